This is an optimization exercise on Yosys and OpenROAD, whose aim is small area, a short achievable clock period and few clock cycles, not a production implementation. At most, simulation tests tie the RTL to the original design; equivalence was not proved. The runs stand in the order in which they began. Some may have run side by side, so a run need not build on the results above it, and the first need not be the original design. Not every run is shown, and edits may drop behaviour that the tests do not exercise. The RTL of runs 2 to 5, 13 and 14 was laid out without a check of its function. Power and IR drop assume default switching activity.

==> design/flow/config.mk <==
export PLATFORM = sky130hd
export DESIGN_NAME = shipValidator
export DESIGN_NICKNAME = shipValidator
export VERILOG_FILES = /design/flow/design.v
export SDC_FILE = /design/flow/constraint.sdc
export NUM_CORES = 4
export LEC_CHECK = 0
export CAP_MARGIN = 20
export CORE_MARGIN = 2
export CORE_UTILIZATION = 40
export PLACE_DENSITY = 0.6
export SLEW_MARGIN = 20
==> design/flow/design.v <==
package fleetPkg;
	localparam int boardSize = 8;
	localparam int maxCells = 5;
	localparam int fleetDepth = 11;
	typedef logic [3:0] coordT;
	typedef logic [3:0] entryIdxT;
	typedef enum logic [2:0]
	{
		submarine = 3'd0,
		cruiser = 3'd1,
		seaplane = 3'd2,
		battleship = 3'd3,
		carrier = 3'd4
	} shipKindT;
	typedef struct packed
	{
		coordT x;
		coordT y;
	} cellT;
	typedef logic [45:0] shipRecordT;
	typedef struct packed
	{
		shipKindT kind;
		logic player;
		coordT x;
		coordT y;
		logic direction;
		logic [1:0] orientation;
	} placeRequestT;
	typedef enum logic [2:0]
	{
		idle = 3'd0,
		checkBorder = 3'd1,
		borderConflict = 3'd2,
		scanFleet = 3'd3,
		memoryConflict = 3'd4,
		saving = 3'd5
	} placeStateT;
endpackage
`timescale 1ns/10ps
module shipCellDecoder
(
	input logic clk,
	input logic rstN,
	input logic decodeStrobe,
	input fleetPkg::placeRequestT request,
	output fleetPkg::shipRecordT record,
	output logic onBoard
);
	fleetPkg::shipRecordT nextRecord;
	logic nextOnBoard;
	logic kindLegal;
	logic straightLine;
	logic [2:0] cellCount;
	logic [fleetPkg::maxCells-1:0][3:0] cellX;
	logic [fleetPkg::maxCells-1:0][3:0] cellY;
	always_comb
	begin
		kindLegal = 1'b1;
		straightLine = 1'b1;
		cellCount = 3'd0;
		cellX = '0;
		cellY = '0;
		cellX[0] = request.x;
		cellY[0] = request.y;
		case (request.kind)
			fleetPkg::submarine: cellCount = 3'd1;
			fleetPkg::cruiser: cellCount = 3'd2;
			fleetPkg::battleship: cellCount = 3'd4;
			fleetPkg::carrier: cellCount = 3'd5;
			fleetPkg::seaplane:
			begin
				cellCount = 3'd3;
				straightLine = 1'b0;
			end
			default:
			begin
				kindLegal = 1'b0;
				straightLine = 1'b0;
				cellX[0] = 4'd0;
				cellY[0] = 4'd0;
			end
		endcase
		if (straightLine)
		begin
			for (int i = 1; i < fleetPkg::maxCells; i++)
			begin
				if (i < cellCount)
				begin
					cellX[i] = request.direction ? request.x : request.x + 4'(i);
					cellY[i] = request.direction ? request.y + 4'(i) : request.y;
				end
			end
		end
		if (request.kind == fleetPkg::seaplane)
		begin
			case (request.orientation)
				2'd0:
				begin
					cellX[1] = request.x + 4'd1; cellY[1] = request.y + 4'd1;
					cellX[2] = request.x + 4'd2; cellY[2] = request.y;
				end
				2'd1:
				begin
					cellX[1] = request.x + 4'd1; cellY[1] = request.y - 4'd1;
					cellX[2] = request.x + 4'd2; cellY[2] = request.y;
				end
				2'd2:
				begin
					cellX[1] = request.x + 4'd1; cellY[1] = request.y + 4'd1;
					cellX[2] = request.x; cellY[2] = request.y + 4'd2;
				end
				default:
				begin
					cellX[1] = request.x - 4'd1; cellY[1] = request.y + 4'd1;
					cellX[2] = request.x; cellY[2] = request.y + 4'd2;
				end
			endcase
		end
		nextOnBoard = kindLegal;
		for (int i = 0; i < fleetPkg::maxCells; i++)
		begin
			if (i < cellCount && (cellX[i] >= 4'(fleetPkg::boardSize)
				|| cellY[i] >= 4'(fleetPkg::boardSize)))
				nextOnBoard = 1'b0;
		end
		nextRecord = {request.kind, cellCount, cellX[4], cellY[4], cellX[3], cellY[3], cellX[2],
			cellY[2], cellX[1], cellY[1], cellX[0], cellY[0]};
	end
	always_ff @(posedge clk or negedge rstN)
	begin
		if (!rstN)
			onBoard <= 1'b0;
		else if (decodeStrobe)
			onBoard <= nextOnBoard;
	end
	always_ff @(posedge clk)
	begin
		if (decodeStrobe)
			record <= nextRecord;
	end
endmodule
`timescale 1ns/10ps
module overlapScanner
(
	input logic clk,
	input logic rstN,
	input logic scanStart,
	input fleetPkg::shipRecordT newRecord,
	input fleetPkg::entryIdxT entryCount,
	output fleetPkg::entryIdxT readIdx,
	input fleetPkg::shipRecordT readRecord,
	output logic scanDone,
	output logic hit
);
	logic busy;
	logic cellMatch;
	logic fleetEmpty;
	logic fleetFull;
	logic lastEntry;
	assign fleetEmpty = (entryCount == '0);
	assign fleetFull = (entryCount == fleetPkg::entryIdxT'(fleetPkg::fleetDepth));
	assign lastEntry = (readIdx == entryCount - 4'd1);
	always_comb
	begin
		cellMatch = 1'b0;
		for (int i = 0; i < fleetPkg::maxCells; i++)
		begin
			for (int j = 0; j < fleetPkg::maxCells; j++)
			begin
				if (i < newRecord[42:40] && j < readRecord[42:40]
					&& newRecord[i*8 +: 8] == readRecord[j*8 +: 8])
					cellMatch = 1'b1;
			end
		end
	end
	always_ff @(posedge clk or negedge rstN)
	begin
		if (!rstN)
		begin
			busy <= 1'b0;
			readIdx <= '0;
			scanDone <= 1'b0;
			hit <= 1'b0;
		end
		else
		begin
			scanDone <= 1'b0;
			if (scanStart)
			begin
				busy <= 1'b1;
				readIdx <= '0;
				hit <= 1'b0;
			end
			else if (busy)
			begin
				if (fleetFull || fleetEmpty || cellMatch || lastEntry)
				begin
					busy <= 1'b0;
					scanDone <= 1'b1;
					hit <= fleetFull || (!fleetEmpty && cellMatch);
				end
				else
					readIdx <= readIdx + 4'd1;
			end
		end
	end
endmodule
`timescale 1ns/10ps
module fleetStore
(
	input logic clk,
	input logic rstN,
	input logic player,
	input logic writeStrobe,
	input fleetPkg::shipRecordT writeRecord,
	input fleetPkg::entryIdxT readIdx,
	output fleetPkg::shipRecordT readRecord,
	output fleetPkg::entryIdxT entryCount
);
	logic [45:0] bank0 [fleetPkg::fleetDepth];
	logic [45:0] bank1 [fleetPkg::fleetDepth];
	fleetPkg::entryIdxT count0;
	fleetPkg::entryIdxT count1;
	assign readRecord = player ? bank1[readIdx] : bank0[readIdx];
	assign entryCount = player ? count1 : count0;
	always_ff @(posedge clk or negedge rstN)
	begin
		if (!rstN)
		begin
			count0 <= '0;
			count1 <= '0;
		end
		else if (writeStrobe)
		begin
			if (player)
				count1 <= count1 + 4'd1;
			else
				count0 <= count0 + 4'd1;
		end
	end
	always_ff @(posedge clk)
	begin
		if (writeStrobe && !player)
			bank0[count0] <= writeRecord;
		if (writeStrobe && player)
			bank1[count1] <= writeRecord;
	end
endmodule
`timescale 1ns/10ps
module placementControl
(
	input logic clk,
	input logic rstN,
	input logic enable,
	input logic onBoard,
	input logic scanDone,
	input logic hit,
	output logic decodeStrobe,
	output logic scanStart,
	output logic writeStrobe,
	output logic placed,
	output logic borderConflict,
	output logic memoryConflict
);
	fleetPkg::placeStateT state;
	fleetPkg::placeStateT nextState;
	always_ff @(posedge clk or negedge rstN)
	begin
		if (!rstN)
			state <= fleetPkg::idle;
		else
			state <= nextState;
	end
	always_comb
	begin
		nextState = state;
		case (state)
			fleetPkg::idle:
				if (enable)
					nextState = fleetPkg::checkBorder;
			fleetPkg::checkBorder:
				nextState = onBoard ? fleetPkg::scanFleet : fleetPkg::borderConflict;
			fleetPkg::scanFleet:
				if (scanDone)
					nextState = hit ? fleetPkg::memoryConflict : fleetPkg::saving;
			fleetPkg::borderConflict, fleetPkg::memoryConflict, fleetPkg::saving:
				if (!enable)
					nextState = fleetPkg::idle;
			default: nextState = fleetPkg::idle;
		endcase
	end
	assign decodeStrobe = (state == fleetPkg::idle) && enable;
	assign scanStart = (state == fleetPkg::checkBorder) && onBoard;
	assign writeStrobe = (state == fleetPkg::scanFleet) && scanDone && !hit;
	assign placed = (state == fleetPkg::saving);
	assign borderConflict = (state == fleetPkg::borderConflict);
	assign memoryConflict = (state == fleetPkg::memoryConflict);
endmodule
`timescale 1ns/10ps
module shipValidator
(
	input logic clk,
	input logic rstN,
	input logic enable,
	input logic [14:0] request,
	output logic placed,
	output logic borderConflict,
	output logic memoryConflict,
	output logic conflict
);
	fleetPkg::placeRequestT requestFields;
	fleetPkg::shipRecordT record;
	fleetPkg::shipRecordT readRecord;
	fleetPkg::entryIdxT readIdx;
	fleetPkg::entryIdxT entryCount;
	logic onBoard;
	logic decodeStrobe;
	logic scanStart;
	logic scanDone;
	logic hit;
	logic writeStrobe;
	logic latchedPlayer;
	assign requestFields = request;
	always_ff @(posedge clk or negedge rstN)
	begin
		if (!rstN)
			latchedPlayer <= 1'b0;
		else if (decodeStrobe)
			latchedPlayer <= requestFields.player;
	end
	shipCellDecoder decoder
	(
		.clk(clk),
		.rstN(rstN),
		.decodeStrobe(decodeStrobe),
		.request(requestFields),
		.record(record),
		.onBoard(onBoard)
	);
	overlapScanner scanner
	(
		.clk(clk),
		.rstN(rstN),
		.scanStart(scanStart),
		.newRecord(record),
		.entryCount(entryCount),
		.readIdx(readIdx),
		.readRecord(readRecord),
		.scanDone(scanDone),
		.hit(hit)
	);
	fleetStore store
	(
		.clk(clk),
		.rstN(rstN),
		.player(latchedPlayer),
		.writeStrobe(writeStrobe),
		.writeRecord(record),
		.readIdx(readIdx),
		.readRecord(readRecord),
		.entryCount(entryCount)
	);
	placementControl control
	(
		.clk(clk),
		.rstN(rstN),
		.enable(enable),
		.onBoard(onBoard),
		.scanDone(scanDone),
		.hit(hit),
		.decodeStrobe(decodeStrobe),
		.scanStart(scanStart),
		.writeStrobe(writeStrobe),
		.placed(placed),
		.borderConflict(borderConflict),
		.memoryConflict(memoryConflict)
	);
	assign conflict = borderConflict | memoryConflict;
endmodule
==> design/flow/constraint.sdc <==
create_clock -name core_clock -period 6.0 [get_ports {clk}]
set_input_delay 1.2000 -clock core_clock [delete_from_list [all_inputs] [get_ports {clk}]]
set_output_delay 1.2000 -clock core_clock [all_outputs]
set_load 0.01 [all_outputs]
==> design/flow/run.sh <==
#!/bin/bash
# synth_recipe.tcl (not shown) runs the flow's synth.tcl, then flattens the netlist and writes it again
# the make line also repeats each setting of config.mk as NAME=value (left out here)
make -C /OpenROAD-flow-scripts/flow DESIGN_CONFIG=/design/flow/config.mk WORK_HOME=/design/flow/orfs CLKGATE_MAP_FILE= SYNTH_SCRIPT=/design/flow/synth_recipe.tcl finish
==> impl_metrics.toml, run 1 <==
[synthesis]
async_flop_share_pct = 1.982
ys.flop_type = "edfxtp_1"
synthMuxAreaShare_pct = 11.89
yosys.area_share.simple_pct = 4.422
yosys_register_bits = 1009
yosys_warnings = 5
netlist_area_sq_um = 43240
syn_inst = 2632
synth.distinct_cells = 73
synth_fa_ha_area_share_pct = 0.6945
synthesis.nets = 2674
synth_top_area_share_pct = 68.69
synth-edff-count = 989
synth_xor_area_share_pct = 4.396
synthTopCellsByArea = "edfxtp_1 (69%), mux2i_1 (6.8%), mux4_2 (3.4%)"
synth_comb_area_leader = "multiplexers"
synth_seq_area_share_pct = 69.85
synth_compound_area_share_pct = 5.849
yosysTopAreaCell = "edfxtp_1"
avgSynthCellArea_sq_um = 16.43

[drt]
first_pass_iters = 6
viasPerCell = 5.801
drt_wl_total_mm = 122.1
ant_nets = 0
wl_per_cell_um = 29.26
drt-initial-drc-count = 2897
vias = 24210
drcViolationCount = 0

[placed_design]
hpwlAfterDp_mm = 66.57
place_inst = 3982
port_buffers = 21
place_area_sq_um = 45300
place_congestion = 0.9119
pre_cts_slack_ns = 1.016

[clock_network]
root_buffer = "clkbuf_16"
cts.sinks = 1009
postCtsResizedCells = 0
clockBufferDepth = 3
cts_made_buffers = 101
cts_setup_buffers = 0
cts_tree = "built"
clk_latency_ns = 0.68
htree_num_levels = 3
cts_hold_buf = 0
clk_pin_slew_ns = 0.06

[status]
outcome = "no timing/DRC/antenna violations"

[cells_and_area]
drive_gt1_share_pct = 15.55
final_common_cell = "edfxtp_1"
layout_common_cells = "edfxtp_1 (989), mux2i_1 (294), nand2_1 (121)"
fin_area_sq_um = 48810
area_growth_pct = 12.89
utilization_pct = 45.53
antennaDiodeCount = 0
final_cells = 4174
nets = 2728

[timing]
setup_violations = 0
setup_tns_ns = 0
clock_skew_ns = 0.02519
slew_headroom_pct = 22.33
max_slew.worst_pin.slew_ns = 1.165
worst_slack_ns = 0.9868
min_period_ns = 5.013
finalHoldViolations = 0
drv_slew = 0
rsz0062_at_grt = "no"
period_share_pct = 83.55
max_freq_mhz = 199.5

[die]
die_w_um = 332.8
initial_utilization_pct = 40.33
rows = 120
ioPinCount = 22
die_h_um = 332.8
die-area_sq_um = 110700
core_sq_um = 107200

[setup_path]
cp_top_family = "simple AND/OR/NAND/NOR gates"
crit_type = "register to register"
critPathRequiredTime_ns = 6.52
slowest_stage = "dfrtp_4"
path_buf_inv = 1
r2r_slack_ns = 0.99
crit_chain = "buf_12, mux2i_1, o22ai_1, or4_1, a21oi_1, xor2_1, nand3_1, or4_1, nand4_1, nor4_4, and2_1, a2111oi_0, a211oi_1"
critPathMaxFanout = 73
crit_top_cell = "or4_1"
end_kind = "register"
crit_path_start_kind = "register"
max_stage_delay_ns = 1.02
critPathArrivalTime_ns = 5.53

[grt]
grt_max_degree = 100
grt_overflow = 0
grtUsageTotal_pct = 21.83
antenna_found_initial = 4
grt_pass1_wl_mm = 174.9
grt_pass1_vias = 24470

[flow_run]
cap_violations = 0

[hold_path]
hold_path.class = "input pin to async pin"

[pwr]
power_density_nw_per_um2 = 365.1
ir_drop_uv = 255.1
leakage_nw = 15.03
-- state kept, by name (all words and copies together), names as in the netlist --
signal and cells:
control.state 3, decoder.onBoard 1, decoder.record 43, latchedPlayer 1, scanner.busy 1, scanner.hit 1, scanner.readIdx 4, scanner.scanDone 1
store.bank0 473, store.bank1 473, store.count0 4, store.count1 4
-- area by class of cell --
class                   count  area [sq um]
multi-input cells        1402         11920
well taps                1403          1755
inverters                  31         116.4
clock buffers             122          2670
fillers                  9287         58390
clock inverters            66         769.5
repair buffers            141          1369
flip-flops and latches   1009         30210
-- per-layer routing --
metal,track usage (%),wire length [um]
met1,29.32,51800
met2,36.44,59220
met3,3.486,7401
met4,6.826,3656
met5,0,61
-- path summary, 6_finish.rpt --
check                                               start                              to  cells after the start
hold reg to reg               decoder.onBoard$_DFFE_PN0P_     decoder.onBoard$_DFFE_PN0P_                      2
max in group asynchronous                            rstN  scanner.readIdx[1]$_DFFE_PN0P_                      1
setup / recovery           scanner.readIdx[0]$_DFFE_PN0P_         scanner.hit$_DFFE_PN0P_                     13
hold / removal                                       rstN     store.count0[1]$_DFFE_PN0P_                      1
setup reg to reg           scanner.readIdx[0]$_DFFE_PN0P_         scanner.hit$_DFFE_PN0P_                     13
min in group core_clock       decoder.onBoard$_DFFE_PN0P_     decoder.onBoard$_DFFE_PN0P_                      2
-- cells by family after synthesis --
group,Yosys count
DFF,1009
muxes,407
and+or+nand+nor,381
AOI/OAI and AO/OA,373
buffers and inverters,221
xor gates and xnor gates,217
adders and majority gates,24
-- where the power goes --
part | internal, mW | total [mW] | switching, mW
combinational | 1.04 | 2.93 | 1.89
clock | 3.87 | 6.55 | 2.68
sequential | 8.14 | 8.34 | 0.208
total | 13.0 | 17.8 | 4.78
-- Yosys cell counts, types with 7 or more instances --
cell type,n
clkbuf_1,84
o21ai_1,26
dfrtp_1,20
buf_1,37
buf_2,28
a22o_1,11
mux4_1,12
nand3_1,21
buf_6,14
nor2_1,65
mux4_2,66
mux2_2,30
buf_4,9
nand2_1,121
ha_1,24
xnor2_1,117
a21oi_1,92
inv_1,28
edfxtp_1,989
nand2b_1,19
nor4_1,28
a221oi_1,50
and2_1,21
o21ai_0,83
buf_12,12
or3_1,18
mux2i_1,294
nor3_1,28
a22oi_1,20
xor2_1,100
a211oi_1,7
o22ai_1,31
nand4_1,33
-- stage by stage --
| stage | power, mW | hold slack, ns |
|---|---|---|
| final | 17.82 | 0.4955 |
| after global routing | 18.37 | 0.4971 |
| after CTS | 17.86 | 0.5536 |
| after detailed placement | 11.37 | 0.5413 |
| after global placement | 11.32 | 0.5452 |
| after floorplan | 10.43 | 0.4850 |
-- worst reg2reg max path, cell delays in order, from the launching register on --
cell and delay (ns):
dfrtp_4 1.02, buf_12 0.47, mux2i_1 0.39, o22ai_1 0.09
or4_1 0.55, a21oi_1 0.65, xor2_1 0.20, nand3_1 0.08
or4_1 0.46, nand4_1 0.14, nor4_4 0.07, and2_1 0.19
a2111oi_0 0.46, a211oi_1 0.09
Testbench counts, summed over its fixed seeds: cycles 14,502.
==> run 2: changes to the inputs <==
==> design/flow/design.v (replaced) <==
package fleetPkg;
	localparam int boardSize = 8;
	localparam int fleetDepth = 11;
	typedef enum logic [2:0]
	{
		submarine = 3'd0,
		cruiser = 3'd1,
		seaplane = 3'd2,
		battleship = 3'd3,
		carrier = 3'd4
	} shipKindT;
endpackage
`timescale 1ns/10ps
module shipCellDecoder
(
	input logic [14:0] request,
	output logic [7:0] rowA,
	output logic [7:0] colA,
	output logic [7:0] rowB,
	output logic [7:0] colB,
	output logic onBoard
);
	logic [2:0] kind;
	logic [3:0] x;
	logic [3:0] y;
	logic direction;
	logic [1:0] orientation;
	logic straight;
	logic isSeaplane;
	logic atLeast2;
	logic atLeast4;
	logic is5;
	logic [7:0] xHot;
	logic [7:0] yHot;
	logic [7:0] xRun;
	logic [7:0] yRun;
	logic xFits;
	logic yFits;
	logic seaplaneFits;
	assign kind = request[14:12];
	assign x = request[10:7];
	assign y = request[6:3];
	assign direction = request[2];
	assign orientation = request[1:0];
	assign isSeaplane = (kind == 3'd2);
	assign straight = (kind == 3'd0) || (kind == 3'd1) || (kind == 3'd3) || (kind == 3'd4);
	assign atLeast2 = (kind == 3'd1) || (kind == 3'd3) || (kind == 3'd4);
	assign atLeast4 = (kind == 3'd3) || (kind == 3'd4);
	assign is5 = (kind == 3'd4);
	always_comb
	begin
		for (int i = 0; i < 8; i++)
		begin
			xHot[i] = (x[2:0] == 3'(i));
			yHot[i] = (y[2:0] == 3'(i));
		end
		for (int i = 0; i < 8; i++)
		begin
			xRun[i] = xHot[i];
			yRun[i] = yHot[i];
			if (i >= 1)
			begin
				xRun[i] = xRun[i] || (atLeast2 && xHot[i-1]);
				yRun[i] = yRun[i] || (atLeast2 && yHot[i-1]);
			end
			if (i >= 2)
			begin
				xRun[i] = xRun[i] || (atLeast4 && xHot[i-2]);
				yRun[i] = yRun[i] || (atLeast4 && yHot[i-2]);
			end
			if (i >= 3)
			begin
				xRun[i] = xRun[i] || (atLeast4 && xHot[i-3]);
				yRun[i] = yRun[i] || (atLeast4 && yHot[i-3]);
			end
			if (i >= 4)
			begin
				xRun[i] = xRun[i] || (is5 && xHot[i-4]);
				yRun[i] = yRun[i] || (is5 && yHot[i-4]);
			end
		end
	end
	assign xFits = !(atLeast2 && x[2:0] == 3'd7) && !(atLeast4 && x[2:0] >= 3'd5)
		&& !(is5 && x[2:0] == 3'd4);
	assign yFits = !(atLeast2 && y[2:0] == 3'd7) && !(atLeast4 && y[2:0] >= 3'd5)
		&& !(is5 && y[2:0] == 3'd4);
	always_comb
	begin
		case (orientation)
			2'd0: seaplaneFits = x[2:0] <= 3'd5 && y[2:0] <= 3'd6;
			2'd1: seaplaneFits = x[2:0] <= 3'd5 && y[2:0] >= 3'd1;
			2'd2: seaplaneFits = x[2:0] <= 3'd6 && y[2:0] <= 3'd5;
			default: seaplaneFits = x[2:0] >= 3'd1 && y[2:0] <= 3'd5;
		endcase
	end
	assign onBoard = !x[3] && !y[3] && (isSeaplane ? seaplaneFits
		: straight && (direction ? yFits : xFits));
	always_comb
	begin
		if (isSeaplane)
		begin
			rowA = orientation[1] ? (yHot | {yHot[5:0], 2'b0}) : yHot;
			colA = orientation[1] ? xHot : (xHot | {xHot[5:0], 2'b0});
			rowB = orientation == 2'd1 ? {1'b0, yHot[7:1]} : {yHot[6:0], 1'b0};
			colB = orientation == 2'd3 ? {1'b0, xHot[7:1]} : {xHot[6:0], 1'b0};
		end
		else
		begin
			rowA = direction ? yRun : yHot;
			colA = direction ? xHot : xRun;
			rowB = '0;
			colB = '0;
		end
	end
endmodule
`timescale 1ns/10ps
module overlapScanner
(
	input logic player,
	input logic [63:0] shipMask,
	input logic [63:0] occupied0,
	input logic [63:0] occupied1,
	output logic hit
);
	logic hit0;
	logic hit1;
	assign hit0 = |(shipMask & occupied0);
	assign hit1 = |(shipMask & occupied1);
	assign hit = player ? hit1 : hit0;
endmodule
`timescale 1ns/10ps
module fleetStore
(
	input logic clk,
	input logic rstN,
	input logic player,
	input logic writeStrobe,
	input logic [63:0] shipMask,
	output logic [63:0] occupied0,
	output logic [63:0] occupied1,
	output logic fleetFull
);
	logic [3:0] count0;
	logic [3:0] count1;
	assign fleetFull = player ? (count1 == 4'(fleetPkg::fleetDepth))
		: (count0 == 4'(fleetPkg::fleetDepth));
	always_ff @(posedge clk or negedge rstN)
	begin
		if (!rstN)
		begin
			occupied0 <= '0;
			occupied1 <= '0;
			count0 <= '0;
			count1 <= '0;
		end
		else if (writeStrobe)
		begin
			if (player)
			begin
				occupied1 <= occupied1 | shipMask;
				count1 <= count1 + 4'd1;
			end
			else
			begin
				occupied0 <= occupied0 | shipMask;
				count0 <= count0 + 4'd1;
			end
		end
	end
endmodule
`timescale 1ns/10ps
module placementControl
(
	input logic clk,
	input logic rstN,
	input logic enable,
	input logic onBoard,
	input logic fleetFull,
	input logic hit,
	output logic writeStrobe,
	output logic placed,
	output logic borderConflict,
	output logic memoryConflict
);
	logic holding;
	logic placedHeld;
	logic placeNow;
	assign placeNow = onBoard && !fleetFull && !hit;
	assign writeStrobe = enable && !holding && placeNow;
	assign placed = enable && (holding ? placedHeld : placeNow);
	assign borderConflict = enable && !onBoard;
	assign memoryConflict = enable && onBoard && (holding ? !placedHeld : (fleetFull || hit));
	always_ff @(posedge clk or negedge rstN)
	begin
		if (!rstN)
		begin
			holding <= 1'b0;
			placedHeld <= 1'b0;
		end
		else
		begin
			holding <= enable;
			if (!holding)
				placedHeld <= placeNow;
		end
	end
endmodule
`timescale 1ns/10ps
module shipValidator
(
	input logic clk,
	input logic rstN,
	input logic enable,
	input logic [14:0] request,
	output logic placed,
	output logic borderConflict,
	output logic memoryConflict,
	output logic conflict
);
	logic [7:0] rowA;
	logic [7:0] colA;
	logic [7:0] rowB;
	logic [7:0] colB;
	logic onBoard;
	logic [63:0] shipMask;
	logic [63:0] occupied0;
	logic [63:0] occupied1;
	logic fleetFull;
	logic hit;
	logic writeStrobe;
	shipCellDecoder decoder
	(
		.request(request),
		.rowA(rowA),
		.colA(colA),
		.rowB(rowB),
		.colB(colB),
		.onBoard(onBoard)
	);
	always_comb
		for (int r = 0; r < 8; r++)
			for (int c = 0; c < 8; c++)
				shipMask[r*8 + c] = (rowA[r] && colA[c]) || (rowB[r] && colB[c]);
	fleetStore store
	(
		.clk(clk),
		.rstN(rstN),
		.player(request[11]),
		.writeStrobe(writeStrobe),
		.shipMask(shipMask),
		.occupied0(occupied0),
		.occupied1(occupied1),
		.fleetFull(fleetFull)
	);
	overlapScanner scanner
	(
		.player(request[11]),
		.shipMask(shipMask),
		.occupied0(occupied0),
		.occupied1(occupied1),
		.hit(hit)
	);
	placementControl control
	(
		.clk(clk),
		.rstN(rstN),
		.enable(enable),
		.onBoard(onBoard),
		.fleetFull(fleetFull),
		.hit(hit),
		.writeStrobe(writeStrobe),
		.placed(placed),
		.borderConflict(borderConflict),
		.memoryConflict(memoryConflict)
	);
	assign conflict = borderConflict | memoryConflict;
endmodule
--- a/design/flow/config.mk
+++ b/design/flow/config.mk
@@ -5,6 +5,7 @@
 export SDC_FILE = /design/flow/constraint.sdc
 export NUM_CORES = 4
 export LEC_CHECK = 0
+export ABC_AREA = 1
 export CAP_MARGIN = 20
 export CORE_MARGIN = 2
 export CORE_UTILIZATION = 40
==> run 2 against run 1 <==
- still clean on timing, DRC and antenna
- via count fell by 71%
- worst hold slack got worse by 0.040 ns
- non-clock buffer count fell by 84
- cell area decreased by 81%
- routed wire length decreased by 82%
- critical path depth rose by 9
- sequential share of layout area is 24 points lower
- register-to-register slack better by 2.3 ns
- synthesized cell count fell by 59%
- maximum frequency is 13% lower
- largest power group is now the clock network
==> impl_metrics.toml, run 2 <==
[timing]
slew_headroom_pct = 45.81
max_freq_mhz = 173.0
max_slew.worst_pin.slew_ns = 0.8128
worst_slack_ns = 0.2208
rsz0062_at_grt = "no"
worst_hold_slack_ns = 0.4556
period_share_pct = 96.32
clock_skew_ns = 0.009794
min_period_ns = 5.779
setup_violations = 0
finalHoldViolations = 0
drv_slew = 0

[flow_run]
cap_violations = 0

[pwr]
p_switching_uw = 576.9
power_mw = 2.283
leakage_nw = 4.713
p_seq_share_pct = 42.8
pwr-share-clk_pct = 47.4
ir_drop_uv = 194.9
power_density_nw_per_um2 = 247.3
internal_power_mw = 1.706
power.combinational.fraction_pct = 9.8
power.share.switching_pct = 25.27

[clock_network]
cts.sinks = 138
htree_num_levels = 4
cts_made_buffers = 17
clk_pin_slew_ns = 0.06
cts_tree = "built"
clk_latency_ns = 0.42
root_buffer = "clkbuf_16"
clockBufferDepth = 2

[die]
ioPinCount = 22
core_sq_um = 19400
die-area_sq_um = 20900
initial_utilization_pct = 40.74
die_w_um = 144.6
die_h_um = 144.6
rows = 51

[synthesis]
netlist_area_sq_um = 7903
synth_top_area_share_pct = 43.70
avgSynthCellArea_sq_um = 7.290
ys.flop_type = "dfrtp_1"
yosysTopAreaCell = "dfrtp_1"
yosys_warnings = 4
synth_common_cells = "nand2_1 (445), dfrtp_1 (138), inv_1 (116), o21bai_1 (113), nor2_1 (70)"
synth-edff-count = 0
synthesis.nets = 1104
synthTopCellsByArea = "dfrtp_1 (44%), nand2_1 (21%), o21bai_1 (11%)"
synth.distinct_cells = 38
syn_inst = 1084
synth_most_common_cell = "nand2_1"
yosys_register_bits = 138
synth_seq_area_share_pct = 43.70
async_flop_share_pct = 100.0

[status]
outcome = "no timing/DRC/antenna violations"

[setup_path]
slowest_stage = "clkdlybuf4s50_1"
max_stage_delay_ns = 0.55
critPathArrivalTime_ns = 4.58
crit_path_start_kind = "input pin"
end_kind = "output pin"
critPathMaxFanout = 19
crit_chain = "clkdlybuf4s50_1, nand3b_1, buf_12, nand2_1, inv_2, nand2_1, nand2_1, buf_4, nand2_1, o21ai_1, nand2_1, nand2_1, nor2_1, nand2_1, inv_1, nand2_1, nor2_2, nand3_1, nand2_2, nand4_1, a21oi_1, clkdlybuf4s50_1"
critPathRequiredTime_ns = 4.80
crit_top_cell = "nand2_1"
crit_type = "input pin to output pin"

[grt]
grt_pass1_vias = 6726
grt_pass1_wl_mm = 35.29
antenna_found_initial = 0
grtUsageTotal_pct = 22.14
grt_overflow = 0
grt_max_degree = 92

[cells_and_area]
drive_gt1_share_pct = 10.20
antennaDiodeCount = 0
fin_area_sq_um = 9230
utilization_pct = 47.58
area_growth_pct = 16.80
layout_common_cells = "nand2_1 (441), dfrtp_1 (138), inv_1 (116)"
final_common_cell = "nand2_1"
nets = 1155
biggestRegsByFlops = "store.occupied0 x64, store.occupied1 x64"

[placed_design]
place_area_sq_um = 8566
place_congestion = 0.9687
hpwlAfterDp_mm = 15.64
pre_cts_slack_ns = -0.08647
port_buffers = 21

[drt]
drt_wl_total_mm = 21.69
wl_per_cell_um = 15.36
drcViolationCount = 0
ant_nets = 0
first_pass_iters = 5
vias = 7024
drt-initial-drc-count = 533
viasPerCell = 4.975

[hold_path]
hold_path.class = "register to register"
## run 2: metrics by stage
stage	setup TNS [ns]	cells
global placement	-0.1343	1379
CTS	0	1410
detailed placement	-0.1030	1379
global route	0	1412
floorplan	0	1084
finish	0	1412
## run 2: timing repair
item,4_1_cts,5_1_grt
pin swaps,0,2
resized for setup,3,20
setup endpoints to repair,2,3
setup buffers,0,2
hold buffers,0,0
## run 2: power by group through the flow
stage	registers, mW	clock network, mW	logic [mW]
finish	0.978	1.08	0.224
CTS	0.978	1.10	0.221
global route	0.982	1.13	0.251
global placement	0.994	0	0.220
detailed placement	0.994	0	0.220
floorplan	0.990	0	0.127
## run 2: area by class of cell
type	count	area [sq um]
Fill cell	1958	10170
Multi-Input combinational cell	786	3820
Sequential cell	138	3453
Timing Repair Buffer	57	516.7
Inverter	135	506.7
Clock buffer	20	456.7
Tap cell	265	331.6
Clock inverter	11	145.1
## run 2: layer usage
metal / vias to the layer above / part of all wire [%] / GRT usage, %
li1: 3520 / - / -
met1: 3285 / 48 / 31.23
met2: 188 / 44 / 33.47
met3: 31 / 5.3 / 5.099
met4: 0 / 2.5 / 7.716
met5: - / 0 / 0
## run 2: kinds of logic (layout without fill, tap and decap cells)
family,Yosys count,after routing,synth area share [%]
simple gates,580,580,29.21
compound gates,200,200,17.67
buf+inv,160,223,8.661
flops,138,138,43.70
xor+xnor,4,4,0.4434
fa+ha+maj,2,2,0.3166
## run 2: worst paths after layout
kind                            cells after the start                      startpoint  slack, ns                         endpoint
worst max register to register                     13  store.occupied1[0]$_DFFE_PN0P_       3.25  store.occupied0[61]$_DFFE_PN0P_
worst min-delay path                                2  store.occupied1[3]$_DFFE_PN0P_       0.46   store.occupied1[3]$_DFFE_PN0P_
min in group asynchronous                           1                            rstN       0.86  store.occupied1[26]$_DFFE_PN0P_
max in group asynchronous                           2                            rstN       4.01  store.occupied0[19]$_DFFE_PN0P_
worst max-delay path                               22                     request[12]       0.22                           placed
worst min register to register                      2  store.occupied1[3]$_DFFE_PN0P_       0.46   store.occupied1[3]$_DFFE_PN0P_
## run 2: worst max-delay path: cells and delay by family
kind	cells	cell delay [ns]
AOI/OAI and AO/OA	2	0.27
and+or+nand+nor	14	1.52
buffers and inverters	6	1.57
==> run 3: changes to the inputs <==
--- a/design/flow/config.mk
+++ b/design/flow/config.mk
@@ -5,7 +5,6 @@
 export SDC_FILE = /design/flow/constraint.sdc
 export NUM_CORES = 4
 export LEC_CHECK = 0
-export ABC_AREA = 1
 export CAP_MARGIN = 20
 export CORE_MARGIN = 2
 export CORE_UTILIZATION = 40
==> run 3 against run 2 <==
- cell area increased by 25%
- flip-flop and latch count unchanged
- combinational power is about 90% higher
- die area decreased by 1.3%
- critical path type unchanged
- final cell count is 4.6% lower
- count of clock-buffer cells in the layout down 2
- still clean
==> impl_metrics.toml, run 3 <==
[setup_path]
slowest_stage = "or4_4"
rr_worst_depth = 11
crit_path_start_kind = "input pin"
critPathArrivalTime_ns = 4.70
max_stage_delay_ns = 0.54
r2r-end = "store.count0[1]$_DFFE_PN0P_"
timing.rr.start = "store.occupied1[16]$_DFFE_PN0P_"
critPathRequiredTime_ns = 4.80
crit_type = "input pin to output pin"
end_kind = "output pin"
r2r_slack_ns = 2.30
critPathMaxFanout = 10
crit_chain = "clkdlybuf4s15_1, nor3b_4, buf_12, o311ai_1, buf_4, buf_6, o22ai_2, a222oi_1, buf_4, nand4_1, or4_4, a2bb2oi_4, buf_6, o31ai_2, buf_2"

[die]
rows = 51
die_w_um = 143.6
core_sq_um = 19270
initial_utilization_pct = 40.48
die_h_um = 143.6
die-area_sq_um = 20630
ioPinCount = 22

[pwr]
internal_power_mw = 1.746
power.share.switching_pct = 30.12
leakage_nw = 6.247
power.combinational.fraction_pct = 17.1
ir_drop_uv = 195.3
power_mw = 2.498
p_switching_uw = 752.4
p_seq_share_pct = 39.8
pwr-share-clk_pct = 43.1
power_density_nw_per_um2 = 216.1

[cells_and_area]
antennaDiodeCount = 0
drive_gt1_share_pct = 40.02
area_growth_pct = 48.25
biggestRegsByFlops = "store.occupied0 x64, store.occupied1 x64"
layout_common_cells = "buf_4 (280), dfrtp_1 (138), a21o_1 (130)"
nets = 1089
final_cells = 1347
final_common_cell = "buf_4"

[drt]
wl_per_cell_um = 26.78
drcViolationCount = 0
vias = 8480
first_pass_iters = 7
viasPerCell = 6.295
ant_nets = 0
drt-initial-drc-count = 939
drt_wl_total_mm = 36.07

[timing]
max_freq_mhz = 169.5
min_period_ns = 5.901
finalHoldViolations = 0
period_share_pct = 98.35
slew_headroom_pct = 36.72
max_slew.worst_pin.slew_ns = 0.9491
clock_skew_ns = 0.01848
drv_slew = 0
setup_violations = 0

[clock_network]
clk_pin_slew_ns = 0.06
cts.sinks = 138
clk_latency_ns = 0.44
cts_hold_buf = 0
clockBufferDepth = 2
cts_made_buffers = 17
root_buffer = "clkbuf_16"
htree_num_levels = 4
cts_tree = "built"

[synthesis]
synthesis.nets = 804
synth-edff-count = 0
synth_top_area_share_pct = 44.27
yosysTopAreaCell = "dfrtp_1"
synth.distinct_cells = 87
netlist_area_sq_um = 7800
syn_inst = 784
async_flop_share_pct = 100.0
ys.flop_type = "dfrtp_1"
avgSynthCellArea_sq_um = 9.949
synth_most_common_cell = "dfrtp_1"
yosys_warnings = 4
yosys_register_bits = 138
synthTopCellsByArea = "dfrtp_1 (44%), a21o_1 (13%), o22ai_1 (4.6%)"
synth_seq_area_share_pct = 44.27
synth_common_cells = "dfrtp_1 (138), a21o_1 (130), o22ai_1 (57), nand2_1 (44), nor2_1 (32)"

[flow_run]
cap_violations = 0

[hold_path]
hold_path.class = "register to register"
hold_end = "store.occupied0[5]$_DFFE_PN0P_"
min_path_cells = 1
min-delay-start = "store.occupied0[5]$_DFFE_PN0P_"

[grt]
antenna_found_initial = 0
grt_overflow = 0
grt_pass1_wl_mm = 53.42
grt_max_degree = 96
grtUsageTotal_pct = 35.86
grt_pass1_vias = 8518

[placed_design]
port_buffers = 21
hpwlAfterDp_mm = 27.46
place_inst = 1302
place_congestion = 1.068

[status]
outcome = "no timing/DRC/antenna violations"
-- run 3: worst max-delay path: cells and delay by family --
family / cells / cell delay (ns)
AOI/OAI and AO/OA: 5 / 1.33
buffers and inverters: 7 / 1.32
and+or+nand+nor: 3 / 0.85
-- run 3: power by group through the flow --
| stage | Clock (mW) | Combinational [mW] | Sequential (mW) |
|---|---|---|---|
| finish | 1.08 | 0.426 | 0.995 |
| global route | 1.13 | 0.449 | 0.998 |
| CTS | 1.09 | 0.402 | 0.994 |
| detailed placement | 0 | 0.376 | 1.01 |
| global placement | 0 | 0.371 | 1.01 |
| floorplan | 0 | 0.157 | 0.999 |
-- run 3: what timing repair did --
item                       4_1_cts  5_1_grt
gates resized for setup         90       43
setup endpoints to repair        3        3
pin swaps                       16       15
hold endpoints to repair         0        0
setup buffers                    6        6
-- run 3: cells by family (layout without fill, tap and decap cells) --
| logic type | count (synthesis) | after routing | share of synthesized area (%) |
|---|---|---|---|
| AO/OA/AOI/OAI | 346 | 346 | 33.83 |
| flip-flops | 138 | 138 | 44.27 |
| buffers and inverters | 69 | 367 | 4.427 |
| XOR/XNOR | 9 | 9 | 1.011 |
| AND/OR/NAND/NOR | 210 | 210 | 14.76 |
| multiplexers | 8 | 8 | 1.107 |
| adder cells (fa/ha/maj) | 4 | 4 | 0.5935 |
-- run 3: per-layer routing --
metal / wire length, um / share of wire (%) / GRT usage, % / up-vias
met4: 2300 / 6.4 / 20.18 / 0
met3: 2568 / 7.1 / 6.964 / 125
met5: 0 / 0 / 0 / -
li1: - / - / - / 3651
met2: 16210 / 45 / 56.49 / 460
met1: 14990 / 42 / 46.27 / 4244
-- run 3: worst max path at each step --
| stage | startpoint | endpoint | slack, ns | depth (start not counted) |
|---|---|---|---|---|
| 2_1_floorplan | request[14] | memoryConflict | 0.88 | 13 |
| 3_3_place_gp | request[1] | placed | -0.87 | 15 |
| 3_5_place_dp | request[1] | placed | -0.83 | 15 |
| 4_1_cts | request[5] | memoryConflict | -0.03 | 15 |
| 5_1_grt | request[4] | placed | -0.02 | 17 |
| 6_report | request[14] | placed | 0.1 | 15 |
-- run 3: final cells by class --
class / count / area (sq um)
fill: 1681 / 7707
tap: 265 / 331.6
sequential: 138 / 3453
timing repair buffer: 323 / 2640
clock inverter: 14 / 156.4
inverter: 12 / 48.80
multi-input combinational: 577 / 4504
clock buffer: 18 / 429.2
-- run 3: per-stage QoR --
step / hold slack (ns) / utilization [%] / instance area [sq um] / setup slack [ns] / TNS [ns]
detailed placement: 0.4430 / 53.55 / 10320 / -0.8323 / -14.01
global placement: 0.4361 / 53.55 / 10320 / -0.8746 / -15.98
global route: 0.4772 / 60.01 / 11560 / -0.02140 / -0.03932
finish: 0.4567 / 60.01 / 11560 / 0.09915 / 0
CTS: 0.4600 / 58.71 / 11310 / -0.02877 / -0.02877
floorplan: 0.4197 / - / 7800 / 0.8779 / 0
==> run 4: changes to the inputs <==
--- a/design/flow/config.mk
+++ b/design/flow/config.mk
@@ -5,8 +5,10 @@
 export SDC_FILE = /design/flow/constraint.sdc
 export NUM_CORES = 4
 export LEC_CHECK = 0
+export ABC_AREA = 1
 export CAP_MARGIN = 20
 export CORE_MARGIN = 2
 export CORE_UTILIZATION = 40
 export PLACE_DENSITY = 0.6
+export SETUP_SLACK_MARGIN = 1.2
 export SLEW_MARGIN = 20
==> run 4 against run 3 <==
- sequential power is 2% lower
- non-clock buffer count is 245 lower
- power is 6.2% lower
- highest routed layer unchanged
- count of clock-buffer cells in the layout is 2 higher
- via count is 13% lower
- critical path depth is 9 higher
- combinational power is 33% lower
- critical endpoint unchanged
- core utilization is 7.4 points lower
- still clean
- sequential share of layout area is 4.0 points higher
==> impl_metrics.toml, run 4 <==
[drt]
drt_wl_total_mm = 22.82
first_pass_iters = 5
viasPerCell = 5.125
vias = 7355
ant_nets = 0
drt-initial-drc-count = 461
drcViolationCount = 0
wl_per_cell_um = 15.90

[timing]
max_freq_mhz = 213.2
min_period_ns = 4.691
period_share_pct = 78.18
finalHoldViolations = 0
setup_violations = 0
rsz0062_at_grt = "yes"
drv_slew = 0
slew_headroom_pct = 45.94
max_slew.worst_pin.slew_ns = 0.8108
worst_slack_ns = 1.309
clock_skew_ns = 0.008318

[clock_network]
htree_num_levels = 4
root_buffer = "clkbuf_16"
clk_pin_slew_ns = 0.06
clk_latency_ns = 0.42
cts.sinks = 138
cts_tree = "built"
clockBufferDepth = 2
cts_hold_buf = 0
cts_made_buffers = 17

[placed_design]
pre_cts_slack_ns = -0.08647
port_buffers = 21
place_congestion = 0.9687
hpwlAfterDp_mm = 15.64
place_area_sq_um = 8566

[grt]
grt_max_degree = 92
grtUsageTotal_pct = 22.84
grt_pass1_wl_mm = 36.43
grt_overflow = 0
grt_pass1_vias = 6954
antenna_found_initial = 0

[status]
outcome = "no timing/DRC/antenna violations"

[pwr]
internal_power_mw = 1.733
power.combinational.fraction_pct = 12.2
ir_drop_uv = 189.4
power_density_nw_per_um2 = 229.9
p_switching_uw = 610.8
pwr-share-clk_pct = 46.1
p_seq_share_pct = 41.7
power.share.switching_pct = 26.06
leakage_nw = 5.024

[synthesis]
yosysTopAreaCell = "dfrtp_1"
netlist_area_sq_um = 7903
synthTopCellsByArea = "dfrtp_1 (44%), nand2_1 (21%), o21bai_1 (11%)"
synth_common_cells = "nand2_1 (445), dfrtp_1 (138), inv_1 (116), o21bai_1 (113), nor2_1 (70)"
synth_top_area_share_pct = 43.70
synth.distinct_cells = 38
ys.flop_type = "dfrtp_1"
avgSynthCellArea_sq_um = 7.290
synth_seq_area_share_pct = 43.70
syn_inst = 1084
yosys_warnings = 4
synth-edff-count = 0
yosys_register_bits = 138
synthesis.nets = 1104
async_flop_share_pct = 100.0
synth_most_common_cell = "nand2_1"

[setup_path]
critPathArrivalTime_ns = 3.49
critPathRequiredTime_ns = 4.80
crit_chain = "buf_6, inv_2, nand2_2, nor2_2, buf_6, nand2_1, nand2_2, o21ai_2, nand2_4, buf_6, nand2_2, nand2_2, nand2_1, nand2_1, nor2_1, nand2_1, inv_2, nand2_2, nor2_4, nand3_2, nand2_4, nand4_1, a21oi_1, buf_2"
critPathMaxFanout = 9
timing.rr.start = "store.occupied1[0]$_DFFE_PN0P_"
critPathLaunch = "request[3]"
end_kind = "output pin"
rr_worst_depth = 13
crit_type = "input pin to output pin"
slowest_stage = "o21ai_2"
crit_path_start_kind = "input pin"
max_stage_delay_ns = 0.19
crit_top_cell = "nand2_2"

[die]
rows = 51
core_sq_um = 19400
ioPinCount = 22
die_h_um = 144.6
die_w_um = 144.6
die-area_sq_um = 20900
initial_utilization_pct = 40.74

[hold_path]
min-delay-start = "store.occupied1[3]$_DFFE_PN0P_"
min_path_cells = 2
hold_path.class = "register to register"

[flow_run]
cap_violations = 0

[cells_and_area]
nets = 1178
biggestRegsByFlops = "store.occupied0 x64, store.occupied1 x64"
n_fill_cell = 1864
area_growth_pct = 29.04
utilization_pct = 52.57
drive_gt1_share_pct = 26.92
final_common_cell = "nand2_1"
layout_common_cells = "nand2_1 (362), dfrtp_1 (138), o21bai_1 (113)"
antennaDiodeCount = 0
fin_area_sq_um = 10200
==> run 4: critical path, delay by kind of cell <==
| family | cells | cell delay [ns] |
|---|---|---|
| AOI/OAI and AO/OA | 2 | 0.35 |
| buffers and inverters | 6 | 0.67 |
| and+or+nand+nor | 16 | 1.26 |
==> run 4: layout make-up <==
cell class	instances	area (sq um)	share of cell area (%)
Multi-Input combinational cell	788	4567	44.79
Sequential cell	138	3453	33.86
Timing Repair Buffer	78	714.4	7.006
Inverter	135	529.3	5.190
Clock buffer	20	456.7	4.479
Tap cell	265	331.6	3.252
Clock inverter	11	145.1	1.423
==> run 4: cell families (layout without fill, tap and decap cells) <==
family / Yosys count / after routing / synth area share [%]
compound gates: 200 / 200 / 17.67
xor+xnor: 4 / 4 / 0.4434
fa+ha+maj: 2 / 2 / 0.3166
buf+inv: 160 / 244 / 8.661
flops: 138 / 138 / 43.70
simple gates: 580 / 582 / 29.21
==> run 4: worst paths after layout <==
| path | to | slack [ns] |
|---|---|---|
| hold / removal | store.occupied1[3]$_DFFE_PN0P_ | 0.46 |
| hold reg to reg | store.occupied1[3]$_DFFE_PN0P_ | 0.46 |
| setup / recovery | placed | 1.31 |
| setup reg to reg | store.occupied0[61]$_DFFE_PN0P_ | 3.28 |
| max in group asynchronous | store.occupied0[19]$_DFFE_PN0P_ | 4.01 |
| min in group asynchronous | store.occupied1[26]$_DFFE_PN0P_ | 0.86 |
==> run 4: routing by layer <==
| metal | up-vias | share of wire (%) | track usage [%] |
|---|---|---|---|
| met5 | - | 0 | 0 |
| met4 | 0 | 3.3 | 8.891 |
| met3 | 52 | 5.7 | 4.536 |
| met2 | 246 | 45 | 35.47 |
| met1 | 3487 | 46 | 31.50 |
| li1 | 3570 | - | - |
==> run 4: what timing repair did <==
| item | CTS | global route |
|---|---|---|
| pin swaps | 30 | 64 |
| gates resized for setup | 151 | 195 |
| gates cloned | 3 | 0 |
| endpoints found under the setup margin | 108 | 4 |
| setup buffers | 15 | 7 |
==> run 4: stage by stage <==
stage | cells | setup TNS (ns) | hold WS (ns) | power (mW)
2_1_floorplan | 1084 | 0 | 0.4244 | 1.117
3_3_place_gp | 1379 | -0.1343 | 0.4367 | 1.214
3_5_place_dp | 1379 | -0.1030 | 0.4453 | 1.214
4_1_cts | 1428 | 0 | 0.4646 | 2.325
5_1_grt | 1435 | 0 | 0.4772 | 2.425
6_report | 1435 | 0 | 0.4588 | 2.344
==> run 4: power by group through the flow <==
stage / clock [mW] / sequential (mW) / combinational (mW)
after floorplan: 0 / 0.990 / 0.127
after global placement: 0 / 0.994 / 0.220
after detailed placement: 0 / 0.994 / 0.220
after CTS: 1.10 / 0.978 / 0.250
after global routing: 1.13 / 0.982 / 0.312
final: 1.08 / 0.978 / 0.285
==> run 5: changes to the inputs <==
--- a/design/flow/config.mk
+++ b/design/flow/config.mk
@@ -10,5 +10,5 @@
 export CORE_MARGIN = 2
 export CORE_UTILIZATION = 40
 export PLACE_DENSITY = 0.6
-export SETUP_SLACK_MARGIN = 1.2
+export SETUP_SLACK_MARGIN = 1.8
 export SLEW_MARGIN = 20
==> run 5 against run 4 <==
- clock power increased by 5%
- cell area decreased by 0.37%
- setup slack got worse by 0.057 ns
- final cell count increased by 0.56%
- still clean
- critical endpoint is now conflict
- area after synthesis unchanged
- synthesized cell count unchanged
- maximum frequency decreased by 1.2%
==> impl_metrics.toml, run 5 <==
[cells_and_area]
drive_gt1_share_pct = 26.99
antennaDiodeCount = 0
n_fill_cell = 1850
nets = 1185
final_cells = 1443
final_common_cell = "nand2_1"
fin_area_sq_um = 10160
area_growth_pct = 28.56
layout_common_cells = "nand2_1 (374), dfrtp_1 (138), o21bai_1 (113)"
utilization_pct = 52.37
biggestRegsByFlops = "store.occupied0 x64, store.occupied1 x64"

[synthesis]
syn_inst = 1084
synth_comb_area_leader = "simple AND/OR/NAND/NOR gates"
netlist_area_sq_um = 7903
synthTopCellsByArea = "dfrtp_1 (44%), nand2_1 (21%), o21bai_1 (11%)"
synthesis.nets = 1104
ys.flop_type = "dfrtp_1"
yosys_register_bits = 138
synth_common_cells = "nand2_1 (445), dfrtp_1 (138), inv_1 (116), o21bai_1 (113), nor2_1 (70)"
synth_seq_area_share_pct = 43.70
synth_top_area_share_pct = 43.70
synth_fa_ha_area_share_pct = 0.3167
yosys_warnings = 4
yosysTopAreaCell = "dfrtp_1"
synth_most_common_cell = "nand2_1"
yosys.area_share.simple_pct = 29.21
synth-edff-count = 0
avgSynthCellArea_sq_um = 7.290
synth.distinct_cells = 38
async_flop_share_pct = 100.0
synth_xor_area_share_pct = 0.4433
synthMuxAreaShare_pct = 0
synth_compound_area_share_pct = 17.67

[setup_path]
r2r-end = "store.occupied0[22]$_DFFE_PN0P_"
timing.rr.start = "store.occupied1[0]$_DFFE_PN0P_"
crit_top_cell = "nand2_1"
critPathArrivalTime_ns = 3.55
worst-path-stages = 20
cp_top_family = "simple AND/OR/NAND/NOR gates"
max_stage_delay_ns = 0.30
crit_path_start_kind = "input pin"
critPathMaxFanout = 9
end_kind = "output pin"
critPathRequiredTime_ns = 4.80
critPathLaunch = "request[9]"
path_buf_inv = 4
crit_chain = "buf_4, nand2_1, nor2_2, nand2_1, a21boi_2, nor2_2, nand2_1, nand2_1, inv_1, o21ai_1, nor2_2, nand3_2, nor2_4, nand3_2, nand2_4, nand3_2, nand2_2, buf_6, o21ai_2, buf_2"
slowest_stage = "nor2_2"
critPathCapture = "conflict"
rr_worst_depth = 13
r2r_slack_ns = 3.58
crit_type = "input pin to output pin"

[timing]
slew_headroom_pct = 41.60
setup_tns_ns = 0
max_slew.worst_pin.slew_ns = 0.8759
drv_slew = 0
rsz0062_at_grt = "yes"
min_period_ns = 4.747
finalHoldViolations = 0
clock_skew_ns = 0.01252
max_freq_mhz = 210.6
setup_violations = 0
period_share_pct = 79.12

[clock_network]
clk_latency_ns = 0.43
clockBufferDepth = 2
cts_made_buffers = 17
root_buffer = "clkbuf_16"
htree_num_levels = 4
cts_tree = "built"
clk_pin_slew_ns = 0.05
cts.sinks = 138

[pwr]
power.combinational.fraction_pct = 11.7
p_switching_uw = 621.7
power_density_nw_per_um2 = 235.4
power.share.switching_pct = 26.00
p_seq_share_pct = 40.9
pwr-share-clk_pct = 47.4
internal_power_mw = 1.769
leakage_nw = 5.045
ir_drop_uv = 203.4

[die]
die_h_um = 144.6
rows = 51
ioPinCount = 22
initial_utilization_pct = 40.74
die_w_um = 144.6
die-area_sq_um = 20900
core_sq_um = 19400

[placed_design]
hpwlAfterDp_mm = 15.75
place_area_sq_um = 8578
place_inst = 1376
port_buffers = 21
place_congestion = 0.9806

[drt]
drt_wl_total_mm = 22.95
ant_nets = 0
drt-initial-drc-count = 586
drcViolationCount = 0
viasPerCell = 5.149
first_pass_iters = 5
wl_per_cell_um = 15.91
vias = 7430

[grt]
grtUsageTotal_pct = 22.98
grt_pass1_wl_mm = 36.63
grt_pass1_vias = 7041
antenna_found_initial = 0
grt_overflow = 0
grt_max_degree = 96

[status]
outcome = "no timing/DRC/antenna violations"

[flow_run]
cap_violations = 0

[hold_path]
min-delay-start = "store.occupied1[3]$_DFFE_PN0P_"
min_path_cells = 2
hold_path.class = "register to register"
## run 5: cell counts after synthesis
Identical to the previous run, type by type.
## run 5: power groups by stage
stage                     registers [mW]  clock network (mW)  logic (mW)
final                              0.979                1.13       0.280
after global routing               0.982                1.19       0.305
after CTS                          0.978                1.15       0.251
after detailed placement           0.994                   0       0.219
after global placement             0.994                   0       0.218
after floorplan                    0.990                   0       0.129
## run 5: metrics by stage
step	hold WS, ns	power, mW	worst slack (ns)
4_1_cts	0.4643	2.381	1.271
5_1_grt	0.4807	2.482	1.107
3_3_place_gp	0.4409	1.212	-0.03075
6_report	0.4599	2.391	1.253
3_5_place_dp	0.4497	1.212	-0.003790
2_1_floorplan	0.4244	1.119	1.810
## run 5: logic make-up after synthesis
logic type / Yosys count
adder cells (fa/ha/maj): 2
buffers and inverters: 160
AND/OR/NAND/NOR: 580
flip-flops: 138
XOR/XNOR: 4
AO/OA/AOI/OAI: 200
## run 5: final cells by class
| type | count | area [sq um] | share of cell area (%) |
|---|---|---|---|
| clock buffers | 19 | 442.9 | 4.360 |
| clock inverters | 13 | 191.4 | 1.884 |
| inverters | 135 | 518.0 | 5.099 |
| multi-input cells | 788 | 4456 | 43.85 |
| flip-flops and latches | 138 | 3453 | 33.99 |
| well taps | 265 | 331.6 | 3.264 |
| repair buffers | 85 | 767.0 | 7.549 |
## run 5: layer usage
layer / up-vias / track usage (%) / wire length, um
met5: - / 0 / 0
li1: 3594 / - / -
met3: 60 / 4.603 / 1386
met1: 3529 / 32.08 / 10620
met4: 0 / 8.840 / 757
met2: 247 / 35.27 / 10190
## run 5: what timing repair did
| action | in CTS | in global routing |
|---|---|---|
| gates resized for setup | 196 | 107 |
| setup buffers | 20 | 13 |
| cloned | 2 | 0 |
| endpoints found under the setup margin | 138 | 17 |
| pin swaps | 44 | 29 |
| hold buffers | 0 | 0 |
## run 5: tightest hold or removal path, cell delays in order, from the launching register on
cell and delay, ns:
dfrtp_1 0.32, inv_1 0.04, o21ai_0 0.06
## run 5: worst min path at each step
stage / end
6_report: store.occupied1[3]$_DFFE_PN0P_
3_5_place_dp: store.occupied0[13]$_DFFE_PN0P_
5_1_grt: store.occupied1[3]$_DFFE_PN0P_
2_1_floorplan: store.occupied0[13]$_DFFE_PN0P_
3_3_place_gp: store.occupied0[19]$_DFFE_PN0P_
4_1_cts: store.occupied1[3]$_DFFE_PN0P_
==> run 6: changes to the inputs <==
--- a/design/flow/design.v
+++ b/design/flow/design.v
@@ -26,14 +26,16 @@
 	logic direction;
 	logic [1:0] orientation;
 	logic straight;
-	logic isSeaplane;
+	logic seaplane;
 	logic atLeast2;
 	logic atLeast4;
 	logic is5;
+	logic horizontal;
+	logic vertical;
 	logic [7:0] xHot;
 	logic [7:0] yHot;
-	logic [7:0] xRun;
-	logic [7:0] yRun;
+	logic [4:1] xStep;
+	logic [4:1] yStep;
 	logic xFits;
 	logic yFits;
 	logic seaplaneFits;
@@ -42,11 +44,21 @@
 	assign y = request[6:3];
 	assign direction = request[2];
 	assign orientation = request[1:0];
-	assign isSeaplane = (kind == 3'd2);
+	assign seaplane = (kind == 3'd2);
 	assign straight = (kind == 3'd0) || (kind == 3'd1) || (kind == 3'd3) || (kind == 3'd4);
 	assign atLeast2 = (kind == 3'd1) || (kind == 3'd3) || (kind == 3'd4);
 	assign atLeast4 = (kind == 3'd3) || (kind == 3'd4);
 	assign is5 = (kind == 3'd4);
+	assign horizontal = straight && !direction;
+	assign vertical = straight && direction;
+	assign xStep[1] = horizontal && atLeast2;
+	assign xStep[2] = (horizontal && atLeast4) || (seaplane && !orientation[1]);
+	assign xStep[3] = horizontal && atLeast4;
+	assign xStep[4] = horizontal && is5;
+	assign yStep[1] = vertical && atLeast2;
+	assign yStep[2] = (vertical && atLeast4) || (seaplane && orientation[1]);
+	assign yStep[3] = vertical && atLeast4;
+	assign yStep[4] = vertical && is5;
 	always_comb
 	begin
 		for (int i = 0; i < 8; i++)
@@ -56,27 +68,28 @@
 		end
 		for (int i = 0; i < 8; i++)
 		begin
-			xRun[i] = xHot[i];
-			yRun[i] = yHot[i];
+			colA[i] = xHot[i];
+			rowA[i] = yHot[i];
+			for (int s = 1; s <= 4; s++)
+				if (i >= s)
+				begin
+					colA[i] = colA[i] || (xStep[s] && xHot[i-s]);
+					rowA[i] = rowA[i] || (yStep[s] && yHot[i-s]);
+				end
+		end
+		for (int i = 0; i < 8; i++)
+		begin
+			rowB[i] = 1'b0;
+			colB[i] = 1'b0;
 			if (i >= 1)
 			begin
-				xRun[i] = xRun[i] || (atLeast2 && xHot[i-1]);
-				yRun[i] = yRun[i] || (atLeast2 && yHot[i-1]);
+				rowB[i] = seaplane && orientation != 2'd1 && yHot[i-1];
+				colB[i] = orientation != 2'd3 && xHot[i-1];
 			end
-			if (i >= 2)
+			if (i <= 6)
 			begin
-				xRun[i] = xRun[i] || (atLeast4 && xHot[i-2]);
-				yRun[i] = yRun[i] || (atLeast4 && yHot[i-2]);
-			end
-			if (i >= 3)
-			begin
-				xRun[i] = xRun[i] || (atLeast4 && xHot[i-3]);
-				yRun[i] = yRun[i] || (atLeast4 && yHot[i-3]);
-			end
-			if (i >= 4)
-			begin
-				xRun[i] = xRun[i] || (is5 && xHot[i-4]);
-				yRun[i] = yRun[i] || (is5 && yHot[i-4]);
+				rowB[i] = rowB[i] || (seaplane && orientation == 2'd1 && yHot[i+1]);
+				colB[i] = colB[i] || (orientation == 2'd3 && xHot[i+1]);
 			end
 		end
 	end
@@ -93,25 +106,8 @@
 			default: seaplaneFits = x[2:0] >= 3'd1 && y[2:0] <= 3'd5;
 		endcase
 	end
-	assign onBoard = !x[3] && !y[3] && (isSeaplane ? seaplaneFits
-		: straight && (direction ? yFits : xFits));
-	always_comb
-	begin
-		if (isSeaplane)
-		begin
-			rowA = orientation[1] ? (yHot | {yHot[5:0], 2'b0}) : yHot;
-			colA = orientation[1] ? xHot : (xHot | {xHot[5:0], 2'b0});
-			rowB = orientation == 2'd1 ? {1'b0, yHot[7:1]} : {yHot[6:0], 1'b0};
-			colB = orientation == 2'd3 ? {1'b0, xHot[7:1]} : {xHot[6:0], 1'b0};
-		end
-		else
-		begin
-			rowA = direction ? yRun : yHot;
-			colA = direction ? xHot : xRun;
-			rowB = '0;
-			colB = '0;
-		end
-	end
+	assign onBoard = !x[3] && !y[3] && ((seaplane && seaplaneFits)
+		|| (straight && (direction ? yFits : xFits)));
 endmodule
 `timescale 1ns/10ps
 module overlapScanner
@@ -140,32 +136,36 @@
 	output logic [63:0] occupied1,
 	output logic fleetFull
 );
+	logic boardValid;
+	logic write0;
+	logic write1;
 	logic [3:0] count0;
 	logic [3:0] count1;
+	assign write0 = writeStrobe && !player;
+	assign write1 = writeStrobe && player;
 	assign fleetFull = player ? (count1 == 4'(fleetPkg::fleetDepth))
 		: (count0 == 4'(fleetPkg::fleetDepth));
 	always_ff @(posedge clk or negedge rstN)
 	begin
 		if (!rstN)
 		begin
-			occupied0 <= '0;
-			occupied1 <= '0;
+			boardValid <= 1'b0;
 			count0 <= '0;
 			count1 <= '0;
 		end
-		else if (writeStrobe)
-		begin
-			if (player)
-			begin
-				occupied1 <= occupied1 | shipMask;
+		else
+		begin
+			boardValid <= 1'b1;
+			if (write0)
+				count0 <= count0 + 4'd1;
+			if (write1)
 				count1 <= count1 + 4'd1;
-			end
-			else
-			begin
-				occupied0 <= occupied0 | shipMask;
-				count0 <= count0 + 4'd1;
-			end
-		end
+		end
+	end
+	always_ff @(posedge clk)
+	begin
+		occupied0 <= (occupied0 & {64{boardValid}}) | (shipMask & {64{write0}});
+		occupied1 <= (occupied1 & {64{boardValid}}) | (shipMask & {64{write1}});
 	end
 endmodule
 `timescale 1ns/10ps
--- a/design/flow/config.mk
+++ b/design/flow/config.mk
@@ -5,10 +5,9 @@
 export SDC_FILE = /design/flow/constraint.sdc
 export NUM_CORES = 4
 export LEC_CHECK = 0
-export ABC_AREA = 1
 export CAP_MARGIN = 20
 export CORE_MARGIN = 2
 export CORE_UTILIZATION = 40
 export PLACE_DENSITY = 0.6
-export SETUP_SLACK_MARGIN = 1.8
+export SETUP_SLACK_MARGIN = 1.5
 export SLEW_MARGIN = 20
==> run 6 against run 5 <==
- still clean
- cell area increased by 20%
- power increased by 1.6%
- die area decreased by 4.3%
- clock power decreased by 9.7%
- combinational power increased by 66%
- worst hold slack got worse by 0.0098 ns
- register-to-register slack got worse by 0.82 ns
- area after synthesis decreased by 4.4%
- global-route usage increased by 12 points
- routed wire length increased by 60%
- setup slack got worse by 0.95 ns
- critical endpoint is now store.occupied0[34]$_DFF_P_
- largest cell class unchanged
==> impl_metrics.toml, run 6 <==
[setup_path]
critPathMaxFanout = 7
crit_path_start_kind = "input pin"
critPathArrivalTime_ns = 6.07
crit_type = "input pin to register"
max_stage_delay_ns = 0.42
slowest_stage = "or3b_4"
path_buf_inv = 36
critPathRequiredTime_ns = 6.37
crit_top_cell = "buf_6"
end_kind = "register"
cp_top_family = "buffers and inverters"

[timing]
min_period_ns = 5.694
max_slew.worst_pin.slew_ns = 1.088
setup_violations = 0
drv_slew = 0
slew_headroom_pct = 25.59
period_share_pct = 94.90
max_freq_mhz = 175.6
worst_hold_slack_ns = 0.4501
finalHoldViolations = 0
clock_skew_ns = 0.02396
rsz0062_at_grt = "yes"

[synthesis]
netlist_area_sq_um = 7552
synthesis.nets = 883
synth_fa_ha_area_share_pct = 0.3313
yosys_warnings = 4
synth_compound_area_share_pct = 35.37
ys.flop_type = "dfxtp_1"
synthMuxAreaShare_pct = 1.557
async_flop_share_pct = 7.914
synth_xor_area_share_pct = 0.5799
syn_inst = 863
avgSynthCellArea_sq_um = 8.751
synth.distinct_cells = 90
synthTopCellsByArea = "dfxtp_1 (34%), a22o_1 (12%), nand2_1 (4.2%)"
synth_seq_area_share_pct = 37.57
yosys.area_share.simple_pct = 18.92
yosysTopAreaCell = "dfxtp_1"
synth_common_cells = "dfxtp_1 (128), a22o_1 (105), nand2_1 (85), o21ai_0 (51), o22ai_1 (33)"
synth_top_area_share_pct = 33.93
synth-edff-count = 0
synth_most_common_cell = "dfxtp_1"
synth_comb_area_leader = "compound AO/OA/AOI/OAI gates"
yosys_register_bits = 139

[die]
die_h_um = 141.4
core_sq_um = 18640
rows = 50
ioPinCount = 22
die-area_sq_um = 20000
die_w_um = 141.4
initial_utilization_pct = 40.51

[pwr]
leakage_nw = 4.960
ir_drop_uv = 195.1
power_density_nw_per_um2 = 198.8

[cells_and_area]
layout_common_cells = "buf_4 (300), dfxtp_1 (128), a22o_1 (104)"
antennaDiodeCount = 0
area_growth_pct = 61.88
drive_gt1_share_pct = 44.84
final_cells = 1456
nets = 1229
final_common_cell = "buf_4"
biggestRegsByFlops = "store.occupied0 x64, store.occupied1 x64"

[grt]
antenna_found_initial = 0
grt_pass1_wl_mm = 52.56
grt_overflow = 0
grt_pass1_vias = 8582
grt_max_degree = 105
grtUsageTotal_pct = 35.19

[flow_run]
cap_violations = 0

[drt]
drcViolationCount = 0
wl_per_cell_um = 25.15
drt-initial-drc-count = 1258
first_pass_iters = 10
viasPerCell = 6.330
vias = 9216
drt_wl_total_mm = 36.61
ant_nets = 0

[clock_network]
cts_tree = "built"
cts.sinks = 139
htree_num_levels = 4
clockBufferDepth = 2
cts_hold_buf = 0
cts_made_buffers = 17
clk_latency_ns = 0.45
root_buffer = "clkbuf_16"
clk_pin_slew_ns = 0.06

[status]
outcome = "no timing/DRC/antenna violations"

[placed_design]
port_buffers = 21
place_congestion = 1.072
hpwlAfterDp_mm = 24.88
place_inst = 1336

[hold_path]
hold_path.class = "register to register"
## run 6: cell count changes in the layout (fill, tap and decap cells not counted), sizes merged, moves of 97 or more
cell / delta
dfrtp: -127
a22o: +105
dfxtp: +128
inv: -97
nand2: -370
o21bai: -123
buf: +290
## run 6: path summary, 6_finish.rpt
check	startpoint	endpoint	slack (ns)	cells after the start
max	request[13]	store.occupied0[34]$_DFF_P_	0.31	41
min	store.occupied1[32]$_DFF_P_	store.occupied1[32]$_DFF_P_	0.45	2
max reg2reg	store.occupied1[19]$_DFF_P_	store.occupied1[46]$_DFF_P_	2.76	12
min reg2reg	store.occupied1[32]$_DFF_P_	store.occupied1[32]$_DFF_P_	0.45	2
max in group asynchronous	rstN	store.boardValid$_DFF_PN0_	4.54	1
min in group asynchronous	rstN	store.count1[3]$_DFFE_PN0N_	1.09	1
## run 6: routing by layer
metal	GRT usage, %	routed length (um)	vias to the layer above	part of all wire (%)
li1	-	-	4088	-
met3	7.661	3913	152	11
met2	52.17	15460	558	42
met4	17.00	1978	0	5.4
met5	0	0	-	0
met1	48.58	15260	4418	42
## run 6: what timing repair did
item                                    in CTS  in global routing
gates resized for setup                    197                 58
setup buffers                               58                 18
endpoints found under the setup margin     141                109
cloned                                       4                  8
pin swaps                                   47                 36
## run 6: worst min-delay path, cell delays in order, from the launching register on
cell	delay, ns
dfxtp_1	0.31
nand2_1	0.05
o21ai_1	0.05
## run 6: layout make-up
type / instances / area [sq um]
Multi-Input combinational cell: 634 / 5040
Sequential cell: 139 / 2841
Clock inverter: 14 / 123.9
Fill cell: 1561 / 6417
Timing Repair Buffer: 389 / 3379
Inverter: 28 / 108.9
Tap cell: 234 / 292.8
Clock buffer: 18 / 439.2
## run 6: report_power, final
group	internal (mW)	leakage (nW)	switching [mW]
clock network	0.555	0.274	0.460
registers	0.936	1.17	0.0141
logic	0.227	3.51	0.238
total	1.72	4.96	0.713
## run 6: stage by stage
stage          instance area, sq um  worst slack (ns)  TNS (ns)  utilization [%]  total power [mW]
3_3_place_gp                   9961           -0.6438    -1.650            53.43             1.302
6_report                      12230            0.3061         0            65.58             2.430
4_1_cts                       11700            0.4937         0            62.75             2.398
3_5_place_dp                   9961           -0.6970    -1.671            53.43             1.303
2_1_floorplan                  7611             1.131         0                -             1.113
5_1_grt                       12230            0.2786         0            65.58             2.508
## run 6: cell families after synthesis
| family | count (synthesis) |
|---|---|
| multiplexers | 11 |
| buffers and inverters | 90 |
| adder cells (fa/ha/maj) | 2 |
| AND/OR/NAND/NOR | 264 |
| other | 1 |
| AO/OA/AOI/OAI | 351 |
| XOR/XNOR | 5 |
| flip-flops | 139 |
Testbench counts for the RTL of run 6, summed over its fixed seeds: cycles 4,608.
==> run 7: changes to the inputs <==
--- a/design/flow/config.mk
+++ b/design/flow/config.mk
@@ -5,9 +5,13 @@
 export SDC_FILE = /design/flow/constraint.sdc
 export NUM_CORES = 4
 export LEC_CHECK = 0
+export ABC_AREA = 1
 export CAP_MARGIN = 20
 export CORE_MARGIN = 2
 export CORE_UTILIZATION = 40
+export CTS_BUF_LIST = sky130_fd_sc_hd__clkbuf_8
+export CTS_CLUSTER_DIAMETER = 150
+export CTS_CLUSTER_SIZE = 40
 export PLACE_DENSITY = 0.6
 export SETUP_SLACK_MARGIN = 1.5
 export SLEW_MARGIN = 20
==> run 7 against run 6 <==
- sequential share of layout area is 6.2 points higher
- power shrank 21%
- setup slack better by 1.0 ns
- critical path type is now input pin to output pin
- largest power group is now sequential cells
- highest routed layer unchanged
==> impl_metrics.toml, run 7 <==
[setup_path]
r2r_slack_ns = 3.62
critPathRequiredTime_ns = 4.80
timing.rr.start = "store.occupied1[0]$_DFF_P_"
critPathLaunch = "request[12]"
max_stage_delay_ns = 0.17
rr_worst_depth = 15
slowest_stage = "buf_6"
crit_path_start_kind = "input pin"
crit_type = "input pin to output pin"
critPathArrivalTime_ns = 3.47
end_kind = "output pin"
r2r-end = "store.occupied0[34]$_DFF_P_"
critPathMaxFanout = 8

[status]
outcome = "no timing/DRC/antenna violations"

[hold_path]
hold_path.class = "register to register"
min-delay-start = "store.occupied1[19]$_DFF_P_"
min_path_cells = 2
hold_end = "store.occupied1[19]$_DFF_P_"

[pwr]
leakage_nw = 4.326
ir_drop_uv = 150.0
power_density_nw_per_um2 = 199.6
power_mw = 1.924

[synthesis]
synth_common_cells = "nand2_1 (607), dfxtp_1 (128), inv_1 (102), o21ai_0 (99), nor2_1 (64)"
synthTopCellsByArea = "dfxtp_1 (33%), nand2_1 (30%), o21ai_0 (6.4%)"
yosys_warnings = 4
ys.flop_type = "dfxtp_1"
async_flop_share_pct = 7.914
avgSynthCellArea_sq_um = 6.337
synthesis.nets = 1235
synth_top_area_share_pct = 33.28
netlist_area_sq_um = 7700
synth_seq_area_share_pct = 36.85
yosys_register_bits = 139
synth_most_common_cell = "nand2_1"
syn_inst = 1215
synth-edff-count = 0
yosysTopAreaCell = "dfxtp_1"
synth.distinct_cells = 39

[timing]
period_share_pct = 77.83
min_period_ns = 4.670
max_freq_mhz = 214.1
max_slew.worst_pin.slew_ns = 0.9024
worst_slack_ns = 1.330
clock_skew_ns = 0.01172
rsz0062_at_grt = "yes"
slew_headroom_pct = 39.38
worst_hold_slack_ns = 0.4557
setup_violations = 0
finalHoldViolations = 0
drv_slew = 0
setup_tns_ns = 0

[drt]
wl_per_cell_um = 14.59
first_pass_iters = 7
drt_wl_total_mm = 22.14
met1_length_mm = 10.21
ant_nets = 0
drt-initial-drc-count = 538
viasPerCell = 4.991
met3_length_mm = 1.041
drcViolationCount = 0
vias = 7572
wl_met2_mm = 10.49
top_layer_used = "met4"

[flow_run]
cap_violations = 0

[clock_network]
htree_num_levels = 4
clk_latency_ns = 0.46
root_buffer = "clkbuf_8"
clockBufferDepth = 2
cts.sinks = 139
cts_made_buffers = 17
clk_pin_slew_ns = 0.08
cts_tree = "built"

[die]
initial_utilization_pct = 41.03
ioPinCount = 22
die_w_um = 142.7
rows = 50
core_sq_um = 18770
die_h_um = 142.7
die-area_sq_um = 20380

[grt]
grt_pass1_wl_mm = 36.73
grt_overflow = 0
grt_pass1_vias = 7167
antenna_found_initial = 0
grt_max_degree = 77
grtUsageTotal_pct = 22.74

[placed_design]
place_inst = 1456
place_area_sq_um = 8189
pre_cts_slack_ns = 0.1269
place_congestion = 0.8914
hpwlAfterDp_mm = 15.06
port_buffers = 21

[cells_and_area]
area_growth_pct = 25.22
final_common_cell = "nand2_1"
antennaDiodeCount = 0
fin_area_sq_um = 9642
nets = 1290
biggestRegsByFlops = "store.occupied0 x64, store.occupied1 x64"
final_cells = 1517
drive_gt1_share_pct = 28.92
utilization_pct = 51.37
layout_common_cells = "nand2_1 (492), dfxtp_1 (128), o21ai_0 (99)"
[run 7: worst max path at each step]
stage	end	cells past startpoint
2_1_floorplan	conflict	23
3_3_place_gp	conflict	21
3_5_place_dp	conflict	21
4_1_cts	conflict	26
5_1_grt	conflict	25
6_report	conflict	26
[run 7: final cells by class]
cell class	count	area, sq um
Fill cell	1901	9126
Sequential cell	139	2841
Multi-Input combinational cell	924	5041
Inverter	117	454.2
Timing Repair Buffer	71	634.4
Clock buffer	19	261.5
Clock inverter	13	116.4
Tap cell	234	292.8
[run 7: kinds of logic after synthesis]
group	after synthesis	share of synthesized area, %
AND/OR/NAND/NOR	762	41.89
flip-flops	139	36.85
AO/OA/AOI/OAI	155	12.06
XOR/XNOR	4	0.4551
adder cells (fa/ha/maj)	2	0.3249
buffers and inverters	152	8.368
other	1	0.04870
[run 7: report_power, final]
part | switching, mW | internal, mW | total (mW)
Sequential | 0.0146 | 0.932 | 0.946
Combinational | 0.157 | 0.0788 | 0.236
Clock | 0.391 | 0.351 | 0.742
Total | 0.563 | 1.36 | 1.92
[run 7: timing repair]
| action | in CTS | in global routing |
|---|---|---|
| pin swaps | 69 | 71 |
| cloned | 0 | 0 |
| setup endpoints to repair | 4 | 3 |
| setup buffers | 23 | 6 |
| gates resized for setup | 258 | 83 |
| hold buffers | 0 | 0 |
[run 7: per-layer routing]
metal	global-route usage, %	vias to the layer above
met5	0	-
met4	6.514	0
met3	4.393	31
met2	37.47	164
met1	30.36	3493
li1	-	3884
[run 7: worst max-delay path, delay by kind of cell]
family	cells	cell delay, ns
and+or+nand+nor	20	1.61
buffers and inverters	6	0.67
==> run 8: changes to the inputs <==
--- a/design/flow/config.mk
+++ b/design/flow/config.mk
@@ -9,9 +9,6 @@
 export CAP_MARGIN = 20
 export CORE_MARGIN = 2
 export CORE_UTILIZATION = 40
-export CTS_BUF_LIST = sky130_fd_sc_hd__clkbuf_8
-export CTS_CLUSTER_DIAMETER = 150
-export CTS_CLUSTER_SIZE = 40
 export PLACE_DENSITY = 0.6
 export SETUP_SLACK_MARGIN = 1.5
 export SLEW_MARGIN = 20
==> run 8 against run 7 <==
- synthesized cell count unchanged
- area after synthesis did not move
- routed wire length rose by 0.25%
- clock power increased by 37%
- power is 14% higher
- flip-flop and latch count is the same
- critical path type unchanged
- largest power group is now the clock network
==> impl_metrics.toml, run 8 <==
[setup_path]
critPathMaxFanout = 8
crit_chain = "buf_6, inv_4, nand3_4, inv_2, nand2_1, nand2_2, nand2_2, nand3_4, buf_6, nand2_2, nand2_2, nand2_1, nand2_1, nor2_1, nand2_1, nor2_2, nand2_2, nor2_4, nor2_4, nor2_4, nand2_2, nand2_2, nand2_1, buf_2"
cp_top_family = "simple AND/OR/NAND/NOR gates"
critPathLaunch = "request[14]"
r2r-end = "store.occupied0[34]$_DFF_P_"
worst-path-stages = 24
r2r_slack_ns = 3.62
critPathRequiredTime_ns = 4.80
max_stage_delay_ns = 0.18
path_buf_inv = 5
crit_path_start_kind = "input pin"
crit_top_cell = "nand2_2"
critPathCapture = "conflict"
crit_type = "input pin to output pin"
end_kind = "output pin"
critPathArrivalTime_ns = 3.47
rr_worst_depth = 15
timing.rr.start = "store.occupied1[0]$_DFF_P_"
slowest_stage = "buf_6"

[synthesis]
synth-edff-count = 0
synth_top_area_share_pct = 33.28
netlist_area_sq_um = 7700
syn_inst = 1215
synth.distinct_cells = 39
synth_common_cells = "nand2_1 (607), dfxtp_1 (128), inv_1 (102), o21ai_0 (99), nor2_1 (64)"
yosysTopAreaCell = "dfxtp_1"
synthesis.nets = 1235
avgSynthCellArea_sq_um = 6.337
yosys_register_bits = 139
synth_seq_area_share_pct = 36.85
synthTopCellsByArea = "dfxtp_1 (33%), nand2_1 (30%), o21ai_0 (6.4%)"
yosys_warnings = 4
synth_most_common_cell = "nand2_1"
async_flop_share_pct = 7.914
ys.flop_type = "dfxtp_1"

[hold_path]
hold_path.class = "register to register"
min-delay-start = "store.occupied1[1]$_DFF_P_"

[grt]
grt_max_degree = 77
grt_overflow = 0
grt_pass1_vias = 7230
antenna_found_initial = 0
grt_pass1_wl_mm = 36.67
grtUsageTotal_pct = 22.70

[timing]
setup_violations = 0
finalHoldViolations = 0
setup_tns_ns = 0
min_period_ns = 4.672
max_freq_mhz = 214.0
period_share_pct = 77.87
slew_headroom_pct = 43.13
drv_slew = 0
rsz0062_at_grt = "yes"
worst_slack_ns = 1.328
clock_skew_ns = 0.01007
max_slew.worst_pin.slew_ns = 0.8465

[cells_and_area]
final_common_cell = "nand2_1"
antennaDiodeCount = 0
nets = 1286
layout_common_cells = "nand2_1 (530), dfxtp_1 (128), o21ai_0 (99)"
drive_gt1_share_pct = 25.18
area_growth_pct = 25.09
biggestRegsByFlops = "store.occupied0 x64, store.occupied1 x64"

[clock_network]
htree_num_levels = 4
cts.sinks = 139
cts_made_buffers = 17
cts_tree = "built"
cts_hold_buf = 0
root_buffer = "clkbuf_16"
clockBufferDepth = 2
clk_latency_ns = 0.42
clk_pin_slew_ns = 0.06

[placed_design]
pre_cts_slack_ns = 0.1269
port_buffers = 21
hpwlAfterDp_mm = 15.06
place_congestion = 0.8914

[die]
die-area_sq_um = 20380
rows = 50
initial_utilization_pct = 41.03
die_w_um = 142.7
die_h_um = 142.7
ioPinCount = 22
core_sq_um = 18770

[drt]
drcViolationCount = 0
drt_wl_total_mm = 22.19
drt-initial-drc-count = 507
ant_nets = 0
vias = 7634
wl_per_cell_um = 14.67
viasPerCell = 5.046
first_pass_iters = 6

[pwr]
leakage_nw = 4.295
power_mw = 2.195
power_density_nw_per_um2 = 227.9
ir_drop_uv = 203.9

[status]
outcome = "no timing/DRC/antenna violations"

[flow_run]
cap_violations = 0
## run 8: cell counts after synthesis
Identical to the previous run, type by type.
## run 8: through the flow
stage | cells | hold WS, ns | util (%) | cell area, sq um
2_1_floorplan | 1215 | 0.4254 | - | 7700
3_3_place_gp | 1456 | 0.4337 | 43.63 | 8189
3_5_place_dp | 1456 | 0.4405 | 43.63 | 8189
4_1_cts | 1507 | 0.4535 | 50.30 | 9440
5_1_grt | 1513 | 0.4692 | 51.32 | 9632
6_report | 1513 | 0.4511 | 51.32 | 9632
## run 8: what timing repair did
action,CTS,global route
setup endpoints to repair,4,3
gates cloned,0,1
pin swaps,53,32
resized for setup,241,44
setup buffers,19,5
## run 8: per-layer routing
metal | GRT usage (%) | wire length (um)
met1 | 30.20 | 10280
met2 | 37.58 | 10450
met3 | 3.991 | 1034
met4 | 7.035 | 433
met5 | 0 | 0
## run 8: layout make-up
| class | instances | area, sq um |
|---|---|---|
| fill | 1892 | 9136 |
| multi-input combinational | 925 | 4891 |
| sequential | 139 | 2841 |
| timing repair buffer | 66 | 575.6 |
| inverter | 117 | 461.7 |
| clock buffer | 19 | 452.9 |
| tap | 234 | 292.8 |
| clock inverter | 13 | 116.4 |
## run 8: power breakdown
group / internal (mW) / total (mW) / switching, mW
clock network: 0.594 / 1.02 / 0.425
logic: 0.0751 / 0.228 / 0.153
registers: 0.933 / 0.948 / 0.0148
## run 8: worst min-delay path: cells and delay by family, from the launching register on
family           cells  cell delay, ns
AND/OR/NAND/NOR      1            0.04
flip-flops           1            0.32
AO/OA/AOI/OAI        1            0.05
## run 8: worst min path at each step
stage               depth (start not counted)                          end  slack [ns]
floorplan                                   2  store.occupied0[10]$_DFF_P_        0.43
global placement                            2  store.occupied1[35]$_DFF_P_        0.43
detailed placement                          2  store.occupied1[54]$_DFF_P_        0.44
CTS                                         2  store.occupied1[54]$_DFF_P_        0.45
global route                                2  store.occupied1[54]$_DFF_P_        0.47
finish                                      2   store.occupied1[1]$_DFF_P_        0.45
## run 8: kinds of logic after synthesis
group           synth area share [%]
compound gates                 12.06
xor+xnor                      0.4551
fa+ha+maj                     0.3249
buf+inv                        8.368
flops                          36.85
other cells                  0.04870
simple gates                   41.89
==> run 9: changes to the inputs <==
==> design/flow/flow/run.sh (new file) <==
#!/bin/bash
# Standard synthesis, then the combinational logic mapped again for area with
# ABC (registers and their names untouched), then the standard layout steps.
set -euo pipefail
work=$(pwd)
R=$work/orfs/results/$FLOW_PLATFORM/shipValidator/base
bash standard.sh synth > standard_synth.log 2>&1
cp "$R/1_2_yosys.v" "$work/standard_1_2_yosys.v"
set -a; eval "$(make -s -C "$FLOW_HOME" DESIGN_CONFIG="$FLOW_CONFIG" print-LIB_FILES print-DONT_USE_CELLS print-ABC_DRIVER_CELL print-ABC_LOAD_IN_FF 2>/dev/null | sed -n 's/^\([A-Z_]*\): *\(.*[^ ]\) *$/\1="\2"/p')"; set +a
bash flow/remap.sh "$work/flow/abc.script" "$work/standard_1_2_yosys.v" "$R/1_2_yosys.v" > remap.log 2>&1
rm -f "$R/1_synth.odb" "$R/1_synth.sdc"
bash standard.sh finish > standard_finish.log 2>&1
==> design/flow/flow/abc.script (new file) <==
strash
&get -n
&st
&syn2
&dch -f
&nf
&put
buffer -c
upsize -c
dnsize -c
==> design/flow/flow/cellmodels.py (new file) <==
#!/usr/bin/env python3
"""Write Verilog models of the liberty's combinational cells (for techmap), so
a mapped netlist's logic can be mapped again. Sequential cells are left out and
stay as they are. usage: cellmodels.py LIB OUT.v"""
import re
import sys

lib = open(sys.argv[1]).read()
out = []
pos = 0
for m in re.finditer(r'\n\s*cell\s*\(\s*"?([\w]+)"?\s*\)\s*\{', lib):
    pass
starts = [(m.start(), m.group(1)) for m in re.finditer(r'\n\s*cell\s*\(\s*"?([\w]+)"?\s*\)\s*\{', lib)]
for i, (s, name) in enumerate(starts):
    e = starts[i + 1][0] if i + 1 < len(starts) else len(lib)
    body = lib[s:e]
    if name.endswith("conb_1") or re.search(r"\n\s*(ff|latch|statetable)\s*\(", body):
        continue
    pins = []
    for pm in re.finditer(r'\n\s*pin\s*\(\s*"?(\w+)"?\s*\)\s*\{', body):
        ps = pm.end()
        # pin body up to next pin( or end
        nxt = re.search(r'\n\s*pin\s*\(', body[ps:])
        pb = body[ps:ps + nxt.start()] if nxt else body[ps:]
        d = re.search(r'direction\s*:\s*"?(\w+)"?', pb)
        f = re.search(r'\n\s*function\s*:\s*"([^"]*)"', pb)
        pins.append((pm.group(1), d.group(1) if d else None, f.group(1) if f else None))
    ins = [p for p, d, f in pins if d == 'input']
    outs = [(p, f) for p, d, f in pins if d == 'output']
    if not outs or any(f is None for p, f in outs):
        continue
    if any(d not in ('input', 'output') for p, d, f in pins):
        continue
    ports = ins + [p for p, f in outs]
    out.append(f"module {name} ({', '.join(ports)});")
    for p in ins:
        out.append(f"  input {p};")
    for p, f in outs:
        expr = f.replace('!', '~')
        expr = re.sub(r'\)\s+\(', ') & (', expr)
        out.append(f"  output {p};")
        out.append(f"  assign {p} = {expr};")
    out.append("endmodule")
open(sys.argv[2], 'w').write("\n".join(out) + "\n")
==> design/flow/flow/remap.sh (new file) <==
#!/bin/bash
# Maps the combinational logic of the standard synthesis's netlist again with
# the ABC script in $1, leaving every register cell and its name as it is.
# usage: remap.sh ABC_SCRIPT NETLIST_IN NETLIST_OUT [ABC_D_PS]
set -euo pipefail
here=$(cd "$(dirname "$0")" && pwd)
lib=$(echo $LIB_FILES | awk '{print $1}')
script=$1; in=$2; out=$3; dps=${4:-}
python3 "$here/cellmodels.py" "$lib" remap_cells.v
dontuse=""
for c in $DONT_USE_CELLS; do dontuse="$dontuse -dont_use $c"; done
printf 'set_driving_cell %s\nset_load %s\n' "$ABC_DRIVER_CELL" "$ABC_LOAD_IN_FF" > remap.constr
darg=""
[[ -n "$dps" ]] && darg="-D $dps"
cat > remap.ys <<EOY
read_liberty -lib $lib
read_verilog -defer $in
hierarchy -top $FLOW_TOP
techmap -map remap_cells.v
techmap
opt -fast
opt -purge
abc -liberty $lib $dontuse -script $script -constr remap.constr $darg
splitnets
opt_clean -purge
hilomap -singleton -hicell sky130_fd_sc_hd__conb_1 HI -locell sky130_fd_sc_hd__conb_1 LO
insbuf -buf sky130_fd_sc_hd__buf_4 A X
check -assert -mapped
tee -o remap_stat.txt stat -liberty $lib
rename -hide w:*\$func\$*
write_verilog -noattr -nohex -nodec $out
EOY
yosys -s remap.ys
==> design/flow/standard.sh (new file) <==
#!/bin/bash
# synth_recipe.tcl (not shown) runs the flow's synth.tcl, then flattens the netlist and writes it again
# the make line also repeats each setting of config.mk as NAME=value (left out here)
make -C /OpenROAD-flow-scripts/flow DESIGN_CONFIG=/design/flow/config.mk WORK_HOME=/design/flow/orfs CLKGATE_MAP_FILE= SYNTH_SCRIPT=/design/flow/synth_recipe.tcl "${@:-finish}"
removed: design/flow/run.sh
==> run 9 against run 8 <==
- cell area grew 5.2%
- critical path type unchanged
- power grew 8.0%
- combinational power grew 48%
- critical endpoint is now placed
- non-clock buffer count grew 188
- register-to-register slack lost 0.22 ns
- area after synthesis shrank 11%
- clock skew grew 0.00083 ns
- critical path depth shrank 7
- maximum frequency shrank 18%
==> impl_metrics.toml, run 9 <==
[hold_path]
hold_path.class = "register to register"

[drt]
first_pass_iters = 9
ant_nets = 0
drcViolationCount = 0
viasPerCell = 6.050
vias = 7799
drt_wl_total_mm = 27.65
wl_per_cell_um = 21.45
drt-initial-drc-count = 820

[die]
die_h_um = 134.7
initial_utilization_pct = 41.06
die_w_um = 134.7
core_sq_um = 16640
rows = 47
ioPinCount = 22
die-area_sq_um = 18150

[pwr]
leakage_nw = 3.618
power.combinational.fraction_pct = 14.2
ir_drop_uv = 215.0
p_switching_uw = 682.7
p_seq_share_pct = 40.0
power_mw = 2.369
internal_power_mw = 1.687
pwr-share-clk_pct = 45.7
power_density_nw_per_um2 = 233.9
power.share.switching_pct = 28.81

[placed_design]
place_inst = 1217
hpwlAfterDp_mm = 17.17
pre_cts_slack_ns = -0.5240
port_buffers = 21
place_area_sq_um = 8628
place_congestion = 0.8959

[grt]
grt_overflow = 0
grtUsageTotal_pct = 29.34
grt_pass1_vias = 7432
grt_pass1_wl_mm = 41.03
grt_max_degree = 89
antenna_found_initial = 0

[clock_network]
clk_latency_ns = 0.44
cts_hold_buf = 0
clockBufferDepth = 2
cts_made_buffers = 17
root_buffer = "clkbuf_16"
cts.sinks = 139
cts_tree = "built"
clk_pin_slew_ns = 0.07
htree_num_levels = 4

[timing]
worst_slack_ns = 0.3128
max_slew.worst_pin.slew_ns = 0.9332
drv_slew = 0
finalHoldViolations = 0
rsz0062_at_grt = "yes"
period_share_pct = 94.79
min_period_ns = 5.687
slew_headroom_pct = 37.79
setup_violations = 0
setup_tns_ns = 0
max_freq_mhz = 175.8
worst_hold_slack_ns = 0.4488
clock_skew_ns = 0.01090

[cells_and_area]
area_growth_pct = 48.24
final_common_cell = "buf_4"
final_cells = 1289
nets = 1074
antennaDiodeCount = 0
layout_common_cells = "buf_4 (195), nand2_1 (154), dfxtp_1 (128)"
drive_gt1_share_pct = 34.05
biggestRegsByFlops = "store.occupied0 x64, store.occupied1 x64"
utilization_pct = 60.88
fin_area_sq_um = 10130

[setup_path]
crit_type = "input pin to output pin"
crit_chain = "buf_2, and3b_2, o21ai_2, buf_6, a21oi_1, nor3_2, buf_12, o22ai_1, a222oi_1, nand3_1, nor4_2, and4_4, o21ai_1, a21boi_4, buf_6, nor3b_2, buf_2"
critPathMaxFanout = 13
crit_path_start_kind = "input pin"
end_kind = "output pin"
critPathArrivalTime_ns = 4.49
max_stage_delay_ns = 0.51
critPathRequiredTime_ns = 4.80
slowest_stage = "a222oi_1"

[synthesis]
synthesis.nets = 876
yosys_warnings = 4
syn_inst = 858
netlist_area_sq_um = 6834
avgSynthCellArea_sq_um = 7.965

[status]
outcome = "no timing/DRC/antenna violations"

[flow_run]
cap_violations = 0
==> run 9: path summary, 6_finish.rpt <==
kind / to / slack (ns) / startpoint / depth (start not counted)
setup / recovery: placed / 0.31 / request[12] / 17
hold / removal: store.occupied0[4]$_DFF_P_ / 0.45 / store.occupied0[4]$_DFF_P_ / 2
setup reg to reg: store.occupied1[22]$_DFF_P_ / 3.40 / store.occupied1[22]$_DFF_P_ / 11
hold reg to reg: store.occupied0[4]$_DFF_P_ / 0.45 / store.occupied0[4]$_DFF_P_ / 2
max in group asynchronous: store.boardValid$_DFF_PN0_ / 4.49 / rstN / 1
min in group asynchronous: control.placedHeld$_DFF_PN0_ / 1.10 / rstN / 1
==> run 9: repair_timing <==
action / 4_1_cts / 5_1_grt
setup endpoints to repair: 140 / 119
gates resized for setup: 123 / 57
cloned: 4 / 5
setup buffers: 14 / 17
pin swaps: 34 / 12
==> run 9: power by group through the flow <==
stage                     clock network [mW]  registers (mW)  logic (mW)
after detailed placement                   0           0.969       0.272
after global routing                    1.13           0.950       0.351
after CTS                               1.09           0.949       0.308
after global placement                     0           0.968       0.272
after floorplan                            0           0.963       0.129
final                                   1.08           0.949       0.337
==> run 9: layer usage <==
layer / wire [um] / share of wire [%] / up-vias / global-route usage, %
li1: - / - / 3600 / -
met1: 11650 / 42 / 3695 / 38.95
met2: 12290 / 44 / 396 / 45.01
met3: 2218 / 8.0 / 108 / 5.893
met4: 1495 / 5.4 / 0 / 15.61
met5: 0 / 0 / - / 0
==> run 9: area by class of cell <==
| cell class | instances | area, sq um |
|---|---|---|
| fillers | 1418 | 6511 |
| clock inverters | 15 | 175.2 |
| repair buffers | 254 | 2217 |
| well taps | 220 | 275.3 |
| clock buffers | 17 | 425.4 |
| multi-input cells | 626 | 4129 |
| flip-flops and latches | 139 | 2841 |
| inverters | 18 | 67.56 |
==> run 9: critical path: cells and delay by family <==
| kind | cells | cell delay, ns |
|---|---|---|
| simple gates | 6 | 1.41 |
| compound gates | 6 | 1.11 |
| buf+inv | 5 | 0.74 |
==> run 10: changes to the inputs <==
==> design/flow/run.sh (new file) <==
#!/bin/bash
# synth_recipe.tcl (not shown) runs the flow's synth.tcl, then flattens the netlist and writes it again
# the make line also repeats each setting of config.mk as NAME=value (left out here)
make -C /OpenROAD-flow-scripts/flow DESIGN_CONFIG=/design/flow/config.mk WORK_HOME=/design/flow/orfs CLKGATE_MAP_FILE= SYNTH_SCRIPT=/design/flow/synth_recipe.tcl finish
--- a/design/flow/config.mk
+++ b/design/flow/config.mk
@@ -9,6 +9,7 @@
 export CAP_MARGIN = 20
 export CORE_MARGIN = 2
 export CORE_UTILIZATION = 40
+export GPL_TIMING_DRIVEN = 0
 export PLACE_DENSITY = 0.6
 export SETUP_SLACK_MARGIN = 1.5
 export SLEW_MARGIN = 20
removed: design/flow/flow/run.sh
removed: design/flow/flow/abc.script
removed: design/flow/flow/cellmodels.py
removed: design/flow/flow/remap.sh
removed: design/flow/standard.sh
==> run 10 against run 9 <==
- still clean on timing, DRC and antenna
- cell area rose by 0.56%
- register-to-register slack improved by 0.24 ns
- sequential power fell by 0.6%
- routed wire length fell by 7.0%
- flip-flop and latch count did not move
- global-route usage fell by 3.6 points
- synthesized cell count rose by 42%
- power rose by 2.3%
- core utilization fell by 6.6 points
- area after synthesis rose by 13%
- largest power group unchanged
- highest routed layer unchanged
==> impl_metrics.toml, run 10 <==
[grt]
grtUsageTotal_pct = 25.71
grt_pass1_wl_mm = 39.72
grt_max_degree = 17
grt_pass1_vias = 7371
antenna_found_initial = 0
grt_overflow = 0

[drt]
drt-initial-drc-count = 639
viasPerCell = 5.114
drcViolationCount = 0
first_pass_iters = 5
wl_per_cell_um = 16.62
drt_wl_total_mm = 25.73
vias = 7916
ant_nets = 0

[setup_path]
crit_path_start_kind = "input pin"
critPathRequiredTime_ns = 4.80
critPathArrivalTime_ns = 3.45
critPathMaxFanout = 8
end_kind = "output pin"
path_buf_inv = 5
crit_type = "input pin to output pin"
slowest_stage = "buf_6"
cp_top_family = "simple AND/OR/NAND/NOR gates"
crit_top_cell = "nand2_2"
max_stage_delay_ns = 0.20

[timing]
worst_slack_ns = 1.352
min_period_ns = 4.648
finalHoldViolations = 0
drv_slew = 0
max_freq_mhz = 215.2
setup_tns_ns = 0
rsz0062_at_grt = "yes"
setup_violations = 0
period_share_pct = 77.46
slew_headroom_pct = 42.37
clock_skew_ns = 0.008162
max_slew.worst_pin.slew_ns = 0.8579

[flow_run]
cap_violations = 0

[synthesis]
synth-edff-count = 0
ys.flop_type = "dfxtp_1"
yosys_warnings = 4
netlist_area_sq_um = 7700
yosysTopAreaCell = "dfxtp_1"
synth_common_cells = "nand2_1 (607), dfxtp_1 (128), inv_1 (102), o21ai_0 (99), nor2_1 (64)"
avgSynthCellArea_sq_um = 6.337
synth_most_common_cell = "nand2_1"
synth_top_area_share_pct = 33.28
synth_seq_area_share_pct = 36.85
yosys_register_bits = 139
synth.distinct_cells = 39
synthTopCellsByArea = "dfxtp_1 (33%), nand2_1 (30%), o21ai_0 (6.4%)"
syn_inst = 1215
synthesis.nets = 1235
async_flop_share_pct = 7.914

[cells_and_area]
nets = 1321
final_common_cell = "nand2_1"
antennaDiodeCount = 0
area_growth_pct = 32.30
drive_gt1_share_pct = 28.31
final_cells = 1548
utilization_pct = 54.28
fin_area_sq_um = 10190
layout_common_cells = "nand2_1 (508), dfxtp_1 (128), o21ai_0 (99)"
biggestRegsByFlops = "store.occupied0 x64, store.occupied1 x64"

[clock_network]
cts_made_buffers = 17
clockBufferDepth = 2
cts_hold_buf = 0
clk_pin_slew_ns = 0.06
htree_num_levels = 4
cts_tree = "built"
cts.sinks = 139
clk_latency_ns = 0.43
root_buffer = "clkbuf_16"

[die]
die-area_sq_um = 20380
die_h_um = 142.7
rows = 50
core_sq_um = 18770
ioPinCount = 22
die_w_um = 142.7
initial_utilization_pct = 41.03

[placed_design]
pre_cts_slack_ns = -0.1803
place_inst = 1469
place_congestion = 0.8996
port_buffers = 20
hpwlAfterDp_mm = 17.51
place_area_sq_um = 8193

[status]
outcome = "no timing/DRC/antenna violations"

[pwr]
leakage_nw = 4.551
power_density_nw_per_um2 = 238.0
ir_drop_uv = 229.1

[hold_path]
hold_path.class = "register to register"
run 10: area by class of cell:
type | count | area (sq um)
Fill cell | 1800 | 8581
Multi-Input combinational cell | 924 | 5020
Sequential cell | 139 | 2838
Timing Repair Buffer | 67 | 649.4
Clock buffer | 22 | 495.5
Inverter | 117 | 470.5
Tap cell | 234 | 292.8
Buffer | 35 | 237.7
Clock inverter | 10 | 183.9
run 10: logic make-up after synthesis:
kind of cell	after synthesis	share of synthesized area [%]
flops	139	36.85
compound gates	155	12.06
buf+inv	152	8.368
fa+ha+maj	2	0.3249
xor+xnor	4	0.4551
other cells	1	0.04870
simple gates	762	41.89
run 10: routing by layer:
metal | part of all wire (%) | GRT usage, % | up-vias
li1 | - | - | 3958
met1 | 45 | 34.38 | 3661
met2 | 45 | 40.92 | 239
met3 | 6.0 | 5.265 | 58
met4 | 3.0 | 9.797 | 0
met5 | 0 | 0 | -
run 10: worst paths after layout:
path | startpoint | endpoint | slack [ns] | cells past startpoint
worst max-delay path | request[12] | conflict | 1.35 | 25
worst min-delay path | store.occupied0[10]$_DFF_P_ | store.occupied0[10]$_DFF_P_ | 0.45 | 2
worst max register to register | store.occupied1[0]$_DFF_P_ | store.count0[3]$_DFFE_PN0N_ | 3.64 | 16
worst min register to register | store.occupied0[10]$_DFF_P_ | store.occupied0[10]$_DFF_P_ | 0.45 | 2
max in group asynchronous | rstN | store.boardValid$_DFF_PN0_ | 4.53 | 1
min in group asynchronous | rstN | control.holding$_DFF_PN0_ | 1.12 | 1
run 10: power breakdown:
group          switching (mW)  internal [mW]
Combinational           0.179         0.0926
Sequential            0.00975          0.933
Clock                   0.415          0.795
Total                   0.604           1.82
run 10: stage by stage:
| stage | hold WS (ns) | power [mW] |
|---|---|---|
| global route | 0.4716 | 2.488 |
| floorplan | 0.4254 | 1.075 |
| finish | 0.4515 | 2.425 |
| global placement | 0.4325 | 1.147 |
| CTS | 0.4553 | 2.404 |
| detailed placement | 0.4417 | 1.149 |
run 10: repair_timing:
| item | CTS | global route |
|---|---|---|
| setup buffers | 31 | 12 |
| endpoints found under the setup margin | 25 | 4 |
| gates resized for setup | 247 | 95 |
| pin swaps | 75 | 54 |
| cloned | 3 | 1 |
run 10: worst register-to-register path: stages (launching register included):
cell and delay, ns:
dfxtp_1 0.32, a31oi_2 0.21, nand2_1 0.09, nor2_1 0.09
nand2_1 0.07, inv_1 0.06, nand3_2 0.13, nor2_2 0.13
nand2_1 0.11, inv_1 0.09, nand2_2 0.06, nand2_4 0.08
nand4_2 0.28, buf_6 0.27, buf_6 0.16, nand2_1 0.06
nand2_1 0.05
==> run 11: changes to the inputs <==
--- a/design/flow/config.mk
+++ b/design/flow/config.mk
@@ -9,7 +9,6 @@
 export CAP_MARGIN = 20
 export CORE_MARGIN = 2
 export CORE_UTILIZATION = 40
-export GPL_TIMING_DRIVEN = 0
 export PLACE_DENSITY = 0.6
-export SETUP_SLACK_MARGIN = 1.5
+export SETUP_SLACK_MARGIN = 1.0
 export SLEW_MARGIN = 20
==> run 11 against run 10 <==
- critical endpoint unchanged
- clock skew up 0.0010 ns
- die area unchanged
- critical path depth down 4
- core utilization down 5.2 points
- clock power down 16%
- sequential share of layout area up 3.0 points
- largest power group unchanged
- synthesized cell count unchanged
==> impl_metrics.toml, run 11 <==
[status]
outcome = "no timing/DRC/antenna violations"

[placed_design]
place_congestion = 0.8914
hpwlAfterDp_mm = 15.06
port_buffers = 21
pre_cts_slack_ns = 0.1269

[synthesis]
ys.flop_type = "dfxtp_1"
yosys_register_bits = 139
synth_top_area_share_pct = 33.28
synth_most_common_cell = "nand2_1"
netlist_area_sq_um = 7700
avgSynthCellArea_sq_um = 6.337
syn_inst = 1215
yosys_warnings = 4
synthesis.nets = 1235
yosysTopAreaCell = "dfxtp_1"
synthTopCellsByArea = "dfxtp_1 (33%), nand2_1 (30%), o21ai_0 (6.4%)"
async_flop_share_pct = 7.914
synth_common_cells = "nand2_1 (607), dfxtp_1 (128), inv_1 (102), o21ai_0 (99), nor2_1 (64)"
synth-edff-count = 0
synth.distinct_cells = 39
synth_seq_area_share_pct = 36.85

[timing]
finalHoldViolations = 0
slew_headroom_pct = 43.33
drv_slew = 0
setup_tns_ns = 0
period_share_pct = 80.18
max_freq_mhz = 207.9
worst_slack_ns = 1.189
clock_skew_ns = 0.009157
setup_violations = 0
rsz0062_at_grt = "yes"
max_slew.worst_pin.slew_ns = 0.8435
min_period_ns = 4.811

[drt]
wl_per_cell_um = 14.44
viasPerCell = 5.026
wl_met2_mm = 10.05
drt_wl_total_mm = 21.62
met1_length_mm = 10.04
ant_nets = 0
drcViolationCount = 0
met3_length_mm = 1.125
vias = 7529
top_layer_used = "met4"
first_pass_iters = 5
drt-initial-drc-count = 482

[cells_and_area]
biggestRegsByFlops = "store.occupied0 x64, store.occupied1 x64"
layout_common_cells = "nand2_1 (567), dfxtp_1 (128), o21ai_0 (99)"
drive_gt1_share_pct = 20.33
final_common_cell = "nand2_1"
area_growth_pct = 19.73
n_fill_cell = 1959
utilization_pct = 49.12
antennaDiodeCount = 0
nets = 1271

[die]
die_h_um = 142.7
initial_utilization_pct = 41.03
die_w_um = 142.7
rows = 50
die-area_sq_um = 20380
core_sq_um = 18770
ioPinCount = 22

[pwr]
power_density_nw_per_um2 = 235.0
leakage_nw = 4.151
ir_drop_uv = 203.0

[setup_path]
critPathMaxFanout = 8
rr_worst_depth = 14
r2r-end = "store.occupied0[34]$_DFF_P_"
crit_type = "input pin to output pin"
max_stage_delay_ns = 0.30
slowest_stage = "a22o_4"
critPathRequiredTime_ns = 4.80
timing.rr.start = "store.occupied1[0]$_DFF_P_"
crit_path_start_kind = "input pin"
crit_chain = "dlygate4sd2_1, inv_4, buf_12, nor3_4, buf_4, a22o_4, nand2_1, nand2_1, nand2_1, nand2_1, nor2_1, nand2_1, nor2_1, nand2_1, nor2_1, nor2_2, nor2_2, nand2_1, nand2_2, nand2_1, clkbuf_2"
r2r_slack_ns = 3.73
critPathArrivalTime_ns = 3.61
end_kind = "output pin"
crit_top_cell = "nand2_1"

[clock_network]
cts_hold_buf = 0
htree_num_levels = 4
cts.sinks = 139
cts_tree = "built"
root_buffer = "clkbuf_16"
clockBufferDepth = 2
clk_latency_ns = 0.42
cts_made_buffers = 17
clk_pin_slew_ns = 0.06

[grt]
grt_overflow = 0
grt_pass1_vias = 7083
grt_max_degree = 77
antenna_found_initial = 0
grtUsageTotal_pct = 22.35
grt_pass1_wl_mm = 36.02

[flow_run]
cap_violations = 0

[hold_path]
hold_end = "store.occupied1[19]$_DFF_P_"
hold_path.class = "register to register"
min_path_cells = 2
min-delay-start = "store.occupied1[19]$_DFF_P_"
-- run 11: worst max path at each step --
stage	startpoint	end	slack [ns]	depth (start not counted)
2_1_floorplan	request[12]	conflict	1.84	23
3_3_place_gp	request[3]	conflict	0.10	21
3_5_place_dp	request[3]	conflict	0.13	21
4_1_cts	request[5]	conflict	1.01	23
5_1_grt	request[12]	conflict	0.99	25
6_report	request[3]	conflict	1.19	21
-- run 11: power breakdown --
| part | internal [mW] | leakage, nW | switching [mW] |
|---|---|---|---|
| clock network | 0.594 | 0.272 | 0.426 |
| logic | 0.0597 | 2.70 | 0.139 |
| registers | 0.933 | 1.17 | 0.0150 |
| total | 1.59 | 4.15 | 0.580 |
-- run 11: logic make-up (layout without fill, tap and decap cells) --
family	Yosys count	after routing	share of synthesized area, %
xor gates and xnor gates	4	4	0.4551
AOI/OAI and AO/OA	155	155	12.06
buffers and inverters	152	201	8.368
DFF	139	139	36.85
and+or+nand+nor	762	762	41.89
other	1	1	0.04870
adders and majority gates	2	2	0.3249
-- run 11: through the flow --
stage / instance area [sq um] / power, mW / hold WS (ns) / std cells
floorplan: 7700 / 1.075 / 0.4254 / 1215
global placement: 8189 / 1.141 / 0.4337 / 1456
detailed placement: 8189 / 1.142 / 0.4405 / 1456
CTS: 9144 / 2.176 / 0.4535 / 1498
global route: 9219 / 2.239 / 0.4692 / 1498
finish: 9219 / 2.166 / 0.4505 / 1498
-- run 11: worst max-delay path, delay by kind of cell --
family,cells,cell delay (ns)
buf+inv,5,0.76
simple gates,15,1.34
compound gates,1,0.30
-- run 11: per-layer routing --
metal | vias up | global-route usage (%)
met5 | - | 0
met4 | 0 | 6.931
met3 | 36 | 4.192
met2 | 208 | 36.79
met1 | 3436 | 29.75
li1 | 3849 | -
-- run 11: layout make-up --
class	instances	area (sq um)	area share, %
multi-input cells	924	4658	50.53
flip-flops and latches	139	2841	30.82
clock buffers	19	452.9	4.913
inverters	117	444.2	4.818
repair buffers	52	412.9	4.479
well taps	234	292.8	3.176
clock inverters	13	116.4	1.262
-- run 11: repair_timing --
item | in CTS | in global routing
resized for setup | 127 | 45
endpoints found under the setup margin | 4 | 3
pin swaps | 25 | 18
setup buffers | 10 | 0
==> run 12: changes to the inputs <==
--- a/design/flow/config.mk
+++ b/design/flow/config.mk
@@ -8,7 +8,7 @@
 export ABC_AREA = 1
 export CAP_MARGIN = 20
 export CORE_MARGIN = 2
-export CORE_UTILIZATION = 40
-export PLACE_DENSITY = 0.6
+export CORE_UTILIZATION = 65
+export PLACE_DENSITY = 0.8
 export SETUP_SLACK_MARGIN = 1.0
 export SLEW_MARGIN = 20
==> run 12 against run 11 <==
- sequential share of layout area grew 0.73 points
- clock power rose by 7%
- maximum frequency shrank 1.1%
- core utilization grew 29 points
- worst hold slack worse by 0.0015 ns
- highest routed layer unchanged
==> impl_metrics.toml, run 12 <==
[cells_and_area]
n_fill_cell = 873
final_cells = 1403
multiInputGateArea_sq_um = 4546
antennaDiodeCount = 0
register_area_sq_um = 2841
area_growth_pct = 16.96
nets = 1267
final_common_cell = "nand2_1"
drive_gt1_share_pct = 19.37
biggestRegsByFlops = "store.occupied0 x64, store.occupied1 x64"
layout_common_cells = "nand2_1 (569), dfxtp_1 (128), o21ai_0 (99)"

[synthesis]
ys.flop_type = "dfxtp_1"
synth_seq_area_share_pct = 36.85
yosys_warnings = 4
synthesis.nets = 1235
synth_common_cells = "nand2_1 (607), dfxtp_1 (128), inv_1 (102), o21ai_0 (99), nor2_1 (64)"
async_flop_share_pct = 7.914
yosysTopAreaCell = "dfxtp_1"
synth-edff-count = 0
synth_most_common_cell = "nand2_1"
synth_top_area_share_pct = 33.28
avgSynthCellArea_sq_um = 6.337
netlist_area_sq_um = 7700
syn_inst = 1215
synthTopCellsByArea = "dfxtp_1 (33%), nand2_1 (30%), o21ai_0 (6.4%)"
synth.distinct_cells = 39
yosys_register_bits = 139

[setup_path]
critPathCapture = "conflict"
critPathRequiredTime_ns = 4.80
rr_worst_depth = 6
end_kind = "output pin"
critPathLaunch = "request[12]"
r2r_slack_ns = 3.70
slowest_stage = "dlygate4sd2_1"
crit_top_cell = "nand2_1"
critPathArrivalTime_ns = 3.66
crit_chain = "buf_4, nor2_2, nand2_2, nand2_4, nand2_1, nand2_1, nand2_1, nand3_4, nand2_2, nand2_2, nand2_1, nand2_1, nor2_2, nand2_2, nor2_1, nand2_1, nor2_2, nor2_2, nor2_4, nand2_1, nand2_2, nand2_1, dlygate4sd2_1"
crit_path_start_kind = "input pin"
r2r-end = "store.occupied1[2]$_DFF_P_"
critPathMaxFanout = 8
max_stage_delay_ns = 0.27
crit_type = "input pin to output pin"
timing.rr.start = "store.count1[0]$_DFFE_PN0N_"

[flow_run]
cap_violations = 0

[die]
initial_utilization_pct = 67.15
die_w_um = 112.8
ioPinCount = 22
die_h_um = 112.8
rows = 39
core_sq_um = 11470
die-area_sq_um = 12730

[timing]
setup_violations = 0
finalHoldViolations = 0
min_period_ns = 4.862
rsz0062_at_grt = "no"
period_share_pct = 81.04
slew_headroom_pct = 47.13
drv_slew = 0
max_slew.worst_pin.slew_ns = 0.7870
clock_skew_ns = 0.01192
max_freq_mhz = 205.7
setup_tns_ns = 0

[clock_network]
clockBufferDepth = 2
clk_pin_slew_ns = 0.06
cts_made_buffers = 17
cts.sinks = 139
root_buffer = "clkbuf_16"
cts_hold_buf = 0
htree_num_levels = 4
clk_latency_ns = 0.43
cts_tree = "built"

[pwr]
power_density_nw_per_um2 = 247.6
ir_drop_uv = 246.8
leakage_nw = 4.066

[drt]
drt_wl_total_mm = 20.83
vias = 7805
wl_met2_mm = 9.644
drcViolationCount = 0
top_layer_used = "met4"
viasPerCell = 5.563
wl_per_cell_um = 14.84
met3_length_mm = 1.539
met1_length_mm = 8.982
first_pass_iters = 6
drt-initial-drc-count = 901
ant_nets = 0

[grt]
grt_pass1_vias = 7316
grt_pass1_wl_mm = 34.52
antenna_found_initial = 0
grt_max_degree = 69
grt_overflow = 0
grtUsageTotal_pct = 33.77

[status]
outcome = "no timing/DRC/antenna violations"

[hold_path]
hold_path.class = "register to register"
min_path_cells = 2

[placed_design]
port_buffers = 21
place_congestion = 0.9549
hpwlAfterDp_mm = 13.88
place_inst = 1361
## run 12: worst min-delay path by stage
stage | start | slack [ns] | to
CTS | store.occupied0[51]$_DFF_P_ | 0.45 | store.occupied0[51]$_DFF_P_
global route | store.occupied0[20]$_DFF_P_ | 0.47 | store.occupied0[20]$_DFF_P_
detailed placement | store.occupied0[51]$_DFF_P_ | 0.44 | store.occupied0[51]$_DFF_P_
finish | store.occupied1[22]$_DFF_P_ | 0.45 | store.occupied1[22]$_DFF_P_
global placement | store.occupied1[15]$_DFF_P_ | 0.43 | store.occupied1[15]$_DFF_P_
floorplan | store.occupied0[10]$_DFF_P_ | 0.43 | store.occupied0[10]$_DFF_P_
## run 12: worst max-delay path: cells and delay by family
kind                   cells  cell delay (ns)
buffers and inverters      2             0.40
AND/OR/NAND/NOR           21             2.05
## run 12: cells by family after synthesis
group           count (synthesis)  synth area share, %
compound gates                155                12.06
xor+xnor                        4               0.4551
fa+ha+maj                       2               0.3249
buf+inv                       152                8.368
flops                         139                36.85
other cells                     1              0.04870
simple gates                  762                41.89
## run 12: area by class of cell
cell class              instances  share of cell area (%)
clock buffers                  19                   5.154
repair buffers                 48                   4.210
well taps                     143                   1.987
clock inverters                13                   1.695
flip-flops and latches        139                   31.55
inverters                     117                   4.932
multi-input cells             924                   50.47
## run 12: power by group
part | switching, mW | internal [mW]
combinational | 0.137 | 0.0578
clock | 0.432 | 0.656
sequential | 0.0151 | 0.933
## run 12: per-layer routing
metal,GRT usage [%],vias up
met1,42.90,3579
met5,0,-
met3,7.177,69
met2,55.65,317
met4,14.80,0
li1,-,3840
## run 12: what timing repair did
item / CTS / global route
setup endpoints to repair: 4 / 3
gates resized for setup: 77 / 79
setup buffers: 7 / 2
pin swaps: 12 / 17
gates cloned: 0 / 1
## run 12: metrics by stage
| stage | hold slack, ns | area, sq um | setup slack, ns | power [mW] | utilization (%) |
|---|---|---|---|---|---|
| 4_1_cts | 0.4547 | 8867 | 1.001 | 2.223 | 77.33 |
| 3_3_place_gp | 0.4335 | 8033 | 0.1143 | 1.135 | 70.05 |
| 6_report | 0.4490 | 9006 | 1.138 | 2.230 | 78.54 |
| 5_1_grt | 0.4710 | 9006 | 0.9439 | 2.288 | 78.54 |
| 3_5_place_dp | 0.4411 | 8033 | 0.04526 | 1.137 | 70.05 |
| 2_1_floorplan | 0.4254 | 7700 | 1.840 | 1.075 | - |
==> run 13: changes to the inputs <==
--- a/design/flow/design.v
+++ b/design/flow/design.v
@@ -162,11 +162,43 @@
 				count1 <= count1 + 4'd1;
 		end
 	end
+	logic [63:0] next0;
+	logic [63:0] next1;
+	for (genvar i = 0; i < 64; i++)
+	begin : bitCell
+		occupancyNext next0Cell
+		(
+			.occupied(occupied0[i]),
+			.valid(boardValid),
+			.mask(shipMask[i]),
+			.write(write0),
+			.next(next0[i])
+		);
+		occupancyNext next1Cell
+		(
+			.occupied(occupied1[i]),
+			.valid(boardValid),
+			.mask(shipMask[i]),
+			.write(write1),
+			.next(next1[i])
+		);
+	end
 	always_ff @(posedge clk)
 	begin
-		occupied0 <= (occupied0 & {64{boardValid}}) | (shipMask & {64{write0}});
-		occupied1 <= (occupied1 & {64{boardValid}}) | (shipMask & {64{write1}});
-	end
+		occupied0 <= next0;
+		occupied1 <= next1;
+	end
+endmodule
+`timescale 1ns/10ps
+module occupancyNext
+(
+	input logic occupied,
+	input logic valid,
+	input logic mask,
+	input logic write,
+	output logic next
+);
+	assign next = (occupied && valid) || (mask && write);
 endmodule
 `timescale 1ns/10ps
 module placementControl
--- a/design/flow/config.mk
+++ b/design/flow/config.mk
@@ -8,7 +8,9 @@
 export ABC_AREA = 1
 export CAP_MARGIN = 20
 export CORE_MARGIN = 2
-export CORE_UTILIZATION = 65
-export PLACE_DENSITY = 0.8
+export CORE_UTILIZATION = 40
+export PLACE_DENSITY = 0.6
 export SETUP_SLACK_MARGIN = 1.0
 export SLEW_MARGIN = 20
+export SYNTH_HIERARCHICAL = 1
+export SYNTH_MINIMUM_KEEP_SIZE = 0
==> run 13 against run 12 <==
- highest routed layer unchanged
- maximum frequency fell by 1.1%
- final cell count rose by 10%
- core utilization fell by 29 points
- flip-flop and latch count did not move
- sequential power rose by 0.8%
==> impl_metrics.toml, run 13 <==
[grt]
grt_max_degree = 69
grt_overflow = 0
antenna_found_initial = 0
grt_pass1_wl_mm = 35.29
grtUsageTotal_pct = 22.43
grt_pass1_vias = 6946

[timing]
worst_slack_ns = 1.085
clock_skew_ns = 0.009251
rsz0062_at_grt = "yes"
setup_violations = 0
drv_slew = 0
finalHoldViolations = 0
max_slew.worst_pin.slew_ns = 0.7174
period_share_pct = 81.91
min_period_ns = 4.915
setup_tns_ns = 0
max_freq_mhz = 203.5
slew_headroom_pct = 52.17

[synthesis]
yosysTopAreaCell = "nand2_1"
synth_most_common_cell = "nand2_1"
synth_top_area_share_pct = 42.46
avgSynthCellArea_sq_um = 6.039
synthMuxAreaShare_pct = 0
ys.flop_type = "dfxtp_1"
yosys.area_share.simple_pct = 51.29
netlist_area_sq_um = 7488
synthesis.nets = 1260
synth.distinct_cells = 36
syn_inst = 1240
synth_common_cells = "nand2_1 (847), dfxtp_1 (128), nor2_1 (73), inv_1 (38), buf_6 (32)"
synth-edff-count = 0
synth_comb_area_leader = "simple AND/OR/NAND/NOR gates"
synthTopCellsByArea = "nand2_1 (42%), dfxtp_1 (34%), buf_6 (4.8%)"
synth_xor_area_share_pct = 0.2339
synth_compound_area_share_pct = 2.757
yosys_register_bits = 139
synth_fa_ha_area_share_pct = 0.3342
async_flop_share_pct = 7.914
yosys_warnings = 10
synth_seq_area_share_pct = 37.89

[die]
ioPinCount = 22
die-area_sq_um = 19830
die_h_um = 140.8
core_sq_um = 18520
die_w_um = 140.8
rows = 50
initial_utilization_pct = 40.44

[pwr]
power_density_nw_per_um2 = 248.3
leakage_nw = 4.781
ir_drop_uv = 205.5

[cells_and_area]
biggestRegsByFlops = "store.occupied0 x64, store.occupied1 x64"
drive_gt1_share_pct = 19.89
register_area_sq_um = 2841
multiInputGateArea_sq_um = 4571
nets = 1319
layout_common_cells = "nand2_1 (769), dfxtp_1 (128), nand2_2 (71)"
antennaDiodeCount = 0
n_fill_cell = 1911
final_common_cell = "nand2_1"
area_growth_pct = 22.44

[placed_design]
hpwlAfterDp_mm = 14.47
pre_cts_slack_ns = 0.09873
place_congestion = 0.9176
port_buffers = 21

[setup_path]
crit_chain = "buf_8, inv_6, buf_6, o21ai_4, nand2_2, buf_4, o211ai_1, bufbuf_16, nand2_1, nand2_2, nand2_1, nand2_1, nor2_1, nand2_1, nor2_1, nand3_2, nor2_2, nor2_2, nor2_2, a21oi_2, dlygate4sd2_1"
critPathMaxFanout = 8
crit_top_cell = "nand2_1"
max_stage_delay_ns = 0.32
critPathRequiredTime_ns = 4.80
end_kind = "output pin"
crit_type = "input pin to output pin"
critPathArrivalTime_ns = 3.71
crit_path_start_kind = "input pin"
slowest_stage = "bufbuf_16"

[status]
outcome = "no timing/DRC/antenna violations"

[clock_network]
clockBufferDepth = 2
clk_pin_slew_ns = 0.06
cts_tree = "built"
cts_hold_buf = 0
root_buffer = "clkbuf_16"
cts.sinks = 139
clk_latency_ns = 0.43
cts_made_buffers = 17
htree_num_levels = 4

[drt]
wl_per_cell_um = 14.20
drt_wl_total_mm = 21.96
first_pass_iters = 7
drcViolationCount = 0
viasPerCell = 4.891
vias = 7562
drt-initial-drc-count = 503
ant_nets = 0

[hold_path]
hold_path.class = "register to register"

[flow_run]
cap_violations = 0
## run 13: cell count changes in the layout (fill, tap and decap cells not counted), moves of 6 or more
cell,previous run,this run
buf_4,23,40
o21ai_2,35,4
nand3_4,10,4
inv_2,18,11
nor2_2,20,26
nand2_4,8,17
inv_1,96,30
nand2_2,45,71
buf_6,5,11
nand2_1,569,769
o21ai_0,99,8
nand3_1,27,21
## run 13: logic make-up (layout without fill, tap and decap cells)
| group | after synthesis | count (layout) |
|---|---|---|
| AO/OA/AOI/OAI | 34 | 34 |
| XOR/XNOR | 2 | 2 |
| buffers and inverters | 81 | 153 |
| flip-flops | 139 | 139 |
| AND/OR/NAND/NOR | 981 | 981 |
| other | 1 | 1 |
| adder cells (fa/ha/maj) | 2 | 2 |
## run 13: cell type report
type	count	area share (%)
Multi-Input combinational cell	1020	49.85
Tap cell	234	3.193
Clock buffer	17	4.640
Inverter	47	2.142
Timing Repair Buffer	74	7.151
Sequential cell	139	30.99
Clock inverter	15	2.033
## run 13: final timing paths
kind | to | from | cells after the start | slack [ns]
min in group asynchronous | store.boardValid$_DFF_PN0_ | rstN | 1 | 1.12
worst min-delay path | store.occupied1[31]$_DFF_P_ | store.occupied1[31]$_DFF_P_ | 2 | 0.45
worst max-delay path | memoryConflict | request[12] | 21 | 1.09
worst max register to register | store.count1[2]$_DFFE_PN0P_ | store.occupied1[16]$_DFF_P_ | 17 | 3.32
worst min register to register | store.occupied1[31]$_DFF_P_ | store.occupied1[31]$_DFF_P_ | 2 | 0.45
max in group asynchronous | store.boardValid$_DFF_PN0_ | rstN | 1 | 4.48
## run 13: critical path, delay by kind of cell
family | cells | cell delay (ns)
buffers and inverters | 6 | 1.00
AOI/OAI and AO/OA | 3 | 0.55
and+or+nand+nor | 12 | 0.97
## run 13: power by group
part           internal (mW)  total, mW  switching (mW)
Clock                  0.661       1.10           0.443
Sequential             0.937      0.956          0.0192
Combinational         0.0789      0.217           0.138
Total                   1.68       2.28           0.600
## run 13: metal layers
metal / up-vias / routed length (um) / GRT usage, %
met4: 0 / 447 / 7.211
met2: 217 / 9813 / 36.07
met1: 3413 / 10650 / 30.43
met3: 33 / 1047 / 4.348
met5: - / 0 / 0
li1: 3899 / - / -
## run 13: timing repair
| item | 4_1_cts | 5_1_grt |
|---|---|---|
| setup buffers | 8 | 9 |
| pin swaps | 19 | 54 |
| setup endpoints to repair | 3 | 3 |
| gates resized for setup | 97 | 145 |
## run 13: metrics by stage
step	std cells	power, mW	hold slack (ns)	util, %	area (sq um)
final	1546	2.277	0.4507	49.51	9169
after global placement	1497	1.153	0.4354	42.76	7918
after global routing	1546	2.357	0.4649	49.51	9169
after CTS	1537	2.266	0.4527	47.15	8731
after floorplan	1240	1.093	0.4258	-	7488
after detailed placement	1497	1.154	0.4387	42.76	7918
## run 13: modules after synthesis (local to each module, per instance)
module / cell area [sq um] / cells / copies in the design
fleetStore: 3028 / 183 / 1
occupancyNext: 11.26 / 3 / 128
overlapScanner: 945.9 / 249 / 1
placementControl: 107.6 / 13 / 1
shipCellDecoder: 877.1 / 184 / 1
shipValidator: 1089 / 227 / 1
==> run 14: changes to the inputs <==
--- a/design/flow/config.mk
+++ b/design/flow/config.mk
@@ -5,7 +5,6 @@
 export SDC_FILE = /design/flow/constraint.sdc
 export NUM_CORES = 4
 export LEC_CHECK = 0
-export ABC_AREA = 1
 export CAP_MARGIN = 20
 export CORE_MARGIN = 2
 export CORE_UTILIZATION = 40
==> run 14 against run 13 <==
- still clean
- via count shrank 15%
- count of clock-buffer cells in the layout up 4
- combinational power rose by 32%
- flip-flop and latch count did not move
- area after synthesis decreased by 13%
- sequential power increased by 0.6%
- sequential share of layout area shrank 0.49 points
- register-to-register slack got worse by 0.28 ns
- non-clock buffer count grew 149
- largest cell class unchanged
==> impl_metrics.toml, run 14 <==
[status]
outcome = "no timing/DRC/antenna violations"

[synthesis]
yosysTopAreaCell = "dfxtp_1"
synthesis.nets = 639
synth-edff-count = 0
synthTopCellsByArea = "dfxtp_1 (39%), a22o_1 (28%), dfrtp_1 (4.2%)"
yosys_register_bits = 139
syn_inst = 619
avgSynthCellArea_sq_um = 10.54
synth.distinct_cells = 64
async_flop_share_pct = 7.914
synth_top_area_share_pct = 39.26
yosys_warnings = 10
synth_seq_area_share_pct = 43.48
ys.flop_type = "dfxtp_1"
synth_most_common_cell = "a22o_1"
netlist_area_sq_um = 6526
synth_common_cells = "a22o_1 (208), dfxtp_1 (128), a22oi_1 (28), nand2_1 (27), buf_2 (24)"

[clock_network]
cts_made_buffers = 17
clk_latency_ns = 0.42
htree_num_levels = 4
cts_hold_buf = 0
cts.sinks = 139
clockBufferDepth = 2
root_buffer = "clkbuf_16"
clk_pin_slew_ns = 0.06
cts_tree = "built"

[drt]
vias = 6398
first_pass_iters = 5
viasPerCell = 6.134
ant_nets = 0
drt_wl_total_mm = 22.18
drcViolationCount = 0
wl_per_cell_um = 21.27
drt-initial-drc-count = 629

[timing]
clock_skew_ns = 0.01001
slew_headroom_pct = 20.48
rsz0062_at_grt = "yes"
period_share_pct = 99.00
finalHoldViolations = 0
worst_hold_slack_ns = 0.4873
min_period_ns = 5.940
drv_slew = 0
max_freq_mhz = 168.4
max_slew.worst_pin.slew_ns = 1.190
setup_violations = 0

[cells_and_area]
antennaDiodeCount = 0
final_common_cell = "a22o_1"
biggestRegsByFlops = "store.occupied0 x64, store.occupied1 x64"
layout_common_cells = "a22o_1 (201), buf_4 (186), dfxtp_1 (128)"
area_growth_pct = 42.75
drive_gt1_share_pct = 39.78
nets = 835

[setup_path]
max_stage_delay_ns = 0.54
timing.rr.start = "store.occupied1[29]$_DFF_P_"
rr_worst_depth = 10
r2r_slack_ns = 3.04
slowest_stage = "or4b_4"
crit_path_start_kind = "input pin"
crit_type = "input pin to output pin"
r2r-end = "store.occupied0[24]$_DFF_P_"
end_kind = "output pin"
critPathMaxFanout = 9
crit_chain = "buf_6, buf_6, a31oi_4, o31a_1, buf_4, nand2_2, o21a_4, buf_12, a22o_1, buf_4, a221oi_1, nand4_1, nor4_2, a21oi_2, or4b_4, a21boi_2, buf_2"
critPathArrivalTime_ns = 4.74
critPathRequiredTime_ns = 4.80

[die]
ioPinCount = 22
initial_utilization_pct = 40.94
die_h_um = 131.7
core_sq_um = 15940
die-area_sq_um = 17350
die_w_um = 131.7
rows = 46

[grt]
grt_pass1_wl_mm = 34.79
grt_max_degree = 103
grtUsageTotal_pct = 25.30
grt_pass1_vias = 6366
grt_overflow = 0
antenna_found_initial = 0

[hold_path]
min-delay-start = "store.occupied0[1]$_DFF_P_"
min_path_cells = 1
hold_path.class = "register to register"
hold_end = "store.occupied0[1]$_DFF_P_"

[pwr]
power_mw = 2.250
leakage_nw = 3.933
ir_drop_uv = 194.7
power_density_nw_per_um2 = 241.5

[placed_design]
hpwlAfterDp_mm = 15.08
port_buffers = 21
place_congestion = 0.9077

[flow_run]
cap_violations = 0
-- run 14: changes by cell type after synthesis, sizes merged, moves of 10 or more --
cell    before  now
a22oi        0   28
inv         46    4
nand3       30    7
nand2      857   27
nor2        79   20
a22o         0  208
nor2b        0   10
a221oi       0   16
-- run 14: repair_timing --
action	CTS	global route
gates cloned	2	0
pin swaps	36	16
setup endpoints to repair	139	3
gates resized for setup	143	13
setup buffers	21	4
-- run 14: how the worst max path moves through the flow --
stage / cells after the start / from / endpoint / slack [ns]
after floorplan: 14 / request[12] / placed / 0.81
after global routing: 16 / request[13] / placed / 0.05
final: 17 / request[13] / placed / 0.06
after CTS: 17 / request[14] / placed / 0.21
after global placement: 17 / request[14] / placed / -1.02
after detailed placement: 16 / request[14] / placed / -1.05
-- run 14: area by class of cell --
type / instances / area, sq um
clock inverters: 10 / 92.59
inverters: 4 / 15.01
multi-input cells: 430 / 3804
fillers: 1328 / 6626
flip-flops and latches: 139 / 2841
well taps: 216 / 270.3
repair buffers: 223 / 1823
clock buffers: 21 / 470.5
-- run 14: logic make-up after synthesis --
group                      count (synthesis)  share of synthesized area [%]
other                                      1                        0.05746
adders and majority gates                  4                         0.6901
DFF                                      139                          43.48
buffers and inverters                     50                          5.291
and+or+nand+nor                          116                          10.30
xor gates and xnor gates                   7                          1.170
muxes                                      3                         0.6135
AOI/OAI and AO/OA                        299                          38.40
-- run 14: worst max-delay path, delay by kind of cell --
family / cells / cell delay (ns)
compound gates: 7 / 1.61
simple gates: 4 / 1.11
buf+inv: 6 / 0.83
-- run 14: where the power goes --
part           switching (mW)  internal, mW  leakage (nW)
Sequential             0.0235         0.938          1.17
Combinational           0.147         0.139          2.49
Clock                   0.402         0.599         0.267
-- run 14: routing by layer --
layer,up-vias,track usage [%],wire length (um),part of all wire (%)
li1,2909,-,-,-
met1,3134,32.27,9523,43
met2,292,41.51,10360,47
met3,63,5.037,1435,6.5
met4,0,11.47,860,3.9
met5,-,0,0,0
-- run 14: stage by stage --
step                worst slack (ns)  setup TNS (ns)  utilization [%]  instance area, sq um  std cells
floorplan                     0.8090               0                -                  6598        619
global placement              -1.025          -2.700            50.62                  8070        985
detailed placement            -1.045          -2.779            50.62                  8070        985
CTS                           0.2140               0            57.99                  9245       1039
global route                 0.05242               0            58.44                  9316       1043
finish                       0.06028               0            58.44                  9316       1043
-- run 14: per-module statistics from Yosys, one instance, submodules excluded --
| module | area, sq um | times used | flip-flops and latches | cells |
|---|---|---|---|---|
| placementControl | 102.6 | 1 | 2 | 10 |
| shipValidator | 820.8 | 1 | 0 | 97 |
| shipCellDecoder | 819.5 | 1 | 0 | 141 |
| fleetStore | 3028 | 1 | 137 | 160 |
| occupancyNext | 8.758 | 128 | 0 | 1 |
| overlapScanner | 634.4 | 1 | 0 | 83 |
==> run 15: changes to the inputs <==
--- a/design/flow/design.v
+++ b/design/flow/design.v
@@ -162,43 +162,11 @@
 				count1 <= count1 + 4'd1;
 		end
 	end
-	logic [63:0] next0;
-	logic [63:0] next1;
-	for (genvar i = 0; i < 64; i++)
-	begin : bitCell
-		occupancyNext next0Cell
-		(
-			.occupied(occupied0[i]),
-			.valid(boardValid),
-			.mask(shipMask[i]),
-			.write(write0),
-			.next(next0[i])
-		);
-		occupancyNext next1Cell
-		(
-			.occupied(occupied1[i]),
-			.valid(boardValid),
-			.mask(shipMask[i]),
-			.write(write1),
-			.next(next1[i])
-		);
-	end
 	always_ff @(posedge clk)
 	begin
-		occupied0 <= next0;
-		occupied1 <= next1;
-	end
-endmodule
-`timescale 1ns/10ps
-module occupancyNext
-(
-	input logic occupied,
-	input logic valid,
-	input logic mask,
-	input logic write,
-	output logic next
-);
-	assign next = (occupied && valid) || (mask && write);
+		occupied0 <= (occupied0 & {64{boardValid}}) | (shipMask & {64{write0}});
+		occupied1 <= (occupied1 & {64{boardValid}}) | (shipMask & {64{write1}});
+	end
 endmodule
 `timescale 1ns/10ps
 module placementControl
==> design/flow/flow/run.sh (new file) <==
#!/bin/bash
# Standard synthesis, then the combinational logic mapped again for area with
# ABC (registers and their names untouched), then the standard layout steps.
set -euo pipefail
work=$(pwd)
R=$work/orfs/results/$FLOW_PLATFORM/shipValidator/base
bash standard.sh synth > standard_synth.log 2>&1
cp "$R/1_2_yosys.v" "$work/standard_1_2_yosys.v"
set -a; eval "$(make -s -C "$FLOW_HOME" DESIGN_CONFIG="$FLOW_CONFIG" print-LIB_FILES print-DONT_USE_CELLS print-ABC_DRIVER_CELL print-ABC_LOAD_IN_FF 2>/dev/null | sed -n 's/^\([A-Z_]*\): *\(.*[^ ]\) *$/\1="\2"/p')"; set +a
bash flow/remap.sh "$work/flow/abc.script" "$work/standard_1_2_yosys.v" "$R/1_2_yosys.v" > remap.log 2>&1
rm -f "$R/1_synth.odb" "$R/1_synth.sdc"
bash standard.sh finish > standard_finish.log 2>&1
==> design/flow/flow/abc.script (new file) <==
strash
dch
map -a
topo
buffer -c
upsize -c
dnsize -c
==> design/flow/flow/cellmodels.py (new file) <==
#!/usr/bin/env python3
"""Write Verilog models of the liberty's combinational cells (for techmap), so
a mapped netlist's logic can be mapped again. Sequential cells are left out and
stay as they are. usage: cellmodels.py LIB OUT.v"""
import re
import sys

lib = open(sys.argv[1]).read()
out = []
pos = 0
for m in re.finditer(r'\n\s*cell\s*\(\s*"?([\w]+)"?\s*\)\s*\{', lib):
    pass
starts = [(m.start(), m.group(1)) for m in re.finditer(r'\n\s*cell\s*\(\s*"?([\w]+)"?\s*\)\s*\{', lib)]
for i, (s, name) in enumerate(starts):
    e = starts[i + 1][0] if i + 1 < len(starts) else len(lib)
    body = lib[s:e]
    if name.endswith("conb_1") or re.search(r"\n\s*(ff|latch|statetable)\s*\(", body):
        continue
    pins = []
    for pm in re.finditer(r'\n\s*pin\s*\(\s*"?(\w+)"?\s*\)\s*\{', body):
        ps = pm.end()
        # pin body up to next pin( or end
        nxt = re.search(r'\n\s*pin\s*\(', body[ps:])
        pb = body[ps:ps + nxt.start()] if nxt else body[ps:]
        d = re.search(r'direction\s*:\s*"?(\w+)"?', pb)
        f = re.search(r'\n\s*function\s*:\s*"([^"]*)"', pb)
        pins.append((pm.group(1), d.group(1) if d else None, f.group(1) if f else None))
    ins = [p for p, d, f in pins if d == 'input']
    outs = [(p, f) for p, d, f in pins if d == 'output']
    if not outs or any(f is None for p, f in outs):
        continue
    if any(d not in ('input', 'output') for p, d, f in pins):
        continue
    ports = ins + [p for p, f in outs]
    out.append(f"module {name} ({', '.join(ports)});")
    for p in ins:
        out.append(f"  input {p};")
    for p, f in outs:
        expr = f.replace('!', '~')
        expr = re.sub(r'\)\s+\(', ') & (', expr)
        out.append(f"  output {p};")
        out.append(f"  assign {p} = {expr};")
    out.append("endmodule")
open(sys.argv[2], 'w').write("\n".join(out) + "\n")
==> design/flow/flow/remap.sh (new file) <==
#!/bin/bash
# Maps the combinational logic of the standard synthesis's netlist again with
# the ABC script in $1, leaving every register cell and its name as it is.
# usage: remap.sh ABC_SCRIPT NETLIST_IN NETLIST_OUT [ABC_D_PS]
set -euo pipefail
here=$(cd "$(dirname "$0")" && pwd)
lib=$(echo $LIB_FILES | awk '{print $1}')
script=$1; in=$2; out=$3; dps=${4:-}
python3 "$here/cellmodels.py" "$lib" remap_cells.v
dontuse=""
for c in $DONT_USE_CELLS; do dontuse="$dontuse -dont_use $c"; done
printf 'set_driving_cell %s\nset_load %s\n' "$ABC_DRIVER_CELL" "$ABC_LOAD_IN_FF" > remap.constr
darg=""
[[ -n "$dps" ]] && darg="-D $dps"
cat > remap.ys <<EOY
read_liberty -lib $lib
read_verilog -defer $in
hierarchy -top $FLOW_TOP
techmap -map remap_cells.v
techmap
opt -fast
opt -purge
abc -liberty $lib $dontuse -script $script -constr remap.constr $darg
splitnets
opt_clean -purge
hilomap -singleton -hicell sky130_fd_sc_hd__conb_1 HI -locell sky130_fd_sc_hd__conb_1 LO
insbuf -buf sky130_fd_sc_hd__buf_4 A X
check -assert -mapped
tee -o remap_stat.txt stat -liberty $lib
rename -hide w:*\$func\$*
write_verilog -noattr -nohex -nodec $out
EOY
yosys -s remap.ys
==> design/flow/standard.sh (new file) <==
#!/bin/bash
# synth_recipe.tcl (not shown) runs the flow's synth.tcl, then flattens the netlist and writes it again
# the make line also repeats each setting of config.mk as NAME=value (left out here)
make -C /OpenROAD-flow-scripts/flow DESIGN_CONFIG=/design/flow/config.mk WORK_HOME=/design/flow/orfs CLKGATE_MAP_FILE= SYNTH_SCRIPT=/design/flow/synth_recipe.tcl "${@:-finish}"
==> design/flow/config.mk (replaced) <==
export PLATFORM = sky130hd
export DESIGN_NAME = shipValidator
export DESIGN_NICKNAME = shipValidator
export VERILOG_FILES = /design/flow/design.v
export SDC_FILE = /design/flow/constraint.sdc
export NUM_CORES = 4
export LEC_CHECK = 0
export ABC_AREA = 1
export CAP_MARGIN = 20
export CORE_MARGIN = 2
export CORE_UTILIZATION = 40
export CTS_BUF_LIST = sky130_fd_sc_hd__clkbuf_8
export CTS_CLUSTER_DIAMETER = 40
export CTS_CLUSTER_SIZE = 10
export PLACE_DENSITY = 0.6
export SETUP_SLACK_MARGIN = 1.0
export SLEW_MARGIN = 20
removed: design/flow/run.sh
==> run 15 against run 14 <==
- die area increased by 6.2%
- critical path depth grew 8
- count of clock-buffer cells in the layout down 2
- clock power fell by about 20%
- flip-flop and latch count stayed put
- critical path type unchanged
- largest power group is now sequential cells
- highest routed layer unchanged
==> impl_metrics.toml, run 15 <==
[timing]
worst_hold_slack_ns = 0.4674
finalHoldViolations = 0
setup_violations = 0
slew_headroom_pct = 31.72
max_slew.worst_pin.slew_ns = 1.024
min_period_ns = 5.507
max_freq_mhz = 181.6
rsz0062_at_grt = "yes"
drv_slew = 0
period_share_pct = 91.79
clock_skew_ns = 0.01817

[pwr]
pwr-share-clk_pct = 39.7
power.share.switching_pct = 26.71
leakage_nw = 3.399
ir_drop_uv = 147.8
power_mw = 2.017
power.combinational.fraction_pct = 13.4
p_switching_uw = 538.8
p_seq_share_pct = 46.9
internal_power_mw = 1.478
power_density_nw_per_um2 = 211.7

[setup_path]
critPathRequiredTime_ns = 4.80
crit_type = "input pin to output pin"
rr_worst_depth = 18
r2r_slack_ns = 2.85
critPathMaxFanout = 5
crit_path_start_kind = "input pin"
timing.rr.start = "store.occupied1[0]$_DFF_P_"
end_kind = "output pin"
crit_top_cell = "buf_6"
r2r-end = "store.occupied0[11]$_DFF_P_"
slowest_stage = "nor4_2"
max_stage_delay_ns = 0.45
critPathArrivalTime_ns = 4.31

[cells_and_area]
multiInputGateArea_sq_um = 3349
n_fill_cell = 1641
fin_area_sq_um = 9530
drive_gt1_share_pct = 35.68
biggestRegsByFlops = "store.occupied0 x64, store.occupied1 x64"
register_area_sq_um = 2838
final_common_cell = "inv_1"
area_growth_pct = 37.27
layout_common_cells = "inv_1 (189), buf_4 (183), o22ai_1 (145)"
nets = 1102
antennaDiodeCount = 0

[die]
initial_utilization_pct = 40.56
die_w_um = 135.7
die_h_um = 135.7
ioPinCount = 22
die-area_sq_um = 18430
rows = 48
core_sq_um = 17120

[clock_network]
cts.sinks = 139
cts_made_buffers = 17
clockBufferDepth = 2
cts_tree = "built"
clk_pin_slew_ns = 0.07
root_buffer = "clkbuf_8"
clk_latency_ns = 0.46
htree_num_levels = 4
cts_hold_buf = 0

[drt]
drt_wl_total_mm = 22.02
first_pass_iters = 6
ant_nets = 0
drt-initial-drc-count = 510
viasPerCell = 5.318
drcViolationCount = 0
vias = 7025
wl_per_cell_um = 16.67

[grt]
grtUsageTotal_pct = 24.87
grt_pass1_wl_mm = 35.42
grt_max_degree = 62
antenna_found_initial = 0
grt_overflow = 0
grt_pass1_vias = 6892

[placed_design]
hpwlAfterDp_mm = 15.77
port_buffers = 21
place_congestion = 0.9502
place_area_sq_um = 8652

[status]
outcome = "no timing/DRC/antenna violations"

[synthesis]
netlist_area_sq_um = 6943
yosys_warnings = 4
avgSynthCellArea_sq_um = 7.935
syn_inst = 875
synthesis.nets = 893

[hold_path]
hold_path.class = "register to register"
min-delay-start = "store.occupied0[15]$_DFF_P_"
hold_end = "store.occupied0[15]$_DFF_P_"
min_path_cells = 2

[flow_run]
cap_violations = 0
[run 15: cell types whose count changed in the layout (fill, tap and decap cells not counted), sizes merged, moves of 6 or more]
cell and change:
a22o -208, o221ai +11, nor2b -10, nand2 +32
nand4 -10, buf -8, o21ai +47, nor3 +6
clkinv +8, a22oi -8, a221oi -13, nor2 +48
inv +221, o22ai +195
[run 15: per-layer routing]
| layer | vias up | routed length, um | track usage [%] |
|---|---|---|---|
| met5 | - | 0 | 0 |
| met4 | 0 | 609 | 8.912 |
| met3 | 59 | 1285 | 4.938 |
| met2 | 219 | 10610 | 42.20 |
| met1 | 3303 | 9516 | 31.36 |
| li1 | 3444 | - | - |
[run 15: worst max-delay path by stage]
| stage | start | cells after the start | end | slack [ns] |
|---|---|---|---|---|
| global route | request[13] | 25 | placed | 0.35 |
| CTS | request[12] | 23 | placed | 0.42 |
| finish | request[13] | 25 | placed | 0.49 |
| detailed placement | request[13] | 21 | placed | -0.80 |
| floorplan | request[12] | 19 | placed | 1.23 |
| global placement | request[12] | 21 | placed | -0.80 |
[run 15: cell type report]
class,instances,area share [%]
sequential,139,29.78
clock inverter,12,1.549
multi-input combinational,478,35.15
inverter,231,9.256
tap,225,2.954
timing repair buffer,217,18.58
clock buffer,19,2.744
[run 15: stage by stage]
stage	setup slack, ns	TNS [ns]	util, %	instances
after CTS	0.4212	0	54.59	1314
after detailed placement	-0.8021	-2.109	50.55	1263
after global placement	-0.7953	-2.186	50.55	1263
after global routing	0.3497	0	55.68	1321
final	0.4929	0	55.68	1321
after floorplan	1.232	0	-	875
[run 15: critical path, delay by kind of cell]
kind	cells	cell delay, ns
AND/OR/NAND/NOR	8	1.17
buffers and inverters	10	1.00
AO/OA/AOI/OAI	7	0.93
[run 15: repair_timing]
action / in CTS / in global routing
setup endpoints to repair: 139 / 50
pin swaps: 24 / 24
setup buffers: 20 / 7
cloned: 0 / 0
resized for setup: 85 / 47
[run 15: power by group through the flow]
stage          clock network [mW]  registers, mW  logic, mW
6_report                    0.801          0.946      0.271
3_3_place_gp                    0          0.967      0.235
2_1_floorplan                   0          0.966      0.118
5_1_grt                     0.860          0.947      0.290
3_5_place_dp                    0          0.967      0.237
4_1_cts                     0.820          0.946      0.254
Testbench counts for the RTL of run 15, summed over its fixed seeds: cycles 4,608.
==> run 16: changes to the inputs <==
==> design/flow/flow/abc.script (replaced) <==
strash
dch
amap
topo
buffer -c
upsize -c
dnsize -c
==> run 16 against run 15 <==
- critical path depth is 6 lower
- count of clock-buffer cells in the layout rose by 1
- combinational power up 6%
- cell area is 9.4% higher
- worst hold slack better by 0.0045 ns
- flip-flop and latch count is the same
- highest routed layer unchanged
- clock skew shrank 0.0037 ns
- die area shrank 6.5%
- first-iteration DRC count is 39% higher
- setup slack worse by 0.081 ns
- synthesized cell count fell by 9.9%
- via count rose by 5.2%
==> impl_metrics.toml, run 16 <==
[flow_run]
cap_violations = 0

[die]
die-area_sq_um = 17240
core_sq_um = 15890
die_h_um = 131.3
initial_utilization_pct = 40.80
die_w_um = 131.3
rows = 46
ioPinCount = 22

[cells_and_area]
final_cells = 1281
fin_area_sq_um = 10420
area_growth_pct = 60.81
layout_common_cells = "buf_4 (205), inv_1 (149), dfxtp_1 (128)"
final_common_cell = "buf_4"
n_fill_cell = 1263
drive_gt1_share_pct = 41.31
nets = 1070
biggestRegsByFlops = "store.occupied0 x64, store.occupied1 x64"
antennaDiodeCount = 0

[pwr]
leakage_nw = 3.681
power_density_nw_per_um2 = 198.9
ir_drop_uv = 155.4
power_mw = 2.073

[synthesis]
netlist_area_sq_um = 6481
synthesis.nets = 806
yosys_warnings = 4
avgSynthCellArea_sq_um = 8.225
syn_inst = 788

[setup_path]
critPathMaxFanout = 8
critPathArrivalTime_ns = 4.39
critPathRequiredTime_ns = 4.80
timing.rr.start = "store.occupied0[0]$_DFF_P_"
path_buf_inv = 5
critPathCapture = "conflict"
crit_path_start_kind = "input pin"
cp_top_family = "simple AND/OR/NAND/NOR gates"
rr_worst_depth = 25
worst-path-stages = 19
critPathLaunch = "request[12]"
r2r_slack_ns = 2.16
end_kind = "output pin"
max_stage_delay_ns = 0.31
crit_type = "input pin to output pin"
r2r-end = "store.occupied1[60]$_DFF_P_"
slowest_stage = "nor4_1"
crit_chain = "buf_8, nor2b_4, a21oi_4, nor2_4, nor2_4, o221ai_1, a31oi_2, buf_6, o22a_1, nor2_1, nor4_1, buf_4, nand4_1, nor4_2, nor2_2, a2111oi_4, buf_4, o22ai_2, buf_2"

[drt]
vias = 7387
viasPerCell = 5.767
wl_per_cell_um = 20.02
drt-initial-drc-count = 707
first_pass_iters = 6
drt_wl_total_mm = 25.65
ant_nets = 0
drcViolationCount = 0

[clock_network]
cts_made_buffers = 17
clk_latency_ns = 0.46
clockBufferDepth = 2
cts_hold_buf = 0
root_buffer = "clkbuf_8"
htree_num_levels = 4
cts_tree = "built"
cts.sinks = 139
clk_pin_slew_ns = 0.08

[timing]
worst_slack_ns = 0.4121
rsz0062_at_grt = "yes"
period_share_pct = 93.13
clock_skew_ns = 0.01444
max_freq_mhz = 179.0
drv_slew = 0
min_period_ns = 5.588
setup_violations = 0
finalHoldViolations = 0

[placed_design]
hpwlAfterDp_mm = 14.96
place_area_sq_um = 8367
pre_cts_slack_ns = -0.5554
place_inst = 1187
port_buffers = 21
place_congestion = 0.9734

[grt]
grt_pass1_vias = 7434
grtUsageTotal_pct = 29.36
antenna_found_initial = 0
grt_max_degree = 113
grt_overflow = 0
grt_pass1_wl_mm = 39.66

[hold_path]
min-delay-start = "store.occupied1[5]$_DFF_P_"
min_path_cells = 2
hold_path.class = "register to register"

[status]
outcome = "no timing/DRC/antenna violations"
-- run 16: stage by stage --
step                hold WS, ns  setup TNS, ns  utilization (%)
CTS                      0.4719              0            64.62
detailed placement       0.4580         -1.524            52.67
floorplan                0.4351              0                -
global placement         0.4451         -1.583            52.67
global route             0.4886              0            65.61
finish                   0.4720              0            65.61
-- run 16: worst reg2reg max path: cells and delay by family (launching register included) --
| kind | cells | cell delay (ns) |
|---|---|---|
| AOI/OAI and AO/OA | 5 | 0.92 |
| and+or+nand+nor | 5 | 0.88 |
| buffers and inverters | 15 | 1.63 |
| DFF | 1 | 0.30 |
-- run 16: report_power, final --
part	switching (mW)	total (mW)	internal, mW
registers	0.00545	0.937	0.932
clock network	0.365	0.848	0.483
logic	0.155	0.288	0.133
total	0.525	2.07	1.55
-- run 16: what timing repair did --
action                     in CTS  in global routing
pin swaps                      34                 17
hold endpoints to repair        0                  0
setup endpoints to repair     129                140
setup buffers                  37                  7
gates resized for setup       195                 20
cloned                         17                  0
-- run 16: worst min-delay path by stage --
stage | to | slack [ns]
3_3_place_gp | store.occupied0[57]$_DFF_P_ | 0.45
6_report | store.occupied1[5]$_DFF_P_ | 0.47
5_1_grt | store.occupied0[4]$_DFF_P_ | 0.49
4_1_cts | store.occupied0[57]$_DFF_P_ | 0.47
2_1_floorplan | store.occupied0[8]$_DFF_P_ | 0.44
3_5_place_dp | store.occupied0[23]$_DFF_P_ | 0.46
-- run 16: final cells by class --
class / count / area, sq um / share of cell area, %
clock inverters: 12 / 171.4 / 1.645
flip-flops and latches: 139 / 2838 / 27.23
repair buffers: 278 / 2675 / 25.67
inverters: 160 / 614.3 / 5.894
well taps: 216 / 270.3 / 2.593
clock buffers: 20 / 275.3 / 2.641
multi-input cells: 456 / 3578 / 34.33
-- run 16: per-layer routing --
metal	wire length (um)	part of all wire (%)	global-route usage, %
met1	10720	42	36.07
met2	11870	46	47.98
met3	1769	6.9	6.944
met4	1296	5.1	15.28
met5	0	0	0
==> run 17: changes to the inputs <==
==> design/flow/flow/run.sh (replaced) <==
#!/bin/bash
# The standard layout, except that the port buffers are sky130_fd_sc_hd__buf_4
# cells rather than the delay buffers buffer_ports picks by default (timing repair
# keeps each cell's footprint, so it never swaps those out).
set -euo pipefail
export BUFFER_PORTS_ARGS="-buffer_cell sky130_fd_sc_hd__buf_4"
bash standard.sh "BUFFER_PORTS_ARGS=-buffer_cell sky130_fd_sc_hd__buf_4" finish > standard_finish.log 2>&1
removed: design/flow/flow/abc.script
removed: design/flow/flow/cellmodels.py
removed: design/flow/flow/remap.sh
==> run 17 against run 16 <==
- still clean
- non-clock buffer count shrank 238
- combinational power fell by 32%
- worst hold slack lost 0.016 ns
- final cell count grew 16%
- first-iteration DRC count shrank 19%
- critical path depth up 6
- routed wire length shrank 17%
- power is 6.9% lower
- sequential share of layout area up 4.8 points
- via count about the same
- die area is 18% higher
- count of clock-buffer cells in the layout down 3
==> impl_metrics.toml, run 17 <==
[cells_and_area]
antennaDiodeCount = 0
fin_area_sq_um = 8872
layout_common_cells = "nand2_1 (574), dfxtp_1 (128), inv_1 (100)"
final_common_cell = "nand2_1"
drive_gt1_share_pct = 19.09
n_fill_cell = 1959
biggestRegsByFlops = "store.occupied0 x64, store.occupied1 x64"
utilization_pct = 47.27
nets = 1259
final_cells = 1486
area_growth_pct = 15.23

[timing]
worst_slack_ns = 1.170
setup_tns_ns = 0
max_slew.worst_pin.slew_ns = 0.9540
worst_hold_slack_ns = 0.4564
max_freq_mhz = 207.0
setup_violations = 0
period_share_pct = 80.50
finalHoldViolations = 0
drv_slew = 0
rsz0062_at_grt = "no"
slew_headroom_pct = 36.40
clock_skew_ns = 0.01489
min_period_ns = 4.830

[synthesis]
synth-edff-count = 0
synth.distinct_cells = 39
synth_seq_area_share_pct = 36.85
yosys_register_bits = 139
syn_inst = 1215
synth_top_area_share_pct = 33.28
yosysTopAreaCell = "dfxtp_1"
yosys_warnings = 4
synth_most_common_cell = "nand2_1"
netlist_area_sq_um = 7700
synth_common_cells = "nand2_1 (607), dfxtp_1 (128), inv_1 (102), o21ai_0 (99), nor2_1 (64)"
async_flop_share_pct = 7.914
avgSynthCellArea_sq_um = 6.337
synthTopCellsByArea = "dfxtp_1 (33%), nand2_1 (30%), o21ai_0 (6.4%)"
synthesis.nets = 1235
ys.flop_type = "dfxtp_1"

[setup_path]
critPathRequiredTime_ns = 4.80
crit_top_cell = "nand2_1"
slowest_stage = "buf_4"
crit_path_start_kind = "input pin"
rr_worst_depth = 15
crit_type = "input pin to output pin"
critPathCapture = "placed"
critPathArrivalTime_ns = 3.63
max_stage_delay_ns = 0.17
critPathLaunch = "request[12]"
timing.rr.start = "store.occupied0[0]$_DFF_P_"
r2r-end = "store.count1[1]$_DFFE_PN0N_"
worst-path-stages = 25
end_kind = "output pin"
critPathMaxFanout = 12
r2r_slack_ns = 3.48
path_buf_inv = 6
cp_top_family = "simple AND/OR/NAND/NOR gates"

[die]
ioPinCount = 22
die_w_um = 142.7
initial_utilization_pct = 41.03
core_sq_um = 18770
die_h_um = 142.7
die-area_sq_um = 20380
rows = 50

[pwr]
power.share.switching_pct = 29.10
pwr-share-clk_pct = 40.9
internal_power_mw = 1.368
p_switching_uw = 561.5
p_seq_share_pct = 48.9
leakage_nw = 3.973
ir_drop_uv = 150.7
power.combinational.fraction_pct = 10.2
power_density_nw_per_um2 = 217.5
power_mw = 1.929

[grt]
use_met3_pct = 4.292
grt_overflow = 0
grt_max_degree = 94
use_met1_pct = 29.99
top_usage_layer = "met2"
grt_pass1_vias = 6777
grt_pass1_wl_mm = 34.90
grtUsageTotal_pct = 21.81
gr-usage-met2_pct = 34.94
antenna_found_initial = 0

[clock_network]
cts_made_buffers = 17
clk_pin_slew_ns = 0.08
cts_hold_buf = 0
htree_num_levels = 4
clockBufferDepth = 2
clk_latency_ns = 0.47
cts_tree = "built"
root_buffer = "clkbuf_8"
cts.sinks = 139

[drt]
first_pass_iters = 5
drt_wl_total_mm = 21.28
wl_per_cell_um = 14.32
drcViolationCount = 0
viasPerCell = 4.975
ant_nets = 0
vias = 7393
drt-initial-drc-count = 573

[placed_design]
hpwlAfterDp_mm = 14.79
place_inst = 1440
place_congestion = 0.9047
port_buffers = 21
pre_cts_slack_ns = 0.7377
place_area_sq_um = 8016

[flow_run]
cap_violations = 0

[hold_path]
hold_path.class = "register to register"

[status]
outcome = "no timing/DRC/antenna violations"
-- run 17: layer usage --
| layer | up-vias | wire length [um] |
|---|---|---|
| li1 | 3822 | - |
| met1 | 3336 | 9990 |
| met2 | 190 | 9813 |
| met3 | 45 | 1170 |
| met4 | 0 | 306 |
| met5 | - | 0 |
-- run 17: worst register-to-register path, cell delays in order, from the launching register on --
cell,delay (ns)
dfxtp_1,0.32
a31oi_1,0.17
nand2_1,0.07
nor2_1,0.12
nand2_1,0.07
inv_2,0.05
nand2_1,0.04
nor2_1,0.11
nand2_1,0.10
nor2_2,0.15
nand2_2,0.08
nand2_4,0.11
nand4_4,0.44
buf_12,0.39
nand2_1,0.11
nand2_1,0.07
-- run 17: worst min-delay path by stage --
stage                                      from  slack (ns)                     endpoint  cells past startpoint
global placement     store.occupied0[2]$_DFF_P_        0.43   store.occupied0[2]$_DFF_P_                      2
global route        store.occupied0[49]$_DFF_P_        0.48  store.occupied0[49]$_DFF_P_                      2
CTS                 store.occupied0[49]$_DFF_P_        0.46  store.occupied0[49]$_DFF_P_                      2
finish              store.occupied0[11]$_DFF_P_        0.46  store.occupied0[11]$_DFF_P_                      2
floorplan           store.occupied0[10]$_DFF_P_        0.43  store.occupied0[10]$_DFF_P_                      2
detailed placement  store.occupied0[48]$_DFF_P_        0.44  store.occupied0[48]$_DFF_P_                      2
-- run 17: layout make-up --
class / count / area (sq um) / share of cell area [%]
Sequential cell: 139 / 2841 / 32.03
Multi-Input combinational cell: 924 / 4558 / 51.37
Tap cell: 234 / 292.8 / 3.300
Timing Repair Buffer: 40 / 340.3 / 3.836
Clock buffer: 17 / 234.0 / 2.637
Inverter: 117 / 439.2 / 4.950
Clock inverter: 15 / 166.4 / 1.876
-- run 17: repair_timing --
item                       4_1_cts  5_1_grt
resized for setup               10       90
pin swaps                        2       18
setup endpoints to repair        2        3
setup buffers                    1       13
-- run 17: logic make-up (layout without fill, tap and decap cells) --
logic type | Yosys count | in the layout | synth area share [%]
compound gates | 155 | 155 | 12.06
buf+inv | 152 | 189 | 8.368
xor+xnor | 4 | 4 | 0.4551
other cells | 1 | 1 | 0.04870
fa+ha+maj | 2 | 2 | 0.3249
simple gates | 762 | 762 | 41.89
flops | 139 | 139 | 36.85
-- run 17: power groups by stage --
stage	clock (mW)	sequential [mW]	combinational [mW]
floorplan	0	0.960	0.115
global placement	0	0.966	0.166
detailed placement	0	0.965	0.166
CTS	0.810	0.944	0.171
global route	0.855	0.946	0.214
finish	0.789	0.944	0.197
==> run 18: changes to the inputs <==
==> design/flow/run.sh (new file) <==
#!/bin/bash
# synth_recipe.tcl (not shown) runs the flow's synth.tcl, then flattens the netlist and writes it again
# the make line also repeats each setting of config.mk as NAME=value (left out here)
make -C /OpenROAD-flow-scripts/flow DESIGN_CONFIG=/design/flow/config.mk WORK_HOME=/design/flow/orfs CLKGATE_MAP_FILE= SYNTH_SCRIPT=/design/flow/synth_recipe.tcl finish
removed: design/flow/flow/run.sh
removed: design/flow/standard.sh
==> run 18 against run 17 <==
- still clean
- cell area rose by 2.5%
- count of clock-buffer cells in the layout rose by 2
- core utilization rose by 1.2 points
- via count rose by 1.0%
- non-clock buffer count rose by 14
- synthesized cell count did not move
- sequential share of layout area fell by 0.77 points
- combinational power rose by 3%
- die area did not move
- maximum frequency rose by 0.69%
- largest cell class unchanged
==> impl_metrics.toml, run 18 <==
[cells_and_area]
multiInputGateArea_sq_um = 4693
biggestRegsByFlops = "store.occupied0 x64, store.occupied1 x64"
area_growth_pct = 18.05
n_fill_cell = 1974
register_area_sq_um = 2841
antennaDiodeCount = 0
drive_gt1_share_pct = 21.17
layout_common_cells = "nand2_1 (559), dfxtp_1 (128), o21ai_0 (99)"
final_common_cell = "nand2_1"
nets = 1273

[synthesis]
yosys_register_bits = 139
synth_common_cells = "nand2_1 (607), dfxtp_1 (128), inv_1 (102), o21ai_0 (99), nor2_1 (64)"
yosysTopAreaCell = "dfxtp_1"
synth.distinct_cells = 39
netlist_area_sq_um = 7700
synth-edff-count = 0
synth_most_common_cell = "nand2_1"
yosys_warnings = 4
avgSynthCellArea_sq_um = 6.337
synthTopCellsByArea = "dfxtp_1 (33%), nand2_1 (30%), o21ai_0 (6.4%)"
synth_top_area_share_pct = 33.28
async_flop_share_pct = 7.914
synthesis.nets = 1235
syn_inst = 1215
ys.flop_type = "dfxtp_1"
synth_seq_area_share_pct = 36.85

[timing]
worst_hold_slack_ns = 0.4561
setup_violations = 0
slew_headroom_pct = 41.60
period_share_pct = 79.95
finalHoldViolations = 0
rsz0062_at_grt = "no"
max_freq_mhz = 208.5
min_period_ns = 4.797
clock_skew_ns = 0.009556
drv_slew = 0
max_slew.worst_pin.slew_ns = 0.8693
setup_tns_ns = 0

[drt]
ant_nets = 0
first_pass_iters = 5
wl_per_cell_um = 14.32
vias = 7467
drcViolationCount = 0
viasPerCell = 4.978
drt_wl_total_mm = 21.47
drt-initial-drc-count = 519

[flow_run]
cap_violations = 0

[die]
initial_utilization_pct = 41.03
die_w_um = 142.7
rows = 50
die-area_sq_um = 20380
die_h_um = 142.7
ioPinCount = 22
core_sq_um = 18770

[pwr]
power_density_nw_per_um2 = 207.6
leakage_nw = 4.078
power_mw = 1.887
ir_drop_uv = 151.9

[grt]
grt_pass1_vias = 7036
grtUsageTotal_pct = 22.22
antenna_found_initial = 0
grt_overflow = 0
grt_max_degree = 77
grt_pass1_wl_mm = 35.81

[status]
outcome = "no timing/DRC/antenna violations"

[setup_path]
crit_top_cell = "nand2_1"
slowest_stage = "dlygate4sd2_1"
critPathRequiredTime_ns = 4.80
critPathArrivalTime_ns = 3.60
crit_type = "input pin to output pin"
critPathMaxFanout = 8
max_stage_delay_ns = 0.28
crit_path_start_kind = "input pin"
end_kind = "output pin"
crit_chain = "dlygate4sd2_1, inv_4, nor3_4, buf_4, nand3_1, nand2_1, inv_2, nand3_4, nand2_4, nand2_4, nand2_1, nand2_1, nor2_1, nand2_1, nor2_2, nand2_2, inv_2, nand2_2, nand2_4, nand3_2, a21oi_2, buf_2"

[clock_network]
cts_tree = "built"
root_buffer = "clkbuf_8"
clk_latency_ns = 0.45
clockBufferDepth = 2
cts_made_buffers = 17
cts.sinks = 139
clk_pin_slew_ns = 0.07
htree_num_levels = 4

[placed_design]
hpwlAfterDp_mm = 15.06
place_congestion = 0.8914
port_buffers = 21

[hold_path]
hold_path.class = "register to register"
run 18: cell counts after synthesis:
Identical to the previous run, type by type.
run 18: worst max-delay path, delay by kind of cell:
family	cells	cell delay, ns
and+or+nand+nor	15	1.43
buffers and inverters	6	0.84
AOI/OAI and AO/OA	1	0.13
run 18: final timing paths:
path,from,end,slack (ns),cells after the start
min in group asynchronous,rstN,store.count1[0]$_DFFE_PN0N_,1.08,1
hold / removal,store.occupied1[54]$_DFF_P_,store.occupied1[54]$_DFF_P_,0.46,2
setup / recovery,request[3],placed,1.20,22
max in group asynchronous,rstN,store.boardValid$_DFF_PN0_,4.53,1
setup reg to reg,store.occupied1[0]$_DFF_P_,store.occupied0[63]$_DFF_P_,3.70,14
hold reg to reg,store.occupied1[54]$_DFF_P_,store.occupied1[54]$_DFF_P_,0.46,2
run 18: kinds of logic (layout without fill, tap and decap cells):
kind of cell	count (synthesis)	in the layout	synth area share, %
simple gates	762	762	41.89
compound gates	155	155	12.06
buf+inv	152	203	8.368
flops	139	139	36.85
xor+xnor	4	4	0.4551
fa+ha+maj	2	2	0.3249
other cells	1	1	0.04870
run 18: stage by stage:
| step | instances | setup WS [ns] | utilization, % | cell area [sq um] |
|---|---|---|---|---|
| 4_1_cts | 1499 | 1.008 | 47.81 | 8972 |
| 3_3_place_gp | 1456 | 0.1012 | 43.63 | 8189 |
| 6_report | 1500 | 1.203 | 48.43 | 9090 |
| 2_1_floorplan | 1215 | 1.840 | - | 7700 |
| 5_1_grt | 1500 | 0.9882 | 48.43 | 9090 |
| 3_5_place_dp | 1456 | 0.1269 | 43.63 | 8189 |
run 18: report_power, final:
| part | total, mW | internal [mW] | switching, mW | leakage (nW) |
|---|---|---|---|---|
| sequential | 0.946 | 0.932 | 0.0146 | 1.17 |
| clock | 0.739 | 0.351 | 0.387 | 0.185 |
| combinational | 0.202 | 0.0622 | 0.140 | 2.72 |
run 18: layer usage:
| layer | vias to the layer above | routed length, um | GRT usage (%) |
|---|---|---|---|
| li1 | 3852 | - | - |
| met1 | 3410 | 9935 | 29.66 |
| met2 | 170 | 9932 | 36.11 |
| met3 | 35 | 1113 | 4.460 |
| met4 | 0 | 490 | 7.191 |
| met5 | - | 0 | 0 |
run 18: cell type report:
cell class | instances | area share [%]
Clock inverter | 13 | 1.280
Multi-Input combinational cell | 924 | 51.63
Tap cell | 234 | 3.221
Inverter | 117 | 4.886
Sequential cell | 139 | 31.26
Clock buffer | 19 | 2.877
Timing Repair Buffer | 54 | 4.845
run 18: repair_timing:
item	4_1_cts	5_1_grt
resized for setup	127	56
endpoints found under the setup margin	4	3
hold buffers	0	0
setup buffers	11	1
cloned	0	0
pin swaps	27	19
==> run 19: changes to the inputs <==
==> design/flow/flow/run.sh (new file) <==
#!/bin/bash
# The standard synthesis, then its combinational logic replaced by the
# hand-mapped netlist that flow/gennet.py writes (every register keeps the
# standard synthesis's name, cell type and Q net), then the standard layout
# with sky130_fd_sc_hd__buf_4 port buffers.
set -euo pipefail
work=$(pwd)
R=$work/orfs/results/$FLOW_PLATFORM/shipValidator/base
bash standard.sh synth > standard_synth.log 2>&1
cp "$R/1_2_yosys.v" "$work/standard_1_2_yosys.v"
python3 flow/gennet.py "$work/standard_1_2_yosys.v" "$work/gennet_1_2_yosys.v" > gennet.log 2>&1
cp "$work/gennet_1_2_yosys.v" "$R/1_2_yosys.v"
rm -f "$R/1_synth.odb" "$R/1_synth.sdc"
export BUFFER_PORTS_ARGS="-buffer_cell sky130_fd_sc_hd__buf_4"
bash standard.sh "BUFFER_PORTS_ARGS=-buffer_cell sky130_fd_sc_hd__buf_4" finish > standard_finish.log 2>&1
==> design/flow/flow/gennet.py (new file) <==
#!/usr/bin/env python3
"""Writes a hand-mapped gate netlist of shipValidator (the RTL in rtl/) for
sky130hd. Every register keeps the instance name, cell type and Q net that the
standard synthesis gave it; those are read from the standard netlist.
usage: gennet.py STANDARD_NETLIST OUT_NETLIST"""
import re
import sys

std = open(sys.argv[1]).read()

# Registers of the standard synthesis: RTL name -> (cell, instance, Q net)
regs = {}
for m in re.finditer(r'(sky130_fd_sc_hd__df\w+)\s+(\\\S+|\w+)\s*\((.*?)\);', std, re.S):
    cell, inst, body = m.group(1), m.group(2), m.group(3)
    q = re.search(r'\.Q\(([^()]*)\)', body).group(1).strip()
    key = inst.lstrip('\\').split('$')[0]
    regs[key] = (cell, inst, q)

expect = {}
for p in (0, 1):
    for i in range(64):
        expect[f'store.occupied{p}[{i}]'] = 'sky130_fd_sc_hd__dfxtp_1'
    for i in range(4):
        expect[f'store.count{p}[{i}]'] = 'sky130_fd_sc_hd__dfrtp_1'
expect['store.boardValid'] = 'sky130_fd_sc_hd__dfrtp_1'
expect['control.holding'] = 'sky130_fd_sc_hd__dfrtp_1'
expect['control.placedHeld'] = 'sky130_fd_sc_hd__dfrtp_1'
if set(regs) != set(expect) or any(regs[k][0] != v for k, v in expect.items()):
    sys.exit('registers of the standard netlist differ from the expected ones: '
             + repr(sorted(set(regs) ^ set(expect))))

P = 'sky130_fd_sc_hd__'
lines = []
wires = []
count = [0]


def net(hint='n'):
    count[0] += 1
    name = f'g_{hint}_{count[0]}'
    wires.append(name)
    return name


def gate(cell, out_pin='Y', hint='n', out=None, **pins):
    o = out if out else net(hint)
    count[0] += 1
    conns = ', '.join(f'.{k}({v} )' for k, v in pins.items())
    lines.append(f'  {P}{cell} u_{count[0]} ({conns}, .{out_pin}({o}));')
    return o


def X(cell, hint='n', out=None, **pins):
    return gate(cell, 'X', hint, out, **pins)


def Y(cell, hint='n', out=None, **pins):
    return gate(cell, 'Y', hint, out, **pins)


def q(key):
    return regs[key][2]


req = lambda i: f'request[{i}]'
k0, k1, k2 = req(12), req(13), req(14)
pl = req(11)
x = [req(7), req(8), req(9)]
x3 = req(10)
y = [req(3), req(4), req(5)]
y3 = req(6)
d = req(2)
o0, o1 = req(0), req(1)

xn = [Y('inv_1', 'xn', A=v) for v in x]
yn = [Y('inv_1', 'yn', A=v) for v in y]
k1n = Y('inv_1', A=k1)
dn = Y('inv_1', A=d)
o0n = Y('inv_1', A=o0)
o1n = Y('inv_1', A=o1)


def hot(v, vn):
    return [Y('nor3_1', 'hot', A=(vn[0] if c & 1 else v[0]), B=(vn[1] if c & 2 else v[1]),
              C=(vn[2] if c & 4 else v[2])) for c in range(8)]


xHot = hot(x, xn)
yHot = hot(y, yn)

# Step signals; kinds 5 to 7 are don't-cares here (onBoard is 0 for them)
k0n = Y('inv_1', A=k0)
k2n = Y('inv_1', A=k2)
g20N = Y('nor2_1', A=k2, B=k0)                         # not length >= 2
g4N = Y('a21oi_1', A1=k1, A2=k0, B1=k2)                # not length >= 4
xs = {1: Y('nor2_1', A=d, B=g20N),
      2: Y('nand3_1', A=Y('nand2_1', A=dn, B=k2), B=Y('nand3_1', A=dn, B=k1, C=k0),
           C=Y('nand3_1', A=k1, B=k0n, C=o1n)),
      3: Y('nor2_1', A=d, B=g4N),
      4: Y('nor2_1', A=d, B=k2n)}
ys = {1: Y('nor2_1', A=dn, B=g20N),
      2: Y('nand3_1', A=Y('nand2_1', A=d, B=k2), B=Y('nand3_1', A=d, B=k1, C=k0),
           C=Y('nand3_1', A=k1, B=k0n, C=o1)),
      3: Y('nor2_1', A=dn, B=g4N),
      4: Y('nor2_1', A=dn, B=k2n)}
sea = Y('nor2_1', A=k0, B=k1n)
oIs1 = Y('nor2_1', A=o1, B=o0n)
bDn = X('and2_1', A=sea, B=oIs1)
bUp = Y('nor2b_1', A=oIs1, B_N=sea)
cL = X('and2_1', A=o1, B=o0)
cR = Y('nand2_1', A=o1, B=o0)


def run(h, s):
    out = []
    for c in range(8):
        if c == 0:
            out.append(h[0])
        elif c == 1:
            out.append(Y('inv_1', 'run', A=Y('a21oi_1', A1=s[1], A2=h[0], B1=h[1])))
        elif c == 2:
            out.append(Y('inv_1', 'run', A=Y('a221oi_1', A1=s[1], A2=h[1], B1=s[2], B2=h[0], C1=h[2])))
        elif c == 3:
            a = Y('a22oi_1', A1=s[1], A2=h[2], B1=s[2], B2=h[1])
            b = Y('a21oi_1', A1=s[3], A2=h[0], B1=h[3])
            out.append(Y('nand2_1', 'run', A=a, B=b))
        else:
            a = Y('a22oi_1', A1=s[1], A2=h[c - 1], B1=s[2], B2=h[c - 2])
            b = Y('a221oi_1', A1=s[3], A2=h[c - 3], B1=s[4], B2=h[c - 4], C1=h[c])
            out.append(Y('nand2_1', 'run', A=a, B=b))
    return out


colA = run(xHot, xs)
rowA = run(yHot, ys)


def side(h, lo, hi):
    # cell c uses h[c-1] with lo, h[c+1] with hi
    out = []
    for c in range(8):
        if c == 0:
            out.append(X('and2_1', 'side', A=h[1], B=hi))
        elif c == 7:
            out.append(X('and2_1', 'side', A=h[6], B=lo))
        else:
            out.append(X('a22o_1', 'side', A1=h[c - 1], A2=lo, B1=h[c + 1], B2=hi))
    return out


colB = side(xHot, cR, cL)
rowB = side(yHot, bUp, bDn)

mask = [X('a22o_1', 'm', A1=rowA[i // 8], A2=colA[i % 8], B1=rowB[i // 8], B2=colB[i % 8])
        for i in range(64)]

occ = [[q(f'store.occupied{p}[{i}]') for i in range(64)] for p in (0, 1)]
hit = []
hitN = []
for p in (0, 1):
    tN = [Y('nand2_1', 't', A=mask[i], B=occ[p][i]) for i in range(64)]
    a = [Y('nand4_1', 'ta', A=tN[4 * j], B=tN[4 * j + 1], C=tN[4 * j + 2], D=tN[4 * j + 3])
         for j in range(16)]
    b = [Y('nor2_1', 'tb', A=a[2 * j], B=a[2 * j + 1]) for j in range(8)]
    c = [Y('nand4_1', 'tc', A=b[4 * j], B=b[4 * j + 1], C=b[4 * j + 2], D=b[4 * j + 3])
         for j in range(2)]
    hit.append(c)
    hitN.append(Y('nor2_1', 'hitn', A=c[0], B=c[1]))

# Border check, exact for every kind
kn0 = Y('inv_1', A=k0)
isSub = Y('nor3_1', A=k2, B=k1, C=k0)
isCru = Y('nor3b_1', A=k2, B=k1, C_N=k0)
isSea = Y('nor3b_1', A=k2, B=k0, C_N=k1)
isBat = X('and3b_1', A_N=k2, B=k1, C=k0)
isCar = Y('nor3b_1', A=k1, B=k0, C_N=k2)


def fits(v, vn):
    v7 = X('and3_1', A=v[0], B=v[1], C=v[2])
    v01 = Y('nor2_1', A=v[1], B=v[0])
    cru = Y('nor2b_1', A=v7, B_N=isCru)
    bat = X('o21a_1', A1=vn[2], A2=v01, B1=isBat)
    car = X('and2_1', A=isCar, B=vn[2])
    return Y('nand2_1', A=Y('nor2_1', A=isSub, B=cru), B=Y('nor2_1', A=bat, B=car))


fitsH = fits(x, xn)
fitsV = fits(y, yn)
straightFits = X('a22o_1', A1=fitsH, A2=dn, B1=fitsV, B2=d)
xle5 = Y('nand2_1', A=x[2], B=x[1])
xle6 = Y('nand3_1', A=x[2], B=x[1], C=x[0])
xge1 = X('or3_1', A=x[2], B=x[1], C=x[0])
yle5 = Y('nand2_1', A=y[2], B=y[1])
yle6 = Y('nand3_1', A=y[2], B=y[1], C=y[0])
yge1 = X('or3_1', A=y[2], B=y[1], C=y[0])
seaFits = X('mux4_1', A0=X('and2_1', A=xle5, B=yle6), A1=X('and2_1', A=xle5, B=yge1),
            A2=X('and2_1', A=xle6, B=yle5), A3=X('and2_1', A=xge1, B=yle5), S0=o0, S1=o1)
inner = X('a21o_1', A1=isSea, A2=seaFits, B1=straightFits)
onBoard = Y('nor3b_1', 'onboard', A=x3, B=y3, C_N=inner)

# Fleet counts and full flags
cnt = [[q(f'store.count{p}[{i}]') for i in range(4)] for p in (0, 1)]
full = [X('and4b_1', 'full', A_N=cnt[p][2], B=cnt[p][3], C=cnt[p][1], D=cnt[p][0]) for p in (0, 1)]

holding = q('control.holding')
pH = q('control.placedHeld')
valid = q('store.boardValid')
en = 'enable'

# Everything but onBoard and the hits comes from registers, enable and the
# player, ahead of the request decode
plN = Y('inv_1', A=pl)
enN = Y('inv_1', A=en)
E1 = X('and4bb_1', A_N=holding, B_N=full[1], C=en, D=pl)     # enable, !holding, player 1, room
E0 = X('and4bb_1', A_N=holding, B_N=full[0], C=en, D=plN)    # enable, !holding, player 0, room
F1 = X('and2b_1', A_N=full[1], B=pl)
F0 = Y('nor2_1', A=full[0], B=pl)
fullSel = X('mux2_1', A0=full[0], A1=full[1], S=pl)
pHN = Y('inv_1', A=pH)
Z = X('mux2_1', A0=fullSel, A1=pHN, S=holding)               # memory conflict unless hits decide
ZN = Y('inv_1', A=Z)

A1 = X('and2_1', A=E1, B=onBoard)
A0 = X('and2_1', A=E0, B=onBoard)
P1 = X('and2_1', A=F1, B=onBoard)
P0 = X('and2_1', A=F0, B=onBoard)
H1 = X('and4b_1', A_N=holding, B=en, C=onBoard, D=pl)
H0 = X('and4bb_1', A_N=holding, B_N=pl, C=en, D=onBoard)
MfullN = Y('nand3_1', A=en, B=onBoard, C=Z)
border = Y('nor2b_1', out='borderConflict', A=onBoard, B_N=en)
CfixN = X('a21o_1', A1=onBoard, A2=ZN, B1=enN)              # not enable & (!onBoard | Z)
BpN = Y('nand3_1', A=en, B=holding, C=pH)
# Memory hit of player p: H_p & (hit[p][0] | hit[p][1])
GN = [Y('o21ai_1', A1=hit[p][0], A2=hit[p][1], B1=[H0, H1][p]) for p in (0, 1)]
Y('nand3_1', out='memoryConflict', A=GN[0], B=GN[1], C=MfullN)
Y('nand3_1', out='conflict', A=GN[0], B=GN[1], C=CfixN)
Y('nand3_1', out='placed', A=Y('nand2_1', A=A1, B=hitN[1]), B=Y('nand2_1', A=A0, B=hitN[0]), C=BpN)

we = [Y('nor3b_1', 'we', A=hit[0][0], B=hit[0][1], C_N=A0),
      Y('nor3b_1', 'we', A=hit[1][0], B=hit[1][1], C_N=A1)]
placeNow = Y('nand2_1', A=Y('nand2_1', A=P1, B=hitN[1]), B=Y('nand2_1', A=P0, B=hitN[0]))

# Register inputs
D = {}
for p in (0, 1):
    for i in range(64):
        D[f'store.occupied{p}[{i}]'] = X('a22o_1', 'd', A1=occ[p][i], A2=valid, B1=mask[i], B2=we[p])
    c = cnt[p]
    t1 = X('and2_1', A=we[p], B=c[0])
    t2 = X('and3_1', A=we[p], B=c[0], C=c[1])
    t3 = X('and4_1', A=we[p], B=c[0], C=c[1], D=c[2])
    D[f'store.count{p}[0]'] = X('xor2_1', A=c[0], B=we[p])
    D[f'store.count{p}[1]'] = X('xor2_1', A=c[1], B=t1)
    D[f'store.count{p}[2]'] = X('xor2_1', A=c[2], B=t2)
    D[f'store.count{p}[3]'] = X('xor2_1', A=c[3], B=t3)
one = net('one')
count[0] += 1
lines.append(f'  {P}conb_1 u_{count[0]} (.HI({one}), .LO());')
D['store.boardValid'] = one
D['control.holding'] = en
D['control.placedHeld'] = X('mux2_1', A0=placeNow, A1=pH, S=holding)

regl = []
for key, (cell, inst, qn) in sorted(regs.items()):
    if cell.startswith(P + 'dfrtp'):
        regl.append(f'  {cell} {inst} (.CLK(clk), .D({D[key]} ), .Q({qn} ), .RESET_B(rstN));')
    else:
        regl.append(f'  {cell} {inst} (.CLK(clk), .D({D[key]} ), .Q({qn} ));')

qnets = sorted({v[2] for v in regs.values()})
out = ['module shipValidator(clk, rstN, enable, request, placed, borderConflict, memoryConflict, conflict);',
       '  input clk;', '  input rstN;', '  input enable;', '  input [14:0] request;',
       '  output placed;', '  output borderConflict;', '  output memoryConflict;', '  output conflict;']
out += [f'  wire {w};' for w in wires]
out += [f'  wire {qn} ;' for qn in qnets]
out += lines + regl + ['endmodule']
open(sys.argv[2], 'w').write('\n'.join(out) + '\n')
print(f'{len(lines)} gates, {len(regl)} registers')
==> design/flow/standard.sh (new file) <==
#!/bin/bash
# synth_recipe.tcl (not shown) runs the flow's synth.tcl, then flattens the netlist and writes it again
# the make line also repeats each setting of config.mk as NAME=value (left out here)
make -C /OpenROAD-flow-scripts/flow DESIGN_CONFIG=/design/flow/config.mk WORK_HOME=/design/flow/orfs CLKGATE_MAP_FILE= SYNTH_SCRIPT=/design/flow/synth_recipe.tcl "${@:-finish}"
removed: design/flow/run.sh
==> run 19 against run 18 <==
- count of clock-buffer cells in the layout is 1 lower
- area after synthesis is 16% lower
- die area is 16% lower
- setup slack worse by 0.043 ns
- combinational power is 2% lower
- register-to-register slack worse by 0.22 ns
- clock power is 8.8% higher
- first-iteration DRC count is 7.5% higher
- cell area is 15% lower
- final cell count is 34% lower
- flip-flop and latch count stayed put
- worst hold slack better by 0.017 ns
==> impl_metrics.toml, run 19 <==
[status]
outcome = "no timing/DRC/antenna violations"

[clock_network]
clk_pin_slew_ns = 0.09
cts_tree = "built"
htree_num_levels = 4
clk_latency_ns = 0.45
cts_made_buffers = 17
clockBufferDepth = 2
cts.sinks = 139
root_buffer = "clkbuf_8"
cts_hold_buf = 0

[timing]
setup_tns_ns = 0
max_slew.worst_pin.slew_ns = 1.096
finalHoldViolations = 0
slew_headroom_pct = 26.96
worst_hold_slack_ns = 0.4731
setup_violations = 0
max_freq_mhz = 206.6
clock_skew_ns = 0.02030
min_period_ns = 4.840
rsz0062_at_grt = "no"
period_share_pct = 80.67
drv_slew = 0

[setup_path]
critPathArrivalTime_ns = 3.64
end_kind = "output pin"
max_stage_delay_ns = 0.36
crit_path_start_kind = "input pin"
cp_top_family = "simple AND/OR/NAND/NOR gates"
critPathMaxFanout = 11
slowest_stage = "a221oi_2"
crit_chain = "buf_4, a21oi_2, nor2_1, a221oi_2, nand2_4, a22o_1, nand2_1, nand4_1, nor2_1, nand4_1, nor2_2, nand2_1, nand3_1, buf_4"
path_buf_inv = 2
critPathRequiredTime_ns = 4.80
crit_type = "input pin to output pin"

[cells_and_area]
drive_gt1_share_pct = 16.12
layout_common_cells = "a22o_1 (190), nand2_1 (141), dfxtp_1 (128)"
n_fill_cell = 1532
antennaDiodeCount = 0
fin_area_sq_um = 7691
area_growth_pct = 19.10
nets = 774
multiInputGateArea_sq_um = 3822
register_area_sq_um = 2841
biggestRegsByFlops = "store.occupied0 x64, store.occupied1 x64"
final_common_cell = "a22o_1"

[drt]
wl_per_cell_um = 19.16
first_pass_iters = 5
vias = 5945
ant_nets = 0
viasPerCell = 6.036
drt-initial-drc-count = 558
drt_wl_total_mm = 18.87
drcViolationCount = 0

[die]
die_h_um = 131.1
rows = 46
core_sq_um = 15830
initial_utilization_pct = 40.80
die_w_um = 131.1
die-area_sq_um = 17180
ioPinCount = 22

[grt]
grtUsageTotal_pct = 22.38
grt_overflow = 0
grt_max_degree = 107
grt_pass1_vias = 5523
grt_pass1_wl_mm = 29.65
antenna_found_initial = 0

[pwr]
pwr-share-clk_pct = 41.2
power_mw = 1.953
leakage_nw = 3.146
p_switching_uw = 526.8
ir_drop_uv = 137.4
power_density_nw_per_um2 = 253.9
p_seq_share_pct = 48.8
internal_power_mw = 1.426
power.combinational.fraction_pct = 10.1
power.share.switching_pct = 26.98

[synthesis]
syn_inst = 702
yosys_warnings = 4
avgSynthCellArea_sq_um = 9.199
synthesis.nets = 720
netlist_area_sq_um = 6457

[hold_path]
hold_path.class = "register to register"

[flow_run]
cap_violations = 0

[placed_design]
hpwlAfterDp_mm = 12.44
place_area_sq_um = 6972
port_buffers = 21
place_congestion = 0.9182
run 19: power by group through the flow:
stage | Combinational (mW) | Sequential [mW] | Clock (mW)
2_1_floorplan | 0.101 | 0.976 | 0
3_3_place_gp | 0.170 | 0.972 | 0
3_5_place_dp | 0.172 | 0.974 | 0
4_1_cts | 0.174 | 0.953 | 0.816
5_1_grt | 0.212 | 0.956 | 0.863
6_report | 0.197 | 0.952 | 0.804
run 19: metrics by stage:
stage / util [%] / instances / setup WS, ns
4_1_cts: 46.76 / 979 / 0.9941
3_3_place_gp: 44.05 / 947 / 0.9520
6_report: 48.59 / 985 / 1.160
3_5_place_dp: 44.05 / 947 / 0.9687
5_1_grt: 48.59 / 985 / 0.9838
2_1_floorplan: - / 702 / 1.431
run 19: worst paths after layout:
kind | slack [ns] | endpoint | start | cells after the start
setup reg to reg | 3.48 | store.occupied0[43]$_DFF_P_ | store.occupied0[43]$_DFF_P_ | 9
min in group asynchronous | 0.56 | store.count0[3]$_DFFE_PN0N_ | rstN | 1
max in group asynchronous | 5.28 | store.boardValid$_DFF_PN0_ | rstN | 1
hold reg to reg | 0.47 | store.count0[3]$_DFFE_PN0N_ | store.count0[3]$_DFFE_PN0N_ | 1
setup / recovery | 1.16 | placed | request[12] | 14
hold / removal | 0.47 | store.count0[3]$_DFFE_PN0N_ | store.count0[3]$_DFFE_PN0N_ | 1
run 19: layer usage:
metal,global-route usage (%),vias to the layer above,routed length [um]
met5,0,-,0
met3,4.951,26,981
met2,35.69,183,8749
li1,-,2824,-
met1,29.97,2912,8743
met4,7.947,0,393
run 19: repair_timing:
item / in CTS / in global routing
resized for setup: 3 / 54
setup endpoints to repair: 3 / 3
pin swaps: 0 / 13
setup buffers: 0 / 6
run 19: layout make-up:
type / instances / share of cell area (%)
Clock buffer: 18 / 3.221
Tap cell: 216 / 3.514
Multi-Input combinational cell: 543 / 49.70
Sequential cell: 139 / 36.94
Clock inverter: 14 / 2.229
Inverter: 20 / 0.9761
Timing Repair Buffer: 35 / 3.416
run 19: worst reg2reg max path: stages (launching register included):
cell     delay [ns]
dfxtp_1        0.33
nand2_1        0.07
nand4_1        0.12
nor2_1         0.23
nand4_1        0.26
buf_4          0.23
nor3b_4        0.15
buf_4          0.49
buf_4          0.40
a22o_1         0.19
==> run 20: changes to the inputs <==
--- a/design/flow/flow/gennet.py
+++ b/design/flow/flow/gennet.py
@@ -87,6 +87,15 @@
 
 xHot = hot(x, xn)
 yHot = hot(y, yn)
+
+
+def hotN(v, vn):
+    return [Y('nand3_1', 'hotn', A=(v[0] if c & 1 else vn[0]), B=(v[1] if c & 2 else vn[1]),
+              C=(v[2] if c & 4 else vn[2])) for c in range(8)]
+
+
+xHotN = hotN(x, xn)
+yHotN = hotN(y, yn)
 
 # Step signals; kinds 5 to 7 are don't-cares here (onBoard is 0 for them)
 k0n = Y('inv_1', A=k0)
@@ -111,47 +120,47 @@
 cR = Y('nand2_1', A=o1, B=o0)
 
 
-def run(h, s):
+def runN(h, hN, s):
+    # Inverted run: not (h[c] or s1 h[c-1] or ... or s4 h[c-4])
+    out = []
+    for c in range(8):
+        n = [Y('nand2_1', A=s[k], B=h[c - k]) for k in range(1, 5) if c - k >= 0]
+        if c == 0:
+            out.append(Y('inv_1', 'runn', A=h[0]))
+        elif c == 1:
+            out.append(X('and2_1', 'runn', A=hN[1], B=n[0]))
+        elif c == 2:
+            out.append(X('and3_1', 'runn', A=hN[2], B=n[0], C=n[1]))
+        elif c == 3:
+            out.append(X('and4_1', 'runn', A=hN[3], B=n[0], C=n[1], D=n[2]))
+        else:
+            a = Y('nand3_1', A=hN[c], B=n[0], C=n[1])
+            b = Y('nand2_1', A=n[2], B=n[3])
+            out.append(Y('nor2_1', 'runn', A=a, B=b))
+    return out
+
+
+colAN = runN(xHot, xHotN, xs)
+rowAN = runN(yHot, yHotN, ys)
+
+
+def sideN(h, lo, hi):
+    # cell c uses h[c-1] with lo, h[c+1] with hi; inverted
     out = []
     for c in range(8):
         if c == 0:
-            out.append(h[0])
-        elif c == 1:
-            out.append(Y('inv_1', 'run', A=Y('a21oi_1', A1=s[1], A2=h[0], B1=h[1])))
-        elif c == 2:
-            out.append(Y('inv_1', 'run', A=Y('a221oi_1', A1=s[1], A2=h[1], B1=s[2], B2=h[0], C1=h[2])))
-        elif c == 3:
-            a = Y('a22oi_1', A1=s[1], A2=h[2], B1=s[2], B2=h[1])
-            b = Y('a21oi_1', A1=s[3], A2=h[0], B1=h[3])
-            out.append(Y('nand2_1', 'run', A=a, B=b))
+            out.append(Y('nand2_1', 'siden', A=h[1], B=hi))
+        elif c == 7:
+            out.append(Y('nand2_1', 'siden', A=h[6], B=lo))
         else:
-            a = Y('a22oi_1', A1=s[1], A2=h[c - 1], B1=s[2], B2=h[c - 2])
-            b = Y('a221oi_1', A1=s[3], A2=h[c - 3], B1=s[4], B2=h[c - 4], C1=h[c])
-            out.append(Y('nand2_1', 'run', A=a, B=b))
+            out.append(Y('a22oi_1', 'siden', A1=h[c - 1], A2=lo, B1=h[c + 1], B2=hi))
     return out
 
 
-colA = run(xHot, xs)
-rowA = run(yHot, ys)
-
-
-def side(h, lo, hi):
-    # cell c uses h[c-1] with lo, h[c+1] with hi
-    out = []
-    for c in range(8):
-        if c == 0:
-            out.append(X('and2_1', 'side', A=h[1], B=hi))
-        elif c == 7:
-            out.append(X('and2_1', 'side', A=h[6], B=lo))
-        else:
-            out.append(X('a22o_1', 'side', A1=h[c - 1], A2=lo, B1=h[c + 1], B2=hi))
-    return out
-
-
-colB = side(xHot, cR, cL)
-rowB = side(yHot, bUp, bDn)
-
-mask = [X('a22o_1', 'm', A1=rowA[i // 8], A2=colA[i % 8], B1=rowB[i // 8], B2=colB[i % 8])
+colBN = sideN(xHot, cR, cL)
+rowBN = sideN(yHot, bUp, bDn)
+
+mask = [Y('o22ai_1', 'm', A1=rowAN[i // 8], A2=colAN[i % 8], B1=rowBN[i // 8], B2=colBN[i % 8])
         for i in range(64)]
 
 occ = [[q(f'store.occupied{p}[{i}]') for i in range(64)] for p in (0, 1)]
==> run 20 against run 19 <==
- still clean
- clock power rose by 5.1%
- non-clock buffer count rose by 17
- global-route usage rose by 1.2 points
- clock skew fell by 0.0071 ns
- setup slack got worse by 0.035 ns
- first-iteration DRC count rose by 31%
- worst hold slack got worse by 0.0097 ns
- register-to-register slack improved by 0.29 ns
- critical path type unchanged
- largest power group unchanged
- highest routed layer unchanged
==> impl_metrics.toml, run 20 <==
[synthesis]
yosys_warnings = 4
avgSynthCellArea_sq_um = 8.518
synthesis.nets = 772
netlist_area_sq_um = 6422
syn_inst = 754

[setup_path]
crit_path_start_kind = "input pin"
critPathRequiredTime_ns = 4.80
timing.rr.start = "store.occupied1[35]$_DFF_P_"
critPathArrivalTime_ns = 3.68
r2r-end = "store.occupied1[34]$_DFF_P_"
rr_worst_depth = 8
end_kind = "output pin"
critPathMaxFanout = 14
crit_type = "input pin to output pin"
r2r_slack_ns = 3.77

[hold_path]
hold_end = "store.count1[3]$_DFFE_PN0N_"
min-delay-start = "store.count1[3]$_DFFE_PN0N_"
hold_path.class = "register to register"
min_path_cells = 1

[placed_design]
port_buffers = 21
place_congestion = 0.8767
pre_cts_slack_ns = 0.4362
hpwlAfterDp_mm = 12.78

[die]
rows = 46
die-area_sq_um = 17090
die_w_um = 130.7
initial_utilization_pct = 40.73
ioPinCount = 22
die_h_um = 130.7
core_sq_um = 15770

[timing]
drv_slew = 0
max_slew.worst_pin.slew_ns = 1.037
setup_tns_ns = 0
setup_violations = 0
finalHoldViolations = 0
min_period_ns = 4.875
period_share_pct = 81.25
slew_headroom_pct = 30.89
rsz0062_at_grt = "yes"
worst_slack_ns = 1.125
max_freq_mhz = 205.1
clock_skew_ns = 0.01322

[drt]
wl_per_cell_um = 18.63
vias = 6249
drt_wl_total_mm = 19.67
drt-initial-drc-count = 729
first_pass_iters = 5
drcViolationCount = 0
ant_nets = 0
viasPerCell = 5.918

[cells_and_area]
drive_gt1_share_pct = 16.69
area_growth_pct = 23.46
final_common_cell = "nand2_1"
n_fill_cell = 1546
biggestRegsByFlops = "store.occupied0 x64, store.occupied1 x64"
layout_common_cells = "nand2_1 (194), a22o_1 (129), dfxtp_1 (128)"
nets = 844

[status]
outcome = "no timing/DRC/antenna violations"

[grt]
grt_pass1_wl_mm = 30.86
grt_overflow = 0
antenna_found_initial = 0
grtUsageTotal_pct = 23.55
grt_max_degree = 100
grt_pass1_vias = 5669

[pwr]
power_density_nw_per_um2 = 254.8
leakage_nw = 3.061
power_mw = 2.020
ir_drop_uv = 159.9

[clock_network]
clk_pin_slew_ns = 0.08
clk_latency_ns = 0.45
root_buffer = "clkbuf_8"
cts_tree = "built"
cts.sinks = 139
htree_num_levels = 4
clockBufferDepth = 2
cts_made_buffers = 17
cts_hold_buf = 0

[flow_run]
cap_violations = 0
==> run 20: worst max-delay path, stage by stage <==
cell,delay [ns]
buf_4,0.23
clkinvlp_4,0.26
nor3_4,0.35
nand2_1,0.10
nand3_1,0.15
nor2_4,0.06
buf_4,0.15
o22ai_1,0.32
nand2_1,0.09
nand4_1,0.12
nor2_2,0.08
nand4_1,0.20
nor2_1,0.10
nand2_1,0.07
nand3_1,0.07
buf_4,0.14
==> run 20: worst max-delay path by stage <==
| stage | startpoint | cells past startpoint | slack (ns) | end |
|---|---|---|---|---|
| 3_3_place_gp | request[9] | 12 | 0.55 | memoryConflict |
| 5_1_grt | request[8] | 16 | 0.94 | placed |
| 4_1_cts | request[3] | 12 | 1.0 | memoryConflict |
| 3_5_place_dp | request[9] | 12 | 0.44 | memoryConflict |
| 6_report | request[8] | 16 | 1.12 | placed |
| 2_1_floorplan | request[2] | 14 | 1.46 | store.count0[3]$_DFFE_PN0N_ |
==> run 20: power breakdown <==
| part | internal, mW | switching (mW) | total, mW |
|---|---|---|---|
| sequential | 0.936 | 0.0167 | 0.953 |
| combinational | 0.0752 | 0.147 | 0.222 |
| clock | 0.484 | 0.362 | 0.845 |
| total | 1.50 | 0.525 | 2.02 |
==> run 20: repair_timing <==
item / 4_1_cts / 5_1_grt
endpoints found under the setup margin: 3 / 3
resized for setup: 21 / 50
pin swaps: 2 / 10
gates cloned: 0 / 1
setup buffers: 5 / 15
==> run 20: metrics by stage <==
step	instance area, sq um	instances	utilization, %	hold slack (ns)
global placement	6972	1002	44.21	0.4480
floorplan	6445	754	-	0.4346
global route	7926	1055	50.26	0.4800
detailed placement	6972	1002	44.21	0.4538
finish	7929	1056	50.28	0.4634
CTS	7542	1039	47.83	0.4694
==> run 20: routing by layer <==
layer / vias to the layer above / global-route usage [%] / share of wire (%)
li1: 2995 / - / -
met2: 220 / 35.11 / 45
met5: - / 0 / 0
met3: 38 / 6.270 / 6.5
met1: 2996 / 32.52 / 45
met4: 0 / 9.324 / 3.0
==> run 20: area by class of cell <==
cell class	instances	area (sq um)	area share, %
Timing Repair Buffer	52	427.9	5.397
Sequential cell	139	2841	35.84
Clock inverter	12	172.7	2.178
Inverter	18	75.07	0.9468
Multi-Input combinational cell	597	3859	48.67
Timing Repair inverter	1	5.005	0.06312
Clock buffer	20	275.3	3.472
Tap cell	216	270.3	3.409
Antenna cell	1	2.502	0.03156
==> run 21: changes to the inputs <==
==> design/flow/flow/gennet.py: back to that of run 19 <==
--- a/design/flow/config.mk
+++ b/design/flow/config.mk
@@ -13,5 +13,5 @@
 export CTS_CLUSTER_DIAMETER = 40
 export CTS_CLUSTER_SIZE = 10
 export PLACE_DENSITY = 0.6
-export SETUP_SLACK_MARGIN = 1.0
+export SETUP_SLACK_MARGIN = 1.4
 export SLEW_MARGIN = 20
==> run 21 against run 20 <==
- area after synthesis grew 0.55%
- setup slack gained 0.17 ns
- worst hold slack gained 0.0097 ns
- final cell count shrank 5.8%
- clock power shrank 4.7%
- sequential share of layout area shrank 1.3 points
==> impl_metrics.toml, run 21 <==
[clock_network]
cts.sinks = 139
clk_pin_slew_ns = 0.09
clockBufferDepth = 2
root_buffer = "clkbuf_8"
htree_num_levels = 4
cts_tree = "built"
clk_latency_ns = 0.45
cts_made_buffers = 17
cts_hold_buf = 0

[status]
outcome = "no timing/DRC/antenna violations"

[setup_path]
r2r-end = "store.occupied0[43]$_DFF_P_"
crit_path_start_kind = "input pin"
critPathMaxFanout = 9
rr_worst_depth = 9
max_stage_delay_ns = 0.32
r2r_slack_ns = 3.51
critPathRequiredTime_ns = 4.80
critPathCapture = "conflict"
crit_chain = "buf_4, nor3_1, buf_4, a221oi_4, clkinv_4, a22o_4, nand2_1, nand4_1, nor2_2, nand4_1, o21ai_2, nand3_1, buf_6"
timing.rr.start = "store.occupied0[27]$_DFF_P_"
crit_type = "input pin to output pin"
critPathArrivalTime_ns = 3.50
critPathLaunch = "request[7]"
slowest_stage = "a22o_4"
end_kind = "output pin"

[timing]
slew_headroom_pct = 25.90
setup_violations = 0
period_share_pct = 78.37
max_freq_mhz = 212.7
rsz0062_at_grt = "yes"
drv_slew = 0
setup_tns_ns = 0
finalHoldViolations = 0
clock_skew_ns = 0.02000
max_slew.worst_pin.slew_ns = 1.111
min_period_ns = 4.702

[grt]
grt_max_degree = 107
grt_pass1_vias = 5673
antenna_found_initial = 0
grt_overflow = 0
grtUsageTotal_pct = 23.01
grt_pass1_wl_mm = 30.47

[die]
core_sq_um = 15830
die_w_um = 131.1
initial_utilization_pct = 40.80
die-area_sq_um = 17180
die_h_um = 131.1
ioPinCount = 22
rows = 46

[drt]
ant_nets = 0
first_pass_iters = 5
wl_per_cell_um = 19.32
drt-initial-drc-count = 520
vias = 6009
drt_wl_total_mm = 19.23
drcViolationCount = 0
viasPerCell = 6.039

[cells_and_area]
nets = 784
utilization_pct = 51.97
drive_gt1_share_pct = 23.88
layout_common_cells = "a22o_1 (170), nand2_1 (138), dfxtp_1 (128)"
area_growth_pct = 27.38
final_common_cell = "a22o_1"
antennaDiodeCount = 0
biggestRegsByFlops = "store.occupied0 x64, store.occupied1 x64"
final_cells = 995
fin_area_sq_um = 8225

[placed_design]
place_inst = 947
place_area_sq_um = 6972
place_congestion = 0.9182
port_buffers = 21
hpwlAfterDp_mm = 12.44

[pwr]
power_density_nw_per_um2 = 242.3
leakage_nw = 3.352
ir_drop_uv = 136.2
power_mw = 1.993

[synthesis]
syn_inst = 702
netlist_area_sq_um = 6457
yosys_warnings = 4
avgSynthCellArea_sq_um = 9.199
synthesis.nets = 720

[flow_run]
cap_violations = 0

[hold_path]
hold_path.class = "register to register"
-- run 21: cell count changes in the layout (fill, tap and decap cells not counted), sizes merged, moves of 8 or more --
cell,before,now
a22o,129,205
buf,52,44
a221oi,0,10
nand2,196,150
nor2,42,34
o22ai,64,0
nand3,35,13
-- run 21: worst max-delay path: cells and delay by family --
kind	cells	cell delay, ns
AOI/OAI and AO/OA	3	0.83
and+or+nand+nor	6	0.81
buffers and inverters	4	0.66
-- run 21: layout make-up --
type                            count  area, sq um
Timing Repair Buffer               45        441.7
Clock buffer                       18        247.7
Multi-Input combinational cell    543         4155
Tap cell                          216        270.3
Clock inverter                     14        171.4
Fill cell                        1459         7602
Sequential cell                   139         2841
Inverter                           20        97.59
-- run 21: routing by layer --
metal / vias up / global-route usage (%) / share of wire (%)
met5: - / 0 / 0
met2: 151 / 37.06 / 48
met1: 2969 / 30.73 / 46
li1: 2856 / - / -
met4: 0 / 8.073 / 2.2
met3: 33 / 4.789 / 4.3
-- run 21: worst min path at each step --
stage	startpoint	slack, ns	cells after the start	to
5_1_grt	store.count1[3]$_DFFE_PN0N_	0.49	1	store.count1[3]$_DFFE_PN0N_
4_1_cts	store.count1[3]$_DFFE_PN0N_	0.47	1	store.count1[3]$_DFFE_PN0N_
3_3_place_gp	store.count1[3]$_DFFE_PN0N_	0.45	1	store.count1[3]$_DFFE_PN0N_
2_1_floorplan	store.count0[3]$_DFFE_PN0N_	0.43	1	store.count0[3]$_DFFE_PN0N_
3_5_place_dp	store.count1[3]$_DFFE_PN0N_	0.46	1	store.count1[3]$_DFFE_PN0N_
6_report	store.count0[3]$_DFFE_PN0N_	0.47	1	store.count0[3]$_DFFE_PN0N_
-- run 21: what timing repair did --
item,4_1_cts,5_1_grt
cloned,1,0
setup buffers,8,7
hold endpoints to repair,0,0
gates resized for setup,63,88
pin swaps,28,38
setup endpoints to repair,3,3
-- run 21: stage by stage --
stage / hold slack [ns] / setup WS, ns
after global routing: 0.4892 / 1.179
final: 0.4732 / 1.298
after detailed placement: 0.4585 / 0.9687
after floorplan: 0.4346 / 1.431
after CTS: 0.4750 / 1.265
after global placement: 0.4480 / 0.9520
-- run 21: power by group --
group          internal [mW]  switching (mW)  leakage, nW
sequential             0.936          0.0160         1.17
combinational         0.0872           0.148         1.96
clock                  0.425           0.380        0.217
==> run 22: changes to the inputs <==
--- a/design/flow/config.mk
+++ b/design/flow/config.mk
@@ -13,5 +13,5 @@
 export CTS_CLUSTER_DIAMETER = 40
 export CTS_CLUSTER_SIZE = 10
 export PLACE_DENSITY = 0.6
-export SETUP_SLACK_MARGIN = 1.4
+export SETUP_SLACK_MARGIN = 1.8
 export SLEW_MARGIN = 20
==> run 22 against run 21 <==
- sequential share of layout area down 0.39 points
- sequential power about the same
- power up 0.47%
- critical path depth up 1
- maximum frequency down 2.6%
- clock skew down 0.0052 ns
- final cell count up 1.0%
- cell area up 1.1%
- routed wire length up 4.4%
- synthesized cell count unchanged
- worst hold slack worse by 0.014 ns
- global-route usage up 0.97 points
==> impl_metrics.toml, run 22 <==
[status]
outcome = "no timing/DRC/antenna violations"

[cells_and_area]
drive_gt1_share_pct = 23.70
biggestRegsByFlops = "store.occupied0 x64, store.occupied1 x64"
area_growth_pct = 28.83
layout_common_cells = "a22o_1 (183), nand2_1 (137), dfxtp_1 (128)"
multiInputGateArea_sq_um = 4154
n_fill_cell = 1396
antennaDiodeCount = 0
utilization_pct = 52.56
final_common_cell = "a22o_1"
nets = 794
register_area_sq_um = 2841

[hold_path]
hold_path.class = "register to register"

[clock_network]
htree_num_levels = 4
clk_pin_slew_ns = 0.08
clockBufferDepth = 2
cts.sinks = 139
cts_made_buffers = 17
cts_tree = "built"
clk_latency_ns = 0.45
root_buffer = "clkbuf_8"

[drt]
drt_wl_total_mm = 20.07
viasPerCell = 6.138
ant_nets = 0
vias = 6169
drt-initial-drc-count = 683
wl_per_cell_um = 19.97
first_pass_iters = 5
drcViolationCount = 0

[grt]
grt_pass1_vias = 5745
grtUsageTotal_pct = 23.98
grt_pass1_wl_mm = 31.26
grt_max_degree = 87
antenna_found_initial = 0
grt_overflow = 0

[synthesis]
avgSynthCellArea_sq_um = 9.199
netlist_area_sq_um = 6457
yosys_warnings = 4
syn_inst = 702
synthesis.nets = 720

[die]
die_w_um = 131.1
ioPinCount = 22
initial_utilization_pct = 40.80
rows = 46
die_h_um = 131.1
core_sq_um = 15830
die-area_sq_um = 17180

[timing]
worst_slack_ns = 1.173
clock_skew_ns = 0.01482
finalHoldViolations = 0
setup_violations = 0
drv_slew = 0
max_slew.worst_pin.slew_ns = 0.8794
min_period_ns = 4.827
period_share_pct = 80.46
rsz0062_at_grt = "yes"
max_freq_mhz = 207.2
setup_tns_ns = 0
slew_headroom_pct = 41.37

[pwr]
power_density_nw_per_um2 = 240.7
leakage_nw = 3.365
ir_drop_uv = 139.7

[setup_path]
crit_type = "input pin to output pin"
critPathRequiredTime_ns = 4.80
critPathArrivalTime_ns = 3.63
end_kind = "output pin"
crit_path_start_kind = "input pin"
critPathMaxFanout = 8

[flow_run]
cap_violations = 0

[placed_design]
pre_cts_slack_ns = 0.8052
place_congestion = 0.9602
hpwlAfterDp_mm = 12.77
port_buffers = 21
==> run 22: final cells by class <==
type,instances,area share [%]
clock buffers,18,2.978
inverters,20,1.053
flip-flops and latches,139,34.16
clock inverters,14,2.045
repair buffers,54,6.587
well taps,216,3.249
multi-input cells,544,49.93
==> run 22: timing repair <==
action,CTS,global route
setup buffers,23,4
hold buffers,0,0
setup endpoints to repair,6,7
endpoints found under the hold margin,0,0
resized for setup,88,28
gates cloned,1,1
pin swaps,44,27
==> run 22: path summary, 6_finish.rpt <==
check,from,to,slack [ns],cells past startpoint
max in group asynchronous,rstN,store.boardValid$_DFF_PN0_,5.25,1
min in group asynchronous,rstN,store.boardValid$_DFF_PN0_,0.57,1
worst max-delay path,request[2],conflict,1.17,14
worst min register to register,store.count0[3]$_DFFE_PN0N_,store.count0[3]$_DFFE_PN0N_,0.46,1
worst min-delay path,store.count0[3]$_DFFE_PN0N_,store.count0[3]$_DFFE_PN0N_,0.46,1
worst max register to register,store.occupied1[7]$_DFF_P_,store.count1[3]$_DFFE_PN0N_,3.62,9
==> run 22: power breakdown <==
part	switching, mW	internal [mW]	leakage (nW)
Clock	0.376	0.423	0.207
Combinational	0.155	0.0942	1.98
Sequential	0.0184	0.936	1.17
==> run 22: worst max-delay path: stages <==
cell and delay, ns:
buf_12 0.11, clkinvlp_4 0.13, nand3_2 0.11, nand3_4 0.13
a22oi_2 0.24, nand2_4 0.17, a22o_4 0.31, nand2_2 0.05
nand4_1 0.18, nor2_1 0.18, nand4_1 0.27, o21ai_2 0.27
nand3_1 0.12, buf_6 0.14
==> run 22: stage by stage <==
step | power, mW | hold slack (ns) | area, sq um | cells
2_1_floorplan | 1.085 | 0.4312 | 6624 | 702
3_3_place_gp | 1.155 | 0.4452 | 7093 | 944
3_5_place_dp | 1.161 | 0.4481 | 7093 | 944
4_1_cts | 1.998 | 0.4612 | 8109 | 1000
5_1_grt | 2.074 | 0.4658 | 8319 | 1005
6_report | 2.002 | 0.4589 | 8319 | 1005
==> run 22: routing by layer <==
layer | share of wire [%] | vias to the layer above | wire length, um | global-route usage, %
met1 | 45 | 3010 | 9009 | 33.28
met5 | 0 | - | 0 | 0
met2 | 45 | 228 | 9116 | 35.66
met3 | 6.7 | 50 | 1351 | 5.844
li1 | - | 2881 | - | -
met4 | 2.9 | 0 | 588 | 10.14
==> run 23: changes to the inputs <==
--- a/design/flow/config.mk
+++ b/design/flow/config.mk
@@ -13,5 +13,5 @@
 export CTS_CLUSTER_DIAMETER = 40
 export CTS_CLUSTER_SIZE = 10
 export PLACE_DENSITY = 0.6
-export SETUP_SLACK_MARGIN = 1.8
+export SETUP_SLACK_MARGIN = 0.6
 export SLEW_MARGIN = 20
==> run 23 against run 22 <==
- register-to-register slack lost 0.11 ns
- sequential share of layout area up 4.3 points
- routed wire length shrank 7.4%
- power decreased by 2.8%
- die area did not move
- global-route usage shrank 1.9 points
- clock skew is 0.0041 ns lower
- non-clock buffer count is 27 lower
- critical endpoint is now memoryConflict
- highest routed layer unchanged
==> impl_metrics.toml, run 23 <==
[placed_design]
place_area_sq_um = 6957
hpwlAfterDp_mm = 12.28
port_buffers = 21
pre_cts_slack_ns = 0.8623
place_congestion = 0.8789

[die]
core_sq_um = 15830
rows = 46
die_w_um = 131.1
die_h_um = 131.1
ioPinCount = 22
initial_utilization_pct = 40.80
die-area_sq_um = 17180

[synthesis]
netlist_area_sq_um = 6457
yosys_warnings = 4
synthesis.nets = 720
avgSynthCellArea_sq_um = 9.199
syn_inst = 702

[status]
outcome = "no timing/DRC/antenna violations"

[drt]
drt_wl_total_mm = 18.59
ant_nets = 0
drcViolationCount = 0
viasPerCell = 6.062
first_pass_iters = 6
vias = 5923
drt-initial-drc-count = 620
wl_per_cell_um = 19.02

[pwr]
power.combinational.fraction_pct = 8.9
pwr-share-clk_pct = 42.0
power.share.switching_pct = 26.69
leakage_nw = 2.993
power_density_nw_per_um2 = 263.6
p_seq_share_pct = 49.0
p_switching_uw = 519.5
ir_drop_uv = 135.8
internal_power_mw = 1.427

[clock_network]
cts_setup_buffers = 0
root_buffer = "clkbuf_8"
postCtsResizedCells = 0
clk_latency_ns = 0.46
cts.sinks = 139
clockBufferDepth = 2
cts_hold_buf = 0
cts_made_buffers = 17
cts_tree = "built"
clk_pin_slew_ns = 0.08
htree_num_levels = 4

[timing]
clock_skew_ns = 0.01074
max_slew.worst_pin.slew_ns = 0.8970
drv_slew = 0
slew_headroom_pct = 40.07
finalHoldViolations = 0
rsz0062_at_grt = "no"
worst_hold_slack_ns = 0.4683
max_freq_mhz = 191.9
setup_tns_ns = 0
min_period_ns = 5.212
period_share_pct = 86.87
worst_slack_ns = 0.7879
setup_violations = 0

[setup_path]
crit_chain = "buf_4, a21oi_1, nor2_1, a221oi_1, nand2_1, a22o_1, nand2_1, nand4_1, nor2_1, nand4_1, o21ai_1, nand3_1, buf_4"
max_stage_delay_ns = 0.38
path_buf_inv = 2
critPathRequiredTime_ns = 4.80
slowest_stage = "a221oi_1"
cp_top_family = "compound AO/OA/AOI/OAI gates"
crit_type = "input pin to output pin"
crit_path_start_kind = "input pin"
critPathMaxFanout = 11
end_kind = "output pin"
critPathArrivalTime_ns = 4.01

[grt]
grt_pass1_wl_mm = 29.00
grt_max_degree = 81
grtUsageTotal_pct = 22.07
grt_pass1_vias = 5417
antenna_found_initial = 0
grt_overflow = 0

[cells_and_area]
nets = 766
antennaDiodeCount = 0
biggestRegsByFlops = "store.occupied0 x64, store.occupied1 x64"
final_common_cell = "a22o_1"
fin_area_sq_um = 7385
area_growth_pct = 14.36
utilization_pct = 46.66
drive_gt1_share_pct = 8.016
layout_common_cells = "a22o_1 (205), nand2_1 (150), dfxtp_1 (128)"

[flow_run]
cap_violations = 0

[hold_path]
hold_path.class = "register to register"
==> run 23: worst reg2reg max path, cell delays in order (launching register included) <==
cell,delay (ns)
dfxtp_1,0.32
nand2_1,0.07
nand4_1,0.16
nor2_1,0.23
nand4_1,0.33
nor3b_4,0.37
buf_4,0.65
a22o_1,0.31
==> run 23: layout make-up <==
cell class	instances	area (sq um)
Multi-Input combinational cell	543	3567
Inverter	20	75.07
Clock buffer	19	261.5
Clock inverter	13	166.4
Tap cell	216	270.3
Timing Repair Buffer	27	202.7
Sequential cell	139	2841
Fill cell	1506	8443
==> run 23: worst paths after layout <==
path,from,end,slack [ns],cells past startpoint
max,request[12],memoryConflict,0.79,13
min,store.count0[3]$_DFFE_PN0N_,store.count0[3]$_DFFE_PN0N_,0.47,1
max reg2reg,store.occupied0[2]$_DFF_P_,store.occupied0[57]$_DFF_P_,3.51,7
min reg2reg,store.count0[3]$_DFFE_PN0N_,store.count0[3]$_DFFE_PN0N_,0.47,1
max in group asynchronous,rstN,store.boardValid$_DFF_PN0_,5.29,1
min in group asynchronous,rstN,store.count0[3]$_DFFE_PN0N_,0.56,1
==> run 23: routing by layer <==
metal	global-route usage [%]	vias up	share of wire [%]
li1	-	2815	-
met1	30.75	2850	47
met2	33.40	224	44
met3	4.667	34	6.9
met4	8.886	0	2.4
met5	0	-	0
==> run 23: stage by stage <==
stage | instances | total power, mW
final | 977 | 1.947
after global routing | 977 | 2.015
after CTS | 977 | 1.957
after detailed placement | 945 | 1.145
after global placement | 945 | 1.141
after floorplan | 702 | 1.076
==> run 23: power by group through the flow <==
| stage | sequential, mW | clock [mW] | combinational [mW] |
|---|---|---|---|
| final | 0.955 | 0.818 | 0.174 |
| after floorplan | 0.976 | 0 | 0.100 |
| after detailed placement | 0.976 | 0 | 0.169 |
| after CTS | 0.955 | 0.833 | 0.170 |
| after global placement | 0.975 | 0 | 0.166 |
| after global routing | 0.958 | 0.869 | 0.187 |
==> run 24: changes to the inputs <==
--- a/design/flow/config.mk
+++ b/design/flow/config.mk
@@ -13,5 +13,5 @@
 export CTS_CLUSTER_DIAMETER = 40
 export CTS_CLUSTER_SIZE = 10
 export PLACE_DENSITY = 0.6
-export SETUP_SLACK_MARGIN = 0.6
+export SETUP_SLACK_MARGIN = 0.8
 export SLEW_MARGIN = 20
==> run 24 against run 23 <==
- critical path depth unchanged
- setup slack gained 0.17 ns
- count of clock-buffer cells in the layout decreased by 1
- worst hold slack gained 0.0044 ns
- sequential power hardly changed
- core utilization increased by 0.35 points
- die area is the same
- synthesized cell count unchanged
- non-clock buffer count is 2 higher
- routed wire length fell by 0.30%
- area after synthesis is the same
- clock skew grew 0.0090 ns
- highest routed layer unchanged
==> impl_metrics.toml, run 24 <==
[clock_network]
cts_tree = "built"
root_buffer = "clkbuf_8"
cts.sinks = 139
htree_num_levels = 4
cts_made_buffers = 17
clockBufferDepth = 2
cts_setup_buffers = 0
clk_pin_slew_ns = 0.09
cts_hold_buf = 0
clk_latency_ns = 0.45

[die]
die_w_um = 131.1
die-area_sq_um = 17180
rows = 46
core_sq_um = 15830
ioPinCount = 22
initial_utilization_pct = 40.80
die_h_um = 131.1

[placed_design]
place_inst = 947
pre_cts_slack_ns = 0.9687
hpwlAfterDp_mm = 12.44
place_congestion = 0.9182
port_buffers = 21

[timing]
drv_slew = 0
max_slew.worst_pin.slew_ns = 1.091
slew_headroom_pct = 27.26
finalHoldViolations = 0
clock_skew_ns = 0.01973
setup_violations = 0
rsz0062_at_grt = "yes"
min_period_ns = 5.042
period_share_pct = 84.03
max_freq_mhz = 198.3
worst_hold_slack_ns = 0.4727
setup_tns_ns = 0
worst_slack_ns = 0.9581

[grt]
antenna_found_initial = 0
grtUsageTotal_pct = 22.38
grt_overflow = 0
grt_pass1_vias = 5517
grt_max_degree = 107
grt_pass1_wl_mm = 29.64

[drt]
drt_wl_total_mm = 18.53
drcViolationCount = 0
vias = 5908
first_pass_iters = 6
wl_per_cell_um = 18.93
viasPerCell = 6.035
drt-initial-drc-count = 555
ant_nets = 0

[setup_path]
r2r_slack_ns = 3.59
end_kind = "output pin"
crit_path_start_kind = "input pin"
crit_type = "input pin to output pin"
critPathMaxFanout = 11
critPathRequiredTime_ns = 4.80
timing.rr.start = "store.count0[0]$_DFFE_PN0N_"
critPathArrivalTime_ns = 3.84
r2r-end = "store.occupied0[43]$_DFF_P_"
rr_worst_depth = 7

[cells_and_area]
drive_gt1_share_pct = 9.830
biggestRegsByFlops = "store.occupied0 x64, store.occupied1 x64"
nets = 768
register_area_sq_um = 2841
final_common_cell = "a22o_1"
final_cells = 979
antennaDiodeCount = 0
n_fill_cell = 1556
layout_common_cells = "a22o_1 (205), nand2_1 (145), dfxtp_1 (128)"
multiInputGateArea_sq_um = 3616
area_growth_pct = 15.21

[synthesis]
netlist_area_sq_um = 6457
synthesis.nets = 720
avgSynthCellArea_sq_um = 9.199
syn_inst = 702
yosys_warnings = 4

[hold_path]
hold_end = "store.count0[3]$_DFFE_PN0N_"
hold_path.class = "register to register"
min-delay-start = "store.count0[3]$_DFFE_PN0N_"
min_path_cells = 1

[flow_run]
cap_violations = 0

[pwr]
ir_drop_uv = 139.7
leakage_nw = 3.018
power_density_nw_per_um2 = 259.9

[status]
outcome = "no timing/DRC/antenna violations"
-- run 24: critical path, cell delays in order --
cell and delay [ns]:
buf_4 0.15, a21oi_1 0.22, nor2_1 0.13, a221oi_1 0.28, nand2_1 0.33, a22o_1 0.38, nand2_1 0.07, nand4_1 0.14
nor2_1 0.14, nand4_1 0.28, o21ai_1 0.26, nand3_1 0.10, buf_4 0.15
-- run 24: per-layer routing --
layer  up-vias  wire length, um  GRT usage, %  share of wire (%)
met5         -                0             0                  0
met3        31             1005         4.667                5.4
met1      2869             8462         30.12                 46
met4         0              440         7.947                2.4
li1       2812                -             -                  -
met2       196             8622         35.72                 47
-- run 24: worst max-delay path by stage --
stage                start                     endpoint  slack (ns)
2_1_floorplan  request[12]  store.count0[3]$_DFFE_PN0N_        1.43
3_3_place_gp   request[12]                     conflict        0.95
3_5_place_dp   request[12]                     conflict        0.97
4_1_cts        request[12]                     conflict        0.96
5_1_grt        request[12]                       placed        0.79
6_report       request[12]                     conflict        0.96
-- run 24: timing repair --
| item | CTS | global route |
|---|---|---|
| resized for setup | 0 | 13 |
| endpoints found under the setup margin | 0 | 3 |
| hold endpoints to repair | 0 | 0 |
-- run 24: layout make-up --
| cell class | count | share of cell area, % |
|---|---|---|
| inverter | 20 | 1.009 |
| multi-input combinational | 543 | 48.60 |
| tap | 216 | 3.633 |
| clock buffer | 18 | 3.330 |
| sequential | 139 | 38.19 |
| clock inverter | 14 | 2.304 |
| timing repair buffer | 29 | 2.926 |
-- run 24: through the flow --
stage	utilization [%]	cell area, sq um	total power [mW]
6_report	47.00	7440	1.934
3_5_place_dp	44.05	6972	1.146
5_1_grt	47.00	7440	2.015
2_1_floorplan	-	6480	1.076
4_1_cts	46.70	7391	1.942
3_3_place_gp	44.05	6972	1.142
-- run 24: power by group --
group / switching (mW) / total, mW / leakage [nW] / internal, mW
Combinational: 0.123 / 0.179 / 1.63 / 0.0561
Clock: 0.378 / 0.802 / 0.217 / 0.425
Sequential: 0.0161 / 0.952 / 1.17 / 0.936
Total: 0.517 / 1.93 / 3.02 / 1.42
==> run 25: changes to the inputs <==
--- a/design/flow/flow/run.sh
+++ b/design/flow/flow/run.sh
@@ -12,4 +12,5 @@
 cp "$work/gennet_1_2_yosys.v" "$R/1_2_yosys.v"
 rm -f "$R/1_synth.odb" "$R/1_synth.sdc"
 export BUFFER_PORTS_ARGS="-buffer_cell sky130_fd_sc_hd__buf_4"
-bash standard.sh "BUFFER_PORTS_ARGS=-buffer_cell sky130_fd_sc_hd__buf_4" finish > standard_finish.log 2>&1
+export CTS_ARGS="-sink_clustering_enable -repair_clock_nets -sink_clustering_size 10 -sink_clustering_max_diameter 40 -buf_list sky130_fd_sc_hd__clkbuf_8 -dont_use_dummy_load"
+bash standard.sh "BUFFER_PORTS_ARGS=-buffer_cell sky130_fd_sc_hd__buf_4" "CTS_ARGS=$CTS_ARGS" finish > standard_finish.log 2>&1
--- a/design/flow/config.mk
+++ b/design/flow/config.mk
@@ -13,5 +13,5 @@
 export CTS_CLUSTER_DIAMETER = 40
 export CTS_CLUSTER_SIZE = 10
 export PLACE_DENSITY = 0.6
-export SETUP_SLACK_MARGIN = 0.8
+export SETUP_SLACK_MARGIN = 1.0
 export SLEW_MARGIN = 20
==> run 25 against run 24 <==
- area after synthesis unchanged
- die area unchanged
- global-route usage is essentially flat
- core utilization increased by 0.28 points
- still clean on timing, DRC and antenna
- setup slack better by 0.17 ns
- maximum frequency is 3.6% higher
- non-clock buffer count rose by 6
- sequential share of layout area down 0.23 points
==> impl_metrics.toml, run 25 <==
[status]
outcome = "no timing/DRC/antenna violations"

[drt]
drt_wl_total_mm = 18.71
wl_per_cell_um = 19.29
drcViolationCount = 0
ant_nets = 0
wl_met2_mm = 8.653
first_pass_iters = 5
met1_length_mm = 8.765
viasPerCell = 6.079
top_layer_used = "met4"
met3_length_um = 904
drt-initial-drc-count = 503
vias = 5897

[hold_path]
hold_path.class = "register to register"
min_path_cells = 1
min-delay-start = "store.count0[3]$_DFFE_PN0N_"
hold_end = "store.count0[3]$_DFFE_PN0N_"

[die]
die_w_um = 131.1
die_h_um = 131.1
rows = 46
ioPinCount = 22
core_sq_um = 15830
die-area_sq_um = 17180
initial_utilization_pct = 40.80

[cells_and_area]
final_cells = 970
utilization_pct = 47.29
layout_common_cells = "a22o_1 (192), nand2_1 (141), dfxtp_1 (128)"
area_growth_pct = 15.91
biggestRegsByFlops = "store.occupied0 x64, store.occupied1 x64"
nets = 774
n_fill_cell = 1558
fin_area_sq_um = 7485
antennaDiodeCount = 0
final_common_cell = "a22o_1"
multiInputGateArea_sq_um = 3801
register_area_sq_um = 2841
drive_gt1_share_pct = 13.93

[pwr]
power_density_nw_per_um2 = 227.5
ir_drop_uv = 137.5
leakage_nw = 3.045
power_mw = 1.703

[synthesis]
avgSynthCellArea_sq_um = 9.199
netlist_area_sq_um = 6457
yosys_warnings = 4
synthesis.nets = 720
syn_inst = 702

[flow_run]
cap_violations = 0

[setup_path]
crit_path_start_kind = "input pin"
max_stage_delay_ns = 0.32
r2r-end = "store.occupied0[43]$_DFF_P_"
slowest_stage = "a221oi_1"
critPathArrivalTime_ns = 3.67
crit_chain = "buf_4, a21oi_2, nor2_1, a221oi_1, nand2_2, a22o_1, nand2_1, nand4_1, nor2_1, nand4_1, nor2_2, nand2_1, nand3_1, buf_4"
critPathMaxFanout = 11
timing.rr.start = "store.occupied0[42]$_DFF_P_"
cp_top_family = "simple AND/OR/NAND/NOR gates"
end_kind = "output pin"
critPathLaunch = "request[12]"
critPathRequiredTime_ns = 4.80
r2r_slack_ns = 3.42
path_buf_inv = 2
crit_type = "input pin to output pin"
rr_worst_depth = 9

[timing]
worst_hold_slack_ns = 0.4730
worst_slack_ns = 1.131
min_period_ns = 4.869
clock_skew_ns = 0.03499
period_share_pct = 81.15
finalHoldViolations = 0
rsz0062_at_grt = "no"
slew_headroom_pct = 27.31
max_freq_mhz = 205.4
max_slew.worst_pin.slew_ns = 1.090
drv_slew = 0
setup_violations = 0
setup_tns_ns = 0

[clock_network]
clk_latency_ns = 0.45
clockBufferDepth = 2
cts_made_buffers = 17
root_buffer = "clkbuf_8"
clk_pin_slew_ns = 0.08
cts_tree = "built"
cts.sinks = 139
htree_num_levels = 4

[grt]
grtUsageTotal_pct = 22.43
grt_overflow = 0
grt_pass1_vias = 5518
grt_pass1_wl_mm = 29.64
antenna_found_initial = 0
grt_max_degree = 107

[placed_design]
place_congestion = 0.9182
place_area_sq_um = 6972
hpwlAfterDp_mm = 12.44
pre_cts_slack_ns = 0.9687
place_inst = 947
port_buffers = 21
## run 25: timing repair
item / 4_1_cts / 5_1_grt
resized for setup: 3 / 47
setup buffers: 0 / 6
pin swaps: 0 / 13
endpoints found under the hold margin: 0 / 0
endpoints found under the setup margin: 3 / 3
hold buffers: 0 / 0
## run 25: area by class of cell
type | count | share of cell area, %
Multi-Input combinational cell | 543 | 50.79
Sequential cell | 139 | 37.96
Tap cell | 216 | 3.611
Timing Repair Buffer | 35 | 3.511
Clock buffer | 17 | 3.126
Inverter | 20 | 1.003
## run 25: worst max path at each step
stage	end	cells after the start
2_1_floorplan	store.count0[3]$_DFFE_PN0N_	12
3_3_place_gp	conflict	13
3_5_place_dp	conflict	13
4_1_cts	conflict	13
5_1_grt	conflict	14
6_report	placed	14
## run 25: where the power goes
group	internal, mW	switching, mW
Sequential	0.937	0.0167
Combinational	0.0637	0.131
Clock	0.249	0.306
## run 25: per-layer routing
metal  up-vias  track usage (%)
met5         -                0
met4         0            7.760
met3        27            5.154
met2       180            35.66
met1      2876            30.08
li1       2814                -
## run 25: worst register-to-register path, delay by kind of cell (launching register included)
kind | cells | cell delay, ns
AO/OA/AOI/OAI | 1 | 0.19
buffers and inverters | 3 | 1.14
flip-flops | 1 | 0.32
AND/OR/NAND/NOR | 5 | 0.84
==> run 26: changes to the inputs <==
--- a/design/flow/flow/run.sh
+++ b/design/flow/flow/run.sh
@@ -12,5 +12,5 @@
 cp "$work/gennet_1_2_yosys.v" "$R/1_2_yosys.v"
 rm -f "$R/1_synth.odb" "$R/1_synth.sdc"
 export BUFFER_PORTS_ARGS="-buffer_cell sky130_fd_sc_hd__buf_4"
-export CTS_ARGS="-sink_clustering_enable -repair_clock_nets -sink_clustering_size 10 -sink_clustering_max_diameter 40 -buf_list sky130_fd_sc_hd__clkbuf_8 -dont_use_dummy_load"
+export CTS_ARGS="-sink_clustering_enable -repair_clock_nets -sink_clustering_size 16 -sink_clustering_max_diameter 60 -buf_list sky130_fd_sc_hd__clkbuf_8 -dont_use_dummy_load"
 bash standard.sh "BUFFER_PORTS_ARGS=-buffer_cell sky130_fd_sc_hd__buf_4" "CTS_ARGS=$CTS_ARGS" finish > standard_finish.log 2>&1
==> run 26 against run 25 <==
- synthesized cell count unchanged
- die area unchanged
- non-clock buffer count unchanged
- clock power about the same
- largest cell class unchanged
- via count is the same
- final cell count is the same
- critical path type unchanged
- core utilization did not move
- clock skew unchanged
- sequential share of layout area did not move
- worst hold slack stayed put
- power unchanged
- flip-flop and latch count did not move
- still clean
==> impl_metrics.toml, run 26 <==
[grt]
grtUsageTotal_pct = 22.43
grt_max_degree = 107
grt_pass1_vias = 5518
antenna_found_initial = 0
grt_pass1_wl_mm = 29.64
grt_overflow = 0

[clock_network]
clockBufferDepth = 2
cts.sinks = 139
clk_pin_slew_ns = 0.08
cts_made_buffers = 17
root_buffer = "clkbuf_8"
htree_num_levels = 4
cts_tree = "built"
clk_latency_ns = 0.45

[setup_path]
critPathMaxFanout = 11
timing.rr.start = "store.occupied0[42]$_DFF_P_"
critPathCapture = "placed"
critPathLaunch = "request[12]"
r2r_slack_ns = 3.42
r2r-end = "store.occupied0[43]$_DFF_P_"
critPathArrivalTime_ns = 3.67
critPathRequiredTime_ns = 4.80
rr_worst_depth = 9
end_kind = "output pin"
crit_type = "input pin to output pin"
crit_path_start_kind = "input pin"

[pwr]
internal_power_mw = 1.250
pwr-share-clk_pct = 32.6
power.combinational.fraction_pct = 11.4
power.share.switching_pct = 26.59
power_mw = 1.703
p_switching_uw = 452.8
power_density_nw_per_um2 = 227.5
ir_drop_uv = 137.5
p_seq_share_pct = 56.0
leakage_nw = 3.045

[synthesis]
avgSynthCellArea_sq_um = 9.199
synthesis.nets = 720
netlist_area_sq_um = 6457
yosys_warnings = 4
syn_inst = 702

[status]
outcome = "no timing/DRC/antenna violations"

[cells_and_area]
drive_gt1_share_pct = 13.93
final_cells = 970
area_growth_pct = 15.91
final_common_cell = "a22o_1"
layout_common_cells = "a22o_1 (192), nand2_1 (141), dfxtp_1 (128)"
n_fill_cell = 1558
biggestRegsByFlops = "store.occupied0 x64, store.occupied1 x64"
nets = 774
antennaDiodeCount = 0

[timing]
setup_tns_ns = 0
setup_violations = 0
rsz0062_at_grt = "no"
max_freq_mhz = 205.4
worst_hold_slack_ns = 0.4730
clock_skew_ns = 0.03499
finalHoldViolations = 0
period_share_pct = 81.15
slew_headroom_pct = 27.31
min_period_ns = 4.869
drv_slew = 0
max_slew.worst_pin.slew_ns = 1.090

[placed_design]
place_inst = 947
hpwlAfterDp_mm = 12.44
place_congestion = 0.9182
port_buffers = 21

[drt]
ant_nets = 0
vias = 5897
first_pass_iters = 5
drcViolationCount = 0
drt_wl_total_mm = 18.71
viasPerCell = 6.079
drt-initial-drc-count = 503
wl_per_cell_um = 19.29

[die]
die_w_um = 131.1
ioPinCount = 22
initial_utilization_pct = 40.80
core_sq_um = 15830
die-area_sq_um = 17180
die_h_um = 131.1
rows = 46

[flow_run]
cap_violations = 0

[hold_path]
min-delay-start = "store.count0[3]$_DFFE_PN0N_"
hold_path.class = "register to register"
-- run 26: area by class of cell --
cell class,count,area [sq um],share of cell area (%)
Clock buffer,17,234.0,3.126
Sequential cell,139,2841,37.96
Timing Repair Buffer,35,262.8,3.511
Multi-Input combinational cell,543,3801,50.79
Tap cell,216,270.3,3.611
Inverter,20,75.07,1.003
-- run 26: worst min-delay path by stage --
stage	end	slack, ns	cells past startpoint
4_1_cts	store.count1[3]$_DFFE_PN0N_	0.47	1
6_report	store.count0[3]$_DFFE_PN0N_	0.47	1
2_1_floorplan	store.count0[3]$_DFFE_PN0N_	0.43	1
3_5_place_dp	store.count1[3]$_DFFE_PN0N_	0.46	1
5_1_grt	store.occupied0[52]$_DFF_P_	0.49	1
3_3_place_gp	store.count1[3]$_DFFE_PN0N_	0.45	1
-- run 26: critical path: stages --
cell and delay, ns:
buf_4 0.15, a21oi_2 0.18, nor2_1 0.12, a221oi_1 0.32
nand2_2 0.25, a22o_1 0.31, nand2_1 0.09, nand4_1 0.08
nor2_1 0.20, nand4_1 0.27, nor2_2 0.20, nand2_1 0.08
nand3_1 0.08, buf_4 0.12
-- run 26: routing by layer --
| layer | share of wire (%) | track usage, % |
|---|---|---|
| met3 | 4.8 | 5.154 |
| met1 | 47 | 30.08 |
| met2 | 46 | 35.66 |
| met5 | 0 | 0 |
| met4 | 2.1 | 7.760 |
-- run 26: repair_timing --
action                                 CTS  global route
pin swaps                                0            13
resized for setup                        3            47
hold buffers                             0             0
endpoints found under the hold margin    0             0
setup buffers                            0             6
setup endpoints to repair                3             3
-- run 26: power groups by stage --
stage          registers (mW)  logic (mW)  clock network [mW]
2_1_floorplan           0.976       0.101                   0
3_3_place_gp            0.972       0.170                   0
3_5_place_dp            0.974       0.172                   0
4_1_cts                 0.953       0.174               0.569
5_1_grt                 0.957       0.210               0.609
6_report                0.954       0.194               0.555
-- run 26: through the flow --
| step | util (%) | setup WS (ns) | area (sq um) |
|---|---|---|---|
| CTS | 45.59 | 0.9941 | 7216 |
| global route | 47.29 | 0.9969 | 7485 |
| global placement | 44.05 | 0.9520 | 6972 |
| floorplan | - | 1.431 | 6480 |
| finish | 47.29 | 1.131 | 7485 |
| detailed placement | 44.05 | 0.9687 | 6972 |
==> run 27: changes to the inputs <==
--- a/design/flow/flow/run.sh
+++ b/design/flow/flow/run.sh
@@ -12,5 +12,5 @@
 cp "$work/gennet_1_2_yosys.v" "$R/1_2_yosys.v"
 rm -f "$R/1_synth.odb" "$R/1_synth.sdc"
 export BUFFER_PORTS_ARGS="-buffer_cell sky130_fd_sc_hd__buf_4"
-export CTS_ARGS="-sink_clustering_enable -repair_clock_nets -sink_clustering_size 16 -sink_clustering_max_diameter 60 -buf_list sky130_fd_sc_hd__clkbuf_8 -dont_use_dummy_load"
+export CTS_ARGS="-sink_clustering_enable -repair_clock_nets -sink_clustering_size 10 -sink_clustering_max_diameter 40 -buf_list sky130_fd_sc_hd__clkbuf_8 -dont_use_dummy_load"
 bash standard.sh "BUFFER_PORTS_ARGS=-buffer_cell sky130_fd_sc_hd__buf_4" "CTS_ARGS=$CTS_ARGS" finish > standard_finish.log 2>&1
--- a/design/flow/config.mk
+++ b/design/flow/config.mk
@@ -8,10 +8,10 @@
 export ABC_AREA = 1
 export CAP_MARGIN = 20
 export CORE_MARGIN = 2
-export CORE_UTILIZATION = 40
+export CORE_UTILIZATION = 55
 export CTS_BUF_LIST = sky130_fd_sc_hd__clkbuf_8
 export CTS_CLUSTER_DIAMETER = 40
 export CTS_CLUSTER_SIZE = 10
-export PLACE_DENSITY = 0.6
+export PLACE_DENSITY = 0.75
 export SETUP_SLACK_MARGIN = 1.0
 export SLEW_MARGIN = 20
==> run 27 against run 26 <==
- still clean on timing, DRC and antenna
- non-clock buffer count shrank 4
- register-to-register slack better by 0.15 ns
- final cell count down 7.9%
- sequential share of layout area increased by 0.99 points
- via count rose by 3.0%
- critical endpoint unchanged
- flip-flop and latch count unchanged
- routed wire length down 2.8%
- clock skew shrank 0.013 ns
- setup slack worse by 0.026 ns
- worst hold slack lost 0.012 ns
- cell area fell by 2.5%
==> impl_metrics.toml, run 27 <==
[placed_design]
place_congestion = 0.9931
hpwlAfterDp_mm = 12.18
place_area_sq_um = 6885
pre_cts_slack_ns = 0.9826
place_inst = 873
port_buffers = 21

[cells_and_area]
final_common_cell = "a22o_1"
utilization_pct = 63.88
n_fill_cell = 969
layout_common_cells = "a22o_1 (202), nand2_1 (140), dfxtp_1 (128)"
final_cells = 893
drive_gt1_share_pct = 11.87
nets = 770
biggestRegsByFlops = "store.occupied0 x64, store.occupied1 x64"
area_growth_pct = 12.96
fin_area_sq_um = 7295
antennaDiodeCount = 0

[setup_path]
critPathMaxFanout = 10
end_kind = "output pin"
crit_type = "input pin to output pin"
critPathRequiredTime_ns = 4.80
crit_chain = "buf_4, inv_1, nor3_1, a22o_1, a22o_1, nand2_1, nand4_1, nor2_1, nand4_1, nor2_1, nand2_1, nand3_1, buf_4"
slowest_stage = "nor3_1"
max_stage_delay_ns = 0.55
crit_path_start_kind = "input pin"
critPathArrivalTime_ns = 3.69

[synthesis]
syn_inst = 702
yosys_warnings = 4
netlist_area_sq_um = 6457
avgSynthCellArea_sq_um = 9.199
synthesis.nets = 720

[die]
ioPinCount = 22
die_h_um = 112.4
die-area_sq_um = 12620
core_sq_um = 11420
die_w_um = 112.4
initial_utilization_pct = 56.55
rows = 39

[timing]
clock_skew_ns = 0.02218
setup_tns_ns = 0
worst_slack_ns = 1.106
drv_slew = 0
finalHoldViolations = 0
period_share_pct = 81.57
min_period_ns = 4.894
max_freq_mhz = 204.3
slew_headroom_pct = 39.30
rsz0062_at_grt = "no"
worst_hold_slack_ns = 0.4613
max_slew.worst_pin.slew_ns = 0.9105
setup_violations = 0

[drt]
wl_per_cell_um = 20.36
viasPerCell = 6.804
vias = 6076
first_pass_iters = 6
drcViolationCount = 0
ant_nets = 0
drt-initial-drc-count = 742
drt_wl_total_mm = 18.18

[flow_run]
cap_violations = 0

[clock_network]
clk_pin_slew_ns = 0.05
cts_made_buffers = 17
cts_hold_buf = 0
root_buffer = "clkbuf_8"
htree_num_levels = 4
clk_latency_ns = 0.45
cts.sinks = 139
cts_tree = "built"
clockBufferDepth = 2

[pwr]
power_mw = 1.686
ir_drop_uv = 220.3
leakage_nw = 2.970
power_density_nw_per_um2 = 231.1

[status]
outcome = "no timing/DRC/antenna violations"

[hold_path]
hold_path.class = "register to register"

[grt]
grt_pass1_wl_mm = 28.86
grt_max_degree = 91
grtUsageTotal_pct = 28.74
grt_pass1_vias = 5672
grt_overflow = 0
antenna_found_initial = 0
-- run 27: final cells by class --
cell class                      count  area, sq um  area share, %
Clock buffer                       17        234.0          3.208
Inverter                           20        75.07          1.029
Multi-Input combinational cell    543         3720          50.99
Sequential cell                   139         2841          38.95
Tap cell                          143        178.9          2.453
Timing Repair Buffer               31        245.2          3.362
-- run 27: timing repair --
item	4_1_cts	5_1_grt
endpoints found under the setup margin	1	3
hold endpoints to repair	0	0
pin swaps	0	8
setup buffers	0	3
resized for setup	2	36
-- run 27: final timing paths --
kind / startpoint / end / slack [ns] / cells after the start
max: request[8] / placed / 1.11 / 13
min in group asynchronous: rstN / store.count0[1]$_DFFE_PN0N_ / 0.58 / 1
max reg2reg: store.occupied0[3]$_DFF_P_ / store.occupied0[45]$_DFF_P_ / 3.57 / 9
min reg2reg: store.count0[3]$_DFFE_PN0N_ / store.count0[3]$_DFFE_PN0N_ / 0.46 / 1
min: store.count0[3]$_DFFE_PN0N_ / store.count0[3]$_DFFE_PN0N_ / 0.46 / 1
max in group asynchronous: rstN / store.boardValid$_DFF_PN0_ / 5.26 / 1
-- run 27: critical path, delay by kind of cell --
family                 cells  cell delay (ns)
AND/OR/NAND/NOR            8             1.32
AO/OA/AOI/OAI              2             0.74
buffers and inverters      3             0.42
-- run 27: where the power goes --
group          leakage [nW]  switching [mW]  internal [mW]
clock                 0.122           0.294          0.249
sequential             1.17          0.0178          0.937
combinational          1.67           0.127         0.0606
total                  2.97           0.439           1.25
-- run 27: metal layers --
layer,up-vias,wire (um),global-route usage [%]
met3,70,1295,7.505
met2,293,8340,44.14
met5,-,0,0
met1,2907,7712,37.61
li1,2806,-,-
met4,0,834,14.47
==> run 28: changes to the inputs <==
--- a/design/flow/flow/gennet.py
+++ b/design/flow/flow/gennet.py
@@ -125,9 +125,10 @@
             b = Y('a21oi_1', A1=s[3], A2=h[0], B1=h[3])
             out.append(Y('nand2_1', 'run', A=a, B=b))
         else:
-            a = Y('a22oi_1', A1=s[1], A2=h[c - 1], B1=s[2], B2=h[c - 2])
-            b = Y('a221oi_1', A1=s[3], A2=h[c - 3], B1=s[4], B2=h[c - 4], C1=h[c])
-            out.append(Y('nand2_1', 'run', A=a, B=b))
+            a = Y('a21oi_1', A1=s[1], A2=h[c - 1], B1=h[c])
+            b = Y('a22oi_1', A1=s[2], A2=h[c - 2], B1=s[3], B2=h[c - 3])
+            e = Y('nand2_1', A=s[4], B=h[c - 4])
+            out.append(Y('nand3_1', 'run', A=a, B=b, C=e))
     return out
 
 
--- a/design/flow/config.mk
+++ b/design/flow/config.mk
@@ -8,10 +8,10 @@
 export ABC_AREA = 1
 export CAP_MARGIN = 20
 export CORE_MARGIN = 2
-export CORE_UTILIZATION = 55
+export CORE_UTILIZATION = 40
 export CTS_BUF_LIST = sky130_fd_sc_hd__clkbuf_8
 export CTS_CLUSTER_DIAMETER = 40
 export CTS_CLUSTER_SIZE = 10
-export PLACE_DENSITY = 0.75
+export PLACE_DENSITY = 0.6
 export SETUP_SLACK_MARGIN = 1.0
 export SLEW_MARGIN = 20
==> run 28 against run 27 <==
- flip-flop and latch count unchanged
- synthesized cell count increased by 1.1%
- combinational power down 2%
- routed wire length increased by 2.8%
- non-clock buffer count grew 3
- cell area increased by 1.1%
- sequential share of layout area shrank 0.41 points
- critical path depth increased by 1
- clock power is essentially flat
- first-iteration DRC count down 42%
- register-to-register slack improved by 0.21 ns
- critical endpoint unchanged
==> impl_metrics.toml, run 28 <==
[die]
ioPinCount = 22
initial_utilization_pct = 40.86
die-area_sq_um = 17200
die_h_um = 131.2
core_sq_um = 15830
rows = 46
die_w_um = 131.2

[pwr]
power.share.switching_pct = 25.91
p_switching_uw = 435.6
power_mw = 1.681
pwr-share-clk_pct = 32.3
leakage_nw = 3.000
power_density_nw_per_um2 = 228.1
power.combinational.fraction_pct = 10.9
internal_power_mw = 1.246
ir_drop_uv = 145.8
p_seq_share_pct = 56.8

[flow_run]
cap_violations = 0

[clock_network]
cts_tree = "built"
root_buffer = "clkbuf_8"
cts.sinks = 139
clk_pin_slew_ns = 0.06
clk_latency_ns = 0.44
cts_made_buffers = 17
htree_num_levels = 4
cts_hold_buf = 0
clockBufferDepth = 2

[cells_and_area]
final_common_cell = "a22o_1"
antennaDiodeCount = 0
n_fill_cell = 1531
layout_common_cells = "a22o_1 (205), nand2_1 (149), dfxtp_1 (128)"
nets = 781
multiInputGateArea_sq_um = 3684
drive_gt1_share_pct = 10.25
area_growth_pct = 13.99
register_area_sq_um = 2841
biggestRegsByFlops = "store.occupied0 x64, store.occupied1 x64"

[drt]
ant_nets = 0
drcViolationCount = 0
first_pass_iters = 5
viasPerCell = 6.096
drt-initial-drc-count = 429
drt_wl_total_mm = 18.68
vias = 5956
wl_per_cell_um = 19.12

[status]
outcome = "no timing/DRC/antenna violations"

[setup_path]
critPathRequiredTime_ns = 4.80
end_kind = "output pin"
critPathMaxFanout = 10
crit_type = "input pin to output pin"
crit_path_start_kind = "input pin"
critPathArrivalTime_ns = 3.63

[synthesis]
yosys_warnings = 4
syn_inst = 710
synthesis.nets = 728
avgSynthCellArea_sq_um = 9.109
netlist_area_sq_um = 6467

[grt]
antenna_found_initial = 0
grt_overflow = 0
grt_max_degree = 95
grt_pass1_wl_mm = 29.46
use_met1_pct = 28.03
gr-usage-met2_pct = 33.30
top_usage_layer = "met2"
use_met3_pct = 5.517
grt_pass1_vias = 5466
grtUsageTotal_pct = 21.41

[timing]
rsz0062_at_grt = "no"
setup_tns_ns = 0
min_period_ns = 4.827
finalHoldViolations = 0
max_freq_mhz = 207.2
setup_violations = 0
drv_slew = 0
period_share_pct = 80.46
max_slew.worst_pin.slew_ns = 0.9862
slew_headroom_pct = 34.25
clock_skew_ns = 0.02272

[placed_design]
hpwlAfterDp_mm = 12.69
place_congestion = 0.9179
port_buffers = 21

[hold_path]
hold_path.class = "register to register"
-- run 28: worst paths after layout --
check | startpoint | to | slack, ns | cells past startpoint
min reg2reg | store.count0[3]$_DFFE_PN0N_ | store.count0[3]$_DFFE_PN0N_ | 0.47 | 1
min in group asynchronous | rstN | store.count0[2]$_DFFE_PN0N_ | 0.57 | 1
max | request[8] | placed | 1.17 | 14
max in group asynchronous | rstN | store.boardValid$_DFF_PN0_ | 5.26 | 1
max reg2reg | store.occupied1[27]$_DFF_P_ | store.count1[3]$_DFFE_PN0N_ | 3.78 | 9
min | store.count0[3]$_DFFE_PN0N_ | store.count0[3]$_DFFE_PN0N_ | 0.47 | 1
-- run 28: area by class of cell --
cell class / count / share of cell area [%]
multi-input cells: 551 / 49.97
flip-flops and latches: 139 / 38.54
well taps: 216 / 3.666
repair buffers: 34 / 3.632
clock buffers: 17 / 3.174
inverters: 20 / 1.018
-- run 28: worst max-delay path: stages --
cell	delay (ns)
buf_4	0.14
inv_1	0.10
nor3_2	0.46
a22o_1	0.55
a22o_1	0.28
nand2_1	0.07
nand4_1	0.16
nor2_1	0.09
nand4_1	0.10
buf_4	0.14
nor2_2	0.04
nand2_1	0.06
nand3_1	0.08
buf_4	0.15
-- run 28: power groups by stage --
stage / Combinational, mW / Sequential [mW] / Clock (mW)
global route: 0.196 / 0.958 / 0.595
floorplan: 0.100 / 0.976 / 0
detailed placement: 0.169 / 0.975 / 0
finish: 0.183 / 0.955 / 0.543
CTS: 0.171 / 0.955 / 0.562
global placement: 0.166 / 0.973 / 0
-- run 28: timing repair --
item / CTS / global route
setup buffers: 0 / 7
pin swaps: 0 / 7
cloned: 0 / 0
hold endpoints to repair: 0 / 0
endpoints found under the setup margin: 3 / 3
gates resized for setup: 6 / 18
-- run 28: routing by layer --
metal | routed length (um) | vias up | share of wire [%]
met2 | 8463 | 184 | 45
met3 | 1073 | 41 | 5.7
met5 | 0 | - | 0
met4 | 641 | 0 | 3.4
li1 | - | 2820 | -
met1 | 8506 | 2911 | 46
-- run 28: per-stage QoR --
stage	hold WS [ns]	instances	instance area (sq um)	setup slack, ns	utilization (%)
2_1_floorplan	0.4346	710	6490	1.423	-
3_3_place_gp	0.4527	953	6979	0.9794	44.09
3_5_place_dp	0.4569	953	6979	0.9305	44.09
4_1_cts	0.4719	970	7243	1.004	45.76
5_1_grt	0.4935	977	7372	0.9903	46.58
6_report	0.4680	977	7372	1.173	46.58
==> run 29: changes to the inputs <==
--- a/design/flow/flow/run.sh
+++ b/design/flow/flow/run.sh
@@ -12,5 +12,5 @@
 cp "$work/gennet_1_2_yosys.v" "$R/1_2_yosys.v"
 rm -f "$R/1_synth.odb" "$R/1_synth.sdc"
 export BUFFER_PORTS_ARGS="-buffer_cell sky130_fd_sc_hd__buf_4"
-export CTS_ARGS="-sink_clustering_enable -repair_clock_nets -sink_clustering_size 10 -sink_clustering_max_diameter 40 -buf_list sky130_fd_sc_hd__clkbuf_8 -dont_use_dummy_load"
+export CTS_ARGS="-sink_clustering_enable -repair_clock_nets -sink_clustering_size 6 -sink_clustering_max_diameter 25 -buf_list sky130_fd_sc_hd__clkbuf_4 -dont_use_dummy_load"
 bash standard.sh "BUFFER_PORTS_ARGS=-buffer_cell sky130_fd_sc_hd__buf_4" "CTS_ARGS=$CTS_ARGS" finish > standard_finish.log 2>&1
==> run 29 against run 28 <==
- largest power group unchanged
- critical path depth did not move
- worst hold slack improved by 0.00087 ns
- final cell count did not move
- clock skew rose by 0.015 ns
- sequential power barely moved
- global-route usage fell by 0.14 points
- cell area fell by 1.5%
- still clean on timing, DRC and antenna
- count of clock-buffer cells in the layout did not move
- die area did not move
==> impl_metrics.toml, run 29 <==
[status]
outcome = "no timing/DRC/antenna violations"

[drt]
first_pass_iters = 7
vias = 5932
viasPerCell = 6.072
drcViolationCount = 0
ant_nets = 0
drt_wl_total_mm = 18.62
drt-initial-drc-count = 448
wl_per_cell_um = 19.05

[die]
ioPinCount = 22
core_sq_um = 15830
die-area_sq_um = 17200
initial_utilization_pct = 40.86
die_w_um = 131.2
rows = 46
die_h_um = 131.2

[placed_design]
hpwlAfterDp_mm = 12.69
place_area_sq_um = 6979
place_congestion = 0.9179
place_inst = 953
port_buffers = 21

[clock_network]
clk_pin_slew_ns = 0.11
clockBufferDepth = 2
htree_num_levels = 4
cts_tree = "built"
root_buffer = "clkbuf_4"
cts.sinks = 139
clk_latency_ns = 0.54
cts_hold_buf = 0
cts_made_buffers = 17

[grt]
grt_overflow = 0
grtUsageTotal_pct = 21.27
antenna_found_initial = 1
grt_pass1_wl_mm = 29.24
grt_max_degree = 95
grt_pass1_vias = 5453

[setup_path]
critPathRequiredTime_ns = 4.80
end_kind = "output pin"
r2r-end = "store.count1[3]$_DFFE_PN0N_"
r2r_slack_ns = 3.75
critPathMaxFanout = 11
path_buf_inv = 3
max_stage_delay_ns = 0.33
crit_type = "input pin to output pin"
rr_worst_depth = 9
crit_path_start_kind = "input pin"
slowest_stage = "a22o_1"
worst-path-stages = 14
timing.rr.start = "store.occupied1[26]$_DFF_P_"
crit_chain = "buf_4, inv_1, nand3_1, nand3_1, a22oi_1, nand2_1, a22o_1, nand2_1, nand4_1, nor2_1, nand4_1, o21ai_1, nand3_1, buf_4"
critPathLaunch = "request[12]"
crit_top_cell = "nand3_1"
cp_top_family = "simple AND/OR/NAND/NOR gates"
critPathArrivalTime_ns = 3.62

[pwr]
p_switching_uw = 418.6
power_density_nw_per_um2 = 212.5
p_seq_share_pct = 61.8
power.combinational.fraction_pct = 11.7
ir_drop_uv = 127.6
power.share.switching_pct = 27.13
power_mw = 1.543
internal_power_mw = 1.124
leakage_nw = 2.951
pwr-share-clk_pct = 26.4

[timing]
min_period_ns = 4.816
setup_tns_ns = 0
finalHoldViolations = 0
setup_violations = 0
slew_headroom_pct = 35.87
clock_skew_ns = 0.03812
max_freq_mhz = 207.7
rsz0062_at_grt = "no"
max_slew.worst_pin.slew_ns = 0.9619
period_share_pct = 80.26
drv_slew = 0

[synthesis]
yosys_warnings = 4
synthesis.nets = 728
avgSynthCellArea_sq_um = 9.109
syn_inst = 710
netlist_area_sq_um = 6467

[cells_and_area]
n_fill_cell = 1539
biggestRegsByFlops = "store.occupied0 x64, store.occupied1 x64"
area_growth_pct = 12.27
layout_common_cells = "a22o_1 (205), nand2_1 (149), dfxtp_1 (128)"
final_cells = 977
fin_area_sq_um = 7261
final_common_cell = "a22o_1"
nets = 780
drive_gt1_share_pct = 10.13

[hold_path]
hold_path.class = "input pin to async pin"

[flow_run]
cap_violations = 0
## run 29: how the worst max path moves through the flow
stage                                       end  slack, ns
detailed placement                       placed       0.93
global placement                         placed       0.98
finish                                 conflict       1.18
CTS                                    conflict       1.00
floorplan           store.count0[3]$_DFFE_PN0N_       1.42
global route                     memoryConflict       0.95
## run 29: per-layer routing
layer	routed length [um]	share of wire [%]	GRT usage, %	vias to the layer above
met5	0	0	0	-
met4	675	3.6	10.02	0
met3	1239	6.7	6.327	42
met2	8487	46	32.28	193
met1	8212	44	27.78	2875
li1	-	-	-	2822
## run 29: final cells by class
class                      count  area [sq um]  area share, %
sequential                   139          2841          39.14
inverter                      20         75.07          1.034
timing repair buffer          33         260.3          3.584
tap                          216         270.3          3.722
clock buffer                  17         127.6          1.758
multi-input combinational    551          3684          50.73
antenna                        1         2.502        0.03446
## run 29: power by group through the flow
stage          logic (mW)  registers, mW  clock network, mW
2_1_floorplan       0.100          0.976                  0
3_3_place_gp        0.166          0.973                  0
3_5_place_dp        0.169          0.975                  0
4_1_cts             0.171          0.954              0.422
5_1_grt             0.195          0.958              0.455
6_report            0.181          0.954              0.408
## run 29: timing repair
| action | in CTS | in global routing |
|---|---|---|
| endpoints found under the setup margin | 3 | 3 |
| pin swaps | 0 | 6 |
| setup buffers | 0 | 6 |
| resized for setup | 6 | 18 |
| gates cloned | 0 | 0 |
## run 29: metrics by stage
step | setup WS [ns] | utilization [%] | hold slack [ns]
2_1_floorplan | 1.423 | - | 0.4346
3_3_place_gp | 0.9794 | 44.09 | 0.4527
3_5_place_dp | 0.9305 | 44.09 | 0.4569
4_1_cts | 1.004 | 45.09 | 0.4275
5_1_grt | 0.9526 | 45.87 | 0.4161
6_report | 1.184 | 45.87 | 0.4689
==> run 30: changes to the inputs <==
--- a/design/flow/flow/run.sh
+++ b/design/flow/flow/run.sh
@@ -12,5 +12,5 @@
 cp "$work/gennet_1_2_yosys.v" "$R/1_2_yosys.v"
 rm -f "$R/1_synth.odb" "$R/1_synth.sdc"
 export BUFFER_PORTS_ARGS="-buffer_cell sky130_fd_sc_hd__buf_4"
-export CTS_ARGS="-sink_clustering_enable -repair_clock_nets -sink_clustering_size 6 -sink_clustering_max_diameter 25 -buf_list sky130_fd_sc_hd__clkbuf_4 -dont_use_dummy_load"
+export CTS_ARGS="-sink_clustering_enable -repair_clock_nets -sink_clustering_size 10 -sink_clustering_max_diameter 40 -buf_list sky130_fd_sc_hd__clkbuf_8 -dont_use_dummy_load"
 bash standard.sh "BUFFER_PORTS_ARGS=-buffer_cell sky130_fd_sc_hd__buf_4" "CTS_ARGS=$CTS_ARGS" finish > standard_finish.log 2>&1
--- a/design/flow/flow/gennet.py
+++ b/design/flow/flow/gennet.py
@@ -159,12 +159,12 @@
 hit = []
 hitN = []
 for p in (0, 1):
-    tN = [Y('nand2_1', 't', A=mask[i], B=occ[p][i]) for i in range(64)]
+    tN = [Y('a22oi_1', 't', A1=mask[2 * j], A2=occ[p][2 * j], B1=mask[2 * j + 1],
+            B2=occ[p][2 * j + 1]) for j in range(32)]
     a = [Y('nand4_1', 'ta', A=tN[4 * j], B=tN[4 * j + 1], C=tN[4 * j + 2], D=tN[4 * j + 3])
-         for j in range(16)]
-    b = [Y('nor2_1', 'tb', A=a[2 * j], B=a[2 * j + 1]) for j in range(8)]
-    c = [Y('nand4_1', 'tc', A=b[4 * j], B=b[4 * j + 1], C=b[4 * j + 2], D=b[4 * j + 3])
-         for j in range(2)]
+         for j in range(8)]
+    b = [Y('nor2_1', 'tb', A=a[2 * j], B=a[2 * j + 1]) for j in range(4)]
+    c = [Y('nand2_1', 'tc', A=b[2 * j], B=b[2 * j + 1]) for j in range(2)]
     hit.append(c)
     hitN.append(Y('nor2_1', 'hitn', A=c[0], B=c[1]))
 
==> run 30 against run 29 <==
- still clean
- via count down 4.8%
- die area is 2.1% lower
- global-route usage increased by 0.55 points
- area after synthesis decreased by 2.2%
- count of clock-buffer cells in the layout unchanged
- flip-flop and latch count did not move
- synthesized cell count shrank 12%
- sequential power is essentially flat
- non-clock buffer count fell by 6
- maximum frequency is 0.83% lower
- combinational power up 4%
- largest cell class unchanged
- highest routed layer is now met5
==> impl_metrics.toml, run 30 <==
[die]
core_sq_um = 15310
die_w_um = 129.8
initial_utilization_pct = 41.32
die-area_sq_um = 16840
die_h_um = 129.8
ioPinCount = 22
rows = 45

[setup_path]
critPathArrivalTime_ns = 3.66
critPathMaxFanout = 10
end_kind = "output pin"
max_stage_delay_ns = 0.59
crit_chain = "buf_4, inv_1, nor3_2, a22o_1, a22o_1, a22oi_2, nand4_1, nor2_1, nand2_2, nor2_1, nand2_1, nand3_1, buf_4"
crit_type = "input pin to output pin"
critPathRequiredTime_ns = 4.80
slowest_stage = "a22o_1"
crit_path_start_kind = "input pin"

[clock_network]
cts.sinks = 139
clockBufferDepth = 2
clk_latency_ns = 0.44
cts_made_buffers = 17
root_buffer = "clkbuf_8"
htree_num_levels = 4
cts_hold_buf = 0
clk_pin_slew_ns = 0.07
cts_tree = "built"

[drt]
drcViolationCount = 0
viasPerCell = 6.441
ant_nets = 0
drt_wl_total_mm = 18.07
drt-initial-drc-count = 468
vias = 5649
first_pass_iters = 5
wl_per_cell_um = 20.61

[timing]
slew_headroom_pct = 43.78
finalHoldViolations = 0
clock_skew_ns = 0.02609
setup_violations = 0
period_share_pct = 80.93
min_period_ns = 4.856
max_slew.worst_pin.slew_ns = 0.8434
drv_slew = 0
max_freq_mhz = 205.9
rsz0062_at_grt = "no"
setup_tns_ns = 0

[status]
outcome = "no timing/DRC/antenna violations"

[cells_and_area]
antennaDiodeCount = 0
utilization_pct = 47.67
area_growth_pct = 15.38
nets = 686
n_fill_cell = 1444
drive_gt1_share_pct = 13.81
biggestRegsByFlops = "store.occupied0 x64, store.occupied1 x64"
layout_common_cells = "a22o_1 (199), dfxtp_1 (128), a22oi_1 (65)"
final_common_cell = "a22o_1"

[synthesis]
avgSynthCellArea_sq_um = 10.17
yosys_warnings = 4
syn_inst = 622
netlist_area_sq_um = 6327
synthesis.nets = 640

[grt]
grt_overflow = 0
grt_max_degree = 81
grtUsageTotal_pct = 21.82
grt_pass1_vias = 5361
grt_pass1_wl_mm = 28.46
antenna_found_initial = 0

[pwr]
power_density_nw_per_um2 = 232.0
leakage_nw = 2.892
ir_drop_uv = 139.9

[flow_run]
cap_violations = 0

[placed_design]
hpwlAfterDp_mm = 11.64
port_buffers = 21
place_congestion = 0.9015

[hold_path]
hold_path.class = "register to register"
-- run 30: final timing paths --
path,startpoint,to,slack (ns),cells after the start
max,request[8],placed,1.14,13
min,store.count1[3]$_DFFE_PN0N_,store.count1[3]$_DFFE_PN0N_,0.47,1
max reg2reg,store.count0[0]$_DFFE_PN0N_,store.occupied0[15]$_DFF_P_,3.64,7
min reg2reg,store.count1[3]$_DFFE_PN0N_,store.count1[3]$_DFFE_PN0N_,0.47,1
max in group asynchronous,rstN,store.boardValid$_DFF_PN0_,5.26,1
min in group asynchronous,rstN,store.count0[3]$_DFFE_PN0N_,0.58,1
-- run 30: where the power goes --
| group | leakage, nW | switching [mW] | internal (mW) |
|---|---|---|---|
| Clock | 0.122 | 0.300 | 0.249 |
| Sequential | 1.17 | 0.0187 | 0.937 |
| Combinational | 1.60 | 0.127 | 0.0608 |
-- run 30: metal layers --
| metal | global-route usage, % | wire length, um | up-vias |
|---|---|---|---|
| met3 | 6.601 | 1068 | 41 |
| met1 | 29.21 | 8230 | 2790 |
| met4 | 8.349 | 438 | 2 |
| met5 | 0 | 45 | - |
| li1 | - | - | 2635 |
| met2 | 33.23 | 8288 | 181 |
-- run 30: stage by stage --
step | cell area [sq um] | cells | hold slack, ns | power [mW] | worst slack, ns
after detailed placement | 6833 | 860 | 0.4545 | 1.145 | 0.8887
after global routing | 7301 | 877 | 0.4929 | 1.768 | 0.9847
after global placement | 6833 | 860 | 0.4565 | 1.140 | 0.9524
after CTS | 7083 | 877 | 0.4714 | 1.692 | 1.001
after floorplan | 6350 | 622 | 0.4346 | 1.076 | 1.378
final | 7301 | 877 | 0.4724 | 1.693 | 1.144
-- run 30: final cells by class --
| type | instances | area [sq um] | share of cell area [%] |
|---|---|---|---|
| clock buffers | 17 | 234.0 | 3.205 |
| inverters | 20 | 75.07 | 1.028 |
| multi-input cells | 463 | 3671 | 50.28 |
| flip-flops and latches | 139 | 2841 | 38.92 |
| well taps | 211 | 264.0 | 3.616 |
| repair buffers | 27 | 215.2 | 2.948 |
-- run 30: timing repair --
action	4_1_cts	5_1_grt
pin swaps	0	6
endpoints found under the setup margin	3	3
cloned	0	0
setup buffers	0	0
endpoints found under the hold margin	0	0
gates resized for setup	4	46
-- run 30: worst max-delay path: cells and delay by family --
family                 cells  cell delay (ns)
AO/OA/AOI/OAI              3             1.04
AND/OR/NAND/NOR            7             1.01
buffers and inverters      3             0.39
==> run 31: changes to the inputs <==
--- a/design/flow/flow/run.sh
+++ b/design/flow/flow/run.sh
@@ -12,5 +12,5 @@
 cp "$work/gennet_1_2_yosys.v" "$R/1_2_yosys.v"
 rm -f "$R/1_synth.odb" "$R/1_synth.sdc"
 export BUFFER_PORTS_ARGS="-buffer_cell sky130_fd_sc_hd__buf_4"
-export CTS_ARGS="-sink_clustering_enable -repair_clock_nets -sink_clustering_size 10 -sink_clustering_max_diameter 40 -buf_list sky130_fd_sc_hd__clkbuf_8 -dont_use_dummy_load"
+export CTS_ARGS="-sink_clustering_enable -repair_clock_nets -sink_clustering_size 5 -sink_clustering_max_diameter 20 -buf_list sky130_fd_sc_hd__clkbuf_4 -dont_use_dummy_load"
 bash standard.sh "BUFFER_PORTS_ARGS=-buffer_cell sky130_fd_sc_hd__buf_4" "CTS_ARGS=$CTS_ARGS" finish > standard_finish.log 2>&1
--- a/design/flow/flow/gennet.py
+++ b/design/flow/flow/gennet.py
@@ -159,12 +159,12 @@
 hit = []
 hitN = []
 for p in (0, 1):
-    tN = [Y('a22oi_1', 't', A1=mask[2 * j], A2=occ[p][2 * j], B1=mask[2 * j + 1],
-            B2=occ[p][2 * j + 1]) for j in range(32)]
+    tN = [Y('nand2_1', 't', A=mask[i], B=occ[p][i]) for i in range(64)]
     a = [Y('nand4_1', 'ta', A=tN[4 * j], B=tN[4 * j + 1], C=tN[4 * j + 2], D=tN[4 * j + 3])
-         for j in range(8)]
-    b = [Y('nor2_1', 'tb', A=a[2 * j], B=a[2 * j + 1]) for j in range(4)]
-    c = [Y('nand2_1', 'tc', A=b[2 * j], B=b[2 * j + 1]) for j in range(2)]
+         for j in range(16)]
+    b = [Y('nor2_1', 'tb', A=a[2 * j], B=a[2 * j + 1]) for j in range(8)]
+    c = [Y('nand4_1', 'tc', A=b[4 * j], B=b[4 * j + 1], C=b[4 * j + 2], D=b[4 * j + 3])
+         for j in range(2)]
     hit.append(c)
     hitN.append(Y('nor2_1', 'hitn', A=c[0], B=c[1]))
 
==> run 31 against run 30 <==
- final cell count up 11%
- sequential share of layout area grew 0.21 points
- combinational power decreased by 4%
- clock skew grew 0.012 ns
- non-clock buffer count grew 6
- via count up 5.0%
- routed wire length up 3.0%
- core utilization down 1.8 points
- global-route usage fell by 0.55 points
- cell area shrank 0.55%
- sequential power is essentially flat
- largest cell class unchanged
==> impl_metrics.toml, run 31 <==
[status]
outcome = "no timing/DRC/antenna violations"

[timing]
min_period_ns = 4.816
slew_headroom_pct = 35.87
max_slew.worst_pin.slew_ns = 0.9619
setup_tns_ns = 0
clock_skew_ns = 0.03812
setup_violations = 0
rsz0062_at_grt = "no"
finalHoldViolations = 0
period_share_pct = 80.26
drv_slew = 0
max_freq_mhz = 207.7

[clock_network]
cts.sinks = 139
clk_latency_ns = 0.54
cts_tree = "built"
clk_pin_slew_ns = 0.11
cts_hold_buf = 0
root_buffer = "clkbuf_4"
clockBufferDepth = 2
cts_made_buffers = 17
htree_num_levels = 4

[setup_path]
end_kind = "output pin"
timing.rr.start = "store.occupied1[26]$_DFF_P_"
r2r-end = "store.count1[3]$_DFFE_PN0N_"
max_stage_delay_ns = 0.33
rr_worst_depth = 9
r2r_slack_ns = 3.75
slowest_stage = "a22o_1"
crit_type = "input pin to output pin"
crit_chain = "buf_4, inv_1, nand3_1, nand3_1, a22oi_1, nand2_1, a22o_1, nand2_1, nand4_1, nor2_1, nand4_1, o21ai_1, nand3_1, buf_4"
critPathRequiredTime_ns = 4.80
crit_top_cell = "nand3_1"
critPathMaxFanout = 11
critPathArrivalTime_ns = 3.62
crit_path_start_kind = "input pin"

[grt]
grt_pass1_vias = 5453
grtUsageTotal_pct = 21.27
grt_overflow = 0
grt_max_degree = 95
grt_pass1_wl_mm = 29.24
antenna_found_initial = 1

[placed_design]
place_inst = 953
port_buffers = 21
place_congestion = 0.9179
hpwlAfterDp_mm = 12.69

[hold_path]
hold_path.class = "input pin to async pin"

[drt]
vias = 5932
ant_nets = 0
first_pass_iters = 7
wl_per_cell_um = 19.05
drcViolationCount = 0
drt_wl_total_mm = 18.62
drt-initial-drc-count = 448
viasPerCell = 6.072

[cells_and_area]
drive_gt1_share_pct = 10.13
final_cells = 977
area_growth_pct = 12.27
biggestRegsByFlops = "store.occupied0 x64, store.occupied1 x64"
nets = 780
layout_common_cells = "a22o_1 (205), nand2_1 (149), dfxtp_1 (128)"
final_common_cell = "a22o_1"

[pwr]
p_switching_uw = 418.6
pwr-share-clk_pct = 26.4
internal_power_mw = 1.124
ir_drop_uv = 127.6
power_density_nw_per_um2 = 212.5
p_seq_share_pct = 61.8
power.share.switching_pct = 27.13
leakage_nw = 2.951
power.combinational.fraction_pct = 11.7

[synthesis]
synthesis.nets = 728
netlist_area_sq_um = 6467
avgSynthCellArea_sq_um = 9.109
syn_inst = 710
yosys_warnings = 4

[flow_run]
cap_violations = 0

[die]
core_sq_um = 15830
die_h_um = 131.2
initial_utilization_pct = 40.86
ioPinCount = 22
rows = 46
die-area_sq_um = 17200
die_w_um = 131.2
run 31: area by class of cell:
class	instances	area (sq um)
fill	1539	8567
clock buffer	17	127.6
inverter	20	75.07
timing repair buffer	33	260.3
antenna	1	2.502
multi-input combinational	551	3684
sequential	139	2841
tap	216	270.3
run 31: worst max path at each step:
stage	from	end	slack, ns
after floorplan	request[2]	store.count0[3]$_DFFE_PN0N_	1.42
after global placement	request[3]	placed	0.98
after CTS	request[2]	conflict	1.00
after detailed placement	request[7]	placed	0.93
after global routing	request[12]	memoryConflict	0.95
final	request[12]	conflict	1.18
run 31: repair_timing:
| action | in CTS | in global routing |
|---|---|---|
| setup endpoints to repair | 3 | 3 |
| setup buffers | 0 | 6 |
| pin swaps | 0 | 6 |
| cloned | 0 | 0 |
| resized for setup | 6 | 18 |
run 31: critical path: cells and delay by family:
kind / cells / cell delay [ns]
buffers and inverters: 3 / 0.35
AO/OA/AOI/OAI: 3 / 0.76
AND/OR/NAND/NOR: 8 / 1.30
run 31: routing by layer:
layer	vias up	part of all wire, %	wire length (um)	GRT usage (%)
met5	-	0	0	0
met4	0	3.6	675	10.02
met3	42	6.7	1239	6.327
met2	193	46	8487	32.28
met1	2875	44	8212	27.78
li1	2822	-	-	-
run 31: per-stage QoR:
step	instance area (sq um)	worst slack (ns)	hold WS, ns	power (mW)	util, %
global placement	6979	0.9794	0.4527	1.139	44.09
floorplan	6490	1.423	0.4346	1.076	-
global route	7261	0.9526	0.4161	1.608	45.87
CTS	7137	1.004	0.4275	1.548	45.09
detailed placement	6979	0.9305	0.4569	1.144	44.09
finish	7261	1.184	0.4689	1.543	45.87
run 31: power by group through the flow:
stage	clock, mW	combinational, mW	sequential, mW
6_report	0.408	0.181	0.954
5_1_grt	0.455	0.195	0.958
4_1_cts	0.422	0.171	0.954
3_5_place_dp	0	0.169	0.975
3_3_place_gp	0	0.166	0.973
2_1_floorplan	0	0.100	0.976
==> run 32: changes to the inputs <==
--- a/design/flow/flow/run.sh
+++ b/design/flow/flow/run.sh
@@ -12,5 +12,5 @@
 cp "$work/gennet_1_2_yosys.v" "$R/1_2_yosys.v"
 rm -f "$R/1_synth.odb" "$R/1_synth.sdc"
 export BUFFER_PORTS_ARGS="-buffer_cell sky130_fd_sc_hd__buf_4"
-export CTS_ARGS="-sink_clustering_enable -repair_clock_nets -sink_clustering_size 5 -sink_clustering_max_diameter 20 -buf_list sky130_fd_sc_hd__clkbuf_4 -dont_use_dummy_load"
+export CTS_ARGS="-sink_clustering_enable -repair_clock_nets -sink_clustering_size 10 -sink_clustering_max_diameter 40 -buf_list sky130_fd_sc_hd__clkbuf_4 -dont_use_dummy_load -sink_buffer_max_cap_derate 0.5"
 bash standard.sh "BUFFER_PORTS_ARGS=-buffer_cell sky130_fd_sc_hd__buf_4" "CTS_ARGS=$CTS_ARGS" finish > standard_finish.log 2>&1
--- a/design/flow/flow/gennet.py
+++ b/design/flow/flow/gennet.py
@@ -159,12 +159,12 @@
 hit = []
 hitN = []
 for p in (0, 1):
-    tN = [Y('nand2_1', 't', A=mask[i], B=occ[p][i]) for i in range(64)]
+    tN = [Y('a22oi_1', 't', A1=mask[2 * j], A2=occ[p][2 * j], B1=mask[2 * j + 1],
+            B2=occ[p][2 * j + 1]) for j in range(32)]
     a = [Y('nand4_1', 'ta', A=tN[4 * j], B=tN[4 * j + 1], C=tN[4 * j + 2], D=tN[4 * j + 3])
-         for j in range(16)]
-    b = [Y('nor2_1', 'tb', A=a[2 * j], B=a[2 * j + 1]) for j in range(8)]
-    c = [Y('nand4_1', 'tc', A=b[4 * j], B=b[4 * j + 1], C=b[4 * j + 2], D=b[4 * j + 3])
-         for j in range(2)]
+         for j in range(8)]
+    b = [Y('nor2_1', 'tb', A=a[2 * j], B=a[2 * j + 1]) for j in range(4)]
+    c = [Y('nand2_1', 'tc', A=b[2 * j], B=b[2 * j + 1]) for j in range(2)]
     hit.append(c)
     hitN.append(Y('nor2_1', 'hitn', A=c[0], B=c[1]))
 
==> run 32 against run 31 <==
- sequential share of layout area rose by 0.36 points
- synthesized cell count fell by 12%
- non-clock buffer count decreased by 6
- setup slack worse by 0.047 ns
- worst hold slack better by 0.0069 ns
- still clean
- critical path depth is the same
==> impl_metrics.toml, run 32 <==
[setup_path]
r2r-end = "store.occupied0[15]$_DFF_P_"
worst-path-stages = 14
crit_chain = "buf_4, inv_1, nand3_1, nand3_2, a22oi_1, nand3_2, a22o_1, a22oi_2, nand4_1, nor2_1, nand2_2, o21ai_1, nand3_1, buf_4"
path_buf_inv = 3
slowest_stage = "a22o_1"
critPathMaxFanout = 11
crit_type = "input pin to output pin"
r2r_slack_ns = 3.62
end_kind = "output pin"
critPathArrivalTime_ns = 3.66
rr_worst_depth = 7
critPathRequiredTime_ns = 4.80
cp_top_family = "simple AND/OR/NAND/NOR gates"
timing.rr.start = "store.count0[0]$_DFFE_PN0N_"
crit_path_start_kind = "input pin"
max_stage_delay_ns = 0.33

[die]
ioPinCount = 22
initial_utilization_pct = 41.32
die_h_um = 129.8
die_w_um = 129.8
core_sq_um = 15310
die-area_sq_um = 16840
rows = 45

[drt]
drt-initial-drc-count = 466
ant_nets = 0
drt_wl_total_mm = 17.97
drcViolationCount = 0
first_pass_iters = 5
wl_per_cell_um = 20.48
vias = 5632
viasPerCell = 6.422

[timing]
max_freq_mhz = 205.6
slew_headroom_pct = 43.36
finalHoldViolations = 0
min_period_ns = 4.863
max_slew.worst_pin.slew_ns = 0.8478
period_share_pct = 81.05
clock_skew_ns = 0.03902
setup_violations = 0
rsz0062_at_grt = "no"
setup_tns_ns = 0
drv_slew = 0

[synthesis]
avgSynthCellArea_sq_um = 10.17
netlist_area_sq_um = 6327
synthesis.nets = 640
yosys_warnings = 4
syn_inst = 622

[pwr]
power_mw = 1.555
pwr-share-clk_pct = 26.5
power_density_nw_per_um2 = 216.2
power.combinational.fraction_pct = 12.1
leakage_nw = 2.848
p_seq_share_pct = 61.4
internal_power_mw = 1.127
p_switching_uw = 428.5
ir_drop_uv = 138.4
power.share.switching_pct = 27.55

[clock_network]
clk_latency_ns = 0.53
cts_setup_buffers = 0
root_buffer = "clkbuf_4"
htree_num_levels = 4
clk_pin_slew_ns = 0.12
cts_tree = "built"
cts_made_buffers = 17
clockBufferDepth = 2
cts.sinks = 139
cts_hold_buf = 0

[placed_design]
port_buffers = 21
place_congestion = 0.9015
hpwlAfterDp_mm = 11.64
place_area_sq_um = 6833

[cells_and_area]
fin_area_sq_um = 7194
antennaDiodeCount = 0
n_fill_cell = 1464
area_growth_pct = 13.70
biggestRegsByFlops = "store.occupied0 x64, store.occupied1 x64"
nets = 686
layout_common_cells = "a22o_1 (199), dfxtp_1 (128), a22oi_1 (65)"
final_common_cell = "a22o_1"
register_area_sq_um = 2841
multiInputGateArea_sq_um = 3671
drive_gt1_share_pct = 13.81

[flow_run]
cap_violations = 0

[grt]
grt_pass1_wl_mm = 28.31
grt_max_degree = 81
antenna_found_initial = 0
grtUsageTotal_pct = 21.65
grt_pass1_vias = 5344
grt_overflow = 0

[status]
outcome = "no timing/DRC/antenna violations"

[hold_path]
hold_path.class = "input pin to async pin"
[run 32: cell type report]
cell class	count	share of cell area (%)
multi-input combinational	463	51.03
sequential	139	39.50
tap	211	3.670
timing repair buffer	27	2.991
clock buffer	17	1.774
inverter	20	1.043
[run 32: worst register-to-register path: stages, from the launching register on]
cell and delay [ns]:
dfrtp_1 0.43, and4b_1 0.25, and4bb_1 0.27, and2_1 0.16, nor3b_4 0.18, buf_4 0.31
buf_4 0.49, a22o_1 0.21
[run 32: layer usage]
metal	part of all wire [%]	GRT usage, %
met4	2.4	7.717
met1	45	28.96
met5	0	0
met2	46	33.32
met3	6.4	6.478
[run 32: timing repair]
| action | 4_1_cts | 5_1_grt |
|---|---|---|
| gates resized for setup | 4 | 46 |
| setup endpoints to repair | 3 | 3 |
| pin swaps | 0 | 6 |
[run 32: power groups by stage]
stage | Combinational (mW) | Sequential [mW] | Clock [mW]
3_5_place_dp | 0.169 | 0.976 | 0
2_1_floorplan | 0.100 | 0.976 | 0
5_1_grt | 0.202 | 0.959 | 0.463
3_3_place_gp | 0.165 | 0.975 | 0
4_1_cts | 0.170 | 0.955 | 0.425
6_report | 0.188 | 0.955 | 0.412
[run 32: worst max-delay path by stage]
stage | slack [ns] | to | startpoint
after detailed placement | 0.89 | memoryConflict | request[2]
final | 1.14 | memoryConflict | request[12]
after global routing | 0.98 | placed | request[7]
after floorplan | 1.38 | store.count0[3]$_DFFE_PN0N_ | request[2]
after CTS | 1.00 | placed | request[7]
after global placement | 0.95 | conflict | request[2]
[run 32: metrics by stage]
| stage | setup slack, ns | cells | hold slack [ns] | utilization (%) |
|---|---|---|---|---|
| final | 1.137 | 877 | 0.4757 | 46.98 |
| after global routing | 0.9840 | 877 | 0.4361 | 46.98 |
| after CTS | 1.001 | 877 | 0.4401 | 45.56 |
| after detailed placement | 0.8887 | 860 | 0.4545 | 44.62 |
| after global placement | 0.9524 | 860 | 0.4565 | 44.62 |
| after floorplan | 1.378 | 622 | 0.4346 | - |
==> run 33: changes to the inputs <==
--- a/design/flow/flow/run.sh
+++ b/design/flow/flow/run.sh
@@ -12,5 +12,5 @@
 cp "$work/gennet_1_2_yosys.v" "$R/1_2_yosys.v"
 rm -f "$R/1_synth.odb" "$R/1_synth.sdc"
 export BUFFER_PORTS_ARGS="-buffer_cell sky130_fd_sc_hd__buf_4"
-export CTS_ARGS="-sink_clustering_enable -repair_clock_nets -sink_clustering_size 10 -sink_clustering_max_diameter 40 -buf_list sky130_fd_sc_hd__clkbuf_4 -dont_use_dummy_load -sink_buffer_max_cap_derate 0.5"
+export CTS_ARGS="-sink_clustering_enable -repair_clock_nets -sink_clustering_size 10 -sink_clustering_max_diameter 40 -buf_list sky130_fd_sc_hd__clkbuf_4 -dont_use_dummy_load"
 bash standard.sh "BUFFER_PORTS_ARGS=-buffer_cell sky130_fd_sc_hd__buf_4" "CTS_ARGS=$CTS_ARGS" finish > standard_finish.log 2>&1
==> run 33 against run 32 <==
- core utilization did not move
- critical path type unchanged
- non-clock buffer count did not move
- sequential power barely moved
- cell area did not move
- area after synthesis did not move
- maximum frequency did not move
- combinational power barely moved
- clock power barely moved
- final cell count did not move
- first-iteration DRC count did not move
==> impl_metrics.toml, run 33 <==
[grt]
grt_max_degree = 81
grt_pass1_vias = 5344
grtUsageTotal_pct = 21.65
grt_pass1_wl_mm = 28.31
antenna_found_initial = 0
grt_overflow = 0

[timing]
drv_slew = 0
finalHoldViolations = 0
period_share_pct = 81.05
worst_slack_ns = 1.137
setup_tns_ns = 0
min_period_ns = 4.863
max_freq_mhz = 205.6
slew_headroom_pct = 43.36
rsz0062_at_grt = "no"
max_slew.worst_pin.slew_ns = 0.8478
setup_violations = 0
clock_skew_ns = 0.03902

[drt]
drt-initial-drc-count = 466
viasPerCell = 6.422
drcViolationCount = 0
vias = 5632
wl_per_cell_um = 20.48
first_pass_iters = 5
ant_nets = 0
drt_wl_total_mm = 17.97

[placed_design]
port_buffers = 21
pre_cts_slack_ns = 0.8887
place_congestion = 0.9015
hpwlAfterDp_mm = 11.64

[setup_path]
crit_path_start_kind = "input pin"
critPathMaxFanout = 11
critPathArrivalTime_ns = 3.66
critPathRequiredTime_ns = 4.80
crit_type = "input pin to output pin"
end_kind = "output pin"

[clock_network]
root_buffer = "clkbuf_4"
clockBufferDepth = 2
cts_made_buffers = 17
htree_num_levels = 4
cts_tree = "built"
cts.sinks = 139
clk_pin_slew_ns = 0.12
clk_latency_ns = 0.53

[synthesis]
avgSynthCellArea_sq_um = 10.17
yosys_warnings = 4
syn_inst = 622
synthesis.nets = 640
netlist_area_sq_um = 6327

[status]
outcome = "no timing/DRC/antenna violations"

[cells_and_area]
drive_gt1_share_pct = 13.81
nets = 686
layout_common_cells = "a22o_1 (199), dfxtp_1 (128), a22oi_1 (65)"
biggestRegsByFlops = "store.occupied0 x64, store.occupied1 x64"
final_common_cell = "a22o_1"
n_fill_cell = 1464
antennaDiodeCount = 0
area_growth_pct = 13.70

[die]
initial_utilization_pct = 41.32
die_h_um = 129.8
rows = 45
die_w_um = 129.8
ioPinCount = 22
die-area_sq_um = 16840
core_sq_um = 15310

[flow_run]
cap_violations = 0

[pwr]
ir_drop_uv = 138.4
leakage_nw = 2.848
power_density_nw_per_um2 = 216.2

[hold_path]
hold_path.class = "input pin to async pin"
run 33: path summary, 6_finish.rpt:
kind | cells past startpoint | to | slack [ns] | start
min | 1 | store.count0[3]$_DFFE_PN0N_ | 0.48 | rstN
max reg2reg | 7 | store.occupied0[15]$_DFF_P_ | 3.62 | store.count0[0]$_DFFE_PN0N_
max in group asynchronous | 1 | store.count0[0]$_DFFE_PN0N_ | 5.36 | rstN
max | 14 | memoryConflict | 1.14 | request[12]
min in group core_clock | 1 | store.count1[3]$_DFFE_PN0N_ | 0.48 | store.count1[3]$_DFFE_PN0N_
min reg2reg | 1 | store.count1[3]$_DFFE_PN0N_ | 0.48 | store.count1[3]$_DFFE_PN0N_
run 33: critical path: stages:
cell     delay (ns)
buf_4          0.14
inv_1          0.06
nand3_1        0.10
nand3_2        0.17
a22oi_1        0.24
nand3_2        0.22
a22o_1         0.33
a22oi_2        0.27
nand4_1        0.18
nor2_1         0.16
nand2_2        0.13
o21ai_1        0.18
nand3_1        0.11
buf_4          0.15
run 33: metal layers:
layer / wire length, um / vias up / share of wire, % / track usage, %
li1: - / 2636 / - / -
met1: 8154 / 2780 / 45 / 28.96
met2: 8227 / 172 / 46 / 33.32
met3: 1151 / 44 / 6.4 / 6.478
met4: 432 / 0 / 2.4 / 7.717
met5: 0 / - / 0 / 0
run 33: stage by stage:
stage / total power, mW / std cells / area (sq um) / hold WS (ns) / utilization (%)
after floorplan: 1.076 / 622 / 6350 / 0.4346 / -
after global placement: 1.140 / 860 / 6833 / 0.4565 / 44.62
after detailed placement: 1.145 / 860 / 6833 / 0.4545 / 44.62
after CTS: 1.551 / 877 / 6977 / 0.4401 / 45.56
after global routing: 1.625 / 877 / 7194 / 0.4361 / 46.98
final: 1.555 / 877 / 7194 / 0.4757 / 46.98
run 33: report_power, final:
group	leakage (nW)	total [mW]	switching (mW)	internal [mW]
Combinational	1.60	0.188	0.127	0.0608
Clock	0.0782	0.412	0.282	0.130
Sequential	1.17	0.955	0.0188	0.937
run 33: final cells by class:
type,instances,area [sq um],share of cell area (%)
Tap cell,211,264.0,3.670
Multi-Input combinational cell,463,3671,51.03
Sequential cell,139,2841,39.50
Clock buffer,17,127.6,1.774
Inverter,20,75.07,1.043
Timing Repair Buffer,27,215.2,2.991
run 33: timing repair:
| action | CTS | global route |
|---|---|---|
| pin swaps | 0 | 6 |
| endpoints found under the setup margin | 3 | 3 |
| setup buffers | 0 | 0 |
| gates resized for setup | 4 | 46 |
| hold buffers | 0 | 0 |
==> run 34: changes to the inputs <==
--- a/design/flow/design.v
+++ b/design/flow/design.v
@@ -116,13 +116,14 @@
 	input logic [63:0] shipMask,
 	input logic [63:0] occupied0,
 	input logic [63:0] occupied1,
+	input logic boardValid,
 	output logic hit
 );
 	logic hit0;
 	logic hit1;
 	assign hit0 = |(shipMask & occupied0);
 	assign hit1 = |(shipMask & occupied1);
-	assign hit = player ? hit1 : hit0;
+	assign hit = (player ? hit1 : hit0) && boardValid;
 endmodule
 `timescale 1ns/10ps
 module fleetStore
@@ -134,9 +135,9 @@
 	input logic [63:0] shipMask,
 	output logic [63:0] occupied0,
 	output logic [63:0] occupied1,
+	output logic boardValid,
 	output logic fleetFull
 );
-	logic boardValid;
 	logic write0;
 	logic write1;
 	logic [3:0] count0;
@@ -226,6 +227,7 @@
 	logic [63:0] occupied0;
 	logic [63:0] occupied1;
 	logic fleetFull;
+	logic boardValid;
 	logic hit;
 	logic writeStrobe;
 	shipCellDecoder decoder
@@ -250,6 +252,7 @@
 		.shipMask(shipMask),
 		.occupied0(occupied0),
 		.occupied1(occupied1),
+		.boardValid(boardValid),
 		.fleetFull(fleetFull)
 	);
 	overlapScanner scanner
@@ -258,6 +261,7 @@
 		.shipMask(shipMask),
 		.occupied0(occupied0),
 		.occupied1(occupied1),
+		.boardValid(boardValid),
 		.hit(hit)
 	);
 	placementControl control
--- a/design/flow/flow/run.sh
+++ b/design/flow/flow/run.sh
@@ -12,5 +12,5 @@
 cp "$work/gennet_1_2_yosys.v" "$R/1_2_yosys.v"
 rm -f "$R/1_synth.odb" "$R/1_synth.sdc"
 export BUFFER_PORTS_ARGS="-buffer_cell sky130_fd_sc_hd__buf_4"
-export CTS_ARGS="-sink_clustering_enable -repair_clock_nets -sink_clustering_size 10 -sink_clustering_max_diameter 40 -buf_list sky130_fd_sc_hd__clkbuf_4 -dont_use_dummy_load"
+export CTS_ARGS="-sink_clustering_enable -repair_clock_nets -sink_clustering_size 10 -sink_clustering_max_diameter 40 -buf_list sky130_fd_sc_hd__clkbuf_8 -dont_use_dummy_load"
 bash standard.sh "BUFFER_PORTS_ARGS=-buffer_cell sky130_fd_sc_hd__buf_4" "CTS_ARGS=$CTS_ARGS" finish > standard_finish.log 2>&1
--- a/design/flow/flow/gennet.py
+++ b/design/flow/flow/gennet.py
@@ -77,7 +77,6 @@
 k1n = Y('inv_1', A=k1)
 dn = Y('inv_1', A=d)
 o0n = Y('inv_1', A=o0)
-o1n = Y('inv_1', A=o1)
 
 
 def hot(v, vn):
@@ -89,18 +88,15 @@
 yHot = hot(y, yn)
 
 # Step signals; kinds 5 to 7 are don't-cares here (onBoard is 0 for them)
-k0n = Y('inv_1', A=k0)
 k2n = Y('inv_1', A=k2)
 g20N = Y('nor2_1', A=k2, B=k0)                         # not length >= 2
 g4N = Y('a21oi_1', A1=k1, A2=k0, B1=k2)                # not length >= 4
 xs = {1: Y('nor2_1', A=d, B=g20N),
-      2: Y('nand3_1', A=Y('nand2_1', A=dn, B=k2), B=Y('nand3_1', A=dn, B=k1, C=k0),
-           C=Y('nand3_1', A=k1, B=k0n, C=o1n)),
+      2: Y('o21ai_1', A1=d, A2=g4N, B1=X('or3b_1', A=k0, B=o1, C_N=k1)),
       3: Y('nor2_1', A=d, B=g4N),
       4: Y('nor2_1', A=d, B=k2n)}
 ys = {1: Y('nor2_1', A=dn, B=g20N),
-      2: Y('nand3_1', A=Y('nand2_1', A=d, B=k2), B=Y('nand3_1', A=d, B=k1, C=k0),
-           C=Y('nand3_1', A=k1, B=k0n, C=o1)),
+      2: Y('o21ai_1', A1=dn, A2=g4N, B1=Y('nand3b_1', A_N=k0, B=k1, C=o1)),
       3: Y('nor2_1', A=dn, B=g4N),
       4: Y('nor2_1', A=dn, B=k2n)}
 sea = Y('nor2_1', A=k0, B=k1n)
@@ -169,7 +165,6 @@
     hitN.append(Y('nor2_1', 'hitn', A=c[0], B=c[1]))
 
 # Border check, exact for every kind
-kn0 = Y('inv_1', A=k0)
 isSub = Y('nor3_1', A=k2, B=k1, C=k0)
 isCru = Y('nor3b_1', A=k2, B=k1, C_N=k0)
 isSea = Y('nor3b_1', A=k2, B=k0, C_N=k1)
@@ -226,8 +221,11 @@
 A0 = X('and2_1', A=E0, B=onBoard)
 P1 = X('and2_1', A=F1, B=onBoard)
 P0 = X('and2_1', A=F0, B=onBoard)
-H1 = X('and4b_1', A_N=holding, B=en, C=onBoard, D=pl)
-H0 = X('and4bb_1', A_N=holding, B_N=pl, C=en, D=onBoard)
+# Hits only count once the boards are valid after a reset
+H1 = X('and2_1', A=X('and4b_1', A_N=holding, B=en, C=pl, D=valid), B=onBoard)
+H0 = X('and2_1', A=X('and4bb_1', A_N=holding, B_N=pl, C=en, D=valid), B=onBoard)
+AVN = Y('nand2_1', A=X('and4bb_1', A_N=holding, B_N=valid, C=en, D=Y('inv_1', A=fullSel)),
+        B=onBoard)                                          # not placed regardless of hits
 MfullN = Y('nand3_1', A=en, B=onBoard, C=Z)
 border = Y('nor2b_1', out='borderConflict', A=onBoard, B_N=en)
 CfixN = X('a21o_1', A1=onBoard, A2=ZN, B1=enN)              # not enable & (!onBoard | Z)
@@ -236,11 +234,12 @@
 GN = [Y('o21ai_1', A1=hit[p][0], A2=hit[p][1], B1=[H0, H1][p]) for p in (0, 1)]
 Y('nand3_1', out='memoryConflict', A=GN[0], B=GN[1], C=MfullN)
 Y('nand3_1', out='conflict', A=GN[0], B=GN[1], C=CfixN)
-Y('nand3_1', out='placed', A=Y('nand2_1', A=A1, B=hitN[1]), B=Y('nand2_1', A=A0, B=hitN[0]), C=BpN)
-
-we = [Y('nor3b_1', 'we', A=hit[0][0], B=hit[0][1], C_N=A0),
-      Y('nor3b_1', 'we', A=hit[1][0], B=hit[1][1], C_N=A1)]
-placeNow = Y('nand2_1', A=Y('nand2_1', A=P1, B=hitN[1]), B=Y('nand2_1', A=P0, B=hitN[0]))
+Y('nand4_1', out='placed', A=Y('nand2_1', A=A1, B=hitN[1]), B=Y('nand2_1', A=A0, B=hitN[0]), C=BpN,
+  D=AVN)
+
+hv = [X('o21a_1', A1=hit[p][0], A2=hit[p][1], B1=valid) for p in (0, 1)]
+we = [Y('nor2b_1', 'we', A=hv[0], B_N=A0), Y('nor2b_1', 'we', A=hv[1], B_N=A1)]
+placeNow = X('or2_1', A=Y('nor2b_1', A=hv[1], B_N=P1), B=Y('nor2b_1', A=hv[0], B_N=P0))
 
 # Register inputs
 D = {}
==> run 34 against run 33 <==
- first-iteration DRC count grew 1.7%
- largest cell class unchanged
- critical path type unchanged
- count of clock-buffer cells in the layout unchanged
- via count up 0.37%
- setup slack got worse by 0.021 ns
- die area grew 0.54%
- sequential share of layout area down 0.67 points
- still clean on timing, DRC and antenna
- power increased by 8.6%
- final cell count up 0.91%
- sequential power hardly changed
- flip-flop and latch count stayed put
- synthesized cell count is 0.16% higher
==> impl_metrics.toml, run 34 <==
[grt]
gr-usage-met2_pct = 34.99
grt_pass1_wl_mm = 29.28
antenna_found_initial = 0
grt_overflow = 0
grt_pass1_vias = 5445
grt_max_degree = 113
use_met3_pct = 4.797
top_usage_layer = "met2"
use_met1_pct = 29.57
grtUsageTotal_pct = 22.41

[clock_network]
cts_hold_buf = 0
htree_num_levels = 4
clk_pin_slew_ns = 0.09
root_buffer = "clkbuf_8"
cts_tree = "built"
cts_made_buffers = 17
clockBufferDepth = 2
clk_latency_ns = 0.45
cts.sinks = 139

[synthesis]
synthesis.nets = 641
avgSynthCellArea_sq_um = 10.21
syn_inst = 623
netlist_area_sq_um = 6362
yosys_warnings = 4

[drt]
drcViolationCount = 0
ant_nets = 0
wl_per_cell_um = 20.70
viasPerCell = 6.388
drt-initial-drc-count = 474
vias = 5653
first_pass_iters = 5
drt_wl_total_mm = 18.32

[cells_and_area]
utilization_pct = 46.58
antennaDiodeCount = 0
layout_common_cells = "a22o_1 (199), dfxtp_1 (128), a22oi_1 (71)"
biggestRegsByFlops = "store.occupied0 x64, store.occupied1 x64"
area_growth_pct = 15.02
final_cells = 885
drive_gt1_share_pct = 13.15
final_common_cell = "a22o_1"
nets = 689
n_fill_cell = 1490

[timing]
setup_violations = 0
drv_slew = 0
max_slew.worst_pin.slew_ns = 0.9373
rsz0062_at_grt = "no"
slew_headroom_pct = 37.38
worst_hold_slack_ns = 0.4713
clock_skew_ns = 0.03572
setup_tns_ns = 0
finalHoldViolations = 0
max_freq_mhz = 204.7
min_period_ns = 4.885
period_share_pct = 81.41

[setup_path]
r2r-end = "store.occupied0[3]$_DFF_P_"
critPathMaxFanout = 9
crit_type = "input pin to output pin"
critPathArrivalTime_ns = 3.68
critPathCapture = "placed"
rr_worst_depth = 8
critPathLaunch = "request[7]"
critPathRequiredTime_ns = 4.80
timing.rr.start = "store.occupied0[12]$_DFF_P_"
end_kind = "output pin"
crit_path_start_kind = "input pin"
r2r_slack_ns = 3.62

[hold_path]
hold_path.class = "register to register"

[placed_design]
place_congestion = 0.8159
hpwlAfterDp_mm = 12.25
place_inst = 866
port_buffers = 21

[flow_run]
cap_violations = 0

[pwr]
power_mw = 1.689
ir_drop_uv = 153.7
leakage_nw = 2.893
power_density_nw_per_um2 = 230.8

[die]
die_h_um = 130.1
core_sq_um = 15710
rows = 46
ioPinCount = 22
die_w_um = 130.1
initial_utilization_pct = 40.49
die-area_sq_um = 16930

[status]
outcome = "no timing/DRC/antenna violations"
==> run 34: layout make-up <==
| cell class | instances | area, sq um | area share (%) |
|---|---|---|---|
| flip-flops and latches | 139 | 2841 | 38.83 |
| clock buffers | 17 | 234.0 | 3.197 |
| inverters | 19 | 71.32 | 0.9745 |
| repair buffers | 29 | 246.5 | 3.368 |
| well taps | 216 | 270.3 | 3.693 |
| multi-input cells | 465 | 3655 | 49.94 |
==> run 34: critical path, cell delays in order <==
cell	delay [ns]
buf_4	0.14
inv_1	0.10
nor3_2	0.57
a22o_1	0.52
a22o_1	0.30
a22oi_1	0.15
nand4_1	0.15
nor2_2	0.08
nand2_1	0.11
nor2_1	0.06
nand2_1	0.06
nand4_1	0.08
buf_4	0.15
==> run 34: stage by stage <==
| step | instance area, sq um | setup WS (ns) |
|---|---|---|
| 6_report | 7318 | 1.115 |
| 5_1_grt | 7318 | 0.9581 |
| 4_1_cts | 7137 | 1.017 |
| 3_5_place_dp | 6879 | 0.7293 |
| 3_3_place_gp | 6879 | 0.7092 |
| 2_1_floorplan | 6367 | 1.122 |
==> run 34: layer usage <==
layer / vias to the layer above / wire [um]
li1: 2656 / -
met1: 2768 / 8435
met2: 181 / 8340
met3: 48 / 912
met4: 0 / 634
met5: - / 0
==> run 34: how the worst min path moves through the flow <==
| stage | start | end | cells past startpoint |
|---|---|---|---|
| after global placement | store.count0[3]$_DFFE_PN0N_ | store.count0[3]$_DFFE_PN0N_ | 1 |
| after CTS | store.count0[3]$_DFFE_PN0N_ | store.count0[3]$_DFFE_PN0N_ | 1 |
| final | store.count1[3]$_DFFE_PN0N_ | store.count1[3]$_DFFE_PN0N_ | 1 |
| after global routing | store.count1[3]$_DFFE_PN0N_ | store.count1[3]$_DFFE_PN0N_ | 1 |
| after detailed placement | store.count0[3]$_DFFE_PN0N_ | store.count0[3]$_DFFE_PN0N_ | 1 |
| after floorplan | store.count0[3]$_DFFE_PN0N_ | store.count0[3]$_DFFE_PN0N_ | 1 |
==> run 34: report_power, final <==
group / internal, mW / switching (mW) / leakage (nW)
logic: 0.0618 / 0.127 / 1.60
registers: 0.937 / 0.0161 / 1.17
clock network: 0.249 / 0.298 / 0.122
total: 1.25 / 0.441 / 2.89
==> run 34: timing repair <==
action,4_1_cts,5_1_grt
hold endpoints to repair,0,0
gates resized for setup,6,36
setup buffers,0,2
pin swaps,1,5
setup endpoints to repair,3,3
Testbench counts for the RTL of run 34, summed over its fixed seeds: cycles 4,608.
==> run 35: changes to the inputs <==
--- a/design/flow/flow/run.sh
+++ b/design/flow/flow/run.sh
@@ -12,5 +12,5 @@
 cp "$work/gennet_1_2_yosys.v" "$R/1_2_yosys.v"
 rm -f "$R/1_synth.odb" "$R/1_synth.sdc"
 export BUFFER_PORTS_ARGS="-buffer_cell sky130_fd_sc_hd__buf_4"
-export CTS_ARGS="-sink_clustering_enable -repair_clock_nets -sink_clustering_size 10 -sink_clustering_max_diameter 40 -buf_list sky130_fd_sc_hd__clkbuf_8 -dont_use_dummy_load"
+export CTS_ARGS="-sink_clustering_enable -repair_clock_nets -sink_clustering_size 10 -sink_clustering_max_diameter 40 -buf_list {sky130_fd_sc_hd__clkbuf_4 sky130_fd_sc_hd__clkbuf_8} -dont_use_dummy_load"
 bash standard.sh "BUFFER_PORTS_ARGS=-buffer_cell sky130_fd_sc_hd__buf_4" "CTS_ARGS=$CTS_ARGS" finish > standard_finish.log 2>&1
==> run 35 against run 34 <==
- still clean
- area after synthesis unchanged
- cell area unchanged
- maximum frequency unchanged
- register-to-register slack about the same
- critical path type unchanged
- critical endpoint unchanged
==> impl_metrics.toml, run 35 <==
[die]
die-area_sq_um = 16930
die_w_um = 130.1
core_sq_um = 15710
initial_utilization_pct = 40.49
die_h_um = 130.1
rows = 46
ioPinCount = 22

[timing]
setup_tns_ns = 0
min_period_ns = 4.885
period_share_pct = 81.41
setup_violations = 0
worst_slack_ns = 1.115
drv_slew = 0
max_freq_mhz = 204.7
max_slew.worst_pin.slew_ns = 0.9373
slew_headroom_pct = 37.38
clock_skew_ns = 0.03572
rsz0062_at_grt = "no"
finalHoldViolations = 0

[clock_network]
clk_latency_ns = 0.45
cts_made_buffers = 17
clk_pin_slew_ns = 0.09
cts.sinks = 139
clockBufferDepth = 2
cts_tree = "built"
htree_num_levels = 4
cts_hold_buf = 0
root_buffer = "clkbuf_8"

[drt]
drt-initial-drc-count = 474
vias = 5653
wl_per_cell_um = 20.70
drcViolationCount = 0
viasPerCell = 6.388
ant_nets = 0
drt_wl_total_mm = 18.32
first_pass_iters = 5

[flow_run]
cap_violations = 0

[setup_path]
slowest_stage = "nor3_2"
path_buf_inv = 3
crit_chain = "buf_4, inv_1, nor3_2, a22o_1, a22o_1, a22oi_1, nand4_1, nor2_2, nand2_1, nor2_1, nand2_1, nand4_1, buf_4"
critPathRequiredTime_ns = 4.80
critPathMaxFanout = 9
critPathLaunch = "request[7]"
crit_path_start_kind = "input pin"
critPathArrivalTime_ns = 3.68
max_stage_delay_ns = 0.57
timing.rr.start = "store.occupied0[12]$_DFF_P_"
crit_type = "input pin to output pin"
cp_top_family = "simple AND/OR/NAND/NOR gates"
end_kind = "output pin"

[grt]
grtUsageTotal_pct = 22.41
grt_overflow = 0
antenna_found_initial = 0
grt_max_degree = 113
grt_pass1_vias = 5445
grt_pass1_wl_mm = 29.28

[cells_and_area]
final_cells = 885
antennaDiodeCount = 0
multiInputGateArea_sq_um = 3655
drive_gt1_share_pct = 13.15
biggestRegsByFlops = "store.occupied0 x64, store.occupied1 x64"
nets = 689
n_fill_cell = 1490
final_common_cell = "a22o_1"
fin_area_sq_um = 7318
area_growth_pct = 15.02
layout_common_cells = "a22o_1 (199), dfxtp_1 (128), a22oi_1 (71)"
register_area_sq_um = 2841

[pwr]
power_mw = 1.689
ir_drop_uv = 153.7
power_density_nw_per_um2 = 230.8
leakage_nw = 2.893

[synthesis]
yosys_warnings = 4
syn_inst = 623
netlist_area_sq_um = 6362
avgSynthCellArea_sq_um = 10.21
synthesis.nets = 641

[placed_design]
place_congestion = 0.8159
pre_cts_slack_ns = 0.7293
hpwlAfterDp_mm = 12.25
port_buffers = 21
place_area_sq_um = 6879
place_inst = 866

[hold_path]
min-delay-start = "store.count1[3]$_DFFE_PN0N_"
hold_path.class = "register to register"

[status]
outcome = "no timing/DRC/antenna violations"
run 35: cell counts in the layout (fill, tap and decap cells not counted):
No cell type changed its count.
run 35: metal layers:
layer,global-route usage (%),part of all wire [%],vias to the layer above
li1,-,-,2656
met5,0,0,-
met2,34.99,46,181
met1,29.57,46,2768
met4,10.75,3.5,0
met3,4.797,5.0,48
run 35: path summary, 6_finish.rpt:
| path | endpoint | slack [ns] | depth (start not counted) |
|---|---|---|---|
| hold / removal | store.count1[3]$_DFFE_PN0N_ | 0.47 | 1 |
| hold reg to reg | store.count1[3]$_DFFE_PN0N_ | 0.47 | 1 |
| min in group asynchronous | store.count1[2]$_DFFE_PN0N_ | 0.55 | 1 |
| setup reg to reg | store.occupied0[3]$_DFF_P_ | 3.62 | 8 |
| max in group asynchronous | store.boardValid$_DFF_PN0_ | 5.29 | 1 |
| setup / recovery | placed | 1.12 | 13 |
run 35: area by class of cell:
type	instances	area share, %
multi-input combinational	465	49.94
timing repair buffer	29	3.368
tap	216	3.693
sequential	139	38.83
inverter	19	0.9745
clock buffer	17	3.197
run 35: worst register-to-register path, delay by kind of cell, from the launching register on:
family	cells	cell delay, ns
buffers and inverters	1	0.31
and+or+nand+nor	4	0.94
DFF	1	0.33
AOI/OAI and AO/OA	3	0.73
run 35: metrics by stage:
stage	hold WS (ns)	utilization (%)
2_1_floorplan	0.4346	-
3_3_place_gp	0.4513	43.78
6_report	0.4713	46.58
4_1_cts	0.4738	45.42
5_1_grt	0.4916	46.58
3_5_place_dp	0.4569	43.78
run 35: power breakdown:
| group | switching, mW | internal (mW) |
|---|---|---|
| Clock | 0.298 | 0.249 |
| Sequential | 0.0161 | 0.937 |
| Combinational | 0.127 | 0.0618 |
run 35: what timing repair did:
item,CTS,global route
setup buffers,0,2
setup endpoints to repair,3,3
cloned,0,0
resized for setup,6,36
pin swaps,1,5
==> run 36: changes to the inputs <==
--- a/design/flow/flow/run.sh
+++ b/design/flow/flow/run.sh
@@ -12,5 +12,5 @@
 cp "$work/gennet_1_2_yosys.v" "$R/1_2_yosys.v"
 rm -f "$R/1_synth.odb" "$R/1_synth.sdc"
 export BUFFER_PORTS_ARGS="-buffer_cell sky130_fd_sc_hd__buf_4"
-export CTS_ARGS="-sink_clustering_enable -repair_clock_nets -sink_clustering_size 10 -sink_clustering_max_diameter 40 -buf_list {sky130_fd_sc_hd__clkbuf_4 sky130_fd_sc_hd__clkbuf_8} -dont_use_dummy_load"
+export CTS_ARGS="-sink_clustering_enable -repair_clock_nets -sink_clustering_size 10 -sink_clustering_max_diameter 40 -buf_list sky130_fd_sc_hd__clkbuf_8 -dont_use_dummy_load"
 bash standard.sh "BUFFER_PORTS_ARGS=-buffer_cell sky130_fd_sc_hd__buf_4" "CTS_ARGS=$CTS_ARGS" finish > standard_finish.log 2>&1
--- a/design/flow/config.mk
+++ b/design/flow/config.mk
@@ -13,5 +13,5 @@
 export CTS_CLUSTER_DIAMETER = 40
 export CTS_CLUSTER_SIZE = 10
 export PLACE_DENSITY = 0.6
-export SETUP_SLACK_MARGIN = 1.0
+export SETUP_SLACK_MARGIN = 1.2
 export SLEW_MARGIN = 20
==> run 36 against run 35 <==
- cell area increased by 5.9%
- sequential share of layout area decreased by 2.2 points
- count of clock-buffer cells in the layout unchanged
- via count increased by 0.80%
- critical path depth increased by 2
- critical endpoint unchanged
==> impl_metrics.toml, run 36 <==
[status]
outcome = "no timing/DRC/antenna violations"

[pwr]
ir_drop_uv = 188.9
power_mw = 1.721
power.combinational.fraction_pct = 12.7
power_density_nw_per_um2 = 222.1
p_switching_uw = 456.1
internal_power_mw = 1.265
power.share.switching_pct = 26.49
pwr-share-clk_pct = 31.9
leakage_nw = 3.075
p_seq_share_pct = 55.4

[timing]
setup_violations = 0
worst_hold_slack_ns = 0.4708
finalHoldViolations = 0
worst_slack_ns = 1.192
max_slew.worst_pin.slew_ns = 0.8277
max_freq_mhz = 208.0
min_period_ns = 4.808
drv_slew = 0
period_share_pct = 80.13
setup_tns_ns = 0
rsz0062_at_grt = "yes"
clock_skew_ns = 0.03198
slew_headroom_pct = 44.82

[grt]
grtUsageTotal_pct = 22.45
antenna_found_initial = 0
grt_pass1_wl_mm = 29.53
grt_overflow = 0
grt_max_degree = 109
grt_pass1_vias = 5493

[setup_path]
critPathMaxFanout = 7
path_buf_inv = 3
crit_type = "input pin to output pin"
crit_path_start_kind = "input pin"
end_kind = "output pin"
crit_chain = "buf_12, a21oi_4, o21ai_4, a22oi_2, nand3_4, buf_4, a22o_4, a22oi_1, nand4_1, nor2_1, nand2_2, nor2_2, nand2_1, nand4_1, buf_4"
slowest_stage = "a22o_4"
max_stage_delay_ns = 0.27
critPathArrivalTime_ns = 3.61
critPathRequiredTime_ns = 4.80
cp_top_family = "compound AO/OA/AOI/OAI gates"

[placed_design]
place_inst = 865
hpwlAfterDp_mm = 12.07
pre_cts_slack_ns = 0.7726
place_congestion = 0.8348
port_buffers = 21
place_area_sq_um = 6859

[die]
rows = 46
die_h_um = 130.1
initial_utilization_pct = 40.49
die-area_sq_um = 16930
die_w_um = 130.1
core_sq_um = 15710
ioPinCount = 22

[cells_and_area]
nets = 698
final_cells = 894
final_common_cell = "a22o_1"
layout_common_cells = "a22o_1 (176), dfxtp_1 (128), a22oi_1 (56)"
biggestRegsByFlops = "store.occupied0 x64, store.occupied1 x64"
area_growth_pct = 21.83
utilization_pct = 49.33
antennaDiodeCount = 0
n_fill_cell = 1448
multiInputGateArea_sq_um = 3988
fin_area_sq_um = 7751
drive_gt1_share_pct = 23.01
register_area_sq_um = 2841

[drt]
ant_nets = 0
drt-initial-drc-count = 497
first_pass_iters = 5
wl_per_cell_um = 20.78
drt_wl_total_mm = 18.57
vias = 5698
drcViolationCount = 0
viasPerCell = 6.374

[clock_network]
cts_tree = "built"
clockBufferDepth = 2
htree_num_levels = 4
clk_latency_ns = 0.45
cts_made_buffers = 17
root_buffer = "clkbuf_8"
clk_pin_slew_ns = 0.09
cts.sinks = 139

[synthesis]
yosys_warnings = 4
synthesis.nets = 641
syn_inst = 623
netlist_area_sq_um = 6362
avgSynthCellArea_sq_um = 10.21

[hold_path]
hold_path.class = "register to register"

[flow_run]
cap_violations = 0
## run 36: path summary, 6_finish.rpt
kind                                                   from  cells after the start  slack [ns]                            to
worst max-delay path                            request[12]                     15        1.19                        placed
min in group asynchronous                              rstN                      1        0.56   store.count0[1]$_DFFE_PN0N_
max in group asynchronous                              rstN                      1        5.27  control.placedHeld$_DFF_PN0_
worst min register to register  store.count1[3]$_DFFE_PN0N_                      1        0.47   store.count1[3]$_DFFE_PN0N_
worst min-delay path            store.count1[3]$_DFFE_PN0N_                      1        0.47   store.count1[3]$_DFFE_PN0N_
worst max register to register  store.occupied1[26]$_DFF_P_                      9        3.48   store.occupied1[59]$_DFF_P_
## run 36: per-layer routing
layer | routed length [um] | track usage (%) | vias up | share of wire (%)
met5 | 0 | 0 | - | 0
met4 | 405 | 7.843 | 0 | 2.2
met3 | 781 | 4.674 | 27 | 4.2
met2 | 8727 | 35.54 | 151 | 47
met1 | 8660 | 30.50 | 2851 | 47
li1 | - | - | 2669 | -
## run 36: repair_timing
| item | in CTS | in global routing |
|---|---|---|
| hold buffers | 0 | 0 |
| pin swaps | 10 | 32 |
| setup buffers | 3 | 8 |
| resized for setup | 40 | 78 |
| endpoints found under the hold margin | 0 | 0 |
| cloned | 0 | 1 |
| setup endpoints to repair | 3 | 3 |
## run 36: cell type report
class                   count  area share [%]
multi-input cells         465           51.44
flip-flops and latches    139           36.66
well taps                 216           3.487
inverters                  19          0.9201
clock buffers              17           3.019
repair buffers             38           4.471
## run 36: power groups by stage
stage                     clock network, mW  logic (mW)  registers (mW)
after floorplan                           0      0.0996           0.976
after global placement                    0       0.166           0.972
after detailed placement                  0       0.170           0.973
after CTS                             0.564       0.184           0.953
after global routing                  0.601       0.233           0.955
final                                 0.550       0.218           0.954
==> run 37: changes to the inputs <==
--- a/design/flow/config.mk
+++ b/design/flow/config.mk
@@ -8,10 +8,10 @@
 export ABC_AREA = 1
 export CAP_MARGIN = 20
 export CORE_MARGIN = 2
-export CORE_UTILIZATION = 40
+export CORE_UTILIZATION = 55
 export CTS_BUF_LIST = sky130_fd_sc_hd__clkbuf_8
 export CTS_CLUSTER_DIAMETER = 40
 export CTS_CLUSTER_SIZE = 10
-export PLACE_DENSITY = 0.6
-export SETUP_SLACK_MARGIN = 1.2
+export PLACE_DENSITY = 0.75
+export SETUP_SLACK_MARGIN = 1.0
 export SLEW_MARGIN = 20
==> run 37 against run 36 <==
- highest routed layer unchanged
- clock power is 1% lower
- maximum frequency shrank 2.2%
- sequential power barely moved
- cell area decreased by 7.5%
==> impl_metrics.toml, run 37 <==
[timing]
clock_skew_ns = 0.02057
min_period_ns = 4.915
worst_slack_ns = 1.085
setup_tns_ns = 0
drv_slew = 0
max_slew.worst_pin.slew_ns = 1.006
slew_headroom_pct = 32.91
rsz0062_at_grt = "no"
period_share_pct = 81.91
setup_violations = 0
max_freq_mhz = 203.5
finalHoldViolations = 0

[pwr]
p_seq_share_pct = 56.8
power.combinational.fraction_pct = 10.9
power.share.switching_pct = 25.84
internal_power_mw = 1.247
ir_drop_uv = 219.4
pwr-share-clk_pct = 32.4
p_switching_uw = 434.5
power_density_nw_per_um2 = 234.6
leakage_nw = 2.862

[setup_path]
crit_type = "input pin to output pin"
crit_chain = "buf_4, a21oi_4, o21ai_2, a22oi_1, nand3_2, a22o_1, a22oi_1, nand4_1, nor2_2, nand2_1, o21ai_1, nand3_1, buf_4"
critPathRequiredTime_ns = 4.80
path_buf_inv = 2
end_kind = "output pin"
r2r_slack_ns = 3.36
critPathArrivalTime_ns = 3.71
crit_path_start_kind = "input pin"
max_stage_delay_ns = 0.33
slowest_stage = "a22o_1"
cp_top_family = "compound AO/OA/AOI/OAI gates"
critPathMaxFanout = 10
timing.rr.start = "store.boardValid$_DFF_PN0_"
critPathLaunch = "request[12]"

[clock_network]
root_buffer = "clkbuf_8"
clk_pin_slew_ns = 0.06
cts.sinks = 139
clockBufferDepth = 2
cts_tree = "built"
htree_num_levels = 4
clk_latency_ns = 0.44
cts_hold_buf = 0
cts_made_buffers = 17

[die]
die_w_um = 111.6
initial_utilization_pct = 55.96
core_sq_um = 11370
ioPinCount = 22
rows = 39
die_h_um = 111.6
die-area_sq_um = 12440

[drt]
first_pass_iters = 6
drt_wl_total_mm = 17.47
ant_nets = 0
viasPerCell = 6.988
drcViolationCount = 0
vias = 5681
wl_per_cell_um = 21.49
drt-initial-drc-count = 680

[synthesis]
avgSynthCellArea_sq_um = 10.21
syn_inst = 623
yosys_warnings = 4
synthesis.nets = 641
netlist_area_sq_um = 6362

[placed_design]
place_congestion = 0.8701
port_buffers = 21
pre_cts_slack_ns = 0.7992
place_inst = 792
place_area_sq_um = 6768
hpwlAfterDp_mm = 11.59

[cells_and_area]
antennaDiodeCount = 0
biggestRegsByFlops = "store.occupied0 x64, store.occupied1 x64"
fin_area_sq_um = 7169
utilization_pct = 63.06
nets = 690
final_common_cell = "a22o_1"
area_growth_pct = 12.68
final_cells = 813
drive_gt1_share_pct = 11.79
layout_common_cells = "a22o_1 (205), dfxtp_1 (128), a22oi_1 (72)"

[hold_path]
min-delay-start = "store.count0[3]$_DFFE_PN0N_"
hold_path.class = "register to register"

[grt]
grt_overflow = 0
grt_pass1_wl_mm = 28.76
grtUsageTotal_pct = 28.82
grt_pass1_vias = 5569
antenna_found_initial = 0
grt_max_degree = 101

[status]
outcome = "no timing/DRC/antenna violations"

[flow_run]
cap_violations = 0
[run 37: layer usage]
metal	part of all wire (%)	global-route usage [%]	wire length [um]	vias up
met5	0	0	0	-
met4	2.4	10.21	421	0
met3	5.6	6.260	972	39
met2	47	45.98	8174	218
met1	45	38.96	7900	2775
li1	-	-	-	2649
[run 37: final timing paths]
kind                                               end  depth (start not counted)
max                                     memoryConflict                         13
min                        store.count0[3]$_DFFE_PN0N_                          1
max reg2reg                store.occupied1[35]$_DFF_P_                          5
min reg2reg                store.count0[3]$_DFFE_PN0N_                          1
max in group asynchronous   store.boardValid$_DFF_PN0_                          1
min in group asynchronous  store.count1[1]$_DFFE_PN0N_                          1
[run 37: cell type report]
class / count / area, sq um
clock buffer: 17 / 234.0
multi-input combinational: 465 / 3606
inverter: 19 / 71.32
tap: 143 / 178.9
fill: 953 / 4200
timing repair buffer: 30 / 237.7
sequential: 139 / 2841
[run 37: timing repair]
action	CTS	global route
setup buffers	2	2
gates resized for setup	5	26
pin swaps	2	4
hold endpoints to repair	0	0
setup endpoints to repair	3	3
gates cloned	0	0
[run 37: stage by stage]
step                      power, mW  hold slack [ns]
after floorplan               1.076           0.4346
after global placement        1.135           0.4477
after detailed placement      1.141           0.4645
after CTS                     1.680           0.4782
after global routing          1.748           0.4956
final                         1.682           0.4797
[run 37: power groups by stage]
stage	combinational [mW]	clock, mW	sequential, mW
finish	0.183	0.544	0.954
global route	0.199	0.592	0.956
CTS	0.170	0.556	0.954
detailed placement	0.166	0	0.974
global placement	0.162	0	0.973
floorplan	0.0995	0	0.976
==> run 38: changes to the inputs <==
--- a/design/flow/flow/run.sh
+++ b/design/flow/flow/run.sh
@@ -12,5 +12,5 @@
 cp "$work/gennet_1_2_yosys.v" "$R/1_2_yosys.v"
 rm -f "$R/1_synth.odb" "$R/1_synth.sdc"
 export BUFFER_PORTS_ARGS="-buffer_cell sky130_fd_sc_hd__buf_4"
-export CTS_ARGS="-sink_clustering_enable -repair_clock_nets -sink_clustering_size 10 -sink_clustering_max_diameter 40 -buf_list sky130_fd_sc_hd__clkbuf_8 -dont_use_dummy_load"
+export CTS_ARGS="-sink_clustering_enable -repair_clock_nets -sink_clustering_size 10 -sink_clustering_max_diameter 40 -buf_list sky130_fd_sc_hd__clkbuf_4 -dont_use_dummy_load"
 bash standard.sh "BUFFER_PORTS_ARGS=-buffer_cell sky130_fd_sc_hd__buf_4" "CTS_ARGS=$CTS_ARGS" finish > standard_finish.log 2>&1
==> run 38 against run 37 <==
- first-iteration DRC count fell by 4.9%
- sequential share of layout area grew 0.60 points
- critical path type unchanged
- count of clock-buffer cells in the layout is the same
- largest power group unchanged
- die area unchanged
- setup slack improved by 0.052 ns
- cell area fell by 1.5%
- routed wire length fell by 0.25%
- area after synthesis did not move
- critical path depth is the same
- non-clock buffer count unchanged
==> impl_metrics.toml, run 38 <==
[clock_network]
cts_made_buffers = 17
clk_pin_slew_ns = 0.10
clk_latency_ns = 0.54
htree_num_levels = 4
root_buffer = "clkbuf_4"
cts_hold_buf = 0
clockBufferDepth = 2
cts_tree = "built"
cts.sinks = 139

[grt]
grt_max_degree = 101
grt_pass1_vias = 5535
grt_overflow = 0
grt_pass1_wl_mm = 28.63
grtUsageTotal_pct = 28.69
antenna_found_initial = 0

[die]
rows = 39
core_sq_um = 11370
die_w_um = 111.6
ioPinCount = 22
initial_utilization_pct = 55.96
die_h_um = 111.6
die-area_sq_um = 12440

[cells_and_area]
register_area_sq_um = 2841
drive_gt1_share_pct = 11.94
n_fill_cell = 975
layout_common_cells = "a22o_1 (205), dfxtp_1 (128), a22oi_1 (71)"
antennaDiodeCount = 0
area_growth_pct = 11.01
multiInputGateArea_sq_um = 3606
nets = 690
final_common_cell = "a22o_1"
fin_area_sq_um = 7063
biggestRegsByFlops = "store.occupied0 x64, store.occupied1 x64"

[timing]
period_share_pct = 81.04
max_slew.worst_pin.slew_ns = 1.008
clock_skew_ns = 0.03724
finalHoldViolations = 0
setup_tns_ns = 0
slew_headroom_pct = 32.81
rsz0062_at_grt = "no"
max_freq_mhz = 205.7
setup_violations = 0
min_period_ns = 4.863
drv_slew = 0

[setup_path]
slowest_stage = "a22o_1"
critPathRequiredTime_ns = 4.80
critPathArrivalTime_ns = 3.66
crit_top_cell = "buf_4"
rr_worst_depth = 5
path_buf_inv = 3
crit_path_start_kind = "input pin"
worst-path-stages = 13
end_kind = "output pin"
critPathMaxFanout = 9
max_stage_delay_ns = 0.33
cp_top_family = "compound AO/OA/AOI/OAI gates"
crit_chain = "buf_4, inv_1, nor3_1, a21oi_1, nand3_4, a22o_1, a22oi_1, nand4_1, nor2_2, nand2_1, o21ai_1, nand3_1, buf_4"
crit_type = "input pin to output pin"

[drt]
wl_per_cell_um = 21.44
ant_nets = 0
first_pass_iters = 8
drt_wl_total_mm = 17.43
vias = 5693
drt-initial-drc-count = 647
viasPerCell = 7.002
drcViolationCount = 0

[flow_run]
cap_violations = 0

[synthesis]
syn_inst = 623
netlist_area_sq_um = 6362
yosys_warnings = 4
synthesis.nets = 641
avgSynthCellArea_sq_um = 10.21

[placed_design]
place_area_sq_um = 6768
port_buffers = 21
place_congestion = 0.8701
hpwlAfterDp_mm = 11.59

[pwr]
ir_drop_uv = 183.3
power_density_nw_per_um2 = 218.2
leakage_nw = 2.818

[status]
outcome = "no timing/DRC/antenna violations"

[hold_path]
hold_path.class = "input pin to async pin"
-- run 38: worst register-to-register path: stages (launching register included) --
cell and delay, ns:
dfrtp_4 0.65, buf_4 0.82, o21a_1 0.31, nor2b_4 0.08
buf_4 0.32, a22o_1 0.35
-- run 38: report_power, final --
part           leakage [nW]  switching, mW  internal [mW]  total [mW]
Combinational          1.57          0.122         0.0607       0.182
Clock                0.0782          0.276          0.129       0.406
Sequential             1.17         0.0170          0.936       0.953
-- run 38: per-layer routing --
metal	global-route usage [%]	up-vias	share of wire [%]
li1	-	2648	-
met1	38.78	2777	45
met2	45.16	227	47
met3	6.206	41	5.7
met4	11.44	0	2.8
met5	0	-	0
-- run 38: repair_timing --
| action | in CTS | in global routing |
|---|---|---|
| setup buffers | 2 | 2 |
| gates resized for setup | 5 | 27 |
| setup endpoints to repair | 3 | 3 |
| pin swaps | 1 | 4 |
-- run 38: cell type report --
type                    count  share of cell area [%]
clock buffers              17                   1.807
flip-flops and latches    139                   40.23
repair buffers             30                   3.366
inverters                  19                   1.010
multi-input cells         465                   51.05
well taps                 143                   2.533
-- run 38: per-stage QoR --
stage | setup slack (ns) | power (mW) | util [%] | instances | hold WS, ns
global placement | 0.8273 | 1.135 | 59.52 | 792 | 0.4477
global route | 0.9717 | 1.614 | 62.12 | 813 | 0.4272
CTS | 1.033 | 1.542 | 60.99 | 811 | 0.4398
detailed placement | 0.7992 | 1.141 | 59.52 | 792 | 0.4645
floorplan | 1.122 | 1.076 | - | 623 | 0.4346
finish | 1.137 | 1.541 | 62.12 | 813 | 0.4783
-- run 38: worst paths after layout --
kind	slack [ns]	from	endpoint
hold / removal	0.48	rstN	store.count1[1]$_DFFE_PN0N_
min in group core_clock	0.48	store.count0[3]$_DFFE_PN0N_	store.count0[3]$_DFFE_PN0N_
hold reg to reg	0.48	store.count0[3]$_DFFE_PN0N_	store.count0[3]$_DFFE_PN0N_
setup reg to reg	3.37	store.boardValid$_DFF_PN0_	store.occupied1[5]$_DFF_P_
max in group asynchronous	5.34	rstN	store.boardValid$_DFF_PN0_
setup / recovery	1.14	request[9]	memoryConflict

[re-timing with driven ports]
The results above use ideal ports. As a check the final layouts listed here were re-extracted and re-timed, cells and wires unchanged.
Step 1 sets driving cells, clkbuf_16 on the clock port and buf_2 on the other inputs (assumed; they add their load-dependent delay and slew).
Step 2 moves the port delays by t, midway between the first and last clock arrival at a register: inputs arrive t later, outputs are due t later. That takes back most of the time a late clock gives input paths.
Three values: ideal ports, drivers, drivers and shift; two values: the first two.
run	t, ns	setup WS [ns]	worst setup path at the end	cell pins on the clock port's net
run 1	0.740	0.987 / 0.987 / 0.987	register to register	1
run 2	0.463	0.221 / 0.196 / 0.196	input to output	1
run 3	0.479	0.099 / 0.071 / 0.071	input to output	1
run 4	0.461	1.309 / 1.270 / 1.270	input to output	1
run 5	0.475	1.253 / 1.223 / 1.223	input to output	1
run 6	0.482	0.306 / 0.299 / -0.159	input to register	1
run 7	0.496	1.330 / 1.271 / 1.271	input to output	1
run 8	0.460	1.328 / 1.269 / 1.269	input to output	1
run 9	0.481	0.313 / 0.278 / 0.278	input to output	1
run 10	0.467	1.352 / 1.279 / 1.279	input to output	1
run 11	0.461	1.189 / 1.172 / 1.172	input to output	1
run 12	0.473	1.138 / 1.110 / 1.110	input to output	1
run 13	0.471	1.085 / 1.037 / 1.037	input to output	1
run 14	0.458	0.060 / -0.015 / -0.015	input to output	1
run 15	0.494	0.493 / 0.448 / 0.448	input to output	1
run 16	0.497	0.412 / 0.372 / -0.075	input to register	1
run 17	0.500	1.170 / 1.149 / 1.149	input to output	1
run 18	0.485	1.203 / 1.186 / 1.186	input to output	1
run 19	0.477	1.160 / 1.130 / 1.130	input to output	1
run 20	0.482	1.125 / 1.094 / 1.094	input to output	1
run 21	0.480	1.298 / 1.233 / 1.233	input to output	1
run 22	0.484	1.173 / 1.094 / 1.094	input to output	1
run 23	0.489	0.788 / 0.765 / 0.765	input to output	1
run 24	0.481	0.958 / 0.928 / 0.928	input to output	1
run 25	0.469	1.131 / 1.101 / 1.101	input to output	1
run 26	0.469	1.131 / 1.101 / 1.101	input to output	1
run 27	0.474	1.106 / 1.082 / 1.082	input to output	1
run 28	0.471	1.173 / 1.131 / 1.131	input to output	1
run 29	0.560	1.184 / 1.142 / 1.142	input to output	1
run 30	0.464	1.144 / 1.118 / 1.118	input to output	1
run 31	0.560	1.184 / 1.142 / 1.142	input to output	1
run 32	0.543	1.137 / 1.111 / 1.111	input to output	1
run 33	0.543	1.137 / 1.111 / 1.111	input to output	1
run 34	0.474	1.115 / 1.073 / 1.073	input to output	1
run 35	0.474	1.115 / 1.073 / 1.073	input to output	1
run 36	0.471	1.192 / 1.117 / 1.117	input to output	1
run 37	0.471	1.085 / 1.055 / 1.055	input to output	1
run 38	0.561	1.137 / 1.110 / 1.110	input to output	1
Met with ideal ports but missed after step 2: setup timing in run 6, run 14 and run 16. For run 16, which loses most, drivers alone change the setup slack by -0.040 ns; drivers and shift together by -0.487 ns.
